What follows belongs to an exercise in optimizing a design on an open flow for small area and a short achievable clock period; a production flow would make more cautious choices.
Where RTL was checked, it was by simulation tests only, not by an equivalence proof against the original.
The runs stand in the order in which they began. Some may have run side by side, so a run need not build on the results above it, and the first need not be the original design.
Not every run is shown, and edits may drop behaviour that the tests do not exercise.
Only the layout flow was run in runs 2 to 4, 6, 15 to 18, 28 to 30, 32 and 33; the RTL was not checked for function there.
Power is estimated from default activity; no workload was simulated.

===== design/flow/design.v =====
`default_nettype none
package aes_math_pkg;
  localparam logic [7:0] poly_reduce = 8'h1b;
  localparam logic [2047:0] sbox = {
    128'h637c777bf26b6fc53001672bfed7ab76,
    128'hca82c97dfa5947f0add4a2af9ca472c0,
    128'hb7fd9326363ff7cc34a5e5f171d83115,
    128'h04c723c31896059a071280e2eb27b275,
    128'h09832c1a1b6e5aa0523bd6b329e32f84,
    128'h53d100ed20fcb15b6acbbe394a4c58cf,
    128'hd0efaafb434d338545f9027f503c9fa8,
    128'h51a3408f929d38f5bcb6da2110fff3d2,
    128'hcd0c13ec5f974417c4a77e3d645d1973,
    128'h60814fdc222a908846eeb814de5e0bdb,
    128'he0323a0a4906245cc2d3ac629195e479,
    128'he7c8376d8dd54ea96c56f4ea657aae08,
    128'hba78252e1ca6b4c6e8dd741f4bbd8b8a,
    128'h703eb5664803f60e613557b986c11d9e,
    128'he1f8981169d98e949b1e87e9ce5528df,
    128'h8ca1890dbfe6426841992d0fb054bb16
  };
  function automatic logic [7:0] sub_byte(input logic [7:0] b);
    sub_byte = sbox[2047 - 8 * b -: 8];
  endfunction
  function automatic logic [7:0] xtime(input logic [7:0] b);
    logic [7:0] shifted;
    shifted = {b[6:0], 1'b0};
    if (b[7]) begin
      shifted = shifted ^ poly_reduce;
    end
    xtime = shifted;
  endfunction
  function automatic logic [7:0] mul3(input logic [7:0] b);
    mul3 = xtime(b) ^ b;
  endfunction
endpackage
`default_nettype wire
`timescale 1ns/1ns
`default_nettype none
module aes_mix_column (
  input  wire [31:0] col_in,
  output wire [31:0] col_out
);
  wire [7:0] a0;
  wire [7:0] a1;
  wire [7:0] a2;
  wire [7:0] a3;
  assign a0 = col_in[31:24];
  assign a1 = col_in[23:16];
  assign a2 = col_in[15:8];
  assign a3 = col_in[7:0];
  assign col_out[31:24] = aes_math_pkg::xtime(a0) ^ aes_math_pkg::mul3(a1) ^ a2 ^ a3;
  assign col_out[23:16] = a0 ^ aes_math_pkg::xtime(a1) ^ aes_math_pkg::mul3(a2) ^ a3;
  assign col_out[15:8]  = a0 ^ a1 ^ aes_math_pkg::xtime(a2) ^ aes_math_pkg::mul3(a3);
  assign col_out[7:0]   = aes_math_pkg::mul3(a0) ^ a1 ^ a2 ^ aes_math_pkg::xtime(a3);
endmodule
`default_nettype wire
`timescale 1ns/1ns
`default_nettype none
module aes_sub_shift_stage (
  input  wire          clk,
  input  wire          rst,
  input  wire          in_valid,
  input  wire [256:0]  in_data,
  output reg           s1_valid,
  output reg  [256:0]  s1_data
);
  wire [127:0] in_state;
  wire [127:0] subbed;
  wire [127:0] shifted;
  assign in_state = in_data[256:129];
  for (genvar c = 0; c < 4; c++) begin : g_col
    for (genvar r = 0; r < 4; r++) begin : g_row
      assign subbed[127 - 32*c - 8*r -: 8] =
        aes_math_pkg::sub_byte(in_state[127 - 32*c - 8*r -: 8]);
      assign shifted[127 - 32*c - 8*r -: 8] =
        subbed[127 - 32*((c + r) % 4) - 8*r -: 8];
    end
  end
  always @(posedge clk) begin
    if (rst) begin
      s1_valid <= 1'b0;
    end else begin
      s1_valid <= in_valid;
    end
  end
  always @(posedge clk) begin
    if (in_valid) begin
      s1_data <= {shifted, in_data[128:0]};
    end
  end
endmodule
`default_nettype wire
`timescale 1ns/1ns
`default_nettype none
module aes_mix_key_stage (
  input  wire          clk,
  input  wire          rst,
  input  wire          s1_valid,
  input  wire [256:0]  s1_data,
  output reg           out_valid,
  output reg  [127:0]  out_state
);
  wire [127:0] mixed;
  wire [127:0] keyed;
  for (genvar c = 0; c < 4; c++) begin : g_col
    aes_mix_column u_mix (
      .col_in  (s1_data[256 - 32*c -: 32]),
      .col_out (mixed[127 - 32*c -: 32])
    );
  end
  assign keyed = s1_data[0] ? mixed : (mixed ^ s1_data[128:1]);
  always @(posedge clk) begin
    if (rst) begin
      out_valid <= 1'b0;
    end else begin
      out_valid <= s1_valid;
    end
  end
  always @(posedge clk) begin
    if (s1_valid) begin
      out_state <= keyed;
    end
  end
endmodule
`default_nettype wire
`timescale 1ns/1ns
`default_nettype none
module aes_round_top (
  input  wire          clk,
  input  wire          rst,
  input  wire          in_valid,
  input  wire [256:0]  in_data,
  output wire          out_valid,
  output wire [127:0]  out_state
);
  wire          s1_valid;
  wire [256:0]  s1_data;
  aes_sub_shift_stage u_sub_shift (
    .clk      (clk),
    .rst      (rst),
    .in_valid (in_valid),
    .in_data  (in_data),
    .s1_valid (s1_valid),
    .s1_data  (s1_data)
  );
  aes_mix_key_stage u_mix_key (
    .clk       (clk),
    .rst       (rst),
    .s1_valid  (s1_valid),
    .s1_data   (s1_data),
    .out_valid (out_valid),
    .out_state (out_state)
  );
endmodule
`default_nettype wire

===== design/flow/run.sh =====
#!/bin/bash
# synth_recipe.tcl (not shown) runs the flow's synth.tcl, then flattens the netlist and writes it again
# the make line also repeats each setting of config.mk as NAME=value (left out here)
make -C /OpenROAD-flow-scripts/flow DESIGN_CONFIG=/design/flow/config.mk WORK_HOME=/design/flow/orfs CLKGATE_MAP_FILE= SYNTH_SCRIPT=/design/flow/synth_recipe.tcl finish

===== design/flow/config.mk =====
export PLATFORM = sky130hd
export DESIGN_NAME = aes_round_top
export DESIGN_NICKNAME = aes_round_top
export VERILOG_FILES = /design/flow/design.v
export SDC_FILE = /design/flow/constraint.sdc
export NUM_CORES = 4
export LEC_CHECK = 0
export CAP_MARGIN = 20
export CORE_MARGIN = 2
export CORE_UTILIZATION = 30
export PLACE_DENSITY = 0.45
export SLEW_MARGIN = 20

===== design/flow/constraint.sdc =====
create_clock -name core_clock -period 5.0 [get_ports {clk}]
set_input_delay 1.0000 -clock core_clock [delete_from_list [all_inputs] [get_ports {clk}]]
set_output_delay 1.0000 -clock core_clock [all_outputs]
set_load 0.01 [all_outputs]

==> impl_metrics.yaml, run 1 <==
clock_tree:
  cts-resized-gates: 0
  cts_hold_buffers: 0
  cts-buffers-inserted: 56
  htreeDepth: 2
  clkSinkCount: 387
  postCtsSetupBuffers: 0
  path_clk_slew_ns: 0.07
  root_buffer: "clkbuf_16"
  cts_buffer_depth: 3
  tritoncts: "done"
  clock_latency_ns: 0.73
worst_setup_path:
  critPathMaxFanout: 27
  required_ns: 5.41
  slowest_stage: "o311ai_0"
  slowest_delay_ns: 0.66
  start_kind: "input pin"
  path_cells: "clkdlybuf4s50_1 -> buf_4 -> ha_1 -> buf_4 -> nand2b_1 -> a21oi_1 -> a211oi_1 -> a311oi_1 -> a21oi_1 -> o311ai_0"
  ff2ff_path_depth: 6
  criticalPathCategory: "in -> reg"
  timing.rr.start: "u_sub_shift.s1_data[0]$_DFFE_PP_"
  cp-end-kind: "flop"
  cp.arrival_ns: 4.28
  worstReg2RegEnd: "u_mix_key.out_state[36]$_DFFE_PP_"
  rrSetupSlack_ns: 2.23
layout:
  utilization_pct: 33.58
  areaGrowthSynthToFinish_pct: 11.32
  final_cell_count_no_fill: 12740
  stdcell_area_sq_um: 78100
  layout_commonest_cell: "o21ai_0"
  mostFrequentLayoutCells: "817 x o21ai_0, 806 x nand2_1, 799 x a21oi_1"
  drive_above_1_share_pct: 8.113
  fin_nets: 10130
placement:
  place_area_sq_um: 76150
  gp_congestion: 1.054
  hpwl_mm: 277.6
  dp.cells: 12610
  io_buffers: 388
logic_synthesis:
  synth_edf_count: 385
  avgSynthCellArea_sq_um: 7.098
  syn_area_sq_um: 70160
  synth.distinct_cells: 102
  synthFlopType: "edfxtp_1"
  yosys.area_share.simple_pct: 25.31
  syn-num-nets: 10380
  ys_warn_count: 3
  netlist_top_cells_area: "edfxtp_1 16%, xnor2_1 6.3%, o21ai_0 5.8%"
  syn_inst: 9884
  synth_seq_cells: 387
  synth-compound-area-share_pct: 35.26
  synth_top_area_share_pct: 16.48
  synth_fa_ha_area_share_pct: 4.294
  yosysSeqAreaShare_pct: 16.54
  synth_comb_area_leader: "compound AO/OA/AOI/OAI gates"
  muxShareOfSynthArea_pct: 3.560
  synthArstFlopShare_pct: 0
  synth_top_area_cell: "edfxtp_1"
  synthXorXnorAreaFrac_pct: 7.403
floorplan:
  start_util_pct: 30.17
  die_area_sq_um: 237700
  die_w_um: 487.6
  die_y_um: 487.6
  ios: 389
  rows: 177
  core_sq_um: 232500
sta:
  fin_crit_sh_pct: 77.37
  setup_violations: 0
  final_hold_viol_count: 0
  slew_headroom_pct: 20.43
  period_needed_ns: 3.868
  rsz0062_at_grt: "no"
  fmax_ghz: 0.2585
  max_slew.worst_pin.slew_ns: 1.179
  fin_skew_ns: 0.05198
  fin_hold_ws_ns: 0.6583
  slew_viol_final: 0
  tns_ns: 0
power:
  ir_worst_vdd_mv: 0.3063
  p_int_uw: 10610
  comb_power_share_pct: 51.7
  switching_share_pct: 44.27
  pwr_density_cell_nw_per_um2: 243.9
  clock_power_share_pct: 22.4
  seqPwrFrac_pct: 26.0
  leakage_uw: 0.02631
  netSwitchingPower_uw: 8431
global_routing:
  grt_antenna_before_repair: 44
  grt_overflow: 0
  grt_max_degree: 132
  track_usage_pct: 30.77
  grt_pass1_wl_mm: 564.0
  grt_pass1_vias: 79190
run_status:
  outcome: "no timing/DRC/antenna violations"
flow_run:
  cap_violations: 0
worst_hold_path:
  min-delay-start: "u_sub_shift.s1_data[234]$_DFFE_PP_"
  min_to: "u_mix_key.out_state[97]$_DFFE_PP_"
  hp-class: "reg -> reg"
  min_path_cells: 1
routing:
  ant_nets: 0
  vias: 86140
  drt-initial-drc-count: 15810
  drtPass1Iterations: 9
  viasPerCell: 6.764
  drc_errors: 0
  wl_per_cell_um: 30.44
  wirelength_mm: 387.6
[power by group through the flow]
stage	registers, uW	clock network (uW)	logic, uW
finish	4940	4260	9840
global route	4990	4520	10400
CTS	4950	4420	9580
detailed placement	5000	0	9520
global placement	5020	0	9660
floorplan	4840	0	5950
[sequential cells by signal, indices dropped and copies added, names as in the netlist]
| name | count |
|---|---|
| u_mix_key.out_state | 128 |
| u_mix_key.out_valid | 1 |
| u_sub_shift.s1_data | 257 |
| u_sub_shift.s1_valid | 1 |
[layout make-up]
type	count	area [sq um]
Inverter	147	551.8
Multi-Input combinational cell	8225	53200
Clock buffer	66	1439
Antenna cell	17	42.54
Timing Repair Buffer	811	6987
Tap cell	3043	3807
Sequential cell	387	11600
Clock inverter	40	467.9
Fill cell	25140	154400
[cell usage after synthesis, types with 38 or more instances]
cell         n
xor2_1      91
o21ai_0    817
mux4_2      65
o2111ai_1   52
a21oi_1    799
a211oi_1   194
nand3_1    365
o211ai_1   226
o32ai_1     39
o31ai_1    110
o221ai_1    70
nor2_1     681
ha_1       240
mux2i_1     77
inv_1      113
buf_2      379
nor3_1     374
clkbuf_1   627
nor4_1      63
or3_1       53
a211o_1     52
a22oi_1     43
o22ai_1     84
a311oi_1   159
nand2b_1   368
or2_2       73
a2111oi_0   58
a31oi_1    265
nand2_1    806
nand4_1     72
o311ai_0   146
a32oi_1     38
a311o_1     46
xnor2_1    502
nor2b_1    366
buf_1       93
a221oi_1    72
and2_1      92
edfxtp_1   385
a21o_1      50
o311a_1     49
and3_1      67
[how the worst max path moves through the flow]
stage,from,end,cells past startpoint
floorplan,in_data[146],u_sub_shift.s1_data[183]$_DFFE_PP_,11
global placement,in_data[193],u_sub_shift.s1_data[165]$_DFFE_PP_,10
detailed placement,in_data[202],u_sub_shift.s1_data[143]$_DFFE_PP_,10
CTS,in_data[202],u_sub_shift.s1_data[143]$_DFFE_PP_,10
global route,in_data[202],u_sub_shift.s1_data[143]$_DFFE_PP_,10
finish,in_data[202],u_sub_shift.s1_data[143]$_DFFE_PP_,10
[metrics by stage]
stage          setup WS (ns)  total power [uW]
2_1_floorplan          1.393             10790
3_3_place_gp          0.5330             14680
3_5_place_dp          0.5682             14520
4_1_cts                1.361             18950
5_1_grt                1.092             19880
6_report               1.132             19050
[layer usage]
metal  track usage (%)  up-vias  wire length, um
met2             46.40     6687           166300
met4             11.98       24            18590
met1             42.35    41240           157500
li1                  -    36920                -
met3             6.756     1269            45100
met5                 0        -              174
[logic make-up (layout without fill, tap and decap cells)]
logic type / Yosys count / after routing
compound gates: 3684 / 3684
simple gates: 3542 / 3542
buf+inv: 1272 / 1064
xor+xnor: 593 / 593
flops: 387 / 387
fa+ha+maj: 241 / 241
mux: 165 / 165
other cells: 0 / 17
[critical path, delay by kind of cell]
| family | cells | cell delay, ns |
|---|---|---|
| compound gates | 5 | 1.27 |
| fa+ha+maj | 1 | 0.59 |
| buf+inv | 3 | 1.24 |
| simple gates | 1 | 0.16 |
==> run 2: changes to the inputs <==
--- a/design/flow/design.v
+++ b/design/flow/design.v
@@ -59,35 +59,203 @@
 `default_nettype none
 module aes_sub_shift_stage (
-  input  wire          clk,
-  input  wire          rst,
-  input  wire          in_valid,
-  input  wire [256:0]  in_data,
-  output reg           s1_valid,
-  output reg  [256:0]  s1_data
-);
-  wire [127:0] in_state;
+  input  wire         clk,
+  input  wire [127:0] in_state,
+  output wire [127:0] shifted
+);
   wire [127:0] subbed;
-  wire [127:0] shifted;
-  assign in_state = in_data[256:129];
   for (genvar c = 0; c < 4; c++) begin : g_col
     for (genvar r = 0; r < 4; r++) begin : g_row
-      assign subbed[127 - 32*c - 8*r -: 8] =
-        aes_math_pkg::sub_byte(in_state[127 - 32*c - 8*r -: 8]);
+      aes_sbox u_sbox (
+        .clk (clk),
+        .a   (in_state[127 - 32*c - 8*r -: 8]),
+        .y   (subbed[127 - 32*c - 8*r -: 8])
+      );
       assign shifted[127 - 32*c - 8*r -: 8] =
         subbed[127 - 32*((c + r) % 4) - 8*r -: 8];
     end
   end
+endmodule
+module aes_sbox (
+  input  wire       clk,
+  input  wire [7:0] a,
+  output wire [7:0] y
+);
+  wire U0 = a[7], U1 = a[6], U2 = a[5], U3 = a[4], U4 = a[3], U5 = a[2], U6 = a[1], U7 = a[0];
+  wire T1, T2, T3, T4, T5, T6, T7, T8, T9, T10;
+  wire T11, T12, T13, T14, T15, T16, T17, T18, T19, T20;
+  wire T21, T22, T23, T24, T25, T26, T27, M1, M2, M3;
+  wire M4, M5, M6, M7, M8, M9, M10, M11, M12, M13;
+  wire M14, M15, M16, M17, M18, M19, M20, M21, M22, M23;
+  wire M24, M25, M26, M27, M28, M29, M30, M31, M32, M33;
+  wire M34, M35, M36, M37, M38, M39, M40, M41, M42, M43;
+  wire M44, M45, M46, M47, M48, M49, M50, M51, M52, M53;
+  wire M54, M55, M56, M57, M58, M59, M60, M61, M62, M63;
+  wire L0, L1, L2, L3, L4, L5, L6, L7, L8, L9;
+  wire L10, L11, L12, L13, L14, L15, L16, L17, L18, L19;
+  wire L20, L21, L22, L23, L24, L25, L26, L27, L28, L29;
+  wire S0, S1, S2, S3, S4, S5, S6, S7;
+  reg  M38_q, M40_q, M37_q, M39_q, T6_q, T8_q, U7_q, T16_q, T9_q, T17_q;
+  reg  T15_q, T27_q, T10_q, T13_q, T23_q, T19_q, T3_q, T22_q, T20_q, T1_q;
+  reg  T4_q, T2_q;
+  assign T1 = U0 ^ U3;
+  assign T2 = U0 ^ U5;
+  assign T3 = U0 ^ U6;
+  assign T4 = U3 ^ U5;
+  assign T5 = U4 ^ U6;
+  assign T6 = T1 ^ T5;
+  assign T7 = U1 ^ U2;
+  assign T8 = U7 ^ T6;
+  assign T9 = U7 ^ T7;
+  assign T10 = T6 ^ T7;
+  assign T11 = U1 ^ U5;
+  assign T12 = U2 ^ U5;
+  assign T13 = T3 ^ T4;
+  assign T14 = T6 ^ T11;
+  assign T15 = T5 ^ T11;
+  assign T16 = T5 ^ T12;
+  assign T17 = T9 ^ T16;
+  assign T18 = U3 ^ U7;
+  assign T19 = T7 ^ T18;
+  assign T20 = T1 ^ T19;
+  assign T21 = U6 ^ U7;
+  assign T22 = T7 ^ T21;
+  assign T23 = T2 ^ T22;
+  assign T24 = T2 ^ T10;
+  assign T25 = T20 ^ T17;
+  assign T26 = T3 ^ T16;
+  assign T27 = T1 ^ T12;
+  assign M1 = T13 & T6;
+  assign M2 = T23 & T8;
+  assign M3 = T14 ^ M1;
+  assign M4 = T19 & U7;
+  assign M5 = M4 ^ M1;
+  assign M6 = T3 & T16;
+  assign M7 = T22 & T9;
+  assign M8 = T26 ^ M6;
+  assign M9 = T20 & T17;
+  assign M10 = M9 ^ M6;
+  assign M11 = T1 & T15;
+  assign M12 = T4 & T27;
+  assign M13 = M12 ^ M11;
+  assign M14 = T2 & T10;
+  assign M15 = M14 ^ M11;
+  assign M16 = M3 ^ M2;
+  assign M17 = M5 ^ T24;
+  assign M18 = M8 ^ M7;
+  assign M19 = M10 ^ M15;
+  assign M20 = M16 ^ M13;
+  assign M21 = M17 ^ M15;
+  assign M22 = M18 ^ M13;
+  assign M23 = M19 ^ T25;
+  assign M24 = M22 ^ M23;
+  assign M25 = M22 & M20;
+  assign M26 = M21 ^ M25;
+  assign M27 = M20 ^ M21;
+  assign M28 = M23 ^ M25;
+  assign M29 = M28 & M27;
+  assign M30 = M26 & M24;
+  assign M31 = M20 & M23;
+  assign M32 = M27 & M31;
+  assign M33 = M27 ^ M25;
+  assign M34 = M21 & M22;
+  assign M35 = M24 & M34;
+  assign M36 = M24 ^ M25;
+  assign M37 = M21 ^ M29;
+  assign M38 = M32 ^ M33;
+  assign M39 = M23 ^ M30;
+  assign M40 = M35 ^ M36;
+  assign M41 = M38_q ^ M40_q;
+  assign M42 = M37_q ^ M39_q;
+  assign M43 = M37_q ^ M38_q;
+  assign M44 = M39_q ^ M40_q;
+  assign M45 = M42 ^ M41;
+  assign M46 = M44 & T6_q;
+  assign M47 = M40_q & T8_q;
+  assign M48 = M39_q & U7_q;
+  assign M49 = M43 & T16_q;
+  assign M50 = M38_q & T9_q;
+  assign M51 = M37_q & T17_q;
+  assign M52 = M42 & T15_q;
+  assign M53 = M45 & T27_q;
+  assign M54 = M41 & T10_q;
+  assign M55 = M44 & T13_q;
+  assign M56 = M40_q & T23_q;
+  assign M57 = M39_q & T19_q;
+  assign M58 = M43 & T3_q;
+  assign M59 = M38_q & T22_q;
+  assign M60 = M37_q & T20_q;
+  assign M61 = M42 & T1_q;
+  assign M62 = M45 & T4_q;
+  assign M63 = M41 & T2_q;
+  assign L0 = M61 ^ M62;
+  assign L1 = M50 ^ M56;
+  assign L2 = M46 ^ M48;
+  assign L3 = M47 ^ M55;
+  assign L4 = M54 ^ M58;
+  assign L5 = M49 ^ M61;
+  assign L6 = M62 ^ L5;
+  assign L7 = M46 ^ L3;
+  assign L8 = M51 ^ M59;
+  assign L9 = M52 ^ M53;
+  assign L10 = M53 ^ L4;
+  assign L11 = M60 ^ L2;
+  assign L12 = M48 ^ M51;
+  assign L13 = M50 ^ L0;
+  assign L14 = M52 ^ M61;
+  assign L15 = M55 ^ L1;
+  assign L16 = M56 ^ L0;
+  assign L17 = M57 ^ L1;
+  assign L18 = M58 ^ L8;
+  assign L19 = M63 ^ L4;
+  assign L20 = L0 ^ L1;
+  assign L21 = L1 ^ L7;
+  assign L22 = L3 ^ L12;
+  assign L23 = L18 ^ L2;
+  assign L24 = L15 ^ L9;
+  assign L25 = L6 ^ L10;
+  assign L26 = L7 ^ L9;
+  assign L27 = L8 ^ L10;
+  assign L28 = L11 ^ L14;
+  assign L29 = L11 ^ L17;
+  assign S0 = L6 ^ L24;
+  assign S1 = ~(L16 ^ L26);
+  assign S2 = ~(L19 ^ L28);
+  assign S3 = L6 ^ L21;
+  assign S4 = L20 ^ L22;
+  assign S5 = L25 ^ L29;
+  assign S6 = ~(L13 ^ L27);
+  assign S7 = ~(L6 ^ L23);
   always @(posedge clk) begin
-    if (rst) begin
-      s1_valid <= 1'b0;
-    end else begin
-      s1_valid <= in_valid;
-    end
-  end
-  always @(posedge clk) begin
-    if (in_valid) begin
-      s1_data <= {shifted, in_data[128:0]};
-    end
-  end
+    M38_q <= M38;
+    M40_q <= M40;
+    M37_q <= M37;
+    M39_q <= M39;
+    T6_q <= T6;
+    T8_q <= T8;
+    U7_q <= U7;
+    T16_q <= T16;
+    T9_q <= T9;
+    T17_q <= T17;
+    T15_q <= T15;
+    T27_q <= T27;
+    T10_q <= T10;
+    T13_q <= T13;
+    T23_q <= T23;
+    T19_q <= T19;
+    T3_q <= T3;
+    T22_q <= T22;
+    T20_q <= T20;
+    T1_q <= T1;
+    T4_q <= T4;
+    T2_q <= T2;
+  end
+  assign y[7] = S0;
+  assign y[6] = S1;
+  assign y[5] = S2;
+  assign y[4] = S3;
+  assign y[3] = S4;
+  assign y[2] = S5;
+  assign y[1] = S6;
+  assign y[0] = S7;
 endmodule
 `default_nettype wire
@@ -96,30 +264,17 @@
 module aes_mix_key_stage (
   input  wire          clk,
-  input  wire          rst,
-  input  wire          s1_valid,
-  input  wire [256:0]  s1_data,
-  output reg           out_valid,
+  input  wire [127:0]  shifted,
+  input  wire [127:0]  round_key,
   output reg  [127:0]  out_state
 );
   wire [127:0] mixed;
-  wire [127:0] keyed;
   for (genvar c = 0; c < 4; c++) begin : g_col
     aes_mix_column u_mix (
-      .col_in  (s1_data[256 - 32*c -: 32]),
+      .col_in  (shifted[127 - 32*c -: 32]),
       .col_out (mixed[127 - 32*c -: 32])
     );
   end
-  assign keyed = s1_data[0] ? mixed : (mixed ^ s1_data[128:1]);
   always @(posedge clk) begin
-    if (rst) begin
-      out_valid <= 1'b0;
-    end else begin
-      out_valid <= s1_valid;
-    end
-  end
-  always @(posedge clk) begin
-    if (s1_valid) begin
-      out_state <= keyed;
-    end
+    out_state <= mixed ^ round_key;
   end
 endmodule
@@ -135,20 +290,30 @@
   output wire [127:0]  out_state
 );
-  wire          s1_valid;
-  wire [256:0]  s1_data;
+  reg          s1_valid;
+  reg          s2_valid;
+  reg  [127:0] s1_key;
+  wire [127:0] shifted;
+  always @(posedge clk) begin
+    if (rst) begin
+      s1_valid <= 1'b0;
+      s2_valid <= 1'b0;
+    end else begin
+      s1_valid <= in_valid;
+      s2_valid <= s1_valid;
+    end
+  end
+  assign out_valid = s2_valid;
+  always @(posedge clk) begin
+    s1_key <= in_data[128:1] & {128{~in_data[0]}};
+  end
   aes_sub_shift_stage u_sub_shift (
     .clk      (clk),
-    .rst      (rst),
-    .in_valid (in_valid),
-    .in_data  (in_data),
-    .s1_valid (s1_valid),
-    .s1_data  (s1_data)
+    .in_state (in_data[256:129]),
+    .shifted  (shifted)
   );
   aes_mix_key_stage u_mix_key (
     .clk       (clk),
-    .rst       (rst),
-    .s1_valid  (s1_valid),
-    .s1_data   (s1_data),
-    .out_valid (out_valid),
+    .shifted   (shifted),
+    .round_key (s1_key),
     .out_state (out_state)
   );
==> run 2 against run 1 <==
Effect of this change:
- via count shrank 66%
- routed wire length shrank 72%
- sequential cell count grew 223
- cell count shrank 48%
- first-iteration DRC count shrank 92%
- count of clock-buffer cells in the layout grew 49
- critical endpoint is now u_sub_shift.g_col[2].g_row[0].u_sbox.M38_q$_DFF_P_
- critical path depth grew 3
- clock skew shrank 0.033 ns
- maximum frequency shrank 1.1%
==> impl_metrics.yaml, run 2 <==
logic_synthesis:
  syn-num-nets: 4752
  avgSynthCellArea_sq_um: 8.979
  syn_inst: 4460
  synth_top_area_cell: "dfxtp_1"
  synth_fa_ha_area_share_pct: 0.9998
  synthFlopType: "dfxtp_1"
  synthXorXnorAreaFrac_pct: 39.41
  synth-compound-area-share_pct: 10.44
  syn_area_sq_um: 40050
  yosys.area_share.simple_pct: 11.62
  yosysSeqAreaShare_pct: 30.49
  synth.distinct_cells: 82
  netlist_top_cells_area: "dfxtp_1 30%, xnor2_1 24%, xor2_1 12%"
  synth_edf_count: 0
  synth_top_area_share_pct: 30.49
  synthArstFlopShare_pct: 0
  muxShareOfSynthArea_pct: 3.299
  synth_comb_area_leader: "XOR/XNOR gates"
  yosys-top-cells-count: "1107 x xnor2_1, 610 x dfxtp_1, 546 x xor2_1, 315 x nand2_1, 236 x a21oi_1"
  synth_seq_cells: 610
  yosysMostFrequentCell: "xnor2_1"
  ys_warn_count: 4
worst_setup_path:
  crit_buf_inv: 1
  cp-end-kind: "flop"
  start_kind: "input pin"
  required_ns: 5.57
  crit_top_cell: "xnor2_1"
  criticalPathCategory: "in -> reg"
  crit_family: "XOR/XNOR gates"
  critPathMaxFanout: 8
  cp.arrival_ns: 4.48
  slowest_delay_ns: 0.69
  slowest_stage: "clkdlybuf4s50_1"
  path_cells: "clkdlybuf4s50_1 -> xor2_1 -> xnor2_1 -> and2_1 -> nor2_1 -> xnor2_1 -> ha_1 -> xor2_1 -> xnor2_1 -> xnor2_1 -> nor2b_1 -> mux2i_1 -> o21ai_0"
routing:
  wl_per_cell_um: 16.24
  ant_nets: 0
  vias: 29260
  drt-initial-drc-count: 1316
  viasPerCell: 4.400
  wirelength_mm: 108.0
  drtPass1Iterations: 5
  drc_errors: 0
global_routing:
  track_usage_pct: 15.52
  grt_antenna_before_repair: 19
  grt_pass1_vias: 29170
  grt_max_degree: 66
  grt_overflow: 0
  grt_pass1_wl_mm: 166.5
floorplan:
  die_y_um: 369.4
  ios: 389
  core_sq_um: 133000
  rows: 134
  start_util_pct: 30.12
  die_area_sq_um: 136400
  die_w_um: 369.4
sta:
  final_hold_viol_count: 0
  max_slew.worst_pin.slew_ns: 1.026
  fin_crit_sh_pct: 78.26
  period_needed_ns: 3.913
  slew_headroom_pct: 31.09
  slew_viol_final: 0
  tns_ns: 0
  fmax_ghz: 0.2556
  setup_violations: 0
  fin_hold_ws_ns: 0.4274
  fin_skew_ns: 0.01926
  rsz0062_at_grt: "no"
clock_tree:
  cts-buffers-inserted: 78
  cts_hold_buffers: 0
  cts_buffer_depth: 3
  htreeDepth: 3
  path_clk_slew_ns: 0.06
  clock_latency_ns: 0.66
  clkSinkCount: 610
  cts-resized-gates: 0
  root_buffer: "clkbuf_16"
  postCtsSetupBuffers: 0
  tritoncts: "done"
flow_run:
  cap_violations: 0
placement:
  hpwl_mm: 85.92
  place_area_sq_um: 45820
  io_buffers: 388
  gp_congestion: 0.7948
layout:
  mostFrequentLayoutCells: "1107 x xnor2_1, 610 x dfxtp_1, 546 x xor2_1"
  top_regs: "s1_key: 128 flops, u_mix_key.out_state: 128 flops"
  areaGrowthSynthToFinish_pct: 21.36
  layout_commonest_cell: "xnor2_1"
  stdcell_area_sq_um: 48600
  fin_nets: 5102
  drive_above_1_share_pct: 5.724
  filler_cell_count: 13580
worst_hold_path:
  hp-class: "reg -> reg"
run_status:
  outcome: "no timing/DRC/antenna violations"
[run 2: worst paths after layout]
check | slack [ns] | endpoint | cells after the start | start
setup / recovery | 1.09 | u_sub_shift.g_col[2].g_row[0].u_sbox.M38_q$_DFF_P_ | 13 | in_data[186]
hold / removal | 0.43 | u_mix_key.out_state[104]$_DFF_P_ | 1 | s1_key[104]$_DFF_P_
setup reg to reg | 1.30 | u_mix_key.out_state[93]$_DFF_P_ | 8 | u_sub_shift.g_col[3].g_row[2].u_sbox.M39_q$_DFF_P_
hold reg to reg | 0.43 | u_mix_key.out_state[104]$_DFF_P_ | 1 | s1_key[104]$_DFF_P_
[run 2: kinds of logic after synthesis]
logic type	after synthesis
xor gates and xnor gates	1720
and+or+nand+nor	937
AOI/OAI and AO/OA	667
DFF	610
buffers and inverters	364
muxes	130
adders and majority gates	32
[run 2: final cells by class]
| cell class | count | area (sq um) | area share, % |
|---|---|---|---|
| clock buffers | 115 | 2386 | 4.909 |
| multi-input cells | 3486 | 26340 | 54.20 |
| inverters | 182 | 683.2 | 1.406 |
| clock inverters | 29 | 376.6 | 0.7749 |
| diodes | 7 | 17.52 | 0.03604 |
| repair buffers | 452 | 4374 | 9.000 |
| flip-flops and latches | 610 | 12210 | 25.13 |
| well taps | 1768 | 2212 | 4.551 |
[run 2: metal layers]
| layer | vias to the layer above | global-route usage [%] | wire length, um |
|---|---|---|---|
| li1 | 15250 | - | - |
| met1 | 13430 | 20.42 | 51010 |
| met2 | 426 | 25.61 | 49510 |
| met3 | 136 | 3.467 | 5087 |
| met4 | 14 | 3.760 | 2293 |
| met5 | - | 0 | 81 |
[run 2: per-stage QoR]
step / utilization (%) / cells / setup WS [ns]
after floorplan: - / 4460 / 1.304
after global placement: 34.46 / 6498 / 0.5786
after detailed placement: 34.46 / 6498 / 0.4044
after CTS: 36.54 / 6642 / 1.118
after global routing: 36.55 / 6644 / 0.7134
final: 36.56 / 6649 / 1.087
Power of run 2 is left out: the tool's default activity adds up to more than one toggle a clock period on the data nets, which glitch-free logic cannot reach.
==> run 3: changes to the inputs <==
--- a/design/flow/design.v
+++ b/design/flow/design.v
@@ -95,7 +95,9 @@
   wire L20, L21, L22, L23, L24, L25, L26, L27, L28, L29;
   wire S0, S1, S2, S3, S4, S5, S6, S7;
-  reg  M38_q, M40_q, M37_q, M39_q, T6_q, T8_q, U7_q, T16_q, T9_q, T17_q;
-  reg  T15_q, T27_q, T10_q, T13_q, T23_q, T19_q, T3_q, T22_q, T20_q, T1_q;
-  reg  T4_q, T2_q;
+  reg  U7_q1, T1_q1, T2_q1, T3_q1, T4_q1, T6_q1, T8_q1, T9_q1, T10_q1, T13_q1;
+  reg  T15_q1, T16_q1, T17_q1, T19_q1, T20_q1, T22_q1, T23_q1, T25_q1, T27_q1, M19_q1;
+  reg  M20_q1, M21_q1, M22_q1, M46_q1, M50_q1, M52_q1, M53_q1, M56_q1, M60_q1, M61_q1;
+  reg  M62_q1, M63_q1, L1_q1, L2_q1, L3_q1, L4_q1, L5_q1, L8_q1, L12_q1, L14_q1;
+  reg  L15_q1, L17_q1, L18_q1;
   assign T1 = U0 ^ U3;
   assign T2 = U0 ^ U5;
@@ -147,46 +149,46 @@
   assign M21 = M17 ^ M15;
   assign M22 = M18 ^ M13;
-  assign M23 = M19 ^ T25;
-  assign M24 = M22 ^ M23;
-  assign M25 = M22 & M20;
-  assign M26 = M21 ^ M25;
-  assign M27 = M20 ^ M21;
+  assign M23 = M19_q1 ^ T25_q1;
+  assign M24 = M22_q1 ^ M23;
+  assign M25 = M22_q1 & M20_q1;
+  assign M26 = M21_q1 ^ M25;
+  assign M27 = M20_q1 ^ M21_q1;
   assign M28 = M23 ^ M25;
   assign M29 = M28 & M27;
   assign M30 = M26 & M24;
-  assign M31 = M20 & M23;
+  assign M31 = M20_q1 & M23;
   assign M32 = M27 & M31;
   assign M33 = M27 ^ M25;
-  assign M34 = M21 & M22;
+  assign M34 = M21_q1 & M22_q1;
   assign M35 = M24 & M34;
   assign M36 = M24 ^ M25;
-  assign M37 = M21 ^ M29;
+  assign M37 = M21_q1 ^ M29;
   assign M38 = M32 ^ M33;
   assign M39 = M23 ^ M30;
   assign M40 = M35 ^ M36;
-  assign M41 = M38_q ^ M40_q;
-  assign M42 = M37_q ^ M39_q;
-  assign M43 = M37_q ^ M38_q;
-  assign M44 = M39_q ^ M40_q;
+  assign M41 = M38 ^ M40;
+  assign M42 = M37 ^ M39;
+  assign M43 = M37 ^ M38;
+  assign M44 = M39 ^ M40;
   assign M45 = M42 ^ M41;
-  assign M46 = M44 & T6_q;
-  assign M47 = M40_q & T8_q;
-  assign M48 = M39_q & U7_q;
-  assign M49 = M43 & T16_q;
-  assign M50 = M38_q & T9_q;
-  assign M51 = M37_q & T17_q;
-  assign M52 = M42 & T15_q;
-  assign M53 = M45 & T27_q;
-  assign M54 = M41 & T10_q;
-  assign M55 = M44 & T13_q;
-  assign M56 = M40_q & T23_q;
-  assign M57 = M39_q & T19_q;
-  assign M58 = M43 & T3_q;
-  assign M59 = M38_q & T22_q;
-  assign M60 = M37_q & T20_q;
-  assign M61 = M42 & T1_q;
-  assign M62 = M45 & T4_q;
-  assign M63 = M41 & T2_q;
-  assign L0 = M61 ^ M62;
+  assign M46 = M44 & T6_q1;
+  assign M47 = M40 & T8_q1;
+  assign M48 = M39 & U7_q1;
+  assign M49 = M43 & T16_q1;
+  assign M50 = M38 & T9_q1;
+  assign M51 = M37 & T17_q1;
+  assign M52 = M42 & T15_q1;
+  assign M53 = M45 & T27_q1;
+  assign M54 = M41 & T10_q1;
+  assign M55 = M44 & T13_q1;
+  assign M56 = M40 & T23_q1;
+  assign M57 = M39 & T19_q1;
+  assign M58 = M43 & T3_q1;
+  assign M59 = M38 & T22_q1;
+  assign M60 = M37 & T20_q1;
+  assign M61 = M42 & T1_q1;
+  assign M62 = M45 & T4_q1;
+  assign M63 = M41 & T2_q1;
+  assign L0 = M61_q1 ^ M62_q1;
   assign L1 = M50 ^ M56;
   assign L2 = M46 ^ M48;
@@ -194,28 +196,28 @@
   assign L4 = M54 ^ M58;
   assign L5 = M49 ^ M61;
-  assign L6 = M62 ^ L5;
-  assign L7 = M46 ^ L3;
+  assign L6 = M62_q1 ^ L5_q1;
+  assign L7 = M46_q1 ^ L3_q1;
   assign L8 = M51 ^ M59;
-  assign L9 = M52 ^ M53;
-  assign L10 = M53 ^ L4;
-  assign L11 = M60 ^ L2;
+  assign L9 = M52_q1 ^ M53_q1;
+  assign L10 = M53_q1 ^ L4_q1;
+  assign L11 = M60_q1 ^ L2_q1;
   assign L12 = M48 ^ M51;
-  assign L13 = M50 ^ L0;
+  assign L13 = M50_q1 ^ L0;
   assign L14 = M52 ^ M61;
   assign L15 = M55 ^ L1;
-  assign L16 = M56 ^ L0;
+  assign L16 = M56_q1 ^ L0;
   assign L17 = M57 ^ L1;
   assign L18 = M58 ^ L8;
-  assign L19 = M63 ^ L4;
-  assign L20 = L0 ^ L1;
-  assign L21 = L1 ^ L7;
-  assign L22 = L3 ^ L12;
-  assign L23 = L18 ^ L2;
-  assign L24 = L15 ^ L9;
+  assign L19 = M63_q1 ^ L4_q1;
+  assign L20 = L0 ^ L1_q1;
+  assign L21 = L1_q1 ^ L7;
+  assign L22 = L3_q1 ^ L12_q1;
+  assign L23 = L18_q1 ^ L2_q1;
+  assign L24 = L15_q1 ^ L9;
   assign L25 = L6 ^ L10;
   assign L26 = L7 ^ L9;
-  assign L27 = L8 ^ L10;
-  assign L28 = L11 ^ L14;
-  assign L29 = L11 ^ L17;
+  assign L27 = L8_q1 ^ L10;
+  assign L28 = L11 ^ L14_q1;
+  assign L29 = L11 ^ L17_q1;
   assign S0 = L6 ^ L24;
   assign S1 = ~(L16 ^ L26);
@@ -227,26 +229,47 @@
   assign S7 = ~(L6 ^ L23);
   always @(posedge clk) begin
-    M38_q <= M38;
-    M40_q <= M40;
-    M37_q <= M37;
-    M39_q <= M39;
-    T6_q <= T6;
-    T8_q <= T8;
-    U7_q <= U7;
-    T16_q <= T16;
-    T9_q <= T9;
-    T17_q <= T17;
-    T15_q <= T15;
-    T27_q <= T27;
-    T10_q <= T10;
-    T13_q <= T13;
-    T23_q <= T23;
-    T19_q <= T19;
-    T3_q <= T3;
-    T22_q <= T22;
-    T20_q <= T20;
-    T1_q <= T1;
-    T4_q <= T4;
-    T2_q <= T2;
+    U7_q1 <= U7;
+    T1_q1 <= T1;
+    T2_q1 <= T2;
+    T3_q1 <= T3;
+    T4_q1 <= T4;
+    T6_q1 <= T6;
+    T8_q1 <= T8;
+    T9_q1 <= T9;
+    T10_q1 <= T10;
+    T13_q1 <= T13;
+    T15_q1 <= T15;
+    T16_q1 <= T16;
+    T17_q1 <= T17;
+    T19_q1 <= T19;
+    T20_q1 <= T20;
+    T22_q1 <= T22;
+    T23_q1 <= T23;
+    T25_q1 <= T25;
+    T27_q1 <= T27;
+    M19_q1 <= M19;
+    M20_q1 <= M20;
+    M21_q1 <= M21;
+    M22_q1 <= M22;
+    M46_q1 <= M46;
+    M50_q1 <= M50;
+    M52_q1 <= M52;
+    M53_q1 <= M53;
+    M56_q1 <= M56;
+    M60_q1 <= M60;
+    M61_q1 <= M61;
+    M62_q1 <= M62;
+    M63_q1 <= M63;
+    L1_q1 <= L1;
+    L2_q1 <= L2;
+    L3_q1 <= L3;
+    L4_q1 <= L4;
+    L5_q1 <= L5;
+    L8_q1 <= L8;
+    L12_q1 <= L12;
+    L14_q1 <= L14;
+    L15_q1 <= L15;
+    L17_q1 <= L17;
+    L18_q1 <= L18;
   end
   assign y[7] = S0;
@@ -290,21 +313,26 @@
   output wire [127:0]  out_state
 );
-  reg          s1_valid;
-  reg          s2_valid;
-  reg  [127:0] s1_key;
-  wire [127:0] shifted;
+  localparam int SBOX_CYCLES = 2;
+  reg  [SBOX_CYCLES:0] valid_pipe;
+  wire [127:0]         shifted;
   always @(posedge clk) begin
     if (rst) begin
-      s1_valid <= 1'b0;
-      s2_valid <= 1'b0;
+      valid_pipe <= '0;
     end else begin
-      s1_valid <= in_valid;
-      s2_valid <= s1_valid;
+      valid_pipe <= {valid_pipe[SBOX_CYCLES-1:0], in_valid};
     end
   end
-  assign out_valid = s2_valid;
+  assign out_valid = valid_pipe[SBOX_CYCLES];
+  reg [128*SBOX_CYCLES-1:0] key_pipe;
+  wire [127:0]              round_key;
   always @(posedge clk) begin
-    s1_key <= in_data[128:1] & {128{~in_data[0]}};
+    key_pipe[127:0] <= in_data[128:1] & {128{~in_data[0]}};
   end
+  if (SBOX_CYCLES > 1) begin : g_key
+    always @(posedge clk) begin
+      key_pipe[128*SBOX_CYCLES-1:128] <= key_pipe[128*SBOX_CYCLES-129:0];
+    end
+  end
+  assign round_key = key_pipe[128*SBOX_CYCLES-1 -: 128];
   aes_sub_shift_stage u_sub_shift (
     .clk      (clk),
@@ -315,5 +343,5 @@
     .clk       (clk),
     .shifted   (shifted),
-    .round_key (s1_key),
+    .round_key (round_key),
     .out_state (out_state)
   );
==> run 3 against run 2 <==
Effect of this change:
- worst hold slack worse by 0.11 ns
- die area up 33%
- routed wire length grew 31%
- critical path type unchanged
==> impl_metrics.yaml, run 3 <==
run_status:
  outcome: "no timing/DRC/antenna violations"
worst_setup_path:
  cp.arrival_ns: 3.50
  critPathMaxFanout: 8
  start_kind: "input pin"
  criticalPathCategory: "in -> reg"
  timing.rr.start: "u_sub_shift.g_col[3].g_row[2].u_sbox.M62_q1$_DFF_P_"
  slowest_delay_ns: 0.71
  required_ns: 5.62
  path_cells: "clkdlybuf4s50_1 -> xor2_2 -> xnor2_1 -> xnor2_1 -> ha_1 -> xnor2_1 -> xnor2_1 -> xnor2_1"
  cp-startpoint: "in_data[256]"
  cp-end-kind: "flop"
  slowest_stage: "clkdlybuf4s50_1"
  crit_top_cell: "xnor2_1"
layout:
  drive_above_1_share_pct: 7.389
  fin_nets: 6264
  final_cell_count_no_fill: 8424
  layout_commonest_cell: "xnor2_1"
  stdcell_area_sq_um: 64100
  top_regs: "key_pipe: 256 flops, u_mix_key.out_state: 128 flops"
  largest_reg_flops: 256
  largest_register: "key_pipe"
  areaGrowthSynthToFinish_pct: 19.69
  filler_cell_count: 17860
  mostFrequentLayoutCells: "1137 x xnor2_1, 1075 x dfxtp_1, 420 x o21ai_0"
global_routing:
  track_usage_pct: 15.18
  grt_max_degree: 65
  grt_overflow: 0
  grt_pass1_wl_mm: 219.0
  grt_antenna_before_repair: 8
  grt_pass1_vias: 37650
logic_synthesis:
  yosysMostFrequentCell: "xnor2_1"
  synth_top_area_cell: "dfxtp_1"
  syn-num-nets: 6011
  avgSynthCellArea_sq_um: 9.364
  synthFlopType: "dfxtp_1"
  ys_warn_count: 4
  netlist_top_cells_area: "dfxtp_1 40%, xnor2_1 19%, xor2_1 5.2%"
  yosysSeqAreaShare_pct: 40.18
  synth_edf_count: 0
  yosys-top-cells-count: "1138 x xnor2_1, 1075 x dfxtp_1, 420 x o21ai_0, 404 x nor2_1, 319 x xor2_1"
  syn_inst: 5719
  synthArstFlopShare_pct: 0
  synth_top_area_share_pct: 40.18
  synth_seq_cells: 1075
  syn_area_sq_um: 53560
  synth.distinct_cells: 63
routing:
  ant_nets: 0
  drc_errors: 0
  vias: 38880
  wl_met3_mm: 4.944
  drt-initial-drc-count: 2684
  drtPass1Iterations: 5
  wirelength_mm: 141.2
  met2_length_mm: 67.53
  viasPerCell: 4.616
  wl_per_cell_um: 16.76
  top_layer_used: "met4"
  wl_met1_mm: 65.50
clock_tree:
  cts-resized-gates: 0
  postCtsSetupBuffers: 0
  path_clk_slew_ns: 0.05
  clkSinkCount: 1075
  cts-buffers-inserted: 132
  tritoncts: "done"
  root_buffer: "clkbuf_16"
  cts_hold_buffers: 0
  clock_latency_ns: 0.77
  cts_buffer_depth: 3
  htreeDepth: 4
sta:
  tns_ns: 0
  slew_viol_final: 0
  rsz0062_at_grt: "no"
  period_needed_ns: 2.884
  fin_crit_sh_pct: 57.69
  slew_headroom_pct: 31.60
  fin_skew_ns: 0.03218
  fmax_ghz: 0.3467
  final_hold_viol_count: 0
  max_slew.worst_pin.slew_ns: 1.025
  setup_violations: 0
placement:
  io_buffers: 388
  hpwl_mm: 104.9
  gp_congestion: 0.7963
  place_area_sq_um: 59620
  dp.cells: 8193
worst_hold_path:
  hp-class: "reg -> reg"
  min-delay-start: "key_pipe[101]$_DFF_P_"
floorplan:
  die_area_sq_um: 181900
  ios: 389
  start_util_pct: 30.11
  core_sq_um: 177800
  die_w_um: 426.5
  rows: 155
  die_y_um: 426.5
flow_run:
  cap_violations: 0
==> run 3: critical path: cells and delay by family <==
kind,cells,cell delay (ns)
fa+ha+maj,1,0.32
xor+xnor,6,1.47
buf+inv,1,0.71
==> run 3: metal layers <==
layer | track usage (%) | vias up
met1 | 20.11 | 18290
met2 | 25.12 | 720
met4 | 4.935 | 0
met3 | 2.350 | 175
met5 | 0 | -
li1 | - | 19700
==> run 3: area by class of cell <==
cell class	instances	area (sq um)	share of cell area, %
well taps	2355	2947	4.597
inverters	130	488.0	0.7612
diodes	6	15.01	0.02342
flip-flops and latches	1075	21520	33.57
clock inverters	61	835.8	1.304
multi-input cells	4171	30210	47.13
repair buffers	462	4449	6.941
clock buffers	164	3635	5.670
==> run 3: per-stage QoR <==
| step | hold WS, ns | setup slack [ns] | util [%] |
|---|---|---|---|
| after floorplan | 0.3096 | 2.157 | - |
| after detailed placement | 0.3121 | 1.383 | 33.52 |
| after CTS | 0.3125 | 2.166 | 36.04 |
| after global placement | 0.3096 | 1.442 | 33.52 |
| final | 0.3148 | 2.116 | 36.04 |
| after global routing | 0.3122 | 2.006 | 36.04 |
==> run 3: kinds of logic after synthesis <==
logic type	after synthesis	synth area share, %
AO/OA/AOI/OAI	1225	14.51
XOR/XNOR	1596	28.83
adder cells (fa/ha/maj)	48	1.047
buffers and inverters	473	3.418
flip-flops	1075	40.18
multiplexers	32	0.6401
AND/OR/NAND/NOR	1270	11.37
==> run 3: final timing paths <==
path                                                    endpoint  slack (ns)  depth (start not counted)
max reg2reg                      u_mix_key.out_state[94]$_DFF_P_        2.48                          6
min                                        key_pipe[229]$_DFF_P_        0.31                          0
max          u_sub_shift.g_col[0].g_row[0].u_sbox.M21_q1$_DFF_P_        2.12                          8
min reg2reg                                key_pipe[229]$_DFF_P_        0.31                          0
Power of run 3 is left out for the same reason.
==> run 4: changes to the inputs <==
==> design/flow/flow/run.sh (new file) <==
#!/bin/bash
# Own layout flow: the standard layout (standard.sh) with two changes.
#  1. Synthesis maps the logic with flow/abc.script (area-recovering mapping
#     that keeps the XOR structure of the s-boxes) in place of ORFS's ABC
#     speed script. Everything else in synthesis is the standard one
#     (synth_recipe.tcl on a copy of ORFS's scripts folder), so registers keep
#     their standard names and cells.
#  2. Ports are buffered with sky130_fd_sc_hd__buf_1 instead of the default
#     delay-cell buffer.
# Each tool's output goes to a log of its own in this folder (synth.log,
# layout.log) and ORFS's per-step logs under orfs/logs/.
set -euo pipefail
W=$PWD
rm -rf "$W/scripts_abc"
cp -r "$FLOW_HOME/scripts" "$W/scripts_abc"
cp "$W/flow/abc.script" "$W/scripts_abc/abc_speed.script"
bash "$W/standard.sh" synth SCRIPTS_DIR="$W/scripts_abc" > "$W/synth.log" 2>&1
bash "$W/standard.sh" finish "BUFFER_PORTS_ARGS=-buffer_cell sky130_fd_sc_hd__buf_1" > "$W/layout.log" 2>&1
==> design/flow/flow/abc.script (new file) <==
strash
dch -f
map -a
topo
buffer -c
upsize -c
dnsize -c
==> design/flow/standard.sh (new file) <==
#!/bin/bash
# synth_recipe.tcl (not shown) runs the flow's synth.tcl, then flattens the netlist and writes it again
# the make line also repeats each setting of config.mk as NAME=value (left out here)
make -C /OpenROAD-flow-scripts/flow DESIGN_CONFIG=/design/flow/config.mk WORK_HOME=/design/flow/orfs CLKGATE_MAP_FILE= SYNTH_SCRIPT=/design/flow/synth_recipe.tcl "${@:-finish}"
removed: design/flow/run.sh
==> run 4 against run 3 <==
Effect of this change:
- register-to-register slack got worse by 0.09 ns
- final area down 17%
- worst setup slack better by 0.28 ns
- die area decreased by 16%
- routed wire length decreased by 26%
- sequential share of layout area up 6.9 points
- cell count down 13%
- critical path depth did not move
- first-iteration DRC count down 66%
- non-clock buffer count down 70
- clock skew grew 0.011 ns
- critical endpoint is now u_mix_key.out_state[3]$_DFF_P_
- largest cell class is now flip-flops and latches
==> impl_metrics.yaml, run 4 <==
sta:
  slew_viol_final: 0
  max_slew.worst_pin.slew_ns: 0.9814
  fin_skew_ns: 0.04325
  final_hold_viol_count: 0
  period_needed_ns: 2.608
  setup_violations: 0
  fmax_ghz: 0.3834
  tns_ns: 0
  fin_crit_sh_pct: 52.16
  slew_headroom_pct: 34.10
  rsz0062_at_grt: "no"
worst_setup_path:
  cp-end-kind: "flop"
  timing.rr.start: "u_sub_shift.g_col[3].g_row[0].u_sbox.M62_q1$_DFF_P_"
  crit_top_cell: "xor2_1"
  cp-startpoint: "u_sub_shift.g_col[3].g_row[0].u_sbox.M62_q1$_DFF_P_"
  start_kind: "flop"
  cp.arrival_ns: 3.27
  critPathMaxFanout: 4
  slowest_delay_ns: 0.67
  criticalPathCategory: "reg -> reg"
  crit_family: "XOR/XNOR gates"
  slowest_stage: "xnor2_1"
  crit_buf_inv: 0
  path_cells: "or2_1 -> nand2_1 -> xor2_1 -> xnor2_1 -> xnor2_1 -> xor2_1 -> xor2_1 -> xor2_1"
  required_ns: 5.66
clock_tree:
  root_buffer: "clkbuf_16"
  clkSinkCount: 1075
  cts-resized-gates: 0
  cts-buffers-inserted: 117
  postCtsSetupBuffers: 0
  path_clk_slew_ns: 0.06
  clock_latency_ns: 0.72
  cts_hold_buffers: 0
  htreeDepth: 3
  cts_buffer_depth: 3
  tritoncts: "done"
global_routing:
  grt_antenna_before_repair: 4
  grt_pass1_vias: 29080
  grt_overflow: 0
  grt_max_degree: 65
  track_usage_pct: 13.57
  grt_pass1_wl_mm: 161.2
logic_synthesis:
  yosys-top-cells-count: "1075 x dfxtp_1, 988 x xor2_1, 641 x inv_1, 638 x xnor2_1, 600 x nand2_1"
  synthArstFlopShare_pct: 0
  synthFlopType: "dfxtp_1"
  yosysSeqAreaShare_pct: 47.68
  synth_seq_cells: 1075
  netlist_top_cells_area: "dfxtp_1 48%, xor2_1 19%, xnor2_1 12%"
  syn-num-nets: 5058
  synth.distinct_cells: 24
  ys_warn_count: 4
  syn_inst: 4766
  synth_edf_count: 0
  synth_top_area_cell: "dfxtp_1"
  synth_top_area_share_pct: 47.68
  syn_area_sq_um: 45140
  yosysMostFrequentCell: "dfxtp_1"
  avgSynthCellArea_sq_um: 9.471
worst_hold_path:
  min-delay-start: "key_pipe[60]$_DFF_P_"
  hp-class: "reg -> reg"
layout:
  filler_cell_count: 15580
  top_regs: "key_pipe: 256 flops, u_mix_key.out_state: 128 flops"
  mostFrequentLayoutCells: "1075 x dfxtp_1, 988 x xor2_1, 641 x inv_1"
  drive_above_1_share_pct: 6.599
  largest_reg_flops: 256
  final_cell_count_no_fill: 7367
  largest_register: "key_pipe"
  areaGrowthSynthToFinish_pct: 17.73
  layout_commonest_cell: "dfxtp_1"
  fin_nets: 5539
placement:
  dp.cells: 7144
  gp_congestion: 0.8048
  hpwl_mm: 84.92
  io_buffers: 388
routing:
  top_layer_used: "met5"
  viasPerCell: 3.842
  ant_nets: 0
  wl_met1_mm: 50.02
  met2_length_mm: 47.73
  wl_met3_mm: 4.432
  drtPass1Iterations: 5
  drt-initial-drc-count: 901
  wirelength_mm: 104.6
  vias: 28310
  wl_per_cell_um: 14.20
  drc_errors: 0
floorplan:
  rows: 142
  die_area_sq_um: 153600
  ios: 389
  die_w_um: 391.9
  die_y_um: 391.9
  start_util_pct: 30.17
  core_sq_um: 149600
run_status:
  outcome: "no timing/DRC/antenna violations"
flow_run:
  cap_violations: 0
## run 4: metrics by stage
stage | hold WS [ns] | utilization [%] | cell area, sq um | worst slack (ns)
after floorplan | 0.3096 | - | 45140 | 2.348
after global placement | 0.3098 | 32.79 | 49060 | 1.954
after detailed placement | 0.3121 | 32.79 | 49060 | 1.911
after CTS | 0.2908 | 35.51 | 53130 | 2.298
after global routing | 0.3060 | 35.52 | 53140 | 2.178
final | 0.2994 | 35.52 | 53140 | 2.392
## run 4: layer usage
layer,GRT usage (%),vias up
met5,0,-
met1,17.89,12700
met2,22.32,440
li1,-,15020
met3,2.539,139
met4,4.301,2
## run 4: cell families after synthesis
| group | Yosys count | share of synthesized area, % |
|---|---|---|
| buf+inv | 673 | 5.597 |
| fa+ha+maj | 32 | 0.8870 |
| xor+xnor | 1677 | 33.54 |
| compound gates | 160 | 1.951 |
| flops | 1075 | 47.68 |
| simple gates | 1149 | 10.35 |
## run 4: final cells by class
type / count / area [sq um] / area share, %
clock inverters: 61 / 762.0 / 1.434
multi-input cells: 3018 / 21110 / 39.72
diodes: 2 / 5.005 / 0.009418
flip-flops and latches: 1075 / 21520 / 40.50
repair buffers: 392 / 1503 / 2.828
inverters: 643 / 2414 / 4.542
clock buffers: 160 / 3309 / 6.227
well taps: 2016 / 2522 / 4.747
## run 4: path summary, 6_finish.rpt
| kind | endpoint | slack [ns] | cells after the start |
|---|---|---|---|
| worst min register to register | key_pipe[188]$_DFF_P_ | 0.30 | 0 |
| worst min-delay path | key_pipe[188]$_DFF_P_ | 0.30 | 0 |
| worst max-delay path | u_mix_key.out_state[3]$_DFF_P_ | 2.39 | 8 |
| worst max register to register | u_mix_key.out_state[3]$_DFF_P_ | 2.39 | 8 |
## run 4: worst register-to-register path: stages (launching register included)
cell and delay (ns):
dfxtp_1 0.34, or2_1 0.23, nand2_1 0.16, xor2_1 0.10, xnor2_1 0.67, xnor2_1 0.22
xor2_1 0.28, xor2_1 0.35, xor2_1 0.19
Power of run 4 is left out for the same reason.
==> run 5: changes to the inputs <==
--- a/design/flow/design.v
+++ b/design/flow/design.v
@@ -97,7 +97,6 @@
   reg  U7_q1, T1_q1, T2_q1, T3_q1, T4_q1, T6_q1, T8_q1, T9_q1, T10_q1, T13_q1;
   reg  T15_q1, T16_q1, T17_q1, T19_q1, T20_q1, T22_q1, T23_q1, T25_q1, T27_q1, M19_q1;
-  reg  M20_q1, M21_q1, M22_q1, M46_q1, M50_q1, M52_q1, M53_q1, M56_q1, M60_q1, M61_q1;
-  reg  M62_q1, M63_q1, L1_q1, L2_q1, L3_q1, L4_q1, L5_q1, L8_q1, L12_q1, L14_q1;
-  reg  L15_q1, L17_q1, L18_q1;
+  reg  M20_q1, M21_q1, M22_q1, M50_q1, M56_q1, L0_q1, L1_q1, L6_q1, L7_q1, L8_q1;
+  reg  L9_q1, L10_q1, L11_q1, L14_q1, L15_q1, L17_q1, L19_q1, L22_q1, L23_q1;
   assign T1 = U0 ^ U3;
   assign T2 = U0 ^ U5;
@@ -190,5 +189,5 @@
   assign M62 = M45 & T4_q1;
   assign M63 = M41 & T2_q1;
-  assign L0 = M61_q1 ^ M62_q1;
+  assign L0 = M61 ^ M62;
   assign L1 = M50 ^ M56;
   assign L2 = M46 ^ M48;
@@ -196,36 +195,36 @@
   assign L4 = M54 ^ M58;
   assign L5 = M49 ^ M61;
-  assign L6 = M62_q1 ^ L5_q1;
-  assign L7 = M46_q1 ^ L3_q1;
+  assign L6 = M62 ^ L5;
+  assign L7 = M46 ^ L3;
   assign L8 = M51 ^ M59;
-  assign L9 = M52_q1 ^ M53_q1;
-  assign L10 = M53_q1 ^ L4_q1;
-  assign L11 = M60_q1 ^ L2_q1;
+  assign L9 = M52 ^ M53;
+  assign L10 = M53 ^ L4;
+  assign L11 = M60 ^ L2;
   assign L12 = M48 ^ M51;
-  assign L13 = M50_q1 ^ L0;
+  assign L13 = M50_q1 ^ L0_q1;
   assign L14 = M52 ^ M61;
   assign L15 = M55 ^ L1;
-  assign L16 = M56_q1 ^ L0;
+  assign L16 = M56_q1 ^ L0_q1;
   assign L17 = M57 ^ L1;
   assign L18 = M58 ^ L8;
-  assign L19 = M63_q1 ^ L4_q1;
-  assign L20 = L0 ^ L1_q1;
-  assign L21 = L1_q1 ^ L7;
-  assign L22 = L3_q1 ^ L12_q1;
-  assign L23 = L18_q1 ^ L2_q1;
-  assign L24 = L15_q1 ^ L9;
-  assign L25 = L6 ^ L10;
-  assign L26 = L7 ^ L9;
-  assign L27 = L8_q1 ^ L10;
-  assign L28 = L11 ^ L14_q1;
-  assign L29 = L11 ^ L17_q1;
-  assign S0 = L6 ^ L24;
+  assign L19 = M63 ^ L4;
+  assign L20 = L0_q1 ^ L1_q1;
+  assign L21 = L1_q1 ^ L7_q1;
+  assign L22 = L3 ^ L12;
+  assign L23 = L18 ^ L2;
+  assign L24 = L15_q1 ^ L9_q1;
+  assign L25 = L6_q1 ^ L10_q1;
+  assign L26 = L7_q1 ^ L9_q1;
+  assign L27 = L8_q1 ^ L10_q1;
+  assign L28 = L11_q1 ^ L14_q1;
+  assign L29 = L11_q1 ^ L17_q1;
+  assign S0 = L6_q1 ^ L24;
   assign S1 = ~(L16 ^ L26);
-  assign S2 = ~(L19 ^ L28);
-  assign S3 = L6 ^ L21;
-  assign S4 = L20 ^ L22;
+  assign S2 = ~(L19_q1 ^ L28);
+  assign S3 = L6_q1 ^ L21;
+  assign S4 = L20 ^ L22_q1;
   assign S5 = L25 ^ L29;
   assign S6 = ~(L13 ^ L27);
-  assign S7 = ~(L6 ^ L23);
+  assign S7 = ~(L6_q1 ^ L23_q1);
   always @(posedge clk) begin
     U7_q1 <= U7;
@@ -252,24 +251,20 @@
     M21_q1 <= M21;
     M22_q1 <= M22;
-    M46_q1 <= M46;
     M50_q1 <= M50;
-    M52_q1 <= M52;
-    M53_q1 <= M53;
     M56_q1 <= M56;
-    M60_q1 <= M60;
-    M61_q1 <= M61;
-    M62_q1 <= M62;
-    M63_q1 <= M63;
+    L0_q1 <= L0;
     L1_q1 <= L1;
-    L2_q1 <= L2;
-    L3_q1 <= L3;
-    L4_q1 <= L4;
-    L5_q1 <= L5;
+    L6_q1 <= L6;
+    L7_q1 <= L7;
     L8_q1 <= L8;
-    L12_q1 <= L12;
+    L9_q1 <= L9;
+    L10_q1 <= L10;
+    L11_q1 <= L11;
     L14_q1 <= L14;
     L15_q1 <= L15;
     L17_q1 <= L17;
-    L18_q1 <= L18;
+    L19_q1 <= L19;
+    L22_q1 <= L22;
+    L23_q1 <= L23;
   end
   assign y[7] = S0;
==> run 5 against run 4 <==
Effect of this change:
- routed wire length is 1.8% lower
- critical path type unchanged
- clock skew down 0.012 ns
- global-route usage increased by 0.43 points
- register-to-register slack gained 0.07 ns
- highest routed layer unchanged
- still clean
- sequential share of layout area is 0.70 points lower
- worst setup slack improved by 0.065 ns
- sequential cell count shrank 64
- worst hold slack gained 0.015 ns
- largest cell class is now multi-input gates
- cell count fell by 4.8%
==> impl_metrics.yaml, run 5 <==
run_status:
  outcome: "no timing/DRC/antenna violations"
placement:
  hpwl_mm: 82.60
  gp_congestion: 0.7992
  place_area_sq_um: 46900
  dp.cells: 6804
  io_buffers: 388
sta:
  fin_skew_ns: 0.03155
  setup_violations: 0
  fin_crit_sh_pct: 50.86
  final_hold_viol_count: 0
  fmax_ghz: 0.3933
  slew_headroom_pct: 23.06
  fin_hold_ws_ns: 0.3147
  slew_viol_final: 0
  tns_ns: 0
  rsz0062_at_grt: "no"
  period_needed_ns: 2.543
  max_slew.worst_pin.slew_ns: 1.146
routing:
  drt-initial-drc-count: 1141
  ant_nets: 0
  drtPass1Iterations: 5
  wl_per_cell_um: 14.66
  viasPerCell: 3.906
  drc_errors: 0
  wirelength_mm: 102.7
  vias: 27380
layout:
  largest_reg_flops: 256
  final_cell_count_no_fill: 7010
  largest_register: "key_pipe"
  layout_commonest_cell: "dfxtp_1"
  fin_nets: 5306
  drive_above_1_share_pct: 7.186
  areaGrowthSynthToFinish_pct: 18.01
  stdcell_area_sq_um: 50860
  mostFrequentLayoutCells: "1011 x dfxtp_1, 896 x xor2_1, 748 x nand2_1"
  n_antenna_cell: 0
  top_regs: "key_pipe: 256 flops, u_mix_key.out_state: 128 flops"
clock_tree:
  path_clk_slew_ns: 0.06
  cts-buffers-inserted: 111
  clock_latency_ns: 0.73
  root_buffer: "clkbuf_16"
  cts_hold_buffers: 0
  tritoncts: "done"
  cts-resized-gates: 0
  htreeDepth: 3
  postCtsSetupBuffers: 0
  clkSinkCount: 1011
  cts_buffer_depth: 3
logic_synthesis:
  syn-num-nets: 4828
  synthArstFlopShare_pct: 0
  synth-compound-area-share_pct: 2.232
  synth.distinct_cells: 33
  ys_warn_count: 4
  synth_top_area_cell: "dfxtp_1"
  synth_fa_ha_area_share_pct: 0.9289
  syn_area_sq_um: 43100
  netlist_top_cells_area: "dfxtp_1 47%, xor2_1 18%, xnor2_1 15%"
  syn_inst: 4536
  synth_top_area_share_pct: 46.96
  yosysMostFrequentCell: "dfxtp_1"
  synth_seq_cells: 1011
  yosys.area_share.simple_pct: 11.28
  muxShareOfSynthArea_pct: 0
  synth_edf_count: 0
  synthXorXnorAreaFrac_pct: 34.40
  avgSynthCellArea_sq_um: 9.502
  yosys-top-cells-count: "1011 x dfxtp_1, 896 x xor2_1, 748 x nand2_1, 737 x xnor2_1, 426 x inv_1"
  yosysSeqAreaShare_pct: 46.96
  synthFlopType: "dfxtp_1"
  synth_comb_area_leader: "XOR/XNOR gates"
worst_setup_path:
  start_kind: "flop"
  crit_buf_inv: 0
  cp-startpoint: "u_sub_shift.g_col[2].g_row[0].u_sbox.L6_q1$_DFF_P_"
  cp.arrival_ns: 3.17
  critPathMaxFanout: 5
  timing.rr.start: "u_sub_shift.g_col[2].g_row[0].u_sbox.L6_q1$_DFF_P_"
  crit_family: "XOR/XNOR gates"
  criticalPathCategory: "reg -> reg"
  required_ns: 5.63
  slowest_delay_ns: 0.90
  path_cells: "xnor2_1 -> xnor2_1 -> xnor2_1 -> xnor2_1 -> xor2_1 -> xor2_1"
  slowest_stage: "xnor2_1"
  cp-end-kind: "flop"
  crit_top_cell: "xnor2_1"
global_routing:
  track_usage_pct: 14.00
  grt_max_degree: 78
  grt_overflow: 0
  grt_antenna_before_repair: 4
  grt_pass1_vias: 27930
  grt_pass1_wl_mm: 158.3
floorplan:
  ios: 389
  start_util_pct: 30.11
  rows: 139
  die_y_um: 383.0
  die_w_um: 383.0
  die_area_sq_um: 146700
  core_sq_um: 143100
worst_hold_path:
  hp-class: "reg -> reg"
  min-delay-start: "key_pipe[15]$_DFF_P_"
flow_run:
  cap_violations: 0
[run 5: path summary, 6_finish.rpt]
check / end / slack [ns] / depth (start not counted)
worst min-delay path: key_pipe[143]$_DFF_P_ / 0.31 / 0
worst max-delay path: u_mix_key.out_state[59]$_DFF_P_ / 2.46 / 6
worst min register to register: key_pipe[143]$_DFF_P_ / 0.31 / 0
worst max register to register: u_mix_key.out_state[59]$_DFF_P_ / 2.46 / 6
[run 5: through the flow]
step                util [%]  worst slack (ns)
global placement       32.77             2.069
floorplan                  -             2.329
detailed placement     32.77             2.000
CTS                    35.53             2.409
global route           35.54             2.285
finish                 35.54             2.457
[run 5: metal layers]
| metal | track usage [%] | share of wire [%] | wire length, um | up-vias |
|---|---|---|---|---|
| li1 | - | - | - | 14510 |
| met1 | 19.04 | 49 | 50240 | 12280 |
| met2 | 22.21 | 44 | 45460 | 457 |
| met3 | 2.876 | 4.7 | 4880 | 129 |
| met4 | 4.221 | 2.1 | 2147 | 4 |
| met5 | 0 | 0.022 | 23 | - |
[run 5: kinds of logic (layout without fill, tap and decap cells)]
logic type / Yosys count / count (layout)
buf+inv: 482 / 1053
simple gates: 1198 / 1198
flops: 1011 / 1011
compound gates: 149 / 149
fa+ha+maj: 32 / 32
xor+xnor: 1664 / 1664
[run 5: cell type report]
cell class / count / area, sq um
Multi-Input combinational cell: 3043 / 21060
Clock inverter: 67 / 920.9
Tap cell: 1903 / 2381
Inverter: 450 / 1689
Clock buffer: 139 / 3033
Fill cell: 14760 / 92270
Sequential cell: 1011 / 20240
Timing Repair Buffer: 397 / 1540
Power of run 5 is left out for the same reason.
==> run 6: changes to the inputs <==
--- a/design/flow/design.v
+++ b/design/flow/design.v
@@ -97,6 +97,6 @@
   reg  U7_q1, T1_q1, T2_q1, T3_q1, T4_q1, T6_q1, T8_q1, T9_q1, T10_q1, T13_q1;
   reg  T15_q1, T16_q1, T17_q1, T19_q1, T20_q1, T22_q1, T23_q1, T25_q1, T27_q1, M19_q1;
-  reg  M20_q1, M21_q1, M22_q1, M50_q1, M56_q1, L0_q1, L1_q1, L6_q1, L7_q1, L8_q1;
-  reg  L9_q1, L10_q1, L11_q1, L14_q1, L15_q1, L17_q1, L19_q1, L22_q1, L23_q1;
+  reg  M20_q1, M21_q1, M22_q1, L6_q1, L13_q1, L16_q1, L19_q1, L20_q1, L21_q1, L22_q1;
+  reg  L24_q1, L25_q1, L26_q1, L27_q1, L28_q1, L29_q1, S7_q1;
   assign T1 = U0 ^ U3;
   assign T2 = U0 ^ U5;
@@ -202,29 +202,29 @@
   assign L11 = M60 ^ L2;
   assign L12 = M48 ^ M51;
-  assign L13 = M50_q1 ^ L0_q1;
+  assign L13 = M50 ^ L0;
   assign L14 = M52 ^ M61;
   assign L15 = M55 ^ L1;
-  assign L16 = M56_q1 ^ L0_q1;
+  assign L16 = M56 ^ L0;
   assign L17 = M57 ^ L1;
   assign L18 = M58 ^ L8;
   assign L19 = M63 ^ L4;
-  assign L20 = L0_q1 ^ L1_q1;
-  assign L21 = L1_q1 ^ L7_q1;
+  assign L20 = L0 ^ L1;
+  assign L21 = L1 ^ L7;
   assign L22 = L3 ^ L12;
   assign L23 = L18 ^ L2;
-  assign L24 = L15_q1 ^ L9_q1;
-  assign L25 = L6_q1 ^ L10_q1;
-  assign L26 = L7_q1 ^ L9_q1;
-  assign L27 = L8_q1 ^ L10_q1;
-  assign L28 = L11_q1 ^ L14_q1;
-  assign L29 = L11_q1 ^ L17_q1;
-  assign S0 = L6_q1 ^ L24;
-  assign S1 = ~(L16 ^ L26);
-  assign S2 = ~(L19_q1 ^ L28);
-  assign S3 = L6_q1 ^ L21;
-  assign S4 = L20 ^ L22_q1;
-  assign S5 = L25 ^ L29;
-  assign S6 = ~(L13 ^ L27);
-  assign S7 = ~(L6_q1 ^ L23_q1);
+  assign L24 = L15 ^ L9;
+  assign L25 = L6 ^ L10;
+  assign L26 = L7 ^ L9;
+  assign L27 = L8 ^ L10;
+  assign L28 = L11 ^ L14;
+  assign L29 = L11 ^ L17;
+  assign S0 = L6_q1 ^ L24_q1;
+  assign S1 = ~(L16_q1 ^ L26_q1);
+  assign S2 = ~(L19_q1 ^ L28_q1);
+  assign S3 = L6_q1 ^ L21_q1;
+  assign S4 = L20_q1 ^ L22_q1;
+  assign S5 = L25_q1 ^ L29_q1;
+  assign S6 = ~(L13_q1 ^ L27_q1);
+  assign S7 = ~(L6 ^ L23);
   always @(posedge clk) begin
     U7_q1 <= U7;
@@ -251,20 +251,18 @@
     M21_q1 <= M21;
     M22_q1 <= M22;
-    M50_q1 <= M50;
-    M56_q1 <= M56;
-    L0_q1 <= L0;
-    L1_q1 <= L1;
     L6_q1 <= L6;
-    L7_q1 <= L7;
-    L8_q1 <= L8;
-    L9_q1 <= L9;
-    L10_q1 <= L10;
-    L11_q1 <= L11;
-    L14_q1 <= L14;
-    L15_q1 <= L15;
-    L17_q1 <= L17;
+    L13_q1 <= L13;
+    L16_q1 <= L16;
     L19_q1 <= L19;
+    L20_q1 <= L20;
+    L21_q1 <= L21;
     L22_q1 <= L22;
-    L23_q1 <= L23;
+    L24_q1 <= L24;
+    L25_q1 <= L25;
+    L26_q1 <= L26;
+    L27_q1 <= L27;
+    L28_q1 <= L28;
+    L29_q1 <= L29;
+    S7_q1 <= S7;
   end
   assign y[7] = S0;
@@ -275,5 +273,5 @@
   assign y[2] = S5;
   assign y[1] = S6;
-  assign y[0] = S7;
+  assign y[0] = S7_q1;
 endmodule
 `default_nettype wire
==> run 6 against run 5 <==
Effect of this change:
- area after synthesis up 0.15%
- die area up 0.15%
- maximum frequency down 9.5%
- routed wire length up 0.78%
- sequential share of layout area down 1.2 points
- register-to-register slack worse by 0.27 ns
- final area about the same
- cell count down 0.53%
- synthesized cell count down 1.0%
- core utilization about the same
- global-route usage about the same
- sequential cell count down 32
- critical endpoint is now u_sub_shift.g_col[1].g_row[3].u_sbox.S7_q1$_DFF_P_
==> impl_metrics.yaml, run 6 <==
worst_setup_path:
  critPathMaxFanout: 5
  slowest_stage: "xor2_1"
  path_cells: "xnor2_2 -> inv_2 -> nor3_2 -> inv_1 -> nand2_1 -> xor2_1 -> nor2_4 -> xor2_4 -> xor2_2 -> xor2_1"
  criticalPathCategory: "reg -> reg"
  ff2ff_path_depth: 10
  cp.arrival_ns: 3.36
  slowest_delay_ns: 0.55
  crit_top_cell: "xor2_1"
  worstReg2RegEnd: "u_sub_shift.g_col[1].g_row[3].u_sbox.S7_q1$_DFF_P_"
  start_kind: "flop"
  timing.rr.start: "u_sub_shift.g_col[1].g_row[3].u_sbox.T25_q1$_DFF_P_"
  rrSetupSlack_ns: 2.19
  required_ns: 5.55
  cp-end-kind: "flop"
clock_tree:
  clkSinkCount: 979
  clock_latency_ns: 0.74
  htreeDepth: 3
  cts_buffer_depth: 3
  cts_hold_buffers: 0
  tritoncts: "done"
  root_buffer: "clkbuf_16"
  postCtsSetupBuffers: 0
  path_clk_slew_ns: 0.06
  cts-buffers-inserted: 109
  cts-resized-gates: 0
flow_run:
  cap_violations: 0
floorplan:
  die_w_um: 383.3
  die_area_sq_um: 146900
  start_util_pct: 30.16
  ios: 389
  rows: 139
  die_y_um: 383.3
  core_sq_um: 143100
logic_synthesis:
  syn_inst: 4489
  ys_warn_count: 4
  yosys-top-cells-count: "979 x dfxtp_1, 919 x xor2_1, 692 x xnor2_1, 688 x nand2_1, 434 x inv_1"
  synth_edf_count: 0
  yosysSeqAreaShare_pct: 45.40
  synth_top_area_share_pct: 45.40
  avgSynthCellArea_sq_um: 9.616
  synthFlopType: "dfxtp_1"
  synth_top_area_cell: "dfxtp_1"
  synth_seq_cells: 979
  synth.distinct_cells: 27
  syn_area_sq_um: 43170
  synthArstFlopShare_pct: 0
  netlist_top_cells_area: "dfxtp_1 45%, xor2_1 19%, xnor2_1 14%"
  yosysMostFrequentCell: "dfxtp_1"
  syn-num-nets: 4781
sta:
  fmax_ghz: 0.3560
  tns_ns: 0
  final_hold_viol_count: 0
  fin_crit_sh_pct: 56.18
  slew_viol_final: 0
  slew_headroom_pct: 28.13
  rsz0062_at_grt: "no"
  period_needed_ns: 2.809
  max_slew.worst_pin.slew_ns: 1.070
  setup_violations: 0
  fin_skew_ns: 0.05272
placement:
  hpwl_mm: 83.38
  io_buffers: 388
  gp_congestion: 0.8084
routing:
  drtPass1Iterations: 5
  ant_nets: 0
  drt-initial-drc-count: 1061
  drc_errors: 0
  vias: 27450
  viasPerCell: 3.937
  wl_per_cell_um: 14.85
  wirelength_mm: 103.5
global_routing:
  grt_max_degree: 51
  grt_antenna_before_repair: 6
  grt_overflow: 0
  track_usage_pct: 13.99
  grt_pass1_vias: 27680
  grt_pass1_wl_mm: 158.3
layout:
  largest_reg_flops: 256
  fin_nets: 5266
  mostFrequentLayoutCells: "979 x dfxtp_1, 919 x xor2_1, 692 x xnor2_1"
  top_regs: "key_pipe: 256 flops, u_mix_key.out_state: 128 flops"
  drive_above_1_share_pct: 9.116
  layout_commonest_cell: "dfxtp_1"
  areaGrowthSynthToFinish_pct: 17.79
  largest_register: "key_pipe"
run_status:
  outcome: "no timing/DRC/antenna violations"
worst_hold_path:
  min_path_cells: 0
  min_to: "key_pipe[177]$_DFF_P_"
  hp-class: "reg -> reg"
  min-delay-start: "key_pipe[49]$_DFF_P_"
run 6: cell types whose count changed after synthesis, moves of 15 or more:
cell      delta
a21boi_0    -15
a31oi_1     -16
dfxtp_1     -32
nand2_1     -60
o211ai_1    -16
o22ai_1     +15
o32ai_1     +15
or2_1       -32
xnor2_1     -45
xnor2_2     +15
xor2_1      +23
run 6: critical path, delay by kind of cell, from the launching register on:
kind,cells,cell delay [ns]
buffers and inverters,2,0.21
XOR/XNOR,5,1.73
flip-flops,1,0.32
AND/OR/NAND/NOR,3,0.36
run 6: layout make-up:
type	instances	area [sq um]
Antenna cell	2	5.005
Clock buffer	141	3018
Tap cell	1903	2381
Clock inverter	64	797.0
Inverter	459	1723
Multi-Input combinational cell	3021	21730
Timing Repair Buffer	404	1593
Sequential cell	979	19600
Fill cell	14750	92280
run 6: worst max-delay path by stage:
stage / startpoint / to / slack [ns] / cells past startpoint
floorplan: in_data[200] / u_sub_shift.g_col[1].g_row[3].u_sbox.M21_q1$_DFF_P_ / 2.35 / 10
global placement: in_data[138] / u_sub_shift.g_col[3].g_row[2].u_sbox.M21_q1$_DFF_P_ / 1.98 / 11
detailed placement: in_data[144] / u_sub_shift.g_col[3].g_row[2].u_sbox.M21_q1$_DFF_P_ / 1.95 / 11
CTS: u_sub_shift.g_col[1].g_row[3].u_sbox.T25_q1$_DFF_P_ / u_sub_shift.g_col[1].g_row[3].u_sbox.S7_q1$_DFF_P_ / 2.16 / 10
global route: u_sub_shift.g_col[1].g_row[3].u_sbox.T25_q1$_DFF_P_ / u_sub_shift.g_col[1].g_row[3].u_sbox.S7_q1$_DFF_P_ / 1.99 / 10
finish: u_sub_shift.g_col[1].g_row[3].u_sbox.T25_q1$_DFF_P_ / u_sub_shift.g_col[1].g_row[3].u_sbox.S7_q1$_DFF_P_ / 2.19 / 10
run 6: routing by layer:
layer / track usage [%] / up-vias / wire length [um]
met3: 2.516 / 127 / 4379
li1: - / 14450 / -
met2: 22.77 / 491 / 47170
met4: 4.532 / 2 / 2483
met5: 0 / - / 7
met1: 18.69 / 12390 / 49500
run 6: per-stage QoR:
stage                     setup WS, ns  std cells  hold slack (ns)  util [%]  area (sq um)
after floorplan                  2.348       4489           0.3096         -         43170
final                            2.191       6973           0.3204     35.53         50850
after CTS                        2.158       6971           0.3219     35.52         50840
after global routing             1.991       6972           0.3279     35.52         50850
after detailed placement         1.955       6766           0.3121     32.86         47030
after global placement           1.978       6766           0.3096     32.86         47030
run 6: cells by family after synthesis:
kind of cell | synth area share [%]
xor gates and xnor gates | 35.83
and+or+nand+nor | 11.12
DFF | 45.40
buffers and inverters | 4.252
AOI/OAI and AO/OA | 2.467
adders and majority gates | 0.9275
Power of run 6 is left out for the same reason.
==> run 7: changes to the inputs <==
==> design/flow/design.v: back to that of run 5 <==
--- a/design/flow/config.mk
+++ b/design/flow/config.mk
@@ -8,5 +8,7 @@
 export CAP_MARGIN = 20
 export CORE_MARGIN = 2
-export CORE_UTILIZATION = 30
-export PLACE_DENSITY = 0.45
+export CORE_UTILIZATION = 50
+export CTS_BUF_LIST = sky130_fd_sc_hd__clkbuf_8
+export PLACE_DENSITY = 0.65
+export SETUP_SLACK_MARGIN = 2.8
 export SLEW_MARGIN = 20
==> run 7 against run 6 <==
Effect of this change:
- sequential share of layout area increased by 0.78 points
- core utilization rose by 25 points
- maximum frequency rose by 22%
- sequential cell count increased by 32
- critical path depth fell by 9
- count of clock-buffer cells in the layout up 64
- final area rose by 1.9%
- die area fell by 40%
- non-clock buffer count fell by 6
- global-route usage increased by 6.4 points
- clock skew down 0.023 ns
- critical path type is now reg -> out
- critical endpoint is now out_state[83]
==> impl_metrics.yaml, run 7 <==
run_status:
  outcome: "no timing/DRC/antenna violations"
logic_synthesis:
  yosys-top-cells-count: "1011 x dfxtp_1, 896 x xor2_1, 748 x nand2_1, 737 x xnor2_1, 426 x inv_1"
  ys_warn_count: 4
  synth_edf_count: 0
  muxShareOfSynthArea_pct: 0
  synth_fa_ha_area_share_pct: 0.9289
  synth_top_area_cell: "dfxtp_1"
  synthArstFlopShare_pct: 0
  yosys.area_share.simple_pct: 11.28
  synth-compound-area-share_pct: 2.232
  yosysSeqAreaShare_pct: 46.96
  syn_area_sq_um: 43100
  yosysMostFrequentCell: "dfxtp_1"
  synth_seq_cells: 1011
  netlist_top_cells_area: "dfxtp_1 47%, xor2_1 18%, xnor2_1 15%"
  syn_inst: 4536
  synthFlopType: "dfxtp_1"
  synth.distinct_cells: 33
  synth_top_area_share_pct: 46.96
  synth_comb_area_leader: "XOR/XNOR gates"
  avgSynthCellArea_sq_um: 9.502
  synthXorXnorAreaFrac_pct: 34.40
  syn-num-nets: 4828
floorplan:
  rows: 107
  core_sq_um: 85280
  start_util_pct: 50.54
  die_area_sq_um: 88570
  ios: 389
  die_y_um: 297.6
  die_w_um: 297.6
worst_setup_path:
  cp-end-kind: "primary output"
  ff2ff_path_depth: 6
  required_ns: 4.00
  critPathMaxFanout: 1
  crit_family: "flip-flops"
  path_cells: "buf_6"
  worstReg2RegEnd: "u_mix_key.out_state[74]$_DFF_P_"
  cp.arrival_ns: 1.30
  timing.rr.start: "u_sub_shift.g_col[0].g_row[3].u_sbox.L6_q1$_DFF_P_"
  slowest_delay_ns: 0.36
  start_kind: "flop"
  rrSetupSlack_ns: 2.88
  crit_buf_inv: 1
  criticalPathCategory: "reg -> out"
  slowest_stage: "dfxtp_4"
worst_hold_path:
  hp-class: "reg -> reg"
  min_to: "key_pipe[238]$_DFF_P_"
  min-delay-start: "key_pipe[110]$_DFF_P_"
  min_path_cells: 0
routing:
  vias: 27850
  drt-initial-drc-count: 1069
  drc_errors: 0
  wl_per_cell_um: 14.31
  viasPerCell: 4.391
  wirelength_mm: 90.79
  drtPass1Iterations: 5
  ant_nets: 0
sta:
  tns_ns: 0
  slew_headroom_pct: 35.67
  fin_crit_sh_pct: 45.98
  rsz0062_at_grt: "yes"
  setup_violations: 0
  final_hold_viol_count: 0
  slew_viol_final: 0
  fin_skew_ns: 0.02925
  fmax_ghz: 0.4350
  period_needed_ns: 2.299
  max_slew.worst_pin.slew_ns: 0.9580
layout:
  largest_reg_flops: 256
  drive_above_1_share_pct: 17.47
  areaGrowthSynthToFinish_pct: 20.22
  fin_nets: 5359
  layout_commonest_cell: "dfxtp_1"
  top_regs: "key_pipe: 256 flops, u_mix_key.out_state: 128 flops"
  largest_register: "key_pipe"
  mostFrequentLayoutCells: "926 x dfxtp_1, 833 x xor2_1, 691 x xnor2_1"
clock_tree:
  cts-buffers-inserted: 163
  clock_latency_ns: 0.82
  cts_buffer_depth: 3
  clkSinkCount: 1011
  htreeDepth: 4
  path_clk_slew_ns: 0.06
  tritoncts: "done"
  root_buffer: "clkbuf_8"
global_routing:
  grt_overflow: 0
  grt_pass1_vias: 28600
  grt_max_degree: 65
  grt_antenna_before_repair: 5
  track_usage_pct: 20.42
  grt_pass1_wl_mm: 144.7
placement:
  hpwl_mm: 70.69
  gp_congestion: 0.8455
  io_buffers: 388
flow_run:
  cap_violations: 0
## run 7: cells by family (layout without fill, tap and decap cells)
| family | count (synthesis) | count (layout) |
|---|---|---|
| AO/OA/AOI/OAI | 149 | 149 |
| other | 0 | 4 |
| XOR/XNOR | 1664 | 1664 |
| adder cells (fa/ha/maj) | 32 | 32 |
| buffers and inverters | 482 | 1142 |
| flip-flops | 1011 | 1011 |
| AND/OR/NAND/NOR | 1198 | 1198 |
## run 7: area by class of cell
cell class	instances	area, sq um
Fill cell	7360	33460
Timing Repair Buffer	398	2228
Antenna cell	4	10.01
Clock buffer	205	2821
Sequential cell	1011	20380
Multi-Input combinational cell	3043	22630
Clock inverter	89	628.1
Tap cell	1144	1431
Inverter	450	1692
## run 7: worst max path at each step
| stage | start | to | slack [ns] | depth (start not counted) |
|---|---|---|---|---|
| floorplan | in_data[242] | u_sub_shift.g_col[0].g_row[1].u_sbox.M21_q1$_DFF_P_ | 2.45 | 10 |
| global placement | in_data[186] | u_sub_shift.g_col[2].g_row[0].u_sbox.M21_q1$_DFF_P_ | 2.20 | 11 |
| detailed placement | in_data[176] | u_sub_shift.g_col[2].g_row[2].u_sbox.M21_q1$_DFF_P_ | 2.16 | 11 |
| CTS | u_mix_key.out_state[83]$_DFF_P_ | out_state[83] | 2.61 | 1 |
| global route | u_mix_key.out_state[83]$_DFF_P_ | out_state[83] | 2.64 | 1 |
| finish | u_mix_key.out_state[83]$_DFF_P_ | out_state[83] | 2.70 | 1 |
## run 7: what timing repair did
action	CTS	global route
resized for setup	257	160
pin swaps	0	37
hold buffers	0	0
setup buffers	0	8
endpoints found under the setup margin	130	187
## run 7: layer usage
metal	vias up	track usage, %	wire (um)
met5	-	0	13
met4	2	7.011	2052
met3	147	3.623	3503
met2	479	35.03	43790
met1	12640	25.81	41430
li1	14590	-	-
## run 7: through the flow
step / hold slack (ns) / std cells / cell area, sq um / setup slack [ns] / utilization, %
after floorplan: 0.3096 / 4536 / 44070 / 2.446 / -
after global placement: 0.3103 / 6038 / 46850 / 2.199 / 54.93
after detailed placement: 0.3121 / 6038 / 46850 / 2.161 / 54.93
after CTS: 0.2686 / 6332 / 50930 / 2.612 / 59.71
after global routing: 0.3042 / 6344 / 51820 / 2.640 / 60.76
final: 0.3162 / 6344 / 51820 / 2.701 / 60.76
Power of run 7 is left out for the same reason.
==> run 8: changes to the inputs <==
--- a/design/flow/config.mk
+++ b/design/flow/config.mk
@@ -11,4 +11,3 @@
 export CTS_BUF_LIST = sky130_fd_sc_hd__clkbuf_8
 export PLACE_DENSITY = 0.65
-export SETUP_SLACK_MARGIN = 2.8
 export SLEW_MARGIN = 20
==> run 8 against run 7 <==
Effect of this change:
- sequential share of layout area is 1.7 points higher
- via count is 0.68% lower
- first-iteration DRC count down 9.0%
- synthesized cell count unchanged
- count of clock-buffer cells in the layout is 2 higher
- final area shrank 4.7%
- die area stayed put
- routed wire length shrank 3.0%
- sequential cell count is the same
- clock skew grew 0.0074 ns
- critical endpoint is now out_state[97]
==> impl_metrics.yaml, run 8 <==
logic_synthesis:
  yosys-top-cells-count: "1011 x dfxtp_1, 896 x xor2_1, 748 x nand2_1, 737 x xnor2_1, 426 x inv_1"
  synth_top_area_share_pct: 46.96
  synth.distinct_cells: 33
  netlist_top_cells_area: "dfxtp_1 47%, xor2_1 18%, xnor2_1 15%"
  syn_area_sq_um: 43100
  syn-num-nets: 4828
  avgSynthCellArea_sq_um: 9.502
  synthFlopType: "dfxtp_1"
  yosysSeqAreaShare_pct: 46.96
  synth_top_area_cell: "dfxtp_1"
  synth_edf_count: 0
  syn_inst: 4536
  synth_seq_cells: 1011
  ys_warn_count: 4
  synthArstFlopShare_pct: 0
  yosysMostFrequentCell: "dfxtp_1"
worst_setup_path:
  critPathMaxFanout: 1
  slowest_delay_ns: 0.44
  path_cells: "buf_1"
  cp.arrival_ns: 1.40
  crit_buf_inv: 1
  start_kind: "flop"
  crit_family: "flip-flops"
  criticalPathCategory: "reg -> out"
  required_ns: 4.00
  slowest_stage: "dfxtp_1"
  cp-end-kind: "primary output"
clock_tree:
  cts_buffer_depth: 3
  root_buffer: "clkbuf_8"
  clock_latency_ns: 0.80
  postCtsSetupBuffers: 0
  clkSinkCount: 1011
  cts-resized-gates: 0
  htreeDepth: 4
  cts_hold_buffers: 0
  tritoncts: "done"
  path_clk_slew_ns: 0.06
  cts-buffers-inserted: 160
global_routing:
  grt_pass1_wl_mm: 140.6
  grt_antenna_before_repair: 5
  grt_pass1_vias: 27850
  grt_max_degree: 54
  track_usage_pct: 19.77
  grt_overflow: 0
sta:
  slew_headroom_pct: 34.67
  fin_crit_sh_pct: 47.95
  final_hold_viol_count: 0
  fin_hold_ws_ns: 0.2994
  setup_violations: 0
  rsz0062_at_grt: "no"
  period_needed_ns: 2.398
  max_slew.worst_pin.slew_ns: 0.9729
  fmax_ghz: 0.4171
  fin_skew_ns: 0.03663
  slew_viol_final: 0
  tns_ns: 0
run_status:
  outcome: "no timing/DRC/antenna violations"
layout:
  multi_input_area_sq_um: 21050
  top_regs: "key_pipe: 256 flops, u_mix_key.out_state: 128 flops"
  filler_cell_count: 7575
  regArea_sq_um: 20240
  drive_above_1_share_pct: 8.031
  largest_reg_flops: 256
  largest_register: "key_pipe"
  layout_commonest_cell: "dfxtp_1"
  areaGrowthSynthToFinish_pct: 14.51
  mostFrequentLayoutCells: "1011 x dfxtp_1, 896 x xor2_1, 748 x nand2_1"
  fin_nets: 5348
  final_cell_count_no_fill: 6326
routing:
  vias: 27660
  wirelength_mm: 88.02
  ant_nets: 0
  wl_per_cell_um: 13.91
  viasPerCell: 4.373
  drt-initial-drc-count: 973
  drc_errors: 0
  wl_met3_mm: 3.625
  met2_length_mm: 43.05
  wl_met1_mm: 39.11
  top_layer_used: "met5"
  drtPass1Iterations: 5
placement:
  gp_congestion: 0.8666
  io_buffers: 388
  dp.cells: 6038
  hpwl_mm: 69.69
floorplan:
  ios: 389
  die_area_sq_um: 88570
  core_sq_um: 85280
  die_w_um: 297.6
  start_util_pct: 50.54
  rows: 107
  die_y_um: 297.6
worst_hold_path:
  hp-class: "reg -> reg"
flow_run:
  cap_violations: 0
-- run 8: cell types whose count changed in the layout (fill, tap and decap cells not counted), moves of 46 or more --
cell	change
buf_1	+129
buf_2	-48
xor2_1	+63
nand2_2	-60
dfxtp_1	+85
xnor2_1	+46
xor2_2	-60
nand2_1	+85
dfxtp_2	-73
buf_6	-81
-- run 8: kinds of logic after synthesis --
| family | after synthesis | synth area share, % |
|---|---|---|
| xor gates and xnor gates | 1664 | 34.40 |
| adders and majority gates | 32 | 0.9289 |
| buffers and inverters | 482 | 4.200 |
| AOI/OAI and AO/OA | 149 | 2.232 |
| DFF | 1011 | 46.96 |
| and+or+nand+nor | 1198 | 11.28 |
-- run 8: layout make-up --
class	count	area share, %
Tap cell	1144	2.900
Timing Repair Buffer	390	3.014
Multi-Input combinational cell	3043	42.65
Antenna cell	2	0.01014
Inverter	450	3.422
Clock buffer	207	5.772
Sequential cell	1011	41.00
Clock inverter	79	1.224
-- run 8: metal layers --
| layer | track usage, % | vias up |
|---|---|---|
| met2 | 34.77 | 487 |
| met3 | 4.024 | 164 |
| met1 | 23.88 | 12400 |
| met5 | 0 | - |
| met4 | 6.950 | 6 |
| li1 | - | 14610 |
-- run 8: path summary, 6_finish.rpt --
path | from | endpoint | slack [ns] | depth (start not counted)
max reg2reg | u_sub_shift.g_col[3].g_row[0].u_sbox.L6_q1$_DFF_P_ | u_mix_key.out_state[28]$_DFF_P_ | 2.83 | 7
min | key_pipe[115]$_DFF_P_ | key_pipe[243]$_DFF_P_ | 0.30 | 0
max | u_mix_key.out_state[97]$_DFF_P_ | out_state[97] | 2.60 | 1
min reg2reg | key_pipe[115]$_DFF_P_ | key_pipe[243]$_DFF_P_ | 0.30 | 0
-- run 8: metrics by stage --
step / setup slack, ns / area, sq um / utilization, %
after floorplan: 2.329 / 43100 / -
after global placement: 2.085 / 45900 / 53.82
after detailed placement: 1.983 / 45900 / 53.82
after CTS: 2.494 / 49350 / 57.87
after global routing: 2.514 / 49360 / 57.88
final: 2.602 / 49360 / 57.88
Power of run 8 is left out for the same reason.
==> run 9: changes to the inputs <==
--- a/design/flow/config.mk
+++ b/design/flow/config.mk
@@ -9,5 +9,7 @@
 export CORE_MARGIN = 2
 export CORE_UTILIZATION = 50
-export CTS_BUF_LIST = sky130_fd_sc_hd__clkbuf_8
+export CTS_BUF_LIST = sky130_fd_sc_hd__clkbuf_16
+export CTS_CLUSTER_DIAMETER = 70
+export CTS_CLUSTER_SIZE = 24
 export PLACE_DENSITY = 0.65
 export SLEW_MARGIN = 20
==> run 9 against run 8 <==
Effect of this change:
- non-clock buffer count did not move
- routed wire length fell by 2.5%
- global-route usage fell by 0.69 points
- critical path type is now in -> reg
- largest cell class unchanged
==> impl_metrics.yaml, run 9 <==
run_status:
  outcome: "no timing/DRC/antenna violations"
routing:
  drtPass1Iterations: 5
  wl_per_cell_um: 14.02
  wirelength_mm: 85.85
  drt-initial-drc-count: 1037
  viasPerCell: 4.400
  ant_nets: 0
  vias: 26950
  drc_errors: 0
sta:
  slew_headroom_pct: 29.83
  fmax_ghz: 0.4208
  fin_skew_ns: 0.01876
  setup_violations: 0
  period_needed_ns: 2.376
  tns_ns: 0
  slew_viol_final: 0
  fin_crit_sh_pct: 47.53
  final_hold_viol_count: 0
  rsz0062_at_grt: "no"
  max_slew.worst_pin.slew_ns: 1.045
logic_synthesis:
  ys_warn_count: 4
  syn-num-nets: 4828
  yosysMostFrequentCell: "dfxtp_1"
  synthArstFlopShare_pct: 0
  synth_top_area_cell: "dfxtp_1"
  netlist_top_cells_area: "dfxtp_1 47%, xor2_1 18%, xnor2_1 15%"
  yosysSeqAreaShare_pct: 46.96
  synth_seq_cells: 1011
  syn_area_sq_um: 43100
  synth_top_area_share_pct: 46.96
  yosys-top-cells-count: "1011 x dfxtp_1, 896 x xor2_1, 748 x nand2_1, 737 x xnor2_1, 426 x inv_1"
  synth.distinct_cells: 33
  syn_inst: 4536
  avgSynthCellArea_sq_um: 9.502
  synth_edf_count: 0
  synthFlopType: "dfxtp_1"
layout:
  layout_commonest_cell: "dfxtp_1"
  mostFrequentLayoutCells: "1011 x dfxtp_1, 896 x xor2_1, 748 x nand2_1"
  fin_nets: 5243
  drive_above_1_share_pct: 4.960
  top_regs: "key_pipe: 256 flops, u_mix_key.out_state: 128 flops"
  largest_register: "key_pipe"
  areaGrowthSynthToFinish_pct: 10.63
  largest_reg_flops: 256
worst_hold_path:
  min_to: "key_pipe[188]$_DFF_P_"
  min_path_cells: 0
  hp-class: "reg -> reg"
  min-delay-start: "key_pipe[60]$_DFF_P_"
global_routing:
  grt_pass1_vias: 26710
  grt_overflow: 0
  grt_max_degree: 54
  track_usage_pct: 19.09
  grt_antenna_before_repair: 4
  grt_pass1_wl_mm: 137.4
placement:
  io_buffers: 388
  gp_congestion: 0.8666
  hpwl_mm: 69.69
clock_tree:
  root_buffer: "clkbuf_16"
  htreeDepth: 2
  cts_buffer_depth: 3
  path_clk_slew_ns: 0.09
  tritoncts: "done"
  cts-buffers-inserted: 55
  postCtsSetupBuffers: 0
  clkSinkCount: 1011
  cts_hold_buffers: 0
  clock_latency_ns: 0.63
  cts-resized-gates: 0
worst_setup_path:
  rrSetupSlack_ns: 2.81
  start_kind: "input pin"
  cp.arrival_ns: 2.93
  cp-end-kind: "flop"
  required_ns: 5.56
  worstReg2RegEnd: "u_mix_key.out_state[28]$_DFF_P_"
  timing.rr.start: "u_sub_shift.g_col[3].g_row[0].u_sbox.L6_q1$_DFF_P_"
  ff2ff_path_depth: 7
  criticalPathCategory: "in -> reg"
  critPathMaxFanout: 5
floorplan:
  die_w_um: 297.6
  core_sq_um: 85280
  die_area_sq_um: 88570
  rows: 107
  die_y_um: 297.6
  start_util_pct: 50.54
  ios: 389
flow_run:
  cap_violations: 0
-- run 9: cell types whose count changed in the layout (fill, tap and decap cells not counted), sizes merged --
cell | previous run | this run
bufinv | 8 | 4
clkbuf | 208 | 58
clkinv | 26 | 13
clkinvlp | 4 | 1
diode | 2 | 1
inv | 491 | 461
-- run 9: worst max-delay path: stages --
cell and delay (ns):
buf_1 0.12, or2_2 0.31, nand2_1 0.11, inv_1 0.10, nand2_1 0.07, nand2_1 0.15, xnor2_1 0.19, ha_1 0.23
xor2_1 0.27, xor2_1 0.21, xor2_1 0.18
-- run 9: stage by stage --
stage | cells | util, % | hold WS (ns) | setup slack, ns | area (sq um)
floorplan | 4536 | - | 0.3096 | 2.329 | 43100
global placement | 6038 | 53.82 | 0.3098 | 2.085 | 45900
detailed placement | 6038 | 53.82 | 0.3121 | 1.983 | 45900
CTS | 6124 | 55.91 | 0.3282 | 2.674 | 47680
global route | 6124 | 55.91 | 0.3300 | 2.472 | 47680
finish | 6125 | 55.91 | 0.3228 | 2.624 | 47680
-- run 9: per-layer routing --
metal  vias up  routed length [um]  global-route usage, %
li1      14320                   -                      -
met1     12180               38930                  24.01
met2       337               42470                  34.52
met3       105                2689                  2.607
met4         8                1716                  4.233
met5         -                  46                      0
-- run 9: logic make-up after synthesis --
group	after synthesis	share of synthesized area (%)
buf+inv	482	4.200
xor+xnor	1664	34.40
fa+ha+maj	32	0.9289
simple gates	1198	11.28
flops	1011	46.96
compound gates	149	2.232
-- run 9: area by class of cell --
type	instances	area, sq um
antenna	1	2.502
clock buffer	57	1426
clock inverter	29	354.1
fill	7710	37600
inverter	450	1689
multi-input combinational	3043	21050
sequential	1011	20240
tap	1144	1431
timing repair buffer	390	1488
-- run 9: how the worst max path moves through the flow --
stage,to,start,slack [ns]
floorplan,u_sub_shift.g_col[0].g_row[1].u_sbox.M21_q1$_DFF_P_,in_data[248],2.33
global placement,u_sub_shift.g_col[0].g_row[1].u_sbox.M21_q1$_DFF_P_,in_data[248],2.09
detailed placement,u_sub_shift.g_col[1].g_row[0].u_sbox.M21_q1$_DFF_P_,in_data[224],1.98
CTS,u_sub_shift.g_col[1].g_row[0].u_sbox.M21_q1$_DFF_P_,in_data[224],2.67
global route,u_sub_shift.g_col[0].g_row[1].u_sbox.M21_q1$_DFF_P_,in_data[248],2.47
finish,u_sub_shift.g_col[1].g_row[0].u_sbox.M21_q1$_DFF_P_,in_data[224],2.62
Power of run 9 is left out for the same reason.
==> run 10: changes to the inputs <==
--- a/design/flow/config.mk
+++ b/design/flow/config.mk
@@ -9,7 +9,7 @@
 export CORE_MARGIN = 2
 export CORE_UTILIZATION = 50
-export CTS_BUF_LIST = sky130_fd_sc_hd__clkbuf_16
-export CTS_CLUSTER_DIAMETER = 70
-export CTS_CLUSTER_SIZE = 24
+export CTS_BUF_LIST = sky130_fd_sc_hd__clkbuf_8
+export CTS_CLUSTER_DIAMETER = 60
+export CTS_CLUSTER_SIZE = 16
 export PLACE_DENSITY = 0.65
 export SLEW_MARGIN = 20
==> run 10 against run 9 <==
Effect of this change:
- routed wire length grew 0.59%
- synthesized cell count did not move
- maximum frequency rose by 2.8%
- register-to-register slack lost 0.03 ns
- cell count is 0.57% higher
- die area did not move
- sequential share of layout area grew 0.20 points
- core utilization shrank 0.27 points
- highest routed layer unchanged
- global-route usage is 0.17 points higher
==> impl_metrics.yaml, run 10 <==
worst_setup_path:
  critPathMaxFanout: 5
  worstReg2RegEnd: "u_mix_key.out_state[28]$_DFF_P_"
  start_kind: "input pin"
  cp-startpoint: "in_data[245]"
  rrSetupSlack_ns: 2.78
  cp.arrival_ns: 2.92
  required_ns: 5.61
  criticalPathCategory: "in -> reg"
  cp-end-kind: "flop"
  ff2ff_path_depth: 7
  timing.rr.start: "u_sub_shift.g_col[3].g_row[0].u_sbox.L6_q1$_DFF_P_"
global_routing:
  grt_antenna_before_repair: 5
  grt_pass1_wl_mm: 137.9
  grt_overflow: 0
  grt_pass1_vias: 26920
  track_usage_pct: 19.26
  grt_max_degree: 54
floorplan:
  core_sq_um: 85280
  die_y_um: 297.6
  rows: 107
  die_w_um: 297.6
  ios: 389
  die_area_sq_um: 88570
  start_util_pct: 50.54
sta:
  slew_headroom_pct: 35.40
  max_slew.worst_pin.slew_ns: 0.9620
  setup_violations: 0
  rsz0062_at_grt: "no"
  fin_skew_ns: 0.03900
  fmax_ghz: 0.4327
  slew_viol_final: 0
  period_needed_ns: 2.311
  tns_ns: 0
  fin_crit_sh_pct: 46.22
  final_hold_viol_count: 0
logic_synthesis:
  yosysSeqAreaShare_pct: 46.96
  synth_seq_cells: 1011
  syn-num-nets: 4828
  synthFlopType: "dfxtp_1"
  avgSynthCellArea_sq_um: 9.502
  synth_top_area_cell: "dfxtp_1"
  syn_inst: 4536
  syn_area_sq_um: 43100
  synth_edf_count: 0
  yosysMostFrequentCell: "dfxtp_1"
  synthArstFlopShare_pct: 0
  ys_warn_count: 4
  synth.distinct_cells: 33
  yosys-top-cells-count: "1011 x dfxtp_1, 896 x xor2_1, 748 x nand2_1, 737 x xnor2_1, 426 x inv_1"
  synth_top_area_share_pct: 46.96
  netlist_top_cells_area: "dfxtp_1 47%, xor2_1 18%, xnor2_1 15%"
clock_tree:
  path_clk_slew_ns: 0.10
  postCtsSetupBuffers: 0
  cts-buffers-inserted: 82
  root_buffer: "clkbuf_8"
  cts-resized-gates: 0
  htreeDepth: 3
  clock_latency_ns: 0.70
  clkSinkCount: 1011
  cts_hold_buffers: 0
  cts_buffer_depth: 3
  tritoncts: "done"
worst_hold_path:
  min-delay-start: "key_pipe[3]$_DFF_P_"
  min_path_cells: 0
  hp-class: "reg -> reg"
  min_to: "key_pipe[131]$_DFF_P_"
routing:
  vias: 27120
  drc_errors: 0
  drt-initial-drc-count: 996
  wl_per_cell_um: 14.02
  wirelength_mm: 86.36
  drtPass1Iterations: 5
  ant_nets: 0
  viasPerCell: 4.402
placement:
  io_buffers: 388
  hpwl_mm: 69.69
  gp_congestion: 0.8666
layout:
  largest_register: "key_pipe"
  layout_commonest_cell: "dfxtp_1"
  top_regs: "key_pipe: 256 flops, u_mix_key.out_state: 128 flops"
  largest_reg_flops: 256
  drive_above_1_share_pct: 5.603
  fin_nets: 5270
  areaGrowthSynthToFinish_pct: 10.10
  mostFrequentLayoutCells: "1011 x dfxtp_1, 896 x xor2_1, 748 x nand2_1"
run_status:
  outcome: "no timing/DRC/antenna violations"
flow_run:
  cap_violations: 0
## run 10: cell type report
class,count,area [sq um]
Sequential cell,1011,20240
Timing Repair Buffer,390,1488
Antenna cell,1,2.502
Multi-Input combinational cell,3043,21050
Fill cell,7800,37830
Clock buffer,89,1225
Clock inverter,32,327.8
Inverter,450,1689
Tap cell,1144,1431
## run 10: worst max-delay path, cell delays in order
cell and delay, ns:
buf_1 0.14, or2_2 0.29, nand2_1 0.13, inv_1 0.11, nand2_1 0.08, nand2_1 0.13
xnor2_1 0.18, ha_1 0.33, xor2_1 0.19, xor2_1 0.19, xor2_1 0.15
## run 10: metal layers
layer  GRT usage [%]  vias to the layer above  share of wire (%)
li1                -                    14350                  -
met1           24.04                    12240                 45
met2           34.38                      390                 49
met3           2.651                      128                3.2
met4           5.700                        8                2.4
met5               0                        -              0.046
## run 10: how the worst max path moves through the flow
stage | endpoint | slack (ns) | depth (start not counted)
global placement | u_sub_shift.g_col[0].g_row[1].u_sbox.M21_q1$_DFF_P_ | 2.09 | 11
floorplan | u_sub_shift.g_col[0].g_row[1].u_sbox.M21_q1$_DFF_P_ | 2.33 | 10
detailed placement | u_sub_shift.g_col[1].g_row[0].u_sbox.M21_q1$_DFF_P_ | 1.98 | 11
CTS | out_state[89] | 2.61 | 1
finish | u_sub_shift.g_col[0].g_row[1].u_sbox.M21_q1$_DFF_P_ | 2.69 | 11
global route | u_sub_shift.g_col[0].g_row[1].u_sbox.M21_q1$_DFF_P_ | 2.54 | 11
## run 10: kinds of logic (layout without fill, tap and decap cells)
kind of cell             Yosys count  count (layout)  share of synthesized area, %
flip-flops                      1011            1011                         46.96
XOR/XNOR                        1664            1664                         34.40
AND/OR/NAND/NOR                 1198            1198                         11.28
other                              0               1                             0
adder cells (fa/ha/maj)           32              32                        0.9289
buffers and inverters            482             961                         4.200
AO/OA/AOI/OAI                    149             149                         2.232
## run 10: stage by stage
| stage | hold slack, ns | setup WS (ns) | utilization [%] | instance area, sq um | instances |
|---|---|---|---|---|---|
| final | 0.2904 | 2.689 | 55.65 | 47460 | 6160 |
| after global routing | 0.2843 | 2.543 | 55.65 | 47460 | 6160 |
| after CTS | 0.2844 | 2.610 | 55.64 | 47450 | 6159 |
| after detailed placement | 0.3121 | 1.983 | 53.82 | 45900 | 6038 |
| after global placement | 0.3098 | 2.085 | 53.82 | 45900 | 6038 |
| after floorplan | 0.3096 | 2.329 | - | 43100 | 4536 |
Power of run 10 is left out for the same reason.
==> run 11: changes to the inputs <==
==> design/flow/flow/abc.script (replaced) <==
&get -n
&st
&dch -f
&nf -a -R 1000
&put
buffer -c
upsize -c
dnsize -c
==> run 11 against run 10 <==
Effect of this change:
- routed wire length shrank 5.4%
- worst hold slack gained 0.028 ns
- via count shrank 13%
- register-to-register slack lost 0.22 ns
- core utilization grew 0.15 points
- synthesized cell count shrank 17%
- die area shrank 3.9%
- final area shrank 3.6%
- area after synthesis shrank 4.0%
- clock skew shrank 0.011 ns
- first-iteration DRC count shrank 27%
- non-clock buffer count grew 2
- largest cell class unchanged
- highest routed layer unchanged
==> impl_metrics.yaml, run 11 <==
floorplan:
  core_sq_um: 81980
  ios: 389
  rows: 105
  die_area_sq_um: 85100
  die_w_um: 291.7
  die_y_um: 291.7
  start_util_pct: 50.49
clock_tree:
  cts_hold_buffers: 0
  cts-buffers-inserted: 84
  clkSinkCount: 1011
  cts_buffer_depth: 3
  path_clk_slew_ns: 0.09
  clock_latency_ns: 0.69
  root_buffer: "clkbuf_8"
  tritoncts: "done"
  cts-resized-gates: 0
  htreeDepth: 3
  postCtsSetupBuffers: 0
run_status:
  outcome: "no timing/DRC/antenna violations"
logic_synthesis:
  synth_top_area_cell: "dfxtp_1"
  synth_seq_cells: 1011
  synth_edf_count: 0
  synthFlopType: "dfxtp_1"
  yosysMostFrequentCell: "xnor2_1"
  syn-num-nets: 4062
  netlist_top_cells_area: "dfxtp_1 49%, xnor2_1 24%, xor2_1 14%"
  synth.distinct_cells: 21
  synthArstFlopShare_pct: 0
  avgSynthCellArea_sq_um: 10.98
  synth_top_area_share_pct: 48.90
  yosysSeqAreaShare_pct: 48.90
  syn_inst: 3770
  ys_warn_count: 4
  yosys-top-cells-count: "1156 x xnor2_1, 1011 x dfxtp_1, 657 x xor2_1, 352 x nand2_1, 152 x nor2b_1"
  syn_area_sq_um: 41390
sta:
  setup_violations: 0
  rsz0062_at_grt: "no"
  fmax_ghz: 0.4092
  fin_crit_sh_pct: 48.87
  slew_headroom_pct: 29.61
  fin_skew_ns: 0.02841
  slew_viol_final: 0
  final_hold_viol_count: 0
  setup_ws_ns: 2.556
  max_slew.worst_pin.slew_ns: 1.048
  tns_ns: 0
  period_needed_ns: 2.444
layout:
  filler_cell_count: 7423
  layout_commonest_cell: "xnor2_1"
  drive_above_1_share_pct: 4.282
  top_regs: "key_pipe: 256 flops, u_mix_key.out_state: 128 flops"
  stdcell_area_sq_um: 45740
  areaGrowthSynthToFinish_pct: 10.51
  fin_nets: 4504
  regArea_sq_um: 20240
  utilization_pct: 55.80
  largest_reg_flops: 256
  mostFrequentLayoutCells: "1156 x xnor2_1, 1011 x dfxtp_1, 657 x xor2_1"
  multi_input_area_sq_um: 20770
  largest_register: "key_pipe"
placement:
  gp_congestion: 0.8203
  hpwl_mm: 65.42
  pre_cts_slack_ns: 1.931
  place_area_sq_um: 44090
  io_buffers: 388
flow_run:
  cap_violations: 0
routing:
  ant_nets: 0
  wirelength_mm: 81.67
  viasPerCell: 4.442
  met2_length_mm: 38.79
  drtPass1Iterations: 5
  wl_met1_mm: 37.91
  drt-initial-drc-count: 729
  vias: 23640
  top_layer_used: "met5"
  wl_met3_mm: 2.983
  wl_per_cell_um: 15.35
  drc_errors: 0
global_routing:
  grt_max_degree: 75
  grt_overflow: 0
  grt_pass1_wl_mm: 128.5
  grt_pass1_vias: 24230
  track_usage_pct: 19.05
  grt_antenna_before_repair: 6
worst_setup_path:
  cp-startpoint: "u_sub_shift.g_col[1].g_row[0].u_sbox.L9_q1$_DFF_P_"
  cp-end-kind: "flop"
  start_kind: "flop"
  timing.rr.start: "u_sub_shift.g_col[1].g_row[0].u_sbox.L9_q1$_DFF_P_"
  required_ns: 5.61
  cp.arrival_ns: 3.06
  criticalPathCategory: "reg -> reg"
  critPathMaxFanout: 5
worst_hold_path:
  min-delay-start: "key_pipe[52]$_DFF_P_"
  hp-class: "reg -> reg"
-- run 11: area by class of cell --
type / count / area share, %
clock buffers: 90 / 2.708
repair buffers: 392 / 3.285
inverters: 64 / 0.5252
flip-flops and latches: 1011 / 44.25
clock inverters: 34 / 0.8917
well taps: 1070 / 2.927
diodes: 1 / 0.005470
multi-input cells: 2659 / 45.41
-- run 11: through the flow --
stage	std cells	hold slack, ns
floorplan	3770	0.3096
global placement	5196	0.3101
finish	5321	0.3185
global route	5321	0.3312
CTS	5320	0.3132
detailed placement	5196	0.3121
-- run 11: path summary, 6_finish.rpt --
path / cells after the start / slack (ns) / endpoint
hold reg to reg: 0 / 0.32 / key_pipe[180]$_DFF_P_
setup / recovery: 6 / 2.56 / u_mix_key.out_state[65]$_DFF_P_
hold / removal: 0 / 0.32 / key_pipe[180]$_DFF_P_
setup reg to reg: 6 / 2.56 / u_mix_key.out_state[65]$_DFF_P_
-- run 11: layer usage --
metal / global-route usage, % / vias up
met5: 0 / -
met4: 5.519 / 6
met3: 3.090 / 116
met2: 32.79 / 370
met1: 24.59 / 10770
li1: - / 12380
-- run 11: kinds of logic (layout without fill, tap and decap cells) --
group | count (synthesis) | after routing | synth area share [%]
AOI/OAI and AO/OA | 128 | 128 | 1.935
DFF | 1011 | 1011 | 48.90
adders and majority gates | 32 | 32 | 0.9673
xor gates and xnor gates | 1856 | 1856 | 40.08
other | 0 | 1 | 0
buffers and inverters | 100 | 580 | 0.9189
and+or+nand+nor | 643 | 643 | 7.203
-- run 11: worst max-delay path, cell delays in order (launching register included) --
cell and delay (ns):
dfxtp_1 0.34, xor2_1 0.17, xnor2_1 0.68, xnor2_1 0.29, xnor2_1 0.21, xnor2_1 0.50
xnor2_1 0.18
Power of run 11 is left out for the same reason.
==> run 12: changes to the inputs <==
==> design/flow/flow/abc.script (replaced) <==
strash
dch -f
map -a
topo
buffer -c
upsize -c
dnsize -c
--- a/design/flow/config.mk
+++ b/design/flow/config.mk
@@ -8,8 +8,8 @@
 export CAP_MARGIN = 20
 export CORE_MARGIN = 2
-export CORE_UTILIZATION = 50
+export CORE_UTILIZATION = 65
 export CTS_BUF_LIST = sky130_fd_sc_hd__clkbuf_8
 export CTS_CLUSTER_DIAMETER = 60
 export CTS_CLUSTER_SIZE = 16
-export PLACE_DENSITY = 0.65
+export PLACE_DENSITY = 0.75
 export SLEW_MARGIN = 20
==> run 12 against run 11 <==
Effect of this change:
- sequential cell count unchanged
- critical path depth increased by 5
- non-clock buffer count decreased by 3
- clock skew decreased by 0.0041 ns
- first-iteration DRC count increased by 57%
- routed wire length increased by 2.8%
- count of clock-buffer cells in the layout decreased by 12
- maximum frequency increased by 4.9%
- register-to-register slack improved by 0.30 ns
- critical endpoint is now u_sub_shift.g_col[2].g_row[3].u_sbox.M21_q1$_DFF_P_
- largest cell class unchanged
- highest routed layer unchanged
==> impl_metrics.yaml, run 12 <==
run_status:
  outcome: "no timing/DRC/antenna violations"
logic_synthesis:
  ys_warn_count: 4
  yosysSeqAreaShare_pct: 46.96
  synth-compound-area-share_pct: 2.232
  synth_top_area_share_pct: 46.96
  muxShareOfSynthArea_pct: 0
  synthXorXnorAreaFrac_pct: 34.40
  syn_area_sq_um: 43100
  synth_comb_area_leader: "XOR/XNOR gates"
  synth_edf_count: 0
  yosysMostFrequentCell: "dfxtp_1"
  synth.distinct_cells: 33
  syn_inst: 4536
  yosys.area_share.simple_pct: 11.28
  synth_seq_cells: 1011
  syn-num-nets: 4828
  synth_top_area_cell: "dfxtp_1"
  yosys-top-cells-count: "1011 x dfxtp_1, 896 x xor2_1, 748 x nand2_1, 737 x xnor2_1, 426 x inv_1"
  netlist_top_cells_area: "dfxtp_1 47%, xor2_1 18%, xnor2_1 15%"
  synthArstFlopShare_pct: 0
  avgSynthCellArea_sq_um: 9.502
  synthFlopType: "dfxtp_1"
  synth_fa_ha_area_share_pct: 0.9289
floorplan:
  rows: 94
  start_util_pct: 65.56
  die_area_sq_um: 68390
  die_y_um: 261.5
  ios: 389
  core_sq_um: 65750
  die_w_um: 261.5
global_routing:
  grt_pass1_vias: 26930
  track_usage_pct: 24.39
  grt_overflow: 0
  grt_antenna_before_repair: 5
  grt_pass1_wl_mm: 133.0
  grt_max_degree: 129
layout:
  top_regs: "key_pipe: 256 flops, u_mix_key.out_state: 128 flops"
  utilization_pct: 71.11
  largest_reg_flops: 256
  layout_commonest_cell: "dfxtp_1"
  largest_register: "key_pipe"
  mostFrequentLayoutCells: "1011 x dfxtp_1, 896 x xor2_1, 748 x nand2_1"
  fin_nets: 5261
  drive_above_1_share_pct: 5.040
  areaGrowthSynthToFinish_pct: 8.471
worst_setup_path:
  start_kind: "input pin"
  cp.arrival_ns: 2.94
  criticalPathCategory: "in -> reg"
  required_ns: 5.61
  cp-end-kind: "flop"
  critPathMaxFanout: 5
sta:
  slew_viol_final: 0
  final_hold_viol_count: 0
  period_needed_ns: 2.328
  slew_headroom_pct: 33.41
  setup_violations: 0
  tns_ns: 0
  max_slew.worst_pin.slew_ns: 0.9917
  fmax_ghz: 0.4295
  rsz0062_at_grt: "no"
  fin_crit_sh_pct: 46.57
  fin_skew_ns: 0.02436
clock_tree:
  cts_hold_buffers: 0
  cts-buffers-inserted: 74
  path_clk_slew_ns: 0.10
  cts-resized-gates: 0
  tritoncts: "done"
  root_buffer: "clkbuf_8"
  clock_latency_ns: 0.69
  postCtsSetupBuffers: 0
  htreeDepth: 3
  clkSinkCount: 1011
  cts_buffer_depth: 3
routing:
  drt-initial-drc-count: 1145
  vias: 27500
  wl_per_cell_um: 14.35
  wl_met3_mm: 3.274
  wl_met1_mm: 37.38
  ant_nets: 0
  drc_errors: 0
  top_layer_used: "met5"
  wirelength_mm: 83.94
  viasPerCell: 4.702
  met2_length_mm: 41.08
  drtPass1Iterations: 5
placement:
  hpwl_mm: 66.93
  gp_congestion: 0.9366
  io_buffers: 388
flow_run:
  cap_violations: 0
worst_hold_path:
  hp-class: "reg -> reg"
==> run 12: cell types whose count changed after synthesis, sizes merged, moves of 32 or more <==
cell   previous run  this run
a21oi            80        48
and2             48         2
inv              64       450
nand2           352       750
nand3             0        35
nor2             72       286
nor2b           152         0
o21ai            16        50
or2               0       106
xnor2          1181       744
xor2            673       920
==> run 12: final cells by class <==
class | count | area (sq um)
Fill cell | 5265 | 18990
Tap cell | 864 | 1081
Clock inverter | 9 | 127.6
Antenna cell | 4 | 10.01
Multi-Input combinational cell | 3043 | 21050
Inverter | 450 | 1689
Clock buffer | 78 | 1074
Timing Repair Buffer | 389 | 1480
Sequential cell | 1011 | 20240
==> run 12: stage by stage <==
stage | hold slack (ns) | std cells | setup slack, ns | area (sq um)
after CTS | 0.3206 | 5844 | 2.652 | 46740
after floorplan | 0.3096 | 4536 | 2.329 | 43100
after global routing | 0.3324 | 5848 | 2.514 | 46750
after detailed placement | 0.3121 | 5757 | 1.983 | 45540
final | 0.3242 | 5848 | 2.672 | 46750
after global placement | 0.3101 | 5757 | 2.064 | 45540
==> run 12: critical path, stage by stage <==
cell and delay [ns]:
buf_1 0.13, or2_2 0.31, nand2_1 0.16, inv_1 0.06, nand2_1 0.05, nand2_1 0.14, xnor2_1 0.23, ha_1 0.28
xor2_1 0.21, xor2_1 0.22, xor2_1 0.16
==> run 12: worst paths after layout <==
| path | endpoint | depth (start not counted) | from | slack, ns |
|---|---|---|---|---|
| max | u_sub_shift.g_col[2].g_row[3].u_sbox.M21_q1$_DFF_P_ | 11 | in_data[162] | 2.67 |
| min | key_pipe[235]$_DFF_P_ | 0 | key_pipe[107]$_DFF_P_ | 0.32 |
| max reg2reg | u_mix_key.out_state[78]$_DFF_P_ | 5 | u_sub_shift.g_col[0].g_row[3].u_sbox.L11_q1$_DFF_P_ | 2.86 |
| min reg2reg | key_pipe[235]$_DFF_P_ | 0 | key_pipe[107]$_DFF_P_ | 0.32 |
==> run 12: kinds of logic (layout without fill, tap and decap cells) <==
family	after synthesis	in the layout
xor+xnor	1664	1664
buf+inv	482	926
compound gates	149	149
fa+ha+maj	32	32
other cells	0	4
simple gates	1198	1198
flops	1011	1011
==> run 12: per-layer routing <==
metal | vias up | GRT usage (%)
met5 | - | 0
met4 | 2 | 7.339
met3 | 142 | 3.465
met2 | 494 | 42.95
met1 | 12540 | 31.02
li1 | 14320 | -
Power of run 12 is left out for the same reason.
==> run 13: changes to the inputs <==
--- a/design/flow/design.v
+++ b/design/flow/design.v
@@ -40,18 +40,14 @@
 module aes_mix_column (
   input  wire [31:0] col_in,
+  input  wire [31:0] key_in,
   output wire [31:0] col_out
 );
-  wire [7:0] a0;
-  wire [7:0] a1;
-  wire [7:0] a2;
-  wire [7:0] a3;
-  assign a0 = col_in[31:24];
-  assign a1 = col_in[23:16];
-  assign a2 = col_in[15:8];
-  assign a3 = col_in[7:0];
-  assign col_out[31:24] = aes_math_pkg::xtime(a0) ^ aes_math_pkg::mul3(a1) ^ a2 ^ a3;
-  assign col_out[23:16] = a0 ^ aes_math_pkg::xtime(a1) ^ aes_math_pkg::mul3(a2) ^ a3;
-  assign col_out[15:8]  = a0 ^ a1 ^ aes_math_pkg::xtime(a2) ^ aes_math_pkg::mul3(a3);
-  assign col_out[7:0]   = aes_math_pkg::mul3(a0) ^ a1 ^ a2 ^ aes_math_pkg::xtime(a3);
+  wire [31:0] t;
+  for (genvar i = 0; i < 4; i++) begin : g_row
+    assign t[31 - 8*i -: 8] = col_in[31 - 8*i -: 8] ^ col_in[31 - 8*((i + 1) % 4) -: 8];
+    assign col_out[31 - 8*i -: 8] =
+      aes_math_pkg::xtime(t[31 - 8*i -: 8]) ^
+      ((col_in[31 - 8*((i + 1) % 4) -: 8] ^ key_in[31 - 8*i -: 8]) ^ t[31 - 8*((i + 2) % 4) -: 8]);
+  end
 endmodule
 `default_nettype wire
@@ -286,13 +282,14 @@
   output reg  [127:0]  out_state
 );
-  wire [127:0] mixed;
+  wire [127:0] keyed;
   for (genvar c = 0; c < 4; c++) begin : g_col
     aes_mix_column u_mix (
       .col_in  (shifted[127 - 32*c -: 32]),
-      .col_out (mixed[127 - 32*c -: 32])
+      .key_in  (round_key[127 - 32*c -: 32]),
+      .col_out (keyed[127 - 32*c -: 32])
     );
   end
   always @(posedge clk) begin
-    out_state <= mixed ^ round_key;
+    out_state <= keyed;
   end
 endmodule
==> design/flow/flow/abc.script (replaced) <==
&get -n
&st
&dch -f
&nf -a -R 1000
&put
buffer -c
upsize -c
dnsize -c
--- a/design/flow/config.mk
+++ b/design/flow/config.mk
@@ -8,8 +8,8 @@
 export CAP_MARGIN = 20
 export CORE_MARGIN = 2
-export CORE_UTILIZATION = 65
+export CORE_UTILIZATION = 50
 export CTS_BUF_LIST = sky130_fd_sc_hd__clkbuf_8
 export CTS_CLUSTER_DIAMETER = 60
 export CTS_CLUSTER_SIZE = 16
-export PLACE_DENSITY = 0.75
+export PLACE_DENSITY = 0.65
 export SLEW_MARGIN = 20
==> run 13 against run 12 <==
Effect of this change:
- worst hold slack got worse by 0.022 ns
- final area decreased by 3.6%
- area after synthesis decreased by 5.5%
- count of clock-buffer cells in the layout increased by 12
- non-clock buffer count increased by 1
- first-iteration DRC count decreased by 22%
- worst setup slack got worse by 0.18 ns
- cell count decreased by 10%
- sequential cell count unchanged
- critical path type is now reg -> reg
==> impl_metrics.yaml, run 13 <==
run_status:
  outcome: "no timing/DRC/antenna violations"
layout:
  fin_nets: 4450
  layout_commonest_cell: "xnor2_1"
  areaGrowthSynthToFinish_pct: 10.57
  largest_register: "key_pipe"
  top_regs: "key_pipe: 256 flops, u_mix_key.out_state: 128 flops"
  drive_above_1_share_pct: 3.939
  stdcell_area_sq_um: 45050
  largest_reg_flops: 256
  filler_cell_count: 7188
  mostFrequentLayoutCells: "1112 x xnor2_1, 1011 x dfxtp_1, 674 x xor2_1"
  final_cell_count_no_fill: 5254
routing:
  drt-initial-drc-count: 888
  wirelength_mm: 82.41
  wl_per_cell_um: 15.69
  drtPass1Iterations: 4
  viasPerCell: 4.464
  vias: 23460
  ant_nets: 0
  drc_errors: 0
sta:
  tns_ns: 0
  period_needed_ns: 2.513
  fin_crit_sh_pct: 50.25
  slew_headroom_pct: 27.00
  setup_violations: 0
  max_slew.worst_pin.slew_ns: 1.091
  slew_viol_final: 0
  final_hold_viol_count: 0
  fin_skew_ns: 0.03589
  fmax_ghz: 0.3980
  rsz0062_at_grt: "no"
global_routing:
  grt_pass1_wl_mm: 127.2
  grt_max_degree: 66
  grt_antenna_before_repair: 6
  track_usage_pct: 19.44
  grt_overflow: 0
  grt_pass1_vias: 23920
worst_setup_path:
  start_kind: "flop"
  critPathMaxFanout: 6
  timing.rr.start: "u_sub_shift.g_col[3].g_row[3].u_sbox.L6_q1$_DFF_P_"
  required_ns: 5.59
  criticalPathCategory: "reg -> reg"
  ff2ff_path_depth: 5
  cp-end-kind: "flop"
  worstReg2RegEnd: "u_mix_key.out_state[107]$_DFF_P_"
  cp.arrival_ns: 3.11
  rrSetupSlack_ns: 2.49
  cp-startpoint: "u_sub_shift.g_col[3].g_row[3].u_sbox.L6_q1$_DFF_P_"
logic_synthesis:
  avgSynthCellArea_sq_um: 10.97
  muxShareOfSynthArea_pct: 0
  yosysMostFrequentCell: "xnor2_1"
  ys_warn_count: 4
  yosys.area_share.simple_pct: 7.318
  yosys-top-cells-count: "1112 x xnor2_1, 1011 x dfxtp_1, 674 x xor2_1, 352 x nand2_1, 152 x nor2b_1"
  yosysSeqAreaShare_pct: 49.67
  synth_seq_cells: 1011
  synthFlopType: "dfxtp_1"
  synth_edf_count: 0
  synth.distinct_cells: 19
  syn-num-nets: 4005
  syn_area_sq_um: 40750
  netlist_top_cells_area: "dfxtp_1 50%, xnor2_1 24%, xor2_1 14%"
  synthArstFlopShare_pct: 0
  syn_inst: 3713
  synth_fa_ha_area_share_pct: 0.9827
  synth_top_area_share_pct: 49.67
  synth_comb_area_leader: "XOR/XNOR gates"
  synthXorXnorAreaFrac_pct: 39.20
  synth-compound-area-share_pct: 1.965
  synth_top_area_cell: "dfxtp_1"
clock_tree:
  root_buffer: "clkbuf_8"
  cts-buffers-inserted: 83
  postCtsSetupBuffers: 0
  cts-resized-gates: 0
  cts_buffer_depth: 3
  path_clk_slew_ns: 0.10
  cts_hold_buffers: 0
  clock_latency_ns: 0.71
  tritoncts: "done"
  clkSinkCount: 1011
  htreeDepth: 3
flow_run:
  cap_violations: 0
floorplan:
  die_w_um: 289.5
  start_util_pct: 50.59
  rows: 104
  die_area_sq_um: 83790
  ios: 389
  die_y_um: 289.5
  core_sq_um: 80550
worst_hold_path:
  min-delay-start: "key_pipe[118]$_DFF_P_"
  min_path_cells: 0
  hp-class: "reg -> reg"
  min_to: "key_pipe[246]$_DFF_P_"
placement:
  place_area_sq_um: 43450
  gp_congestion: 0.8540
  hpwl_mm: 65.87
  dp.cells: 5133
  io_buffers: 388
run 13: worst max-delay path by stage:
| stage | end | slack [ns] | cells after the start |
|---|---|---|---|
| final | u_mix_key.out_state[107]$_DFF_P_ | 2.49 | 5 |
| after global routing | u_mix_key.out_state[107]$_DFF_P_ | 2.35 | 5 |
| after CTS | u_mix_key.out_state[107]$_DFF_P_ | 2.47 | 5 |
| after detailed placement | u_sub_shift.g_col[1].g_row[0].u_sbox.M21_q1$_DFF_P_ | 2.01 | 8 |
| after global placement | u_sub_shift.g_col[1].g_row[0].u_sbox.M21_q1$_DFF_P_ | 2.08 | 8 |
| after floorplan | u_sub_shift.g_col[1].g_row[2].u_sbox.M21_q1$_DFF_P_ | 2.39 | 7 |
run 13: area by class of cell:
cell class | instances | area (sq um) | share of cell area, %
clock inverters | 26 | 352.8 | 0.7832
well taps | 1060 | 1326 | 2.944
diodes | 5 | 12.51 | 0.02777
flip-flops and latches | 1011 | 20240 | 44.93
inverters | 64 | 240.2 | 0.5332
repair buffers | 390 | 1488 | 3.302
multi-input cells | 2608 | 20150 | 44.73
clock buffers | 90 | 1239 | 2.750
run 13: metrics by stage:
step | hold slack (ns) | utilization, % | setup WS [ns]
after floorplan | 0.3096 | - | 2.386
after global placement | 0.3109 | 53.94 | 2.083
after detailed placement | 0.3121 | 53.94 | 2.009
after CTS | 0.3053 | 55.92 | 2.473
after global routing | 0.3032 | 55.92 | 2.352
final | 0.3023 | 55.93 | 2.487
run 13: routing by layer:
| layer | routed length [um] | vias to the layer above | global-route usage, % |
|---|---|---|---|
| li1 | - | 12210 | - |
| met1 | 38850 | 10730 | 25.90 |
| met2 | 38000 | 391 | 32.14 |
| met3 | 3408 | 123 | 3.543 |
| met4 | 2103 | 6 | 5.747 |
| met5 | 50 | - | 0 |
run 13: logic make-up (layout without fill, tap and decap cells):
family / count (synthesis) / in the layout
other cells: 0 / 5
flops: 1011 / 1011
simple gates: 643 / 643
compound gates: 128 / 128
buf+inv: 94 / 570
xor+xnor: 1805 / 1805
fa+ha+maj: 32 / 32
run 13: worst max-delay path, cell delays in order (launching register included):
cell and delay [ns]:
dfxtp_1 0.46, xor2_1 0.12, xnor2_1 0.47, xor2_1 0.91
xnor2_1 0.19, xnor2_1 0.28
Power of run 13 is left out for the same reason.
==> run 14: changes to the inputs <==
==> design/flow/flow/abc.script (replaced) <==
strash
dch -f
map -a
topo
buffer -c
upsize -c
dnsize -c
==> run 14 against run 13 <==
Effect of this change:
- register-to-register slack better by 0.30 ns
- critical path depth up 6
- cell count is 15% higher
- routed wire length up 5.5%
- sequential cell count is the same
- worst setup slack gained 0.13 ns
- clock skew rose by 0.00081 ns
- first-iteration DRC count grew 18%
- critical path type is now in -> reg
==> impl_metrics.yaml, run 14 <==
worst_setup_path:
  worstReg2RegEnd: "u_mix_key.out_state[23]$_DFF_P_"
  start_kind: "input pin"
  criticalPathCategory: "in -> reg"
  rrSetupSlack_ns: 2.79
  ff2ff_path_depth: 5
  critPathMaxFanout: 5
  required_ns: 5.62
  timing.rr.start: "u_sub_shift.g_col[2].g_row[3].u_sbox.L6_q1$_DFF_P_"
  cp.arrival_ns: 3.00
  cp-end-kind: "flop"
sta:
  slew_viol_final: 0
  fin_crit_sh_pct: 47.58
  fin_hold_ws_ns: 0.3276
  period_needed_ns: 2.379
  rsz0062_at_grt: "no"
  max_slew.worst_pin.slew_ns: 0.9480
  final_hold_viol_count: 0
  tns_ns: 0
  setup_violations: 0
  slew_headroom_pct: 36.35
  fmax_ghz: 0.4204
  fin_skew_ns: 0.03670
logic_synthesis:
  synthFlopType: "dfxtp_1"
  yosys-top-cells-count: "1011 x dfxtp_1, 860 x xor2_1, 731 x xnor2_1, 698 x nand2_1, 374 x inv_1"
  syn_area_sq_um: 42690
  netlist_top_cells_area: "dfxtp_1 47%, xor2_1 18%, xnor2_1 15%"
  synthArstFlopShare_pct: 0
  synth_edf_count: 0
  yosysMostFrequentCell: "dfxtp_1"
  ys_warn_count: 4
  avgSynthCellArea_sq_um: 9.688
  synth_seq_cells: 1011
  synth.distinct_cells: 28
  syn-num-nets: 4698
  yosysSeqAreaShare_pct: 47.41
  synth_top_area_cell: "dfxtp_1"
  synth_top_area_share_pct: 47.41
  syn_inst: 4406
clock_tree:
  postCtsSetupBuffers: 0
  root_buffer: "clkbuf_8"
  cts_hold_buffers: 0
  clkSinkCount: 1011
  path_clk_slew_ns: 0.10
  clock_latency_ns: 0.70
  cts-resized-gates: 0
  htreeDepth: 3
  cts_buffer_depth: 3
  tritoncts: "done"
  cts-buffers-inserted: 81
floorplan:
  die_y_um: 296.2
  rows: 107
  start_util_pct: 50.29
  ios: 389
  die_w_um: 296.2
  core_sq_um: 84880
  die_area_sq_um: 87730
global_routing:
  track_usage_pct: 19.74
  grt_pass1_wl_mm: 136.1
  grt_overflow: 0
  grt_max_degree: 61
  grt_antenna_before_repair: 3
  grt_pass1_vias: 26480
layout:
  areaGrowthSynthToFinish_pct: 10.23
  largest_reg_flops: 256
  largest_register: "key_pipe"
  fin_nets: 5141
  layout_commonest_cell: "dfxtp_1"
  mostFrequentLayoutCells: "1011 x dfxtp_1, 860 x xor2_1, 731 x xnor2_1"
  drive_above_1_share_pct: 6.694
  top_regs: "key_pipe: 256 flops, u_mix_key.out_state: 128 flops"
worst_hold_path:
  min_path_cells: 0
  min_to: "key_pipe[215]$_DFF_P_"
  min-delay-start: "key_pipe[87]$_DFF_P_"
  hp-class: "reg -> reg"
routing:
  ant_nets: 0
  wirelength_mm: 86.95
  drt-initial-drc-count: 1047
  vias: 26640
  drc_errors: 0
  drtPass1Iterations: 5
  viasPerCell: 4.416
  wl_per_cell_um: 14.42
placement:
  io_buffers: 388
  hpwl_mm: 70.13
  gp_congestion: 0.8497
run_status:
  outcome: "no timing/DRC/antenna violations"
flow_run:
  cap_violations: 0
[run 14: worst max-delay path by stage]
stage	slack, ns	startpoint	end	depth (start not counted)
5_1_grt	2.41	in_data[176]	u_sub_shift.g_col[2].g_row[2].u_sbox.M21_q1$_DFF_P_	11
2_1_floorplan	2.33	in_data[248]	u_sub_shift.g_col[0].g_row[1].u_sbox.M21_q1$_DFF_P_	10
3_3_place_gp	2.00	in_data[176]	u_sub_shift.g_col[2].g_row[2].u_sbox.M21_q1$_DFF_P_	11
3_5_place_dp	1.92	in_data[176]	u_sub_shift.g_col[2].g_row[2].u_sbox.M21_q1$_DFF_P_	11
6_report	2.62	in_data[176]	u_sub_shift.g_col[2].g_row[2].u_sbox.M21_q1$_DFF_P_	11
4_1_cts	2.58	u_mix_key.out_state[4]$_DFF_P_	out_state[4]	1
[run 14: cell type report]
class	count	area, sq um
antenna	2	5.005
clock buffer	89	1225
clock inverter	30	329.1
fill	7746	37830
inverter	424	1592
multi-input combinational	2941	20740
sequential	1011	20240
tap	1144	1431
timing repair buffer	390	1488
[run 14: cells by family after synthesis]
| kind of cell | after synthesis | share of synthesized area (%) |
|---|---|---|
| AOI/OAI and AO/OA | 144 | 2.175 |
| xor gates and xnor gates | 1643 | 34.68 |
| DFF | 1011 | 47.41 |
| adders and majority gates | 32 | 0.9379 |
| buffers and inverters | 454 | 3.992 |
| and+or+nand+nor | 1122 | 10.80 |
[run 14: per-layer routing]
metal	track usage, %	up-vias	share of wire (%)
met5	0	-	0
met4	6.677	0	2.8
met3	2.855	118	4.3
met2	33.85	468	47
met1	25.40	12060	46
li1	-	13990	-
[run 14: critical path, cell delays in order]
cell and delay (ns):
buf_1 0.15, or2_2 0.31, nand2_1 0.16, inv_1 0.12, nand2_1 0.09, nand2_1 0.14
xnor2_1 0.23, ha_1 0.28, xor2_1 0.19, xor2_1 0.18, xor2_1 0.16
[run 14: through the flow]
| stage | setup WS, ns | instance area (sq um) | cells | utilization (%) |
|---|---|---|---|---|
| after floorplan | 2.329 | 42690 | 4406 | - |
| after global placement | 2.002 | 45490 | 5910 | 53.60 |
| after detailed placement | 1.922 | 45490 | 5910 | 53.60 |
| after CTS | 2.580 | 47050 | 6029 | 55.43 |
| after global routing | 2.409 | 47050 | 6031 | 55.44 |
| final | 2.621 | 47050 | 6031 | 55.44 |
Power of run 14 is left out for the same reason.
==> run 15: changes to the inputs <==
--- a/design/flow/design.v
+++ b/design/flow/design.v
@@ -92,7 +92,6 @@
   wire S0, S1, S2, S3, S4, S5, S6, S7;
   reg  U7_q1, T1_q1, T2_q1, T3_q1, T4_q1, T6_q1, T8_q1, T9_q1, T10_q1, T13_q1;
-  reg  T15_q1, T16_q1, T17_q1, T19_q1, T20_q1, T22_q1, T23_q1, T25_q1, T27_q1, M19_q1;
-  reg  M20_q1, M21_q1, M22_q1, M50_q1, M56_q1, L0_q1, L1_q1, L6_q1, L7_q1, L8_q1;
-  reg  L9_q1, L10_q1, L11_q1, L14_q1, L15_q1, L17_q1, L19_q1, L22_q1, L23_q1;
+  reg  T15_q1, T16_q1, T17_q1, T19_q1, T20_q1, T22_q1, T23_q1, T27_q1, M21_q1, M23_q1;
+  reg  M29_q1, M30_q1, M32_q1, M33_q1, M35_q1, M36_q1;
   assign T1 = U0 ^ U3;
   assign T2 = U0 ^ U5;
@@ -144,22 +143,22 @@
   assign M21 = M17 ^ M15;
   assign M22 = M18 ^ M13;
-  assign M23 = M19_q1 ^ T25_q1;
-  assign M24 = M22_q1 ^ M23;
-  assign M25 = M22_q1 & M20_q1;
-  assign M26 = M21_q1 ^ M25;
-  assign M27 = M20_q1 ^ M21_q1;
+  assign M23 = M19 ^ T25;
+  assign M24 = M22 ^ M23;
+  assign M25 = M22 & M20;
+  assign M26 = M21 ^ M25;
+  assign M27 = M20 ^ M21;
   assign M28 = M23 ^ M25;
   assign M29 = M28 & M27;
   assign M30 = M26 & M24;
-  assign M31 = M20_q1 & M23;
+  assign M31 = M20 & M23;
   assign M32 = M27 & M31;
   assign M33 = M27 ^ M25;
-  assign M34 = M21_q1 & M22_q1;
+  assign M34 = M21 & M22;
   assign M35 = M24 & M34;
   assign M36 = M24 ^ M25;
-  assign M37 = M21_q1 ^ M29;
-  assign M38 = M32 ^ M33;
-  assign M39 = M23 ^ M30;
-  assign M40 = M35 ^ M36;
+  assign M37 = M21_q1 ^ M29_q1;
+  assign M38 = M32_q1 ^ M33_q1;
+  assign M39 = M23_q1 ^ M30_q1;
+  assign M40 = M35_q1 ^ M36_q1;
   assign M41 = M38 ^ M40;
   assign M42 = M37 ^ M39;
@@ -198,29 +197,29 @@
   assign L11 = M60 ^ L2;
   assign L12 = M48 ^ M51;
-  assign L13 = M50_q1 ^ L0_q1;
+  assign L13 = M50 ^ L0;
   assign L14 = M52 ^ M61;
   assign L15 = M55 ^ L1;
-  assign L16 = M56_q1 ^ L0_q1;
+  assign L16 = M56 ^ L0;
   assign L17 = M57 ^ L1;
   assign L18 = M58 ^ L8;
   assign L19 = M63 ^ L4;
-  assign L20 = L0_q1 ^ L1_q1;
-  assign L21 = L1_q1 ^ L7_q1;
+  assign L20 = L0 ^ L1;
+  assign L21 = L1 ^ L7;
   assign L22 = L3 ^ L12;
   assign L23 = L18 ^ L2;
-  assign L24 = L15_q1 ^ L9_q1;
-  assign L25 = L6_q1 ^ L10_q1;
-  assign L26 = L7_q1 ^ L9_q1;
-  assign L27 = L8_q1 ^ L10_q1;
-  assign L28 = L11_q1 ^ L14_q1;
-  assign L29 = L11_q1 ^ L17_q1;
-  assign S0 = L6_q1 ^ L24;
+  assign L24 = L15 ^ L9;
+  assign L25 = L6 ^ L10;
+  assign L26 = L7 ^ L9;
+  assign L27 = L8 ^ L10;
+  assign L28 = L11 ^ L14;
+  assign L29 = L11 ^ L17;
+  assign S0 = L6 ^ L24;
   assign S1 = ~(L16 ^ L26);
-  assign S2 = ~(L19_q1 ^ L28);
-  assign S3 = L6_q1 ^ L21;
-  assign S4 = L20 ^ L22_q1;
+  assign S2 = ~(L19 ^ L28);
+  assign S3 = L6 ^ L21;
+  assign S4 = L20 ^ L22;
   assign S5 = L25 ^ L29;
   assign S6 = ~(L13 ^ L27);
-  assign S7 = ~(L6_q1 ^ L23_q1);
+  assign S7 = ~(L6 ^ L23);
   always @(posedge clk) begin
     U7_q1 <= U7;
@@ -241,26 +240,13 @@
     T22_q1 <= T22;
     T23_q1 <= T23;
-    T25_q1 <= T25;
     T27_q1 <= T27;
-    M19_q1 <= M19;
-    M20_q1 <= M20;
     M21_q1 <= M21;
-    M22_q1 <= M22;
-    M50_q1 <= M50;
-    M56_q1 <= M56;
-    L0_q1 <= L0;
-    L1_q1 <= L1;
-    L6_q1 <= L6;
-    L7_q1 <= L7;
-    L8_q1 <= L8;
-    L9_q1 <= L9;
-    L10_q1 <= L10;
-    L11_q1 <= L11;
-    L14_q1 <= L14;
-    L15_q1 <= L15;
-    L17_q1 <= L17;
-    L19_q1 <= L19;
-    L22_q1 <= L22;
-    L23_q1 <= L23;
+    M23_q1 <= M23;
+    M29_q1 <= M29;
+    M30_q1 <= M30;
+    M32_q1 <= M32;
+    M33_q1 <= M33;
+    M35_q1 <= M35;
+    M36_q1 <= M36;
   end
   assign y[7] = S0;
@@ -305,5 +291,5 @@
   output wire [127:0]  out_state
 );
-  localparam int SBOX_CYCLES = 2;
+  localparam int SBOX_CYCLES = 1;
   reg  [SBOX_CYCLES:0] valid_pipe;
   wire [127:0]         shifted;
==> run 15 against run 14 <==
Effect of this change:
- die area shrank 11%
- still clean on timing, DRC and antenna
- first-iteration DRC count down 13%
- cell count shrank 2.3%
- largest cell class unchanged
- routed wire length shrank 6.8%
- critical path type is now reg -> reg
- global-route usage is 0.65 points higher
==> impl_metrics.yaml, run 15 <==
run_status:
  outcome: "no timing/DRC/antenna violations"
logic_synthesis:
  muxShareOfSynthArea_pct: 0
  ys_warn_count: 4
  netlist_top_cells_area: "dfxtp_1 36%, xor2_1 23%, xnor2_1 13%"
  synthFlopType: "dfxtp_1"
  avgSynthCellArea_sq_um: 8.533
  synth_seq_cells: 674
  synth_top_area_share_pct: 35.53
  synth.distinct_cells: 31
  synth_edf_count: 0
  yosys.area_share.simple_pct: 17.16
  synth_comb_area_leader: "XOR/XNOR gates"
  yosys-top-cells-count: "1005 x nand2_1, 986 x xor2_1, 674 x dfxtp_1, 562 x xnor2_1, 473 x inv_1"
  synth_top_area_cell: "dfxtp_1"
  synthXorXnorAreaFrac_pct: 40.46
  yosysSeqAreaShare_pct: 35.53
  syn_inst: 4450
  yosysMostFrequentCell: "nand2_1"
  synthArstFlopShare_pct: 0
  syn_area_sq_um: 37970
  synth-compound-area-share_pct: 0.6656
  synth_fa_ha_area_share_pct: 1.054
  syn-num-nets: 4742
worst_hold_path:
  hp-class: "reg -> reg"
  min_path_cells: 2
  min-delay-start: "valid_pipe[0]$_SDFF_PP0_"
  min_to: "valid_pipe[1]$_SDFF_PP0_"
clock_tree:
  cts_buffer_depth: 3
  cts_hold_buffers: 0
  clkSinkCount: 674
  cts-buffers-inserted: 58
  root_buffer: "clkbuf_8"
  cts-resized-gates: 0
  tritoncts: "done"
  htreeDepth: 2
  clock_latency_ns: 0.69
  path_clk_slew_ns: 0.10
  postCtsSetupBuffers: 0
sta:
  slew_viol_final: 0
  tns_ns: 0
  fin_skew_ns: 0.02303
  max_slew.worst_pin.slew_ns: 1.210
  setup_violations: 0
  fin_crit_sh_pct: 70.40
  fmax_ghz: 0.2841
  rsz0062_at_grt: "no"
  final_hold_viol_count: 0
  period_needed_ns: 3.520
  slew_headroom_pct: 19.06
worst_setup_path:
  required_ns: 5.60
  cp-end-kind: "flop"
  worstReg2RegEnd: "u_mix_key.out_state[106]$_DFF_P_"
  rrSetupSlack_ns: 1.48
  cp.arrival_ns: 4.12
  start_kind: "flop"
  ff2ff_path_depth: 14
  critPathMaxFanout: 4
  criticalPathCategory: "reg -> reg"
  timing.rr.start: "u_sub_shift.g_col[0].g_row[0].u_sbox.M29_q1$_DFF_P_"
floorplan:
  ios: 389
  die_w_um: 279.6
  die_y_um: 279.6
  rows: 101
  start_util_pct: 50.25
  die_area_sq_um: 78170
  core_sq_um: 75570
layout:
  drive_above_1_share_pct: 7.352
  mostFrequentLayoutCells: "1005 x nand2_1, 986 x xor2_1, 674 x dfxtp_1"
  stdcell_area_sq_um: 41820
  top_regs: "key_pipe: 128 flops, u_mix_key.out_state: 128 flops"
  areaGrowthSynthToFinish_pct: 10.14
  multi_input_area_sq_um: 22530
  regArea_sq_um: 13490
  layout_commonest_cell: "nand2_1"
  filler_cell_count: 7168
  fin_nets: 5170
routing:
  ant_nets: 0
  drt-initial-drc-count: 914
  viasPerCell: 4.444
  drtPass1Iterations: 5
  wl_per_cell_um: 13.76
  drc_errors: 0
  wirelength_mm: 81.02
  vias: 26170
global_routing:
  grt_antenna_before_repair: 4
  grt_max_degree: 72
  grt_pass1_vias: 25840
  grt_overflow: 0
  grt_pass1_wl_mm: 127.8
  track_usage_pct: 20.39
placement:
  hpwl_mm: 66.96
  gp_congestion: 0.8759
  io_buffers: 388
  place_area_sq_um: 40600
flow_run:
  cap_violations: 0
## run 15: cell types whose count changed after synthesis, moves of 26 or more
cell,delta
xor2_1,+126
nor2_1,-48
inv_2,-26
a21oi_1,-26
or2_1,+31
nand3_1,+39
inv_1,+99
nand2_1,+307
nand2_2,+38
dfxtp_1,-337
xnor2_1,-169
## run 15: how the worst max path moves through the flow
stage	startpoint	end
after floorplan	in_data[192]	u_sub_shift.g_col[2].g_row[0].u_sbox.M30_q1$_DFF_P_
after global placement	in_data[184]	u_sub_shift.g_col[2].g_row[1].u_sbox.M33_q1$_DFF_P_
after detailed placement	in_data[184]	u_sub_shift.g_col[2].g_row[1].u_sbox.M33_q1$_DFF_P_
after CTS	u_sub_shift.g_col[0].g_row[0].u_sbox.M29_q1$_DFF_P_	u_mix_key.out_state[106]$_DFF_P_
after global routing	u_sub_shift.g_col[0].g_row[0].u_sbox.M29_q1$_DFF_P_	u_mix_key.out_state[106]$_DFF_P_
final	u_sub_shift.g_col[0].g_row[0].u_sbox.M29_q1$_DFF_P_	u_mix_key.out_state[106]$_DFF_P_
## run 15: layout make-up
cell class,count,area share (%)
diodes,2,0.01197
repair buffers,389,3.539
clock buffers,67,2.205
multi-input cells,3257,53.87
clock inverters,25,0.7120
flip-flops and latches,674,32.26
inverters,498,4.470
well taps,978,2.926
## run 15: cells by family after synthesis
group,after synthesis
XOR/XNOR,1650
AND/OR/NAND/NOR,1532
flip-flops,674
buffers and inverters,519
AO/OA/AOI/OAI,43
adder cells (fa/ha/maj),32
## run 15: through the flow
| step | instances | utilization [%] | worst slack (ns) | hold WS, ns |
|---|---|---|---|---|
| finish | 5890 | 55.34 | 1.480 | 0.4096 |
| global route | 5890 | 55.34 | 1.352 | 0.4166 |
| CTS | 5888 | 55.34 | 1.479 | 0.3948 |
| detailed placement | 5796 | 53.72 | 1.257 | 0.3994 |
| global placement | 5796 | 53.72 | 1.338 | 0.3915 |
| floorplan | 4450 | - | 1.795 | 0.3883 |
## run 15: critical path: stages, from the launching register on
cell,delay (ns)
dfxtp_1,0.32
or2_1,0.22
nand2_1,0.18
inv_1,0.10
nand2_1,0.08
nand2_2,0.08
nor2_2,0.20
xor2_1,0.26
nand2_1,0.15
nand2_4,0.12
xor2_1,0.19
xor2_1,0.70
xnor2_1,0.35
xnor2_1,0.29
xnor2_1,0.18
## run 15: routing by layer
| layer | track usage, % | vias to the layer above | share of wire [%] |
|---|---|---|---|
| met1 | 26.33 | 11750 | 47 |
| met3 | 3.136 | 115 | 3.7 |
| met4 | 5.101 | 4 | 2.2 |
| met2 | 35.53 | 384 | 47 |
| met5 | 0 | - | 0.027 |
| li1 | - | 13920 | - |
Power of run 15 is left out for the same reason.
==> run 16: changes to the inputs <==
--- a/design/flow/design.v
+++ b/design/flow/design.v
@@ -92,6 +92,6 @@
   wire S0, S1, S2, S3, S4, S5, S6, S7;
   reg  U7_q1, T1_q1, T2_q1, T3_q1, T4_q1, T6_q1, T8_q1, T9_q1, T10_q1, T13_q1;
-  reg  T15_q1, T16_q1, T17_q1, T19_q1, T20_q1, T22_q1, T23_q1, T27_q1, M21_q1, M23_q1;
-  reg  M29_q1, M30_q1, M32_q1, M33_q1, M35_q1, M36_q1;
+  reg  T15_q1, T16_q1, T17_q1, T19_q1, T20_q1, T22_q1, T23_q1, T27_q1, M37_q1, M38_q1;
+  reg  M39_q1, M40_q1;
   assign T1 = U0 ^ U3;
   assign T2 = U0 ^ U5;
@@ -157,28 +157,28 @@
   assign M35 = M24 & M34;
   assign M36 = M24 ^ M25;
-  assign M37 = M21_q1 ^ M29_q1;
-  assign M38 = M32_q1 ^ M33_q1;
-  assign M39 = M23_q1 ^ M30_q1;
-  assign M40 = M35_q1 ^ M36_q1;
-  assign M41 = M38 ^ M40;
-  assign M42 = M37 ^ M39;
-  assign M43 = M37 ^ M38;
-  assign M44 = M39 ^ M40;
+  assign M37 = M21 ^ M29;
+  assign M38 = M32 ^ M33;
+  assign M39 = M23 ^ M30;
+  assign M40 = M35 ^ M36;
+  assign M41 = M38_q1 ^ M40_q1;
+  assign M42 = M37_q1 ^ M39_q1;
+  assign M43 = M37_q1 ^ M38_q1;
+  assign M44 = M39_q1 ^ M40_q1;
   assign M45 = M42 ^ M41;
   assign M46 = M44 & T6_q1;
-  assign M47 = M40 & T8_q1;
-  assign M48 = M39 & U7_q1;
+  assign M47 = M40_q1 & T8_q1;
+  assign M48 = M39_q1 & U7_q1;
   assign M49 = M43 & T16_q1;
-  assign M50 = M38 & T9_q1;
-  assign M51 = M37 & T17_q1;
+  assign M50 = M38_q1 & T9_q1;
+  assign M51 = M37_q1 & T17_q1;
   assign M52 = M42 & T15_q1;
   assign M53 = M45 & T27_q1;
   assign M54 = M41 & T10_q1;
   assign M55 = M44 & T13_q1;
-  assign M56 = M40 & T23_q1;
-  assign M57 = M39 & T19_q1;
+  assign M56 = M40_q1 & T23_q1;
+  assign M57 = M39_q1 & T19_q1;
   assign M58 = M43 & T3_q1;
-  assign M59 = M38 & T22_q1;
-  assign M60 = M37 & T20_q1;
+  assign M59 = M38_q1 & T22_q1;
+  assign M60 = M37_q1 & T20_q1;
   assign M61 = M42 & T1_q1;
   assign M62 = M45 & T4_q1;
@@ -241,12 +241,8 @@
     T23_q1 <= T23;
     T27_q1 <= T27;
-    M21_q1 <= M21;
-    M23_q1 <= M23;
-    M29_q1 <= M29;
-    M30_q1 <= M30;
-    M32_q1 <= M32;
-    M33_q1 <= M33;
-    M35_q1 <= M35;
-    M36_q1 <= M36;
+    M37_q1 <= M37;
+    M38_q1 <= M38;
+    M39_q1 <= M39;
+    M40_q1 <= M40;
   end
   assign y[7] = S0;
==> run 16 against run 15 <==
Effect of this change:
- still clean on timing, DRC and antenna
- final area down 7.9%
- first-iteration DRC count shrank 8.9%
- maximum frequency rose by 11%
- via count is 8.3% lower
- count of clock-buffer cells in the layout fell by 10
- sequential share of layout area shrank 0.57 points
- cell count decreased by 8.7%
- synthesized cell count decreased by 10%
- critical path depth did not move
- routed wire length decreased by 9.2%
- non-clock buffer count is the same
- largest cell class unchanged
- highest routed layer unchanged
==> impl_metrics.yaml, run 16 <==
run_status:
  outcome: "no timing/DRC/antenna violations"
clock_tree:
  root_buffer: "clkbuf_8"
  clock_latency_ns: 0.68
  postCtsSetupBuffers: 0
  cts_buffer_depth: 3
  cts-buffers-inserted: 53
  tritoncts: "done"
  cts-resized-gates: 0
  htreeDepth: 2
  clkSinkCount: 610
  cts_hold_buffers: 0
  path_clk_slew_ns: 0.10
logic_synthesis:
  synth_comb_area_leader: "XOR/XNOR gates"
  synth_seq_cells: 610
  yosysSeqAreaShare_pct: 35.03
  avgSynthCellArea_sq_um: 8.713
  synthXorXnorAreaFrac_pct: 43.34
  yosys.area_share.simple_pct: 13.93
  synth_edf_count: 0
  synth_top_area_share_pct: 35.03
  netlist_top_cells_area: "dfxtp_1 35%, xor2_1 24%, xnor2_1 15%"
  synth_fa_ha_area_share_pct: 1.149
  synth.distinct_cells: 34
  synth-compound-area-share_pct: 2.132
  yosysMostFrequentCell: "xor2_1"
  ys_warn_count: 4
  syn-num-nets: 4293
  syn_area_sq_um: 34860
  synthArstFlopShare_pct: 0
  syn_inst: 4001
  synth_top_area_cell: "dfxtp_1"
  synthFlopType: "dfxtp_1"
  yosys-top-cells-count: "969 x xor2_1, 713 x nand2_1, 610 x dfxtp_1, 608 x xnor2_1, 375 x inv_1"
  muxShareOfSynthArea_pct: 0
global_routing:
  track_usage_pct: 20.43
  grt_pass1_wl_mm: 118.9
  grt_pass1_vias: 24130
  grt_overflow: 0
  grt_max_degree: 66
  grt_antenna_before_repair: 3
worst_setup_path:
  cp.arrival_ns: 3.76
  worstReg2RegEnd: "u_mix_key.out_state[95]$_DFF_P_"
  cp-end-kind: "flop"
  start_kind: "input pin"
  timing.rr.start: "u_sub_shift.g_col[3].g_row[2].u_sbox.M39_q1$_DFF_P_"
  ff2ff_path_depth: 12
  critPathMaxFanout: 5
  rrSetupSlack_ns: 1.92
  criticalPathCategory: "in -> reg"
  required_ns: 5.58
placement:
  dp.cells: 5291
  hpwl_mm: 60.91
  gp_congestion: 0.9038
  io_buffers: 388
sta:
  slew_viol_final: 0
  rsz0062_at_grt: "no"
  fin_skew_ns: 0.03883
  tns_ns: 0
  final_hold_viol_count: 0
  period_needed_ns: 3.180
  fin_hold_ws_ns: 0.4105
  slew_headroom_pct: 39.89
  fin_crit_sh_pct: 63.59
  fmax_ghz: 0.3145
  max_slew.worst_pin.slew_ns: 0.9017
  setup_violations: 0
layout:
  mostFrequentLayoutCells: "969 x xor2_1, 713 x nand2_1, 610 x dfxtp_1"
  filler_cell_count: 6535
  areaGrowthSynthToFinish_pct: 10.52
  fin_nets: 4707
  top_regs: "key_pipe: 128 flops, u_mix_key.out_state: 128 flops"
  layout_commonest_cell: "xor2_1"
  final_cell_count_no_fill: 5379
  drive_above_1_share_pct: 6.076
routing:
  vias: 24000
  wl_per_cell_um: 13.68
  viasPerCell: 4.461
  drc_errors: 0
  wirelength_mm: 73.58
  drtPass1Iterations: 5
  drt-initial-drc-count: 833
  ant_nets: 0
floorplan:
  ios: 389
  start_util_pct: 50.65
  die_w_um: 268.1
  rows: 96
  die_area_sq_um: 71850
  core_sq_um: 68830
  die_y_um: 268.1
worst_hold_path:
  min-delay-start: "valid_pipe[0]$_SDFF_PP0_"
  min_to: "valid_pipe[1]$_SDFF_PP0_"
  min_path_cells: 2
  hp-class: "reg -> reg"
flow_run:
  cap_violations: 0
## run 16: cell types whose count changed after synthesis, sizes merged, moves of 8 or more
cell | previous run | this run
inv | 497 | 380
dfxtp | 674 | 610
nand2 | 1066 | 745
o21ai | 7 | 54
xor2 | 1051 | 1004
xnor2 | 599 | 643
or2 | 155 | 109
a21oi | 21 | 62
clkbuf | 21 | 29
nand3 | 73 | 62
## run 16: metrics by stage
step | instance area, sq um | utilization (%) | setup slack (ns)
2_1_floorplan | 34860 | - | 1.700
3_3_place_gp | 37390 | 54.33 | 1.336
3_5_place_dp | 37390 | 54.33 | 1.246
4_1_cts | 38520 | 55.96 | 1.906
5_1_grt | 38520 | 55.97 | 1.648
6_report | 38530 | 55.98 | 1.820
## run 16: cell type report
type                            instances  area (sq um)  area share [%]
Timing Repair Buffer                  389          1480           3.842
Inverter                              381          1430           3.712
Tap cell                              931          1165           3.024
Clock buffer                           57         784.5           2.036
Antenna cell                            4         10.01         0.02598
Multi-Input combinational cell       2980         21110           54.78
Sequential cell                       610         12210           31.70
Clock inverter                         27         339.1          0.8801
## run 16: per-layer routing
metal,track usage (%),vias to the layer above,share of wire (%)
met4,5.028,2,2.1
met1,25.93,10800,46
met5,0,-,0.014
met2,36.73,335,49
met3,2.392,90,3.1
li1,-,12780,-
## run 16: kinds of logic after synthesis
logic type	after synthesis
XOR/XNOR	1647
AND/OR/NAND/NOR	1164
flip-flops	610
buffers and inverters	411
AO/OA/AOI/OAI	137
adder cells (fa/ha/maj)	32
## run 16: how the worst max path moves through the flow
stage | startpoint | end | slack, ns | depth (start not counted)
floorplan | in_data[218] | u_sub_shift.g_col[1].g_row[0].u_sbox.M37_q1$_DFF_P_ | 1.70 | 12
global placement | in_data[130] | u_sub_shift.g_col[3].g_row[3].u_sbox.M38_q1$_DFF_P_ | 1.34 | 15
detailed placement | in_data[136] | u_sub_shift.g_col[3].g_row[3].u_sbox.M38_q1$_DFF_P_ | 1.25 | 14
CTS | u_sub_shift.g_col[2].g_row[2].u_sbox.M39_q1$_DFF_P_ | u_mix_key.out_state[126]$_DFF_P_ | 1.91 | 14
global route | in_data[130] | u_sub_shift.g_col[3].g_row[3].u_sbox.M37_q1$_DFF_P_ | 1.65 | 15
finish | in_data[136] | u_sub_shift.g_col[3].g_row[3].u_sbox.M38_q1$_DFF_P_ | 1.82 | 14
## run 16: critical path, cell delays in order
cell	delay, ns
buf_1	0.15
inv_1	0.08
or2_2	0.29
nand2_1	0.17
nand2_1	0.10
nand2_1	0.16
xor2_1	0.26
ha_1	0.29
xor2_1	0.18
xnor2_1	0.20
xor2_1	0.22
inv_1	0.10
or2_2	0.30
a221oi_1	0.26
Power of run 16 is left out for the same reason.
==> run 17: changes to the inputs <==
--- a/design/flow/design.v
+++ b/design/flow/design.v
@@ -92,6 +92,7 @@
   wire S0, S1, S2, S3, S4, S5, S6, S7;
   reg  U7_q1, T1_q1, T2_q1, T3_q1, T4_q1, T6_q1, T8_q1, T9_q1, T10_q1, T13_q1;
-  reg  T15_q1, T16_q1, T17_q1, T19_q1, T20_q1, T22_q1, T23_q1, T27_q1, M37_q1, M38_q1;
-  reg  M39_q1, M40_q1;
+  reg  T15_q1, T16_q1, T17_q1, T19_q1, T20_q1, T22_q1, T23_q1, T27_q1, M20_q1, M21_q1;
+  reg  M22_q1, M23_q1, M50_q1, M55_q1, M56_q1, M57_q1, L0_q1, L6_q1, L7_q1, L8_q1;
+  reg  L9_q1, L10_q1, L11_q1, L14_q1, L19_q1, L22_q1, L23_q1;
   assign T1 = U0 ^ U3;
   assign T2 = U0 ^ U5;
@@ -144,46 +145,46 @@
   assign M22 = M18 ^ M13;
   assign M23 = M19 ^ T25;
-  assign M24 = M22 ^ M23;
-  assign M25 = M22 & M20;
-  assign M26 = M21 ^ M25;
-  assign M27 = M20 ^ M21;
-  assign M28 = M23 ^ M25;
+  assign M24 = M22_q1 ^ M23_q1;
+  assign M25 = M22_q1 & M20_q1;
+  assign M26 = M21_q1 ^ M25;
+  assign M27 = M20_q1 ^ M21_q1;
+  assign M28 = M23_q1 ^ M25;
   assign M29 = M28 & M27;
   assign M30 = M26 & M24;
-  assign M31 = M20 & M23;
+  assign M31 = M20_q1 & M23_q1;
   assign M32 = M27 & M31;
   assign M33 = M27 ^ M25;
-  assign M34 = M21 & M22;
+  assign M34 = M21_q1 & M22_q1;
   assign M35 = M24 & M34;
   assign M36 = M24 ^ M25;
-  assign M37 = M21 ^ M29;
+  assign M37 = M21_q1 ^ M29;
   assign M38 = M32 ^ M33;
-  assign M39 = M23 ^ M30;
+  assign M39 = M23_q1 ^ M30;
   assign M40 = M35 ^ M36;
-  assign M41 = M38_q1 ^ M40_q1;
-  assign M42 = M37_q1 ^ M39_q1;
-  assign M43 = M37_q1 ^ M38_q1;
-  assign M44 = M39_q1 ^ M40_q1;
+  assign M41 = M38 ^ M40;
+  assign M42 = M37 ^ M39;
+  assign M43 = M37 ^ M38;
+  assign M44 = M39 ^ M40;
   assign M45 = M42 ^ M41;
   assign M46 = M44 & T6_q1;
-  assign M47 = M40_q1 & T8_q1;
-  assign M48 = M39_q1 & U7_q1;
+  assign M47 = M40 & T8_q1;
+  assign M48 = M39 & U7_q1;
   assign M49 = M43 & T16_q1;
-  assign M50 = M38_q1 & T9_q1;
-  assign M51 = M37_q1 & T17_q1;
+  assign M50 = M38 & T9_q1;
+  assign M51 = M37 & T17_q1;
   assign M52 = M42 & T15_q1;
   assign M53 = M45 & T27_q1;
   assign M54 = M41 & T10_q1;
   assign M55 = M44 & T13_q1;
-  assign M56 = M40_q1 & T23_q1;
-  assign M57 = M39_q1 & T19_q1;
+  assign M56 = M40 & T23_q1;
+  assign M57 = M39 & T19_q1;
   assign M58 = M43 & T3_q1;
-  assign M59 = M38_q1 & T22_q1;
-  assign M60 = M37_q1 & T20_q1;
+  assign M59 = M38 & T22_q1;
+  assign M60 = M37 & T20_q1;
   assign M61 = M42 & T1_q1;
   assign M62 = M45 & T4_q1;
   assign M63 = M41 & T2_q1;
   assign L0 = M61 ^ M62;
-  assign L1 = M50 ^ M56;
+  assign L1 = M50_q1 ^ M56_q1;
   assign L2 = M46 ^ M48;
   assign L3 = M47 ^ M55;
@@ -197,29 +198,29 @@
   assign L11 = M60 ^ L2;
   assign L12 = M48 ^ M51;
-  assign L13 = M50 ^ L0;
+  assign L13 = M50_q1 ^ L0_q1;
   assign L14 = M52 ^ M61;
-  assign L15 = M55 ^ L1;
-  assign L16 = M56 ^ L0;
-  assign L17 = M57 ^ L1;
+  assign L15 = M55_q1 ^ L1;
+  assign L16 = M56_q1 ^ L0_q1;
+  assign L17 = M57_q1 ^ L1;
   assign L18 = M58 ^ L8;
   assign L19 = M63 ^ L4;
-  assign L20 = L0 ^ L1;
-  assign L21 = L1 ^ L7;
+  assign L20 = L0_q1 ^ L1;
+  assign L21 = L1 ^ L7_q1;
   assign L22 = L3 ^ L12;
   assign L23 = L18 ^ L2;
-  assign L24 = L15 ^ L9;
-  assign L25 = L6 ^ L10;
-  assign L26 = L7 ^ L9;
-  assign L27 = L8 ^ L10;
-  assign L28 = L11 ^ L14;
-  assign L29 = L11 ^ L17;
-  assign S0 = L6 ^ L24;
+  assign L24 = L15 ^ L9_q1;
+  assign L25 = L6_q1 ^ L10_q1;
+  assign L26 = L7_q1 ^ L9_q1;
+  assign L27 = L8_q1 ^ L10_q1;
+  assign L28 = L11_q1 ^ L14_q1;
+  assign L29 = L11_q1 ^ L17;
+  assign S0 = L6_q1 ^ L24;
   assign S1 = ~(L16 ^ L26);
-  assign S2 = ~(L19 ^ L28);
-  assign S3 = L6 ^ L21;
-  assign S4 = L20 ^ L22;
+  assign S2 = ~(L19_q1 ^ L28);
+  assign S3 = L6_q1 ^ L21;
+  assign S4 = L20 ^ L22_q1;
   assign S5 = L25 ^ L29;
   assign S6 = ~(L13 ^ L27);
-  assign S7 = ~(L6 ^ L23);
+  assign S7 = ~(L6_q1 ^ L23_q1);
   always @(posedge clk) begin
     U7_q1 <= U7;
@@ -241,8 +242,23 @@
     T23_q1 <= T23;
     T27_q1 <= T27;
-    M37_q1 <= M37;
-    M38_q1 <= M38;
-    M39_q1 <= M39;
-    M40_q1 <= M40;
+    M20_q1 <= M20;
+    M21_q1 <= M21;
+    M22_q1 <= M22;
+    M23_q1 <= M23;
+    M50_q1 <= M50;
+    M55_q1 <= M55;
+    M56_q1 <= M56;
+    M57_q1 <= M57;
+    L0_q1 <= L0;
+    L6_q1 <= L6;
+    L7_q1 <= L7;
+    L8_q1 <= L8;
+    L9_q1 <= L9;
+    L10_q1 <= L10;
+    L11_q1 <= L11;
+    L14_q1 <= L14;
+    L19_q1 <= L19;
+    L22_q1 <= L22;
+    L23_q1 <= L23;
   end
   assign y[7] = S0;
@@ -287,5 +303,5 @@
   output wire [127:0]  out_state
 );
-  localparam int SBOX_CYCLES = 1;
+  localparam int SBOX_CYCLES = 2;
   reg  [SBOX_CYCLES:0] valid_pipe;
   wire [127:0]         shifted;
==> run 17 against run 16 <==
Effect of this change:
- synthesized cell count up 12%
- first-iteration DRC count is 13% higher
- area after synthesis grew 20%
- critical path type is now reg -> reg
- largest cell class unchanged
==> impl_metrics.yaml, run 17 <==
clock_tree:
  root_buffer: "clkbuf_8"
  cts-buffers-inserted: 80
  clkSinkCount: 979
  htreeDepth: 3
  tritoncts: "done"
  clock_latency_ns: 0.69
  path_clk_slew_ns: 0.10
  cts_buffer_depth: 3
  cts-resized-gates: 0
  postCtsSetupBuffers: 0
  cts_hold_buffers: 0
layout:
  largest_reg_flops: 256
  layout_commonest_cell: "dfxtp_1"
  utilization_pct: 55.44
  regArea_sq_um: 19600
  final_cell_count_no_fill: 6040
  areaGrowthSynthToFinish_pct: 10.37
  filler_cell_count: 7602
  top_regs: "key_pipe: 256 flops, u_mix_key.out_state: 128 flops"
  fin_nets: 5211
  multi_input_area_sq_um: 20230
  drive_above_1_share_pct: 4.217
  mostFrequentLayoutCells: "979 x dfxtp_1, 975 x xor2_1, 689 x nand2_1"
  largest_register: "key_pipe"
placement:
  dp.cells: 5917
  pre_cts_slack_ns: 1.947
  hpwl_mm: 69.98
  gp_congestion: 0.8657
  io_buffers: 388
sta:
  tns_ns: 0
  setup_violations: 0
  slew_viol_final: 0
  max_slew.worst_pin.slew_ns: 0.9136
  period_needed_ns: 2.567
  fin_skew_ns: 0.03362
  fin_crit_sh_pct: 51.33
  setup_ws_ns: 2.433
  fmax_ghz: 0.3896
  final_hold_viol_count: 0
  rsz0062_at_grt: "no"
  slew_headroom_pct: 38.66
logic_synthesis:
  synth_top_area_share_pct: 46.85
  yosys.area_share.simple_pct: 11.54
  synthXorXnorAreaFrac_pct: 34.26
  synth.distinct_cells: 23
  yosysSeqAreaShare_pct: 46.85
  netlist_top_cells_area: "dfxtp_1 47%, xor2_1 20%, xnor2_1 13%"
  muxShareOfSynthArea_pct: 0
  synthFlopType: "dfxtp_1"
  synthArstFlopShare_pct: 0
  syn_inst: 4477
  ys_warn_count: 4
  synth_top_area_cell: "dfxtp_1"
  yosysMostFrequentCell: "dfxtp_1"
  avgSynthCellArea_sq_um: 9.345
  yosys-top-cells-count: "979 x dfxtp_1, 975 x xor2_1, 689 x nand2_1, 634 x xnor2_1, 505 x inv_1"
  syn-num-nets: 4769
  synth_seq_cells: 979
  synth_edf_count: 0
  synth-compound-area-share_pct: 1.606
  synth_comb_area_leader: "XOR/XNOR gates"
  synth_fa_ha_area_share_pct: 0.9570
  syn_area_sq_um: 41840
routing:
  wl_per_cell_um: 14.30
  drt-initial-drc-count: 939
  drc_errors: 0
  viasPerCell: 4.443
  wirelength_mm: 86.34
  drtPass1Iterations: 5
  ant_nets: 0
  vias: 26840
floorplan:
  die_y_um: 293.3
  die_area_sq_um: 86000
  die_w_um: 293.3
  core_sq_um: 83290
  start_util_pct: 50.23
  rows: 106
  ios: 389
global_routing:
  track_usage_pct: 19.78
  grt_pass1_wl_mm: 135.1
  grt_max_degree: 56
  grt_overflow: 0
  grt_antenna_before_repair: 7
  grt_pass1_vias: 26510
worst_setup_path:
  crit_buf_inv: 0
  cp.arrival_ns: 3.14
  cp-end-kind: "flop"
  crit_family: "XOR/XNOR gates"
  critPathMaxFanout: 4
  slowest_stage: "xor2_1"
  crit_top_cell: "xnor2_1"
  slowest_delay_ns: 0.58
  path_cells: "or2_2 -> nand2_1 -> xnor2_1 -> xor2_1 -> xnor2_1 -> xor2_1 -> xnor2_1"
  criticalPathCategory: "reg -> reg"
  required_ns: 5.58
  start_kind: "flop"
worst_hold_path:
  hp-class: "reg -> reg"
run_status:
  outcome: "no timing/DRC/antenna violations"
flow_run:
  cap_violations: 0
==> run 17: final timing paths <==
path,startpoint,cells past startpoint,slack (ns),end
setup reg to reg,u_sub_shift.g_col[1].g_row[1].u_sbox.M56_q1$_DFF_P_,7,2.43,u_mix_key.out_state[123]$_DFF_P_
setup / recovery,u_sub_shift.g_col[1].g_row[1].u_sbox.M56_q1$_DFF_P_,7,2.43,u_mix_key.out_state[123]$_DFF_P_
hold / removal,key_pipe[121]$_DFF_P_,0,0.32,key_pipe[249]$_DFF_P_
hold reg to reg,key_pipe[121]$_DFF_P_,0,0.32,key_pipe[249]$_DFF_P_
==> run 17: kinds of logic (layout without fill, tap and decap cells) <==
family	Yosys count	count (layout)
compound gates	123	123
buf+inv	535	1014
simple gates	1185	1185
flops	979	979
xor+xnor	1623	1623
fa+ha+maj	32	32
other cells	0	4
==> run 17: routing by layer <==
layer  global-route usage [%]  vias up  wire length [um]  share of wire, %
met2                    35.01      474             42210                49
li1                         -    14150                 -                 -
met5                        0        -                54             0.063
met1                    24.43    12070             38060                44
met3                    3.011      136              3578               4.1
met4                    6.882        8              2449               2.8
==> run 17: stage by stage <==
stage               hold WS [ns]  instance area (sq um)
floorplan                 0.3096                  41840
global placement          0.3105                  44550
finish                    0.3188                  46170
global route              0.3245                  46170
CTS                       0.3198                  46160
detailed placement        0.3121                  44550
==> run 17: layout make-up <==
cell class | instances | share of cell area [%]
Tap cell | 1080 | 2.927
Sequential cell | 979 | 42.45
Clock inverter | 33 | 0.9321
Clock buffer | 86 | 2.563
Antenna cell | 4 | 0.02168
Multi-Input combinational cell | 2963 | 43.81
Inverter | 505 | 4.105
Timing Repair Buffer | 390 | 3.195
Power of run 17 is left out for the same reason.
==> run 18: changes to the inputs <==
--- a/design/flow/design.v
+++ b/design/flow/design.v
@@ -93,6 +93,6 @@
   reg  U7_q1, T1_q1, T2_q1, T3_q1, T4_q1, T6_q1, T8_q1, T9_q1, T10_q1, T13_q1;
   reg  T15_q1, T16_q1, T17_q1, T19_q1, T20_q1, T22_q1, T23_q1, T27_q1, M20_q1, M21_q1;
-  reg  M22_q1, M23_q1, M50_q1, M55_q1, M56_q1, M57_q1, L0_q1, L6_q1, L7_q1, L8_q1;
-  reg  L9_q1, L10_q1, L11_q1, L14_q1, L19_q1, L22_q1, L23_q1;
+  reg  M22_q1, M23_q1, M50_q1, M56_q1, L0_q1, L1_q1, L6_q1, L7_q1, L8_q1, L9_q1;
+  reg  L10_q1, L11_q1, L14_q1, L15_q1, L17_q1, L19_q1, L22_q1, L23_q1;
   assign T1 = U0 ^ U3;
   assign T2 = U0 ^ U5;
@@ -186,5 +186,5 @@
   assign M63 = M41 & T2_q1;
   assign L0 = M61 ^ M62;
-  assign L1 = M50_q1 ^ M56_q1;
+  assign L1 = M50 ^ M56;
   assign L2 = M46 ^ M48;
   assign L3 = M47 ^ M55;
@@ -200,19 +200,19 @@
   assign L13 = M50_q1 ^ L0_q1;
   assign L14 = M52 ^ M61;
-  assign L15 = M55_q1 ^ L1;
+  assign L15 = M55 ^ L1;
   assign L16 = M56_q1 ^ L0_q1;
-  assign L17 = M57_q1 ^ L1;
+  assign L17 = M57 ^ L1;
   assign L18 = M58 ^ L8;
   assign L19 = M63 ^ L4;
-  assign L20 = L0_q1 ^ L1;
-  assign L21 = L1 ^ L7_q1;
+  assign L20 = L0_q1 ^ L1_q1;
+  assign L21 = L1_q1 ^ L7_q1;
   assign L22 = L3 ^ L12;
   assign L23 = L18 ^ L2;
-  assign L24 = L15 ^ L9_q1;
+  assign L24 = L15_q1 ^ L9_q1;
   assign L25 = L6_q1 ^ L10_q1;
   assign L26 = L7_q1 ^ L9_q1;
   assign L27 = L8_q1 ^ L10_q1;
   assign L28 = L11_q1 ^ L14_q1;
-  assign L29 = L11_q1 ^ L17;
+  assign L29 = L11_q1 ^ L17_q1;
   assign S0 = L6_q1 ^ L24;
   assign S1 = ~(L16 ^ L26);
@@ -247,8 +247,7 @@
     M23_q1 <= M23;
     M50_q1 <= M50;
-    M55_q1 <= M55;
     M56_q1 <= M56;
-    M57_q1 <= M57;
     L0_q1 <= L0;
+    L1_q1 <= L1;
     L6_q1 <= L6;
     L7_q1 <= L7;
@@ -258,4 +257,6 @@
     L11_q1 <= L11;
     L14_q1 <= L14;
+    L15_q1 <= L15;
+    L17_q1 <= L17;
     L19_q1 <= L19;
     L22_q1 <= L22;
==> run 18 against run 17 <==
Effect of this change:
- still clean
- via count is 1.3% lower
- synthesized cell count fell by 1.8%
- worst hold slack gained 0.0015 ns
- count of clock-buffer cells in the layout down 5
- core utilization barely moved
- sequential share of layout area grew 0.56 points
- clock skew rose by 0.0035 ns
- non-clock buffer count unchanged
- critical endpoint is now u_sub_shift.g_col[2].g_row[1].u_sbox.M21_q1$_DFF_P_
- largest cell class unchanged
==> impl_metrics.yaml, run 18 <==
global_routing:
  grt_max_degree: 54
  grt_overflow: 0
  grt_antenna_before_repair: 8
  grt_pass1_vias: 26620
  grt_pass1_wl_mm: 135.4
  track_usage_pct: 19.61
routing:
  wl_per_cell_um: 14.31
  ant_nets: 0
  viasPerCell: 4.452
  wirelength_mm: 85.16
  drt-initial-drc-count: 1032
  drtPass1Iterations: 5
  vias: 26500
  drc_errors: 0
logic_synthesis:
  synth.distinct_cells: 26
  synth_top_area_cell: "dfxtp_1"
  syn_area_sq_um: 42180
  synth_top_area_share_pct: 47.23
  syn-num-nets: 4688
  yosysMostFrequentCell: "dfxtp_1"
  synth_edf_count: 0
  synthFlopType: "dfxtp_1"
  netlist_top_cells_area: "dfxtp_1 47%, xor2_1 18%, xnor2_1 15%"
  yosysSeqAreaShare_pct: 47.23
  synth_seq_cells: 995
  synthArstFlopShare_pct: 0
  ys_warn_count: 4
  yosys-top-cells-count: "995 x dfxtp_1, 882 x xor2_1, 733 x xnor2_1, 704 x nand2_1, 419 x inv_1"
  syn_inst: 4396
  avgSynthCellArea_sq_um: 9.594
layout:
  regArea_sq_um: 19920
  mostFrequentLayoutCells: "995 x dfxtp_1, 882 x xor2_1, 733 x xnor2_1"
  largest_reg_flops: 256
  fin_nets: 5129
  multi_input_area_sq_um: 20530
  largest_register: "key_pipe"
  layout_commonest_cell: "dfxtp_1"
  filler_cell_count: 7618
  drive_above_1_share_pct: 5.074
  utilization_pct: 55.44
  final_cell_count_no_fill: 5951
  areaGrowthSynthToFinish_pct: 9.835
  top_regs: "key_pipe: 256 flops, u_mix_key.out_state: 128 flops"
sta:
  fin_crit_sh_pct: 48.10
  fin_skew_ns: 0.03708
  slew_viol_final: 0
  max_slew.worst_pin.slew_ns: 0.9993
  slew_headroom_pct: 32.90
  period_needed_ns: 2.405
  fin_hold_ws_ns: 0.3202
  final_hold_viol_count: 0
  tns_ns: 0
  fmax_ghz: 0.4158
  setup_violations: 0
  rsz0062_at_grt: "no"
placement:
  gp_congestion: 0.8651
  hpwl_mm: 69.19
  dp.cells: 5836
  io_buffers: 388
clock_tree:
  clkSinkCount: 995
  htreeDepth: 3
  path_clk_slew_ns: 0.10
  tritoncts: "done"
  cts-buffers-inserted: 79
  cts_hold_buffers: 0
  root_buffer: "clkbuf_8"
  postCtsSetupBuffers: 0
  clock_latency_ns: 0.69
  cts-resized-gates: 0
  cts_buffer_depth: 3
worst_setup_path:
  slowest_delay_ns: 0.28
  required_ns: 5.58
  criticalPathCategory: "in -> reg"
  cp.arrival_ns: 2.99
  cp-end-kind: "flop"
  slowest_stage: "or2_2"
  crit_top_cell: "xor2_1"
  start_kind: "input pin"
  crit_family: "XOR/XNOR gates"
  path_cells: "buf_1 -> inv_1 -> or2_2 -> nand2_1 -> nand3_1 -> nand2_1 -> xor2_1 -> ha_1 -> xor2_1 -> xor2_1 -> xor2_1"
  critPathMaxFanout: 4
  crit_buf_inv: 2
floorplan:
  start_util_pct: 50.48
  rows: 106
  ios: 389
  die_area_sq_um: 86690
  die_w_um: 294.4
  die_y_um: 294.4
  core_sq_um: 83560
worst_hold_path:
  hp-class: "reg -> reg"
flow_run:
  cap_violations: 0
run_status:
  outcome: "no timing/DRC/antenna violations"
run 18: layer usage:
layer | up-vias | wire length [um] | GRT usage [%]
met5 | - | 34 | 0
met4 | 6 | 1457 | 4.928
met3 | 104 | 3384 | 3.167
met2 | 438 | 41220 | 34.68
met1 | 11970 | 39060 | 24.81
li1 | 13980 | - | -
run 18: worst paths after layout:
check	from	to	slack [ns]	cells past startpoint
min	key_pipe[76]$_DFF_P_	key_pipe[204]$_DFF_P_	0.32	0
max reg2reg	u_sub_shift.g_col[1].g_row[3].u_sbox.L6_q1$_DFF_P_	u_mix_key.out_state[63]$_DFF_P_	2.77	5
max	in_data[178]	u_sub_shift.g_col[2].g_row[1].u_sbox.M21_q1$_DFF_P_	2.59	11
min reg2reg	key_pipe[76]$_DFF_P_	key_pipe[204]$_DFF_P_	0.32	0
run 18: layout make-up:
type                    instances  area share (%)
flip-flops and latches        995           43.00
multi-input cells            2940           44.31
clock inverters                31          0.6726
well taps                    1080           2.917
diodes                          3         0.01621
clock buffers                  81           2.407
repair buffers                390           3.184
inverters                     431           3.492
run 18: stage by stage:
| stage | instance area, sq um | setup slack [ns] |
|---|---|---|
| 4_1_cts | 46320 | 2.535 |
| 5_1_grt | 46320 | 2.411 |
| 2_1_floorplan | 42180 | 2.306 |
| 3_3_place_gp | 44890 | 2.008 |
| 6_report | 46320 | 2.595 |
| 3_5_place_dp | 44890 | 1.942 |
run 18: kinds of logic (layout without fill, tap and decap cells):
logic type / after synthesis / in the layout / share of synthesized area [%]
DFF: 995 / 995 / 47.23
other: 0 / 3 / 0
buffers and inverters: 461 / 933 / 4.103
AOI/OAI and AO/OA: 96 / 96 / 1.655
xor gates and xnor gates: 1647 / 1647 / 34.85
and+or+nand+nor: 1165 / 1165 / 11.21
adders and majority gates: 32 / 32 / 0.9493
Power of run 18 is left out for the same reason.
==> run 19: changes to the inputs <==
--- a/design/flow/design.v
+++ b/design/flow/design.v
@@ -92,7 +92,7 @@
   wire S0, S1, S2, S3, S4, S5, S6, S7;
   reg  U7_q1, T1_q1, T2_q1, T3_q1, T4_q1, T6_q1, T8_q1, T9_q1, T10_q1, T13_q1;
-  reg  T15_q1, T16_q1, T17_q1, T19_q1, T20_q1, T22_q1, T23_q1, T27_q1, M20_q1, M21_q1;
-  reg  M22_q1, M23_q1, M50_q1, M56_q1, L0_q1, L1_q1, L6_q1, L7_q1, L8_q1, L9_q1;
-  reg  L10_q1, L11_q1, L14_q1, L15_q1, L17_q1, L19_q1, L22_q1, L23_q1;
+  reg  T15_q1, T16_q1, T17_q1, T19_q1, T20_q1, T22_q1, T23_q1, T25_q1, T27_q1, M19_q1;
+  reg  M20_q1, M21_q1, M22_q1, M50_q1, M56_q1, L0_q1, L1_q1, L6_q1, L7_q1, L8_q1;
+  reg  L9_q1, L10_q1, L11_q1, L14_q1, L15_q1, L17_q1, L19_q1, L22_q1, L23_q1;
   assign T1 = U0 ^ U3;
   assign T2 = U0 ^ U5;
@@ -144,13 +144,13 @@
   assign M21 = M17 ^ M15;
   assign M22 = M18 ^ M13;
-  assign M23 = M19 ^ T25;
-  assign M24 = M22_q1 ^ M23_q1;
+  assign M23 = M19_q1 ^ T25_q1;
+  assign M24 = M22_q1 ^ M23;
   assign M25 = M22_q1 & M20_q1;
   assign M26 = M21_q1 ^ M25;
   assign M27 = M20_q1 ^ M21_q1;
-  assign M28 = M23_q1 ^ M25;
+  assign M28 = M23 ^ M25;
   assign M29 = M28 & M27;
   assign M30 = M26 & M24;
-  assign M31 = M20_q1 & M23_q1;
+  assign M31 = M20_q1 & M23;
   assign M32 = M27 & M31;
   assign M33 = M27 ^ M25;
@@ -160,5 +160,5 @@
   assign M37 = M21_q1 ^ M29;
   assign M38 = M32 ^ M33;
-  assign M39 = M23_q1 ^ M30;
+  assign M39 = M23 ^ M30;
   assign M40 = M35 ^ M36;
   assign M41 = M38 ^ M40;
@@ -241,9 +241,10 @@
     T22_q1 <= T22;
     T23_q1 <= T23;
+    T25_q1 <= T25;
     T27_q1 <= T27;
+    M19_q1 <= M19;
     M20_q1 <= M20;
     M21_q1 <= M21;
     M22_q1 <= M22;
-    M23_q1 <= M23;
     M50_q1 <= M50;
     M56_q1 <= M56;
--- a/design/flow/flow/run.sh
+++ b/design/flow/flow/run.sh
@@ -7,5 +7,6 @@
 #     their standard names and cells.
 #  2. Ports are buffered with sky130_fd_sc_hd__buf_1 instead of the default
-#     delay-cell buffer.
+#     delay-cell buffer; before detailed placement, flow/pre_dpl.tcl makes
+#     the port buffers buf_2 and the result registers dfxtp_2.
 # Each tool's output goes to a log of its own in this folder (synth.log,
 # layout.log) and ORFS's per-step logs under orfs/logs/.
@@ -16,3 +17,4 @@
 cp "$W/flow/abc.script" "$W/scripts_abc/abc_speed.script"
 bash "$W/standard.sh" synth SCRIPTS_DIR="$W/scripts_abc" > "$W/synth.log" 2>&1
-bash "$W/standard.sh" finish "BUFFER_PORTS_ARGS=-buffer_cell sky130_fd_sc_hd__buf_1" > "$W/layout.log" 2>&1
+bash "$W/standard.sh" finish "BUFFER_PORTS_ARGS=-buffer_cell sky130_fd_sc_hd__buf_1" \
+  "PRE_DETAIL_PLACE_TCL=$W/flow/pre_dpl.tcl" > "$W/layout.log" 2>&1
==> design/flow/flow/pre_dpl.tcl (new file) <==
# Runs before detailed placement (ORFS hook PRE_DETAIL_PLACE_TCL), which
# legalises the cells resized here.
# Stronger cells on the paths from the inputs and to the outputs: the port
# buffers become buf_2, and the result registers, which drive the output
# buffers, dfxtp_2 (same flip-flop, higher drive).
set n_buf 0
set n_reg 0
foreach inst [get_cells *] {
  set name [get_full_name $inst]
  set ref [get_property $inst ref_name]
  if {$ref == "sky130_fd_sc_hd__buf_1" && [regexp {^(input|output)[0-9]+$} $name]} {
    replace_cell $inst sky130_fd_sc_hd__buf_2
    incr n_buf
  } elseif {$ref == "sky130_fd_sc_hd__dfxtp_1" && [regexp {^u_mix_key\.out_state} $name]} {
    replace_cell $inst sky130_fd_sc_hd__dfxtp_2
    incr n_reg
  }
}
puts "pre_dpl: resized $n_buf port buffers and $n_reg result registers"
==> run 19 against run 18 <==
Effect of this change:
- via count up 0.97%
- count of clock-buffer cells in the layout up 10
- critical endpoint is now u_sub_shift.g_col[2].g_row[2].u_sbox.M21_q1$_DFF_P_
- routed wire length up 2.5%
- critical path depth unchanged
- sequential cell count up 16
- worst hold slack worse by 0.0028 ns
- cell count up 1.5%
- first-iteration DRC count up 1.8%
- die area up 1.2%
- core utilization up 0.80 points
==> impl_metrics.yaml, run 19 <==
floorplan:
  die_y_um: 296.2
  start_util_pct: 50.29
  die_area_sq_um: 87730
  core_sq_um: 84880
  die_w_um: 296.2
  ios: 389
  rows: 107
clock_tree:
  tritoncts: "done"
  postCtsSetupBuffers: 0
  cts_hold_buffers: 0
  cts-buffers-inserted: 84
  root_buffer: "clkbuf_8"
  clkSinkCount: 1011
  path_clk_slew_ns: 0.09
  htreeDepth: 3
  cts_buffer_depth: 3
  clock_latency_ns: 0.70
  cts-resized-gates: 0
logic_synthesis:
  syn_inst: 4406
  syn-num-nets: 4698
  netlist_top_cells_area: "dfxtp_1 47%, xor2_1 18%, xnor2_1 15%"
  synth_edf_count: 0
  yosysMostFrequentCell: "dfxtp_1"
  ys_warn_count: 4
  synthFlopType: "dfxtp_1"
  yosys-top-cells-count: "1011 x dfxtp_1, 860 x xor2_1, 731 x xnor2_1, 698 x nand2_1, 374 x inv_1"
  syn_area_sq_um: 42690
  avgSynthCellArea_sq_um: 9.688
  synth_top_area_share_pct: 47.41
  synthArstFlopShare_pct: 0
  synth.distinct_cells: 28
  synth_seq_cells: 1011
  yosysSeqAreaShare_pct: 47.41
  synth_top_area_cell: "dfxtp_1"
routing:
  vias: 26750
  drt-initial-drc-count: 1051
  ant_nets: 0
  wl_per_cell_um: 14.46
  drc_errors: 0
  wirelength_mm: 87.30
  drtPass1Iterations: 5
  viasPerCell: 4.430
placement:
  io_buffers: 388
  hpwl_mm: 70.40
  gp_congestion: 0.8497
worst_hold_path:
  hp-class: "reg -> reg"
  min-delay-start: "key_pipe[43]$_DFF_P_"
  min_path_cells: 0
sta:
  max_slew.worst_pin.slew_ns: 0.9833
  fin_crit_sh_pct: 46.97
  rsz0062_at_grt: "no"
  setup_violations: 0
  period_needed_ns: 2.349
  fmax_ghz: 0.4258
  final_hold_viol_count: 0
  tns_ns: 0
  slew_headroom_pct: 33.98
  fin_skew_ns: 0.03387
  slew_viol_final: 0
global_routing:
  track_usage_pct: 19.69
  grt_pass1_wl_mm: 135.6
  grt_overflow: 0
  grt_max_degree: 61
  grt_pass1_vias: 26410
  grt_antenna_before_repair: 5
worst_setup_path:
  crit_buf_inv: 2
  start_kind: "input pin"
  timing.rr.start: "u_sub_shift.g_col[2].g_row[3].u_sbox.L6_q1$_DFF_P_"
  slowest_stage: "or2_2"
  cp-end-kind: "flop"
  crit_family: "XOR/XNOR gates"
  ff2ff_path_depth: 5
  slowest_delay_ns: 0.29
  path_cells: "buf_2 -> or2_2 -> nand2_1 -> inv_1 -> nand2_1 -> nand2_1 -> xnor2_1 -> ha_1 -> xor2_1 -> xor2_1 -> xor2_1"
  critPathMaxFanout: 5
  crit_cells: 11
  cp.arrival_ns: 2.97
  required_ns: 5.62
  criticalPathCategory: "in -> reg"
  cp-startpoint: "in_data[176]"
flow_run:
  cap_violations: 0
run_status:
  outcome: "no timing/DRC/antenna violations"
layout:
  utilization_pct: 56.24
  filler_cell_count: 7703
  layout_commonest_cell: "dfxtp_1"
  fin_nets: 5144
  largest_register: "key_pipe"
  top_regs: "key_pipe: 256 flops, u_mix_key.out_state: 128 flops"
  largest_reg_flops: 256
  drive_above_1_share_pct: 17.38
  areaGrowthSynthToFinish_pct: 11.82
  mostFrequentLayoutCells: "883 x dfxtp_1, 860 x xor2_1, 731 x xnor2_1"
[run 19: cell count changes in the layout (fill, tap and decap cells not counted), moves of 14 or more]
cell      delta
and2_1      -15
buf_1      -387
buf_2      +387
dfxtp_1    -112
dfxtp_2    +128
inv_1       -45
inv_2       +38
nand3_1     -80
nor3_2      +16
o211ai_1    +16
o21ai_1     +14
or2_1       +29
xnor2_2     +19
xor2_1      -22
[run 19: routing by layer]
layer / GRT usage (%) / vias to the layer above / share of wire (%)
li1: - / 14030 / -
met1: 25.24 / 12160 / 45
met2: 34.18 / 461 / 48
met3: 2.780 / 104 / 4.2
met4: 6.159 / 0 / 2.4
met5: 0 / - / 0
[run 19: area by class of cell]
type / count / area [sq um] / area share (%)
Tap cell: 1144 / 1431 / 2.999
Multi-Input combinational cell: 2941 / 20740 / 43.46
Clock inverter: 35 / 334.1 / 0.6999
Inverter: 424 / 1592 / 3.334
Timing Repair Buffer: 390 / 1972 / 4.131
Antenna cell: 3 / 7.507 / 0.01573
Sequential cell: 1011 / 20400 / 42.74
Clock buffer: 91 / 1252 / 2.624
[run 19: through the flow]
stage | worst slack (ns) | hold WS [ns] | cell area [sq um] | std cells
after floorplan | 2.329 | 0.3096 | 42690 | 4406
after global placement | 2.002 | 0.3102 | 45490 | 5910
after detailed placement | 1.964 | 0.3121 | 46140 | 5910
after CTS | 2.670 | 0.3186 | 47720 | 6036
after global routing | 2.438 | 0.3323 | 47730 | 6039
final | 2.651 | 0.3174 | 47730 | 6039
[run 19: logic make-up after synthesis]
group | count (synthesis) | share of synthesized area, %
XOR/XNOR | 1643 | 34.68
flip-flops | 1011 | 47.41
AO/OA/AOI/OAI | 144 | 2.175
AND/OR/NAND/NOR | 1122 | 10.80
buffers and inverters | 454 | 3.992
adder cells (fa/ha/maj) | 32 | 0.9379
[run 19: final timing paths]
check | to | slack, ns
setup / recovery | u_sub_shift.g_col[2].g_row[2].u_sbox.M21_q1$_DFF_P_ | 2.65
hold / removal | key_pipe[171]$_DFF_P_ | 0.32
setup reg to reg | u_mix_key.out_state[23]$_DFF_P_ | 2.76
hold reg to reg | key_pipe[171]$_DFF_P_ | 0.32
Power of run 19 is left out for the same reason.
==> run 20: changes to the inputs <==
==> design/flow/flow/abc.script (replaced) <==
&get -n
&st
&dch -f
&nf -a -R 1000
&put
buffer -c
upsize -c
dnsize -c
--- a/design/flow/config.mk
+++ b/design/flow/config.mk
@@ -13,3 +13,4 @@
 export CTS_CLUSTER_SIZE = 16
 export PLACE_DENSITY = 0.65
+export SETUP_SLACK_MARGIN = 2.75
 export SLEW_MARGIN = 20
==> run 20 against run 19 <==
Effect of this change:
- worst setup slack improved by 0.14 ns
- critical path depth decreased by 6
- die area decreased by 4.5%
- count of clock-buffer cells in the layout decreased by 2
- first-iteration DRC count decreased by 22%
- critical path type is now reg -> reg
- highest routed layer is now met5
==> impl_metrics.yaml, run 20 <==
routing:
  ant_nets: 0
  drt-initial-drc-count: 819
  wl_met1_mm: 38.12
  drtPass1Iterations: 6
  wirelength_mm: 83.17
  wl_met3_mm: 3.652
  vias: 23570
  top_layer_used: "met5"
  wl_per_cell_um: 15.81
  met2_length_mm: 39.36
  drc_errors: 0
  viasPerCell: 4.479
layout:
  filler_cell_count: 6859
  final_cell_count_no_fill: 5261
  layout_commonest_cell: "xnor2_1"
  fin_nets: 4460
  areaGrowthSynthToFinish_pct: 16.87
  top_regs: "key_pipe: 256 flops, u_mix_key.out_state: 128 flops"
  mostFrequentLayoutCells: "1040 x xnor2_1, 880 x dfxtp_1, 592 x xor2_1"
  largest_reg_flops: 256
  largest_register: "key_pipe"
  drive_above_1_share_pct: 20.87
logic_synthesis:
  synth_top_area_cell: "dfxtp_1"
  yosysMostFrequentCell: "xnor2_1"
  synth.distinct_cells: 19
  yosys-top-cells-count: "1112 x xnor2_1, 1011 x dfxtp_1, 674 x xor2_1, 352 x nand2_1, 152 x nor2b_1"
  synth_top_area_share_pct: 49.67
  syn_area_sq_um: 40750
  synth_edf_count: 0
  avgSynthCellArea_sq_um: 10.97
  yosysSeqAreaShare_pct: 49.67
  synthArstFlopShare_pct: 0
  ys_warn_count: 4
  syn-num-nets: 4005
  synth_seq_cells: 1011
  synthFlopType: "dfxtp_1"
  netlist_top_cells_area: "dfxtp_1 50%, xnor2_1 24%, xor2_1 14%"
  syn_inst: 3713
worst_setup_path:
  cp-end-kind: "flop"
  cp.arrival_ns: 2.79
  critPathMaxFanout: 5
  required_ns: 5.58
  crit_cells: 5
  ff2ff_path_depth: 5
  criticalPathCategory: "reg -> reg"
  slowest_delay_ns: 0.56
  slowest_stage: "xor2_2"
  crit_family: "XOR/XNOR gates"
  path_cells: "xor2_1 -> xnor2_1 -> xor2_2 -> xnor2_1 -> xnor2_1"
  crit_buf_inv: 0
  crit_top_cell: "xnor2_1"
  start_kind: "flop"
clock_tree:
  cts_hold_buffers: 0
  htreeDepth: 3
  cts_buffer_depth: 3
  clkSinkCount: 1011
  cts-buffers-inserted: 82
  tritoncts: "done"
  root_buffer: "clkbuf_8"
  path_clk_slew_ns: 0.10
  clock_latency_ns: 0.69
floorplan:
  die_y_um: 289.5
  core_sq_um: 80550
  start_util_pct: 50.59
  rows: 104
  die_area_sq_um: 83790
  ios: 389
  die_w_um: 289.5
global_routing:
  grt_overflow: 0
  grt_pass1_wl_mm: 127.6
  track_usage_pct: 19.57
  grt_antenna_before_repair: 11
  grt_max_degree: 76
  grt_pass1_vias: 23780
sta:
  setup_violations: 0
  slew_viol_final: 0
  final_hold_viol_count: 0
  max_slew.worst_pin.slew_ns: 1.083
  fin_hold_ws_ns: 0.3090
  setup_ws_ns: 2.788
  slew_headroom_pct: 27.77
  rsz0062_at_grt: "yes"
  fin_crit_sh_pct: 44.25
  period_needed_ns: 2.212
  fmax_ghz: 0.4520
  tns_ns: 0
  fin_skew_ns: 0.03073
placement:
  io_buffers: 388
  gp_congestion: 0.8344
  pre_cts_slack_ns: 2.310
  dp.cells: 5132
  hpwl_mm: 66.30
worst_hold_path:
  hp-class: "reg -> reg"
  min_path_cells: 0
run_status:
  outcome: "no timing/DRC/antenna violations"
flow_run:
  cap_violations: 0
## run 20: cell count changes after synthesis, sizes merged, moves of 19 or more
cell,before,now
inv,424,64
xnor2,754,1112
nand2,709,352
nor2,272,72
xor2,889,690
nor2b,0,152
or2,93,0
and2,0,48
a21oi,48,80
nand3,32,0
o21ai,48,16
nand2b,0,19
## run 20: layout make-up
class / count / area (sq um) / area share, %
antenna: 3 / 7.507 / 0.01576
clock buffer: 89 / 1225 / 2.572
clock inverter: 25 / 269.0 / 0.5649
inverter: 64 / 240.2 / 0.5045
multi-input combinational: 2608 / 22010 / 46.21
sequential: 1011 / 20400 / 42.85
tap: 1060 / 1326 / 2.785
timing repair buffer: 401 / 2142 / 4.498
## run 20: cells by family (layout without fill, tap and decap cells)
family / count (synthesis) / count (layout) / share of synthesized area (%)
buffers and inverters: 94 / 579 / 0.8660
AO/OA/AOI/OAI: 128 / 128 / 1.965
adder cells (fa/ha/maj): 32 / 32 / 0.9826
AND/OR/NAND/NOR: 643 / 643 / 7.318
other: 0 / 3 / 0
flip-flops: 1011 / 1011 / 49.67
XOR/XNOR: 1805 / 1805 / 39.20
## run 20: final timing paths
| path | slack, ns | to | from |
|---|---|---|---|
| setup reg to reg | 2.79 | u_mix_key.out_state[67]$_DFF_P_ | u_sub_shift.g_col[0].g_row[3].u_sbox.L9_q1$_DFF_P_ |
| setup / recovery | 2.79 | u_mix_key.out_state[67]$_DFF_P_ | u_sub_shift.g_col[0].g_row[3].u_sbox.L9_q1$_DFF_P_ |
| hold reg to reg | 0.31 | key_pipe[160]$_DFF_P_ | key_pipe[32]$_DFF_P_ |
| hold / removal | 0.31 | key_pipe[160]$_DFF_P_ | key_pipe[32]$_DFF_P_ |
## run 20: metal layers
metal	vias up	track usage [%]
met4	10	5.284
li1	12190	-
met3	133	3.496
met2	384	32.71
met5	-	0
met1	10850	26.04
## run 20: timing repair
action | CTS | global route
pin swaps | 0 | 21
setup buffers | 0 | 12
gates resized for setup | 28 | 110
endpoints found under the setup margin | 38 | 63
## run 20: stage by stage
stage / area, sq um / util, %
6_report: 47620 / 59.12
5_1_grt: 47620 / 59.12
4_1_cts: 46740 / 58.03
3_5_place_dp: 45070 / 55.95
3_3_place_gp: 44420 / 55.15
2_1_floorplan: 41750 / -
Power of run 20 is left out for the same reason.
==> run 21: changes to the inputs <==
==> design/flow/flow/abc.script (replaced) <==
strash
dch -f
map -a
topo
buffer -c
upsize -c
dnsize -c
--- a/design/flow/config.mk
+++ b/design/flow/config.mk
@@ -13,4 +13,4 @@
 export CTS_CLUSTER_SIZE = 16
 export PLACE_DENSITY = 0.65
-export SETUP_SLACK_MARGIN = 2.75
+export SETUP_SLACK_MARGIN = 2.85
 export SLEW_MARGIN = 20
==> run 21 against run 20 <==
Effect of this change:
- non-clock buffer count grew 1
- area after synthesis rose by 4.8%
- critical path type is now reg -> out
- synthesized cell count grew 19%
- still clean
==> impl_metrics.yaml, run 21 <==
run_status:
  outcome: "no timing/DRC/antenna violations"
clock_tree:
  clock_latency_ns: 0.70
  clkSinkCount: 1011
  cts_hold_buffers: 0
  root_buffer: "clkbuf_8"
  path_clk_slew_ns: 0.10
  cts_buffer_depth: 3
  cts-buffers-inserted: 83
  tritoncts: "done"
  htreeDepth: 3
global_routing:
  grt_pass1_wl_mm: 138.6
  grt_overflow: 0
  track_usage_pct: 20.12
  grt_max_degree: 65
  grt_antenna_before_repair: 10
  grt_pass1_vias: 27020
logic_synthesis:
  synth_top_area_cell: "dfxtp_1"
  yosys-top-cells-count: "1011 x dfxtp_1, 860 x xor2_1, 731 x xnor2_1, 698 x nand2_1, 374 x inv_1"
  synthArstFlopShare_pct: 0
  synthFlopType: "dfxtp_1"
  synth_seq_cells: 1011
  yosysSeqAreaShare_pct: 47.41
  ys_warn_count: 4
  synth.distinct_cells: 28
  synth_top_area_share_pct: 47.41
  netlist_top_cells_area: "dfxtp_1 47%, xor2_1 18%, xnor2_1 15%"
  avgSynthCellArea_sq_um: 9.688
  syn_area_sq_um: 42690
  syn-num-nets: 4698
  yosysMostFrequentCell: "dfxtp_1"
  synth_edf_count: 0
  syn_inst: 4406
worst_setup_path:
  cp-end-kind: "primary output"
  crit_buf_inv: 1
  critPathMaxFanout: 1
  criticalPathCategory: "reg -> out"
  ff2ff_path_depth: 4
  path_cells: "buf_6"
  cp.arrival_ns: 1.19
  crit_cells: 1
  slowest_delay_ns: 0.38
  slowest_stage: "dfxtp_4"
  start_kind: "flop"
  crit_family: "flip-flops"
  required_ns: 4.00
sta:
  period_needed_ns: 2.188
  setup_violations: 0
  final_hold_viol_count: 0
  tns_ns: 0
  fin_crit_sh_pct: 43.76
  slew_headroom_pct: 37.15
  fin_skew_ns: 0.04673
  fmax_ghz: 0.4571
  rsz0062_at_grt: "yes"
  max_slew.worst_pin.slew_ns: 0.9361
  setup_ws_ns: 2.812
  slew_viol_final: 0
routing:
  vias: 26650
  wirelength_mm: 89.34
  wl_per_cell_um: 14.77
  drtPass1Iterations: 5
  drc_errors: 0
  drt-initial-drc-count: 812
  viasPerCell: 4.406
  ant_nets: 0
worst_hold_path:
  min_path_cells: 0
  hp-class: "reg -> reg"
floorplan:
  ios: 389
  die_y_um: 296.2
  rows: 107
  core_sq_um: 84880
  start_util_pct: 50.29
  die_area_sq_um: 87730
  die_w_um: 296.2
layout:
  layout_commonest_cell: "dfxtp_1"
  mostFrequentLayoutCells: "879 x dfxtp_1, 794 x xor2_1, 688 x xnor2_1"
  top_regs: "key_pipe: 256 flops, u_mix_key.out_state: 128 flops"
  fin_nets: 5155
  drive_above_1_share_pct: 23.24
  largest_register: "key_pipe"
  stdcell_area_sq_um: 50380
  areaGrowthSynthToFinish_pct: 18.03
  largest_reg_flops: 256
placement:
  io_buffers: 388
  gp_congestion: 0.8849
  hpwl_mm: 71.95
  pre_cts_slack_ns: 2.173
  place_area_sq_um: 47070
flow_run:
  cap_violations: 0
## run 21: cell types whose count changed in the layout (fill, tap and decap cells not counted), sizes merged, moves of 48 or more
cell | previous run | this run
and2 | 48 | 0
inv | 73 | 438
nand2 | 352 | 709
nor2 | 72 | 272
nor2b | 152 | 0
or2 | 0 | 93
xnor2 | 1112 | 754
xor2 | 690 | 889
## run 21: through the flow
stage,hold WS [ns],utilization [%],std cells
after floorplan,0.3096,-,4406
after global placement,0.3102,54.70,5910
after detailed placement,0.3121,55.45,5910
after CTS,0.3240,58.44,6032
after global routing,0.3242,59.36,6048
final,0.3164,59.36,6048
## run 21: kinds of logic (layout without fill, tap and decap cells)
logic type / count (synthesis) / in the layout / share of synthesized area (%)
XOR/XNOR: 1643 / 1643 / 34.68
AND/OR/NAND/NOR: 1122 / 1122 / 10.80
flip-flops: 1011 / 1011 / 47.41
buffers and inverters: 454 / 948 / 3.992
AO/OA/AOI/OAI: 144 / 144 / 2.175
adder cells (fa/ha/maj): 32 / 32 / 0.9379
other: 0 / 4 / 0
## run 21: final cells by class
cell class                      instances  area [sq um]
Inverter                              424          1597
Tap cell                             1144          1431
Fill cell                            7359         34500
Antenna cell                            4         10.01
Clock inverter                         32         424.2
Multi-Input combinational cell       2941         22380
Sequential cell                      1011         20430
Timing Repair Buffer                  402          2869
Clock buffer                           90          1239
## run 21: what timing repair did
action | CTS | global route
setup buffers | 0 | 12
resized for setup | 144 | 127
endpoints found under the setup margin | 138 | 206
pin swaps | 0 | 49
## run 21: path summary, 6_finish.rpt
kind	endpoint	slack, ns	from
max	out_state[58]	2.81	u_mix_key.out_state[58]$_DFF_P_
min	key_pipe[163]$_DFF_P_	0.32	key_pipe[35]$_DFF_P_
max reg2reg	u_mix_key.out_state[41]$_DFF_P_	2.91	u_sub_shift.g_col[0].g_row[2].u_sbox.L6_q1$_DFF_P_
min reg2reg	key_pipe[163]$_DFF_P_	0.32	key_pipe[35]$_DFF_P_
## run 21: per-layer routing
layer	up-vias	routed length [um]	track usage, %
met3	142	3546	3.313
li1	13960	-	-
met4	10	2291	6.135
met5	-	60	0
met1	12100	39920	25.41
met2	432	43520	35.10
Power of run 21 is left out for the same reason.
==> run 22: changes to the inputs <==
--- a/design/flow/config.mk
+++ b/design/flow/config.mk
@@ -13,4 +13,4 @@
 export CTS_CLUSTER_SIZE = 16
 export PLACE_DENSITY = 0.65
-export SETUP_SLACK_MARGIN = 2.85
+export SETUP_SLACK_MARGIN = 2.95
 export SLEW_MARGIN = 20
==> run 22 against run 21 <==
Effect of this change:
- still clean
- clock skew decreased by 0.0061 ns
- routed wire length increased by 6.2%
- critical path depth unchanged
- sequential cell count unchanged
- die area unchanged
- non-clock buffer count increased by 53
- critical path type unchanged
- critical endpoint is now out_state[83]
==> impl_metrics.yaml, run 22 <==
routing:
  viasPerCell: 4.471
  vias: 27300
  wirelength_mm: 94.84
  wl_per_cell_um: 15.53
  top_layer_used: "met5"
  drc_errors: 0
  drtPass1Iterations: 5
  wl_met3_mm: 3.156
  drt-initial-drc-count: 880
  wl_met1_mm: 43.09
  ant_nets: 0
  met2_length_mm: 46.87
logic_synthesis:
  syn_area_sq_um: 42690
  synth_seq_cells: 1011
  yosysSeqAreaShare_pct: 47.41
  ys_warn_count: 4
  synth.distinct_cells: 28
  syn-num-nets: 4698
  netlist_top_cells_area: "dfxtp_1 47%, xor2_1 18%, xnor2_1 15%"
  synth_top_area_share_pct: 47.41
  avgSynthCellArea_sq_um: 9.688
  yosysMostFrequentCell: "dfxtp_1"
  synth_edf_count: 0
  synthArstFlopShare_pct: 0
  syn_inst: 4406
  synth_top_area_cell: "dfxtp_1"
  yosys-top-cells-count: "1011 x dfxtp_1, 860 x xor2_1, 731 x xnor2_1, 698 x nand2_1, 374 x inv_1"
  synthFlopType: "dfxtp_1"
floorplan:
  rows: 107
  die_area_sq_um: 87730
  die_w_um: 296.2
  die_y_um: 296.2
  core_sq_um: 84880
  ios: 389
  start_util_pct: 50.29
layout:
  mostFrequentLayoutCells: "858 x dfxtp_1, 762 x xor2_1, 668 x xnor2_1"
  multi_input_area_sq_um: 23830
  largest_reg_flops: 256
  fin_nets: 5209
  areaGrowthSynthToFinish_pct: 22.42
  layout_commonest_cell: "dfxtp_1"
  largest_register: "key_pipe"
  regArea_sq_um: 20460
  drive_above_1_share_pct: 28.12
  top_regs: "key_pipe: 256 flops, u_mix_key.out_state: 128 flops"
  filler_cell_count: 7257
clock_tree:
  clock_latency_ns: 0.71
  clkSinkCount: 1011
  path_clk_slew_ns: 0.10
  htreeDepth: 3
  cts_buffer_depth: 3
  tritoncts: "done"
  root_buffer: "clkbuf_8"
  cts-buffers-inserted: 84
  cts_hold_buffers: 0
global_routing:
  grt_pass1_wl_mm: 143.1
  grt_overflow: 0
  grt_max_degree: 45
  grt_pass1_vias: 27250
  grt_antenna_before_repair: 10
  track_usage_pct: 20.89
sta:
  slew_viol_final: 0
  fmax_ghz: 0.4547
  final_hold_viol_count: 0
  max_slew.worst_pin.slew_ns: 0.7728
  slew_headroom_pct: 48.11
  tns_ns: 0
  setup_violations: 0
  fin_skew_ns: 0.04068
  rsz0062_at_grt: "yes"
  period_needed_ns: 2.199
  fin_crit_sh_pct: 43.99
worst_setup_path:
  cp-startpoint: "u_mix_key.out_state[83]$_DFF_P_"
  slowest_delay_ns: 0.38
  cp.arrival_ns: 1.20
  crit_family: "flip-flops"
  critPathMaxFanout: 1
  criticalPathCategory: "reg -> out"
  timing.rr.start: "u_sub_shift.g_col[0].g_row[2].u_sbox.T25_q1$_DFF_P_"
  slowest_stage: "dfxtp_4"
  crit_buf_inv: 1
  start_kind: "flop"
  cp-end-kind: "primary output"
  path_cells: "buf_6"
  required_ns: 4.00
placement:
  io_buffers: 388
  hpwl_mm: 74.69
  gp_congestion: 0.8837
worst_hold_path:
  hp-class: "reg -> reg"
  min-delay-start: "key_pipe[43]$_DFF_P_"
run_status:
  outcome: "no timing/DRC/antenna violations"
flow_run:
  cap_violations: 0
run 22: cell types whose count changed in the layout (fill, tap and decap cells not counted), moves of 17 or more:
cell,change
dfxtp_2,+21
xnor2_4,+17
buf_4,+52
a21oi_1,-17
xor2_2,+21
nand2_1,-85
dfxtp_1,-21
or2_4,+17
xnor2_1,-20
xor2_1,-32
nand2_2,+70
run 22: final cells by class:
type                    count  share of cell area, %
clock inverters            34                 0.6560
flip-flops and latches   1011                  39.15
well taps                1144                  2.739
clock buffers              93                  2.449
inverters                 424                  3.117
repair buffers            455                  6.259
diodes                      4                0.01915
multi-input cells        2941                  45.61
run 22: layer usage:
layer	up-vias	GRT usage, %
met2	397	36.46
met3	121	2.736
met5	-	0
li1	14070	-
met1	12710	27.32
met4	2	5.112
run 22: what timing repair did:
item                                    4_1_cts  5_1_grt
setup buffers                                 8       56
resized for setup                           192      359
endpoints found under the setup margin      167      294
hold endpoints to repair                      0        0
pin swaps                                    15      197
run 22: stage by stage:
step                      worst slack (ns)  area, sq um  cells  hold WS (ns)  utilization, %
final                                2.801        52260   6106        0.2990           61.57
after global routing                 2.731        52250   6104        0.3063           61.56
after CTS                            2.734        50070   6046        0.2947           58.99
after detailed placement             2.190        47360   5911        0.3121           55.79
after global placement               2.185        46710   5911        0.3097           55.04
after floorplan                      2.443        43930   4406        0.3096               -
run 22: cell families (layout without fill, tap and decap cells):
kind of cell / Yosys count / count (layout) / synth area share (%)
buffers and inverters: 454 / 1006 / 3.992
AO/OA/AOI/OAI: 144 / 144 / 2.175
flip-flops: 1011 / 1011 / 47.41
XOR/XNOR: 1643 / 1643 / 34.68
adder cells (fa/ha/maj): 32 / 32 / 0.9379
AND/OR/NAND/NOR: 1122 / 1122 / 10.80
other: 0 / 4 / 0
run 22: final timing paths:
check | slack (ns) | end | cells after the start
min | 0.30 | key_pipe[171]$_DFF_P_ | 0
max | 2.80 | out_state[83] | 1
min reg2reg | 0.30 | key_pipe[171]$_DFF_P_ | 0
max reg2reg | 2.96 | u_sub_shift.g_col[0].g_row[2].u_sbox.L6_q1$_DFF_P_ | 10
Power of run 22 is left out for the same reason.
==> run 23: changes to the inputs <==
--- a/design/flow/config.mk
+++ b/design/flow/config.mk
@@ -13,4 +13,4 @@
 export CTS_CLUSTER_SIZE = 16
 export PLACE_DENSITY = 0.65
-export SETUP_SLACK_MARGIN = 2.95
+export SETUP_SLACK_MARGIN = 2.7
 export SLEW_MARGIN = 20
==> run 23 against run 22 <==
Effect of this change:
- register-to-register slack worse by 0.13 ns
- largest cell class unchanged
- critical path depth stayed put
- sequential share of layout area is 3.0 points higher
- sequential cell count stayed put
- via count is 2.4% lower
- critical path type unchanged
- worst setup slack worse by 0.023 ns
- non-clock buffer count is 64 lower
- cell count is 1.2% lower
- synthesized cell count stayed put
- die area stayed put
==> impl_metrics.yaml, run 23 <==
run_status:
  outcome: "no timing/DRC/antenna violations"
logic_synthesis:
  synthArstFlopShare_pct: 0
  muxShareOfSynthArea_pct: 0
  syn_inst: 4406
  syn_area_sq_um: 42690
  synth_fa_ha_area_share_pct: 0.9379
  ys_warn_count: 4
  yosys-top-cells-count: "1011 x dfxtp_1, 860 x xor2_1, 731 x xnor2_1, 698 x nand2_1, 374 x inv_1"
  synth.distinct_cells: 28
  yosysMostFrequentCell: "dfxtp_1"
  avgSynthCellArea_sq_um: 9.688
  synth_seq_cells: 1011
  synth_edf_count: 0
  yosys.area_share.simple_pct: 10.80
  yosysSeqAreaShare_pct: 47.41
  netlist_top_cells_area: "dfxtp_1 47%, xor2_1 18%, xnor2_1 15%"
  synth-compound-area-share_pct: 2.175
  synthFlopType: "dfxtp_1"
  syn-num-nets: 4698
  synthXorXnorAreaFrac_pct: 34.68
  synth_comb_area_leader: "XOR/XNOR gates"
  synth_top_area_share_pct: 47.41
  synth_top_area_cell: "dfxtp_1"
sta:
  max_slew.worst_pin.slew_ns: 0.9037
  fin_hold_ws_ns: 0.3095
  fin_skew_ns: 0.02306
  slew_viol_final: 0
  final_hold_viol_count: 0
  rsz0062_at_grt: "yes"
  setup_violations: 0
  period_needed_ns: 2.223
  slew_headroom_pct: 39.32
  tns_ns: 0
  fin_crit_sh_pct: 44.45
  fmax_ghz: 0.4499
floorplan:
  core_sq_um: 84880
  die_y_um: 296.2
  die_w_um: 296.2
  ios: 389
  rows: 107
  start_util_pct: 50.29
  die_area_sq_um: 87730
clock_tree:
  cts_buffer_depth: 3
  htreeDepth: 3
  cts-buffers-inserted: 81
  root_buffer: "clkbuf_8"
  clkSinkCount: 1011
  clock_latency_ns: 0.68
  postCtsSetupBuffers: 0
  path_clk_slew_ns: 0.10
  tritoncts: "done"
routing:
  drt-initial-drc-count: 969
  ant_nets: 0
  viasPerCell: 4.415
  wl_per_cell_um: 15.03
  drtPass1Iterations: 5
  vias: 26630
  drc_errors: 0
  wirelength_mm: 90.65
layout:
  layout_commonest_cell: "dfxtp_1"
  drive_above_1_share_pct: 19.75
  top_regs: "key_pipe: 256 flops, u_mix_key.out_state: 128 flops"
  mostFrequentLayoutCells: "883 x dfxtp_1, 830 x xor2_1, 711 x xnor2_1"
  largest_reg_flops: 256
  fin_nets: 5142
  utilization_pct: 57.06
  filler_cell_count: 7647
  largest_register: "key_pipe"
  areaGrowthSynthToFinish_pct: 13.46
worst_setup_path:
  cp-end-kind: "primary output"
  critPathMaxFanout: 1
  cp.arrival_ns: 1.22
  start_kind: "flop"
  path_cells: "buf_2"
  slowest_delay_ns: 0.39
  crit_family: "flip-flops"
  slowest_stage: "dfxtp_2"
  crit_buf_inv: 1
  criticalPathCategory: "reg -> out"
  required_ns: 4.00
global_routing:
  track_usage_pct: 20.56
  grt_pass1_wl_mm: 141.6
  grt_max_degree: 48
  grt_pass1_vias: 27030
  grt_antenna_before_repair: 13
  grt_overflow: 0
placement:
  gp_congestion: 0.8614
  hpwl_mm: 73.76
  io_buffers: 388
worst_hold_path:
  hp-class: "reg -> reg"
flow_run:
  cap_violations: 0
## run 23: path summary, 6_finish.rpt
check                           slack (ns)                                               start  cells after the start                               to
worst max-delay path                  2.78                     u_mix_key.out_state[22]$_DFF_P_                      1                    out_state[22]
worst min-delay path                  0.31                                key_pipe[31]$_DFF_P_                      0            key_pipe[159]$_DFF_P_
worst max register to register        2.83  u_sub_shift.g_col[0].g_row[3].u_sbox.L9_q1$_DFF_P_                      6  u_mix_key.out_state[87]$_DFF_P_
worst min register to register        0.31                                key_pipe[31]$_DFF_P_                      0            key_pipe[159]$_DFF_P_
## run 23: final cells by class
class | instances | area, sq um | share of cell area, %
antenna | 7 | 17.52 | 0.03617
clock buffer | 90 | 1239 | 2.557
clock inverter | 25 | 366.6 | 0.7569
inverter | 424 | 1592 | 3.286
multi-input combinational | 2941 | 21420 | 44.23
sequential | 1011 | 20400 | 42.12
tap | 1144 | 1431 | 2.955
timing repair buffer | 391 | 1967 | 4.061
## run 23: timing repair
item / CTS / global route
setup endpoints to repair: 0 / 11
resized for setup: 0 / 9
hold buffers: 0 / 0
## run 23: kinds of logic after synthesis
| logic type | Yosys count |
|---|---|
| XOR/XNOR | 1643 |
| AND/OR/NAND/NOR | 1122 |
| flip-flops | 1011 |
| buffers and inverters | 454 |
| AO/OA/AOI/OAI | 144 |
| adder cells (fa/ha/maj) | 32 |
## run 23: stage by stage
| step | area, sq um | setup WS (ns) | std cells |
|---|---|---|---|
| 6_report | 48430 | 2.777 | 6033 |
| 5_1_grt | 48430 | 2.669 | 6033 |
| 4_1_cts | 48360 | 2.704 | 6026 |
| 3_5_place_dp | 46760 | 2.180 | 5911 |
| 3_3_place_gp | 46110 | 2.125 | 5911 |
| 2_1_floorplan | 43310 | 2.443 | 4406 |
## run 23: per-layer routing
metal	routed length, um	global-route usage (%)	part of all wire [%]
met1	40650	25.83	45
met2	44300	36.31	49
met4	2498	6.627	2.8
met3	3143	2.803	3.5
met5	47	0	0.052
Power of run 23 is left out for the same reason.
==> run 24: changes to the inputs <==
--- a/design/flow/config.mk
+++ b/design/flow/config.mk
@@ -8,9 +8,9 @@
 export CAP_MARGIN = 20
 export CORE_MARGIN = 2
-export CORE_UTILIZATION = 50
+export CORE_UTILIZATION = 60
 export CTS_BUF_LIST = sky130_fd_sc_hd__clkbuf_8
 export CTS_CLUSTER_DIAMETER = 60
 export CTS_CLUSTER_SIZE = 16
-export PLACE_DENSITY = 0.65
+export PLACE_DENSITY = 0.7
 export SETUP_SLACK_MARGIN = 2.7
 export SLEW_MARGIN = 20
==> run 24 against run 23 <==
Effect of this change:
- worst hold slack about the same
- worst setup slack improved by 0.021 ns
- largest cell class unchanged
- routed wire length decreased by 7.0%
- non-clock buffer count decreased by 1
- critical path type unchanged
- sequential cell count unchanged
==> impl_metrics.yaml, run 24 <==
run_status:
  outcome: "no timing/DRC/antenna violations"
layout:
  layout_commonest_cell: "dfxtp_1"
  top_regs: "key_pipe: 256 flops, u_mix_key.out_state: 128 flops"
  mostFrequentLayoutCells: "883 x dfxtp_1, 830 x xor2_1, 713 x xnor2_1"
  largest_reg_flops: 256
  largest_register: "key_pipe"
  areaGrowthSynthToFinish_pct: 12.27
  fin_nets: 5137
  filler_cell_count: 5622
  drive_above_1_share_pct: 19.41
  final_cell_count_no_fill: 5818
worst_setup_path:
  cp-end-kind: "primary output"
  timing.rr.start: "u_sub_shift.g_col[3].g_row[0].u_sbox.L9_q1$_DFF_P_"
  crit_buf_inv: 1
  required_ns: 4.00
  critPathMaxFanout: 1
  cp.arrival_ns: 1.20
  crit_cells: 1
  crit_family: "flip-flops"
  start_kind: "flop"
  ff2ff_path_depth: 6
  endpoint: "out_state[6]"
  cp-startpoint: "u_mix_key.out_state[6]$_DFF_P_"
  slowest_stage: "dfxtp_2"
  rrSetupSlack_ns: 2.82
  path_cells: "buf_2"
  worstReg2RegEnd: "u_mix_key.out_state[15]$_DFF_P_"
  criticalPathCategory: "reg -> out"
  slowest_delay_ns: 0.38
placement:
  hpwl_mm: 68.30
  pre_cts_slack_ns: 2.151
  io_buffers: 388
  dp.cells: 5706
  gp_congestion: 0.8725
floorplan:
  rows: 97
  ios: 389
  die_y_um: 270.7
  core_sq_um: 70270
  die_w_um: 270.7
  die_area_sq_um: 73290
  start_util_pct: 60.75
sta:
  setup_ws_ns: 2.798
  final_hold_viol_count: 0
  setup_violations: 0
  fin_skew_ns: 0.04167
  tns_ns: 0
  max_slew.worst_pin.slew_ns: 0.9078
  fmax_ghz: 0.4542
  slew_viol_final: 0
  fin_crit_sh_pct: 44.03
  slew_headroom_pct: 39.05
  period_needed_ns: 2.202
  rsz0062_at_grt: "yes"
flow_run:
  cap_violations: 0
logic_synthesis:
  synth_seq_cells: 1011
  synthArstFlopShare_pct: 0
  synthFlopType: "dfxtp_1"
  synth_edf_count: 0
  syn_inst: 4406
  yosys-top-cells-count: "1011 x dfxtp_1, 860 x xor2_1, 731 x xnor2_1, 698 x nand2_1, 374 x inv_1"
  yosysMostFrequentCell: "dfxtp_1"
  syn_area_sq_um: 42690
  synth_top_area_share_pct: 47.41
  avgSynthCellArea_sq_um: 9.688
  synth.distinct_cells: 28
  synth_top_area_cell: "dfxtp_1"
  yosysSeqAreaShare_pct: 47.41
  netlist_top_cells_area: "dfxtp_1 47%, xor2_1 18%, xnor2_1 15%"
  ys_warn_count: 4
  syn-num-nets: 4698
clock_tree:
  cts_buffer_depth: 3
  clkSinkCount: 1011
  root_buffer: "clkbuf_8"
  clock_latency_ns: 0.70
  tritoncts: "done"
  postCtsSetupBuffers: 0
  cts-buffers-inserted: 77
  htreeDepth: 3
  path_clk_slew_ns: 0.09
  cts_hold_buffers: 0
  cts-resized-gates: 0
global_routing:
  grt_antenna_before_repair: 5
  grt_max_degree: 61
  grt_pass1_vias: 26580
  grt_overflow: 0
  grt_pass1_wl_mm: 134.2
  track_usage_pct: 22.94
routing:
  wl_per_cell_um: 14.49
  drt-initial-drc-count: 1129
  drtPass1Iterations: 7
  drc_errors: 0
  viasPerCell: 4.561
  wirelength_mm: 84.29
  ant_nets: 0
  vias: 26540
worst_hold_path:
  hp-class: "reg -> reg"
run 24: routing by layer:
metal / GRT usage, % / up-vias / wire, um
met3: 3.204 / 120 / 3019
met1: 29.82 / 12030 / 38770
li1: - / 13950 / -
met4: 6.150 / 0 / 1993
met2: 39.97 / 436 / 40510
met5: 0 / - / 0
run 24: how the worst min path moves through the flow:
stage                                      from                     to  slack [ns]  cells past startpoint
after detailed placement   key_pipe[23]$_DFF_P_  key_pipe[151]$_DFF_P_        0.31                      0
after global routing      key_pipe[107]$_DFF_P_  key_pipe[235]$_DFF_P_        0.32                      0
after global placement    key_pipe[104]$_DFF_P_  key_pipe[232]$_DFF_P_        0.31                      0
after floorplan             key_pipe[0]$_DFF_P_  key_pipe[128]$_DFF_P_        0.31                      0
after CTS                 key_pipe[107]$_DFF_P_  key_pipe[235]$_DFF_P_        0.31                      0
final                     key_pipe[107]$_DFF_P_  key_pipe[235]$_DFF_P_        0.31                      0
run 24: final cells by class:
type | instances | area, sq um | share of cell area (%)
repair buffers | 390 | 1972 | 4.114
clock inverters | 25 | 225.2 | 0.4699
well taps | 940 | 1176 | 2.454
diodes | 4 | 10.01 | 0.02089
inverters | 424 | 1592 | 3.321
multi-input cells | 2941 | 21410 | 44.67
flip-flops and latches | 1011 | 20400 | 42.56
clock buffers | 83 | 1142 | 2.384
run 24: cell families (layout without fill, tap and decap cells):
group	Yosys count	count (layout)	share of synthesized area [%]
flops	1011	1011	47.41
compound gates	144	144	2.175
other cells	0	4	0
buf+inv	454	922	3.992
fa+ha+maj	32	32	0.9379
xor+xnor	1643	1643	34.68
simple gates	1122	1122	10.80
run 24: per-stage QoR:
stage / util [%] / area (sq um) / hold WS [ns]
2_1_floorplan: - / 43310 / 0.3096
3_3_place_gp: 65.27 / 45860 / 0.3100
3_5_place_dp: 66.18 / 46510 / 0.3121
4_1_cts: 68.13 / 47880 / 0.3063
5_1_grt: 68.20 / 47920 / 0.3207
6_report: 68.20 / 47930 / 0.3094
Power of run 24 is left out for the same reason.
==> run 25: changes to the inputs <==
--- a/design/flow/config.mk
+++ b/design/flow/config.mk
@@ -8,9 +8,9 @@
 export CAP_MARGIN = 20
 export CORE_MARGIN = 2
-export CORE_UTILIZATION = 60
+export CORE_UTILIZATION = 50
 export CTS_BUF_LIST = sky130_fd_sc_hd__clkbuf_8
-export CTS_CLUSTER_DIAMETER = 60
-export CTS_CLUSTER_SIZE = 16
-export PLACE_DENSITY = 0.7
+export CTS_CLUSTER_DIAMETER = 70
+export CTS_CLUSTER_SIZE = 20
+export PLACE_DENSITY = 0.65
 export SETUP_SLACK_MARGIN = 2.7
 export SLEW_MARGIN = 20
==> run 25 against run 24 <==
Effect of this change:
- die area rose by 20%
- routed wire length rose by 7.1%
- area after synthesis did not move
- clock skew fell by 0.023 ns
- worst hold slack improved by 0.018 ns
- global-route usage fell by 2.5 points
- worst setup slack got worse by 0.025 ns
- register-to-register slack improved by 0.03 ns
- sequential cell count did not move
- final area barely moved
- largest cell class unchanged
- core utilization fell by 12 points
- via count fell by 0.28%
==> impl_metrics.yaml, run 25 <==
run_status:
  outcome: "no timing/DRC/antenna violations"
global_routing:
  grt_antenna_before_repair: 9
  grt_pass1_wl_mm: 141.2
  track_usage_pct: 20.44
  grt_overflow: 0
  grt_pass1_vias: 26810
  grt_max_degree: 48
layout:
  areaGrowthSynthToFinish_pct: 12.24
  fin_nets: 5121
  mostFrequentLayoutCells: "883 x dfxtp_1, 830 x xor2_1, 710 x xnor2_1"
  largest_register: "key_pipe"
  layout_commonest_cell: "dfxtp_1"
  largest_reg_flops: 256
  utilization_pct: 56.45
  top_regs: "key_pipe: 256 flops, u_mix_key.out_state: 128 flops"
  drive_above_1_share_pct: 19.19
clock_tree:
  postCtsSetupBuffers: 0
  clkSinkCount: 1011
  tritoncts: "done"
  htreeDepth: 2
  root_buffer: "clkbuf_8"
  clock_latency_ns: 0.72
  path_clk_slew_ns: 0.12
  cts_buffer_depth: 3
  cts-resized-gates: 19
  cts-buffers-inserted: 60
  cts_hold_buffers: 0
logic_synthesis:
  synth_top_area_share_pct: 47.41
  avgSynthCellArea_sq_um: 9.688
  ys_warn_count: 4
  synth_edf_count: 0
  netlist_top_cells_area: "dfxtp_1 47%, xor2_1 18%, xnor2_1 15%"
  syn-num-nets: 4698
  yosys-top-cells-count: "1011 x dfxtp_1, 860 x xor2_1, 731 x xnor2_1, 698 x nand2_1, 374 x inv_1"
  synth_comb_area_leader: "XOR/XNOR gates"
  synth_top_area_cell: "dfxtp_1"
  synthXorXnorAreaFrac_pct: 34.68
  synth_fa_ha_area_share_pct: 0.9379
  syn_inst: 4406
  yosys.area_share.simple_pct: 10.80
  yosysSeqAreaShare_pct: 47.41
  synth-compound-area-share_pct: 2.175
  muxShareOfSynthArea_pct: 0
  synth_seq_cells: 1011
  synth.distinct_cells: 28
  syn_area_sq_um: 42690
  synthFlopType: "dfxtp_1"
  synthArstFlopShare_pct: 0
  yosysMostFrequentCell: "dfxtp_1"
routing:
  drtPass1Iterations: 7
  drt-initial-drc-count: 936
  vias: 26460
  drc_errors: 0
  wl_per_cell_um: 15.06
  wirelength_mm: 90.24
  viasPerCell: 4.417
  ant_nets: 0
worst_setup_path:
  cp.arrival_ns: 1.23
  criticalPathCategory: "reg -> out"
  slowest_delay_ns: 0.38
  crit_family: "flip-flops"
  crit_buf_inv: 1
  start_kind: "flop"
  path_cells: "buf_6"
  slowest_stage: "dfxtp_4"
  required_ns: 4.00
  cp-end-kind: "primary output"
  critPathMaxFanout: 1
sta:
  period_needed_ns: 2.227
  final_hold_viol_count: 0
  tns_ns: 0
  fin_skew_ns: 0.01866
  rsz0062_at_grt: "yes"
  setup_violations: 0
  slew_viol_final: 0
  slew_headroom_pct: 44.14
  max_slew.worst_pin.slew_ns: 0.8320
  fmax_ghz: 0.4491
  fin_crit_sh_pct: 44.53
floorplan:
  die_w_um: 296.2
  die_area_sq_um: 87730
  ios: 389
  core_sq_um: 84880
  die_y_um: 296.2
  start_util_pct: 50.29
  rows: 107
placement:
  gp_congestion: 0.8614
  io_buffers: 388
  hpwl_mm: 73.76
worst_hold_path:
  hp-class: "reg -> reg"
flow_run:
  cap_violations: 0
## run 25: metal layers
layer  wire length (um)  track usage (%)  up-vias
met1              40580            25.94    12040
met3               3259            2.646      123
li1                   -                -    13920
met5                 34                0        -
met4               2077            5.334        6
met2              44280            36.49      377
## run 25: cells by family after synthesis
kind of cell	count (synthesis)
buffers and inverters	454
flip-flops	1011
AND/OR/NAND/NOR	1122
adder cells (fa/ha/maj)	32
XOR/XNOR	1643
AO/OA/AOI/OAI	144
## run 25: worst paths after layout
check / cells after the start / to / start / slack [ns]
max reg2reg: 5 / u_mix_key.out_state[13]$_DFF_P_ / u_sub_shift.g_col[3].g_row[0].u_sbox.L11_q1$_DFF_P_ / 2.85
min reg2reg: 0 / key_pipe[191]$_DFF_P_ / key_pipe[63]$_DFF_P_ / 0.33
min: 0 / key_pipe[191]$_DFF_P_ / key_pipe[63]$_DFF_P_ / 0.33
max: 1 / out_state[42] / u_mix_key.out_state[42]$_DFF_P_ / 2.77
## run 25: stage by stage
stage               std cells  setup WS (ns)  cell area [sq um]  hold WS (ns)
floorplan                4406          2.443              43310        0.3096
global placement         5911          2.125              46110        0.3103
detailed placement       5911          2.180              46760        0.3121
CTS                      5986          2.685              47830        0.3294
global route             5991          2.661              47910        0.3290
finish                   5991          2.773              47910        0.3273
## run 25: final cells by class
class                   count  area, sq um
clock buffers              62        853.3
inverters                 424         1592
well taps                1144         1431
clock inverters            13        135.1
diodes                      5        12.51
fillers                  7684        36970
multi-input cells        2941        21440
flip-flops and latches   1011        20420
repair buffers            391         2026
Power of run 25 is left out for the same reason.
==> run 26: changes to the inputs <==
--- a/design/flow/flow/run.sh
+++ b/design/flow/flow/run.sh
@@ -17,4 +17,3 @@
 cp "$W/flow/abc.script" "$W/scripts_abc/abc_speed.script"
 bash "$W/standard.sh" synth SCRIPTS_DIR="$W/scripts_abc" > "$W/synth.log" 2>&1
-bash "$W/standard.sh" finish "BUFFER_PORTS_ARGS=-buffer_cell sky130_fd_sc_hd__buf_1" \
-  "PRE_DETAIL_PLACE_TCL=$W/flow/pre_dpl.tcl" > "$W/layout.log" 2>&1
+bash "$W/standard.sh" finish "BUFFER_PORTS_ARGS=-buffer_cell sky130_fd_sc_hd__buf_1" > "$W/layout.log" 2>&1
--- a/design/flow/config.mk
+++ b/design/flow/config.mk
@@ -10,6 +10,6 @@
 export CORE_UTILIZATION = 50
 export CTS_BUF_LIST = sky130_fd_sc_hd__clkbuf_8
-export CTS_CLUSTER_DIAMETER = 70
-export CTS_CLUSTER_SIZE = 20
+export CTS_CLUSTER_DIAMETER = 60
+export CTS_CLUSTER_SIZE = 16
 export PLACE_DENSITY = 0.65
 export SETUP_SLACK_MARGIN = 2.7
removed: design/flow/flow/pre_dpl.tcl
==> run 26 against run 25 <==
Effect of this change:
- count of clock-buffer cells in the layout rose by 31
- non-clock buffer count stayed put
- via count increased by 0.36%
- clock skew rose by 0.0053 ns
- highest routed layer unchanged
==> impl_metrics.yaml, run 26 <==
sta:
  slew_viol_final: 0
  setup_violations: 0
  slew_headroom_pct: 43.98
  period_needed_ns: 2.217
  final_hold_viol_count: 0
  tns_ns: 0
  fin_crit_sh_pct: 44.35
  fin_skew_ns: 0.02391
  fmax_ghz: 0.4510
  rsz0062_at_grt: "yes"
  max_slew.worst_pin.slew_ns: 0.8343
placement:
  io_buffers: 388
  hpwl_mm: 73.49
  gp_congestion: 0.8614
flow_run:
  cap_violations: 0
layout:
  filler_cell_count: 7716
  top_regs: "key_pipe: 256 flops, u_mix_key.out_state: 128 flops"
  mostFrequentLayoutCells: "999 x dfxtp_1, 828 x xor2_1, 712 x xnor2_1"
  drive_above_1_share_pct: 9.943
  fin_nets: 5143
  largest_reg_flops: 256
  layout_commonest_cell: "dfxtp_1"
  areaGrowthSynthToFinish_pct: 12.17
  largest_register: "key_pipe"
logic_synthesis:
  synthArstFlopShare_pct: 0
  yosysSeqAreaShare_pct: 47.41
  synth_top_area_share_pct: 47.41
  netlist_top_cells_area: "dfxtp_1 47%, xor2_1 18%, xnor2_1 15%"
  syn-num-nets: 4698
  syn_inst: 4406
  yosys-top-cells-count: "1011 x dfxtp_1, 860 x xor2_1, 731 x xnor2_1, 698 x nand2_1, 374 x inv_1"
  syn_area_sq_um: 42690
  yosysMostFrequentCell: "dfxtp_1"
  synthFlopType: "dfxtp_1"
  ys_warn_count: 4
  synth_seq_cells: 1011
  synth_edf_count: 0
  avgSynthCellArea_sq_um: 9.688
  synth.distinct_cells: 28
  synth_top_area_cell: "dfxtp_1"
worst_setup_path:
  start_kind: "flop"
  crit_buf_inv: 1
  timing.rr.start: "u_sub_shift.g_col[3].g_row[0].u_sbox.L11_q1$_DFF_P_"
  criticalPathCategory: "reg -> out"
  cp.arrival_ns: 1.22
  ff2ff_path_depth: 5
  path_cells: "buf_1"
  cp-end-kind: "primary output"
  required_ns: 4.00
  slowest_delay_ns: 0.37
  rrSetupSlack_ns: 2.84
  crit_family: "flip-flops"
  worstReg2RegEnd: "u_mix_key.out_state[13]$_DFF_P_"
  slowest_stage: "dfxtp_1"
  critPathMaxFanout: 1
clock_tree:
  clock_latency_ns: 0.69
  htreeDepth: 3
  clkSinkCount: 1011
  cts_buffer_depth: 3
  tritoncts: "done"
  path_clk_slew_ns: 0.10
  postCtsSetupBuffers: 0
  cts_hold_buffers: 0
  root_buffer: "clkbuf_8"
  cts-buffers-inserted: 82
global_routing:
  grt_antenna_before_repair: 8
  grt_max_degree: 48
  track_usage_pct: 20.52
  grt_pass1_wl_mm: 141.0
  grt_pass1_vias: 26830
  grt_overflow: 0
worst_hold_path:
  min_path_cells: 0
  min_to: "key_pipe[186]$_DFF_P_"
  min-delay-start: "key_pipe[58]$_DFF_P_"
  hp-class: "reg -> reg"
floorplan:
  die_w_um: 296.2
  core_sq_um: 84880
  ios: 389
  die_y_um: 296.2
  die_area_sq_um: 87730
  rows: 107
  start_util_pct: 50.29
routing:
  drt-initial-drc-count: 912
  viasPerCell: 4.399
  drc_errors: 0
  ant_nets: 0
  drtPass1Iterations: 6
  wl_per_cell_um: 14.93
  wirelength_mm: 90.15
  vias: 26560
run_status:
  outcome: "no timing/DRC/antenna violations"
[run 26: cell count changes in the layout (fill, tap and decap cells not counted), sizes merged]
cell	before	now
buf	390	388
bufinv	1	6
clkbuf	63	96
clkinv	4	6
clkinvlp	2	6
inv	430	434
[run 26: through the flow]
stage | setup WS (ns) | instances | hold slack (ns) | utilization [%] | area [sq um]
floorplan | 2.443 | 4406 | 0.3096 | - | 43310
global placement | 2.125 | 5911 | 0.3103 | 54.33 | 46110
detailed placement | 2.102 | 5911 | 0.3121 | 54.33 | 46110
CTS | 2.646 | 6032 | 0.3234 | 56.29 | 47780
global route | 2.649 | 6037 | 0.3275 | 56.41 | 47880
finish | 2.783 | 6037 | 0.3237 | 56.41 | 47880
[run 26: worst max-delay path by stage]
stage,depth (start not counted),slack (ns),endpoint,from
floorplan,10,2.44,u_sub_shift.g_col[2].g_row[1].u_sbox.M21_q1$_DFF_P_,in_data[178]
global placement,12,2.12,u_sub_shift.g_col[1].g_row[3].u_sbox.M21_q1$_DFF_P_,in_data[197]
detailed placement,12,2.10,u_sub_shift.g_col[2].g_row[0].u_sbox.M21_q1$_DFF_P_,in_data[189]
CTS,1,2.65,out_state[42],u_mix_key.out_state[42]$_DFF_P_
global route,11,2.65,u_sub_shift.g_col[3].g_row[1].u_sbox.L6_q1$_DFF_P_,u_sub_shift.g_col[3].g_row[1].u_sbox.T25_q1$_DFF_P_
finish,1,2.78,out_state[41],u_mix_key.out_state[41]$_DFF_P_
[run 26: cells by family after synthesis]
group / count (synthesis) / share of synthesized area (%)
XOR/XNOR: 1643 / 34.68
AND/OR/NAND/NOR: 1122 / 10.80
flip-flops: 1011 / 47.41
buffers and inverters: 454 / 3.992
AO/OA/AOI/OAI: 144 / 2.175
adder cells (fa/ha/maj): 32 / 0.9379
[run 26: routing by layer]
metal / global-route usage, % / wire, um / vias to the layer above
met5: 0 / 57 / -
met4: 5.802 / 1999 / 8
met3: 2.668 / 2859 / 121
met2: 36.55 / 44450 / 414
met1: 25.92 / 40780 / 12050
li1: - / - / 13970
[run 26: cell type report]
type	instances	area, sq um	area share [%]
Multi-Input combinational cell	2941	21450	44.81
Sequential cell	1011	20250	42.30
Inverter	424	1592	3.324
Timing Repair Buffer	391	1501	3.136
Tap cell	1144	1431	2.989
Clock buffer	93	1280	2.673
Clock inverter	28	356.6	0.7447
Antenna cell	5	12.51	0.02613
[run 26: what timing repair did]
action	4_1_cts	5_1_grt
gates cloned	0	0
setup endpoints to repair	19	19
resized for setup	24	17
Power of run 26 is left out for the same reason.
==> run 27: changes to the inputs <==
--- a/design/flow/flow/run.sh
+++ b/design/flow/flow/run.sh
@@ -17,3 +17,4 @@
 cp "$W/flow/abc.script" "$W/scripts_abc/abc_speed.script"
 bash "$W/standard.sh" synth SCRIPTS_DIR="$W/scripts_abc" > "$W/synth.log" 2>&1
-bash "$W/standard.sh" finish "BUFFER_PORTS_ARGS=-buffer_cell sky130_fd_sc_hd__buf_1" > "$W/layout.log" 2>&1
+bash "$W/standard.sh" finish "BUFFER_PORTS_ARGS=-buffer_cell sky130_fd_sc_hd__buf_1" \
+  "PRE_DETAIL_PLACE_TCL=$W/flow/pre_dpl.tcl" > "$W/layout.log" 2>&1
==> design/flow/flow/abc.script (replaced) <==
&get -n
&st
&dch -f
&nf -a -R 1000
&put
buffer -c
upsize -c
dnsize -c
==> design/flow/flow/pre_dpl.tcl (new file) <==
# Runs before detailed placement (ORFS hook PRE_DETAIL_PLACE_TCL), which
# legalises the cells resized here.
# Stronger cells on the paths from the inputs and to the outputs: the port
# buffers become buf_2, and the result registers, which drive the output
# buffers, dfxtp_2 (same flip-flop, higher drive).
set n_buf 0
set n_reg 0
foreach inst [get_cells *] {
  set name [get_full_name $inst]
  set ref [get_property $inst ref_name]
  if {$ref == "sky130_fd_sc_hd__buf_1" && [regexp {^(input|output)[0-9]+$} $name]} {
    replace_cell $inst sky130_fd_sc_hd__buf_2
    incr n_buf
  } elseif {$ref == "sky130_fd_sc_hd__dfxtp_1" && [regexp {^u_mix_key\.out_state} $name]} {
    replace_cell $inst sky130_fd_sc_hd__dfxtp_2
    incr n_reg
  }
}
puts "pre_dpl: resized $n_buf port buffers and $n_reg result registers"
==> run 27 against run 26 <==
Effect of this change:
- still clean on timing, DRC and antenna
- clock skew increased by 0.015 ns
- synthesized cell count decreased by 16%
- worst hold slack got worse by 0.0070 ns
- register-to-register slack got worse by 0.13 ns
- core utilization increased by 2.1 points
- critical path type is now reg -> reg
- largest cell class unchanged
==> impl_metrics.yaml, run 27 <==
run_status:
  outcome: "no timing/DRC/antenna violations"
layout:
  areaGrowthSynthToFinish_pct: 15.77
  top_regs: "key_pipe: 256 flops, u_mix_key.out_state: 128 flops"
  largest_reg_flops: 256
  multi_input_area_sq_um: 21690
  layout_commonest_cell: "xnor2_1"
  filler_cell_count: 6891
  fin_nets: 4455
  largest_register: "key_pipe"
  mostFrequentLayoutCells: "1043 x xnor2_1, 882 x dfxtp_1, 611 x xor2_1"
  drive_above_1_share_pct: 19.96
  regArea_sq_um: 20400
global_routing:
  grt_overflow: 0
  grt_max_degree: 61
  track_usage_pct: 20.18
  grt_pass1_vias: 24010
  grt_pass1_wl_mm: 130.5
  grt_antenna_before_repair: 13
floorplan:
  die_y_um: 289.5
  core_sq_um: 80550
  die_area_sq_um: 83790
  die_w_um: 289.5
  ios: 389
  rows: 104
  start_util_pct: 50.59
flow_run:
  cap_violations: 0
worst_setup_path:
  rrSetupSlack_ns: 2.71
  criticalPathCategory: "reg -> reg"
  start_kind: "flop"
  crit_buf_inv: 0
  critPathMaxFanout: 5
  required_ns: 5.59
  path_cells: "xor2_1 -> xnor2_1 -> xor2_1 -> xnor2_1 -> xnor2_1"
  cp-end-kind: "flop"
  cp.arrival_ns: 2.88
  slowest_delay_ns: 0.69
  crit_top_cell: "xnor2_1"
  slowest_stage: "xor2_1"
  crit_family: "XOR/XNOR gates"
clock_tree:
  htreeDepth: 3
  cts-buffers-inserted: 80
  root_buffer: "clkbuf_8"
  cts_buffer_depth: 3
  clock_latency_ns: 0.70
  tritoncts: "done"
  cts_hold_buffers: 0
  clkSinkCount: 1011
  path_clk_slew_ns: 0.10
logic_synthesis:
  synth_fa_ha_area_share_pct: 0.9827
  syn_inst: 3713
  yosysSeqAreaShare_pct: 49.67
  yosysMostFrequentCell: "xnor2_1"
  synth_comb_area_leader: "XOR/XNOR gates"
  muxShareOfSynthArea_pct: 0
  syn-num-nets: 4005
  yosys-top-cells-count: "1112 x xnor2_1, 1011 x dfxtp_1, 674 x xor2_1, 352 x nand2_1, 152 x nor2b_1"
  synthFlopType: "dfxtp_1"
  avgSynthCellArea_sq_um: 10.97
  synth.distinct_cells: 19
  synth_top_area_cell: "dfxtp_1"
  synthXorXnorAreaFrac_pct: 39.20
  synth_edf_count: 0
  synth_top_area_share_pct: 49.67
  synthArstFlopShare_pct: 0
  netlist_top_cells_area: "dfxtp_1 50%, xnor2_1 24%, xor2_1 14%"
  syn_area_sq_um: 40750
  synth_seq_cells: 1011
  ys_warn_count: 4
  yosys.area_share.simple_pct: 7.318
  synth-compound-area-share_pct: 1.965
routing:
  wl_per_cell_um: 16.20
  viasPerCell: 4.476
  wirelength_mm: 85.18
  drt-initial-drc-count: 851
  vias: 23530
  drc_errors: 0
  ant_nets: 0
  drtPass1Iterations: 5
sta:
  setup_violations: 0
  rsz0062_at_grt: "yes"
  fmax_ghz: 0.4366
  period_needed_ns: 2.290
  slew_headroom_pct: 29.57
  tns_ns: 0
  fin_crit_sh_pct: 45.80
  fin_skew_ns: 0.03854
  max_slew.worst_pin.slew_ns: 1.049
  final_hold_viol_count: 0
  slew_viol_final: 0
placement:
  hpwl_mm: 68.03
  io_buffers: 388
  gp_congestion: 0.8301
worst_hold_path:
  hp-class: "reg -> reg"
run 27: changes by cell type after synthesis, moves of 29 or more:
cell,previous run,this run
xnor2_1,731,1112
nand2_1,698,352
inv_1,374,64
nor2_1,272,72
xor2_1,860,674
nor2b_1,0,152
or2_2,64,0
inv_2,50,0
a21oi_1,47,80
and2_1,0,32
nand3_1,32,0
or2_1,29,0
run 27: stage by stage:
stage                     hold WS [ns]  instances  instance area, sq um  setup WS [ns]  utilization (%)
final                           0.3167       5257                 47170          2.710            58.56
after detailed placement        0.3121       5134                 45000          2.303            55.87
after CTS                       0.3180       5246                 46520          2.646            57.76
after floorplan                 0.3096       3713                 41650          2.636                -
after global placement          0.3101       5134                 44360          2.203            55.07
after global routing            0.3215       5256                 47170          2.637            58.56
run 27: metal layers:
metal  wire (um)  vias up  track usage (%)
met4        1867        8            5.696
met3        3348      127            2.976
met2       40330      381            34.04
li1            -    12200                -
met1       39590    10810            26.88
met5          42        -                0
run 27: kinds of logic (layout without fill, tap and decap cells):
| group | count (synthesis) | in the layout |
|---|---|---|
| XOR/XNOR | 1805 | 1805 |
| flip-flops | 1011 | 1011 |
| AND/OR/NAND/NOR | 643 | 643 |
| AO/OA/AOI/OAI | 128 | 128 |
| buffers and inverters | 94 | 574 |
| adder cells (fa/ha/maj) | 32 | 32 |
| other | 0 | 4 |
run 27: final timing paths:
kind / start / to / cells past startpoint
worst max-delay path: u_sub_shift.g_col[1].g_row[1].u_sbox.L6_q1$_DFF_P_ / u_mix_key.out_state[123]$_DFF_P_ / 5
worst min register to register: key_pipe[6]$_DFF_P_ / key_pipe[134]$_DFF_P_ / 0
worst min-delay path: key_pipe[6]$_DFF_P_ / key_pipe[134]$_DFF_P_ / 0
worst max register to register: u_sub_shift.g_col[1].g_row[1].u_sbox.L6_q1$_DFF_P_ / u_mix_key.out_state[123]$_DFF_P_ / 5
run 27: what timing repair did:
item                       in CTS  in global routing
setup buffers                   0                  7
pin swaps                       0                  8
setup endpoints to repair      18                 46
resized for setup               7                 85
run 27: layout make-up:
cell class	count	area share, %
Antenna cell	4	0.02122
Clock inverter	28	0.6631
Timing Repair Buffer	398	4.308
Clock buffer	84	2.451
Inverter	64	0.5093
Tap cell	1060	2.812
Sequential cell	1011	43.25
Multi-Input combinational cell	2608	45.99
Power of run 27 is left out for the same reason.
==> run 28: changes to the inputs <==
--- a/design/flow/design.v
+++ b/design/flow/design.v
@@ -91,8 +91,10 @@
   wire L20, L21, L22, L23, L24, L25, L26, L27, L28, L29;
   wire S0, S1, S2, S3, S4, S5, S6, S7;
-  reg  U7_q1, T1_q1, T2_q1, T3_q1, T4_q1, T6_q1, T8_q1, T9_q1, T10_q1, T13_q1;
-  reg  T15_q1, T16_q1, T17_q1, T19_q1, T20_q1, T22_q1, T23_q1, T25_q1, T27_q1, M19_q1;
-  reg  M20_q1, M21_q1, M22_q1, M50_q1, M56_q1, L0_q1, L1_q1, L6_q1, L7_q1, L8_q1;
-  reg  L9_q1, L10_q1, L11_q1, L14_q1, L15_q1, L17_q1, L19_q1, L22_q1, L23_q1;
+  wire T1_r1, T2_r1, T3_r1, T4_r1, T5_r1, T6_r1, T7_r1, T8_r1, T9_r1, T10_r1;
+  wire T11_r1, T12_r1, T13_r1, T15_r1, T16_r1, T17_r1, T18_r1, T19_r1, T20_r1, T21_r1;
+  wire T22_r1, T23_r1, T25_r1, T27_r1;
+  reg  U0_q1, U1_q1, U2_q1, U3_q1, U4_q1, U5_q1, U6_q1, U7_q1, M19_q1, M20_q1;
+  reg  M21_q1, M22_q1, M50_q1, M56_q1, L0_q1, L1_q1, L6_q1, L7_q1, L8_q1, L9_q1;
+  reg  L10_q1, L11_q1, L14_q1, L15_q1, L17_q1, L19_q1, L22_q1, L23_q1;
   assign T1 = U0 ^ U3;
   assign T2 = U0 ^ U5;
@@ -144,5 +146,5 @@
   assign M21 = M17 ^ M15;
   assign M22 = M18 ^ M13;
-  assign M23 = M19_q1 ^ T25_q1;
+  assign M23 = M19_q1 ^ T25_r1;
   assign M24 = M22_q1 ^ M23;
   assign M25 = M22_q1 & M20_q1;
@@ -167,22 +169,22 @@
   assign M44 = M39 ^ M40;
   assign M45 = M42 ^ M41;
-  assign M46 = M44 & T6_q1;
-  assign M47 = M40 & T8_q1;
+  assign M46 = M44 & T6_r1;
+  assign M47 = M40 & T8_r1;
   assign M48 = M39 & U7_q1;
-  assign M49 = M43 & T16_q1;
-  assign M50 = M38 & T9_q1;
-  assign M51 = M37 & T17_q1;
-  assign M52 = M42 & T15_q1;
-  assign M53 = M45 & T27_q1;
-  assign M54 = M41 & T10_q1;
-  assign M55 = M44 & T13_q1;
-  assign M56 = M40 & T23_q1;
-  assign M57 = M39 & T19_q1;
-  assign M58 = M43 & T3_q1;
-  assign M59 = M38 & T22_q1;
-  assign M60 = M37 & T20_q1;
-  assign M61 = M42 & T1_q1;
-  assign M62 = M45 & T4_q1;
-  assign M63 = M41 & T2_q1;
+  assign M49 = M43 & T16_r1;
+  assign M50 = M38 & T9_r1;
+  assign M51 = M37 & T17_r1;
+  assign M52 = M42 & T15_r1;
+  assign M53 = M45 & T27_r1;
+  assign M54 = M41 & T10_r1;
+  assign M55 = M44 & T13_r1;
+  assign M56 = M40 & T23_r1;
+  assign M57 = M39 & T19_r1;
+  assign M58 = M43 & T3_r1;
+  assign M59 = M38 & T22_r1;
+  assign M60 = M37 & T20_r1;
+  assign M61 = M42 & T1_r1;
+  assign M62 = M45 & T4_r1;
+  assign M63 = M41 & T2_r1;
   assign L0 = M61 ^ M62;
   assign L1 = M50 ^ M56;
@@ -223,24 +225,37 @@
   assign S6 = ~(L13 ^ L27);
   assign S7 = ~(L6_q1 ^ L23_q1);
+  assign T1_r1 = U0_q1 ^ U3_q1;
+  assign T2_r1 = U0_q1 ^ U5_q1;
+  assign T3_r1 = U0_q1 ^ U6_q1;
+  assign T4_r1 = U3_q1 ^ U5_q1;
+  assign T5_r1 = U4_q1 ^ U6_q1;
+  assign T6_r1 = T1_r1 ^ T5_r1;
+  assign T7_r1 = U1_q1 ^ U2_q1;
+  assign T8_r1 = U7_q1 ^ T6_r1;
+  assign T9_r1 = U7_q1 ^ T7_r1;
+  assign T10_r1 = T6_r1 ^ T7_r1;
+  assign T11_r1 = U1_q1 ^ U5_q1;
+  assign T12_r1 = U2_q1 ^ U5_q1;
+  assign T13_r1 = T3_r1 ^ T4_r1;
+  assign T15_r1 = T5_r1 ^ T11_r1;
+  assign T16_r1 = T5_r1 ^ T12_r1;
+  assign T17_r1 = T9_r1 ^ T16_r1;
+  assign T18_r1 = U3_q1 ^ U7_q1;
+  assign T19_r1 = T7_r1 ^ T18_r1;
+  assign T20_r1 = T1_r1 ^ T19_r1;
+  assign T21_r1 = U6_q1 ^ U7_q1;
+  assign T22_r1 = T7_r1 ^ T21_r1;
+  assign T23_r1 = T2_r1 ^ T22_r1;
+  assign T25_r1 = T20_r1 ^ T17_r1;
+  assign T27_r1 = T1_r1 ^ T12_r1;
   always @(posedge clk) begin
+    U0_q1 <= U0;
+    U1_q1 <= U1;
+    U2_q1 <= U2;
+    U3_q1 <= U3;
+    U4_q1 <= U4;
+    U5_q1 <= U5;
+    U6_q1 <= U6;
     U7_q1 <= U7;
-    T1_q1 <= T1;
-    T2_q1 <= T2;
-    T3_q1 <= T3;
-    T4_q1 <= T4;
-    T6_q1 <= T6;
-    T8_q1 <= T8;
-    T9_q1 <= T9;
-    T10_q1 <= T10;
-    T13_q1 <= T13;
-    T15_q1 <= T15;
-    T16_q1 <= T16;
-    T17_q1 <= T17;
-    T19_q1 <= T19;
-    T20_q1 <= T20;
-    T22_q1 <= T22;
-    T23_q1 <= T23;
-    T25_q1 <= T25;
-    T27_q1 <= T27;
     M19_q1 <= M19;
     M20_q1 <= M20;
==> design/flow/flow/abc.script (replaced) <==
strash
dch -f
map -a
topo
buffer -c
upsize -c
dnsize -c
==> run 28 against run 27 <==
Effect of this change:
- critical endpoint is now u_sub_shift.g_col[1].g_row[3].u_sbox.L6_q1$_DFF_P_
- still clean on timing, DRC and antenna
- non-clock buffer count grew 251
- sequential cell count is 176 lower
- register-to-register slack got worse by 0.18 ns
- maximum frequency is 7.4% lower
- worst setup slack got worse by 0.18 ns
- die area grew 4.2%
- routed wire length grew 8.3%
==> impl_metrics.yaml, run 28 <==
layout:
  regArea_sq_um: 17070
  layout_commonest_cell: "xnor2_1"
  top_regs: "key_pipe: 256 flops, u_mix_key.out_state: 128 flops"
  final_cell_count_no_fill: 6339
  largest_reg_flops: 256
  areaGrowthSynthToFinish_pct: 25.07
  largest_register: "key_pipe"
  drive_above_1_share_pct: 32.02
  filler_cell_count: 6779
  multi_input_area_sq_um: 27570
  mostFrequentLayoutCells: "884 x xnor2_1, 780 x xor2_1, 640 x dfxtp_1"
  fin_nets: 5427
floorplan:
  core_sq_um: 83820
  die_y_um: 295.4
  rows: 106
  start_util_pct: 50.66
  die_w_um: 295.4
  die_area_sq_um: 87270
  ios: 389
clock_tree:
  clock_latency_ns: 0.68
  cts_buffer_depth: 3
  clkSinkCount: 835
  tritoncts: "done"
  cts_hold_buffers: 0
  htreeDepth: 3
  cts-buffers-inserted: 77
  root_buffer: "clkbuf_8"
  path_clk_slew_ns: 0.09
sta:
  fin_skew_ns: 0.03850
  max_slew.worst_pin.slew_ns: 0.9049
  slew_headroom_pct: 39.68
  fin_crit_sh_pct: 49.46
  rsz0062_at_grt: "yes"
  tns_ns: 0
  fmax_ghz: 0.4043
  period_needed_ns: 2.473
  final_hold_viol_count: 0
  setup_violations: 0
  slew_viol_final: 0
logic_synthesis:
  yosys-top-cells-count: "968 x xnor2_1, 863 x xor2_1, 835 x dfxtp_1, 479 x nand2_1, 351 x nor2_1"
  synth_top_area_cell: "dfxtp_1"
  netlist_top_cells_area: "dfxtp_1 39%, xnor2_1 20%, xor2_1 18%"
  synthFlopType: "dfxtp_1"
  synth.distinct_cells: 37
  syn_inst: 4462
  syn_area_sq_um: 42460
  synth_top_area_share_pct: 39.37
  synth_edf_count: 0
  yosysMostFrequentCell: "xnor2_1"
  synth_seq_cells: 835
  yosysSeqAreaShare_pct: 39.37
  syn-num-nets: 4738
  ys_warn_count: 4
  synthArstFlopShare_pct: 0
  avgSynthCellArea_sq_um: 9.516
routing:
  wirelength_mm: 92.27
  vias: 28620
  viasPerCell: 4.516
  ant_nets: 0
  drc_errors: 0
  wl_per_cell_um: 14.56
  drt-initial-drc-count: 741
  drtPass1Iterations: 5
worst_hold_path:
  hp-class: "reg -> reg"
global_routing:
  grt_pass1_vias: 28290
  grt_overflow: 0
  grt_pass1_wl_mm: 139.8
  grt_antenna_before_repair: 15
  track_usage_pct: 19.94
  grt_max_degree: 66
worst_setup_path:
  criticalPathCategory: "reg -> reg"
  start_kind: "flop"
  required_ns: 5.57
  cp-end-kind: "flop"
  cp.arrival_ns: 3.04
  rrSetupSlack_ns: 2.53
  critPathMaxFanout: 4
placement:
  hpwl_mm: 69.63
  dp.cells: 5946
  gp_congestion: 0.8577
  io_buffers: 388
run_status:
  outcome: "no timing/DRC/antenna violations"
flow_run:
  cap_violations: 0
-- run 28: cell types whose count changed in the layout (fill, tap and decap cells not counted), sizes merged, moves of 44 or more --
| cell | change |
|---|---|
| dfxtp | -176 |
| nor2 | +301 |
| o21ai | +66 |
| or2 | +82 |
| xor2 | +220 |
| nor2b | -152 |
| nand3 | +44 |
| nand2 | +181 |
| xnor2 | -88 |
| buf | +251 |
| inv | +306 |
-- run 28: cell type report --
class	count	area share, %
multi-input combinational	3227	51.92
sequential	835	32.13
timing repair buffer	649	7.638
tap	1134	2.672
inverter	361	2.613
clock buffer	82	2.125
clock inverter	43	0.8623
antenna	8	0.03770
-- run 28: what timing repair did --
item,4_1_cts,5_1_grt
setup buffers,111,149
pin swaps,100,215
resized for setup,238,369
endpoints found under the setup margin,195,213
-- run 28: logic make-up (layout without fill, tap and decap cells) --
group | after synthesis | in the layout | synth area share [%]
xor+xnor | 1934 | 1934 | 42.00
simple gates | 1080 | 1080 | 11.03
flops | 835 | 835 | 39.37
buf+inv | 400 | 1135 | 3.551
compound gates | 197 | 197 | 3.574
fa+ha+maj | 16 | 16 | 0.4715
other cells | 0 | 8 | 0
-- run 28: worst paths after layout --
path / from / endpoint / cells after the start
worst min register to register: key_pipe[5]$_DFF_P_ / key_pipe[133]$_DFF_P_ / 0
worst max-delay path: u_sub_shift.g_col[1].g_row[3].u_sbox.U5_q1$_DFF_P_ / u_sub_shift.g_col[1].g_row[3].u_sbox.L6_q1$_DFF_P_ / 13
worst min-delay path: key_pipe[5]$_DFF_P_ / key_pipe[133]$_DFF_P_ / 0
worst max register to register: u_sub_shift.g_col[1].g_row[3].u_sbox.U5_q1$_DFF_P_ / u_sub_shift.g_col[1].g_row[3].u_sbox.L6_q1$_DFF_P_ / 13
-- run 28: critical path: stages, from the launching register on --
cell,delay [ns]
dfxtp_2,0.38
xnor2_4,0.17
xor2_2,0.20
or2_1,0.23
nand2_2,0.11
inv_4,0.06
o32ai_4,0.24
nand2_2,0.15
nor2_4,0.14
nor2_4,0.06
xor2_2,0.19
nand2_1,0.11
xnor2_2,0.17
xor2_1,0.16
-- run 28: layer usage --
metal | vias to the layer above | GRT usage (%) | wire length (um)
met5 | - | 0 | 46
met4 | 8 | 6.772 | 2728
li1 | 14800 | - | -
met3 | 151 | 2.909 | 3065
met1 | 13240 | 23.76 | 38830
met2 | 426 | 36.47 | 47610
-- run 28: through the flow --
stage	cell area [sq um]	setup slack (ns)	hold WS, ns	utilization (%)
2_1_floorplan	43220	2.478	0.3096	-
3_3_place_gp	45760	2.148	0.3095	54.60
3_5_place_dp	46410	2.277	0.3121	55.37
4_1_cts	50070	2.561	0.3314	59.73
5_1_grt	53110	2.409	0.3345	63.36
6_report	53110	2.527	0.3261	63.36
Power of run 28 is left out for the same reason.
==> run 29: changes to the inputs <==
--- a/design/flow/config.mk
+++ b/design/flow/config.mk
@@ -13,4 +13,4 @@
 export CTS_CLUSTER_SIZE = 16
 export PLACE_DENSITY = 0.65
-export SETUP_SLACK_MARGIN = 2.7
+export SETUP_SLACK_MARGIN = 2.8
 export SLEW_MARGIN = 20
==> run 29 against run 28 <==
Effect of this change:
- die area is the same
- sequential share of layout area is 1.3 points lower
- worst hold slack worse by 0.025 ns
- core utilization increased by 2.8 points
- largest cell class unchanged
- sequential cell count stayed put
- critical path depth is the same
- final area is 4.5% higher
- clock skew up 0.0044 ns
- count of clock-buffer cells in the layout grew 2
- worst setup slack got worse by 0.15 ns
- critical endpoint is now u_sub_shift.g_col[3].g_row[0].u_sbox.L6_q1$_DFF_P_
- synthesized cell count is the same
==> impl_metrics.yaml, run 29 <==
run_status:
  outcome: "no timing/DRC/antenna violations"
routing:
  wirelength_mm: 101.9
  wl_per_cell_um: 15.96
  ant_nets: 0
  vias: 29310
  viasPerCell: 4.590
  drt-initial-drc-count: 1222
  drtPass1Iterations: 7
  drc_errors: 0
worst_hold_path:
  min_to: "key_pipe[133]$_DFF_P_"
  min-delay-start: "key_pipe[5]$_DFF_P_"
  min_path_cells: 0
  hp-class: "reg -> reg"
clock_tree:
  clock_latency_ns: 0.72
  cts_buffer_depth: 3
  clkSinkCount: 835
  path_clk_slew_ns: 0.10
  cts_hold_buffers: 0
  cts-buffers-inserted: 79
  tritoncts: "done"
  htreeDepth: 3
  root_buffer: "clkbuf_8"
logic_synthesis:
  syn-num-nets: 4738
  synth_top_area_cell: "dfxtp_1"
  muxShareOfSynthArea_pct: 0
  synthFlopType: "dfxtp_1"
  syn_area_sq_um: 42460
  synth_seq_cells: 835
  synthArstFlopShare_pct: 0
  synth_comb_area_leader: "XOR/XNOR gates"
  yosys-top-cells-count: "968 x xnor2_1, 863 x xor2_1, 835 x dfxtp_1, 479 x nand2_1, 351 x nor2_1"
  synth_top_area_share_pct: 39.37
  netlist_top_cells_area: "dfxtp_1 39%, xnor2_1 20%, xor2_1 18%"
  synthXorXnorAreaFrac_pct: 42.00
  yosysSeqAreaShare_pct: 39.37
  synth_edf_count: 0
  synth-compound-area-share_pct: 3.574
  yosysMostFrequentCell: "xnor2_1"
  ys_warn_count: 4
  syn_inst: 4462
  synth.distinct_cells: 37
  synth_fa_ha_area_share_pct: 0.4715
  yosys.area_share.simple_pct: 11.03
  avgSynthCellArea_sq_um: 9.516
layout:
  largest_reg_flops: 256
  filler_cell_count: 6559
  largest_register: "key_pipe"
  layout_commonest_cell: "xnor2_1"
  areaGrowthSynthToFinish_pct: 30.69
  mostFrequentLayoutCells: "868 x xnor2_1, 746 x xor2_1, 635 x dfxtp_1"
  fin_nets: 5471
  top_regs: "key_pipe: 256 flops, u_mix_key.out_state: 128 flops"
  drive_above_1_share_pct: 34.29
worst_setup_path:
  cp.arrival_ns: 3.26
  criticalPathCategory: "reg -> reg"
  critPathMaxFanout: 3
  start_kind: "flop"
  ff2ff_path_depth: 13
  cp-end-kind: "flop"
  rrSetupSlack_ns: 2.37
  worstReg2RegEnd: "u_sub_shift.g_col[3].g_row[0].u_sbox.L6_q1$_DFF_P_"
  timing.rr.start: "u_sub_shift.g_col[3].g_row[0].u_sbox.U2_q1$_DFF_P_"
  required_ns: 5.63
sta:
  rsz0062_at_grt: "yes"
  period_needed_ns: 2.627
  max_slew.worst_pin.slew_ns: 0.8517
  slew_viol_final: 0
  slew_headroom_pct: 42.81
  fin_crit_sh_pct: 52.55
  tns_ns: 0
  setup_violations: 0
  fin_skew_ns: 0.04294
  fmax_ghz: 0.3806
  final_hold_viol_count: 0
global_routing:
  track_usage_pct: 22.06
  grt_pass1_vias: 29280
  grt_max_degree: 65
  grt_pass1_wl_mm: 152.4
  grt_antenna_before_repair: 6
  grt_overflow: 0
floorplan:
  die_y_um: 295.4
  rows: 106
  ios: 389
  die_w_um: 295.4
  core_sq_um: 83820
  die_area_sq_um: 87270
  start_util_pct: 50.66
flow_run:
  cap_violations: 0
placement:
  gp_congestion: 0.8729
  hpwl_mm: 74.42
  io_buffers: 388
[run 29: cell counts after synthesis]
No cell type changed its count.
[run 29: how the worst max path moves through the flow]
| stage | startpoint | end | slack, ns | depth (start not counted) |
|---|---|---|---|---|
| after floorplan | in_data[248] | u_sub_shift.g_col[0].g_row[1].u_sbox.M21_q1$_DFF_P_ | 2.48 | 8 |
| after detailed placement | in_data[226] | u_sub_shift.g_col[0].g_row[3].u_sbox.M21_q1$_DFF_P_ | 2.24 | 8 |
| after CTS | u_sub_shift.g_col[3].g_row[0].u_sbox.U2_q1$_DFF_P_ | u_sub_shift.g_col[3].g_row[0].u_sbox.L6_q1$_DFF_P_ | 2.53 | 13 |
| after global placement | in_data[232] | u_sub_shift.g_col[0].g_row[3].u_sbox.M21_q1$_DFF_P_ | 2.18 | 8 |
| after global routing | u_sub_shift.g_col[3].g_row[0].u_sbox.U2_q1$_DFF_P_ | u_sub_shift.g_col[3].g_row[0].u_sbox.L6_q1$_DFF_P_ | 2.30 | 13 |
| final | u_sub_shift.g_col[3].g_row[0].u_sbox.U2_q1$_DFF_P_ | u_sub_shift.g_col[3].g_row[0].u_sbox.L6_q1$_DFF_P_ | 2.37 | 13 |
[run 29: final cells by class]
cell class	instances	area, sq um	area share, %
diodes	4	10.01	0.01804
multi-input cells	3227	28640	51.61
flip-flops and latches	835	17110	30.83
inverters	361	1398	2.519
clock buffers	84	1156	2.083
repair buffers	691	5253	9.465
well taps	1134	1419	2.557
clock inverters	48	510.5	0.9199
[run 29: stage by stage]
step                      cells  cell area [sq um]  hold slack, ns  worst slack [ns]  utilization (%)
after floorplan            4462              43670          0.3096             2.478                -
after global placement     5947              46160          0.3103             2.175            55.07
after detailed placement   5947              46800          0.3121             2.243            55.84
after CTS                  6276              52500          0.3110             2.529            62.64
after global routing       6384              55490          0.3124             2.295            66.20
final                      6384              55490          0.3015             2.373            66.20
[run 29: critical path, cell delays in order (launching register included)]
cell and delay (ns):
dfxtp_4 0.38, xnor2_4 0.17, xor2_4 0.20, or2_1 0.23, nand2_2 0.12, inv_4 0.07, o32ai_4 0.26, nand2_2 0.16
nor2_4 0.16, nor2_4 0.07, xor2_2 0.26, nand2_2 0.11, xnor2_2 0.20, xor2_1 0.19
[run 29: timing repair]
action / in CTS / in global routing
resized for setup: 502 / 382
setup endpoints to repair: 343 / 305
setup buffers: 197 / 104
pin swaps: 184 / 234
[run 29: metal layers]
metal | wire length (um) | track usage, % | share of wire [%] | vias to the layer above
met2 | 51010 | 38.70 | 50 | 595
met3 | 3778 | 3.052 | 3.7 | 174
met1 | 44180 | 28.16 | 43 | 13690
met4 | 2878 | 6.401 | 2.8 | 6
met5 | 41 | 0 | 0.040 | -
li1 | - | - | - | 14840
[run 29: kinds of logic after synthesis]
kind of cell	after synthesis
compound gates	197
xor+xnor	1934
fa+ha+maj	16
buf+inv	400
flops	835
simple gates	1080
Power of run 29 is left out for the same reason.
==> run 30: changes to the inputs <==
==> design/flow/design.v: back to that of run 18 <==
--- a/design/flow/config.mk
+++ b/design/flow/config.mk
@@ -13,4 +13,4 @@
 export CTS_CLUSTER_SIZE = 16
 export PLACE_DENSITY = 0.65
-export SETUP_SLACK_MARGIN = 2.8
+export SETUP_SLACK_MARGIN = 2.7
 export SLEW_MARGIN = 20
==> run 30 against run 29 <==
Effect of this change:
- non-clock buffer count shrank 302
- synthesized cell count shrank 1.5%
- sequential cell count grew 160
- cell count shrank 6.6%
- maximum frequency grew 19%
- area after synthesis shrank 0.67%
- core utilization shrank 8.8 points
- worst setup slack gained 0.42 ns
==> impl_metrics.yaml, run 30 <==
logic_synthesis:
  ys_warn_count: 4
  synth_top_area_share_pct: 47.23
  synth_edf_count: 0
  synth_top_area_cell: "dfxtp_1"
  synthXorXnorAreaFrac_pct: 34.85
  synthFlopType: "dfxtp_1"
  avgSynthCellArea_sq_um: 9.594
  synth_seq_cells: 995
  netlist_top_cells_area: "dfxtp_1 47%, xor2_1 18%, xnor2_1 15%"
  yosysMostFrequentCell: "dfxtp_1"
  syn_inst: 4396
  syn_area_sq_um: 42180
  synth.distinct_cells: 26
  synth-compound-area-share_pct: 1.655
  synth_fa_ha_area_share_pct: 0.9493
  syn-num-nets: 4688
  yosys.area_share.simple_pct: 11.21
  yosysSeqAreaShare_pct: 47.23
  synthArstFlopShare_pct: 0
  muxShareOfSynthArea_pct: 0
  yosys-top-cells-count: "995 x dfxtp_1, 882 x xor2_1, 733 x xnor2_1, 704 x nand2_1, 419 x inv_1"
  synth_comb_area_leader: "XOR/XNOR gates"
clock_tree:
  htreeDepth: 3
  cts_buffer_depth: 3
  clock_latency_ns: 0.70
  cts-buffers-inserted: 82
  postCtsSetupBuffers: 0
  path_clk_slew_ns: 0.10
  root_buffer: "clkbuf_8"
  tritoncts: "done"
  clkSinkCount: 995
layout:
  fin_nets: 5131
  top_regs: "key_pipe: 256 flops, u_mix_key.out_state: 128 flops"
  areaGrowthSynthToFinish_pct: 13.81
  layout_commonest_cell: "dfxtp_1"
  mostFrequentLayoutCells: "867 x dfxtp_1, 861 x xor2_1, 721 x xnor2_1"
  final_cell_count_no_fill: 5962
  largest_register: "key_pipe"
  filler_cell_count: 7367
  drive_above_1_share_pct: 18.67
  largest_reg_flops: 256
  utilization_pct: 57.45
routing:
  viasPerCell: 4.443
  drt-initial-drc-count: 1020
  wirelength_mm: 85.38
  drc_errors: 0
  drtPass1Iterations: 5
  ant_nets: 0
  wl_per_cell_um: 14.32
  vias: 26490
worst_setup_path:
  start_kind: "flop"
  cp.arrival_ns: 1.21
  slowest_delay_ns: 0.38
  criticalPathCategory: "reg -> out"
  path_cells: "buf_2"
  crit_buf_inv: 1
  crit_family: "flip-flops"
  critPathMaxFanout: 1
  required_ns: 4.00
  cp-end-kind: "primary output"
  slowest_stage: "dfxtp_2"
sta:
  final_hold_viol_count: 0
  fin_skew_ns: 0.03983
  slew_headroom_pct: 38.82
  fin_crit_sh_pct: 44.16
  slew_viol_final: 0
  setup_violations: 0
  setup_ws_ns: 2.792
  max_slew.worst_pin.slew_ns: 0.9111
  period_needed_ns: 2.208
  rsz0062_at_grt: "no"
  tns_ns: 0
  fmax_ghz: 0.4529
global_routing:
  track_usage_pct: 19.74
  grt_pass1_wl_mm: 136.1
  grt_pass1_vias: 26770
  grt_antenna_before_repair: 10
  grt_max_degree: 77
  grt_overflow: 0
floorplan:
  ios: 389
  core_sq_um: 83560
  start_util_pct: 50.48
  die_area_sq_um: 86690
  rows: 106
  die_w_um: 294.4
  die_y_um: 294.4
placement:
  pre_cts_slack_ns: 2.135
  io_buffers: 388
  gp_congestion: 0.8814
  hpwl_mm: 69.65
  dp.cells: 5835
worst_hold_path:
  hp-class: "reg -> reg"
run_status:
  outcome: "no timing/DRC/antenna violations"
flow_run:
  cap_violations: 0
-- run 30: per-layer routing --
layer / wire (um) / track usage (%)
met1: 38830 / 24.89
met2: 40910 / 34.47
met3: 3432 / 3.031
met4: 2205 / 6.384
met5: 9 / 0
-- run 30: worst paths after layout --
kind | startpoint | endpoint | slack, ns | cells after the start
worst max register to register | u_sub_shift.g_col[1].g_row[0].u_sbox.L9_q1$_DFF_P_ | u_mix_key.out_state[87]$_DFF_P_ | 2.88 | 6
worst max-delay path | u_mix_key.out_state[13]$_DFF_P_ | out_state[13] | 2.79 | 1
worst min-delay path | key_pipe[60]$_DFF_P_ | key_pipe[188]$_DFF_P_ | 0.31 | 0
worst min register to register | key_pipe[60]$_DFF_P_ | key_pipe[188]$_DFF_P_ | 0.31 | 0
-- run 30: logic make-up after synthesis --
logic type      after synthesis
simple gates               1165
xor+xnor                   1647
fa+ha+maj                    32
buf+inv                     461
compound gates               96
flops                       995
-- run 30: final cells by class --
type                            count  area [sq um]  share of cell area (%)
Antenna cell                        7         17.52                 0.03649
Clock buffer                       88          1211                   2.523
Clock inverter                     32         380.4                  0.7925
Inverter                          431          1805                   3.762
Multi-Input combinational cell   2940         21180                   44.13
Sequential cell                   995         20080                   41.84
Tap cell                         1080          1351                   2.815
Timing Repair Buffer              389          1971                   4.106
-- run 30: worst register-to-register path, stage by stage (launching register included) --
cell and delay [ns]:
dfxtp_1 0.37, xor2_1 0.17, or2_2 0.13, nand2_1 0.14, xnor2_1 0.76, xor2_1 0.23, xor2_1 0.21
-- run 30: stage by stage --
stage          hold slack [ns]  area (sq um)
2_1_floorplan           0.3096         43160
3_3_place_gp            0.3101         45720
3_5_place_dp            0.3121         46370
4_1_cts                 0.3180         47970
5_1_grt                 0.3173         47990
6_report                0.3089         48000
-- run 30: repair_timing --
action                                 CTS  global route
hold buffers                             0             0
resized for setup                        2             3
endpoints found under the hold margin    0             0
setup endpoints to repair                1             3
cloned                                   0             0
Power of run 30 is left out for the same reason.
==> run 31: changes to the inputs <==
--- a/design/flow/design.v
+++ b/design/flow/design.v
@@ -92,7 +92,7 @@
   wire S0, S1, S2, S3, S4, S5, S6, S7;
   reg  U7_q1, T1_q1, T2_q1, T3_q1, T4_q1, T6_q1, T8_q1, T9_q1, T10_q1, T13_q1;
-  reg  T15_q1, T16_q1, T17_q1, T19_q1, T20_q1, T22_q1, T23_q1, T27_q1, M20_q1, M21_q1;
-  reg  M22_q1, M23_q1, M50_q1, M56_q1, L0_q1, L1_q1, L6_q1, L7_q1, L8_q1, L9_q1;
-  reg  L10_q1, L11_q1, L14_q1, L15_q1, L17_q1, L19_q1, L22_q1, L23_q1;
+  reg  T15_q1, T16_q1, T17_q1, T19_q1, T20_q1, T22_q1, T23_q1, T25_q1, T27_q1, M19_q1;
+  reg  M20_q1, M21_q1, M22_q1, M50_q1, M56_q1, L0_q1, L1_q1, L6_q1, L7_q1, L8_q1;
+  reg  L9_q1, L10_q1, L11_q1, L14_q1, L15_q1, L17_q1, L19_q1, L22_q1, L23_q1;
   assign T1 = U0 ^ U3;
   assign T2 = U0 ^ U5;
@@ -144,13 +144,13 @@
   assign M21 = M17 ^ M15;
   assign M22 = M18 ^ M13;
-  assign M23 = M19 ^ T25;
-  assign M24 = M22_q1 ^ M23_q1;
+  assign M23 = M19_q1 ^ T25_q1;
+  assign M24 = M22_q1 ^ M23;
   assign M25 = M22_q1 & M20_q1;
   assign M26 = M21_q1 ^ M25;
   assign M27 = M20_q1 ^ M21_q1;
-  assign M28 = M23_q1 ^ M25;
+  assign M28 = M23 ^ M25;
   assign M29 = M28 & M27;
   assign M30 = M26 & M24;
-  assign M31 = M20_q1 & M23_q1;
+  assign M31 = M20_q1 & M23;
   assign M32 = M27 & M31;
   assign M33 = M27 ^ M25;
@@ -160,5 +160,5 @@
   assign M37 = M21_q1 ^ M29;
   assign M38 = M32 ^ M33;
-  assign M39 = M23_q1 ^ M30;
+  assign M39 = M23 ^ M30;
   assign M40 = M35 ^ M36;
   assign M41 = M38 ^ M40;
@@ -241,9 +241,10 @@
     T22_q1 <= T22;
     T23_q1 <= T23;
+    T25_q1 <= T25;
     T27_q1 <= T27;
+    M19_q1 <= M19;
     M20_q1 <= M20;
     M21_q1 <= M21;
     M22_q1 <= M22;
-    M23_q1 <= M23;
     M50_q1 <= M50;
     M56_q1 <= M56;
--- a/design/flow/config.mk
+++ b/design/flow/config.mk
@@ -10,6 +10,6 @@
 export CORE_UTILIZATION = 50
 export CTS_BUF_LIST = sky130_fd_sc_hd__clkbuf_8
-export CTS_CLUSTER_DIAMETER = 60
-export CTS_CLUSTER_SIZE = 16
+export CTS_CLUSTER_DIAMETER = 65
+export CTS_CLUSTER_SIZE = 18
 export PLACE_DENSITY = 0.65
 export SETUP_SLACK_MARGIN = 2.7
==> run 31 against run 30 <==
Effect of this change:
- core utilization decreased by 0.78 points
- first-iteration DRC count decreased by 11%
- register-to-register slack got worse by 0.04 ns
- worst setup slack got worse by 0.0071 ns
- critical path depth unchanged
- sequential share of layout area increased by 0.58 points
- maximum frequency decreased by 0.32%
- highest routed layer unchanged
- global-route usage increased by 0.78 points
- critical endpoint is now out_state[22]
==> impl_metrics.yaml, run 31 <==
worst_setup_path:
  timing.rr.start: "u_sub_shift.g_col[3].g_row[0].u_sbox.L11_q1$_DFF_P_"
  path_cells: "buf_2"
  start_kind: "flop"
  ff2ff_path_depth: 5
  crit_buf_inv: 1
  critPathMaxFanout: 1
  slowest_stage: "dfxtp_2"
  criticalPathCategory: "reg -> out"
  rrSetupSlack_ns: 2.84
  worstReg2RegEnd: "u_mix_key.out_state[13]$_DFF_P_"
  required_ns: 4.00
  crit_family: "flip-flops"
  slowest_delay_ns: 0.39
  cp.arrival_ns: 1.21
  cp-end-kind: "primary output"
clock_tree:
  cts-buffers-inserted: 71
  clock_latency_ns: 0.69
  htreeDepth: 3
  path_clk_slew_ns: 0.11
  cts_buffer_depth: 3
  root_buffer: "clkbuf_8"
  clkSinkCount: 1011
  tritoncts: "done"
logic_synthesis:
  synth_edf_count: 0
  synth_fa_ha_area_share_pct: 0.9379
  syn-num-nets: 4698
  syn_area_sq_um: 42690
  yosys-top-cells-count: "1011 x dfxtp_1, 860 x xor2_1, 731 x xnor2_1, 698 x nand2_1, 374 x inv_1"
  synth_comb_area_leader: "XOR/XNOR gates"
  synthXorXnorAreaFrac_pct: 34.68
  muxShareOfSynthArea_pct: 0
  syn_inst: 4406
  netlist_top_cells_area: "dfxtp_1 47%, xor2_1 18%, xnor2_1 15%"
  synthFlopType: "dfxtp_1"
  synth_top_area_share_pct: 47.41
  synth-compound-area-share_pct: 2.175
  avgSynthCellArea_sq_um: 9.688
  yosysSeqAreaShare_pct: 47.41
  yosys.area_share.simple_pct: 10.80
  synth_top_area_cell: "dfxtp_1"
  synth_seq_cells: 1011
  ys_warn_count: 4
  synth.distinct_cells: 28
  yosysMostFrequentCell: "dfxtp_1"
  synthArstFlopShare_pct: 0
worst_hold_path:
  min_to: "key_pipe[180]$_DFF_P_"
  min_path_cells: 0
  min-delay-start: "key_pipe[52]$_DFF_P_"
  hp-class: "reg -> reg"
global_routing:
  grt_pass1_wl_mm: 141.3
  grt_max_degree: 48
  grt_pass1_vias: 26910
  grt_antenna_before_repair: 12
  grt_overflow: 0
  track_usage_pct: 20.52
floorplan:
  rows: 107
  ios: 389
  core_sq_um: 84880
  die_area_sq_um: 87730
  die_w_um: 296.2
  start_util_pct: 50.29
  die_y_um: 296.2
routing:
  wl_met1_mm: 40.54
  drtPass1Iterations: 5
  top_layer_used: "met5"
  wirelength_mm: 90.13
  wl_met3_mm: 3.380
  drt-initial-drc-count: 911
  wl_per_cell_um: 14.97
  ant_nets: 0
  met2_length_mm: 44.00
  viasPerCell: 4.404
  vias: 26510
  drc_errors: 0
placement:
  io_buffers: 388
  gp_congestion: 0.8614
  hpwl_mm: 73.76
sta:
  slew_viol_final: 0
  rsz0062_at_grt: "yes"
  period_needed_ns: 2.215
  tns_ns: 0
  max_slew.worst_pin.slew_ns: 0.8163
  setup_violations: 0
  slew_headroom_pct: 45.19
  fin_crit_sh_pct: 44.30
  fin_skew_ns: 0.03653
  fmax_ghz: 0.4515
  final_hold_viol_count: 0
layout:
  largest_register: "key_pipe"
  largest_reg_flops: 256
  drive_above_1_share_pct: 19.53
  fin_nets: 5132
  areaGrowthSynthToFinish_pct: 12.68
  filler_cell_count: 7659
  top_regs: "key_pipe: 256 flops, u_mix_key.out_state: 128 flops"
  layout_commonest_cell: "dfxtp_1"
  mostFrequentLayoutCells: "883 x dfxtp_1, 830 x xor2_1, 711 x xnor2_1"
flow_run:
  cap_violations: 0
run_status:
  outcome: "no timing/DRC/antenna violations"
[run 31: final cells by class]
cell class / instances / area, sq um / share of cell area [%]
antenna: 7 / 17.52 / 0.03642
clock buffer: 78 / 1074 / 2.232
clock inverter: 24 / 190.2 / 0.3954
inverter: 424 / 1592 / 3.309
multi-input combinational: 2941 / 21430 / 44.54
sequential: 1011 / 20400 / 42.42
tap: 1144 / 1431 / 2.976
timing repair buffer: 391 / 1967 / 4.089
[run 31: worst max path at each step]
stage / to / cells past startpoint / startpoint
6_report: out_state[22] / 1 / u_mix_key.out_state[22]$_DFF_P_
5_1_grt: u_sub_shift.g_col[3].g_row[1].u_sbox.L6_q1$_DFF_P_ / 11 / u_sub_shift.g_col[3].g_row[1].u_sbox.T25_q1$_DFF_P_
4_1_cts: out_state[85] / 1 / u_mix_key.out_state[85]$_DFF_P_
3_5_place_dp: u_sub_shift.g_col[1].g_row[0].u_sbox.M21_q1$_DFF_P_ / 11 / in_data[218]
3_3_place_gp: u_sub_shift.g_col[1].g_row[3].u_sbox.M21_q1$_DFF_P_ / 12 / in_data[197]
2_1_floorplan: u_sub_shift.g_col[2].g_row[1].u_sbox.M21_q1$_DFF_P_ / 10 / in_data[178]
[run 31: logic make-up after synthesis]
family,after synthesis
adder cells (fa/ha/maj),32
AO/OA/AOI/OAI,144
buffers and inverters,454
XOR/XNOR,1643
AND/OR/NAND/NOR,1122
flip-flops,1011
[run 31: per-layer routing]
metal,vias up,global-route usage [%]
li1,13960,-
met1,12020,25.86
met2,406,36.19
met3,118,2.930
met4,6,6.270
met5,-,0
[run 31: what timing repair did]
action	4_1_cts	5_1_grt
hold buffers	0	0
endpoints found under the setup margin	2	11
resized for setup	2	10
setup buffers	0	0
pin swaps	0	0
gates cloned	0	0
[run 31: per-stage QoR]
step	instance area, sq um	hold WS [ns]	worst slack, ns	util (%)	cells
floorplan	43310	0.3096	2.443	-	4406
CTS	48030	0.3235	2.704	56.58	6013
global route	48100	0.3323	2.662	56.67	6020
detailed placement	46760	0.3121	2.180	55.09	5911
finish	48100	0.3286	2.785	56.67	6020
global placement	46110	0.3103	2.125	54.33	5911
Power of run 31 is left out for the same reason.
==> run 32: changes to the inputs <==
==> design/flow/design.v: back to that of run 16 <==
--- a/design/flow/config.mk
+++ b/design/flow/config.mk
@@ -10,7 +10,7 @@
 export CORE_UTILIZATION = 50
 export CTS_BUF_LIST = sky130_fd_sc_hd__clkbuf_8
-export CTS_CLUSTER_DIAMETER = 65
-export CTS_CLUSTER_SIZE = 18
+export CTS_CLUSTER_DIAMETER = 60
+export CTS_CLUSTER_SIZE = 16
 export PLACE_DENSITY = 0.65
-export SETUP_SLACK_MARGIN = 2.7
+export SETUP_SLACK_MARGIN = 2.3
 export SLEW_MARGIN = 20
==> run 32 against run 31 <==
Effect of this change:
- area after synthesis fell by 18%
- non-clock buffer count increased by 193
- worst setup slack worse by 0.57 ns
- first-iteration DRC count shrank 13%
- sequential cell count decreased by 401
- highest routed layer unchanged
- maximum frequency is 20% lower
- via count fell by 5.3%
- register-to-register slack lost 0.62 ns
- critical path type is now reg -> reg
- still clean on timing, DRC and antenna
- critical path depth up 9
- cell count is 7.3% lower
- count of clock-buffer cells in the layout down 19
==> impl_metrics.yaml, run 32 <==
layout:
  drive_above_1_share_pct: 35.53
  top_regs: "key_pipe: 128 flops, u_mix_key.out_state: 128 flops"
  utilization_pct: 66.93
  fin_nets: 4902
  filler_cell_count: 5452
  areaGrowthSynthToFinish_pct: 32.14
  layout_commonest_cell: "xor2_1"
  mostFrequentLayoutCells: "726 x xor2_1, 606 x nand2_1, 455 x xnor2_1"
worst_setup_path:
  crit_buf_inv: 1
  slowest_stage: "xnor2_2"
  crit_top_cell: "xor2_1"
  endpoint: "u_mix_key.out_state[86]$_DFF_P_"
  cp.arrival_ns: 3.34
  crit_family: "XOR/XNOR gates"
  crit_cells: 10
  ff2ff_path_depth: 10
  path_cells: "buf_12 -> xor2_1 -> nand2_1 -> xor2_1 -> xor2_1 -> xor2_1 -> xnor2_2 -> xor2_2 -> xor2_1 -> xor2_1"
  slowest_delay_ns: 0.38
  cp-end-kind: "flop"
  required_ns: 5.56
  cp-startpoint: "u_sub_shift.g_col[0].g_row[3].u_sbox.M40_q1$_DFF_P_"
  worstReg2RegEnd: "u_mix_key.out_state[86]$_DFF_P_"
  start_kind: "flop"
  criticalPathCategory: "reg -> reg"
  timing.rr.start: "u_sub_shift.g_col[0].g_row[3].u_sbox.M40_q1$_DFF_P_"
  critPathMaxFanout: 3
  rrSetupSlack_ns: 2.22
logic_synthesis:
  avgSynthCellArea_sq_um: 8.713
  synth_top_area_share_pct: 35.03
  synth_top_area_cell: "dfxtp_1"
  syn-num-nets: 4293
  yosys.area_share.simple_pct: 13.93
  syn_area_sq_um: 34860
  ys_warn_count: 4
  synthArstFlopShare_pct: 0
  synth_fa_ha_area_share_pct: 1.149
  syn_inst: 4001
  synth_comb_area_leader: "XOR/XNOR gates"
  yosys-top-cells-count: "969 x xor2_1, 713 x nand2_1, 610 x dfxtp_1, 608 x xnor2_1, 375 x inv_1"
  yosysSeqAreaShare_pct: 35.03
  synthFlopType: "dfxtp_1"
  yosysMostFrequentCell: "xor2_1"
  synth_edf_count: 0
  synth-compound-area-share_pct: 2.132
  netlist_top_cells_area: "dfxtp_1 35%, xor2_1 24%, xnor2_1 15%"
  synth_seq_cells: 610
  synthXorXnorAreaFrac_pct: 43.34
  synth.distinct_cells: 34
  muxShareOfSynthArea_pct: 0
sta:
  period_needed_ns: 2.781
  fmax_ghz: 0.3596
  slew_viol_final: 0
  fin_crit_sh_pct: 55.61
  rsz0062_at_grt: "yes"
  slew_headroom_pct: 41.50
  tns_ns: 0
  final_hold_viol_count: 0
  max_slew.worst_pin.slew_ns: 0.8774
  fin_skew_ns: 0.04363
  setup_violations: 0
  fin_hold_ws_ns: 0.4083
run_status:
  outcome: "no timing/DRC/antenna violations"
placement:
  hpwl_mm: 61.86
  gp_congestion: 0.8666
  io_buffers: 388
floorplan:
  ios: 389
  core_sq_um: 68830
  start_util_pct: 50.65
  die_y_um: 268.1
  rows: 96
  die_area_sq_um: 71850
  die_w_um: 268.1
clock_tree:
  cts_hold_buffers: 0
  clock_latency_ns: 0.70
  htreeDepth: 2
  clkSinkCount: 610
  root_buffer: "clkbuf_8"
  path_clk_slew_ns: 0.10
  cts_buffer_depth: 3
  cts-buffers-inserted: 53
  tritoncts: "done"
flow_run:
  cap_violations: 0
routing:
  wl_per_cell_um: 14.53
  drt-initial-drc-count: 790
  ant_nets: 0
  viasPerCell: 4.499
  wirelength_mm: 81.05
  drc_errors: 0
  drtPass1Iterations: 5
  vias: 25100
global_routing:
  track_usage_pct: 21.02
  grt_max_degree: 68
  grt_antenna_before_repair: 9
  grt_pass1_vias: 24240
  grt_overflow: 0
  grt_pass1_wl_mm: 121.2
worst_hold_path:
  hp-class: "reg -> reg"
run 32: cell count changes after synthesis, moves of 16 or more:
cell	before	now
dfxtp_1	1011	610
xnor2_1	731	608
xor2_1	860	969
inv_2	50	5
nor2_1	272	235
nand3_1	32	62
o21ai_0	32	54
a31oi_2	16	0
nor3_2	16	0
run 32: worst register-to-register path, delay by kind of cell (launching register included):
kind / cells / cell delay (ns)
flip-flops: 1 / 0.37
buffers and inverters: 1 / 0.12
XOR/XNOR: 8 / 2.06
AND/OR/NAND/NOR: 1 / 0.14
run 32: metal layers:
metal	share of wire, %	wire length, um	up-vias	track usage, %
met5	0.037	30	-	0
met4	2.3	1891	4	5.843
met3	3.1	2492	127	2.630
met2	52	41760	373	37.38
met1	43	34870	11620	26.68
li1	-	-	12970	-
run 32: cells by family (layout without fill, tap and decap cells):
kind of cell / Yosys count / after routing
xor gates and xnor gates: 1647 / 1647
and+or+nand+nor: 1164 / 1164
DFF: 610 / 610
buffers and inverters: 411 / 1051
AOI/OAI and AO/OA: 137 / 137
adders and majority gates: 32 / 32
other: 0 / 7
run 32: repair_timing:
action | 4_1_cts | 5_1_grt
gates resized for setup | 131 | 537
setup buffers | 53 | 142
pin swaps | 38 | 206
endpoints found under the hold margin | 0 | 0
endpoints found under the setup margin | 112 | 185
run 32: stage by stage:
step	std cells	area (sq um)	setup WS, ns
after floorplan	4001	36070	1.885
after global placement	5291	38570	1.442
after detailed placement	5291	39210	1.508
after CTS	5430	41670	2.224
after global routing	5578	46060	2.103
final	5579	46070	2.219
run 32: worst min path at each step:
| stage | startpoint | depth (start not counted) | slack (ns) | endpoint |
|---|---|---|---|---|
| floorplan | valid_pipe[0]$_SDFF_PP0_ | 2 | 0.39 | valid_pipe[1]$_SDFF_PP0_ |
| global placement | valid_pipe[0]$_SDFF_PP0_ | 2 | 0.39 | valid_pipe[1]$_SDFF_PP0_ |
| detailed placement | valid_pipe[0]$_SDFF_PP0_ | 2 | 0.40 | valid_pipe[1]$_SDFF_PP0_ |
| CTS | rst | 2 | 0.41 | valid_pipe[1]$_SDFF_PP0_ |
| global route | rst | 2 | 0.42 | valid_pipe[1]$_SDFF_PP0_ |
| finish | valid_pipe[0]$_SDFF_PP0_ | 2 | 0.41 | valid_pipe[1]$_SDFF_PP0_ |
run 32: cell type report:
class	count	area, sq um	area share, %
Sequential cell	610	12470	27.06
Clock inverter	27	284.0	0.6166
Inverter	381	1603	3.479
Tap cell	931	1165	2.529
Multi-Input combinational cell	2980	26020	56.49
Timing Repair Buffer	584	3696	8.023
Clock buffer	59	812.0	1.763
Antenna cell	7	17.52	0.03803
Power of run 32 is left out for the same reason.
==> run 33: changes to the inputs <==
--- a/design/flow/config.mk
+++ b/design/flow/config.mk
@@ -13,4 +13,4 @@
 export CTS_CLUSTER_SIZE = 16
 export PLACE_DENSITY = 0.65
-export SETUP_SLACK_MARGIN = 2.3
+export SETUP_SLACK_MARGIN = 2.0
 export SLEW_MARGIN = 20
==> run 33 against run 32 <==
Effect of this change:
- still clean
- maximum frequency fell by 4.0%
- routed wire length fell by 8.1%
- die area did not move
- via count fell by 3.7%
- cell count fell by 3.2%
- clock skew rose by 0.0016 ns
- area after synthesis did not move
- critical path type is now in -> reg
- highest routed layer is now met4
==> impl_metrics.yaml, run 33 <==
sta:
  rsz0062_at_grt: "yes"
  fmax_ghz: 0.3451
  period_needed_ns: 2.898
  max_slew.worst_pin.slew_ns: 0.8601
  setup_violations: 0
  slew_headroom_pct: 42.25
  final_hold_viol_count: 0
  tns_ns: 0
  fin_skew_ns: 0.04520
  slew_viol_final: 0
  fin_crit_sh_pct: 57.96
global_routing:
  track_usage_pct: 20.50
  grt_max_degree: 66
  grt_antenna_before_repair: 5
  grt_overflow: 0
  grt_pass1_vias: 23770
  grt_pass1_wl_mm: 118.8
logic_synthesis:
  synth_top_area_share_pct: 35.03
  yosysMostFrequentCell: "xor2_1"
  syn-num-nets: 4293
  yosys-top-cells-count: "969 x xor2_1, 713 x nand2_1, 610 x dfxtp_1, 608 x xnor2_1, 375 x inv_1"
  ys_warn_count: 4
  synth_seq_cells: 610
  synth_edf_count: 0
  syn_inst: 4001
  synthArstFlopShare_pct: 0
  yosysSeqAreaShare_pct: 35.03
  synthFlopType: "dfxtp_1"
  netlist_top_cells_area: "dfxtp_1 35%, xor2_1 24%, xnor2_1 15%"
  synth_top_area_cell: "dfxtp_1"
  avgSynthCellArea_sq_um: 8.713
  syn_area_sq_um: 34860
  synth.distinct_cells: 34
routing:
  ant_nets: 0
  wl_per_cell_um: 13.79
  viasPerCell: 4.476
  drc_errors: 0
  drtPass1Iterations: 5
  wirelength_mm: 74.51
  drt-initial-drc-count: 870
  vias: 24180
placement:
  gp_congestion: 0.8760
  io_buffers: 388
  place_area_sq_um: 38540
  dp.cells: 5291
  hpwl_mm: 61.63
floorplan:
  die_y_um: 268.1
  rows: 96
  die_w_um: 268.1
  ios: 389
  start_util_pct: 50.65
  die_area_sq_um: 71850
  core_sq_um: 68830
run_status:
  outcome: "no timing/DRC/antenna violations"
layout:
  areaGrowthSynthToFinish_pct: 15.71
  fin_nets: 4727
  drive_above_1_share_pct: 21.61
  stdcell_area_sq_um: 40340
  mostFrequentLayoutCells: "933 x xor2_1, 662 x nand2_1, 571 x xnor2_1"
  layout_commonest_cell: "xor2_1"
  top_regs: "key_pipe: 128 flops, u_mix_key.out_state: 128 flops"
  final_cell_count_no_fill: 5402
clock_tree:
  cts_buffer_depth: 3
  clock_latency_ns: 0.68
  htreeDepth: 2
  cts-buffers-inserted: 55
  path_clk_slew_ns: 0.09
  tritoncts: "done"
  clkSinkCount: 610
  root_buffer: "clkbuf_8"
worst_setup_path:
  criticalPathCategory: "in -> reg"
  required_ns: 5.59
  critPathMaxFanout: 4
  cp-end-kind: "flop"
  start_kind: "input pin"
  cp.arrival_ns: 3.49
flow_run:
  cap_violations: 0
worst_hold_path:
  hp-class: "reg -> reg"
-- run 33: changes by cell type in the layout (fill, tap and decap cells not counted), moves of 25 or more --
| cell | delta |
|---|---|
| xor2_2 | -165 |
| xnor2_1 | +116 |
| xor2_1 | +207 |
| xnor2_2 | -86 |
| dfxtp_1 | +47 |
| or2_4 | -25 |
| buf_4 | -147 |
| inv_1 | +36 |
| nand2_1 | +56 |
| nand2_4 | -58 |
| xnor2_4 | -30 |
| xor2_4 | -42 |
| dfxtp_2 | -34 |
-- run 33: area by class of cell --
type                    instances  area [sq um]
repair buffers                407          2112
clock buffers                  62         853.3
clock inverters                26         294.0
multi-input cells            2980         22070
diodes                          5         12.51
inverters                     381          1453
fillers                      6232         28490
flip-flops and latches        610         12370
well taps                     931          1165
-- run 33: routing by layer --
layer  part of all wire, %  GRT usage, %  routed length (um)
met2                    50         36.91               37390
met5                     0             0                   0
met4                   1.6         4.545                1165
met1                    45         26.10               33670
met3                   3.1         2.529                2293
-- run 33: what timing repair did --
item,CTS,global route
endpoints found under the setup margin,0,89
hold buffers,0,0
setup buffers,0,18
gates resized for setup,0,64
-- run 33: stage by stage --
step                      util, %  worst slack [ns]  hold slack, ns
final                       58.61             2.102          0.4089
after global routing        58.61             1.873          0.4167
after CTS                   57.66             2.010          0.4132
after detailed placement    56.00             1.475          0.4004
after global placement      55.06             1.395          0.3904
after floorplan                 -             1.885          0.3883
-- run 33: path summary, 6_finish.rpt --
path                                                  startpoint  slack [ns]  cells after the start                                                   to
max                                                 in_data[130]        2.10                     14  u_sub_shift.g_col[3].g_row[3].u_sbox.M38_q1$_DFF_P_
min                                     valid_pipe[0]$_SDFF_PP0_        0.41                      2                             valid_pipe[1]$_SDFF_PP0_
max reg2reg  u_sub_shift.g_col[0].g_row[1].u_sbox.M39_q1$_DFF_P_        2.15                     13                       u_mix_key.out_state[2]$_DFF_P_
min reg2reg                             valid_pipe[0]$_SDFF_PP0_        0.41                      2                             valid_pipe[1]$_SDFF_PP0_
-- run 33: worst max-delay path, stage by stage --
cell and delay (ns):
buf_2 0.16, inv_8 0.03, or2_4 0.23, nand2_4 0.09, nand3_1 0.11, nand2_2 0.13, xor2_1 0.23, ha_1 0.28
xor2_1 0.17, xnor2_1 0.15, xor2_1 0.27, inv_1 0.15, or2_4 0.28, a221oi_2 0.20
-- run 33: logic make-up (layout without fill, tap and decap cells) --
kind of cell    count (synthesis)  in the layout  synth area share (%)
simple gates                 1164           1164                 13.93
xor+xnor                     1647           1647                 43.34
flops                         610            610                 35.03
buf+inv                       411            876                 4.425
other cells                     0              5                     0
compound gates                137            137                 2.132
fa+ha+maj                      32             32                 1.149
Power of run 33 is left out for the same reason.
==> run 34: changes to the inputs <==
==> design/flow/design.v: back to that of run 13 <==
--- a/design/flow/config.mk
+++ b/design/flow/config.mk
@@ -8,9 +8,9 @@
 export CAP_MARGIN = 20
 export CORE_MARGIN = 2
-export CORE_UTILIZATION = 50
+export CORE_UTILIZATION = 70
 export CTS_BUF_LIST = sky130_fd_sc_hd__clkbuf_8
 export CTS_CLUSTER_DIAMETER = 60
 export CTS_CLUSTER_SIZE = 16
-export PLACE_DENSITY = 0.65
-export SETUP_SLACK_MARGIN = 2.0
+export PLACE_DENSITY = 0.8
+export SETUP_SLACK_MARGIN = 2.75
 export SLEW_MARGIN = 20
==> run 34 against run 33 <==
Effect of this change:
- still clean
- core utilization up 21 points
- global-route usage increased by 7.3 points
- first-iteration DRC count increased by 41%
- largest cell class unchanged
==> impl_metrics.yaml, run 34 <==
logic_synthesis:
  yosys-top-cells-count: "1011 x dfxtp_1, 860 x xor2_1, 731 x xnor2_1, 698 x nand2_1, 374 x inv_1"
  synth.distinct_cells: 28
  synth_top_area_share_pct: 47.41
  netlist_top_cells_area: "dfxtp_1 47%, xor2_1 18%, xnor2_1 15%"
  synth_top_area_cell: "dfxtp_1"
  synthFlopType: "dfxtp_1"
  yosysSeqAreaShare_pct: 47.41
  yosysMostFrequentCell: "dfxtp_1"
  synth_edf_count: 0
  synthArstFlopShare_pct: 0
  syn_area_sq_um: 42690
  syn-num-nets: 4698
  ys_warn_count: 4
  synth_seq_cells: 1011
  avgSynthCellArea_sq_um: 9.688
  syn_inst: 4406
layout:
  largest_reg_flops: 256
  largest_register: "key_pipe"
  areaGrowthSynthToFinish_pct: 12.52
  fin_nets: 5137
  mostFrequentLayoutCells: "883 x dfxtp_1, 810 x xor2_1, 708 x xnor2_1"
  top_regs: "key_pipe: 256 flops, u_mix_key.out_state: 128 flops"
  layout_commonest_cell: "dfxtp_1"
  utilization_pct: 79.58
  drive_above_1_share_pct: 20.73
worst_setup_path:
  slowest_delay_ns: 0.37
  path_cells: "buf_2"
  slowest_stage: "dfxtp_2"
  required_ns: 4.00
  crit_family: "flip-flops"
  critPathMaxFanout: 1
  start_kind: "flop"
  criticalPathCategory: "reg -> out"
  cp-end-kind: "primary output"
  crit_buf_inv: 1
  cp.arrival_ns: 1.21
clock_tree:
  tritoncts: "done"
  cts_buffer_depth: 3
  root_buffer: "clkbuf_8"
  path_clk_slew_ns: 0.10
  htreeDepth: 3
  clock_latency_ns: 0.70
  cts-buffers-inserted: 75
  clkSinkCount: 1011
routing:
  drt-initial-drc-count: 1224
  drtPass1Iterations: 5
  vias: 27250
  wl_per_cell_um: 15.51
  wirelength_mm: 87.58
  viasPerCell: 4.825
  ant_nets: 0
  drc_errors: 0
sta:
  setup_violations: 0
  final_hold_viol_count: 0
  fin_crit_sh_pct: 44.12
  fmax_ghz: 0.4533
  fin_skew_ns: 0.03290
  slew_headroom_pct: 40.04
  period_needed_ns: 2.206
  tns_ns: 0
  rsz0062_at_grt: "yes"
  max_slew.worst_pin.slew_ns: 0.8994
  slew_viol_final: 0
  fin_hold_ws_ns: 0.3082
global_routing:
  grt_pass1_vias: 27740
  grt_antenna_before_repair: 10
  track_usage_pct: 27.83
  grt_overflow: 0
  grt_max_degree: 59
  grt_pass1_wl_mm: 138.6
floorplan:
  die_w_um: 250.9
  die_area_sq_um: 62970
  rows: 90
  core_sq_um: 60360
  die_y_um: 250.9
  ios: 389
  start_util_pct: 70.72
worst_hold_path:
  hp-class: "reg -> reg"
flow_run:
  cap_violations: 0
placement:
  gp_congestion: 0.8953
  hpwl_mm: 69.89
  io_buffers: 388
run_status:
  outcome: "no timing/DRC/antenna violations"
[run 34: routing by layer]
| layer | vias up | part of all wire [%] | global-route usage, % |
|---|---|---|---|
| met1 | 12600 | 43 | 34.54 |
| met4 | 4 | 3.4 | 9.796 |
| met5 | - | 0.026 | 0 |
| met3 | 176 | 3.7 | 3.841 |
| li1 | 13940 | - | - |
| met2 | 523 | 50 | 49.63 |
[run 34: cell type report]
class / count / area (sq um)
clock inverters: 11 / 176.4
well taps: 782 / 978.4
fillers: 4061 / 12330
diodes: 7 / 17.52
multi-input cells: 2941 / 21730
repair buffers: 392 / 2049
clock buffers: 79 / 1087
flip-flops and latches: 1011 / 20400
inverters: 424 / 1592
[run 34: per-stage QoR]
stage / instances / instance area, sq um / setup WS (ns)
after global placement: 5548 / 45890 / 2.208
after floorplan: 4406 / 43560 / 2.443
after CTS: 5638 / 47850 / 2.751
after detailed placement: 5548 / 46530 / 2.180
after global routing: 5646 / 48030 / 2.728
final: 5647 / 48030 / 2.794
[run 34: path summary, 6_finish.rpt]
| check | start | end | slack [ns] | depth (start not counted) |
|---|---|---|---|---|
| worst min-delay path | key_pipe[43]$_DFF_P_ | key_pipe[171]$_DFF_P_ | 0.31 | 0 |
| worst max-delay path | u_mix_key.out_state[20]$_DFF_P_ | out_state[20] | 2.79 | 1 |
| worst min register to register | key_pipe[43]$_DFF_P_ | key_pipe[171]$_DFF_P_ | 0.31 | 0 |
| worst max register to register | u_sub_shift.g_col[1].g_row[2].u_sbox.L9_q1$_DFF_P_ | u_mix_key.out_state[11]$_DFF_P_ | 2.82 | 5 |
[run 34: kinds of logic after synthesis]
family                     after synthesis  synth area share, %
xor gates and xnor gates              1643                34.68
and+or+nand+nor                       1122                10.80
DFF                                   1011                47.41
buffers and inverters                  454                3.992
AOI/OAI and AO/OA                      144                2.175
adders and majority gates               32               0.9379
[run 34: repair_timing]
action / CTS / global route
setup buffers: 0 / 2
gates resized for setup: 8 / 31
setup endpoints to repair: 8 / 27
hold buffers: 0 / 0
pin swaps: 0 / 7
Power of run 34 is left out for the same reason.
==> run 35: changes to the inputs <==
--- a/design/flow/config.mk
+++ b/design/flow/config.mk
@@ -8,9 +8,10 @@
 export CAP_MARGIN = 20
 export CORE_MARGIN = 2
-export CORE_UTILIZATION = 70
+export CORE_UTILIZATION = 50
 export CTS_BUF_LIST = sky130_fd_sc_hd__clkbuf_8
 export CTS_CLUSTER_DIAMETER = 60
 export CTS_CLUSTER_SIZE = 16
-export PLACE_DENSITY = 0.8
-export SETUP_SLACK_MARGIN = 2.75
+export GPL_ROUTABILITY_DRIVEN = 0
+export PLACE_DENSITY = 0.65
+export SETUP_SLACK_MARGIN = 2.7
 export SLEW_MARGIN = 20
==> run 35 against run 34 <==
Effect of this change:
- still clean
- count of clock-buffer cells in the layout grew 11
- sequential share of layout area down 0.36 points
- synthesized cell count unchanged
- global-route usage is 7.3 points lower
- area after synthesis is the same
- non-clock buffer count down 1
- worst setup slack got worse by 0.016 ns
- routed wire length is 3.5% higher
- critical path type unchanged
- critical endpoint is now out_state[22]
- highest routed layer unchanged
==> impl_metrics.yaml, run 35 <==
layout:
  areaGrowthSynthToFinish_pct: 13.46
  layout_commonest_cell: "dfxtp_1"
  multi_input_area_sq_um: 21420
  largest_reg_flops: 256
  fin_nets: 5142
  drive_above_1_share_pct: 19.75
  mostFrequentLayoutCells: "883 x dfxtp_1, 830 x xor2_1, 711 x xnor2_1"
  stdcell_area_sq_um: 48430
  filler_cell_count: 7647
  largest_register: "key_pipe"
  regArea_sq_um: 20400
  final_cell_count_no_fill: 6033
  top_regs: "key_pipe: 256 flops, u_mix_key.out_state: 128 flops"
floorplan:
  rows: 107
  die_area_sq_um: 87730
  start_util_pct: 50.29
  die_y_um: 296.2
  die_w_um: 296.2
  ios: 389
  core_sq_um: 84880
routing:
  drtPass1Iterations: 5
  drc_errors: 0
  wl_per_cell_um: 15.03
  viasPerCell: 4.415
  wirelength_mm: 90.65
  ant_nets: 0
  vias: 26630
  drt-initial-drc-count: 969
logic_synthesis:
  synth_top_area_share_pct: 47.41
  syn_inst: 4406
  avgSynthCellArea_sq_um: 9.688
  synthXorXnorAreaFrac_pct: 34.68
  synth-compound-area-share_pct: 2.175
  synth_edf_count: 0
  synth_top_area_cell: "dfxtp_1"
  muxShareOfSynthArea_pct: 0
  syn_area_sq_um: 42690
  synth_fa_ha_area_share_pct: 0.9379
  synthFlopType: "dfxtp_1"
  synth_comb_area_leader: "XOR/XNOR gates"
  ys_warn_count: 4
  syn-num-nets: 4698
  synth_seq_cells: 1011
  synth.distinct_cells: 28
  yosys.area_share.simple_pct: 10.80
  synthArstFlopShare_pct: 0
  yosysSeqAreaShare_pct: 47.41
  netlist_top_cells_area: "dfxtp_1 47%, xor2_1 18%, xnor2_1 15%"
  yosys-top-cells-count: "1011 x dfxtp_1, 860 x xor2_1, 731 x xnor2_1, 698 x nand2_1, 374 x inv_1"
  yosysMostFrequentCell: "dfxtp_1"
sta:
  slew_headroom_pct: 39.32
  max_slew.worst_pin.slew_ns: 0.9037
  tns_ns: 0
  rsz0062_at_grt: "yes"
  fmax_ghz: 0.4499
  period_needed_ns: 2.223
  fin_skew_ns: 0.02306
  final_hold_viol_count: 0
  slew_viol_final: 0
  setup_violations: 0
  fin_crit_sh_pct: 44.45
placement:
  hpwl_mm: 73.76
  place_area_sq_um: 46760
  io_buffers: 388
  dp.cells: 5911
worst_setup_path:
  criticalPathCategory: "reg -> out"
  slowest_stage: "dfxtp_2"
  timing.rr.start: "u_sub_shift.g_col[0].g_row[3].u_sbox.L9_q1$_DFF_P_"
  cp-startpoint: "u_mix_key.out_state[22]$_DFF_P_"
  crit_buf_inv: 1
  ff2ff_path_depth: 6
  required_ns: 4.00
  rrSetupSlack_ns: 2.83
  slowest_delay_ns: 0.39
  start_kind: "flop"
  cp.arrival_ns: 1.22
  crit_family: "flip-flops"
  cp-end-kind: "primary output"
  path_cells: "buf_2"
  critPathMaxFanout: 1
  worstReg2RegEnd: "u_mix_key.out_state[87]$_DFF_P_"
clock_tree:
  clkSinkCount: 1011
  path_clk_slew_ns: 0.10
  cts_buffer_depth: 3
  htreeDepth: 3
  clock_latency_ns: 0.68
  cts_hold_buffers: 0
  tritoncts: "done"
  cts-buffers-inserted: 81
  root_buffer: "clkbuf_8"
  cts-resized-gates: 0
  postCtsSetupBuffers: 0
global_routing:
  grt_pass1_vias: 27030
  grt_overflow: 0
  grt_pass1_wl_mm: 141.6
  track_usage_pct: 20.56
  grt_max_degree: 48
  grt_antenna_before_repair: 13
worst_hold_path:
  min_path_cells: 0
  min_to: "key_pipe[159]$_DFF_P_"
  min-delay-start: "key_pipe[31]$_DFF_P_"
  hp-class: "reg -> reg"
run_status:
  outcome: "no timing/DRC/antenna violations"
flow_run:
  cap_violations: 0
[run 35: logic make-up (layout without fill, tap and decap cells)]
family          after synthesis  after routing
fa+ha+maj                    32             32
xor+xnor                   1643           1643
other cells                   0              7
simple gates               1122           1122
flops                      1011           1011
compound gates              144            144
buf+inv                     454            930
[run 35: how the worst max path moves through the flow]
stage,endpoint,depth (start not counted),slack [ns]
2_1_floorplan,u_sub_shift.g_col[2].g_row[1].u_sbox.M21_q1$_DFF_P_,10,2.44
3_3_place_gp,u_sub_shift.g_col[1].g_row[3].u_sbox.M21_q1$_DFF_P_,12,2.12
3_5_place_dp,u_sub_shift.g_col[1].g_row[0].u_sbox.M21_q1$_DFF_P_,11,2.18
4_1_cts,out_state[69],1,2.70
5_1_grt,u_sub_shift.g_col[3].g_row[1].u_sbox.L6_q1$_DFF_P_,11,2.67
6_report,out_state[22],1,2.78
[run 35: metal layers]
| layer | global-route usage [%] | wire length, um | vias up |
|---|---|---|---|
| li1 | - | - | 13990 |
| met1 | 25.83 | 40650 | 12090 |
| met2 | 36.31 | 44300 | 412 |
| met3 | 2.803 | 3143 | 136 |
| met4 | 6.627 | 2498 | 8 |
| met5 | 0 | 47 | - |
[run 35: worst reg2reg max path: stages, from the launching register on]
cell and delay [ns]:
dfxtp_1 0.34, xnor2_1 0.19, or2_2 0.13, nand2_1 0.17
xnor2_1 0.65, xor2_1 0.22, xor2_1 0.35
[run 35: per-stage QoR]
step                      util, %  worst slack, ns  hold slack (ns)
after global placement      54.33            2.125           0.3103
after floorplan                 -            2.443           0.3096
after global routing        57.06            2.669           0.3123
final                       57.06            2.777           0.3095
after CTS                   56.98            2.704           0.3179
after detailed placement    55.09            2.180           0.3121
[run 35: area by class of cell]
type | instances | area share [%]
diodes | 7 | 0.03617
inverters | 424 | 3.286
well taps | 1144 | 2.955
clock inverters | 25 | 0.7569
clock buffers | 90 | 2.557
repair buffers | 391 | 4.061
flip-flops and latches | 1011 | 42.12
multi-input cells | 2941 | 44.23
Power of run 35 is left out for the same reason.

-- what the ideal ports hide --
The flow's constraints put no driver on any port. The routed layouts listed below were extracted and timed again, unchanged, in two steps.
Step 1 (the two cells are an assumption about what drives the block):
set clk [get_ports {clk}]
set_driving_cell -lib_cell sky130_fd_sc_hd__clkbuf_16 $clk
set_driving_cell -lib_cell sky130_fd_sc_hd__buf_2 [delete_from_list [all_inputs] $clk]
Step 2 times the ports against the registers' clock, not the clock port: input delays grow and output delays shrink by t, the midpoint of the rising clock arrivals with the driver on.
Slacks: ideal / step 1 / step 2; pairs: ideal / step 1.
run	shift t [ns]	setup WS [ns]	hold WS [ns]	worst setup path at the end	cell pins on the clock port's net
run 1	0.786	1.132 / 1.119 / 0.332	0.658 / 0.658 / 0.658	input to register	1
run 2	0.722	1.087 / 1.070 / 0.348	0.427 / 0.427 / 0.427	input to register	1
run 3	0.831	2.116 / 2.172 / 1.341	0.315 / 0.315 / 0.315	input to register	1
run 4	0.782	2.392 / 2.392 / 1.908	0.299 / 0.299 / 0.299	input to register	1
run 5	0.779	2.457 / 2.457 / 1.965	0.315 / 0.315 / 0.315	input to register	1
run 6	0.789	2.191 / 2.191 / 1.901	0.320 / 0.320 / 0.320	input to register	1
run 7	0.875	2.701 / 2.635 / 2.116	0.316 / 0.316 / 0.316	input to register	1
run 8	0.841	2.602 / 2.541 / 1.930	0.299 / 0.299 / 0.299	input to register	1
run 9	0.681	2.624 / 2.634 / 1.953	0.323 / 0.323 / 0.323	input to register	1
run 10	0.744	2.689 / 2.635 / 1.946	0.290 / 0.290 / 0.290	input to register	1
run 11	0.734	2.556 / 2.556 / 1.884	0.318 / 0.318 / 0.318	input to register	1
run 12	0.740	2.672 / 2.670 / 1.959	0.324 / 0.324 / 0.324	input to register	1
run 13	0.754	2.487 / 2.487 / 1.931	0.302 / 0.302 / 0.302	input to register	1
run 14	0.748	2.621 / 2.588 / 1.918	0.328 / 0.328 / 0.328	input to register	1
run 15	0.745	1.480 / 1.480 / 1.191	0.410 / 0.410 / 0.410	input to register	1
run 16	0.714	1.820 / 1.852 / 1.138	0.411 / 0.411 / 0.411	input to register	1
run 17	0.737	2.433 / 2.433 / 1.897	0.319 / 0.319 / 0.319	input to register	1
run 18	0.727	2.595 / 2.506 / 1.779	0.320 / 0.320 / 0.320	input to register	1
run 19	0.753	2.651 / 2.683 / 1.937	0.317 / 0.317 / 0.317	input to register	1
run 20	0.741	2.788 / 2.760 / 2.258	0.309 / 0.309 / 0.309	input to register	1
run 21	0.738	2.812 / 2.753 / 2.186	0.316 / 0.316 / 0.316	input to register	1
run 22	0.752	2.801 / 2.734 / 2.185	0.299 / 0.299 / 0.299	input to register	1
run 23	0.738	2.777 / 2.712 / 2.168	0.309 / 0.309 / 0.309	input to register	1
run 24	0.737	2.798 / 2.737 / 2.161	0.309 / 0.309 / 0.309	input to register	1
run 25	0.774	2.773 / 2.708 / 2.170	0.327 / 0.327 / 0.327	input to register	1
run 26	0.742	2.783 / 2.716 / 2.067	0.324 / 0.324 / 0.324	input to register	1
run 27	0.748	2.710 / 2.710 / 2.257	0.317 / 0.317 / 0.317	input to register	1
run 28	0.727	2.527 / 2.527 / 2.210	0.326 / 0.326 / 0.326	input to register	1
run 29	0.758	2.373 / 2.373 / 2.229	0.301 / 0.301 / 0.301	input to register	1
run 30	0.738	2.792 / 2.726 / 2.042	0.309 / 0.309 / 0.309	input to register	1
run 31	0.740	2.785 / 2.718 / 2.165	0.329 / 0.329 / 0.329	input to register	1
run 32	0.724	2.219 / 2.219 / 1.557	0.408 / 0.408 / 0.408	input to register	1
run 33	0.714	2.102 / 2.135 / 1.421	0.409 / 0.409 / 0.409	input to register	1
run 34	0.744	2.794 / 2.733 / 2.141	0.308 / 0.308 / 0.308	input to register	1
run 35	0.738	2.777 / 2.712 / 2.168	0.309 / 0.309 / 0.309	input to register	1
After both steps every run listed still meets setup and hold. For run 18, which loses most, drivers alone change the setup slack by -0.089 ns; drivers and shift together by -0.816 ns.
